Context: an optimization exercise on an open-source flow, tuned for small area and a short achievable clock period. The choices shown serve that exercise and are no tape-out recipe. Function was checked by simulation only, so behaviour that the tests miss may differ from the original. Order is by start time. A run may have started before the one above it ended, and the first run may already hold edits. Not every run is shown, and edits may drop behaviour that the tests do not exercise.

==> flow/design.v <==
`default_nettype none
module gimbal_bilinear_servo_map (
  input  wire                                      clk,
  input  wire                                      rst_n,
  input  wire                                      start,
  output logic                                     busy,
  input  wire  signed [15:0]         in_pitch_setpoint,
  input  wire  signed [15:0]         in_yaw_setpoint,
  output logic                                     out_valid,
  output logic signed [14:0]        out_top_angle_raw,
  output logic signed [14:0]        out_bottom_angle_raw,
  output logic        [6:0]        out_top_servo_cmd,
  output logic        [6:0]        out_bottom_servo_cmd,
  input  wire                                      cfg_valid,
  output logic                                     cfg_ready,
  input  wire         [0:0]    cfg_index,
  input  wire         [15:0]        cfg_data
);
  localparam int ANGLE_FRAC_BITS = 8;
  localparam int SP_W      = 16;
  localparam int OFS_W     = 16;
  localparam int RAW_W     = 15;
  localparam int CMD_W     = 7;
  localparam int CFG_IDX_W = 1;
  localparam logic [CFG_IDX_W-1:0] REG_PITCH_OFFSET = 1'b0;
  localparam logic [CFG_IDX_W-1:0] REG_YAW_OFFSET   = 1'b1;
  localparam logic [OFS_W-1:0] PITCH_OFFSET_RST = 16'd23040;
  localparam logic [OFS_W-1:0] YAW_OFFSET_RST   = 16'd22784;
  localparam int GRID_N    = 9;
  localparam int MAP_CELLS = GRID_N * GRID_N;
  localparam int CELL_MAX  = 7;
  localparam int IDX_W     = 3;
  localparam int AW        = $clog2(MAP_CELLS);
  localparam int LIM_DEG   = 20;
  localparam int STEP_DEG  = 5;
  localparam int LIM       = LIM_DEG << ANGLE_FRAC_BITS;
  localparam int STEP      = STEP_DEG << ANGLE_FRAC_BITS;
  localparam int ROM_W   = ANGLE_FRAC_BITS + 7;   
  localparam int U_W     = ANGLE_FRAC_BITS + 6;   
  localparam int WHOLE_W = 6;
  localparam int REM_W   = ANGLE_FRAC_BITS + 3;   
  localparam int FR_W    = ANGLE_FRAC_BITS + 1;   
  localparam int DIV_K   = REM_W + 3;
  localparam int DIV_M   = ((2 ** DIV_K) + STEP_DEG - 1) / STEP_DEG;
  localparam int DIVP_W  = REM_W + DIV_K;
  localparam int LP_W    = ROM_W + FR_W + 2;
  localparam int SUM_W   = ((ROM_W > OFS_W + 1) ? ROM_W : OFS_W + 1) + 1;
  localparam int CMD_MIN = 60;
  localparam int CMD_MAX = 120;
  localparam int RAW_MAX = (2 ** (RAW_W - 1)) - 1;
  localparam int RAW_MIN = -(2 ** (RAW_W - 1));
  typedef logic signed [ROM_W-1:0] rom_t;
  typedef logic [FR_W-1:0]         frac_t;
  function automatic rom_t top_rom_at(input logic [AW-1:0] a);
    case (a)
      7'd0: top_rom_at = 15'h7eb2;   
      7'd1: top_rom_at = 15'h052a;   
      7'd2: top_rom_at = 15'h0b4c;   
      7'd3: top_rom_at = 15'h1136;   
      7'd4: top_rom_at = 15'h1705;   
      7'd5: top_rom_at = 15'h1cf7;   
      7'd6: top_rom_at = 15'h231c;   
      7'd7: top_rom_at = 15'h294f;   
      7'd8: top_rom_at = 15'h2f93;   
      7'd9: top_rom_at = 15'h7942;   
      7'd10: top_rom_at = 15'h7f94;   
      7'd11: top_rom_at = 15'h0594;   
      7'd12: top_rom_at = 15'h0b5d;   
      7'd13: top_rom_at = 15'h10f4;   
      7'd14: top_rom_at = 15'h171b;   
      7'd15: top_rom_at = 15'h1d11;   
      7'd16: top_rom_at = 15'h2311;   
      7'd17: top_rom_at = 15'h291c;   
      7'd18: top_rom_at = 15'h73e2;   
      7'd19: top_rom_at = 15'h7a17;   
      7'd20: top_rom_at = 15'h0000;   
      7'd21: top_rom_at = 15'h05b6;   
      7'd22: top_rom_at = 15'h0b2c;   
      7'd23: top_rom_at = 15'h1141;   
      7'd24: top_rom_at = 15'h1714;   
      7'd25: top_rom_at = 15'h1cef;   
      7'd26: top_rom_at = 15'h22d2;   
      7'd27: top_rom_at = 15'h6e82;   
      7'd28: top_rom_at = 15'h74a2;   
      7'd29: top_rom_at = 15'h7a7d;   
      7'd30: top_rom_at = 15'h0028;   
      7'd31: top_rom_at = 15'h058e;   
      7'd32: top_rom_at = 15'h0b70;   
      7'd33: top_rom_at = 15'h112d;   
      7'd34: top_rom_at = 15'h16f0;   
      7'd35: top_rom_at = 15'h1cba;   
      7'd36: top_rom_at = 15'h68fb;   
      7'd37: top_rom_at = 15'h6f3f;   
      7'd38: top_rom_at = 15'h7512;   
      7'd39: top_rom_at = 15'h7aba;   
      7'd40: top_rom_at = 15'h0000;   
      7'd41: top_rom_at = 15'h0546;   
      7'd42: top_rom_at = 15'h0aee;   
      7'd43: top_rom_at = 15'h10c1;   
      7'd44: top_rom_at = 15'h1705;   
      7'd45: top_rom_at = 15'h6346;   
      7'd46: top_rom_at = 15'h6910;   
      7'd47: top_rom_at = 15'h6ed3;   
      7'd48: top_rom_at = 15'h7490;   
      7'd49: top_rom_at = 15'h7a72;   
      7'd50: top_rom_at = 15'h7fd8;   
      7'd51: top_rom_at = 15'h0583;   
      7'd52: top_rom_at = 15'h0b5e;   
      7'd53: top_rom_at = 15'h117e;   
      7'd54: top_rom_at = 15'h5d2e;   
      7'd55: top_rom_at = 15'h6311;   
      7'd56: top_rom_at = 15'h68ec;   
      7'd57: top_rom_at = 15'h6ebf;   
      7'd58: top_rom_at = 15'h74d4;   
      7'd59: top_rom_at = 15'h7a4a;   
      7'd60: top_rom_at = 15'h0000;   
      7'd61: top_rom_at = 15'h05e9;   
      7'd62: top_rom_at = 15'h0c1e;   
      7'd63: top_rom_at = 15'h56e4;   
      7'd64: top_rom_at = 15'h5cef;   
      7'd65: top_rom_at = 15'h62ef;   
      7'd66: top_rom_at = 15'h68e5;   
      7'd67: top_rom_at = 15'h6f0c;   
      7'd68: top_rom_at = 15'h74a3;   
      7'd69: top_rom_at = 15'h7a6c;   
      7'd70: top_rom_at = 15'h006c;   
      7'd71: top_rom_at = 15'h06be;   
      7'd72: top_rom_at = 15'h506d;   
      7'd73: top_rom_at = 15'h56b1;   
      7'd74: top_rom_at = 15'h5ce4;   
      7'd75: top_rom_at = 15'h6309;   
      7'd76: top_rom_at = 15'h68fb;   
      7'd77: top_rom_at = 15'h6eca;   
      7'd78: top_rom_at = 15'h74b4;   
      7'd79: top_rom_at = 15'h7ad6;   
      7'd80: top_rom_at = 15'h014e;   
      default: top_rom_at = '0;
    endcase
  endfunction
  function automatic rom_t bot_rom_at(input logic [AW-1:0] a);
    case (a)
      7'd0: bot_rom_at = 15'h55df;   
      7'd1: bot_rom_at = 15'h5b41;   
      7'd2: bot_rom_at = 15'h60cd;   
      7'd3: bot_rom_at = 15'h666c;   
      7'd4: bot_rom_at = 15'h6b88;   
      7'd5: bot_rom_at = 15'h70d2;   
      7'd6: bot_rom_at = 15'h769c;   
      7'd7: bot_rom_at = 15'h7c54;   
      7'd8: bot_rom_at = 15'h0201;   
      7'd9: bot_rom_at = 15'h5aaa;   
      7'd10: bot_rom_at = 15'h5ff0;   
      7'd11: bot_rom_at = 15'h656a;   
      7'd12: bot_rom_at = 15'h6afe;   
      7'd13: bot_rom_at = 15'h702a;   
      7'd14: bot_rom_at = 15'h760f;   
      7'd15: bot_rom_at = 15'h7ba3;   
      7'd16: bot_rom_at = 15'h012f;   
      7'd17: bot_rom_at = 15'h06b7;   
      7'd18: bot_rom_at = 15'h6005;   
      7'd19: bot_rom_at = 15'h652d;   
      7'd20: bot_rom_at = 15'h6a8f;   
      7'd21: bot_rom_at = 15'h7010;   
      7'd22: bot_rom_at = 15'h753f;   
      7'd23: bot_rom_at = 15'h7b32;   
      7'd24: bot_rom_at = 15'h00a5;   
      7'd25: bot_rom_at = 15'h0615;   
      7'd26: bot_rom_at = 15'h0b83;   
      7'd27: bot_rom_at = 15'h659c;   
      7'd28: bot_rom_at = 15'h6aaa;   
      7'd29: bot_rom_at = 15'h6ff6;   
      7'd30: bot_rom_at = 15'h7567;   
      7'd31: bot_rom_at = 15'h7a94;   
      7'd32: bot_rom_at = 15'h004e;   
      7'd33: bot_rom_at = 15'h05af;   
      7'd34: bot_rom_at = 15'h0b0f;   
      7'd35: bot_rom_at = 15'h106f;   
      7'd36: bot_rom_at = 15'h6aa3;   
      7'd37: bot_rom_at = 15'h6fbb;   
      7'd38: bot_rom_at = 15'h750d;   
      7'd39: bot_rom_at = 15'h7a80;   
      7'd40: bot_rom_at = 15'h0000;   
      7'd41: bot_rom_at = 15'h0580;   
      7'd42: bot_rom_at = 15'h0af3;   
      7'd43: bot_rom_at = 15'h1045;   
      7'd44: bot_rom_at = 15'h155d;   
      7'd45: bot_rom_at = 15'h6f91;   
      7'd46: bot_rom_at = 15'h74f1;   
      7'd47: bot_rom_at = 15'h7a51;   
      7'd48: bot_rom_at = 15'h7fb2;   
      7'd49: bot_rom_at = 15'h056c;   
      7'd50: bot_rom_at = 15'h0a99;   
      7'd51: bot_rom_at = 15'h100a;   
      7'd52: bot_rom_at = 15'h1556;   
      7'd53: bot_rom_at = 15'h1a64;   
      7'd54: bot_rom_at = 15'h747d;   
      7'd55: bot_rom_at = 15'h79eb;   
      7'd56: bot_rom_at = 15'h7f5b;   
      7'd57: bot_rom_at = 15'h04ce;   
      7'd58: bot_rom_at = 15'h0ac1;   
      7'd59: bot_rom_at = 15'h0ff0;   
      7'd60: bot_rom_at = 15'h1571;   
      7'd61: bot_rom_at = 15'h1ad3;   
      7'd62: bot_rom_at = 15'h1ffb;   
      7'd63: bot_rom_at = 15'h7949;   
      7'd64: bot_rom_at = 15'h7ed1;   
      7'd65: bot_rom_at = 15'h045d;   
      7'd66: bot_rom_at = 15'h09f1;   
      7'd67: bot_rom_at = 15'h0fd6;   
      7'd68: bot_rom_at = 15'h1502;   
      7'd69: bot_rom_at = 15'h1a96;   
      7'd70: bot_rom_at = 15'h2010;   
      7'd71: bot_rom_at = 15'h2556;   
      7'd72: bot_rom_at = 15'h7dff;   
      7'd73: bot_rom_at = 15'h03ac;   
      7'd74: bot_rom_at = 15'h0964;   
      7'd75: bot_rom_at = 15'h0f2e;   
      7'd76: bot_rom_at = 15'h1478;   
      7'd77: bot_rom_at = 15'h1994;   
      7'd78: bot_rom_at = 15'h1f33;   
      7'd79: bot_rom_at = 15'h24bf;   
      7'd80: bot_rom_at = 15'h2a21;   
      default: bot_rom_at = '0;
    endcase
  endfunction
  function automatic logic [U_W-1:0] clamp_shift(input logic signed [SP_W-1:0] sp);
    logic signed [SP_W:0] v;
    logic signed [SP_W:0] lim;
    lim = LIM;
    v   = {sp[SP_W-1], sp};
    if (v < -lim) begin
      v = -lim;
    end else if (v > lim) begin
      v = lim;
    end
    clamp_shift = U_W'(v + lim);
  endfunction
  function automatic rom_t lerp(input rom_t q0, input rom_t q1, input frac_t f);
    logic signed [ROM_W:0]   d;
    logic signed [LP_W-1:0]  p;
    logic signed [LP_W-1:0]  t;
    d = (ROM_W + 1)'(q1) - (ROM_W + 1)'(q0);
    p = LP_W'(d) * LP_W'($signed({1'b0, f}));
    t = p[LP_W-1] ? -((-p) >>> ANGLE_FRAC_BITS) : (p >>> ANGLE_FRAC_BITS);
    lerp = rom_t'(LP_W'(q0) + t);
  endfunction
  function automatic logic [CMD_W-1:0] to_cmd(input logic signed [SUM_W-1:0] s);
    logic signed [SUM_W-1:0] d;
    logic signed [SUM_W-1:0] lo;
    logic signed [SUM_W-1:0] hi;
    lo = CMD_MIN;
    hi = CMD_MAX;
    d  = s[SUM_W-1] ? -((-s) >>> ANGLE_FRAC_BITS) : (s >>> ANGLE_FRAC_BITS);
    if (d < lo) begin
      to_cmd = CMD_W'(CMD_MIN);
    end else if (d > hi) begin
      to_cmd = CMD_W'(CMD_MAX);
    end else begin
      to_cmd = CMD_W'(d);
    end
  endfunction
  function automatic logic [RAW_W-1:0] raw_sat(input rom_t v);
    logic signed [ROM_W:0] w;
    logic signed [ROM_W:0] lo;
    logic signed [ROM_W:0] hi;
    lo = RAW_MIN;
    hi = RAW_MAX;
    w  = {v[ROM_W-1], v};
    if (w < lo) begin
      raw_sat = RAW_W'(RAW_MIN);
    end else if (w > hi) begin
      raw_sat = RAW_W'(RAW_MAX);
    end else begin
      raw_sat = RAW_W'(v);
    end
  endfunction
  logic busy_r;
  logic accept;
  always_ff @(posedge clk) begin
    busy_r <= ~rst_n;
  end
  assign busy      = busy_r;
  assign cfg_ready = 1'b1;
  assign accept    = start & ~busy_r;
  logic [OFS_W-1:0] pitch_ofs_r;
  logic [OFS_W-1:0] yaw_ofs_r;
  always_ff @(posedge clk) begin
    if (!rst_n) begin
      pitch_ofs_r <= PITCH_OFFSET_RST;
      yaw_ofs_r   <= YAW_OFFSET_RST;
    end else if (cfg_valid && cfg_ready) begin
      case (cfg_index)
        REG_PITCH_OFFSET: pitch_ofs_r <= cfg_data;
        REG_YAW_OFFSET:   yaw_ofs_r   <= cfg_data;
        default: ;
      endcase
    end
  end
  logic [5:0] vld_r;
  always_ff @(posedge clk) begin
    if (!rst_n) begin
      vld_r <= '0;
    end else begin
      vld_r <= {vld_r[4:0], accept};
    end
  end
  logic [U_W-1:0] s1_pu_r, s1_yu_r;
  always_ff @(posedge clk) begin
    s1_pu_r <= clamp_shift(in_pitch_setpoint);
    s1_yu_r <= clamp_shift(in_yaw_setpoint);
  end
  logic [IDX_W-1:0] col_nxt, row_nxt;
  logic [REM_W-1:0] s2_prem_r, s2_yrem_r;
  logic [AW-1:0]    s2_base_r;
  always_comb begin
    col_nxt = '0;
    row_nxt = '0;
    for (int k = 1; k <= CELL_MAX; k++) begin
      if (s1_pu_r[U_W-1 -: WHOLE_W] >= WHOLE_W'(STEP_DEG * k)) col_nxt = IDX_W'(k);
      if (s1_yu_r[U_W-1 -: WHOLE_W] >= WHOLE_W'(STEP_DEG * k)) row_nxt = IDX_W'(k);
    end
  end
  always_ff @(posedge clk) begin
    s2_prem_r <= REM_W'(s1_pu_r - U_W'(int'(col_nxt) * STEP));
    s2_yrem_r <= REM_W'(s1_yu_r - U_W'(int'(row_nxt) * STEP));
    s2_base_r <= AW'(int'(row_nxt) * GRID_N + int'(col_nxt));
  end
  logic [DIVP_W-1:0] pdiv, ydiv;
  frac_t             s3_pf_r, s3_yf_r;
  rom_t              s3_t11_r, s3_t12_r, s3_t21_r, s3_t22_r;
  rom_t              s3_b11_r, s3_b12_r, s3_b21_r, s3_b22_r;
  assign pdiv = DIVP_W'(s2_prem_r) * DIVP_W'(DIV_M);
  assign ydiv = DIVP_W'(s2_yrem_r) * DIVP_W'(DIV_M);
  always_ff @(posedge clk) begin
    s3_pf_r  <= FR_W'(pdiv >> DIV_K);
    s3_yf_r  <= FR_W'(ydiv >> DIV_K);
    s3_t11_r <= top_rom_at(s2_base_r);
    s3_t12_r <= top_rom_at(AW'(s2_base_r + AW'(1)));
    s3_t21_r <= top_rom_at(AW'(s2_base_r + AW'(GRID_N)));
    s3_t22_r <= top_rom_at(AW'(s2_base_r + AW'(GRID_N + 1)));
    s3_b11_r <= bot_rom_at(s2_base_r);
    s3_b12_r <= bot_rom_at(AW'(s2_base_r + AW'(1)));
    s3_b21_r <= bot_rom_at(AW'(s2_base_r + AW'(GRID_N)));
    s3_b22_r <= bot_rom_at(AW'(s2_base_r + AW'(GRID_N + 1)));
  end
  rom_t  s4_ta_r, s4_tb_r, s4_ba_r, s4_bb_r;
  frac_t s4_yf_r;
  always_ff @(posedge clk) begin
    s4_ta_r <= lerp(s3_t11_r, s3_t12_r, s3_pf_r);
    s4_tb_r <= lerp(s3_t21_r, s3_t22_r, s3_pf_r);
    s4_ba_r <= lerp(s3_b11_r, s3_b12_r, s3_pf_r);
    s4_bb_r <= lerp(s3_b21_r, s3_b22_r, s3_pf_r);
    s4_yf_r <= s3_yf_r;
  end
  rom_t s5_top_r, s5_bot_r;
  always_ff @(posedge clk) begin
    s5_top_r <= lerp(s4_ta_r, s4_tb_r, s4_yf_r);
    s5_bot_r <= lerp(s4_ba_r, s4_bb_r, s4_yf_r);
  end
  logic signed [SUM_W-1:0] top_sum, bot_sum;
  assign top_sum = SUM_W'(s5_top_r) + SUM_W'($signed({1'b0, pitch_ofs_r}));
  assign bot_sum = SUM_W'($signed({1'b0, yaw_ofs_r})) - SUM_W'(s5_bot_r);
  logic signed [RAW_W-1:0] out_top_raw_r, out_bot_raw_r;
  logic [CMD_W-1:0]        out_top_cmd_r, out_bot_cmd_r;
  always_ff @(posedge clk) begin
    out_top_raw_r <= raw_sat(s5_top_r);
    out_bot_raw_r <= raw_sat(s5_bot_r);
    out_top_cmd_r <= to_cmd(top_sum);
    out_bot_cmd_r <= to_cmd(bot_sum);
  end
  assign out_valid            = vld_r[5];
  assign out_top_angle_raw    = out_top_raw_r;
  assign out_bottom_angle_raw = out_bot_raw_r;
  assign out_top_servo_cmd    = out_top_cmd_r;
  assign out_bottom_servo_cmd = out_bot_cmd_r;
endmodule
`default_nettype wire
==> flow/run.sh <==
#!/bin/bash
# synth_recipe.tcl (not shown) runs the flow's synth.tcl, then flattens the netlist and writes it again
# the make line also repeats each setting of config.mk as NAME=value (left out here)
make -C /OpenROAD-flow-scripts/flow DESIGN_CONFIG=/design/flow/config.mk WORK_HOME=/design/flow/orfs CLKGATE_MAP_FILE= SYNTH_SCRIPT=/design/flow/synth_recipe.tcl finish
==> flow/config.mk <==
export PLATFORM = sky130hd
export DESIGN_NAME = gimbal_bilinear_servo_map
export DESIGN_NICKNAME = gimbal_bilinear_servo_map
export VERILOG_FILES = /design/flow/design.v
export SDC_FILE = /design/flow/constraint.sdc
export NUM_CORES = 4
export LEC_CHECK = 0
export CAP_MARGIN = 40
export CORE_MARGIN = 2
export CORE_UTILIZATION = 40
export SLEW_MARGIN = 20
==> flow/constraint.sdc <==
create_clock -name core_clock -period 11.0 [get_ports {clk}]
set_input_delay 2.2000 -clock core_clock [delete_from_list [all_inputs] [get_ports {clk}]]
set_output_delay 2.2000 -clock core_clock [all_outputs]
set_load 0.01 [all_outputs]
==> impl.org, run 1 <==
** Timing
- Final setup violation count :: 0
- Unrepaired setup endpoints after global routing :: yes
- Measured slew at the worst slew-check pin :: 0.967 ns
- The number of pins with negative max-slew slack in the final report was 0.
- Final Hold Vio Count :: 0
- The clock arrives with 0.0353 ns of skew.
- Counting I/O delays and the setup requirement, the final critical path takes 10.47 ns.
- The worst pin sits at a relative slew slack of 0.347.
- Final worst path period share :: 0.952
- Maximum operating frequency :: 95.5 MHz

** Synthesis
- Avg Cell Area, Syn :: 7.92 um^2
- Mapped Area :: 69600 um^2
- Number of enable-type register cells in the synthesized netlist :: 0
- In this run, synthesis produced a sequential element count of 377.
- Of all flip-flops after synthesis, the portion carrying an async set or reset was 0.
- Post-synth top flop :: sky130_fd_sc_hd__dfxtp_1
- Total nets after synthesis :: 10400
- In this run, distinct cell masters in the synthesized netlist total 102.
- Portion of the post-synthesis area used by sequential elements :: 0.108
- The cell count after synthesis came out at 8784.
- For this run, the number of Yosys warnings is 1.

** Final layout
- In the final layout, the share of cells above drive strength 1 is 0.0589.
- Filler instances :: 17500
- Once layout is complete, the utilization of the core stands at 0.438.
- Excluding fillers, the count of instances in the completed layout stands at 11100.
- Final-stage net count :: 10400
- Area growth from synthesis to layout :: 9.30%
- With fillers left out, the area of the finished cells amounts to 76000 um^2.

** CTS
- The tree is rooted in a sky130_fd_sc_hd__clkbuf_16.
- Insertion delay to the later sink of the worst-skew pair :: 0.66 ns
- Hold-fix buffer count after cts :: 0
- After clock tree synthesis, the clock-pin slew on the worst setup and hold paths is 0.06 ns.
- CTS tree :: done
- The number of clock buffers added by TritonCTS is 47.
- The H-tree was split into 2 levels.
- The clock passes through at most 3 buffers.
- TritonCTS Sinks :: 377

** Routing
- DRC :: 0
- In this run, the number of DRC markers left after iteration 0 of detailed routing was 5691.
- Via Count :: 63400
- Number of antenna-violating nets in the routed design :: 0
- Detailed-route wire length per cell :: 21.5 um
- After detailed routing, the total wire length is 239000 um.
- Dividing the detail-routed via count by the number of cells gives 5.69.
- Drt pass-1 iters :: 7

** Placed design
- Cell count after placement :: 11000
- Number of buffer cells added on primary ports :: 98
- Placed standard-cell area :: 73800 um^2
- DPL Wire Length :: 187000 um
- RD Place Congestion :: 1.02

** Floorplanning
- Chip width :: 421 um
- The floorplan has 153 rows.
- Number of placed I/O pins :: 100
- Starting density of the core :: 0.401
- Die area :: 177000 um^2
- In this run the standard cell core region covers 173000 um^2.
- In this run the vertical extent of the chip is 421 um.

** Global route
- Entering global routing, the biggest net connects 155 pins.
- The first global-routing pass estimated 370000 um of wire.
- GR Overflow Total :: 0
- For this run, the total global-route usage over all layers was measured as 0.264.
- Initial antenna violation count :: 10
- Vias in the first global route :: 63400

** Setup path
- Crit path DAT :: 11.00 ns
- STA classifies the critical path startpoint as a register.
- Highest fanout seen on the critical path :: 9
- Cell with the biggest individual delay on the critical path :: sky130_fd_sc_hd__fa_1
- Crit-path max cell delay :: 0.56 ns
- Most repeated library cell on the critical path :: sky130_fd_sc_hd__fa_1
- Category of the most critical setup path :: register to register
- Data on the critical path is required at its endpoint by 11.53 ns.
- The worst setup path is captured at a register.

** Run status
- Status :: finished clean

** Flow run
- MaxCap Viol Count :: 0

** Min path
- Type of the worst min-delay path :: register to register
[stage by stage]
stage               hold slack [ns]  setup WS, ns  TNS [ns]
CTS                           0.325       0.00197         0
global route                  0.326        -0.119    -0.179
finish                        0.320         0.533         0
detailed placement            0.312        -0.144    -0.168
floorplan                     0.310         0.514         0
global placement              0.312         0.232         0
[layer usage]
layer  up-vias  share of wire  GRT usage  routed length, um
met4        14          0.052      0.120              12300
met2      2598           0.44      0.411             105000
met5         -        0.00039          0                 93
met3       583          0.079     0.0440              18800
li1      29300              -          -                  -
met1     30900           0.43      0.358             103000
[path summary, 6_finish.rpt]
check                        startpoint              endpoint  slack, ns  depth (start not counted)
setup / recovery    s3_b11_r[2]$_DFF_P_   s4_ba_r[14]$_DFF_P_       0.53                         46
hold / removal    s1_yu_r[0]$_SDFF_PP0_  s2_yrem_r[0]$_DFF_P_       0.32                          0
setup reg to reg    s3_b11_r[2]$_DFF_P_   s4_ba_r[14]$_DFF_P_       0.53                         46
hold reg to reg   s1_yu_r[0]$_SDFF_PP0_  s2_yrem_r[0]$_DFF_P_       0.32                          0
[registers in the layout, indices dropped and copies added (netlist names), 14 cells and up]
name	flops
s3_t12_r	15
s1_pu_r	14
s3_t22_r	15
s4_bb_r	15
yaw_ofs_r	16
s3_b21_r	15
out_bot_raw_r	15
s3_t21_r	15
s3_b11_r	15
pitch_ofs_r	16
s3_b22_r	15
s3_b12_r	15
out_top_raw_r	15
s1_yu_r	14
s4_ba_r	15
s3_t11_r	15
s5_top_r	15
s5_bot_r	15
s4_tb_r	15
s4_ta_r	15
[cells in the mapped netlist (78+ instances only)]
cell                       number  area share
sky130_fd_sc_hd__a21o_1        88      0.0095
sky130_fd_sc_hd__fa_1         818        0.24
sky130_fd_sc_hd__o22ai_1       78      0.0070
sky130_fd_sc_hd__dfxtp_1      377        0.11
sky130_fd_sc_hd__a211oi_1      83      0.0090
sky130_fd_sc_hd__ha_1         763        0.14
sky130_fd_sc_hd__o21ai_0      404       0.029
sky130_fd_sc_hd__nand3_1      181       0.013
sky130_fd_sc_hd__nor3_1       186       0.013
sky130_fd_sc_hd__nor2_1       542       0.029
sky130_fd_sc_hd__and2_1       340       0.031
sky130_fd_sc_hd__xor2_1       117       0.015
sky130_fd_sc_hd__nand2_1     1029       0.056
sky130_fd_sc_hd__clkbuf_1     350       0.019
sky130_fd_sc_hd__nor2b_1      155       0.014
sky130_fd_sc_hd__a21oi_1      511       0.037
sky130_fd_sc_hd__xnor2_1      321       0.040
sky130_fd_sc_hd__a31oi_1       89      0.0080
sky130_fd_sc_hd__inv_1       1283       0.069
[worst max-delay path, delay by kind of cell, from the launching register on]
kind / cells / cell delay [ns]
AOI/OAI and AO/OA: 17 / 3.25
buffers and inverters: 5 / 0.43
adders and majority gates: 9 / 3.87
and+or+nand+nor: 10 / 1.60
xor gates and xnor gates: 5 / 0.82
DFF: 1 / 0.34
[what timing repair did]
action | in CTS | in global routing
setup endpoints to repair | 3 | 23
resized for setup | 5 | 89
pin swaps | 1 | 23
setup buffers | 1 | 23
[cell usage in the layout, fill, tap and decap left out, types with 212 or more instances in the layout]
cell type                 synthesis  routed
sky130_fd_sc_hd__nand2_1       1029    1027
sky130_fd_sc_hd__xnor2_1        321     297
sky130_fd_sc_hd__fa_1           818     818
sky130_fd_sc_hd__inv_1         1283    1282
sky130_fd_sc_hd__dfxtp_1        377     359
sky130_fd_sc_hd__buf_4            1     212
sky130_fd_sc_hd__ha_1           763     758
sky130_fd_sc_hd__and2_1         340     340
sky130_fd_sc_hd__nor2_1         542     537
sky130_fd_sc_hd__a21oi_1        511     501
sky130_fd_sc_hd__o21ai_0        404     394
[layout make-up]
class                   instances  area, um^2  share of cell area
diodes                          4        10.0            0.000132
clock buffers                  57        1250              0.0165
clock inverters                28         400             0.00526
inverters                    1290        4850              0.0637
multi-input cells            6710       56200               0.739
flip-flops and latches        377        7570              0.0996
well taps                    2325        2910              0.0383
repair buffers                336        2870              0.0378
[logic make-up (layout without fill, tap and decap cells)]
| kind of cell | after synthesis | after routing | share of synthesized area |
|---|---|---|---|
| and+or+nand+nor | 2789 | 2789 | 0.191 |
| DFF | 377 | 377 | 0.108 |
| other | 1 | 5 | 0.0000539 |
| AOI/OAI and AO/OA | 1864 | 1864 | 0.173 |
| buffers and inverters | 1697 | 1711 | 0.0917 |
| adders and majority gates | 1582 | 1582 | 0.373 |
| muxes | 34 | 34 | 0.00716 |
| xor gates and xnor gates | 440 | 440 | 0.0558 |
Power of run 1 is left out: the tool's default activity adds up to more than one toggle a clock period on the data nets, which glitch-free logic cannot reach.
==> run 2: too many edits to list; what changed since run 1 <==
flow/design.v: 377 -> 3982 lines; modules unchanged: 0
  gimbal_bilinear_servo_map: edited, 375 -> 3980 lines, shown in part
==> module gimbal_bilinear_servo_map, changes in run 2, first 39 of 4340 lines <==
@@ -1,375 +1,3980 @@
 module gimbal_bilinear_servo_map (
-  input  wire                                      clk,
-  input  wire                                      rst_n,
-  input  wire                                      start,
-  output logic                                     busy,
-  input  wire  signed [15:0]         in_pitch_setpoint,
-  input  wire  signed [15:0]         in_yaw_setpoint,
-  output logic                                     out_valid,
-  output logic signed [14:0]        out_top_angle_raw,
-  output logic signed [14:0]        out_bottom_angle_raw,
-  output logic        [6:0]        out_top_servo_cmd,
-  output logic        [6:0]        out_bottom_servo_cmd,
-  input  wire                                      cfg_valid,
-  output logic                                     cfg_ready,
-  input  wire         [0:0]    cfg_index,
-  input  wire         [15:0]        cfg_data
+  input  wire                clk,
+  input  wire                rst_n,
+  input  wire                start,
+  output logic               busy,
+  input  wire  signed [15:0] in_pitch_setpoint,
+  input  wire  signed [15:0] in_yaw_setpoint,
+  output logic               out_valid,
+  output logic signed [14:0] out_top_angle_raw,
+  output logic signed [14:0] out_bottom_angle_raw,
+  output logic        [6:0]  out_top_servo_cmd,
+  output logic        [6:0]  out_bottom_servo_cmd,
+  input  wire                cfg_valid,
+  output logic               cfg_ready,
+  input  wire         [0:0]  cfg_index,
+  input  wire         [15:0] cfg_data
 );
-  localparam int ANGLE_FRAC_BITS = 8;
-  localparam int SP_W      = 16;
-  localparam int OFS_W     = 16;
-  localparam int RAW_W     = 15;
-  localparam int CMD_W     = 7;
-  localparam int CFG_IDX_W = 1;
==> run 2 against run 1 <==
Against the previous run:
- setup slack better by 5.0 ns
- critical endpoint is now q_t[10]$_DFF_P_
- non-clock buffer count is 167 lower
- sequential share of layout area is 7.6 points higher
- clock skew is 0.029 ns higher
- flip-flop and latch count is 8 higher
- critical path depth is 29 lower
- synthesized cell count is 41% lower
- still clean
==> impl.org, run 2 <==
** Final layout
- Leaving out fill and tap cells, the most frequent cell in the layout is sky130_fd_sc_hd__inv_1.
- Area growth from synthesis to layout :: 9.07%
- The final layout contains 5798 nets.
- In the final layout, the registers with the most flip-flops are pitch_ofs_r: 16 flops, yaw_ofs_r: 16 flops.
- In the final layout, the share of cells above drive strength 1 is 0.0389.
- Highest-count cells in the layout ignoring fill and taps :: sky130_fd_sc_hd__inv_1, sky130_fd_sc_hd__nand2_1, sky130_fd_sc_hd__and2_1

** CTS
- Buffers inserted during clock tree synthesis total 47.
- Clock buffer depth :: 3
- Insertion delay to the later sink of the worst-skew pair :: 0.65 ns
- Post-cts repair resize count :: 0
- TritonCTS built the clock tree.
- After clock tree synthesis, the clock-pin slew on the worst setup and hold paths is 0.06 ns.
- Clock root buffer :: sky130_fd_sc_hd__clkbuf_16
- Hold-fix buffer count after cts :: 0
- Post-CTS setup-driven buffer insertion count :: 0
- H-tree levels :: 2
- Counting every sink on the clock net gives 385.

** Floorplanning
- Measured along the x axis, the die boundary spans 321 um.
- The initialized floorplan defines 116 standard-cell rows.
- Die area :: 103000 um^2
- Starting density of the core :: 0.403
- In this run the vertical extent of the chip is 321 um.
- Number of placed I/O pins :: 100
- The total area inside the core boundary comes to 100000 um^2.

** Min path
- The worst hold path belongs to the class register to register.

** Synthesis
- Post-synthesis share of cell area spent on full adders, half adders and majority gates :: 0.278
- Most numerous cell types in the synthesized netlist :: sky130_fd_sc_hd__inv_1, sky130_fd_sc_hd__nand2_1, sky130_fd_sc_hd__and2_1
- Asr flop ratio synth :: 0
- In the post-synthesis netlist, the cell with the most instances is sky130_fd_sc_hd__inv_1.
- Mapped Area :: 40300 um^2
- Post-synth top flop :: sky130_fd_sc_hd__dfxtp_1
- Synthesis produced a netlist whose cell count is 5145.
- Synthesized flop and latch total :: 385
- The largest total area in the synthesized netlist belongs to sky130_fd_sc_hd__dfxtp_1.
- Total nets after synthesis :: 5890
- Portion of the post-synthesis area used by sequential elements :: 0.191
- Of the post-synthesis cell area, the dominant cell type holds 0.191.
- Dominant cells by area after synthesis :: sky130_fd_sc_hd__dfxtp_1, sky130_fd_sc_hd__fa_1, sky130_fd_sc_hd__ha_1, sky130_fd_sc_hd__and2_1, sky130_fd_sc_hd__inv_1
- Compound-gate portion of the synthesized area :: 0.207
- For this run, the number of Yosys warnings is 1.
- Largest family of logic cells by synthesized area :: adder cells
- Post-synthesis cell type count :: 93
- Of the post-synthesis cell area, the part taken by muxes is 0.00863.
- Simple-gate share of the synthesized area :: 0.197
- Avg Cell Area, Syn :: 7.83 um^2
- Of the total synthesized cell area, the portion taken by XOR and XNOR cells is 0.0335.
- Number of enable-type register cells in the synthesized netlist :: 0

** Routing
- Number of DRC markers in iteration 0 :: 3745
- Number of antenna-violating nets in the routed design :: 0
- Via density per instance :: 5.69
- Drt pass-1 iters :: 9
- Wires add up to 127000 um.
- Detailed-route wire length per cell :: 19.9 um
- In the routed design, unresolved DRC markers number 0.
- Summing over every cut layer, the via total after detailed routing is 36400.

** Setup path
- Start of the worst register-to-register path :: yf4[7]$_DFF_P_
- STA puts the critical path data required time at 11.53 ns.
- At the worst endpoint, the arrival time is 6.02 ns.
- The endpoint identified for the worst register-to-register timing path is q_t[10]$_DFF_P_.
- Kind of start point of the critical path :: register
- The number of cells on the worst reg-to-reg path is 17.
- Worst setup startpoint :: yf4[7]$_DFF_P_
- Setup slack on the worst reg-to-reg path comes out at 5.51 ns.
- Nature of the critical path endpoint :: register
- In this run the worst path has a maximum fanout of 22.
- Category of the most critical setup path :: register to register
- In this run the worst setup path terminates at q_t[10]$_DFF_P_.

** Timing
- Layout Skew :: 0.0645 ns
- Of the available clock period, the critical path in the final layout requires 0.499.
- Timing would allow up to 182 MHz.
- The number of hold violations in the final report is 0.
- Setup TNS after final layout :: 0 ns
- Setup repair after global routing left no endpoint under its margin.
- The worst pin sits at a relative slew slack of 0.390.
- For the pin with the worst max-slew slack, the measured transition is 0.912 ns.
- Final Critical Period :: 5.49 ns
- Setup violations remaining at the end of the flow were counted as 0.
- Fin. max-slew vios :: 0

** Run status
- The run finished with no timing, DRC or antenna violations.

** Global route
- Initial antenna violation count :: 5
- First-pass GRT wire length :: 200000 um
- Entering global routing, the biggest net connects 81 pins.
- Vias in the first global route :: 35200
- For this run, the total global-route usage over all layers was measured as 0.243.
- GR Overflow Total :: 0

** Placed design
- Detailed placement ended at an HPWL of 92900 um.
- In this run the tool buffered the top-level ports with 98 buffer cells.
- RD Place Congestion :: 1.01

** Flow run
- Max-cap violations in this run came to 0.
## run 2: changes by cell type in the layout (fill, tap and decap cells not counted), sizes merged, moves of 59 or more
cell / before / now
nand3: 181 / 74
xor2: 117 / 41
inv: 1291 / 590
ha: 763 / 356
nor2: 542 / 395
nor2b: 155 / 38
fa: 818 / 336
nor3: 188 / 109
xnor2: 321 / 113
nand2: 1029 / 490
a21oi: 511 / 360
buf: 237 / 70
and2: 340 / 399
## run 2: kinds of logic (layout without fill, tap and decap cells)
family	count (synthesis)	in the layout
compound gates	1333	1333
xor+xnor	154	154
fa+ha+maj	694	694
buf+inv	900	846
flops	385	385
mux	28	28
other cells	1	2
simple gates	1650	1650
## run 2: cell type report
type	count	area, um^2
Antenna cell	1	2.50
Clock buffer	66	1340
Clock inverter	21	287
Fill cell	10100	56100
Inverter	590	2210
Multi-Input combinational cell	3860	29200
Sequential cell	385	7720
Tap cell	1298	1620
Timing Repair Buffer	169	1560
## run 2: how the worst min path moves through the flow
stage / from / end / slack (ns) / depth (start not counted)
floorplan: a_b[0]$_DFF_P_ / a_b_5[0]$_DFF_P_ / 0.31 / 0
global placement: a_b[7]$_DFF_P_ / a_b_5[7]$_DFF_P_ / 0.31 / 0
global route: a_t[6]$_DFF_P_ / a_t_5[6]$_DFF_P_ / 0.33 / 0
detailed placement: a_b[9]$_DFF_P_ / a_b_5[9]$_DFF_P_ / 0.31 / 0
finish: a_t[8]$_DFF_P_ / a_t_5[8]$_DFF_P_ / 0.32 / 0
CTS: a_t[8]$_DFF_P_ / a_t_5[8]$_DFF_P_ / 0.32 / 0
## run 2: per-stage QoR
stage / setup slack, ns / hold slack [ns] / utilization / cell area (um^2) / cells
after floorplan: 6.03 / 0.310 / - / 40300 / 5145
after global placement: 5.53 / 0.311 / 0.422 / 42200 / 6288
after detailed placement: 5.49 / 0.312 / 0.423 / 42300 / 6297
after CTS: 5.50 / 0.325 / 0.439 / 43900 / 6384
after global routing: 5.10 / 0.329 / 0.439 / 43900 / 6389
final: 5.51 / 0.324 / 0.439 / 43900 / 6390
## run 2: metal layers
layer | track usage | vias up | wire length (um)
li1 | - | 17100 | -
met1 | 0.322 | 17200 | 53900
met2 | 0.384 | 1584 | 56900
met3 | 0.0439 | 412 | 10500
met4 | 0.108 | 6 | 5840
met5 | 0 | - | 41
## run 2: worst max-delay path: stages, from the launching register on
cell,delay (ns)
sky130_fd_sc_hd__dfxtp_1,0.77
sky130_fd_sc_hd__and2_1,0.24
sky130_fd_sc_hd__fa_1,0.43
sky130_fd_sc_hd__fa_1,0.51
sky130_fd_sc_hd__inv_1,0.05
sky130_fd_sc_hd__fa_1,0.46
sky130_fd_sc_hd__fa_1,0.51
sky130_fd_sc_hd__inv_1,0.04
sky130_fd_sc_hd__ha_1,0.17
sky130_fd_sc_hd__a2111oi_0,0.35
sky130_fd_sc_hd__o21ai_0,0.18
sky130_fd_sc_hd__a31oi_1,0.44
sky130_fd_sc_hd__o21ai_0,0.33
sky130_fd_sc_hd__o211a_1,0.31
sky130_fd_sc_hd__o21a_1,0.20
sky130_fd_sc_hd__o21a_1,0.20
sky130_fd_sc_hd__o21ai_0,0.15
sky130_fd_sc_hd__nand2b_1,0.07
Power of run 2 is not shown: the default activity estimate is doubtful for this run.
==> run 3: too many edits to list; what changed since run 2 <==
flow/design.v: 3982 -> 4502 lines; modules unchanged: 0
  gimbal_bilinear_servo_map: edited, 3980 -> 4500 lines, shown in part
==> module gimbal_bilinear_servo_map, changes in run 3, first 58 of 2463 lines <==
@@ -15,714 +15,360 @@
   input  wire         [0:0]  cfg_index,
   input  wire         [15:0] cfg_data
 );
-  function automatic logic [14:0] g_t(input logic [7:0] a);
+  function automatic logic [14:0] g_t(input logic [6:0] a);
     case (a)
-      8'd0: g_t = 15'd32434;
-      8'd1: g_t = 15'd1322;
-      8'd2: g_t = 15'd2892;
-      8'd3: g_t = 15'd4406;
-      8'd4: g_t = 15'd5893;
-      8'd5: g_t = 15'd7415;
-      8'd6: g_t = 15'd8988;
-      8'd7: g_t = 15'd10575;
-      8'd8: g_t = 15'd12179;
-      8'd16: g_t = 15'd31042;
-      8'd17: g_t = 15'd32660;
-      8'd18: g_t = 15'd1428;
-      8'd19: g_t = 15'd2909;
-      8'd20: g_t = 15'd4340;
-      8'd21: g_t = 15'd5915;
-      8'd22: g_t = 15'd7441;
-      8'd23: g_t = 15'd8977;
-      8'd24: g_t = 15'd10524;
-      8'd32: g_t = 15'd29666;
-      8'd33: g_t = 15'd31255;
-      8'd34: g_t = 15'd0;
-      8'd35: g_t = 15'd1462;
-      8'd36: g_t = 15'd2860;
-      8'd37: g_t = 15'd4417;
-      8'd38: g_t = 15'd5908;
-      8'd39: g_t = 15'd7407;
-      8'd40: g_t = 15'd8914;
-      8'd48: g_t = 15'd28290;
-      8'd49: g_t = 15'd29858;
-      8'd50: g_t = 15'd31357;
-      8'd51: g_t = 15'd40;
-      8'd52: g_t = 15'd1422;
-      8'd53: g_t = 15'd2928;
-      8'd54: g_t = 15'd4397;
-      8'd55: g_t = 15'd5872;
-      8'd56: g_t = 15'd7354;
-      8'd64: g_t = 15'd26875;
-      8'd65: g_t = 15'd28479;
-      8'd66: g_t = 15'd29970;
-      8'd67: g_t = 15'd31418;
-      8'd68: g_t = 15'd0;
-      8'd69: g_t = 15'd1350;
-      8'd70: g_t = 15'd2798;
-      8'd71: g_t = 15'd4289;
-      8'd72: g_t = 15'd5893;
-      8'd80: g_t = 15'd25414;
-      8'd81: g_t = 15'd26896;
-      8'd82: g_t = 15'd28371;
-      8'd83: g_t = 15'd29840;
-      8'd84: g_t = 15'd31346;
-      8'd85: g_t = 15'd32728;
--- a/flow/config.mk
+++ b/flow/config.mk
@@ -5,7 +5,9 @@
 export SDC_FILE = /design/flow/constraint.sdc
 export NUM_CORES = 4
 export LEC_CHECK = 0
+export ABC_AREA = 1
 export CAP_MARGIN = 40
 export CORE_MARGIN = 2
-export CORE_UTILIZATION = 40
+export CORE_UTILIZATION = 60
+export PLACE_DENSITY = 0.72
 export SLEW_MARGIN = 20
==> run 3 against run 2 <==
Against the previous run:
- still clean on timing, DRC and antenna
- clock skew decreased by 0.040 ns
- register-to-register slack improved by 1.4 ns
- routed wire length decreased by 20%
- final cell count increased by 0.41%
- worst hold slack got worse by 0.0043 ns
- non-clock buffer count decreased by 38
- global-route usage increased by 5.3 points
- die area decreased by 32%
- sequential share of layout area increased by 2.5 points
- synthesized cell count increased by 7.3%
- setup slack improved by 1.2 ns
- synthesized area increased by 2.0%
==> impl.org, run 3 <==
** Run status
- The run finished with no timing, DRC or antenna violations.

** Final layout
- Compared with the post-synthesis result, the final layout area differs by 7.84%.
- Of the cells placed in the final design, the portion with a size suffix greater than 1 is 0.0303.
- The number of antenna diodes in the final layout is 0.
- Leaving out fill and tap cells, the most frequent cell in the layout is sky130_fd_sc_hd__inv_1.
- In the layout the commonest cells are sky130_fd_sc_hd__inv_1, sky130_fd_sc_hd__nand2_1, sky130_fd_sc_hd__fa_1.
- For this run, the post-layout net count is 6367.
- The largest registers in the layout are pitch_ofs_r: 16 flops, yaw_ofs_r: 16 flops.

** Setup path
- STA classifies the critical path startpoint as an input port.
- Highest fanout seen on the critical path :: 21
- Nature of the critical path endpoint :: register
- STA puts the critical path data required time at 11.51 ns.
- Category of the most critical setup path :: input port to register
- STA puts the critical path data arrival time at 4.84 ns.

** Synthesis
- Among all cell types in the netlist, the one instantiated most often is sky130_fd_sc_hd__inv_1.
- Sorting the synthesized cells by area gives the leading types as sky130_fd_sc_hd__fa_1, sky130_fd_sc_hd__dfxtp_1, sky130_fd_sc_hd__inv_1, sky130_fd_sc_hd__nand2_1, sky130_fd_sc_hd__ha_1.
- In this run the mean area of a mapped cell was 7.44 um^2.
- In the synthesized netlist, the cells that appear most often are sky130_fd_sc_hd__inv_1, sky130_fd_sc_hd__nand2_1, sky130_fd_sc_hd__fa_1.
- In this run, distinct cell masters in the synthesized netlist total 62.
- Parity-gate share of the synthesized area counting xor and xnor cells :: 0.0227
- The share of the Yosys chip area taken by registers is 0.217.
- Asr flop ratio synth :: 0
- Largest family of logic cells by synthesized area :: adder cells
- Counting every instance in the synthesized netlist gives 5522.
- The synthesized design contains 0 enable-type register cells.
- The portion of synthesized area spent on multiplexers is 0.000731.
- Synthesized flop and latch total :: 445
- After synthesis the cells add up to 41100 um^2.
- Area share of the largest cell type after synthesis :: 0.219
- The compound-gate portion of the synthesized area was 0.103.
- Total nets after synthesis :: 6386
- Post-synth top flop :: sky130_fd_sc_hd__dfxtp_1
- Post-synthesis share of cell area spent on full adders, half adders and majority gates :: 0.329
- Simple-gate share of the synthesized area :: 0.181
- Synth warnings :: 1
- Cell accounting for the most synthesized area :: sky130_fd_sc_hd__fa_1

** Floorplanning
- 100 I/O pins were placed.
- The floorplan step set the die width to 266 um.
- Die Y-Extent :: 266 um
- In this run the standard cell core region covers 67500 um^2.
- The die covers 70600 um^2.
- The floorplan has 95 rows.
- Starting density of the core :: 0.609

** Placed design
- Number of buffer cells added on primary ports :: 98
- Detailed placement finished with a half-perimeter wire length of 79600 um.
- At the end of routability-driven placement, the weighted congestion stood at 0.966.

** Global route
- First-pass GRT wire length :: 170000 um
- Initial antenna violation count :: 1
- The number of global-route vias before repair was 33800.
- Pin count of the biggest net entering global routing :: 54
- After global routing the overflow that remains totals 0.
- Total routing usage reported by global routing :: 0.295

** Timing
- Measured against its own limit, the worst slew margin works out to 0.424.
- Setup TNS after final layout :: 0 ns
- For the pin with the worst max-slew slack, the measured transition is 0.862 ns.
- Final setup violation count :: 0
- The clock arrives with 0.0248 ns of skew.
- Final Critical Period :: 4.33 ns
- Final worst path period share :: 0.393
- Setup repair after global routing left no endpoint under its margin.
- The number of pins with negative max-slew slack in the final report was 0.
- The number of hold violations in the final report came to 0.
- Maximum operating frequency :: 231 MHz

** CTS
- The later pin in the worst-skew pair is clocked with a latency of 0.61 ns.
- CTS clk-pin slew, worst paths :: 0.06 ns
- Once the clock tree was built, the resizer swapped 0 gates to a different size.
- Clock buffer depth :: 3
- H-tree levels :: 2
- Number of buffers created by CTS :: 50
- Buffers added to address setup during post-CTS repair amount to 0.
- TritonCTS built the clock tree.
- The clock drives 445 sinks.
- For this design, the CTS-stage hold fixing added 0 buffers.
- The cell sitting at the root of the clock tree is a sky130_fd_sc_hd__clkbuf_16.

** Flow run
- The tool flagged a number of max-cap violations equal to 0.

** Routing
- The count of nets left with antenna violations once routing finished came out at 0.
- Via density per instance :: 5.22
- DRC :: 0
- Drt pass-1 iters :: 6
- Via Count :: 33500
- After detailed routing, the total wire length is 101000 um.
- Detailed-route wire length per cell :: 15.8 um
- For this block, the initial DRC count from the detailed router was 2030.

** Min path
- Type of the worst min-delay path :: register to register
## run 3: logic make-up after synthesis
group	count (synthesis)
xor+xnor	104
buf+inv	1582
simple gates	1830
mux	3
other cells	1
compound gates	746
fa+ha+maj	811
flops	445
## run 3: per-stage QoR
stage	area, um^2	utilization	cells	hold WS [ns]	setup WS, ns
after floorplan	41100	-	5522	0.310	7.37
after global placement	42600	0.630	6321	0.310	6.14
final	44300	0.656	6416	0.320	6.67
after CTS	44300	0.656	6415	0.320	6.57
after detailed placement	42600	0.631	6323	0.312	6.15
after global routing	44300	0.656	6416	0.329	6.45
## run 3: critical path: stages
cell and delay [ns]:
sky130_fd_sc_hd__clkdlybuf4s50_1 0.94, sky130_fd_sc_hd__clkinv_1 0.45, sky130_fd_sc_hd__nor2_1 0.52, sky130_fd_sc_hd__inv_1 0.23, sky130_fd_sc_hd__o21ai_0 0.22, sky130_fd_sc_hd__a21oi_1 0.06
sky130_fd_sc_hd__a32oi_1 0.21
## run 3: worst paths after layout
check / startpoint / to / slack (ns) / depth (start not counted)
hold reg to reg: f_y[2]$_DFF_P_ / yf3[2]$_DFF_P_ / 0.32 / 0
hold / removal: f_y[2]$_DFF_P_ / yf3[2]$_DFF_P_ / 0.32 / 0
setup / recovery: in_yaw_setpoint[5] / q5u_y[0]$_DFF_P_ / 6.67 / 7
setup reg to reg: hi_y$_DFF_P_ / dh1_b_v[4]$_DFF_P_ / 6.92 / 16
## run 3: final cells by class
type	instances	area, um^2
fillers	6053	23200
multi-input cells	3495	26200
clock inverters	28	365
repair buffers	131	1240
well taps	873	1090
inverters	1380	5180
flip-flops and latches	445	8910
clock buffers	64	1360
## run 3: metal layers
layer	track usage	vias to the layer above	routed length (um)	part of all wire
met2	0.510	904	49000	0.48
met4	0.0958	2	3380	0.033
li1	-	16700	-	-
met5	0	-	13	0.00013
met1	0.388	15700	43800	0.43
met3	0.0346	184	5180	0.051
Power of run 3 is not shown: the default activity estimate is doubtful for this run.
==> inputs of run 4 (changes only) <==
--- a/flow/design.v
+++ b/flow/design.v
@@ -372,526 +372,44 @@
       default: mod_hi = 'x;
     endcase
   endfunction
-  function automatic logic [5:0] div5l(input logic [7:0] a);
+  function automatic logic [2:0] div5t(input logic [5:0] a);
     case (a)
-      8'd0: div5l = 6'd0;
-      8'd1: div5l = 6'd0;
-      8'd2: div5l = 6'd0;
-      8'd3: div5l = 6'd0;
-      8'd4: div5l = 6'd0;
-      8'd5: div5l = 6'd1;
-      8'd6: div5l = 6'd1;
-      8'd7: div5l = 6'd1;
-      8'd8: div5l = 6'd1;
-      8'd9: div5l = 6'd1;
-      8'd10: div5l = 6'd2;
-      8'd11: div5l = 6'd2;
-      8'd12: div5l = 6'd2;
-      8'd13: div5l = 6'd2;
-      8'd14: div5l = 6'd2;
-      8'd15: div5l = 6'd3;
-      8'd16: div5l = 6'd3;
-      8'd17: div5l = 6'd3;
-      8'd18: div5l = 6'd3;
-      8'd19: div5l = 6'd3;
-      8'd20: div5l = 6'd4;
-      8'd21: div5l = 6'd4;
-      8'd22: div5l = 6'd4;
-      8'd23: div5l = 6'd4;
-      8'd24: div5l = 6'd4;
-      8'd25: div5l = 6'd5;
-      8'd26: div5l = 6'd5;
-      8'd27: div5l = 6'd5;
-      8'd28: div5l = 6'd5;
-      8'd29: div5l = 6'd5;
-      8'd30: div5l = 6'd6;
-      8'd31: div5l = 6'd6;
-      8'd32: div5l = 6'd6;
-      8'd33: div5l = 6'd6;
-      8'd34: div5l = 6'd6;
-      8'd35: div5l = 6'd7;
-      8'd36: div5l = 6'd7;
-      8'd37: div5l = 6'd7;
-      8'd38: div5l = 6'd7;
-      8'd39: div5l = 6'd7;
-      8'd40: div5l = 6'd8;
-      8'd41: div5l = 6'd8;
-      8'd42: div5l = 6'd8;
-      8'd43: div5l = 6'd8;
-      8'd44: div5l = 6'd8;
-      8'd45: div5l = 6'd9;
-      8'd46: div5l = 6'd9;
-      8'd47: div5l = 6'd9;
-      8'd48: div5l = 6'd9;
-      8'd49: div5l = 6'd9;
-      8'd50: div5l = 6'd10;
-      8'd51: div5l = 6'd10;
-      8'd52: div5l = 6'd10;
-      8'd53: div5l = 6'd10;
-      8'd54: div5l = 6'd10;
-      8'd55: div5l = 6'd11;
-      8'd56: div5l = 6'd11;
-      8'd57: div5l = 6'd11;
-      8'd58: div5l = 6'd11;
-      8'd59: div5l = 6'd11;
-      8'd60: div5l = 6'd12;
-      8'd61: div5l = 6'd12;
-      8'd62: div5l = 6'd12;
-      8'd63: div5l = 6'd12;
-      8'd64: div5l = 6'd12;
-      8'd65: div5l = 6'd13;
-      8'd66: div5l = 6'd13;
-      8'd67: div5l = 6'd13;
-      8'd68: div5l = 6'd13;
-      8'd69: div5l = 6'd13;
-      8'd70: div5l = 6'd14;
-      8'd71: div5l = 6'd14;
-      8'd72: div5l = 6'd14;
-      8'd73: div5l = 6'd14;
-      8'd74: div5l = 6'd14;
-      8'd75: div5l = 6'd15;
-      8'd76: div5l = 6'd15;
-      8'd77: div5l = 6'd15;
-      8'd78: div5l = 6'd15;
-      8'd79: div5l = 6'd15;
-      8'd80: div5l = 6'd16;
-      8'd81: div5l = 6'd16;
-      8'd82: div5l = 6'd16;
-      8'd83: div5l = 6'd16;
-      8'd84: div5l = 6'd16;
-      8'd85: div5l = 6'd17;
-      8'd86: div5l = 6'd17;
-      8'd87: div5l = 6'd17;
-      8'd88: div5l = 6'd17;
-      8'd89: div5l = 6'd17;
-      8'd90: div5l = 6'd18;
-      8'd91: div5l = 6'd18;
-      8'd92: div5l = 6'd18;
-      8'd93: div5l = 6'd18;
-      8'd94: div5l = 6'd18;
-      8'd95: div5l = 6'd19;
-      8'd96: div5l = 6'd19;
-      8'd97: div5l = 6'd19;
-      8'd98: div5l = 6'd19;
-      8'd99: div5l = 6'd19;
-      8'd100: div5l = 6'd20;
-      8'd101: div5l = 6'd20;
-      8'd102: div5l = 6'd20;
-      8'd103: div5l = 6'd20;
-      8'd104: div5l = 6'd20;
-      8'd105: div5l = 6'd21;
-      8'd106: div5l = 6'd21;
-      8'd107: div5l = 6'd21;
-      8'd108: div5l = 6'd21;
-      8'd109: div5l = 6'd21;
-      8'd110: div5l = 6'd22;
-      8'd111: div5l = 6'd22;
-      8'd112: div5l = 6'd22;
-      8'd113: div5l = 6'd22;
-      8'd114: div5l = 6'd22;
-      8'd115: div5l = 6'd23;
-      8'd116: div5l = 6'd23;
-      8'd117: div5l = 6'd23;
-      8'd118: div5l = 6'd23;
-      8'd119: div5l = 6'd23;
-      8'd120: div5l = 6'd24;
-      8'd121: div5l = 6'd24;
-      8'd122: div5l = 6'd24;
-      8'd123: div5l = 6'd24;
-      8'd124: div5l = 6'd24;
-      8'd125: div5l = 6'd25;
-      8'd126: div5l = 6'd25;
-      8'd127: div5l = 6'd25;
-      8'd128: div5l = 6'd25;
-      8'd129: div5l = 6'd25;
-      8'd130: div5l = 6'd26;
-      8'd131: div5l = 6'd26;
-      8'd132: div5l = 6'd26;
-      8'd133: div5l = 6'd26;
-      8'd134: div5l = 6'd26;
-      8'd135: div5l = 6'd27;
-      8'd136: div5l = 6'd27;
-      8'd137: div5l = 6'd27;
-      8'd138: div5l = 6'd27;
-      8'd139: div5l = 6'd27;
-      8'd140: div5l = 6'd28;
-      8'd141: div5l = 6'd28;
-      8'd142: div5l = 6'd28;
-      8'd143: div5l = 6'd28;
-      8'd144: div5l = 6'd28;
-      8'd145: div5l = 6'd29;
-      8'd146: div5l = 6'd29;
-      8'd147: div5l = 6'd29;
-      8'd148: div5l = 6'd29;
-      8'd149: div5l = 6'd29;
-      8'd150: div5l = 6'd30;
-      8'd151: div5l = 6'd30;
-      8'd152: div5l = 6'd30;
-      8'd153: div5l = 6'd30;
-      8'd154: div5l = 6'd30;
-      8'd155: div5l = 6'd31;
-      8'd156: div5l = 6'd31;
-      8'd157: div5l = 6'd31;
-      8'd158: div5l = 6'd31;
-      8'd159: div5l = 6'd31;
-      8'd160: div5l = 6'd32;
-      8'd161: div5l = 6'd32;
-      8'd162: div5l = 6'd32;
-      8'd163: div5l = 6'd32;
-      8'd164: div5l = 6'd32;
-      8'd165: div5l = 6'd33;
-      8'd166: div5l = 6'd33;
-      8'd167: div5l = 6'd33;
-      8'd168: div5l = 6'd33;
-      8'd169: div5l = 6'd33;
-      8'd170: div5l = 6'd34;
-      8'd171: div5l = 6'd34;
-      8'd172: div5l = 6'd34;
-      8'd173: div5l = 6'd34;
-      8'd174: div5l = 6'd34;
-      8'd175: div5l = 6'd35;
-      8'd176: div5l = 6'd35;
-      8'd177: div5l = 6'd35;
-      8'd178: div5l = 6'd35;
-      8'd179: div5l = 6'd35;
-      8'd180: div5l = 6'd36;
-      8'd181: div5l = 6'd36;
-      8'd182: div5l = 6'd36;
-      8'd183: div5l = 6'd36;
-      8'd184: div5l = 6'd36;
-      8'd185: div5l = 6'd37;
-      8'd186: div5l = 6'd37;
-      8'd187: div5l = 6'd37;
-      8'd188: div5l = 6'd37;
-      8'd189: div5l = 6'd37;
-      8'd190: div5l = 6'd38;
-      8'd191: div5l = 6'd38;
-      8'd192: div5l = 6'd38;
-      8'd193: div5l = 6'd38;
-      8'd194: div5l = 6'd38;
-      8'd195: div5l = 6'd39;
-      8'd196: div5l = 6'd39;
-      8'd197: div5l = 6'd39;
-      8'd198: div5l = 6'd39;
-      8'd199: div5l = 6'd39;
-      8'd200: div5l = 6'd40;
-      8'd201: div5l = 6'd40;
-      8'd202: div5l = 6'd40;
-      8'd203: div5l = 6'd40;
-      8'd204: div5l = 6'd40;
-      8'd205: div5l = 6'd41;
-      8'd206: div5l = 6'd41;
-      8'd207: div5l = 6'd41;
-      8'd208: div5l = 6'd41;
-      8'd209: div5l = 6'd41;
-      8'd210: div5l = 6'd42;
-      8'd211: div5l = 6'd42;
-      8'd212: div5l = 6'd42;
-      8'd213: div5l = 6'd42;
-      8'd214: div5l = 6'd42;
-      8'd215: div5l = 6'd43;
-      8'd216: div5l = 6'd43;
-      8'd217: div5l = 6'd43;
-      8'd218: div5l = 6'd43;
-      8'd219: div5l = 6'd43;
-      8'd220: div5l = 6'd44;
-      8'd221: div5l = 6'd44;
-      8'd222: div5l = 6'd44;
-      8'd223: div5l = 6'd44;
-      8'd224: div5l = 6'd44;
-      8'd225: div5l = 6'd45;
-      8'd226: div5l = 6'd45;
-      8'd227: div5l = 6'd45;
-      8'd228: div5l = 6'd45;
-      8'd229: div5l = 6'd45;
-      8'd230: div5l = 6'd46;
-      8'd231: div5l = 6'd46;
-      8'd232: div5l = 6'd46;
-      8'd233: div5l = 6'd46;
-      8'd234: div5l = 6'd46;
-      8'd235: div5l = 6'd47;
-      8'd236: div5l = 6'd47;
-      8'd237: div5l = 6'd47;
-      8'd238: div5l = 6'd47;
-      8'd239: div5l = 6'd47;
-      8'd240: div5l = 6'd48;
-      8'd241: div5l = 6'd48;
-      8'd242: div5l = 6'd48;
-      8'd243: div5l = 6'd48;
-      8'd244: div5l = 6'd48;
-      8'd245: div5l = 6'd49;
-      8'd246: div5l = 6'd49;
-      8'd247: div5l = 6'd49;
-      8'd248: div5l = 6'd49;
-      8'd249: div5l = 6'd49;
-      8'd250: div5l = 6'd50;
-      8'd251: div5l = 6'd50;
-      8'd252: div5l = 6'd50;
-      8'd253: div5l = 6'd50;
-      8'd254: div5l = 6'd50;
-      8'd255: div5l = 6'd51;
-      default: div5l = '0;
-    endcase
-  endfunction
-  function automatic logic [2:0] mod5l(input logic [7:0] a);
-    case (a)
-      8'd0: mod5l = 3'd0;
-      8'd1: mod5l = 3'd1;
-      8'd2: mod5l = 3'd2;
-      8'd3: mod5l = 3'd3;
-      8'd4: mod5l = 3'd4;
-      8'd5: mod5l = 3'd0;
-      8'd6: mod5l = 3'd1;
-      8'd7: mod5l = 3'd2;
-      8'd8: mod5l = 3'd3;
-      8'd9: mod5l = 3'd4;
-      8'd10: mod5l = 3'd0;
-      8'd11: mod5l = 3'd1;
-      8'd12: mod5l = 3'd2;
-      8'd13: mod5l = 3'd3;
-      8'd14: mod5l = 3'd4;
-      8'd15: mod5l = 3'd0;
-      8'd16: mod5l = 3'd1;
-      8'd17: mod5l = 3'd2;
-      8'd18: mod5l = 3'd3;
-      8'd19: mod5l = 3'd4;
-      8'd20: mod5l = 3'd0;
-      8'd21: mod5l = 3'd1;
-      8'd22: mod5l = 3'd2;
-      8'd23: mod5l = 3'd3;
-      8'd24: mod5l = 3'd4;
-      8'd25: mod5l = 3'd0;
-      8'd26: mod5l = 3'd1;
-      8'd27: mod5l = 3'd2;
-      8'd28: mod5l = 3'd3;
-      8'd29: mod5l = 3'd4;
-      8'd30: mod5l = 3'd0;
-      8'd31: mod5l = 3'd1;
-      8'd32: mod5l = 3'd2;
-      8'd33: mod5l = 3'd3;
-      8'd34: mod5l = 3'd4;
-      8'd35: mod5l = 3'd0;
-      8'd36: mod5l = 3'd1;
-      8'd37: mod5l = 3'd2;
-      8'd38: mod5l = 3'd3;
-      8'd39: mod5l = 3'd4;
-      8'd40: mod5l = 3'd0;
-      8'd41: mod5l = 3'd1;
-      8'd42: mod5l = 3'd2;
-      8'd43: mod5l = 3'd3;
-      8'd44: mod5l = 3'd4;
-      8'd45: mod5l = 3'd0;
-      8'd46: mod5l = 3'd1;
-      8'd47: mod5l = 3'd2;
-      8'd48: mod5l = 3'd3;
-      8'd49: mod5l = 3'd4;
-      8'd50: mod5l = 3'd0;
-      8'd51: mod5l = 3'd1;
-      8'd52: mod5l = 3'd2;
-      8'd53: mod5l = 3'd3;
-      8'd54: mod5l = 3'd4;
-      8'd55: mod5l = 3'd0;
-      8'd56: mod5l = 3'd1;
-      8'd57: mod5l = 3'd2;
-      8'd58: mod5l = 3'd3;
-      8'd59: mod5l = 3'd4;
-      8'd60: mod5l = 3'd0;
-      8'd61: mod5l = 3'd1;
-      8'd62: mod5l = 3'd2;
-      8'd63: mod5l = 3'd3;
-      8'd64: mod5l = 3'd4;
-      8'd65: mod5l = 3'd0;
-      8'd66: mod5l = 3'd1;
-      8'd67: mod5l = 3'd2;
-      8'd68: mod5l = 3'd3;
-      8'd69: mod5l = 3'd4;
-      8'd70: mod5l = 3'd0;
-      8'd71: mod5l = 3'd1;
-      8'd72: mod5l = 3'd2;
-      8'd73: mod5l = 3'd3;
-      8'd74: mod5l = 3'd4;
-      8'd75: mod5l = 3'd0;
-      8'd76: mod5l = 3'd1;
-      8'd77: mod5l = 3'd2;
-      8'd78: mod5l = 3'd3;
-      8'd79: mod5l = 3'd4;
-      8'd80: mod5l = 3'd0;
-      8'd81: mod5l = 3'd1;
-      8'd82: mod5l = 3'd2;
-      8'd83: mod5l = 3'd3;
-      8'd84: mod5l = 3'd4;
-      8'd85: mod5l = 3'd0;
-      8'd86: mod5l = 3'd1;
-      8'd87: mod5l = 3'd2;
-      8'd88: mod5l = 3'd3;
-      8'd89: mod5l = 3'd4;
-      8'd90: mod5l = 3'd0;
-      8'd91: mod5l = 3'd1;
-      8'd92: mod5l = 3'd2;
-      8'd93: mod5l = 3'd3;
-      8'd94: mod5l = 3'd4;
-      8'd95: mod5l = 3'd0;
-      8'd96: mod5l = 3'd1;
-      8'd97: mod5l = 3'd2;
-      8'd98: mod5l = 3'd3;
-      8'd99: mod5l = 3'd4;
-      8'd100: mod5l = 3'd0;
-      8'd101: mod5l = 3'd1;
-      8'd102: mod5l = 3'd2;
-      8'd103: mod5l = 3'd3;
-      8'd104: mod5l = 3'd4;
-      8'd105: mod5l = 3'd0;
-      8'd106: mod5l = 3'd1;
-      8'd107: mod5l = 3'd2;
-      8'd108: mod5l = 3'd3;
-      8'd109: mod5l = 3'd4;
-      8'd110: mod5l = 3'd0;
-      8'd111: mod5l = 3'd1;
-      8'd112: mod5l = 3'd2;
-      8'd113: mod5l = 3'd3;
-      8'd114: mod5l = 3'd4;
-      8'd115: mod5l = 3'd0;
-      8'd116: mod5l = 3'd1;
-      8'd117: mod5l = 3'd2;
-      8'd118: mod5l = 3'd3;
-      8'd119: mod5l = 3'd4;
-      8'd120: mod5l = 3'd0;
-      8'd121: mod5l = 3'd1;
-      8'd122: mod5l = 3'd2;
-      8'd123: mod5l = 3'd3;
-      8'd124: mod5l = 3'd4;
-      8'd125: mod5l = 3'd0;
-      8'd126: mod5l = 3'd1;
-      8'd127: mod5l = 3'd2;
-      8'd128: mod5l = 3'd3;
-      8'd129: mod5l = 3'd4;
-      8'd130: mod5l = 3'd0;
-      8'd131: mod5l = 3'd1;
-      8'd132: mod5l = 3'd2;
-      8'd133: mod5l = 3'd3;
-      8'd134: mod5l = 3'd4;
-      8'd135: mod5l = 3'd0;
-      8'd136: mod5l = 3'd1;
-      8'd137: mod5l = 3'd2;
-      8'd138: mod5l = 3'd3;
-      8'd139: mod5l = 3'd4;
-      8'd140: mod5l = 3'd0;
-      8'd141: mod5l = 3'd1;
-      8'd142: mod5l = 3'd2;
-      8'd143: mod5l = 3'd3;
-      8'd144: mod5l = 3'd4;
-      8'd145: mod5l = 3'd0;
-      8'd146: mod5l = 3'd1;
-      8'd147: mod5l = 3'd2;
-      8'd148: mod5l = 3'd3;
-      8'd149: mod5l = 3'd4;
-      8'd150: mod5l = 3'd0;
-      8'd151: mod5l = 3'd1;
-      8'd152: mod5l = 3'd2;
-      8'd153: mod5l = 3'd3;
-      8'd154: mod5l = 3'd4;
-      8'd155: mod5l = 3'd0;
-      8'd156: mod5l = 3'd1;
-      8'd157: mod5l = 3'd2;
-      8'd158: mod5l = 3'd3;
-      8'd159: mod5l = 3'd4;
-      8'd160: mod5l = 3'd0;
-      8'd161: mod5l = 3'd1;
-      8'd162: mod5l = 3'd2;
-      8'd163: mod5l = 3'd3;
-      8'd164: mod5l = 3'd4;
-      8'd165: mod5l = 3'd0;
-      8'd166: mod5l = 3'd1;
-      8'd167: mod5l = 3'd2;
-      8'd168: mod5l = 3'd3;
-      8'd169: mod5l = 3'd4;
-      8'd170: mod5l = 3'd0;
-      8'd171: mod5l = 3'd1;
-      8'd172: mod5l = 3'd2;
-      8'd173: mod5l = 3'd3;
-      8'd174: mod5l = 3'd4;
-      8'd175: mod5l = 3'd0;
-      8'd176: mod5l = 3'd1;
-      8'd177: mod5l = 3'd2;
-      8'd178: mod5l = 3'd3;
-      8'd179: mod5l = 3'd4;
-      8'd180: mod5l = 3'd0;
-      8'd181: mod5l = 3'd1;
-      8'd182: mod5l = 3'd2;
-      8'd183: mod5l = 3'd3;
-      8'd184: mod5l = 3'd4;
-      8'd185: mod5l = 3'd0;
-      8'd186: mod5l = 3'd1;
-      8'd187: mod5l = 3'd2;
-      8'd188: mod5l = 3'd3;
-      8'd189: mod5l = 3'd4;
-      8'd190: mod5l = 3'd0;
-      8'd191: mod5l = 3'd1;
-      8'd192: mod5l = 3'd2;
-      8'd193: mod5l = 3'd3;
-      8'd194: mod5l = 3'd4;
-      8'd195: mod5l = 3'd0;
-      8'd196: mod5l = 3'd1;
-      8'd197: mod5l = 3'd2;
-      8'd198: mod5l = 3'd3;
-      8'd199: mod5l = 3'd4;
-      8'd200: mod5l = 3'd0;
-      8'd201: mod5l = 3'd1;
-      8'd202: mod5l = 3'd2;
-      8'd203: mod5l = 3'd3;
-      8'd204: mod5l = 3'd4;
-      8'd205: mod5l = 3'd0;
-      8'd206: mod5l = 3'd1;
-      8'd207: mod5l = 3'd2;
-      8'd208: mod5l = 3'd3;
-      8'd209: mod5l = 3'd4;
-      8'd210: mod5l = 3'd0;
-      8'd211: mod5l = 3'd1;
-      8'd212: mod5l = 3'd2;
-      8'd213: mod5l = 3'd3;
-      8'd214: mod5l = 3'd4;
-      8'd215: mod5l = 3'd0;
-      8'd216: mod5l = 3'd1;
-      8'd217: mod5l = 3'd2;
-      8'd218: mod5l = 3'd3;
-      8'd219: mod5l = 3'd4;
-      8'd220: mod5l = 3'd0;
-      8'd221: mod5l = 3'd1;
-      8'd222: mod5l = 3'd2;
-      8'd223: mod5l = 3'd3;
-      8'd224: mod5l = 3'd4;
-      8'd225: mod5l = 3'd0;
-      8'd226: mod5l = 3'd1;
-      8'd227: mod5l = 3'd2;
-      8'd228: mod5l = 3'd3;
-      8'd229: mod5l = 3'd4;
-      8'd230: mod5l = 3'd0;
-      8'd231: mod5l = 3'd1;
-      8'd232: mod5l = 3'd2;
-      8'd233: mod5l = 3'd3;
-      8'd234: mod5l = 3'd4;
-      8'd235: mod5l = 3'd0;
-      8'd236: mod5l = 3'd1;
-      8'd237: mod5l = 3'd2;
-      8'd238: mod5l = 3'd3;
-      8'd239: mod5l = 3'd4;
-      8'd240: mod5l = 3'd0;
-      8'd241: mod5l = 3'd1;
-      8'd242: mod5l = 3'd2;
-      8'd243: mod5l = 3'd3;
-      8'd244: mod5l = 3'd4;
-      8'd245: mod5l = 3'd0;
-      8'd246: mod5l = 3'd1;
-      8'd247: mod5l = 3'd2;
-      8'd248: mod5l = 3'd3;
-      8'd249: mod5l = 3'd4;
-      8'd250: mod5l = 3'd0;
-      8'd251: mod5l = 3'd1;
-      8'd252: mod5l = 3'd2;
-      8'd253: mod5l = 3'd3;
-      8'd254: mod5l = 3'd4;
-      8'd255: mod5l = 3'd0;
-      default: mod5l = '0;
+      6'd0: div5t = 3'd0;
+      6'd1: div5t = 3'd0;
+      6'd2: div5t = 3'd0;
+      6'd3: div5t = 3'd0;
+      6'd4: div5t = 3'd0;
+      6'd5: div5t = 3'd1;
+      6'd6: div5t = 3'd1;
+      6'd7: div5t = 3'd1;
+      6'd8: div5t = 3'd1;
+      6'd9: div5t = 3'd1;
+      6'd10: div5t = 3'd2;
+      6'd11: div5t = 3'd2;
+      6'd12: div5t = 3'd2;
+      6'd13: div5t = 3'd2;
+      6'd14: div5t = 3'd2;
+      6'd15: div5t = 3'd3;
+      6'd16: div5t = 3'd3;
+      6'd17: div5t = 3'd3;
+      6'd18: div5t = 3'd3;
+      6'd19: div5t = 3'd3;
+      6'd20: div5t = 3'd4;
+      6'd21: div5t = 3'd4;
+      6'd22: div5t = 3'd4;
+      6'd23: div5t = 3'd4;
+      6'd24: div5t = 3'd4;
+      6'd25: div5t = 3'd5;
+      6'd26: div5t = 3'd5;
+      6'd27: div5t = 3'd5;
+      6'd28: div5t = 3'd5;
+      6'd29: div5t = 3'd5;
+      6'd30: div5t = 3'd6;
+      6'd31: div5t = 3'd6;
+      6'd32: div5t = 3'd6;
+      6'd33: div5t = 3'd6;
+      6'd34: div5t = 3'd6;
+      default: div5t = 'x;
     endcase
   endfunction
   function automatic logic [7:0] x51(input logic [2:0] a);
@@ -929,58 +447,120 @@
     else        vld_r <= {vld_r[4:0], start & ~busy_r};
   end
   assign out_valid = vld_r[5];
-  logic [0:0] lo_p;
-  always_ff @(posedge clk) lo_p <= in_pitch_setpoint < -16'sd5120;
-  logic [0:0] hi_p;
-  always_ff @(posedge clk) hi_p <= in_pitch_setpoint > 16'sd5120;
-  logic [3:0] iu_p;
-  always_ff @(posedge clk) iu_p <= idx_hi(in_pitch_setpoint[13:8]);
-  logic [2:0] hmu_p;
-  always_ff @(posedge clk) hmu_p <= mod_hi(in_pitch_setpoint[13:8]);
-  logic [5:0] q5u_p;
-  always_ff @(posedge clk) q5u_p <= div5l(in_pitch_setpoint[7:0]);
-  logic [2:0] m5u_p;
-  always_ff @(posedge clk) m5u_p <= mod5l(in_pitch_setpoint[7:0]);
-  logic cl_p;
-  logic [3:0] i_p;
-  logic [2:0] hm_p, m5_p;
-  logic [5:0] q5_p;
+  logic lo_p, hi_p, cl_p;
+  assign lo_p = in_pitch_setpoint < -16'sd5120;
+  assign hi_p = in_pitch_setpoint > 16'sd5120;
   assign cl_p = lo_p | hi_p;
-  assign i_p  = lo_p ? 4'd0 : hi_p ? 4'd8 : iu_p;
-  assign hm_p = cl_p ? 3'd0 : hmu_p;
-  assign q5_p = cl_p ? 6'd0 : q5u_p;
-  assign m5_p = cl_p ? 3'd0 : m5u_p;
-  logic [3:0] m5s_p;
-  assign m5s_p = 4'(m5_p) + 4'(hm_p);
+  logic [3:0] i_p;
+  always_ff @(posedge clk) i_p <= lo_p ? 4'd0 : hi_p ? 4'd8 : idx_hi(in_pitch_setpoint[13:8]);
+  logic [2:0] hm_p;
+  always_ff @(posedge clk) hm_p <= cl_p ? 3'd0 : mod_hi(in_pitch_setpoint[13:8]);
+  logic [3:0] la_p;
+  always_ff @(posedge clk) la_p <= cl_p ? 4'd0 : in_pitch_setpoint[7:4];
+  logic [4:0] ls_p;
+  always_ff @(posedge clk) ls_p <= cl_p ? 5'd0 : 5'(in_pitch_setpoint[7:4]) + 5'(in_pitch_setpoint[3:0]);
+  logic [5:0] t_p;
+  logic [7:0] x51_p;
+  logic [2:0] ft_p;
+  logic up_s0;
+  logic up_c1;
+  logic up_s2;
+  logic up_c3;
+  logic up_s4;
+  logic up_c5;
+  logic up_s6;
+  logic up_c7;
+  logic up_s8;
+  logic up_c9;
+  logic up_s10;
+  logic up_c11;
+  logic up_s12;
+  logic up_c13;
+  logic up_s14;
+  logic up_c15;
+  logic [7:0] fs_p;
+  assign t_p = 6'(ls_p) + 6'(hm_p);
+  assign x51_p = x51(hm_p);
+  assign ft_p = div5t(t_p);
+  assign up_s0 = ft_p[1] ^ la_p[0];
+  assign up_c1 = ft_p[1] & la_p[0];
+  assign up_s2 = ft_p[2] ^ la_p[1] ^ la_p[2];
+  assign up_c3 = (ft_p[2] & la_p[1]) | (ft_p[2] & la_p[2]) | (la_p[1] & la_p[2]);
+  assign up_s4 = la_p[2] ^ la_p[3];
+  assign up_c5 = la_p[2] & la_p[3];
+  assign up_s6 = ft_p[0] ^ la_p[0];
+  assign up_c7 = ft_p[0] & la_p[0];
+  assign up_s8 = la_p[1] ^ x51_p[1] ^ up_s0;
+  assign up_c9 = (la_p[1] & x51_p[1]) | (la_p[1] & up_s0) | (x51_p[1] & up_s0);
+  assign up_s10 = x51_p[2] ^ up_s2 ^ up_c1;
+  assign up_c11 = (x51_p[2] & up_s2) | (x51_p[2] & up_c1) | (up_s2 & up_c1);
+  assign up_s12 = x51_p[3] ^ up_s4 ^ up_c3;
+  assign up_c13 = (x51_p[3] & up_s4) | (x51_p[3] & up_c3) | (up_s4 & up_c3);
+  assign up_s14 = la_p[3] ^ x51_p[4] ^ up_c5;
+  assign up_c15 = (la_p[3] & x51_p[4]) | (la_p[3] & up_c5) | (x51_p[4] & up_c5);
+  assign fs_p = {x51_p[7], x51_p[6], up_c15, up_c13, up_c11, up_c9, up_c7, up_s6} + {1'b0, 1'b0, x51_p[5], up_s14, up_s12, up_s10, up_s8, x51_p[0]};
   logic [7:0] f_p;
-  always_ff @(posedge clk) f_p <= x51(hm_p) + 8'(q5_p) + 8'(m5s_p >= 4'd5);
+  always_ff @(posedge clk) f_p <= fs_p;
+  logic [3:0] ic_p;
+  assign ic_p = i_p;
   logic [3:0] i2_p;
   always_ff @(posedge clk) i2_p <= i_p;
-  logic [0:0] lo_y;
-  always_ff @(posedge clk) lo_y <= in_yaw_setpoint < -16'sd5120;
-  logic [0:0] hi_y;
-  always_ff @(posedge clk) hi_y <= in_yaw_setpoint > 16'sd5120;
-  logic [3:0] iu_y;
-  always_ff @(posedge clk) iu_y <= idx_hi(in_yaw_setpoint[13:8]);
-  logic [2:0] hmu_y;
-  always_ff @(posedge clk) hmu_y <= mod_hi(in_yaw_setpoint[13:8]);
-  logic [5:0] q5u_y;
-  always_ff @(posedge clk) q5u_y <= div5l(in_yaw_setpoint[7:0]);
-  logic [2:0] m5u_y;
-  always_ff @(posedge clk) m5u_y <= mod5l(in_yaw_setpoint[7:0]);
-  logic cl_y;
-  logic [3:0] i_y;
-  logic [2:0] hm_y, m5_y;
-  logic [5:0] q5_y;
+  logic lo_y, hi_y, cl_y;
+  assign lo_y = in_yaw_setpoint < -16'sd5120;
+  assign hi_y = in_yaw_setpoint > 16'sd5120;
   assign cl_y = lo_y | hi_y;
-  assign i_y  = lo_y ? 4'd0 : hi_y ? 4'd8 : iu_y;
-  assign hm_y = cl_y ? 3'd0 : hmu_y;
-  assign q5_y = cl_y ? 6'd0 : q5u_y;
-  assign m5_y = cl_y ? 3'd0 : m5u_y;
-  logic [3:0] m5s_y;
-  assign m5s_y = 4'(m5_y) + 4'(hm_y);
+  logic [3:0] i_y;
+  always_ff @(posedge clk) i_y <= lo_y ? 4'd0 : hi_y ? 4'd8 : idx_hi(in_yaw_setpoint[13:8]);
+  logic [2:0] hm_y;
+  always_ff @(posedge clk) hm_y <= cl_y ? 3'd0 : mod_hi(in_yaw_setpoint[13:8]);
+  logic [3:0] la_y;
+  always_ff @(posedge clk) la_y <= cl_y ? 4'd0 : in_yaw_setpoint[7:4];
+  logic [4:0] ls_y;
+  always_ff @(posedge clk) ls_y <= cl_y ? 5'd0 : 5'(in_yaw_setpoint[7:4]) + 5'(in_yaw_setpoint[3:0]);
+  logic [5:0] t_y;
+  logic [7:0] x51_y;
+  logic [2:0] ft_y;
+  logic uy_s0;
+  logic uy_c1;
+  logic uy_s2;
+  logic uy_c3;
+  logic uy_s4;
+  logic uy_c5;
+  logic uy_s6;
+  logic uy_c7;
+  logic uy_s8;
+  logic uy_c9;
+  logic uy_s10;
+  logic uy_c11;
+  logic uy_s12;
+  logic uy_c13;
+  logic uy_s14;
+  logic uy_c15;
+  logic [7:0] fs_y;
+  assign t_y = 6'(ls_y) + 6'(hm_y);
+  assign x51_y = x51(hm_y);
+  assign ft_y = div5t(t_y);
+  assign uy_s0 = ft_y[1] ^ la_y[0];
+  assign uy_c1 = ft_y[1] & la_y[0];
+  assign uy_s2 = ft_y[2] ^ la_y[1] ^ la_y[2];
+  assign uy_c3 = (ft_y[2] & la_y[1]) | (ft_y[2] & la_y[2]) | (la_y[1] & la_y[2]);
+  assign uy_s4 = la_y[2] ^ la_y[3];
+  assign uy_c5 = la_y[2] & la_y[3];
+  assign uy_s6 = ft_y[0] ^ la_y[0];
+  assign uy_c7 = ft_y[0] & la_y[0];
+  assign uy_s8 = la_y[1] ^ x51_y[1] ^ uy_s0;
+  assign uy_c9 = (la_y[1] & x51_y[1]) | (la_y[1] & uy_s0) | (x51_y[1] & uy_s0);
+  assign uy_s10 = x51_y[2] ^ uy_s2 ^ uy_c1;
+  assign uy_c11 = (x51_y[2] & uy_s2) | (x51_y[2] & uy_c1) | (uy_s2 & uy_c1);
+  assign uy_s12 = x51_y[3] ^ uy_s4 ^ uy_c3;
+  assign uy_c13 = (x51_y[3] & uy_s4) | (x51_y[3] & uy_c3) | (uy_s4 & uy_c3);
+  assign uy_s14 = la_y[3] ^ x51_y[4] ^ uy_c5;
+  assign uy_c15 = (la_y[3] & x51_y[4]) | (la_y[3] & uy_c5) | (x51_y[4] & uy_c5);
+  assign fs_y = {x51_y[7], x51_y[6], uy_c15, uy_c13, uy_c11, uy_c9, uy_c7, uy_s6} + {1'b0, 1'b0, x51_y[5], uy_s14, uy_s12, uy_s10, uy_s8, x51_y[0]};
   logic [7:0] f_y;
-  always_ff @(posedge clk) f_y <= x51(hm_y) + 8'(q5_y) + 8'(m5s_y >= 4'd5);
+  always_ff @(posedge clk) f_y <= fs_y;
+  logic [3:0] ic_y;
+  assign ic_y = i_y;
   logic [3:0] i2_y;
   always_ff @(posedge clk) i2_y <= i_y;
   logic [7:0] yf3;
==> flow/flow/run.sh (new file) <==
#!/bin/bash
# Own layout flow: the standard flow, with one extra step between synthesis and
# floorplan. polar.py removes the inverters that Yosys's full-adder extraction leaves
# between adders, choosing each full adder's polarity (fa(~a,~b,~c) = ~fa(a,b,c)).
# Registers, ports and all other cells are kept as synthesis made them.
set -euo pipefail
WORK=$(pwd)
R="$WORK/orfs/results/${FLOW_PLATFORM:-sky130hd}/gimbal_bilinear_servo_map/base"
bash standard.sh synth > "$WORK/synth.log" 2>&1
cp "$R/1_2_yosys.v" "$WORK/synth_netlist.v"
python3 "$WORK/flow/polar.py" "$WORK/synth_netlist.v" "$WORK/polar_netlist.v" > "$WORK/polar.log" 2>&1
cp "$WORK/polar_netlist.v" "$R/1_2_yosys.v"
rm -f "$R/1_synth.odb" "$R/1_synth.sdc"
bash standard.sh > "$WORK/layout.log" 2>&1
==> flow/flow/polar.py (new file) <==
#!/usr/bin/env python3
"""Inverter clean-up for a flat sky130hd gate netlist written by Yosys.

The full adders that Yosys extracts often come with an inverter in front of an input or
behind an output.  A full adder with every input complemented gives complemented outputs
(fa(~a, ~b, ~c) = (~s, ~co)), so each full adder may be used in either polarity.  This script
removes all plain inverters, picks a polarity for every full adder that needs the fewest
inverters, swaps a few two-input gates for their complement (nand2/and2, nor2/or2,
xor2/xnor2) where that saves an inverter, and puts back one shared inverter per signal that
still needs its complement.  Registers, ports and every other cell are left as they are.

usage: polar.py IN.v OUT.v
"""
import re
import sys
from collections import defaultdict

LIB = 'sky130_fd_sc_hd__'
OUT_PINS = {'X', 'Y', 'Q', 'Q_N', 'SUM', 'COUT', 'HI', 'LO'}
SWAP = {'nand2_1': ('and2_1', 'X'), 'and2_1': ('nand2_1', 'Y'),
        'nor2_1': ('or2_1', 'X'), 'or2_1': ('nor2_1', 'Y'),
        'xor2_1': ('xnor2_1', 'Y'), 'xnor2_1': ('xor2_1', 'X')}
AREA = {'inv_1': 3.7536, 'nand2_1': 3.7536, 'and2_1': 6.256, 'nor2_1': 3.7536, 'or2_1': 6.256,
        'xor2_1': 8.7584, 'xnor2_1': 8.7584}
INV_COST = AREA['inv_1']


def parse(text):
    m = re.search(r'\bmodule\s+(\w+)\s*\((.*?)\);(.*)\bendmodule', text, re.S)
    name, body = m.group(1), m.group(3)
    header = text[:m.start(3)]
    cells = []
    decls = []
    assigns = []
    pos = 0
    stmt_re = re.compile(r'\s*(.*?);', re.S)
    while True:
        mm = stmt_re.match(body, pos)
        if not mm:
            break
        st = mm.group(1).strip()
        pos = mm.end()
        if not st:
            continue
        if st.startswith(LIB):
            cm = re.match(r'(\S+)\s+(\S+)\s*\((.*)\)\s*$', st, re.S)
            typ, inst, pins = cm.group(1), cm.group(2), cm.group(3)
            conns = {}
            for pm in re.finditer(r'\.(\w+)\s*\(\s*(.*?)\s*\)\s*(?:,|$)', pins, re.S):
                conns[pm.group(1)] = pm.group(2).strip()
            cells.append([typ, inst, conns])
        elif st.startswith('assign'):
            assigns.append(st)
        else:
            decls.append(st)
    return name, header, decls, assigns, cells


def norm(n):
    return n.strip()


def main():
    src, dst = sys.argv[1], sys.argv[2]
    text = open(src).read()
    name, header, decls, assigns, cells = parse(text)
    ports = set()
    for d in decls:
        if d.startswith('input') or d.startswith('output'):
            for p in re.split(r'[,\s]+', re.sub(r'^(input|output)\s*(\[[^\]]*\])?', '', d)):
                if p:
                    ports.add(p)
    frozen = set()
    for a in assigns:
        for tok in re.findall(r"(\\\S+|[A-Za-z_][\w$]*(?:\s*\[\d+\])?)", a[len('assign'):]):
            frozen.add(tok.strip())
    # drivers and loads
    driver = {}
    loads = defaultdict(list)
    for ci, (typ, inst, conns) in enumerate(cells):
        for p, n in conns.items():
            n = norm(n)
            if p in OUT_PINS:
                driver[n] = (ci, p)
            else:
                loads[n].append((ci, p))

    def base_name(n):
        return re.sub(r'\s*\[\d+\]$', '', n)

    def is_port(n):
        return base_name(n) in ports or n in ports

    def short(t):
        return t[len(LIB):] if t.startswith(LIB) else t

    # inverters that can be removed: plain inv cells whose input and output are internal
    # nets (no port, no assign)
    removable = set()
    for ci, (typ, inst, conns) in enumerate(cells):
        if short(typ).startswith('inv_') and 'A' in conns and 'Y' in conns:
            a, y = norm(conns['A']), norm(conns['Y'])
            if is_port(a) or is_port(y) or a in frozen or y in frozen:
                continue
            removable.add(ci)
    # signal classes: follow removable inverter chains back to a root net
    root = {}

    def find_root(n):
        pol = 0
        seen = 0
        while n in driver and driver[n][0] in removable:
            ci = driver[n][0]
            n = norm(cells[ci][2]['A'])
            pol ^= 1
            seen += 1
            if seen > 1000:
                raise RuntimeError('inverter loop')
        return n, pol

    # each consumer pin (not a removable inverter) needs (root, polarity)
    need = []  # (ci, pin, root, pol)
    for n, ls in loads.items():
        r, pol = find_root(n)
        for ci, p in ls:
            if ci in removable:
                continue
            need.append((ci, p, r, pol))
    # roots that are ports or frozen: no inverter removal possible there unless the port is
    # the root (an input port is a fine root, we just drive its complement with a new inverter)
    fa_cells = [ci for ci, c in enumerate(cells) if short(c[0]).startswith('fa_') and ci not in removable]
    fa_set = set(fa_cells)
    # output net of cells that are roots
    # flip[ci] for full adders; swapped[ci] for swappable gates
    flip = {ci: 0 for ci in fa_cells}
    swapped = {}
    # per root: produced polarity = flip of its driver if it is an FA output (else 0)
    root_driver = {}
    for ci, (typ, inst, conns) in enumerate(cells):
        if ci in removable:
            continue
        for p, n in conns.items():
            if p in OUT_PINS:
                root_driver[norm(n)] = (ci, p)
    # consumer requirements per root, with FA consumers flipping their need
    cons = defaultdict(list)   # root -> list of (ci, pin, pol)
    for ci, p, r, pol in need:
        cons[r].append((ci, p, pol))
    outputs_of = defaultdict(list)  # fa ci -> roots it drives
    inputs_of = defaultdict(list)   # fa ci -> roots it reads
    for r, lst in cons.items():
        for ci, p, pol in lst:
            if ci in fa_set:
                inputs_of[ci].append(r)
    for r, (ci, p) in root_driver.items():
        if ci in fa_set:
            outputs_of[ci].append(r)
    swappable_root = {}
    for r, (ci, p) in root_driver.items():
        s = short(cells[ci][0])
        if s in SWAP and r not in frozen and not is_port(r):
            swappable_root[r] = ci

    def root_cost(r):
        drv = root_driver.get(r)
        prod = flip[drv[0]] if drv and drv[0] in fa_set else 0
        wants = set()
        for ci, p, pol in cons[r]:
            w = pol ^ (flip[ci] if ci in fa_set else 0)
            wants.add(w ^ prod)   # 1: consumer needs the complement of what is produced
        if 1 not in wants:
            return 0.0
        if 0 not in wants and r in swappable_root:
            s = short(cells[swappable_root[r]][0])
            return AREA[SWAP[s][0]] - AREA[s]
        return INV_COST

    def local(ci):
        rs = set(inputs_of[ci]) | set(outputs_of[ci])
        return sum(root_cost(r) for r in rs)

    total0 = sum(root_cost(r) for r in cons)
    improved = True
    it = 0
    while improved and it < 50:
        improved = False
        it += 1
        for ci in fa_cells:
            before = local(ci)
            flip[ci] ^= 1
            after = local(ci)
            if after < before - 1e-9:
                improved = True
            else:
                flip[ci] ^= 1
    total1 = sum(root_cost(r) for r in cons)
    # rebuild
    new_cells = []
    extra_decl = []
    ninv = 0
    comp_net = {}

    def complement_net(r):
        nonlocal ninv
        if r not in comp_net:
            nn = f'_pol{ninv}_'
            ninv += 1
            extra_decl.append(f'wire {nn}')
            comp_net[r] = nn
            new_cells.append([LIB + 'inv_1', f'_polinv{ninv}_', {'A': r, 'Y': nn}])
        return comp_net[r]

    conn_override = {}  # (ci, pin) -> net
    cell_type = {}
    for r in cons:
        drv = root_driver.get(r)
        prod = flip[drv[0]] if drv and drv[0] in fa_set else 0
        wants = {}
        for ci, p, pol in cons[r]:
            w = pol ^ (flip[ci] if ci in fa_set else 0) ^ prod
            wants[(ci, p)] = w
        need_comp = any(wants.values())
        all_comp = all(wants.values())
        if need_comp and all_comp and r in swappable_root:
            sci = swappable_root[r]
            s = short(cells[sci][0])
            cell_type[sci] = SWAP[s]
            for k in wants:
                conn_override[k] = r
            continue
        for k, w in wants.items():
            conn_override[k] = complement_net(r) if w else r
    for ci, (typ, inst, conns) in enumerate(cells):
        if ci in removable:
            continue
        c2 = dict(conns)
        for p in list(c2):
            if (ci, p) in conn_override:
                c2[p] = conn_override[(ci, p)]
        if ci in cell_type:
            nt, outp = cell_type[ci]
            oldout = [p for p in c2 if p in OUT_PINS][0]
            net = c2.pop(oldout)
            c2[outp] = net
            typ = LIB + nt
        new_cells.append([typ, inst, c2])
    # output
    out = [header.rstrip() + '\n']
    for d in decls:
        out.append(f'  {d} ;\n')
    for d in extra_decl:
        out.append(f'  {d} ;\n')
    for typ, inst, conns in new_cells:
        pins = ',\n'.join(f'    .{p}({n} )' for p, n in conns.items())
        out.append(f'  {typ} {inst} (\n{pins}\n  );\n')
    for a in assigns:
        out.append(f'  {a} ;\n')
    out.append('endmodule\n')
    open(dst, 'w').write(''.join(out))
    area_inv_before = sum(1 for ci in removable) * INV_COST
    print(f'removable inverters {len(removable)} ({area_inv_before:.0f} um2); cost before flips '
          f'{total0:.0f}, after {total1:.0f}; new inverters {ninv}; swaps {len(cell_type)}; '
          f'full adders flipped {sum(flip.values())}/{len(fa_cells)}')


if __name__ == '__main__':
    main()
==> flow/standard.sh (new file) <==
#!/bin/bash
# synth_recipe.tcl (not shown) runs the flow's synth.tcl, then flattens the netlist and writes it again
# the make line also repeats each setting of config.mk as NAME=value (left out here)
make -C /OpenROAD-flow-scripts/flow DESIGN_CONFIG=/design/flow/config.mk WORK_HOME=/design/flow/orfs CLKGATE_MAP_FILE= SYNTH_SCRIPT=/design/flow/synth_recipe.tcl "${@:-finish}"
removed: flow/run.sh
==> run 4 against run 3 <==
Against the previous run:
- flip-flop and latch count is 4 lower
- non-clock buffer count rose by 3
- first-iteration DRC count rose by 1.4%
- register-to-register slack got worse by 0.36 ns
- final cell count fell by 21%
- critical path depth up 10
- routed wire length down 11%
- worst hold slack worse by 0.0023 ns
- clock skew is 0.0013 ns higher
- setup slack got worse by 0.11 ns
==> impl.org, run 4 <==
** CTS
- Post-CTS setup-driven buffer insertion count :: 0
- For the worst-skew pair, the clock arrives at the later sink with an insertion delay of 0.59 ns.
- The H-tree was split into 2 levels.
- The clock net in this run drives a total of 441 sinks.
- TritonCTS built the clock tree.
- Hold-fix buffer count after cts :: 0
- No sink is reached through more buffers than the 3 on the longest clock path.
- After clock tree synthesis, the clock-pin slew on the worst setup and hold paths is 0.06 ns.
- In this run the clock root is driven by a sky130_fd_sc_hd__clkbuf_16.
- Number of buffers created by CTS :: 50
- Post-cts repair resize count :: 0

** Setup path
- On the worst path, the slowest cell contributes a delay of 0.77 ns.
- Data arrives at the worst endpoint at 4.88 ns.
- Cells along the critical path :: inv_1 -> ha_1 -> inv_1 -> nand2_1 -> nand2_1 -> nand2_2 -> nand2_4 -> nand2_1 -> o21ai_2 -> buf_4 -> inv_1 -> nor2_1 -> buf_4 -> inv_1 -> nor2_1 -> a21boi_1 -> xor2_1
- Along the worst path, the maximum fanout reaches 32.
- Kind of start point of the critical path :: register
- The slowest stage of the critical path belongs to the cell sky130_fd_sc_hd__dfxtp_1.
- Nature of the critical path endpoint :: register
- Required time reported for the critical path endpoint :: 11.44 ns
- By startpoint and endpoint, the worst setup path is classified as register to register.
- For the worst flop-to-flop path, the logic depth is 17.
- Most repeated library cell on the critical path :: sky130_fd_sc_hd__inv_1

** Routing
- Detailed-route wire length per cell :: 17.8 um
- After detailed routing, the number of remaining DRC violations is 0.
- For this block, the initial DRC count from the detailed router was 2058.
- Summed over all nets, wire length on met3 after detailed routing comes to 5050 um.
- Via density per instance :: 5.60
- Routed length on met1 :: 38500 um
- Number of antenna-violating nets in the routed design :: 0
- Drt pass-1 iters :: 6
- Summed over all nets, wire length on met2 after detailed routing comes to 43200 um.
- The highest metal layer carrying signal wires in the routed design is met4.
- Final wirelength :: 89900 um
- Via Count :: 28400

** Global route
- The first global-routing pass estimated 147000 um of wire.
- Initial antenna violation count :: 0
- GR Overflow Total :: 0
- Vias in the first global route :: 28400
- Total routing usage reported by global routing :: 0.291
- Entering global routing, the biggest net connects 57 pins.

** Floorplanning
- Standard-cell rows :: 90
- The core region is 60400 um^2.
- The die is 251 um wide.
- Starting density of the core :: 0.606
- Die area :: 62900 um^2
- In this run the vertical extent of the chip is 251 um.
- Number of placed I/O pins :: 100

** Timing
- Fin. max-slew vios :: 0
- Maximum operating frequency :: 225 MHz
- At the pin with the least slew margin, the transition time is 0.858 ns.
- Layout Skew :: 0.0261 ns
- Setup TNS after final layout :: 0 ns
- Unrepaired setup endpoints after global routing :: no
- The smallest clock period supported by the final layout is computed as 4.44 ns.
- Of the available clock period, the critical path in the final layout requires 0.403.
- Setup violations remaining at the end of the flow were counted as 0.
- Final Hold Vio Count :: 0
- Worst-case headroom to the max-slew limit :: 0.427

** Synthesis
- After synthesis, the mean cell area works out to 8.64 um^2.
- For this run, the number of Yosys warnings is 1.
- Mapped Area :: 36600 um^2
- Number of instances in the synthesized netlist :: 4233
- Total nets after synthesis :: 5111

** Min path
- The path class of the tightest hold or removal check is register to register.
- Hold Path Cell Cnt :: 0

** Final layout
- Of the cells placed in the final design, the portion with a size suffix greater than 1 is 0.0376.
- In the final layout, the registers with the most flip-flops are pitch_ofs_r: 16 flops, yaw_ofs_r: 16 flops.
- In the layout the commonest cells are sky130_fd_sc_hd__nand2_1, sky130_fd_sc_hd__inv_1, sky130_fd_sc_hd__fa_1.
- The number of antenna diodes in the final layout is 0.
- The filler cells instantiated in the layout total 5060.
- Leaving out fill and tap cells, the most frequent cell in the layout is sky130_fd_sc_hd__nand2_1.
- Area growth from synthesis to layout :: 8.85%
- In the final design database the tool counted 5124 nets.

** Placed design
- Summed over all nets, the half-perimeter wirelength after detailed placement is 70500 um.
- Input and output buffers added on the ports amount to 98.
- RD Place Congestion :: 0.992

** Flow run
- Max-cap violations in this run came to 0.

** Run status
- Status :: finished clean
-- run 4: cell count changes in the layout (fill, tap and decap cells not counted), sizes merged, moves of 12 or more --
cell and change:
inv -901, nand2 -355, and2 +186, o21ai -100, nand3 -44, nor2 -40
o211ai -15, xor2 +14, a21oi -12
-- run 4: cell type report --
| type | instances | area, um^2 | area share |
|---|---|---|---|
| Sequential cell | 441 | 8830 | 0.222 |
| Clock inverter | 23 | 330 | 0.00830 |
| Multi-Input combinational cell | 3140 | 25200 | 0.633 |
| Inverter | 479 | 1800 | 0.0452 |
| Clock buffer | 65 | 1390 | 0.0349 |
| Timing Repair Buffer | 134 | 1290 | 0.0324 |
| Tap cell | 782 | 978 | 0.0246 |
-- run 4: routing by layer --
metal / vias up / global-route usage
li1: 13600 / -
met1: 13700 / 0.387
met2: 987 / 0.493
met3: 160 / 0.0339
met4: 0 / 0.101
met5: - / 0
-- run 4: through the flow --
stage	area (um^2)	setup WS [ns]	cells	hold WS (ns)	utilization
after floorplan	36600	7.24	4233	0.310	-
after global placement	38000	6.28	4967	0.310	0.629
after detailed placement	38100	6.54	4975	0.312	0.631
after CTS	39800	6.69	5063	0.320	0.659
after global routing	39800	6.26	5064	0.323	0.659
final	39800	6.56	5064	0.317	0.659
-- run 4: final timing paths --
path,start,to,slack (ns)
min reg2reg,a_t[11]$_DFF_P_,a_t_5[11]$_DFF_P_,0.32
max,i2_p[0]$_DFF_P_,g_b_3[6]$_DFF_P_,6.56
max reg2reg,i2_p[0]$_DFF_P_,g_b_3[6]$_DFF_P_,6.56
min,a_t[11]$_DFF_P_,a_t_5[11]$_DFF_P_,0.32
-- run 4: critical path: cells and delay by family (launching register included) --
kind,cells,cell delay (ns)
AOI/OAI and AO/OA,2,0.17
DFF,1,0.77
and+or+nand+nor,7,1.16
buffers and inverters,6,1.59
xor gates and xnor gates,1,0.14
adders and majority gates,1,0.44
Power of run 4 is not shown: the default activity estimate is doubtful for this run.
==> inputs of run 5 (changes only) <==
==> flow/run.sh (new file) <==
#!/bin/bash
# synth_recipe.tcl (not shown) runs the flow's synth.tcl, then flattens the netlist and writes it again
# the make line also repeats each setting of config.mk as NAME=value (left out here)
make -C /OpenROAD-flow-scripts/flow DESIGN_CONFIG=/design/flow/config.mk WORK_HOME=/design/flow/orfs CLKGATE_MAP_FILE= SYNTH_SCRIPT=/design/flow/synth_recipe.tcl finish
--- a/flow/config.mk
+++ b/flow/config.mk
@@ -9,5 +9,6 @@
 export CAP_MARGIN = 40
 export CORE_MARGIN = 2
 export CORE_UTILIZATION = 60
+export CTS_BUF_LIST = sky130_fd_sc_hd__clkbuf_4 sky130_fd_sc_hd__clkbuf_8
 export PLACE_DENSITY = 0.72
 export SLEW_MARGIN = 20
removed: flow/flow/run.sh
removed: flow/flow/polar.py
removed: flow/standard.sh
==> run 5 against run 4 <==
Against the previous run:
- still clean
- clock skew grew 0.0033 ns
- final cell count grew 19%
- core utilization shrank 0.055 points
- worst hold slack lost 0.0055 ns
- maximum frequency grew 0.54%
- final area grew 6.9%
- die area grew 7.2%
- setup slack gained 0.024 ns
- synthesized cell count grew 20%
- non-clock buffer count grew 1
- critical path type unchanged
- critical endpoint unchanged
==> impl.org, run 5 <==
** Final layout
- Area growth from synthesis to layout :: 8.46%
- Final Non-Filler Cells :: 6026
- The library cells used most frequently in the layout, excluding fill and tap cells, are sky130_fd_sc_hd__inv_1, sky130_fd_sc_hd__nand2_1, sky130_fd_sc_hd__fa_1.
- After the last flow step, the layout net total stands at 5991.
- In the final layout, the share of cells above drive strength 1 is 0.0432.
- With fillers left out, the area of the finished cells amounts to 42600 um^2.
- Leaving out fill and tap cells, the most frequent cell in the layout is sky130_fd_sc_hd__inv_1.
- The largest registers in the layout are pitch_ofs_r: 16 flops, yaw_ofs_r: 16 flops.

** Min path
- Counting instances, the worst hold path has a depth of 0.
- Type of the worst min-delay path :: register to register

** Synthesis
- Number of instances in the synthesized netlist :: 5072
- Mapped Area :: 39200 um^2
- The synthesized design spends more area on one cell type than any other, namely sky130_fd_sc_hd__fa_1.
- Synthesized flop and latch total :: 441
- The share of the Yosys chip area taken by registers is 0.225.
- Among all flip-flop cells after synthesis, the most frequent one is sky130_fd_sc_hd__dfxtp_1.
- Ranked by total cell area, the synthesized netlist is headed by sky130_fd_sc_hd__fa_1, sky130_fd_sc_hd__dfxtp_1, sky130_fd_sc_hd__inv_1, sky130_fd_sc_hd__ha_1, sky130_fd_sc_hd__nand2_1.
- The number of nets handed over by synthesis was 5950.
- For this run, the number of Yosys warnings is 1.
- Area share of the largest cell type after synthesis :: 0.234
- Counting flops with a built-in enable in the synthesized netlist gives 0.
- The commonest cells after synthesis are sky130_fd_sc_hd__inv_1, sky130_fd_sc_hd__nand2_1, sky130_fd_sc_hd__fa_1.
- For this run, asynchronously set or reset flops after synthesis account for 0.
- Post-synthesis cell type count :: 56
- Avg Cell Area, Syn :: 7.73 um^2
- By instance count, the leading cell after synthesis is sky130_fd_sc_hd__inv_1.

** Flow run
- MaxCap Viol Count :: 0

** Routing
- Number of antenna-violating nets in the routed design :: 0
- Via Count :: 31000
- The first detailed-routing pass took 5 iterations.
- Via density per instance :: 5.15
- The detailed router put a total of 40200 um of wire on met1.
- Wire segments on met3 add up to 5350 um in the final route.
- Highest routing layer actually used :: met5
- After detailed routing, the average wire length per cell comes to 15.6 um.
- Met2 WL post-DR :: 44700 um
- DRC :: 0
- The final layout contains routed wiring with a total length of 94000 um.
- In this run, the number of DRC markers left after iteration 0 of detailed routing was 2049.

** CTS
- Post-cts repair resize count :: 0
- Clock root buffer :: sky130_fd_sc_hd__clkbuf_8
- The later pin in the worst-skew pair is clocked with a latency of 0.66 ns.
- The clock drives 441 sinks.
- CTS clk-pin slew, worst paths :: 0.07 ns
- In this run the number of H-tree levels came out at 3.
- Clock buffer depth :: 3
- Buffers inserted to repair hold after CTS numbered 0.
- The number of clock buffers added by TritonCTS is 77.
- CTS tree :: done
- Once the clock tree was built, the setup fixing pass inserted 0 buffers.

** Run status
- Status :: finished clean

** Timing
- For the pin with the worst max-slew slack, the measured transition is 0.836 ns.
- Across all hold checks on the routed design, the worst slack comes to 0.312 ns.
- Setup repair after global routing left no endpoint under its margin.
- Adding up every negative setup slack in the final design gives 0 ns.
- Setup violations remaining at the end of the flow were counted as 0.
- Final worst path period share :: 0.401
- Layout Skew :: 0.0294 ns
- In this run the tightest slew margin relative to its limit is 0.442.
- Maximum operating frequency :: 227 MHz
- For the finished layout, the period the worst path requires is 4.41 ns.
- Final Hold Vio Count :: 0
- The number of pins with negative max-slew slack in the final report was 0.

** Floorplanning
- Starting density of the core :: 0.607
- Standard-cell rows :: 93
- The die is 260 um wide.
- Die area :: 67400 um^2
- Core outline area :: 64600 um^2
- Die Y-Extent :: 260 um
- Pin placement for this block handled 100 I/O pins.

** Setup path
- At the worst endpoint, the required time is 11.54 ns.
- For the worst flop-to-flop path, the logic depth is 17.
- The worst setup path is launched from a register.
- Data on the critical path arrives at its endpoint at 4.96 ns.
- For this run, the slowest stage of the critical path takes 0.87 ns.
- By startpoint and endpoint, the worst setup path is classified as register to register.
- The largest individual stage delay along the critical path comes from the cell sky130_fd_sc_hd__dfxtp_1.
- Highest fanout seen on the critical path :: 32
- STA classifies the critical path endpoint as a register.
- Cells along the critical path :: inv_2 -> ha_1 -> inv_2 -> nand2_1 -> nand2_1 -> nand2_2 -> nand2_4 -> nand2_1 -> o21ai_2 -> buf_4 -> inv_2 -> nor2_1 -> buf_4 -> inv_1 -> nor2_1 -> a21boi_1 -> xor2_1

** Placed design
- After detailed placement, the total cell area comes to 40800 um^2.
- RD Place Congestion :: 0.953
- The count of buffers added on input and output ports is 98.
- Detailed placement ended at an HPWL of 73800 um.
- Including well taps, the total number of placed cells is 5888.

** Global route
- Across every metal layer, demand over resource in global routing totals 0.288.
- The number of global-route vias before repair was 31200.
- Initial antenna violation count :: 4
- Global routing finished with a remaining overflow of 0.
- Entering global routing, the biggest net connects 57 pins.
- First-pass GRT wire length :: 156000 um
run 5: worst paths after layout:
kind | startpoint | to | slack (ns)
min | a_t[5]$_DFF_P_ | a_t_5[5]$_DFF_P_ | 0.31
min reg2reg | a_t[5]$_DFF_P_ | a_t_5[5]$_DFF_P_ | 0.31
max | i2_p[0]$_DFF_P_ | g_b_3[6]$_DFF_P_ | 6.59
max reg2reg | i2_p[0]$_DFF_P_ | g_b_3[6]$_DFF_P_ | 6.59
run 5: kinds of logic after synthesis:
group	share of synthesized area
and+or+nand+nor	0.167
xor gates and xnor gates	0.0266
adders and majority gates	0.351
buffers and inverters	0.145
AOI/OAI and AO/OA	0.0849
muxes	0.000287
other	0.0000956
DFF	0.225
run 5: layer usage:
| metal | track usage | vias to the layer above |
|---|---|---|
| met1 | 0.370 | 14500 |
| met3 | 0.0373 | 208 |
| met4 | 0.119 | 2 |
| met2 | 0.490 | 985 |
| li1 | - | 15300 |
| met5 | 0 | - |
run 5: stage by stage:
stage	utilization	setup WS (ns)
after floorplan	-	7.20
after global placement	0.631	5.63
after detailed placement	0.632	6.54
after CTS	0.659	6.70
after global routing	0.659	6.23
final	0.659	6.59
run 5: cell type report:
class | count | area, um^2
sequential | 441 | 8830
fill | 5755 | 22000
inverter | 1318 | 4950
multi-input combinational | 3140 | 24700
timing repair buffer | 135 | 1300
tap | 855 | 1070
clock buffer | 108 | 1390
clock inverter | 26 | 304
antenna | 3 | 7.51
run 5: worst max-delay path: cells and delay by family, from the launching register on:
kind | cells | cell delay, ns
DFF | 1 | 0.87
xor gates and xnor gates | 1 | 0.15
and+or+nand+nor | 7 | 1.28
buffers and inverters | 6 | 1.35
adders and majority gates | 1 | 0.43
AOI/OAI and AO/OA | 2 | 0.18
Power of run 5 is not shown: the default activity estimate is doubtful for this run.
==> inputs of run 6 (changes only) <==
--- a/flow/design.v
+++ b/flow/design.v
@@ -17,50 +17,45 @@
   input  wire         [15:0] cfg_data
 );
   function automatic logic [14:0] g_t(input logic [6:0] a);
-    case (a)
-      7'd0: g_t = 15'd32434;
-      7'd1: g_t = 15'd1322;
-      7'd2: g_t = 15'd2892;
-      7'd3: g_t = 15'd4406;
-      7'd4: g_t = 15'd5893;
-      7'd5: g_t = 15'd7415;
-      7'd6: g_t = 15'd8988;
-      7'd7: g_t = 15'd10575;
-      7'd8: g_t = 15'd12179;
-      7'd16: g_t = 15'd31042;
-      7'd17: g_t = 15'd32660;
-      7'd18: g_t = 15'd1428;
-      7'd19: g_t = 15'd2909;
-      7'd20: g_t = 15'd4340;
-      7'd21: g_t = 15'd5915;
-      7'd22: g_t = 15'd7441;
-      7'd23: g_t = 15'd8977;
-      7'd24: g_t = 15'd10524;
-      7'd32: g_t = 15'd29666;
-      7'd33: g_t = 15'd31255;
-      7'd34: g_t = 15'd0;
-      7'd35: g_t = 15'd1462;
-      7'd36: g_t = 15'd2860;
-      7'd37: g_t = 15'd4417;
-      7'd38: g_t = 15'd5908;
-      7'd39: g_t = 15'd7407;
-      7'd40: g_t = 15'd8914;
-      7'd48: g_t = 15'd28290;
-      7'd49: g_t = 15'd29858;
-      7'd50: g_t = 15'd31357;
-      7'd51: g_t = 15'd40;
-      7'd52: g_t = 15'd1422;
-      7'd53: g_t = 15'd2928;
-      7'd54: g_t = 15'd4397;
-      7'd55: g_t = 15'd5872;
-      7'd56: g_t = 15'd7354;
-      7'd64: g_t = 15'd26875;
-      7'd65: g_t = 15'd28479;
-      7'd66: g_t = 15'd29970;
-      7'd67: g_t = 15'd31418;
-      7'd68: g_t = 15'd0;
-      default: g_t = 'x;
-    endcase
+    g_t = ({15{a == 7'd0}} & 15'd32434) |
+      ({15{a == 7'd1}} & 15'd1322) |
+      ({15{a == 7'd2}} & 15'd2892) |
+      ({15{a == 7'd3}} & 15'd4406) |
+      ({15{a == 7'd4}} & 15'd5893) |
+      ({15{a == 7'd5}} & 15'd7415) |
+      ({15{a == 7'd6}} & 15'd8988) |
+      ({15{a == 7'd7}} & 15'd10575) |
+      ({15{a == 7'd8}} & 15'd12179) |
+      ({15{a == 7'd16}} & 15'd31042) |
+      ({15{a == 7'd17}} & 15'd32660) |
+      ({15{a == 7'd18}} & 15'd1428) |
+      ({15{a == 7'd19}} & 15'd2909) |
+      ({15{a == 7'd20}} & 15'd4340) |
+      ({15{a == 7'd21}} & 15'd5915) |
+      ({15{a == 7'd22}} & 15'd7441) |
+      ({15{a == 7'd23}} & 15'd8977) |
+      ({15{a == 7'd24}} & 15'd10524) |
+      ({15{a == 7'd32}} & 15'd29666) |
+      ({15{a == 7'd33}} & 15'd31255) |
+      ({15{a == 7'd35}} & 15'd1462) |
+      ({15{a == 7'd36}} & 15'd2860) |
+      ({15{a == 7'd37}} & 15'd4417) |
+      ({15{a == 7'd38}} & 15'd5908) |
+      ({15{a == 7'd39}} & 15'd7407) |
+      ({15{a == 7'd40}} & 15'd8914) |
+      ({15{a == 7'd48}} & 15'd28290) |
+      ({15{a == 7'd49}} & 15'd29858) |
+      ({15{a == 7'd50}} & 15'd31357) |
+      ({15{a == 7'd51}} & 15'd40) |
+      ({15{a == 7'd52}} & 15'd1422) |
+      ({15{a == 7'd53}} & 15'd2928) |
+      ({15{a == 7'd54}} & 15'd4397) |
+      ({15{a == 7'd55}} & 15'd5872) |
+      ({15{a == 7'd56}} & 15'd7354) |
+      ({15{a == 7'd64}} & 15'd26875) |
+      ({15{a == 7'd65}} & 15'd28479) |
+      ({15{a == 7'd66}} & 15'd29970) |
+      ({15{a == 7'd67}} & 15'd31418);
   endfunction
   function automatic logic [9:0] dh1_t(input logic [5:0] a);
     case (a)
@@ -108,91 +103,84 @@
     endcase
   endfunction
   function automatic logic [9:0] nd_t(input logic [5:0] a);
-    case (a)
-      6'd0: nd_t = 10'd368;
-      6'd1: nd_t = 10'd406;
-      6'd2: nd_t = 10'd440;
-      6'd3: nd_t = 10'd473;
-      6'd4: nd_t = 10'd529;
-      6'd5: nd_t = 10'd476;
-      6'd6: nd_t = 10'd523;
-      6'd7: nd_t = 10'd574;
-      6'd8: nd_t = 10'd631;
-      6'd16: nd_t = 10'd352;
-      6'd17: nd_t = 10'd381;
-      6'd18: nd_t = 10'd404;
-      6'd19: nd_t = 10'd423;
-      6'd20: nd_t = 10'd456;
-      6'd21: nd_t = 10'd474;
-      6'd22: nd_t = 10'd509;
-      6'd23: nd_t = 10'd546;
-      6'd24: nd_t = 10'd586;
-      6'd32: nd_t = 10'd352;
-      6'd33: nd_t = 10'd373;
-      6'd34: nd_t = 10'd387;
-      6'd35: nd_t = 10'd398;
-      6'd36: nd_t = 10'd414;
-      6'd37: nd_t = 10'd465;
-      6'd38: nd_t = 10'd487;
-      6'd39: nd_t = 10'd511;
-      6'd40: nd_t = 10'd536;
-      6'd48: nd_t = 10'd391;
-      6'd49: nd_t = 10'd355;
-      6'd50: nd_t = 10'd363;
-      6'd51: nd_t = 10'd366;
-      6'd52: nd_t = 10'd398;
-      6'd53: nd_t = 10'd554;
-      6'd54: nd_t = 10'd575;
-      6'd55: nd_t = 10'd559;
-      6'd56: nd_t = 10'd437;
-      default: nd_t = 'x;
-    endcase
+    nd_t = ({10{a == 6'd0}} & 10'd368) |
+      ({10{a == 6'd1}} & 10'd406) |
+      ({10{a == 6'd2}} & 10'd440) |
+      ({10{a == 6'd3}} & 10'd473) |
+      ({10{a == 6'd4}} & 10'd529) |
+      ({10{a == 6'd5}} & 10'd476) |
+      ({10{a == 6'd6}} & 10'd523) |
+      ({10{a == 6'd7}} & 10'd574) |
+      ({10{a == 6'd8}} & 10'd631) |
+      ({10{a == 6'd16}} & 10'd352) |
+      ({10{a == 6'd17}} & 10'd381) |
+      ({10{a == 6'd18}} & 10'd404) |
+      ({10{a == 6'd19}} & 10'd423) |
+      ({10{a == 6'd20}} & 10'd456) |
+      ({10{a == 6'd21}} & 10'd474) |
+      ({10{a == 6'd22}} & 10'd509) |
+      ({10{a == 6'd23}} & 10'd546) |
+      ({10{a == 6'd24}} & 10'd586) |
+      ({10{a == 6'd32}} & 10'd352) |
+      ({10{a == 6'd33}} & 10'd373) |
+      ({10{a == 6'd34}} & 10'd387) |
+      ({10{a == 6'd35}} & 10'd398) |
+      ({10{a == 6'd36}} & 10'd414) |
+      ({10{a == 6'd37}} & 10'd465) |
+      ({10{a == 6'd38}} & 10'd487) |
+      ({10{a == 6'd39}} & 10'd511) |
+      ({10{a == 6'd40}} & 10'd536) |
+      ({10{a == 6'd48}} & 10'd391) |
+      ({10{a == 6'd49}} & 10'd355) |
+      ({10{a == 6'd50}} & 10'd363) |
+      ({10{a == 6'd51}} & 10'd366) |
+      ({10{a == 6'd52}} & 10'd398) |
+      ({10{a == 6'd53}} & 10'd554) |
+      ({10{a == 6'd54}} & 10'd575) |
+      ({10{a == 6'd55}} & 10'd559) |
+      ({10{a == 6'd56}} & 10'd437);
   endfunction
   function automatic logic [14:0] g_b(input logic [6:0] a);
-    case (a)
-      7'd0: g_b = 15'd21983;
-      7'd1: g_b = 15'd23361;
-      7'd2: g_b = 15'd24781;
-      7'd3: g_b = 15'd26220;
-      7'd4: g_b = 15'd27528;
-      7'd5: g_b = 15'd28882;
-      7'd6: g_b = 15'd30364;
-      7'd7: g_b = 15'd31828;
-      7'd8: g_b = 15'd513;
-      7'd16: g_b = 15'd23210;
-      7'd17: g_b = 15'd24560;
-      7'd18: g_b = 15'd25962;
-      7'd19: g_b = 15'd27390;
-      7'd20: g_b = 15'd28714;
-      7'd21: g_b = 15'd30223;
-      7'd22: g_b = 15'd31651;
-      7'd23: g_b = 15'd303;
-      7'd24: g_b = 15'd1719;
-      7'd32: g_b = 15'd24581;
-      7'd33: g_b = 15'd25901;
-      7'd34: g_b = 15'd27279;
-      7'd35: g_b = 15'd28688;
-      7'd36: g_b = 15'd30015;
-      7'd37: g_b = 15'd31538;
-      7'd38: g_b = 15'd165;
-      7'd39: g_b = 15'd1557;
-      7'd40: g_b = 15'd2947;
-      7'd48: g_b = 15'd26012;
-      7'd49: g_b = 15'd27306;
-      7'd50: g_b = 15'd28662;
-      7'd51: g_b = 15'd30055;
-      7'd52: g_b = 15'd31380;
-      7'd53: g_b = 15'd78;
-      7'd54: g_b = 15'd1455;
-      7'd55: g_b = 15'd2831;
-      7'd56: g_b = 15'd4207;
-      7'd64: g_b = 15'd27299;
-      7'd65: g_b = 15'd28603;
-      7'd66: g_b = 15'd29965;
-      7'd67: g_b = 15'd31360;
-      7'd68: g_b = 15'd0;
-      default: g_b = 'x;
-    endcase
+    g_b = ({15{a == 7'd0}} & 15'd21983) |
+      ({15{a == 7'd1}} & 15'd23361) |
+      ({15{a == 7'd2}} & 15'd24781) |
+      ({15{a == 7'd3}} & 15'd26220) |
+      ({15{a == 7'd4}} & 15'd27528) |
+      ({15{a == 7'd5}} & 15'd28882) |
+      ({15{a == 7'd6}} & 15'd30364) |
+      ({15{a == 7'd7}} & 15'd31828) |
+      ({15{a == 7'd8}} & 15'd513) |
+      ({15{a == 7'd16}} & 15'd23210) |
+      ({15{a == 7'd17}} & 15'd24560) |
+      ({15{a == 7'd18}} & 15'd25962) |
+      ({15{a == 7'd19}} & 15'd27390) |
+      ({15{a == 7'd20}} & 15'd28714) |
+      ({15{a == 7'd21}} & 15'd30223) |
+      ({15{a == 7'd22}} & 15'd31651) |
+      ({15{a == 7'd23}} & 15'd303) |
+      ({15{a == 7'd24}} & 15'd1719) |
+      ({15{a == 7'd32}} & 15'd24581) |
+      ({15{a == 7'd33}} & 15'd25901) |
+      ({15{a == 7'd34}} & 15'd27279) |
+      ({15{a == 7'd35}} & 15'd28688) |
+      ({15{a == 7'd36}} & 15'd30015) |
+      ({15{a == 7'd37}} & 15'd31538) |
+      ({15{a == 7'd38}} & 15'd165) |
+      ({15{a == 7'd39}} & 15'd1557) |
+      ({15{a == 7'd40}} & 15'd2947) |
+      ({15{a == 7'd48}} & 15'd26012) |
+      ({15{a == 7'd49}} & 15'd27306) |
+      ({15{a == 7'd50}} & 15'd28662) |
+      ({15{a == 7'd51}} & 15'd30055) |
+      ({15{a == 7'd52}} & 15'd31380) |
+      ({15{a == 7'd53}} & 15'd78) |
+      ({15{a == 7'd54}} & 15'd1455) |
+      ({15{a == 7'd55}} & 15'd2831) |
+      ({15{a == 7'd56}} & 15'd4207) |
+      ({15{a == 7'd64}} & 15'd27299) |
+      ({15{a == 7'd65}} & 15'd28603) |
+      ({15{a == 7'd66}} & 15'd29965) |
+      ({15{a == 7'd67}} & 15'd31360);
   endfunction
   function automatic logic [9:0] dh1_b(input logic [5:0] a);
     case (a)
@@ -240,45 +228,42 @@
     endcase
   endfunction
   function automatic logic [9:0] nd_b(input logic [5:0] a);
-    case (a)
-      6'd0: nd_b = 10'd203;
-      6'd1: nd_b = 10'd175;
-      6'd2: nd_b = 10'd157;
-      6'd3: nd_b = 10'd146;
-      6'd4: nd_b = 10'd162;
-      6'd5: nd_b = 10'd317;
-      6'd6: nd_b = 10'd263;
-      6'd7: nd_b = 10'd219;
-      6'd8: nd_b = 10'd182;
-      6'd16: nd_b = 10'd347;
-      6'd17: nd_b = 10'd317;
-      6'd18: nd_b = 10'd293;
-      6'd19: nd_b = 10'd274;
-      6'd20: nd_b = 10'd277;
-      6'd21: nd_b = 10'd291;
-      6'd22: nd_b = 10'd258;
-      6'd23: nd_b = 10'd230;
-      6'd24: nd_b = 10'd204;
-      6'd32: nd_b = 10'd407;
-      6'd33: nd_b = 10'd381;
-      6'd34: nd_b = 10'd359;
-      6'd35: nd_b = 10'd343;
-      6'd36: nd_b = 10'd341;
-      6'd37: nd_b = 10'd284;
-      6'd38: nd_b = 10'd266;
-      6'd39: nd_b = 10'd250;
-      6'd40: nd_b = 10'd236;
-      6'd48: nd_b = 10'd263;
-      6'd49: nd_b = 10'd273;
-      6'd50: nd_b = 10'd279;
-      6'd51: nd_b = 10'd281;
-      6'd52: nd_b = 10'd364;
-      6'd53: nd_b = 10'd306;
-      6'd54: nd_b = 10'd324;
-      6'd55: nd_b = 10'd310;
-      6'd56: nd_b = 10'd238;
-      default: nd_b = 'x;
-    endcase
+    nd_b = ({10{a == 6'd0}} & 10'd203) |
+      ({10{a == 6'd1}} & 10'd175) |
+      ({10{a == 6'd2}} & 10'd157) |
+      ({10{a == 6'd3}} & 10'd146) |
+      ({10{a == 6'd4}} & 10'd162) |
+      ({10{a == 6'd5}} & 10'd317) |
+      ({10{a == 6'd6}} & 10'd263) |
+      ({10{a == 6'd7}} & 10'd219) |
+      ({10{a == 6'd8}} & 10'd182) |
+      ({10{a == 6'd16}} & 10'd347) |
+      ({10{a == 6'd17}} & 10'd317) |
+      ({10{a == 6'd18}} & 10'd293) |
+      ({10{a == 6'd19}} & 10'd274) |
+      ({10{a == 6'd20}} & 10'd277) |
+      ({10{a == 6'd21}} & 10'd291) |
+      ({10{a == 6'd22}} & 10'd258) |
+      ({10{a == 6'd23}} & 10'd230) |
+      ({10{a == 6'd24}} & 10'd204) |
+      ({10{a == 6'd32}} & 10'd407) |
+      ({10{a == 6'd33}} & 10'd381) |
+      ({10{a == 6'd34}} & 10'd359) |
+      ({10{a == 6'd35}} & 10'd343) |
+      ({10{a == 6'd36}} & 10'd341) |
+      ({10{a == 6'd37}} & 10'd284) |
+      ({10{a == 6'd38}} & 10'd266) |
+      ({10{a == 6'd39}} & 10'd250) |
+      ({10{a == 6'd40}} & 10'd236) |
+      ({10{a == 6'd48}} & 10'd263) |
+      ({10{a == 6'd49}} & 10'd273) |
+      ({10{a == 6'd50}} & 10'd279) |
+      ({10{a == 6'd51}} & 10'd281) |
+      ({10{a == 6'd52}} & 10'd364) |
+      ({10{a == 6'd53}} & 10'd306) |
+      ({10{a == 6'd54}} & 10'd324) |
+      ({10{a == 6'd55}} & 10'd310) |
+      ({10{a == 6'd56}} & 10'd238);
   endfunction
   function automatic logic [3:0] idx_hi(input logic [5:0] a);
     case (a)
@@ -503,8 +488,6 @@
   always_ff @(posedge clk) f_p <= fs_p;
   logic [3:0] ic_p;
   assign ic_p = i_p;
-  logic [3:0] i2_p;
-  always_ff @(posedge clk) i2_p <= i_p;
   logic lo_y, hi_y, cl_y;
   assign lo_y = in_yaw_setpoint < -16'sd5120;
   assign hi_y = in_yaw_setpoint > 16'sd5120;
@@ -561,8 +544,6 @@
   always_ff @(posedge clk) f_y <= fs_y;
   logic [3:0] ic_y;
   assign ic_y = i_y;
-  logic [3:0] i2_y;
-  always_ff @(posedge clk) i2_y <= i_y;
   logic [7:0] yf3;
   always_ff @(posedge clk) yf3 <= f_y;
   logic [7:0] yf4;
@@ -576,12 +557,14 @@
   logic [5:0] a_dh2;
   assign a_dh1 = {r1, i_p[2:0] ^ {3{m1}}};
   assign a_dh2 = {m2 ? {1'b0, ~i_y[1:0]} : 3'(i_y[1:0] + 3'd1), i_p[2:0] ^ {3{m2}}};
-  logic mg;
-  assign mg = (i2_y > 4'd4) | (i2_y == 4'd4 && i2_p > 4'd4);
+  logic mg_c;
+  assign mg_c = (i_y > 4'd4) | (i_y == 4'd4 && i_p > 4'd4);
+  logic [0:0] mg;
+  always_ff @(posedge clk) mg <= mg_c;
   logic [6:0] a_g;
-  assign a_g = {mg ? 3'(4'd8 - i2_y) : i2_y[2:0], mg ? 4'(4'd8 - i2_p) : i2_p};
+  always_ff @(posedge clk) a_g <= {mg_c ? 3'(4'd8 - i_y) : i_y[2:0], mg_c ? 4'(4'd8 - i_p) : i_p};
   logic [5:0] a_nd;
-  assign a_nd = {i2_y[1:0] ^ {2{i2_y[2]}}, i2_y[2] ? 4'(4'd8 - i2_p) : i2_p};
+  always_ff @(posedge clk) a_nd <= {i_y[1:0] ^ {2{i_y[2]}}, i_y[2] ? 4'(4'd8 - i_p) : i_p};
   logic [0:0] mg3;
   always_ff @(posedge clk) mg3 <= mg;
   logic [9:0] dh1_t_v;
==> flow/flow/run.sh (new file) <==
#!/bin/bash
# Own layout flow: the standard flow with two changes.
#  1. Between synthesis and floorplan, polar.py removes the inverters that Yosys's
#     full-adder extraction leaves between adders, by choosing each full adder's
#     polarity (fa(~a,~b,~c) = ~fa(a,b,c)). Registers, ports and all other cells stay
#     as synthesis made them.
#  2. The port buffers that global placement inserts are buf_2 cells instead of the
#     default delay buffer.
set -euo pipefail
WORK=$(pwd)
R="$WORK/orfs/results/${FLOW_PLATFORM:-sky130hd}/gimbal_bilinear_servo_map/base"
bash standard.sh synth > "$WORK/synth.log" 2>&1
cp "$R/1_2_yosys.v" "$WORK/synth_netlist.v"
python3 "$WORK/flow/polar.py" "$WORK/synth_netlist.v" "$WORK/polar_netlist.v" > "$WORK/polar.log" 2>&1
cp "$WORK/polar_netlist.v" "$R/1_2_yosys.v"
rm -f "$R/1_synth.odb" "$R/1_synth.sdc"
export BUFFER_PORTS_ARGS="-buffer_cell sky130_fd_sc_hd__buf_2"
bash standard.sh > "$WORK/layout.log" 2>&1
==> flow/flow/polar.py: back to that of run 4 <==
==> flow/standard.sh (new file) <==
#!/bin/bash
# synth_recipe.tcl (not shown) runs the flow's synth.tcl, then flattens the netlist and writes it again
# the make line also repeats each setting of config.mk as NAME=value (left out here)
make -C /OpenROAD-flow-scripts/flow DESIGN_CONFIG=/design/flow/config.mk WORK_HOME=/design/flow/orfs CLKGATE_MAP_FILE= SYNTH_SCRIPT=/design/flow/synth_recipe.tcl "${@:-finish}"
removed: flow/run.sh
==> run 6 against run 5 <==
Against the previous run:
- still clean
- final area decreased by 7.5%
- register-to-register slack better by 0.15 ns
- flip-flop and latch count rose by 5
- setup slack improved by 0.15 ns
- die area fell by 6.6%
- worst hold slack improved by 0.013 ns
- clock skew fell by 0.00069 ns
- via count decreased by 8.2%
- critical endpoint is now dh1_b_v[7]$_DFF_P_
- highest routed layer is now met4
==> impl.org, run 6 <==
** Timing
- The number of hold violations in the final report is 0.
- Setup TNS after final layout :: 0 ns
- Maximum operating frequency :: 235 MHz
- Measured slew at the worst slew-check pin :: 0.884 ns
- The routed design could run at a clock period as short as 4.26 ns.
- The number of pins with negative max-slew slack in the final report was 0.
- Final setup violation count :: 0
- Layout Skew :: 0.0287 ns
- Setup repair after global routing left no endpoint under its margin.
- Of the available clock period, the critical path in the final layout requires 0.387.
- Worst-case headroom to the max-slew limit :: 0.410

** Setup path
- Category of the most critical setup path :: register to register
- Required time reported for the critical path endpoint :: 11.57 ns
- Worst setup startpoint :: i_y[0]$_SDFF_PP0_
- Crit path DAT :: 4.82 ns
- The critical path goes through inv_1 -> ha_1 -> inv_1 -> nand2_2 -> nand2_4 -> xor2_1 -> inv_1 -> ha_1 -> inv_1 -> nand2_1 -> nand2_1 -> nand2_1 -> nand3_1 -> o31ai_1 -> o21ai_0.
- Start of the worst register-to-register path :: i_y[0]$_SDFF_PP0_
- Worst Reg-to-Reg Cells :: 15
- The critical path contains buffers and inverters numbering 4 combined.
- Grouping stages by cell kind, the critical path spends the most delay in buffers and inverters.
- Number of gates on the worst path with buffers counted :: 15
- Nature of the critical path endpoint :: register
- Highest fanout seen on the critical path :: 27
- For this run, the slowest stage of the critical path takes 0.76 ns.
- For this design, the slowest cell found on the critical path is sky130_fd_sc_hd__dfxtp_1.
- Kind of start point of the critical path :: register
- Most repeated library cell on the critical path :: sky130_fd_sc_hd__inv_1

** Global route
- Initial antenna violation count :: 1
- GR Overflow Total :: 0
- In the global route stage, overall resource usage came out at 0.307.
- Entering global routing, the biggest net connects 43 pins.
- The number of global-route vias before repair came to 29300.
- First-pass GRT wire length :: 153000 um

** Final layout
- The library cell used most frequently in the layout, excluding fill and tap cells, is sky130_fd_sc_hd__nand2_1.
- The finished layout holds 5119 standard cells, fillers aside.
- In the final layout, the registers with the most flip-flops are pitch_ofs_r: 16 flops, yaw_ofs_r: 16 flops.
- The filler cells instantiated in the layout total 5154.
- The top cell types in the final layout, fill and taps aside, are sky130_fd_sc_hd__nand2_1, sky130_fd_sc_hd__inv_1, sky130_fd_sc_hd__fa_1.
- In the final design database the tool counted 5143 nets.
- Post-route design area :: 39400 um^2
- Fraction of layout instances using a drive strength above 1 :: 0.0706
- Final core utilization :: 0.652
- Area growth from synthesis to layout :: 7.57%

** Placed design
- At the end of routability-driven placement, the weighted congestion stood at 0.974.
- DPL Wire Length :: 74500 um
- Placed standard-cell area :: 37600 um^2
- After detailed placement, the design holds a cell count of 4975.
- During placement, the flow inserted port buffers numbering 98.

** Routing
- The first detailed-routing pass ran for 5 iterations.
- The detail route stage leaves a number of antenna-violating nets equal to 0.
- In the routed layout, each cell is associated on average with a via count of 5.56.
- Dividing the detail-routed wire length by the instance count gives 18.2 um.
- Across all layers, the routed design uses 28500 vias.
- After the first detailed-routing iteration, the DRC count stood at 1898.
- DRC :: 0
- The final layout contains routed wiring with a total length of 93400 um.

** Floorplanning
- Starting density of the core :: 0.606
- Core outline area :: 60400 um^2
- The die covers 63000 um^2.
- 100 I/O pins were placed.
- Chip width :: 251 um
- The floorplan step set the die height to 251 um.
- The floorplan has 90 rows.

** CTS
- CTS clk-pin slew, worst paths :: 0.06 ns
- Once the clock tree was built, the resizer swapped 0 gates to a different size.
- CTS tree :: done
- H-tree levels :: 3
- The number of setup buffers added after CTS is 0.
- Clock root buffer :: sky130_fd_sc_hd__clkbuf_8
- No sink is reached through more buffers than the 3 on the longest clock path.
- Clock tree synthesis found a total of 446 sinks.
- Number of buffers created by CTS :: 79
- Hold-fix buffer count after cts :: 0
- Insertion delay to the later sink of the worst-skew pair :: 0.69 ns

** Synthesis
- A synthesized cell averages 8.67 um^2.
- After technology mapping, the gate count stands at 4221.
- For this run, the number of Yosys warnings is 1.
- In this run the cell area of the synthesized design comes to 36600 um^2.
- When the netlist entered floorplanning its net count stood at 5087.

** Flow run
- MaxCap Viol Count :: 0

** Min path
- In this run the most critical hold path is launched from a_b[6]$_DFF_P_.
- Hold Path Cell Cnt :: 0
- The worst hold path belongs to the class register to register.

** Run status
- The run finished with no timing, DRC or antenna violations.
==> run 6: area by class of cell <==
| class | instances | area [um^2] | share of cell area |
|---|---|---|---|
| Clock inverter | 30 | 319 | 0.00810 |
| Inverter | 541 | 2030 | 0.0516 |
| Tap cell | 782 | 978 | 0.0248 |
| Antenna cell | 2 | 5.00 | 0.000127 |
| Clock buffer | 109 | 1420 | 0.0360 |
| Multi-Input combinational cell | 3086 | 25000 | 0.634 |
| Timing Repair Buffer | 123 | 711 | 0.0180 |
| Sequential cell | 446 | 8930 | 0.227 |
==> run 6: metrics by stage <==
stage               setup slack [ns]  hold WS (ns)
global placement                6.70         0.310
finish                          6.74         0.325
floorplan                       7.24         0.310
global route                    6.55         0.330
detailed placement              6.73         0.312
CTS                             6.86         0.325
==> run 6: per-layer routing <==
layer,vias to the layer above,track usage,part of all wire
met5,-,0,0
met4,0,0.127,0.041
li1,13600,-,-
met3,238,0.0475,0.061
met1,13600,0.399,0.42
met2,1014,0.514,0.48
==> run 6: final timing paths <==
kind	endpoint	slack, ns
max reg2reg	dh1_b_v[7]$_DFF_P_	6.74
max	dh1_b_v[7]$_DFF_P_	6.74
min	a_b_5[6]$_DFF_P_	0.32
min reg2reg	a_b_5[6]$_DFF_P_	0.32
==> run 6: worst reg2reg max path, cell delays in order, from the launching register on <==
cell and delay (ns):
sky130_fd_sc_hd__dfxtp_1 0.76, sky130_fd_sc_hd__inv_1 0.60, sky130_fd_sc_hd__ha_1 0.41, sky130_fd_sc_hd__inv_1 0.07, sky130_fd_sc_hd__nand2_2 0.07, sky130_fd_sc_hd__nand2_4 0.17
sky130_fd_sc_hd__xor2_1 0.63, sky130_fd_sc_hd__inv_1 0.28, sky130_fd_sc_hd__ha_1 0.28, sky130_fd_sc_hd__inv_1 0.10, sky130_fd_sc_hd__nand2_1 0.12, sky130_fd_sc_hd__nand2_1 0.14
sky130_fd_sc_hd__nand2_1 0.07, sky130_fd_sc_hd__nand3_1 0.10, sky130_fd_sc_hd__o31ai_1 0.09, sky130_fd_sc_hd__o21ai_0 0.27
Power of run 6 is not shown: the default activity estimate is doubtful for this run.
==> inputs of run 7 (changes only) <==
--- a/flow/config.mk
+++ b/flow/config.mk
@@ -9,6 +9,8 @@
 export CAP_MARGIN = 40
 export CORE_MARGIN = 2
 export CORE_UTILIZATION = 60
-export CTS_BUF_LIST = sky130_fd_sc_hd__clkbuf_4 sky130_fd_sc_hd__clkbuf_8
+export CTS_BUF_LIST = sky130_fd_sc_hd__clkbuf_16
+export CTS_CLUSTER_DIAMETER = 100
+export CTS_CLUSTER_SIZE = 30
 export PLACE_DENSITY = 0.72
 export SLEW_MARGIN = 20
==> run 7 against run 6 <==
Against the previous run:
- critical path type unchanged
- routed wire length is 1.3% lower
- highest routed layer is now met5
- non-clock buffer count is the same
- maximum frequency is 1.8% higher
- synthesized cell count unchanged
==> impl.org, run 7 <==
** Global route
- The number of antenna violations at the first check in global routing is 1.
- Across every metal layer, demand over resource in global routing totals 0.300.
- The first global-routing pass estimated 151000 um of wire.
- Pin count of the biggest net entering global routing :: 43
- GR Overflow Total :: 0
- Vias in the first global route :: 28800

** Timing
- Hold slack final :: 0.309 ns
- Of the available clock period, the critical path in the final layout requires 0.380.
- For the final routed database, the setup TNS stands at 0 ns.
- Final Critical Period :: 4.18 ns
- Final Hold Vio Count :: 0
- Setup repair after global routing left no endpoint under its margin.
- Headroom to the max-slew limit came out at 0.412.
- Derived from the worst setup path, the maximum achievable clock frequency is 239 MHz.
- At the pin with the least slew margin, the transition time is 0.881 ns.
- Setup violations remaining at the end of the flow were counted as 0.
- Fin. max-slew vios :: 0
- Layout Skew :: 0.0307 ns

** Floorplanning
- The die is 251 um wide.
- Starting density of the core :: 0.606
- The floorplan has 90 rows.
- During I/O placement, the number of pins put on the boundary was 100.
- The region available for standard cell placement spans 60400 um^2.
- The floorplan step defined a die boundary enclosing 63000 um^2.
- From bottom edge to top edge, the die measures 251 um.

** Final layout
- Of the cells placed in the final design, the portion with a size suffix greater than 1 is 0.0498.
- Most frequent standard cell in the layout excluding fill and tap cells :: sky130_fd_sc_hd__nand2_1
- After filler insertion, the fill cell instance count of the layout stands at 5224.
- Area growth from synthesis to layout :: 5.37%
- In the final layout, the registers with the most flip-flops are pitch_ofs_r: 16 flops, yaw_ofs_r: 16 flops.
- Final-stage net count :: 5089
- The repair_antennas step left the layout with diodes totalling 0.
- Highest-count cells in the layout ignoring fill and taps :: sky130_fd_sc_hd__nand2_1, sky130_fd_sc_hd__inv_1, sky130_fd_sc_hd__fa_1

** Setup path
- Worst Reg-to-Reg Cells :: 15
- Kind of start point of the critical path :: register
- Category of the most critical setup path :: register to register
- In this run the critical register-to-register path is captured at dh1_b_v[7]$_DFF_P_.
- Nature of the critical path endpoint :: register
- Crit path DAT :: 4.72 ns
- Required time reported for the critical path endpoint :: 11.54 ns
- Highest fanout seen on the critical path :: 27
- Worst setup startpoint :: i_y[0]$_SDFF_PP0_
- Start of the worst register-to-register path :: i_y[0]$_SDFF_PP0_
- The most critical setup path has its endpoint at dh1_b_v[7]$_DFF_P_.
- The setup check on the worst reg-to-reg path leaves a slack of 6.82 ns.

** CTS
- Clock buffer depth :: 3
- The number of hold buffers added after CTS was 0.
- Number of buffers created by CTS :: 25
- In this run the clock root is driven by a sky130_fd_sc_hd__clkbuf_16.
- CTS tree :: done
- Post-cts repair resize count :: 0
- H-tree levels :: 1
- Once the clock tree was built, the setup fixing pass inserted 0 buffers.
- Clock-pin slew was measured on the worst setup and hold paths at 0.12 ns.
- TritonCTS Sinks :: 446
- Insertion delay to the later sink of the worst-skew pair :: 0.63 ns

** Synthesis
- Dividing the synthesized area by the synthesized cell count gives 8.67 um^2.
- Mapped Area :: 36600 um^2
- For this run, the number of Yosys warnings is 1.
- Synthesis produced 4221 cells.
- Counting every net in the synthesized netlist gives 5087.

** Placed design
- DPL Wire Length :: 74500 um
- Number of buffer cells added on primary ports :: 98
- RD Place Congestion :: 0.974

** Routing
- Dividing the detail-routed via count by the number of cells gives 5.60.
- The first detailed-routing pass ran for 6 iterations.
- The count of nets left with antenna violations once routing finished came out at 0.
- Detailed-route wire length per cell :: 18.3 um
- Via Count :: 28100
- Wires add up to 92200 um.
- Number of DRC markers in iteration 0 :: 1794
- For this run, design rule violations remaining after detail routing come to 0.

** Min path
- Type of the worst min-delay path :: register to register

** Run status
- The flow ran to the end and the layout has no timing, DRC or antenna violations.

** Flow run
- Across the run, the number of max-cap violations was 0.
run 7: routing by layer:
metal,vias to the layer above,GRT usage,part of all wire
met5,-,0,0.00014
met3,224,0.0322,0.053
met4,2,0.114,0.045
met1,13500,0.398,0.43
met2,966,0.510,0.48
li1,13400,-,-
run 7: worst min path at each step:
| stage | startpoint | to | slack [ns] | cells past startpoint |
|---|---|---|---|---|
| after floorplan | a_b[0]$_DFF_P_ | a_b_5[0]$_DFF_P_ | 0.31 | 0 |
| after global placement | f_y[6]$_DFF_P_ | yf3[6]$_DFF_P_ | 0.31 | 0 |
| after detailed placement | a_b[12]$_DFF_P_ | a_b_5[12]$_DFF_P_ | 0.31 | 0 |
| after CTS | a_t[14]$_DFF_P_ | a_t_5[14]$_DFF_P_ | 0.31 | 0 |
| after global routing | a_t[14]$_DFF_P_ | a_t_5[14]$_DFF_P_ | 0.33 | 0 |
| final | a_t[14]$_DFF_P_ | a_t_5[14]$_DFF_P_ | 0.31 | 0 |
run 7: final cells by class:
cell class	count	area [um^2]	share of cell area
multi-input cells	3086	25000	0.648
well taps	782	978	0.0254
inverters	541	2030	0.0526
flip-flops and latches	446	8930	0.232
repair buffers	123	711	0.0184
clock inverters	20	314	0.00814
clock buffers	25	626	0.0162
run 7: stage by stage:
stage / cells / utilization / instance area (um^2) / setup slack [ns]
finish: 5023 / 0.639 / 38600 / 6.82
global route: 5023 / 0.639 / 38600 / 6.54
CTS: 5020 / 0.638 / 38500 / 6.87
detailed placement: 4975 / 0.623 / 37600 / 6.73
global placement: 4971 / 0.622 / 37500 / 6.70
floorplan: 4221 / - / 36600 / 7.24
run 7: critical path, cell delays in order (launching register included):
cell                      delay, ns
sky130_fd_sc_hd__dfxtp_1       0.78
sky130_fd_sc_hd__inv_1         0.59
sky130_fd_sc_hd__ha_1          0.40
sky130_fd_sc_hd__inv_1         0.07
sky130_fd_sc_hd__nand2_2       0.07
sky130_fd_sc_hd__nand2_4       0.17
sky130_fd_sc_hd__xor2_1        0.64
sky130_fd_sc_hd__inv_1         0.29
sky130_fd_sc_hd__ha_1          0.29
sky130_fd_sc_hd__inv_1         0.10
sky130_fd_sc_hd__nand2_1       0.11
sky130_fd_sc_hd__nand2_1       0.14
sky130_fd_sc_hd__nand2_1       0.08
sky130_fd_sc_hd__nand3_1       0.10
sky130_fd_sc_hd__o31ai_1       0.08
sky130_fd_sc_hd__o21ai_0       0.21
Power of run 7 is not shown: the default activity estimate is doubtful for this run.
==> inputs of run 8 (changes only) <==
--- a/flow/design.v
+++ b/flow/design.v
@@ -397,6 +397,52 @@
       default: div5t = 'x;
     endcase
   endfunction
+  function automatic logic [7:0] fold_hi(input logic [5:0] a);
+    case (a)
+      6'd0: fold_hi = 8'd75;
+      6'd1: fold_hi = 8'd75;
+      6'd2: fold_hi = 8'd75;
+      6'd3: fold_hi = 8'd75;
+      6'd4: fold_hi = 8'd75;
+      6'd5: fold_hi = 8'd186;
+      6'd6: fold_hi = 8'd186;
+      6'd7: fold_hi = 8'd186;
+      6'd8: fold_hi = 8'd186;
+      6'd9: fold_hi = 8'd186;
+      6'd10: fold_hi = 8'd169;
+      6'd11: fold_hi = 8'd169;
+      6'd12: fold_hi = 8'd169;
+      6'd13: fold_hi = 8'd169;
+      6'd14: fold_hi = 8'd169;
+      6'd15: fold_hi = 8'd152;
+      6'd16: fold_hi = 8'd152;
+      6'd17: fold_hi = 8'd152;
+      6'd18: fold_hi = 8'd152;
+      6'd19: fold_hi = 8'd152;
+      6'd20: fold_hi = 8'd129;
+      6'd44: fold_hi = 8'd1;
+      6'd45: fold_hi = 8'd1;
+      6'd46: fold_hi = 8'd1;
+      6'd47: fold_hi = 8'd1;
+      6'd48: fold_hi = 8'd1;
+      6'd49: fold_hi = 8'd18;
+      6'd50: fold_hi = 8'd18;
+      6'd51: fold_hi = 8'd18;
+      6'd52: fold_hi = 8'd18;
+      6'd53: fold_hi = 8'd18;
+      6'd54: fold_hi = 8'd35;
+      6'd55: fold_hi = 8'd35;
+      6'd56: fold_hi = 8'd35;
+      6'd57: fold_hi = 8'd35;
+      6'd58: fold_hi = 8'd35;
+      6'd59: fold_hi = 8'd52;
+      6'd60: fold_hi = 8'd52;
+      6'd61: fold_hi = 8'd52;
+      6'd62: fold_hi = 8'd52;
+      6'd63: fold_hi = 8'd52;
+      default: fold_hi = 'x;
+    endcase
+  endfunction
   function automatic logic [7:0] x51(input logic [2:0] a);
     case (a)
       3'd0: x51 = 8'd0;
@@ -496,6 +542,11 @@
   always_ff @(posedge clk) i_y <= lo_y ? 4'd0 : hi_y ? 4'd8 : idx_hi(in_yaw_setpoint[13:8]);
   logic [2:0] hm_y;
   always_ff @(posedge clk) hm_y <= cl_y ? 3'd0 : mod_hi(in_yaw_setpoint[13:8]);
+  logic [7:0] fy;
+  always_ff @(posedge clk) fy <= lo_y ? 8'd1 : hi_y ? 8'h81 : fold_hi(in_yaw_setpoint[13:8]);
+  logic fy_m1, fy_m2;
+  logic [2:0] fy_r1, fy_r2;
+  assign {fy_m1, fy_r1, fy_m2, fy_r2} = fy;
   logic [3:0] la_y;
   always_ff @(posedge clk) la_y <= cl_y ? 4'd0 : in_yaw_setpoint[7:4];
   logic [4:0] ls_y;
@@ -548,15 +599,10 @@
   always_ff @(posedge clk) yf3 <= f_y;
   logic [7:0] yf4;
   always_ff @(posedge clk) yf4 <= yf3;
-  logic m1, m2;
-  logic [2:0] r1;
-  assign m1 = i_y > 4'd4;
-  assign r1 = m1 ? 3'(4'd8 - i_y) : i_y[2:0];
-  assign m2 = i_y[2];
   logic [5:0] a_dh1;
   logic [5:0] a_dh2;
-  assign a_dh1 = {r1, i_p[2:0] ^ {3{m1}}};
-  assign a_dh2 = {m2 ? {1'b0, ~i_y[1:0]} : 3'(i_y[1:0] + 3'd1), i_p[2:0] ^ {3{m2}}};
+  assign a_dh1 = {fy_r1, i_p[2:0] ^ {3{fy_m1}}};
+  assign a_dh2 = {fy_r2, i_p[2:0] ^ {3{fy_m2}}};
   logic mg_c;
   assign mg_c = (i_y > 4'd4) | (i_y == 4'd4 && i_p > 4'd4);
   logic [0:0] mg;
--- a/flow/config.mk
+++ b/flow/config.mk
@@ -11,6 +11,6 @@
 export CORE_UTILIZATION = 60
 export CTS_BUF_LIST = sky130_fd_sc_hd__clkbuf_16
 export CTS_CLUSTER_DIAMETER = 100
-export CTS_CLUSTER_SIZE = 30
+export CTS_CLUSTER_SIZE = 25
 export PLACE_DENSITY = 0.72
 export SLEW_MARGIN = 20
==> run 8 against run 7 <==
Against the previous run:
- synthesized cell count rose by 1.2%
- setup slack better by 0.27 ns
- global-route usage rose by 0.11 points
- critical endpoint is now f_y[7]$_DFF_P_
- largest cell class unchanged
==> impl.org, run 8 <==
** Run status
- Status :: finished clean

** Timing
- Fin. max-slew vios :: 0
- Layout Skew :: 0.0244 ns
- Unrepaired setup endpoints after global routing :: no
- Final worst path period share :: 0.356
- The number of hold violations in the final report was 0.
- Final setup violation count :: 0
- The smallest clock period supported by the final layout is computed as 3.91 ns.
- Setup total negative slack on the finished layout was measured at 0 ns.
- On the final layout, the worst hold slack is 0.319 ns.
- For the pin with the worst max-slew slack, the measured transition is 0.864 ns.
- Maximum operating frequency :: 256 MHz
- Worst-case headroom to the max-slew limit :: 0.423

** Final layout
- Highest-count cells in the layout ignoring fill and taps :: sky130_fd_sc_hd__nand2_1, sky130_fd_sc_hd__inv_1, sky130_fd_sc_hd__fa_1
- Filler instances :: 5199
- The number of antenna diodes in the final layout is 0.
- Leaving out fill and tap cells, the most frequent cell in the layout is sky130_fd_sc_hd__nand2_1.
- Biggest regs :: pitch_ofs_r: 16 flops, yaw_ofs_r: 16 flops
- In the final design database the tool counted 5142 nets.
- From synthesis to final layout, the design area changed by 5.22%.
- In the final layout, the share of cells above drive strength 1 is 0.0468.

** CTS
- Clock buffer depth :: 3
- TritonCTS Sinks :: 452
- Hold-fix buffer count after cts :: 0
- Once the clock tree was built, the setup fixing pass inserted 0 buffers.
- CTS clk-pin slew, worst paths :: 0.10 ns
- TritonCTS built the clock tree.
- Post-CTS repair changed the size of 0 cells.
- H-tree levels :: 1
- Clock root buffer :: sky130_fd_sc_hd__clkbuf_16
- Number of buffers created by CTS :: 27
- Insertion delay to the later sink of the worst-skew pair :: 0.59 ns

** Routing
- The final layout contains routed wiring with a total length of 93400 um.
- For this block, the initial DRC count from the detailed router was 1991.
- The count of nets left with antenna violations once routing finished came out at 0.
- For this run, design rule violations remaining after detail routing come to 0.
- Dividing the detail-routed wire length by the instance count gives 18.4 um.
- Drt pass-1 iters :: 5
- Via density per instance :: 5.56
- Across all layers, the routed design uses 28200 vias.

** Synthesis
- Number of instances in the synthesized netlist :: 4271
- Mapped Area :: 36900 um^2
- Synth warnings :: 1
- Total nets after synthesis :: 5134
- Avg Cell Area, Syn :: 8.63 um^2

** Floorplanning
- The floorplan has 90 rows.
- Number of placed I/O pins :: 100
- The initial utilization of the core area, before any placement, comes to 0.608.
- Chip width :: 252 um
- In this run the vertical extent of the chip is 252 um.
- Core outline area :: 60600 um^2
- The die covers 63400 um^2.

** Setup path
- For the worst setup path, the data arrival time is 4.44 ns.
- Crit-path max cell delay :: 0.47 ns
- Kind of start point of the critical path :: register
- Cell with the biggest individual delay on the critical path :: sky130_fd_sc_hd__fa_1
- Of all nets on the critical path, the largest fanout is 6.
- Category of the most critical setup path :: register to register
- Top Family by Delay on Critical Path :: adder cells
- Start of the worst register-to-register path :: hm_y[1]$_SDFF_PP0_
- Cells along the critical path :: ha_1 -> nand3_1 -> nand3_1 -> xor2_1 -> nand2_1 -> nand2_1 -> o21a_1 -> inv_1 -> fa_1 -> fa_1 -> ha_1 -> nand3_1 -> nand2_1 -> a21oi_1 -> o21bai_1 -> a21oi_1 -> nor3_1 -> xor2_1
- R2R setup slack :: 7.09 ns
- Required time reported for the critical path endpoint :: 11.53 ns
- WP buf/inv :: 1
- The endpoint identified for the worst register-to-register timing path is f_y[7]$_DFF_P_.
- The worst register-to-register path has a depth of 18.
- STA classifies the critical path endpoint as a register.

** Global route
- Met2 Track Usage GR :: 0.502
- First-pass GRT wire length :: 152000 um
- The number of global-route vias before repair was 28700.
- Across every metal layer, demand over resource in global routing totals 0.302.
- Pin count of the biggest net entering global routing :: 42
- GR Overflow Total :: 0
- The number of antenna violations at the first check in global routing came to 1.
- Met3 track utilization from global routing :: 0.0312
- For this run, global-route usage on met1 was measured as 0.405.
- Grt peak-use layer :: met2

** Placed design
- At the end of routability-driven placement, the weighted congestion stood at 1.05.
- Number of buffer cells added on primary ports :: 98
- Detailed placement ended at an HPWL of 75000 um.

** Min path
- The tightest min-delay check is of the register to register type.
- The startpoint identified for the worst hold timing path is a_t[11]$_DFF_P_.
- The worst hold path terminates at a_t_5[11]$_DFF_P_.
- The worst hold path passes through 0 cells.

** Flow run
- MaxCap Viol Count :: 0
[run 8: cell types whose count changed in the layout (fill, tap and decap cells not counted), sizes merged, moves of 7 or more]
cell   previous run  this run
nand4            60        43
nand2           794       774
a21oi           197       187
nand3           150       161
o21ai           168       158
nor2            310       348
nor3             62        69
inv             547       589
xnor2            25        35
a21o             14         2
[run 8: through the flow]
step / setup WS (ns) / instances / util / area, um^2
CTS: 7.10 / 5074 / 0.640 / 38800
global placement: 6.91 / 5030 / 0.626 / 37900
finish: 7.09 / 5074 / 0.640 / 38800
detailed placement: 6.86 / 5032 / 0.626 / 37900
global route: 6.67 / 5074 / 0.640 / 38800
floorplan: 7.17 / 4271 / - / 36900
[run 8: worst max path at each step]
stage | startpoint | endpoint | slack (ns) | cells past startpoint
4_1_cts | hm_y[0]$_SDFF_PP0_ | f_y[7]$_DFF_P_ | 7.10 | 20
5_1_grt | hm_y[1]$_SDFF_PP0_ | f_y[7]$_DFF_P_ | 6.67 | 18
3_3_place_gp | in_yaw_setpoint[9] | fy[0]$_SDFF_PP1_ | 6.91 | 12
6_report | hm_y[1]$_SDFF_PP0_ | f_y[7]$_DFF_P_ | 7.09 | 18
2_1_floorplan | f_p[5]$_DFF_P_ | p2l_b$_DFF_P_ | 7.17 | 11
3_5_place_dp | in_yaw_setpoint[9] | fy[0]$_SDFF_PP1_ | 6.86 | 12
[run 8: layout make-up]
cell class / instances / area [um^2] / area share
timing repair buffer: 119 / 663 / 0.0171
clock buffer: 27 / 676 / 0.0174
clock inverter: 15 / 185 / 0.00477
multi-input combinational: 3094 / 25000 / 0.646
sequential: 452 / 9050 / 0.233
inverter: 585 / 2200 / 0.0566
tap: 782 / 978 / 0.0252
[run 8: metal layers]
layer  wire, um  vias up
li1           -    13600
met1      40100    13500
met2      43400      972
met3       5370      213
met4       4450        0
met5          0        -
Power of run 8 is not shown: the default activity estimate is doubtful for this run.
==> inputs of run 9 (changes only) <==
--- a/flow/design.v
+++ b/flow/design.v
@@ -1699,8 +1699,6 @@
   always_ff @(posedge clk) a_t <= a_t_s;
   logic [9:0] d_t;
   always_ff @(posedge clk) d_t <= d_t_s[9:0];
-  logic [14:0] a_t_5;
-  always_ff @(posedge clk) a_t_5 <= a_t;
   logic qt_p0;
   logic qt_p1;
   logic qt_p2;
@@ -1902,6 +1900,51 @@
   logic qt_s198;
   logic qt_c199;
   logic [8:0] lcq_t;
+  logic qt_s200;
+  logic qt_s201;
+  logic qt_c202;
+  logic qt_s203;
+  logic qt_c204;
+  logic qt_s205;
+  logic qt_c206;
+  logic qt_s207;
+  logic qt_c208;
+  logic qt_s209;
+  logic qt_c210;
+  logic qt_s211;
+  logic qt_c212;
+  logic qt_s213;
+  logic qt_c214;
+  logic qt_s215;
+  logic qt_c216;
+  logic qt_s217;
+  logic qt_c218;
+  logic qt_s219;
+  logic qt_c220;
+  logic qt_s221;
+  logic qt_c222;
+  logic qt_s223;
+  logic qt_c224;
+  logic qt_s225;
+  logic qt_c226;
+  logic qt_s227;
+  logic qt_c228;
+  logic qt_s229;
+  logic qt_c230;
+  logic qt_s231;
+  logic qt_c232;
+  logic qt_s233;
+  logic qt_c234;
+  logic qt_s235;
+  logic qt_c236;
+  logic qt_s237;
+  logic qt_c238;
+  logic qt_s239;
+  logic qt_c240;
+  logic qt_s241;
+  logic qt_s242;
+  logic qt_s243;
+  logic qt_s244;
   assign qt_p0 = yf4[0] & d_t[0];
   assign qt_p1 = yf4[0] & d_t[1];
   assign qt_p2 = yf4[0] & d_t[2];
@@ -2103,262 +2146,121 @@
   assign qt_s198 = qt_p79 ^ yf4[6] ^ qt_c169;
   assign qt_c199 = (qt_p79 & yf4[6]) | (qt_p79 & qt_c169) | (yf4[6] & qt_c169);
   assign lcq_t = {1'b0, {qt_c179, qt_c177, qt_c175, qt_c173, qt_c171, qt_s170, qt_p1, qt_p0}} + {1'b0, {qt_s180, qt_s178, qt_s176, qt_s174, qt_s172, qt_p2, qt_p10, 1'b0}};
-  logic [9:0] qs_t;
-  always_ff @(posedge clk) qs_t <= {qt_c199, qt_c197, qt_c195, qt_c193, qt_c191, qt_c189, qt_c187, qt_c185, qt_c183, qt_c181};
-  logic [9:0] qc_t;
-  always_ff @(posedge clk) qc_t <= {yf4[7], qt_s198, qt_s196, qt_s194, qt_s192, qt_s190, qt_s188, qt_s186, qt_s184, qt_s182};
+  assign qt_s200 = ~~qt_s182;
+  assign qt_s201 = ~qt_s184 ^ ~qt_c183;
+  assign qt_c202 = ~qt_s184 & ~qt_c183;
+  assign qt_s203 = ~qt_s186 ^ ~qt_c185;
+  assign qt_c204 = ~qt_s186 & ~qt_c185;
+  assign qt_s205 = ~qt_s188 ^ ~qt_c187;
+  assign qt_c206 = ~qt_s188 & ~qt_c187;
+  assign qt_s207 = ~qt_s190 ^ ~qt_c189;
+  assign qt_c208 = ~qt_s190 & ~qt_c189;
+  assign qt_s209 = ~qt_s192 ^ ~qt_c191;
+  assign qt_c210 = ~qt_s192 & ~qt_c191;
+  assign qt_s211 = ~qt_s194 ^ ~qt_c193;
+  assign qt_c212 = ~qt_s194 & ~qt_c193;
+  assign qt_s213 = ~qt_s196 ^ ~qt_c195;
+  assign qt_c214 = ~qt_s196 & ~qt_c195;
+  assign qt_s215 = ~qt_s198 ^ ~qt_c197;
+  assign qt_c216 = ~qt_s198 & ~qt_c197;
+  assign qt_s217 = ~yf4[7] ^ ~qt_c199;
+  assign qt_c218 = ~yf4[7] & ~qt_c199;
+  assign qt_s219 = ~qt_c181 ^ a_t[0];
+  assign qt_c220 = ~qt_c181 & a_t[0];
+  assign qt_s221 = a_t[1] ^ qt_s201 ^ ~qt_s182;
+  assign qt_c222 = (a_t[1] & qt_s201) | (a_t[1] & ~qt_s182) | (qt_s201 & ~qt_s182);
+  assign qt_s223 = a_t[2] ^ qt_s203 ^ qt_c202;
+  assign qt_c224 = (a_t[2] & qt_s203) | (a_t[2] & qt_c202) | (qt_s203 & qt_c202);
+  assign qt_s225 = a_t[3] ^ qt_s205 ^ qt_c204;
+  assign qt_c226 = (a_t[3] & qt_s205) | (a_t[3] & qt_c204) | (qt_s205 & qt_c204);
+  assign qt_s227 = a_t[4] ^ qt_s207 ^ qt_c206;
+  assign qt_c228 = (a_t[4] & qt_s207) | (a_t[4] & qt_c206) | (qt_s207 & qt_c206);
+  assign qt_s229 = a_t[5] ^ qt_s209 ^ qt_c208;
+  assign qt_c230 = (a_t[5] & qt_s209) | (a_t[5] & qt_c208) | (qt_s209 & qt_c208);
+  assign qt_s231 = a_t[6] ^ qt_s211 ^ qt_c210;
+  assign qt_c232 = (a_t[6] & qt_s211) | (a_t[6] & qt_c210) | (qt_s211 & qt_c210);
+  assign qt_s233 = a_t[7] ^ qt_s213 ^ qt_c212;
+  assign qt_c234 = (a_t[7] & qt_s213) | (a_t[7] & qt_c212) | (qt_s213 & qt_c212);
+  assign qt_s235 = a_t[8] ^ qt_s215 ^ qt_c214;
+  assign qt_c236 = (a_t[8] & qt_s215) | (a_t[8] & qt_c214) | (qt_s215 & qt_c214);
+  assign qt_s237 = a_t[9] ^ qt_s217 ^ qt_c216;
+  assign qt_c238 = (a_t[9] & qt_s217) | (a_t[9] & qt_c216) | (qt_s217 & qt_c216);
+  assign qt_s239 = a_t[10] ^ qt_c218;
+  assign qt_c240 = a_t[10] & qt_c218;
+  assign qt_s241 = ~a_t[11];
+  assign qt_s242 = ~a_t[12];
+  assign qt_s243 = ~a_t[13];
+  assign qt_s244 = ~a_t[14];
+  logic [14:0] va_t;
+  always_ff @(posedge clk) va_t <= {a_t[13], a_t[12], a_t[11], qt_c240, qt_c238, qt_c236, qt_c234, qt_c232, qt_c230, qt_c228, qt_c226, qt_c224, qt_c222, qt_c220, qt_s219};
+  logic [14:0] vb_t;
+  always_ff @(posedge clk) vb_t <= {qt_s244, qt_s243, qt_s242, qt_s241, qt_s239, qt_s237, qt_s235, qt_s233, qt_s231, qt_s229, qt_s227, qt_s225, qt_s223, qt_s221, qt_s200};
   logic [0:0] ql_t;
   always_ff @(posedge clk) ql_t <= {lcq_t[8]};
   logic vt_s0;
-  logic vt_s1;
-  logic vt_c2;
-  logic vt_s3;
-  logic vt_c4;
-  logic vt_s5;
-  logic vt_c6;
-  logic vt_s7;
-  logic vt_c8;
-  logic vt_s9;
-  logic vt_c10;
-  logic vt_s11;
-  logic vt_c12;
-  logic vt_s13;
-  logic vt_c14;
-  logic vt_s15;
-  logic vt_c16;
-  logic vt_s17;
-  logic vt_c18;
-  logic vt_s19;
-  logic vt_c20;
-  logic vt_s21;
-  logic vt_c22;
-  logic vt_s23;
-  logic vt_c24;
-  logic vt_s25;
-  logic vt_c26;
-  logic vt_s27;
-  logic vt_c28;
-  logic vt_s29;
-  logic vt_c30;
-  logic vt_s31;
-  logic vt_c32;
-  logic vt_s33;
-  logic vt_c34;
-  logic vt_s35;
-  logic vt_c36;
-  logic vt_s37;
-  logic vt_c38;
-  logic vt_s39;
-  logic vt_c40;
-  logic vt_s41;
-  logic vt_c42;
-  logic vt_s43;
-  logic vt_s44;
-  logic vt_s45;
-  logic vt_s46;
+  logic vt_c1;
+  logic vt_s2;
+  logic vt_c3;
+  logic vt_s4;
+  logic vt_c5;
+  logic vt_s6;
+  logic vt_c7;
+  logic vt_s8;
+  logic vt_c9;
+  logic vt_s10;
+  logic vt_c11;
+  logic vt_s12;
+  logic vt_c13;
+  logic vt_s14;
+  logic vt_c15;
+  logic vt_s16;
+  logic vt_c17;
+  logic vt_s18;
+  logic vt_c19;
+  logic vt_s20;
+  logic vt_c21;
+  logic vt_s22;
+  logic vt_c23;
+  logic vt_s24;
+  logic vt_c25;
+  logic vt_s26;
+  logic vt_c27;
+  logic vt_s28;
+  logic vt_c29;
   logic [14:0] v_t;
-  logic vt_s47;
-  logic vt_c48;
-  logic vt_s49;
-  logic vt_c50;
-  logic vt_s51;
-  logic vt_c52;
-  logic vt_s53;
-  logic vt_c54;
-  logic vt_s55;
-  logic vt_c56;
-  logic vt_s57;
-  logic vt_c58;
-  logic vt_s59;
-  logic vt_c60;
-  logic vt_s61;
-  logic vt_c62;
-  logic vt_s63;
-  logic vt_c64;
-  logic vt_s65;
-  logic vt_c66;
-  logic vt_s67;
-  logic vt_c68;
-  logic vt_s69;
-  logic vt_c70;
-  logic vt_s71;
-  logic vt_c72;
-  logic vt_s73;
-  logic vt_c74;
-  logic vt_s75;
-  logic vt_c76;
-  logic vt_s77;
-  logic vt_c78;
-  logic vt_s79;
-  logic vt_c80;
-  logic vt_s81;
-  logic vt_c82;
-  logic vt_s83;
-  logic vt_c84;
-  logic vt_s85;
-  logic vt_c86;
-  logic vt_s87;
-  logic vt_c88;
-  logic vt_s89;
-  logic vt_s90;
-  logic vt_s91;
-  logic vt_s92;
-  logic vt_c93;
-  logic vt_s94;
-  logic vt_c95;
-  logic vt_s96;
-  logic vt_c97;
-  logic vt_s98;
-  logic vt_c99;
-  logic vt_s100;
-  logic vt_c101;
-  logic vt_s102;
-  logic vt_c103;
-  logic vt_s104;
-  logic vt_c105;
-  logic vt_s106;
-  logic vt_c107;
-  logic vt_s108;
-  logic vt_c109;
-  logic vt_s110;
-  logic vt_c111;
-  logic vt_s112;
-  logic vt_c113;
-  logic vt_s114;
-  logic vt_c115;
-  logic vt_s116;
-  logic vt_c117;
-  logic vt_s118;
-  logic vt_c119;
-  logic vt_s120;
-  logic vt_c121;
-  logic vt_s122;
-  logic [17:0] cs_t;
-  assign vt_s0 = ~~ql_t[0];
-  assign vt_s1 = ~qc_t[0] ^ ~qs_t[0];
-  assign vt_c2 = ~qc_t[0] & ~qs_t[0];
-  assign vt_s3 = ~qc_t[1] ^ ~qs_t[1] ^ a_t_5[1];
-  assign vt_c4 = (~qc_t[1] & ~qs_t[1]) | (~qc_t[1] & a_t_5[1]) | (~qs_t[1] & a_t_5[1]);
-  assign vt_s5 = ~qc_t[2] ^ ~qs_t[2];
-  assign vt_c6 = ~qc_t[2] & ~qs_t[2];
-  assign vt_s7 = ~qc_t[3] ^ ~qs_t[3];
-  assign vt_c8 = ~qc_t[3] & ~qs_t[3];
-  assign vt_s9 = ~qc_t[4] ^ ~qs_t[4];
-  assign vt_c10 = ~qc_t[4] & ~qs_t[4];
-  assign vt_s11 = ~qc_t[5] ^ ~qs_t[5];
-  assign vt_c12 = ~qc_t[5] & ~qs_t[5];
-  assign vt_s13 = ~qc_t[6] ^ ~qs_t[6];
-  assign vt_c14 = ~qc_t[6] & ~qs_t[6];
-  assign vt_s15 = ~qc_t[7] ^ ~qs_t[7];
-  assign vt_c16 = ~qc_t[7] & ~qs_t[7];
-  assign vt_s17 = ~qc_t[8] ^ ~qs_t[8];
-  assign vt_c18 = ~qc_t[8] & ~qs_t[8];
-  assign vt_s19 = ~qc_t[9] ^ ~qs_t[9];
-  assign vt_c20 = ~qc_t[9] & ~qs_t[9];
-  assign vt_s21 = a_t_5[0] ^ vt_s0;
-  assign vt_c22 = a_t_5[0] & vt_s0;
-  assign vt_s23 = ~ql_t[0] ^ vt_s3 ^ vt_c2;
-  assign vt_c24 = (~ql_t[0] & vt_s3) | (~ql_t[0] & vt_c2) | (vt_s3 & vt_c2);
-  assign vt_s25 = a_t_5[2] ^ vt_s5 ^ vt_c4;
-  assign vt_c26 = (a_t_5[2] & vt_s5) | (a_t_5[2] & vt_c4) | (vt_s5 & vt_c4);
-  assign vt_s27 = a_t_5[3] ^ vt_s7 ^ vt_c6;
-  assign vt_c28 = (a_t_5[3] & vt_s7) | (a_t_5[3] & vt_c6) | (vt_s7 & vt_c6);
-  assign vt_s29 = a_t_5[4] ^ vt_s9 ^ vt_c8;
-  assign vt_c30 = (a_t_5[4] & vt_s9) | (a_t_5[4] & vt_c8) | (vt_s9 & vt_c8);
-  assign vt_s31 = a_t_5[5] ^ vt_s11 ^ vt_c10;
-  assign vt_c32 = (a_t_5[5] & vt_s11) | (a_t_5[5] & vt_c10) | (vt_s11 & vt_c10);
-  assign vt_s33 = a_t_5[6] ^ vt_s13 ^ vt_c12;
-  assign vt_c34 = (a_t_5[6] & vt_s13) | (a_t_5[6] & vt_c12) | (vt_s13 & vt_c12);
-  assign vt_s35 = a_t_5[7] ^ vt_s15 ^ vt_c14;
-  assign vt_c36 = (a_t_5[7] & vt_s15) | (a_t_5[7] & vt_c14) | (vt_s15 & vt_c14);
-  assign vt_s37 = a_t_5[8] ^ vt_s17 ^ vt_c16;
-  assign vt_c38 = (a_t_5[8] & vt_s17) | (a_t_5[8] & vt_c16) | (vt_s17 & vt_c16);
-  assign vt_s39 = a_t_5[9] ^ vt_s19 ^ vt_c18;
-  assign vt_c40 = (a_t_5[9] & vt_s19) | (a_t_5[9] & vt_c18) | (vt_s19 & vt_c18);
-  assign vt_s41 = a_t_5[10] ^ vt_c20;
-  assign vt_c42 = a_t_5[10] & vt_c20;
-  assign vt_s43 = ~a_t_5[11];
-  assign vt_s44 = ~a_t_5[12];
-  assign vt_s45 = ~a_t_5[13];
-  assign vt_s46 = ~a_t_5[14];
-  assign v_t = {a_t_5[13], a_t_5[12], a_t_5[11], vt_c42, vt_c40, vt_c38, vt_c36, vt_c34, vt_c32, vt_c30, vt_c28, vt_c26, vt_c24, vt_c22, vt_s21} + {vt_s46, vt_s45, vt_s44, vt_s43, vt_s41, vt_s39, vt_s37, vt_s35, vt_s33, vt_s31, vt_s29, vt_s27, vt_s25, vt_s23, vt_s1};
-  assign vt_s47 = ~(~ql_t[0] ^ ~qc_t[0]);
-  assign vt_c48 = ~ql_t[0] | ~qc_t[0];
-  assign vt_s49 = ~qc_t[1] ^ ~qs_t[1];
-  assign vt_c50 = ~qc_t[1] & ~qs_t[1];
-  assign vt_s51 = ~qc_t[2] ^ ~qs_t[2];
-  assign vt_c52 = ~qc_t[2] & ~qs_t[2];
-  assign vt_s53 = ~qc_t[3] ^ ~qs_t[3];
-  assign vt_c54 = ~qc_t[3] & ~qs_t[3];
-  assign vt_s55 = ~qc_t[4] ^ ~qs_t[4];
-  assign vt_c56 = ~qc_t[4] & ~qs_t[4];
-  assign vt_s57 = ~qc_t[5] ^ ~qs_t[5];
-  assign vt_c58 = ~qc_t[5] & ~qs_t[5];
-  assign vt_s59 = ~qc_t[6] ^ ~qs_t[6];
-  assign vt_c60 = ~qc_t[6] & ~qs_t[6];
-  assign vt_s61 = ~qc_t[7] ^ ~qs_t[7];
-  assign vt_c62 = ~qc_t[7] & ~qs_t[7];
-  assign vt_s63 = ~qc_t[8] ^ ~qs_t[8];
-  assign vt_c64 = ~qc_t[8] & ~qs_t[8];
-  assign vt_s65 = ~qc_t[9] ^ ~qs_t[9];
-  assign vt_c66 = ~qc_t[9] & ~qs_t[9];
-  assign vt_s67 = ~qs_t[0] ^ a_t_5[0];
-  assign vt_c68 = ~qs_t[0] & a_t_5[0];
-  assign vt_s69 = a_t_5[1] ^ pitch_ofs_r[1] ^ vt_s49;
-  assign vt_c70 = (a_t_5[1] & pitch_ofs_r[1]) | (a_t_5[1] & vt_s49) | (pitch_ofs_r[1] & vt_s49);
-  assign vt_s71 = a_t_5[2] ^ pitch_ofs_r[2] ^ vt_s51;
-  assign vt_c72 = (a_t_5[2] & pitch_ofs_r[2]) | (a_t_5[2] & vt_s51) | (pitch_ofs_r[2] & vt_s51);
-  assign vt_s73 = a_t_5[3] ^ pitch_ofs_r[3] ^ vt_s53;
-  assign vt_c74 = (a_t_5[3] & pitch_ofs_r[3]) | (a_t_5[3] & vt_s53) | (pitch_ofs_r[3] & vt_s53);
-  assign vt_s75 = a_t_5[4] ^ pitch_ofs_r[4] ^ vt_s55;
-  assign vt_c76 = (a_t_5[4] & pitch_ofs_r[4]) | (a_t_5[4] & vt_s55) | (pitch_ofs_r[4] & vt_s55);
-  assign vt_s77 = a_t_5[5] ^ pitch_ofs_r[5] ^ vt_s57;
-  assign vt_c78 = (a_t_5[5] & pitch_ofs_r[5]) | (a_t_5[5] & vt_s57) | (pitch_ofs_r[5] & vt_s57);
-  assign vt_s79 = a_t_5[6] ^ pitch_ofs_r[6] ^ vt_s59;
-  assign vt_c80 = (a_t_5[6] & pitch_ofs_r[6]) | (a_t_5[6] & vt_s59) | (pitch_ofs_r[6] & vt_s59);
-  assign vt_s81 = a_t_5[7] ^ pitch_ofs_r[7] ^ vt_s61;
-  assign vt_c82 = (a_t_5[7] & pitch_ofs_r[7]) | (a_t_5[7] & vt_s61) | (pitch_ofs_r[7] & vt_s61);
-  assign vt_s83 = a_t_5[8] ^ pitch_ofs_r[8] ^ vt_s63;
-  assign vt_c84 = (a_t_5[8] & pitch_ofs_r[8]) | (a_t_5[8] & vt_s63) | (pitch_ofs_r[8] & vt_s63);
-  assign vt_s85 = a_t_5[9] ^ pitch_ofs_r[9] ^ vt_s65;
-  assign vt_c86 = (a_t_5[9] & pitch_ofs_r[9]) | (a_t_5[9] & vt_s65) | (pitch_ofs_r[9] & vt_s65);
-  assign vt_s87 = a_t_5[10] ^ pitch_ofs_r[10];
-  assign vt_c88 = a_t_5[10] & pitch_ofs_r[10];
-  assign vt_s89 = ~a_t_5[11];
-  assign vt_s90 = ~a_t_5[12];
-  assign vt_s91 = ~a_t_5[13];
-  assign vt_s92 = pitch_ofs_r[0] ^ vt_s47;
-  assign vt_c93 = pitch_ofs_r[0] & vt_s47;
-  assign vt_s94 = vt_c48 ^ vt_s69 ^ vt_c68;
-  assign vt_c95 = (vt_c48 & vt_s69) | (vt_c48 & vt_c68) | (vt_s69 & vt_c68);
-  assign vt_s96 = vt_c50 ^ vt_s71 ^ vt_c70;
-  assign vt_c97 = (vt_c50 & vt_s71) | (vt_c50 & vt_c70) | (vt_s71 & vt_c70);
-  assign vt_s98 = vt_c52 ^ vt_s73 ^ vt_c72;
-  assign vt_c99 = (vt_c52 & vt_s73) | (vt_c52 & vt_c72) | (vt_s73 & vt_c72);
-  assign vt_s100 = vt_c54 ^ vt_s75 ^ vt_c74;
-  assign vt_c101 = (vt_c54 & vt_s75) | (vt_c54 & vt_c74) | (vt_s75 & vt_c74);
-  assign vt_s102 = vt_c56 ^ vt_s77 ^ vt_c76;
-  assign vt_c103 = (vt_c56 & vt_s77) | (vt_c56 & vt_c76) | (vt_s77 & vt_c76);
-  assign vt_s104 = vt_c58 ^ vt_s79 ^ vt_c78;
-  assign vt_c105 = (vt_c58 & vt_s79) | (vt_c58 & vt_c78) | (vt_s79 & vt_c78);
-  assign vt_s106 = vt_c60 ^ vt_s81 ^ vt_c80;
-  assign vt_c107 = (vt_c60 & vt_s81) | (vt_c60 & vt_c80) | (vt_s81 & vt_c80);
-  assign vt_s108 = vt_c62 ^ vt_s83 ^ vt_c82;
-  assign vt_c109 = (vt_c62 & vt_s83) | (vt_c62 & vt_c82) | (vt_s83 & vt_c82);
-  assign vt_s110 = vt_c64 ^ vt_s85 ^ vt_c84;
-  assign vt_c111 = (vt_c64 & vt_s85) | (vt_c64 & vt_c84) | (vt_s85 & vt_c84);
-  assign vt_s112 = vt_c66 ^ vt_s87 ^ vt_c86;
-  assign vt_c113 = (vt_c66 & vt_s87) | (vt_c66 & vt_c86) | (vt_s87 & vt_c86);
-  assign vt_s114 = pitch_ofs_r[11] ^ vt_s89 ^ vt_c88;
-  assign vt_c115 = (pitch_ofs_r[11] & vt_s89) | (pitch_ofs_r[11] & vt_c88) | (vt_s89 & vt_c88);
-  assign vt_s116 = pitch_ofs_r[12] ^ vt_s90 ^ a_t_5[11];
-  assign vt_c117 = (pitch_ofs_r[12] & vt_s90) | (pitch_ofs_r[12] & a_t_5[11]) | (vt_s90 & a_t_5[11]);
-  assign vt_s118 = pitch_ofs_r[13] ^ vt_s91 ^ a_t_5[12];
-  assign vt_c119 = (pitch_ofs_r[13] & vt_s91) | (pitch_ofs_r[13] & a_t_5[12]) | (vt_s91 & a_t_5[12]);
-  assign vt_s120 = ~a_t_5[14] ^ pitch_ofs_r[14] ^ a_t_5[13];
-  assign vt_c121 = (~a_t_5[14] & pitch_ofs_r[14]) | (~a_t_5[14] & a_t_5[13]) | (pitch_ofs_r[14] & a_t_5[13]);
-  assign vt_s122 = ~pitch_ofs_r[15];
-  assign cs_t = {1'b1, pitch_ofs_r[15], vt_c121, vt_c119, vt_c117, vt_c115, vt_c113, vt_c111, vt_c109, vt_c107, vt_c105, vt_c103, vt_c101, vt_c99, vt_c97, vt_c95, vt_c93, vt_s92} + {1'b0, 1'b1, vt_s122, vt_s120, vt_s118, vt_s116, vt_s114, vt_s112, vt_s110, vt_s108, vt_s106, vt_s104, vt_s102, vt_s100, vt_s98, vt_s96, vt_s94, vt_s67};
+  assign vt_s0 = ~ql_t[0] ^ vb_t[0];
+  assign vt_c1 = ~ql_t[0] & vb_t[0];
+  assign vt_s2 = vb_t[1] ^ va_t[1];
+  assign vt_c3 = vb_t[1] & va_t[1];
+  assign vt_s4 = vb_t[2] ^ va_t[2];
+  assign vt_c5 = vb_t[2] & va_t[2];
+  assign vt_s6 = vb_t[3] ^ va_t[3];
+  assign vt_c7 = vb_t[3] & va_t[3];
+  assign vt_s8 = vb_t[4] ^ va_t[4];
+  assign vt_c9 = vb_t[4] & va_t[4];
+  assign vt_s10 = vb_t[5] ^ va_t[5];
+  assign vt_c11 = vb_t[5] & va_t[5];
+  assign vt_s12 = vb_t[6] ^ va_t[6];
+  assign vt_c13 = vb_t[6] & va_t[6];
+  assign vt_s14 = vb_t[7] ^ va_t[7];
+  assign vt_c15 = vb_t[7] & va_t[7];
+  assign vt_s16 = vb_t[8] ^ va_t[8];
+  assign vt_c17 = vb_t[8] & va_t[8];
+  assign vt_s18 = vb_t[9] ^ va_t[9];
+  assign vt_c19 = vb_t[9] & va_t[9];
+  assign vt_s20 = vb_t[10] ^ va_t[10];
+  assign vt_c21 = vb_t[10] & va_t[10];
+  assign vt_s22 = vb_t[11] ^ va_t[11];
+  assign vt_c23 = vb_t[11] & va_t[11];
+  assign vt_s24 = vb_t[12] ^ va_t[12];
+  assign vt_c25 = vb_t[12] & va_t[12];
+  assign vt_s26 = vb_t[13] ^ va_t[13];
+  assign vt_c27 = vb_t[13] & va_t[13];
+  assign vt_s28 = vb_t[14] ^ va_t[14];
+  assign vt_c29 = vb_t[14] & va_t[14];
+  assign v_t = {vt_c27, vt_c25, vt_c23, vt_c21, vt_c19, vt_c17, vt_c15, vt_c13, vt_c11, vt_c9, vt_c7, vt_c5, vt_c3, vt_c1, vt_s0} + {vt_s28, vt_s26, vt_s24, vt_s22, vt_s20, vt_s18, vt_s16, vt_s14, vt_s12, vt_s10, vt_s8, vt_s6, vt_s4, vt_s2, va_t[0]};
+  logic signed [17:0] cs_t;
+  assign cs_t = 18'($signed(v_t)) + 18'($signed({2'b0, pitch_ofs_r}));
   logic [9:0] dh1_b_v;
   always_ff @(posedge clk) dh1_b_v <= dh1_b(a_dh1);
   logic [9:0] dh2_b_v;
@@ -3445,8 +3347,6 @@
   always_ff @(posedge clk) a_b <= a_b_s;
   logic [9:0] d_b;
   always_ff @(posedge clk) d_b <= d_b_s[9:0];
-  logic [14:0] a_b_5;
-  always_ff @(posedge clk) a_b_5 <= a_b;
   logic qb_p0;
   logic qb_p1;
   logic qb_p2;
@@ -3648,6 +3548,26 @@
   logic qb_s198;
   logic qb_c199;
   logic [8:0] lcq_b;
+  logic qb_s200;
+  logic qb_c201;
+  logic qb_s202;
+  logic qb_c203;
+  logic qb_s204;
+  logic qb_c205;
+  logic qb_s206;
+  logic qb_c207;
+  logic qb_s208;
+  logic qb_c209;
+  logic qb_s210;
+  logic qb_c211;
+  logic qb_s212;
+  logic qb_c213;
+  logic qb_s214;
+  logic qb_c215;
+  logic qb_s216;
+  logic qb_c217;
+  logic qb_s218;
+  logic qb_c219;
   assign qb_p0 = yf4[0] & d_b[0];
   assign qb_p1 = yf4[0] & d_b[1];
   assign qb_p2 = yf4[0] & d_b[2];
@@ -3849,10 +3769,30 @@
   assign qb_s198 = qb_p79 ^ yf4[6] ^ qb_c169;
   assign qb_c199 = (qb_p79 & yf4[6]) | (qb_p79 & qb_c169) | (yf4[6] & qb_c169);
   assign lcq_b = {1'b0, {qb_c179, qb_c177, qb_c175, qb_c173, qb_c171, qb_s170, qb_p1, qb_p0}} + {1'b0, {qb_s180, qb_s178, qb_s176, qb_s174, qb_s172, qb_p2, qb_p10, 1'b0}};
-  logic [9:0] qs_b;
-  always_ff @(posedge clk) qs_b <= {qb_c199, qb_c197, qb_c195, qb_c193, qb_c191, qb_c189, qb_c187, qb_c185, qb_c183, qb_c181};
-  logic [9:0] qc_b;
-  always_ff @(posedge clk) qc_b <= {yf4[7], qb_s198, qb_s196, qb_s194, qb_s192, qb_s190, qb_s188, qb_s186, qb_s184, qb_s182};
+  assign qb_s200 = qb_s182 ^ qb_c181;
+  assign qb_c201 = qb_s182 & qb_c181;
+  assign qb_s202 = qb_s184 ^ qb_c183 ^ a_b[1];
+  assign qb_c203 = (qb_s184 & qb_c183) | (qb_s184 & a_b[1]) | (qb_c183 & a_b[1]);
+  assign qb_s204 = qb_s186 ^ qb_c185 ^ a_b[2];
+  assign qb_c205 = (qb_s186 & qb_c185) | (qb_s186 & a_b[2]) | (qb_c185 & a_b[2]);
+  assign qb_s206 = qb_s188 ^ qb_c187 ^ a_b[3];
+  assign qb_c207 = (qb_s188 & qb_c187) | (qb_s188 & a_b[3]) | (qb_c187 & a_b[3]);
+  assign qb_s208 = qb_s190 ^ qb_c189 ^ a_b[4];
+  assign qb_c209 = (qb_s190 & qb_c189) | (qb_s190 & a_b[4]) | (qb_c189 & a_b[4]);
+  assign qb_s210 = qb_s192 ^ qb_c191 ^ a_b[5];
+  assign qb_c211 = (qb_s192 & qb_c191) | (qb_s192 & a_b[5]) | (qb_c191 & a_b[5]);
+  assign qb_s212 = qb_s194 ^ qb_c193 ^ a_b[6];
+  assign qb_c213 = (qb_s194 & qb_c193) | (qb_s194 & a_b[6]) | (qb_c193 & a_b[6]);
+  assign qb_s214 = qb_s196 ^ qb_c195 ^ a_b[7];
+  assign qb_c215 = (qb_s196 & qb_c195) | (qb_s196 & a_b[7]) | (qb_c195 & a_b[7]);
+  assign qb_s216 = qb_s198 ^ qb_c197 ^ a_b[8];
+  assign qb_c217 = (qb_s198 & qb_c197) | (qb_s198 & a_b[8]) | (qb_c197 & a_b[8]);
+  assign qb_s218 = yf4[7] ^ qb_c199 ^ a_b[9];
+  assign qb_c219 = (yf4[7] & qb_c199) | (yf4[7] & a_b[9]) | (qb_c199 & a_b[9]);
+  logic [14:0] va_b;
+  always_ff @(posedge clk) va_b <= {a_b[14], a_b[13], a_b[12], a_b[11], qb_c219, qb_c217, qb_c215, qb_c213, qb_c211, qb_c209, qb_c207, qb_c205, qb_c203, qb_c201, qb_s200};
+  logic [10:0] vb_b;
+  always_ff @(posedge clk) vb_b <= {a_b[10], qb_s218, qb_s216, qb_s214, qb_s212, qb_s210, qb_s208, qb_s206, qb_s204, qb_s202, a_b[0]};
   logic [0:0] ql_b;
   always_ff @(posedge clk) ql_b <= {lcq_b[8]};
   logic vb_s0;
@@ -3877,224 +3817,32 @@
   logic vb_c19;
   logic vb_s20;
   logic vb_c21;
-  logic vb_s22;
-  logic vb_c23;
-  logic vb_s24;
-  logic vb_c25;
-  logic vb_s26;
-  logic vb_c27;
-  logic vb_s28;
-  logic vb_c29;
-  logic vb_s30;
-  logic vb_c31;
-  logic vb_s32;
-  logic vb_c33;
-  logic vb_s34;
-  logic vb_c35;
-  logic vb_s36;
-  logic vb_c37;
-  logic vb_s38;
-  logic vb_c39;
-  logic vb_s40;
-  logic vb_c41;
   logic [14:0] v_b;
-  logic vb_s42;
-  logic vb_c43;
-  logic vb_s44;
-  logic vb_c45;
-  logic vb_s46;
-  logic vb_c47;
-  logic vb_s48;
-  logic vb_c49;
-  logic vb_s50;
-  logic vb_c51;
-  logic vb_s52;
-  logic vb_c53;
-  logic vb_s54;
-  logic vb_c55;
-  logic vb_s56;
-  logic vb_c57;
-  logic vb_s58;
-  logic vb_c59;
-  logic vb_s60;
-  logic vb_c61;
-  logic vb_s62;
-  logic vb_c63;
-  logic vb_s64;
-  logic vb_c65;
-  logic vb_s66;
-  logic vb_c67;
-  logic vb_s68;
-  logic vb_c69;
-  logic vb_s70;
-  logic vb_c71;
-  logic vb_s72;
-  logic vb_c73;
-  logic vb_s74;
-  logic vb_c75;
-  logic vb_s76;
-  logic vb_c77;
-  logic vb_s78;
-  logic vb_c79;
-  logic vb_s80;
-  logic vb_c81;
-  logic vb_s82;
-  logic vb_c83;
-  logic vb_s84;
-  logic vb_s85;
-  logic vb_s86;
-  logic vb_s87;
-  logic vb_c88;
-  logic vb_s89;
-  logic vb_c90;
-  logic vb_s91;
-  logic vb_c92;
-  logic vb_s93;
-  logic vb_c94;
-  logic vb_s95;
-  logic vb_c96;
-  logic vb_s97;
-  logic vb_c98;
-  logic vb_s99;
-  logic vb_c100;
-  logic vb_s101;
-  logic vb_c102;
-  logic vb_s103;
-  logic vb_c104;
-  logic vb_s105;
-  logic vb_c106;
-  logic vb_s107;
-  logic vb_c108;
-  logic vb_s109;
-  logic vb_c110;
-  logic vb_s111;
-  logic vb_c112;
-  logic vb_s113;
-  logic vb_c114;
-  logic vb_s115;
-  logic vb_c116;
-  logic vb_s117;
-  logic [17:0] cs_b;
-  assign vb_s0 = ql_b[0] ^ qc_b[0];
-  assign vb_c1 = ql_b[0] & qc_b[0];
-  assign vb_s2 = qc_b[1] ^ qs_b[1];
-  assign vb_c3 = qc_b[1] & qs_b[1];
-  assign vb_s4 = qc_b[2] ^ qs_b[2];
-  assign vb_c5 = qc_b[2] & qs_b[2];
-  assign vb_s6 = qc_b[3] ^ qs_b[3];
-  assign vb_c7 = qc_b[3] & qs_b[3];
-  assign vb_s8 = qc_b[4] ^ qs_b[4];
-  assign vb_c9 = qc_b[4] & qs_b[4];
-  assign vb_s10 = qc_b[5] ^ qs_b[5];
-  assign vb_c11 = qc_b[5] & qs_b[5];
-  assign vb_s12 = qc_b[6] ^ qs_b[6];
-  assign vb_c13 = qc_b[6] & qs_b[6];
-  assign vb_s14 = qc_b[7] ^ qs_b[7];
-  assign vb_c15 = qc_b[7] & qs_b[7];
-  assign vb_s16 = qc_b[8] ^ qs_b[8];
-  assign vb_c17 = qc_b[8] & qs_b[8];
-  assign vb_s18 = qc_b[9] ^ qs_b[9];
-  assign vb_c19 = qc_b[9] & qs_b[9];
-  assign vb_s20 = qs_b[0] ^ a_b_5[0];
-  assign vb_c21 = qs_b[0] & a_b_5[0];
-  assign vb_s22 = a_b_5[1] ^ vb_s2 ^ vb_c1;
-  assign vb_c23 = (a_b_5[1] & vb_s2) | (a_b_5[1] & vb_c1) | (vb_s2 & vb_c1);
-  assign vb_s24 = a_b_5[2] ^ vb_s4 ^ vb_c3;
-  assign vb_c25 = (a_b_5[2] & vb_s4) | (a_b_5[2] & vb_c3) | (vb_s4 & vb_c3);
-  assign vb_s26 = a_b_5[3] ^ vb_s6 ^ vb_c5;
-  assign vb_c27 = (a_b_5[3] & vb_s6) | (a_b_5[3] & vb_c5) | (vb_s6 & vb_c5);
-  assign vb_s28 = a_b_5[4] ^ vb_s8 ^ vb_c7;
-  assign vb_c29 = (a_b_5[4] & vb_s8) | (a_b_5[4] & vb_c7) | (vb_s8 & vb_c7);
-  assign vb_s30 = a_b_5[5] ^ vb_s10 ^ vb_c9;
-  assign vb_c31 = (a_b_5[5] & vb_s10) | (a_b_5[5] & vb_c9) | (vb_s10 & vb_c9);
-  assign vb_s32 = a_b_5[6] ^ vb_s12 ^ vb_c11;
-  assign vb_c33 = (a_b_5[6] & vb_s12) | (a_b_5[6] & vb_c11) | (vb_s12 & vb_c11);
-  assign vb_s34 = a_b_5[7] ^ vb_s14 ^ vb_c13;
-  assign vb_c35 = (a_b_5[7] & vb_s14) | (a_b_5[7] & vb_c13) | (vb_s14 & vb_c13);
-  assign vb_s36 = a_b_5[8] ^ vb_s16 ^ vb_c15;
-  assign vb_c37 = (a_b_5[8] & vb_s16) | (a_b_5[8] & vb_c15) | (vb_s16 & vb_c15);
-  assign vb_s38 = a_b_5[9] ^ vb_s18 ^ vb_c17;
-  assign vb_c39 = (a_b_5[9] & vb_s18) | (a_b_5[9] & vb_c17) | (vb_s18 & vb_c17);
-  assign vb_s40 = a_b_5[10] ^ vb_c19;
-  assign vb_c41 = a_b_5[10] & vb_c19;
-  assign v_b = {a_b_5[14], a_b_5[13], a_b_5[12], vb_c41, vb_c39, vb_c37, vb_c35, vb_c33, vb_c31, vb_c29, vb_c27, vb_c25, vb_c23, vb_c21, vb_s20} + {1'b0, 1'b0, 1'b0, a_b_5[11], vb_s40, vb_s38, vb_s36, vb_s34, vb_s32, vb_s30, vb_s28, vb_s26, vb_s24, vb_s22, vb_s0};
-  assign vb_s42 = ~ql_b[0] ^ ~qc_b[0];
-  assign vb_c43 = ~ql_b[0] & ~qc_b[0];
-  assign vb_s44 = ~(~qc_b[1] ^ ~qs_b[1]);
-  assign vb_c45 = ~qc_b[1] | ~qs_b[1];
-  assign vb_s46 = ~qc_b[2] ^ ~qs_b[2];
-  assign vb_c47 = ~qc_b[2] & ~qs_b[2];
-  assign vb_s48 = ~qc_b[3] ^ ~qs_b[3];
-  assign vb_c49 = ~qc_b[3] & ~qs_b[3];
-  assign vb_s50 = ~qc_b[4] ^ ~qs_b[4];
-  assign vb_c51 = ~qc_b[4] & ~qs_b[4];
-  assign vb_s52 = ~qc_b[5] ^ ~qs_b[5];
-  assign vb_c53 = ~qc_b[5] & ~qs_b[5];
-  assign vb_s54 = ~qc_b[6] ^ ~qs_b[6];
-  assign vb_c55 = ~qc_b[6] & ~qs_b[6];
-  assign vb_s56 = ~qc_b[7] ^ ~qs_b[7];
-  assign vb_c57 = ~qc_b[7] & ~qs_b[7];
-  assign vb_s58 = ~qc_b[8] ^ ~qs_b[8];
-  assign vb_c59 = ~qc_b[8] & ~qs_b[8];
-  assign vb_s60 = ~qc_b[9] ^ ~qs_b[9];
-  assign vb_c61 = ~qc_b[9] & ~qs_b[9];
-  assign vb_s62 = ~qs_b[0] ^ ~a_b_5[0];
-  assign vb_c63 = ~qs_b[0] & ~a_b_5[0];
-  assign vb_s64 = ~a_b_5[1] ^ yaw_ofs_r[1] ^ vb_s44;
-  assign vb_c65 = (~a_b_5[1] & yaw_ofs_r[1]) | (~a_b_5[1] & vb_s44) | (yaw_ofs_r[1] & vb_s44);
-  assign vb_s66 = ~a_b_5[2] ^ yaw_ofs_r[2] ^ vb_s46;
-  assign vb_c67 = (~a_b_5[2] & yaw_ofs_r[2]) | (~a_b_5[2] & vb_s46) | (yaw_ofs_r[2] & vb_s46);
-  assign vb_s68 = ~a_b_5[3] ^ yaw_ofs_r[3] ^ vb_s48;
-  assign vb_c69 = (~a_b_5[3] & yaw_ofs_r[3]) | (~a_b_5[3] & vb_s48) | (yaw_ofs_r[3] & vb_s48);
-  assign vb_s70 = ~a_b_5[4] ^ yaw_ofs_r[4] ^ vb_s50;
-  assign vb_c71 = (~a_b_5[4] & yaw_ofs_r[4]) | (~a_b_5[4] & vb_s50) | (yaw_ofs_r[4] & vb_s50);
-  assign vb_s72 = ~a_b_5[5] ^ yaw_ofs_r[5] ^ vb_s52;
-  assign vb_c73 = (~a_b_5[5] & yaw_ofs_r[5]) | (~a_b_5[5] & vb_s52) | (yaw_ofs_r[5] & vb_s52);
-  assign vb_s74 = ~a_b_5[6] ^ yaw_ofs_r[6] ^ vb_s54;
-  assign vb_c75 = (~a_b_5[6] & yaw_ofs_r[6]) | (~a_b_5[6] & vb_s54) | (yaw_ofs_r[6] & vb_s54);
-  assign vb_s76 = ~a_b_5[7] ^ yaw_ofs_r[7] ^ vb_s56;
-  assign vb_c77 = (~a_b_5[7] & yaw_ofs_r[7]) | (~a_b_5[7] & vb_s56) | (yaw_ofs_r[7] & vb_s56);
-  assign vb_s78 = ~a_b_5[8] ^ yaw_ofs_r[8] ^ vb_s58;
-  assign vb_c79 = (~a_b_5[8] & yaw_ofs_r[8]) | (~a_b_5[8] & vb_s58) | (yaw_ofs_r[8] & vb_s58);
-  assign vb_s80 = ~a_b_5[9] ^ yaw_ofs_r[9] ^ vb_s60;
-  assign vb_c81 = (~a_b_5[9] & yaw_ofs_r[9]) | (~a_b_5[9] & vb_s60) | (yaw_ofs_r[9] & vb_s60);
-  assign vb_s82 = ~a_b_5[10] ^ yaw_ofs_r[10];
-  assign vb_c83 = ~a_b_5[10] & yaw_ofs_r[10];
-  assign vb_s84 = ~~a_b_5[11];
-  assign vb_s85 = ~~a_b_5[12];
-  assign vb_s86 = ~~a_b_5[13];
-  assign vb_s87 = yaw_ofs_r[0] ^ vb_s42;
-  assign vb_c88 = yaw_ofs_r[0] & vb_s42;
-  assign vb_s89 = vb_c43 ^ vb_s64 ^ vb_c63;
-  assign vb_c90 = (vb_c43 & vb_s64) | (vb_c43 & vb_c63) | (vb_s64 & vb_c63);
-  assign vb_s91 = vb_c45 ^ vb_s66 ^ vb_c65;
-  assign vb_c92 = (vb_c45 & vb_s66) | (vb_c45 & vb_c65) | (vb_s66 & vb_c65);
-  assign vb_s93 = vb_c47 ^ vb_s68 ^ vb_c67;
-  assign vb_c94 = (vb_c47 & vb_s68) | (vb_c47 & vb_c67) | (vb_s68 & vb_c67);
-  assign vb_s95 = vb_c49 ^ vb_s70 ^ vb_c69;
-  assign vb_c96 = (vb_c49 & vb_s70) | (vb_c49 & vb_c69) | (vb_s70 & vb_c69);
-  assign vb_s97 = vb_c51 ^ vb_s72 ^ vb_c71;
-  assign vb_c98 = (vb_c51 & vb_s72) | (vb_c51 & vb_c71) | (vb_s72 & vb_c71);
-  assign vb_s99 = vb_c53 ^ vb_s74 ^ vb_c73;
-  assign vb_c100 = (vb_c53 & vb_s74) | (vb_c53 & vb_c73) | (vb_s74 & vb_c73);
-  assign vb_s101 = vb_c55 ^ vb_s76 ^ vb_c75;
-  assign vb_c102 = (vb_c55 & vb_s76) | (vb_c55 & vb_c75) | (vb_s76 & vb_c75);
-  assign vb_s103 = vb_c57 ^ vb_s78 ^ vb_c77;
-  assign vb_c104 = (vb_c57 & vb_s78) | (vb_c57 & vb_c77) | (vb_s78 & vb_c77);
-  assign vb_s105 = vb_c59 ^ vb_s80 ^ vb_c79;
-  assign vb_c106 = (vb_c59 & vb_s80) | (vb_c59 & vb_c79) | (vb_s80 & vb_c79);
-  assign vb_s107 = vb_c61 ^ vb_s82 ^ vb_c81;
-  assign vb_c108 = (vb_c61 & vb_s82) | (vb_c61 & vb_c81) | (vb_s82 & vb_c81);
-  assign vb_s109 = yaw_ofs_r[11] ^ vb_s84 ^ vb_c83;
-  assign vb_c110 = (yaw_ofs_r[11] & vb_s84) | (yaw_ofs_r[11] & vb_c83) | (vb_s84 & vb_c83);
-  assign vb_s111 = yaw_ofs_r[12] ^ vb_s85 ^ ~a_b_5[11];
-  assign vb_c112 = (yaw_ofs_r[12] & vb_s85) | (yaw_ofs_r[12] & ~a_b_5[11]) | (vb_s85 & ~a_b_5[11]);
-  assign vb_s113 = yaw_ofs_r[13] ^ vb_s86 ^ ~a_b_5[12];
-  assign vb_c114 = (yaw_ofs_r[13] & vb_s86) | (yaw_ofs_r[13] & ~a_b_5[12]) | (vb_s86 & ~a_b_5[12]);
-  assign vb_s115 = a_b_5[14] ^ yaw_ofs_r[14] ^ ~a_b_5[13];
-  assign vb_c116 = (a_b_5[14] & yaw_ofs_r[14]) | (a_b_5[14] & ~a_b_5[13]) | (yaw_ofs_r[14] & ~a_b_5[13]);
-  assign vb_s117 = ~yaw_ofs_r[15];
-  assign cs_b = {1'b1, yaw_ofs_r[15], vb_c116, vb_c114, vb_c112, vb_c110, vb_c108, vb_c106, vb_c104, vb_c102, vb_c100, vb_c98, vb_c96, vb_c94, vb_c92, vb_c90, vb_c88, vb_s87} + {1'b0, 1'b1, vb_s117, vb_s115, vb_s113, vb_s111, vb_s109, vb_s107, vb_s105, vb_s103, vb_s101, vb_s99, vb_s97, vb_s95, vb_s93, vb_s91, vb_s89, vb_s62};
+  assign vb_s0 = ql_b[0] ^ vb_b[0];
+  assign vb_c1 = ql_b[0] & vb_b[0];
+  assign vb_s2 = vb_b[1] ^ va_b[1];
+  assign vb_c3 = vb_b[1] & va_b[1];
+  assign vb_s4 = vb_b[2] ^ va_b[2];
+  assign vb_c5 = vb_b[2] & va_b[2];
+  assign vb_s6 = vb_b[3] ^ va_b[3];
+  assign vb_c7 = vb_b[3] & va_b[3];
+  assign vb_s8 = vb_b[4] ^ va_b[4];
+  assign vb_c9 = vb_b[4] & va_b[4];
+  assign vb_s10 = vb_b[5] ^ va_b[5];
+  assign vb_c11 = vb_b[5] & va_b[5];
+  assign vb_s12 = vb_b[6] ^ va_b[6];
+  assign vb_c13 = vb_b[6] & va_b[6];
+  assign vb_s14 = vb_b[7] ^ va_b[7];
+  assign vb_c15 = vb_b[7] & va_b[7];
+  assign vb_s16 = vb_b[8] ^ va_b[8];
+  assign vb_c17 = vb_b[8] & va_b[8];
+  assign vb_s18 = vb_b[9] ^ va_b[9];
+  assign vb_c19 = vb_b[9] & va_b[9];
+  assign vb_s20 = vb_b[10] ^ va_b[10];
+  assign vb_c21 = vb_b[10] & va_b[10];
+  assign v_b = {va_b[14], va_b[13], va_b[12], vb_c21, vb_c19, vb_c17, vb_c15, vb_c13, vb_c11, vb_c9, vb_c7, vb_c5, vb_c3, vb_c1, vb_s0} + {1'b0, 1'b0, 1'b0, va_b[11], vb_s20, vb_s18, vb_s16, vb_s14, vb_s12, vb_s10, vb_s8, vb_s6, vb_s4, vb_s2, va_b[0]};
+  logic signed [17:0] cs_b;
+  assign cs_b = 18'($signed({2'b0, yaw_ofs_r})) - 18'($signed(v_b));
   logic signed [14:0] o_vt;
   always_ff @(posedge clk) o_vt <= v_t;
   logic signed [14:0] o_vb;
==> run 9 against run 8 <==
Against the previous run:
- worst hold slack better by 0.010 ns
- die area is 3.2% lower
- maximum frequency is 7.9% lower
- setup slack worse by 0.34 ns
- first-iteration DRC count is 5.3% lower
- synthesized cell count is 0.14% lower
- clock skew is 0.0032 ns higher
- flip-flop and latch count is 13 lower
- critical path type unchanged
- highest routed layer unchanged
==> impl.org, run 9 <==
** Timing
- The routed design could run at a clock period as short as 4.25 ns.
- Derived from the worst setup path, the maximum achievable clock frequency is 235 MHz.
- Across the routed clock network, the largest skew measured is 0.0277 ns.
- Fin. max-slew vios :: 0
- Final setup violation count :: 0
- Setup repair after global routing left no endpoint under its margin.
- Setup TNS after final layout :: 0 ns
- Measured slew at the worst slew-check pin :: 0.842 ns
- Dividing the final minimum period by the clock period gives 0.386.
- The number of hold violations in the final report was 0.
- Measured against its own limit, the worst slew margin works out to 0.436.

** Routing
- Drt pass-1 iters :: 6
- After detailed routing, the total wire length is 91100 um.
- Detailed-route wire length per cell :: 18.0 um
- Once detail routing completed, the nets flagged for antenna violations numbered 0.
- Via density per instance :: 5.59
- After detailed routing, the number of remaining DRC violations is 0.
- Via Count :: 28200
- Number of DRC markers in iteration 0 :: 1885

** Placed design
- Number of buffer cells added on primary ports :: 98
- RD Place Congestion :: 1.04
- Once detailed placement completed, the half-perimeter wirelength came to 73400 um.

** Floorplanning
- In this run the vertical extent of the chip is 248 um.
- Measured along the x axis, the die boundary spans 248 um.
- Die area :: 61400 um^2
- Core outline area :: 58900 um^2
- Standard-cell rows :: 89
- During I/O placement, the number of pins put on the boundary was 100.
- For this configuration, the core starts out at a cell density of 0.606.

** Setup path
- STA classifies the critical path startpoint as a register.
- At the worst endpoint, the required time is 11.47 ns.
- The worst setup path is captured at a register.
- Highest fanout seen on the critical path :: 5
- Crit path DAT :: 4.72 ns
- Category of the most critical setup path :: register to register

** CTS
- Clock tree synthesis selected as its root buffer the cell sky130_fd_sc_hd__clkbuf_16.
- Clock-pin slew was measured on the worst setup and hold paths at 0.09 ns.
- For this design, the CTS-stage hold fixing added 0 buffers.
- TritonCTS Sinks :: 439
- Insertion delay to the later sink of the worst-skew pair :: 0.61 ns
- Once the clock tree was built, the resizer swapped 0 gates to a different size.
- In this run the deepest clock path goes through 3 buffers.
- Number of buffers created by CTS :: 24
- Post-CTS timing repair inserted 0 buffers for setup.
- CTS tree :: done
- H-tree levels :: 1

** Global route
- Pin count of the biggest net entering global routing :: 42
- The first global-routing pass estimated 146000 um of wire.
- The number of antenna violations at the first check in global routing was 0.
- Total routing usage reported by global routing :: 0.301
- For this run the aggregate overflow at the end of global routing stands at 0.
- Vias in the first global route :: 27800

** Run status
- Status :: finished clean

** Synthesis
- Synth warnings :: 1
- Total nets after synthesis :: 5077
- Number of instances in the synthesized netlist :: 4265
- Mapped Area :: 35700 um^2
- Each instance of the synthesized netlist takes up on average 8.36 um^2.

** Final layout
- Highest-count cells in the layout ignoring fill and taps :: sky130_fd_sc_hd__nand2_1, sky130_fd_sc_hd__inv_1, sky130_fd_sc_hd__dfxtp_1
- Filler instances :: 5144
- Most frequent standard cell in the layout excluding fill and tap cells :: sky130_fd_sc_hd__nand2_1
- Area growth from synthesis to layout :: 5.02%
- Biggest regs :: pitch_ofs_r: 16 flops, yaw_ofs_r: 16 flops
- In the final layout, the multi-input gates occupy 24300 um^2.
- Fraction of layout instances using a drive strength above 1 :: 0.0435
- 0 antenna diodes ended up in the layout.
- Sequential Area :: 8790 um^2
- Final-stage net count :: 5082

** Flow run
- MaxCap Viol Count :: 0

** Min path
- Type of the worst min-delay path :: register to register
-- run 9: changes by cell type in the layout (fill, tap and decap cells not counted), sizes merged, moves of 6 or more --
cell and change:
fa -47, nand3 +13, inv -46, and2 -16, nand2 +92, nor2 +34, a21o +9, o211ai -6
a21oi -22, o21a +9, nand4 +12, o21ai +10, or2 -7, dfxtp -13
-- run 9: worst max-delay path, cell delays in order (launching register included) --
cell                       delay, ns
sky130_fd_sc_hd__dfxtp_1        0.31
sky130_fd_sc_hd__ha_1           0.28
sky130_fd_sc_hd__ha_1           0.22
sky130_fd_sc_hd__fa_1           0.49
sky130_fd_sc_hd__nand2_1        0.11
sky130_fd_sc_hd__nand3_2        0.10
sky130_fd_sc_hd__a31o_2         0.24
sky130_fd_sc_hd__a21boi_0       0.25
sky130_fd_sc_hd__o21ai_0        0.22
sky130_fd_sc_hd__xor2_1         0.20
sky130_fd_sc_hd__ha_1           0.38
sky130_fd_sc_hd__and2_1         0.18
sky130_fd_sc_hd__nand2_1        0.09
sky130_fd_sc_hd__nor3_1         0.20
sky130_fd_sc_hd__nand3_1        0.10
sky130_fd_sc_hd__nand3_1        0.14
sky130_fd_sc_hd__inv_1          0.05
sky130_fd_sc_hd__nand2_1        0.07
sky130_fd_sc_hd__nand2_1        0.05
sky130_fd_sc_hd__nor2_1         0.16
sky130_fd_sc_hd__nand2_1        0.10
sky130_fd_sc_hd__nand2_1        0.11
sky130_fd_sc_hd__nand3_1        0.08
-- run 9: per-stage QoR --
step	util	hold WS [ns]	std cells	area [um^2]	worst slack [ns]
5_1_grt	0.636	0.331	5051	37500	6.35
2_1_floorplan	-	0.310	4265	35700	7.20
4_1_cts	0.636	0.331	5050	37400	6.76
3_3_place_gp	0.623	0.310	5015	36700	6.93
3_5_place_dp	0.623	0.312	5016	36700	6.78
6_report	0.636	0.329	5051	37500	6.75
-- run 9: path summary, 6_finish.rpt --
kind / cells past startpoint / endpoint / slack [ns] / from
min: 0 / va_b[14]$_DFF_P_ / 0.33 / a_b[14]$_DFF_P_
max reg2reg: 22 / o_cb[5]$_SDFF_PP1_ / 6.75 / vb_b[0]$_DFF_P_
max: 22 / o_cb[5]$_SDFF_PP1_ / 6.75 / vb_b[0]$_DFF_P_
min reg2reg: 0 / va_b[14]$_DFF_P_ / 0.33 / a_b[14]$_DFF_P_
-- run 9: layer usage --
layer  vias to the layer above  GRT usage  part of all wire
met5                         -          0                 0
met4                         0      0.121             0.049
met3                       231     0.0313             0.054
met2                       974      0.518              0.48
met1                     13400      0.389              0.42
li1                      13600          -                 -
-- run 9: final cells by class --
class	count	area share
clock buffer	25	0.0167
clock inverter	9	0.00304
inverter	544	0.0545
multi-input combinational	3142	0.648
sequential	439	0.235
tap	773	0.0258
timing repair buffer	119	0.0177
Power of run 9 is not shown: the default activity estimate is doubtful for this run.
==> inputs of run 10 (changes only) <==
--- a/flow/design.v
+++ b/flow/design.v
@@ -357,44 +357,164 @@
       default: mod_hi = 'x;
     endcase
   endfunction
-  function automatic logic [2:0] div5t(input logic [5:0] a);
+  function automatic logic [7:0] fhs(input logic [7:0] a);
     case (a)
-      6'd0: div5t = 3'd0;
-      6'd1: div5t = 3'd0;
-      6'd2: div5t = 3'd0;
-      6'd3: div5t = 3'd0;
-      6'd4: div5t = 3'd0;
-      6'd5: div5t = 3'd1;
-      6'd6: div5t = 3'd1;
-      6'd7: div5t = 3'd1;
-      6'd8: div5t = 3'd1;
-      6'd9: div5t = 3'd1;
-      6'd10: div5t = 3'd2;
-      6'd11: div5t = 3'd2;
-      6'd12: div5t = 3'd2;
-      6'd13: div5t = 3'd2;
-      6'd14: div5t = 3'd2;
-      6'd15: div5t = 3'd3;
-      6'd16: div5t = 3'd3;
-      6'd17: div5t = 3'd3;
-      6'd18: div5t = 3'd3;
-      6'd19: div5t = 3'd3;
-      6'd20: div5t = 3'd4;
-      6'd21: div5t = 3'd4;
-      6'd22: div5t = 3'd4;
-      6'd23: div5t = 3'd4;
-      6'd24: div5t = 3'd4;
-      6'd25: div5t = 3'd5;
-      6'd26: div5t = 3'd5;
-      6'd27: div5t = 3'd5;
-      6'd28: div5t = 3'd5;
-      6'd29: div5t = 3'd5;
-      6'd30: div5t = 3'd6;
-      6'd31: div5t = 3'd6;
-      6'd32: div5t = 3'd6;
-      6'd33: div5t = 3'd6;
-      6'd34: div5t = 3'd6;
-      default: div5t = 'x;
+      8'd0: fhs = 8'd0;
+      8'd1: fhs = 8'd51;
+      8'd2: fhs = 8'd102;
+      8'd3: fhs = 8'd153;
+      8'd4: fhs = 8'd204;
+      8'd8: fhs = 8'd0;
+      8'd9: fhs = 8'd51;
+      8'd10: fhs = 8'd102;
+      8'd11: fhs = 8'd153;
+      8'd12: fhs = 8'd205;
+      8'd16: fhs = 8'd0;
+      8'd17: fhs = 8'd51;
+      8'd18: fhs = 8'd102;
+      8'd19: fhs = 8'd154;
+      8'd20: fhs = 8'd205;
+      8'd24: fhs = 8'd0;
+      8'd25: fhs = 8'd51;
+      8'd26: fhs = 8'd103;
+      8'd27: fhs = 8'd154;
+      8'd28: fhs = 8'd205;
+      8'd32: fhs = 8'd0;
+      8'd33: fhs = 8'd52;
+      8'd34: fhs = 8'd103;
+      8'd35: fhs = 8'd154;
+      8'd36: fhs = 8'd205;
+      8'd40: fhs = 8'd1;
+      8'd41: fhs = 8'd52;
+      8'd42: fhs = 8'd103;
+      8'd43: fhs = 8'd154;
+      8'd44: fhs = 8'd205;
+      8'd48: fhs = 8'd1;
+      8'd49: fhs = 8'd52;
+      8'd50: fhs = 8'd103;
+      8'd51: fhs = 8'd154;
+      8'd52: fhs = 8'd206;
+      8'd56: fhs = 8'd1;
+      8'd57: fhs = 8'd52;
+      8'd58: fhs = 8'd103;
+      8'd59: fhs = 8'd155;
+      8'd60: fhs = 8'd206;
+      8'd64: fhs = 8'd1;
+      8'd65: fhs = 8'd52;
+      8'd66: fhs = 8'd104;
+      8'd67: fhs = 8'd155;
+      8'd68: fhs = 8'd206;
+      8'd72: fhs = 8'd1;
+      8'd73: fhs = 8'd53;
+      8'd74: fhs = 8'd104;
+      8'd75: fhs = 8'd155;
+      8'd76: fhs = 8'd206;
+      8'd80: fhs = 8'd2;
+      8'd81: fhs = 8'd53;
+      8'd82: fhs = 8'd104;
+      8'd83: fhs = 8'd155;
+      8'd84: fhs = 8'd206;
+      8'd88: fhs = 8'd2;
+      8'd89: fhs = 8'd53;
+      8'd90: fhs = 8'd104;
+      8'd91: fhs = 8'd155;
+      8'd92: fhs = 8'd207;
+      8'd96: fhs = 8'd2;
+      8'd97: fhs = 8'd53;
+      8'd98: fhs = 8'd104;
+      8'd99: fhs = 8'd156;
+      8'd100: fhs = 8'd207;
+      8'd104: fhs = 8'd2;
+      8'd105: fhs = 8'd53;
+      8'd106: fhs = 8'd105;
+      8'd107: fhs = 8'd156;
+      8'd108: fhs = 8'd207;
+      8'd112: fhs = 8'd2;
+      8'd113: fhs = 8'd54;
+      8'd114: fhs = 8'd105;
+      8'd115: fhs = 8'd156;
+      8'd116: fhs = 8'd207;
+      8'd120: fhs = 8'd3;
+      8'd121: fhs = 8'd54;
+      8'd122: fhs = 8'd105;
+      8'd123: fhs = 8'd156;
+      8'd124: fhs = 8'd207;
+      8'd128: fhs = 8'd3;
+      8'd129: fhs = 8'd54;
+      8'd130: fhs = 8'd105;
+      8'd131: fhs = 8'd156;
+      8'd132: fhs = 8'd208;
+      8'd136: fhs = 8'd3;
+      8'd137: fhs = 8'd54;
+      8'd138: fhs = 8'd105;
+      8'd139: fhs = 8'd157;
+      8'd140: fhs = 8'd208;
+      8'd144: fhs = 8'd3;
+      8'd145: fhs = 8'd54;
+      8'd146: fhs = 8'd106;
+      8'd147: fhs = 8'd157;
+      8'd148: fhs = 8'd208;
+      8'd152: fhs = 8'd3;
+      8'd153: fhs = 8'd55;
+      8'd154: fhs = 8'd106;
+      8'd155: fhs = 8'd157;
+      8'd156: fhs = 8'd208;
+      8'd160: fhs = 8'd4;
+      8'd161: fhs = 8'd55;
+      8'd162: fhs = 8'd106;
+      8'd163: fhs = 8'd157;
+      8'd164: fhs = 8'd208;
+      8'd168: fhs = 8'd4;
+      8'd169: fhs = 8'd55;
+      8'd170: fhs = 8'd106;
+      8'd171: fhs = 8'd157;
+      8'd172: fhs = 8'd209;
+      8'd176: fhs = 8'd4;
+      8'd177: fhs = 8'd55;
+      8'd178: fhs = 8'd106;
+      8'd179: fhs = 8'd158;
+      8'd180: fhs = 8'd209;
+      8'd184: fhs = 8'd4;
+      8'd185: fhs = 8'd55;
+      8'd186: fhs = 8'd107;
+      8'd187: fhs = 8'd158;
+      8'd188: fhs = 8'd209;
+      8'd192: fhs = 8'd4;
+      8'd193: fhs = 8'd56;
+      8'd194: fhs = 8'd107;
+      8'd195: fhs = 8'd158;
+      8'd196: fhs = 8'd209;
+      8'd200: fhs = 8'd5;
+      8'd201: fhs = 8'd56;
+      8'd202: fhs = 8'd107;
+      8'd203: fhs = 8'd158;
+      8'd204: fhs = 8'd209;
+      8'd208: fhs = 8'd5;
+      8'd209: fhs = 8'd56;
+      8'd210: fhs = 8'd107;
+      8'd211: fhs = 8'd158;
+      8'd212: fhs = 8'd210;
+      8'd216: fhs = 8'd5;
+      8'd217: fhs = 8'd56;
+      8'd218: fhs = 8'd107;
+      8'd219: fhs = 8'd159;
+      8'd220: fhs = 8'd210;
+      8'd224: fhs = 8'd5;
+      8'd225: fhs = 8'd56;
+      8'd226: fhs = 8'd108;
+      8'd227: fhs = 8'd159;
+      8'd228: fhs = 8'd210;
+      8'd232: fhs = 8'd5;
+      8'd233: fhs = 8'd57;
+      8'd234: fhs = 8'd108;
+      8'd235: fhs = 8'd159;
+      8'd236: fhs = 8'd210;
+      8'd240: fhs = 8'd6;
+      8'd241: fhs = 8'd57;
+      8'd242: fhs = 8'd108;
+      8'd243: fhs = 8'd159;
+      8'd244: fhs = 8'd210;
+      default: fhs = 'x;
     endcase
   endfunction
   function automatic logic [7:0] fold_hi(input logic [5:0] a);
@@ -443,16 +563,6 @@
       default: fold_hi = 'x;
     endcase
   endfunction
-  function automatic logic [7:0] x51(input logic [2:0] a);
-    case (a)
-      3'd0: x51 = 8'd0;
-      3'd1: x51 = 8'd51;
-      3'd2: x51 = 8'd102;
-      3'd3: x51 = 8'd153;
-      3'd4: x51 = 8'd204;
-      default: x51 = 'x;
-    endcase
-  endfunction
   function automatic logic [6:0] to_cmd(input logic signed [17:0] s);
     if (s < 18'sd15360)       to_cmd = 7'd60;
     else if (s >= 18'sd30976) to_cmd = 7'd120;
@@ -486,50 +596,14 @@
   always_ff @(posedge clk) i_p <= lo_p ? 4'd0 : hi_p ? 4'd8 : idx_hi(in_pitch_setpoint[13:8]);
   logic [2:0] hm_p;
   always_ff @(posedge clk) hm_p <= cl_p ? 3'd0 : mod_hi(in_pitch_setpoint[13:8]);
-  logic [3:0] la_p;
-  always_ff @(posedge clk) la_p <= cl_p ? 4'd0 : in_pitch_setpoint[7:4];
+  logic [5:0] la3_p;
+  always_ff @(posedge clk) la3_p <= cl_p ? 6'd0 : 6'(in_pitch_setpoint[7:4]) + 6'({in_pitch_setpoint[7:4], 1'b0});
   logic [4:0] ls_p;
   always_ff @(posedge clk) ls_p <= cl_p ? 5'd0 : 5'(in_pitch_setpoint[7:4]) + 5'(in_pitch_setpoint[3:0]);
-  logic [5:0] t_p;
-  logic [7:0] x51_p;
-  logic [2:0] ft_p;
-  logic up_s0;
-  logic up_c1;
-  logic up_s2;
-  logic up_c3;
-  logic up_s4;
-  logic up_c5;
-  logic up_s6;
-  logic up_c7;
-  logic up_s8;
-  logic up_c9;
-  logic up_s10;
-  logic up_c11;
-  logic up_s12;
-  logic up_c13;
-  logic up_s14;
-  logic up_c15;
+  logic [7:0] fh_p;
   logic [7:0] fs_p;
-  assign t_p = 6'(ls_p) + 6'(hm_p);
-  assign x51_p = x51(hm_p);
-  assign ft_p = div5t(t_p);
-  assign up_s0 = ft_p[1] ^ la_p[0];
-  assign up_c1 = ft_p[1] & la_p[0];
-  assign up_s2 = ft_p[2] ^ la_p[1] ^ la_p[2];
-  assign up_c3 = (ft_p[2] & la_p[1]) | (ft_p[2] & la_p[2]) | (la_p[1] & la_p[2]);
-  assign up_s4 = la_p[2] ^ la_p[3];
-  assign up_c5 = la_p[2] & la_p[3];
-  assign up_s6 = ft_p[0] ^ la_p[0];
-  assign up_c7 = ft_p[0] & la_p[0];
-  assign up_s8 = la_p[1] ^ x51_p[1] ^ up_s0;
-  assign up_c9 = (la_p[1] & x51_p[1]) | (la_p[1] & up_s0) | (x51_p[1] & up_s0);
-  assign up_s10 = x51_p[2] ^ up_s2 ^ up_c1;
-  assign up_c11 = (x51_p[2] & up_s2) | (x51_p[2] & up_c1) | (up_s2 & up_c1);
-  assign up_s12 = x51_p[3] ^ up_s4 ^ up_c3;
-  assign up_c13 = (x51_p[3] & up_s4) | (x51_p[3] & up_c3) | (up_s4 & up_c3);
-  assign up_s14 = la_p[3] ^ x51_p[4] ^ up_c5;
-  assign up_c15 = (la_p[3] & x51_p[4]) | (la_p[3] & up_c5) | (x51_p[4] & up_c5);
-  assign fs_p = {x51_p[7], x51_p[6], up_c15, up_c13, up_c11, up_c9, up_c7, up_s6} + {1'b0, 1'b0, x51_p[5], up_s14, up_s12, up_s10, up_s8, x51_p[0]};
+  assign fh_p = fhs({ls_p, hm_p});
+  assign fs_p = fh_p + 8'(la3_p);
   logic [7:0] f_p;
   always_ff @(posedge clk) f_p <= fs_p;
   logic [3:0] ic_p;
@@ -547,50 +621,14 @@
   logic fy_m1, fy_m2;
   logic [2:0] fy_r1, fy_r2;
   assign {fy_m1, fy_r1, fy_m2, fy_r2} = fy;
-  logic [3:0] la_y;
-  always_ff @(posedge clk) la_y <= cl_y ? 4'd0 : in_yaw_setpoint[7:4];
+  logic [5:0] la3_y;
+  always_ff @(posedge clk) la3_y <= cl_y ? 6'd0 : 6'(in_yaw_setpoint[7:4]) + 6'({in_yaw_setpoint[7:4], 1'b0});
   logic [4:0] ls_y;
   always_ff @(posedge clk) ls_y <= cl_y ? 5'd0 : 5'(in_yaw_setpoint[7:4]) + 5'(in_yaw_setpoint[3:0]);
-  logic [5:0] t_y;
-  logic [7:0] x51_y;
-  logic [2:0] ft_y;
-  logic uy_s0;
-  logic uy_c1;
-  logic uy_s2;
-  logic uy_c3;
-  logic uy_s4;
-  logic uy_c5;
-  logic uy_s6;
-  logic uy_c7;
-  logic uy_s8;
-  logic uy_c9;
-  logic uy_s10;
-  logic uy_c11;
-  logic uy_s12;
-  logic uy_c13;
-  logic uy_s14;
-  logic uy_c15;
+  logic [7:0] fh_y;
   logic [7:0] fs_y;
-  assign t_y = 6'(ls_y) + 6'(hm_y);
-  assign x51_y = x51(hm_y);
-  assign ft_y = div5t(t_y);
-  assign uy_s0 = ft_y[1] ^ la_y[0];
-  assign uy_c1 = ft_y[1] & la_y[0];
-  assign uy_s2 = ft_y[2] ^ la_y[1] ^ la_y[2];
-  assign uy_c3 = (ft_y[2] & la_y[1]) | (ft_y[2] & la_y[2]) | (la_y[1] & la_y[2]);
-  assign uy_s4 = la_y[2] ^ la_y[3];
-  assign uy_c5 = la_y[2] & la_y[3];
-  assign uy_s6 = ft_y[0] ^ la_y[0];
-  assign uy_c7 = ft_y[0] & la_y[0];
-  assign uy_s8 = la_y[1] ^ x51_y[1] ^ uy_s0;
-  assign uy_c9 = (la_y[1] & x51_y[1]) | (la_y[1] & uy_s0) | (x51_y[1] & uy_s0);
-  assign uy_s10 = x51_y[2] ^ uy_s2 ^ uy_c1;
-  assign uy_c11 = (x51_y[2] & uy_s2) | (x51_y[2] & uy_c1) | (uy_s2 & uy_c1);
-  assign uy_s12 = x51_y[3] ^ uy_s4 ^ uy_c3;
-  assign uy_c13 = (x51_y[3] & uy_s4) | (x51_y[3] & uy_c3) | (uy_s4 & uy_c3);
-  assign uy_s14 = la_y[3] ^ x51_y[4] ^ uy_c5;
-  assign uy_c15 = (la_y[3] & x51_y[4]) | (la_y[3] & uy_c5) | (x51_y[4] & uy_c5);
-  assign fs_y = {x51_y[7], x51_y[6], uy_c15, uy_c13, uy_c11, uy_c9, uy_c7, uy_s6} + {1'b0, 1'b0, x51_y[5], uy_s14, uy_s12, uy_s10, uy_s8, x51_y[0]};
+  assign fh_y = fhs({ls_y, hm_y});
+  assign fs_y = fh_y + 8'(la3_y);
   logic [7:0] f_y;
   always_ff @(posedge clk) f_y <= fs_y;
   logic [3:0] ic_y;
@@ -1944,7 +1982,6 @@
   logic qt_s241;
   logic qt_s242;
   logic qt_s243;
-  logic qt_s244;
   assign qt_p0 = yf4[0] & d_t[0];
   assign qt_p1 = yf4[0] & d_t[1];
   assign qt_p2 = yf4[0] & d_t[2];
@@ -2190,11 +2227,10 @@
   assign qt_s241 = ~a_t[11];
   assign qt_s242 = ~a_t[12];
   assign qt_s243 = ~a_t[13];
-  assign qt_s244 = ~a_t[14];
   logic [14:0] va_t;
   always_ff @(posedge clk) va_t <= {a_t[13], a_t[12], a_t[11], qt_c240, qt_c238, qt_c236, qt_c234, qt_c232, qt_c230, qt_c228, qt_c226, qt_c224, qt_c222, qt_c220, qt_s219};
   logic [14:0] vb_t;
-  always_ff @(posedge clk) vb_t <= {qt_s244, qt_s243, qt_s242, qt_s241, qt_s239, qt_s237, qt_s235, qt_s233, qt_s231, qt_s229, qt_s227, qt_s225, qt_s223, qt_s221, qt_s200};
+  always_ff @(posedge clk) vb_t <= {~a_t[14], qt_s243, qt_s242, qt_s241, qt_s239, qt_s237, qt_s235, qt_s233, qt_s231, qt_s229, qt_s227, qt_s225, qt_s223, qt_s221, qt_s200};
   logic [0:0] ql_t;
   always_ff @(posedge clk) ql_t <= {lcq_t[8]};
   logic vt_s0;
@@ -2228,6 +2264,69 @@
   logic vt_s28;
   logic vt_c29;
   logic [14:0] v_t;
+  logic vt_s30;
+  logic vt_c31;
+  logic vt_s32;
+  logic vt_c33;
+  logic vt_s34;
+  logic vt_c35;
+  logic vt_s36;
+  logic vt_c37;
+  logic vt_s38;
+  logic vt_c39;
+  logic vt_s40;
+  logic vt_c41;
+  logic vt_s42;
+  logic vt_c43;
+  logic vt_s44;
+  logic vt_c45;
+  logic vt_s46;
+  logic vt_c47;
+  logic vt_s48;
+  logic vt_c49;
+  logic vt_s50;
+  logic vt_c51;
+  logic vt_s52;
+  logic vt_c53;
+  logic vt_s54;
+  logic vt_c55;
+  logic vt_s56;
+  logic vt_c57;
+  logic vt_s58;
+  logic vt_c59;
+  logic vt_s60;
+  logic vt_c61;
+  logic vt_s62;
+  logic vt_c63;
+  logic vt_s64;
+  logic vt_c65;
+  logic vt_s66;
+  logic vt_c67;
+  logic vt_s68;
+  logic vt_c69;
+  logic vt_s70;
+  logic vt_c71;
+  logic vt_s72;
+  logic vt_c73;
+  logic vt_s74;
+  logic vt_c75;
+  logic vt_s76;
+  logic vt_c77;
+  logic vt_s78;
+  logic vt_c79;
+  logic vt_s80;
+  logic vt_c81;
+  logic vt_s82;
+  logic vt_c83;
+  logic vt_s84;
+  logic vt_c85;
+  logic vt_s86;
+  logic vt_c87;
+  logic vt_s88;
+  logic vt_c89;
+  logic vt_s90;
+  logic vt_c91;
+  logic [17:0] cs_t;
   assign vt_s0 = ~ql_t[0] ^ vb_t[0];
   assign vt_c1 = ~ql_t[0] & vb_t[0];
   assign vt_s2 = vb_t[1] ^ va_t[1];
@@ -2259,8 +2358,69 @@
   assign vt_s28 = vb_t[14] ^ va_t[14];
   assign vt_c29 = vb_t[14] & va_t[14];
   assign v_t = {vt_c27, vt_c25, vt_c23, vt_c21, vt_c19, vt_c17, vt_c15, vt_c13, vt_c11, vt_c9, vt_c7, vt_c5, vt_c3, vt_c1, vt_s0} + {vt_s28, vt_s26, vt_s24, vt_s22, vt_s20, vt_s18, vt_s16, vt_s14, vt_s12, vt_s10, vt_s8, vt_s6, vt_s4, vt_s2, va_t[0]};
-  logic signed [17:0] cs_t;
-  assign cs_t = 18'($signed(v_t)) + 18'($signed({2'b0, pitch_ofs_r}));
+  assign vt_s30 = ~ql_t[0] ^ vb_t[0];
+  assign vt_c31 = ~ql_t[0] & vb_t[0];
+  assign vt_s32 = vb_t[1] ^ va_t[1];
+  assign vt_c33 = vb_t[1] & va_t[1];
+  assign vt_s34 = vb_t[2] ^ va_t[2];
+  assign vt_c35 = vb_t[2] & va_t[2];
+  assign vt_s36 = vb_t[3] ^ va_t[3];
+  assign vt_c37 = vb_t[3] & va_t[3];
+  assign vt_s38 = vb_t[4] ^ va_t[4];
+  assign vt_c39 = vb_t[4] & va_t[4];
+  assign vt_s40 = vb_t[5] ^ va_t[5];
+  assign vt_c41 = vb_t[5] & va_t[5];
+  assign vt_s42 = vb_t[6] ^ va_t[6];
+  assign vt_c43 = vb_t[6] & va_t[6];
+  assign vt_s44 = vb_t[7] ^ va_t[7];
+  assign vt_c45 = vb_t[7] & va_t[7];
+  assign vt_s46 = vb_t[8] ^ va_t[8];
+  assign vt_c47 = vb_t[8] & va_t[8];
+  assign vt_s48 = vb_t[9] ^ va_t[9];
+  assign vt_c49 = vb_t[9] & va_t[9];
+  assign vt_s50 = vb_t[10] ^ va_t[10];
+  assign vt_c51 = vb_t[10] & va_t[10];
+  assign vt_s52 = vb_t[11] ^ va_t[11];
+  assign vt_c53 = vb_t[11] & va_t[11];
+  assign vt_s54 = vb_t[12] ^ va_t[12];
+  assign vt_c55 = vb_t[12] & va_t[12];
+  assign vt_s56 = vb_t[13] ^ va_t[13];
+  assign vt_c57 = vb_t[13] & va_t[13];
+  assign vt_s58 = vb_t[14] ^ va_t[14];
+  assign vt_c59 = vb_t[14] & va_t[14];
+  assign vt_s60 = va_t[0] ^ pitch_ofs_r[0];
+  assign vt_c61 = va_t[0] & pitch_ofs_r[0];
+  assign vt_s62 = pitch_ofs_r[1] ^ vt_s32 ^ vt_c31;
+  assign vt_c63 = (pitch_ofs_r[1] & vt_s32) | (pitch_ofs_r[1] & vt_c31) | (vt_s32 & vt_c31);
+  assign vt_s64 = pitch_ofs_r[2] ^ vt_s34 ^ vt_c33;
+  assign vt_c65 = (pitch_ofs_r[2] & vt_s34) | (pitch_ofs_r[2] & vt_c33) | (vt_s34 & vt_c33);
+  assign vt_s66 = pitch_ofs_r[3] ^ vt_s36 ^ vt_c35;
+  assign vt_c67 = (pitch_ofs_r[3] & vt_s36) | (pitch_ofs_r[3] & vt_c35) | (vt_s36 & vt_c35);
+  assign vt_s68 = pitch_ofs_r[4] ^ vt_s38 ^ vt_c37;
+  assign vt_c69 = (pitch_ofs_r[4] & vt_s38) | (pitch_ofs_r[4] & vt_c37) | (vt_s38 & vt_c37);
+  assign vt_s70 = pitch_ofs_r[5] ^ vt_s40 ^ vt_c39;
+  assign vt_c71 = (pitch_ofs_r[5] & vt_s40) | (pitch_ofs_r[5] & vt_c39) | (vt_s40 & vt_c39);
+  assign vt_s72 = pitch_ofs_r[6] ^ vt_s42 ^ vt_c41;
+  assign vt_c73 = (pitch_ofs_r[6] & vt_s42) | (pitch_ofs_r[6] & vt_c41) | (vt_s42 & vt_c41);
+  assign vt_s74 = pitch_ofs_r[7] ^ vt_s44 ^ vt_c43;
+  assign vt_c75 = (pitch_ofs_r[7] & vt_s44) | (pitch_ofs_r[7] & vt_c43) | (vt_s44 & vt_c43);
+  assign vt_s76 = pitch_ofs_r[8] ^ vt_s46 ^ vt_c45;
+  assign vt_c77 = (pitch_ofs_r[8] & vt_s46) | (pitch_ofs_r[8] & vt_c45) | (vt_s46 & vt_c45);
+  assign vt_s78 = pitch_ofs_r[9] ^ vt_s48 ^ vt_c47;
+  assign vt_c79 = (pitch_ofs_r[9] & vt_s48) | (pitch_ofs_r[9] & vt_c47) | (vt_s48 & vt_c47);
+  assign vt_s80 = pitch_ofs_r[10] ^ vt_s50 ^ vt_c49;
+  assign vt_c81 = (pitch_ofs_r[10] & vt_s50) | (pitch_ofs_r[10] & vt_c49) | (vt_s50 & vt_c49);
+  assign vt_s82 = pitch_ofs_r[11] ^ vt_s52 ^ vt_c51;
+  assign vt_c83 = (pitch_ofs_r[11] & vt_s52) | (pitch_ofs_r[11] & vt_c51) | (vt_s52 & vt_c51);
+  assign vt_s84 = pitch_ofs_r[12] ^ vt_s54 ^ vt_c53;
+  assign vt_c85 = (pitch_ofs_r[12] & vt_s54) | (pitch_ofs_r[12] & vt_c53) | (vt_s54 & vt_c53);
+  assign vt_s86 = pitch_ofs_r[13] ^ vt_s56 ^ vt_c55;
+  assign vt_c87 = (pitch_ofs_r[13] & vt_s56) | (pitch_ofs_r[13] & vt_c55) | (vt_s56 & vt_c55);
+  assign vt_s88 = pitch_ofs_r[14] ^ vt_s58 ^ vt_c57;
+  assign vt_c89 = (pitch_ofs_r[14] & vt_s58) | (pitch_ofs_r[14] & vt_c57) | (vt_s58 & vt_c57);
+  assign vt_s90 = ~(pitch_ofs_r[15] ^ vt_c59);
+  assign vt_c91 = pitch_ofs_r[15] | vt_c59;
+  assign cs_t = {1'b1, vt_c91, vt_c89, vt_c87, vt_c85, vt_c83, vt_c81, vt_c79, vt_c77, vt_c75, vt_c73, vt_c71, vt_c69, vt_c67, vt_c65, vt_c63, vt_c61, vt_s60} + {1'b0, 1'b1, vt_s90, vt_s88, vt_s86, vt_s84, vt_s82, vt_s80, vt_s78, vt_s76, vt_s74, vt_s72, vt_s70, vt_s68, vt_s66, vt_s64, vt_s62, vt_s30};
   logic [9:0] dh1_b_v;
   always_ff @(posedge clk) dh1_b_v <= dh1_b(a_dh1);
   logic [9:0] dh2_b_v;
@@ -3790,7 +3950,7 @@
   assign qb_s218 = yf4[7] ^ qb_c199 ^ a_b[9];
   assign qb_c219 = (yf4[7] & qb_c199) | (yf4[7] & a_b[9]) | (qb_c199 & a_b[9]);
   logic [14:0] va_b;
-  always_ff @(posedge clk) va_b <= {a_b[14], a_b[13], a_b[12], a_b[11], qb_c219, qb_c217, qb_c215, qb_c213, qb_c211, qb_c209, qb_c207, qb_c205, qb_c203, qb_c201, qb_s200};
+  always_ff @(posedge clk) va_b <= {~a_b[14], a_b[13], a_b[12], a_b[11], qb_c219, qb_c217, qb_c215, qb_c213, qb_c211, qb_c209, qb_c207, qb_c205, qb_c203, qb_c201, qb_s200};
   logic [10:0] vb_b;
   always_ff @(posedge clk) vb_b <= {a_b[10], qb_s218, qb_s216, qb_s214, qb_s212, qb_s210, qb_s208, qb_s206, qb_s204, qb_s202, a_b[0]};
   logic [0:0] ql_b;
@@ -3818,6 +3978,64 @@
   logic vb_s20;
   logic vb_c21;
   logic [14:0] v_b;
+  logic vb_s22;
+  logic vb_s23;
+  logic vb_c24;
+  logic vb_s25;
+  logic vb_c26;
+  logic vb_s27;
+  logic vb_c28;
+  logic vb_s29;
+  logic vb_c30;
+  logic vb_s31;
+  logic vb_c32;
+  logic vb_s33;
+  logic vb_c34;
+  logic vb_s35;
+  logic vb_c36;
+  logic vb_s37;
+  logic vb_c38;
+  logic vb_s39;
+  logic vb_c40;
+  logic vb_s41;
+  logic vb_c42;
+  logic vb_s43;
+  logic vb_c44;
+  logic vb_s45;
+  logic vb_s46;
+  logic vb_s47;
+  logic vb_s48;
+  logic vb_c49;
+  logic vb_s50;
+  logic vb_c51;
+  logic vb_s52;
+  logic vb_c53;
+  logic vb_s54;
+  logic vb_c55;
+  logic vb_s56;
+  logic vb_c57;
+  logic vb_s58;
+  logic vb_c59;
+  logic vb_s60;
+  logic vb_c61;
+  logic vb_s62;
+  logic vb_c63;
+  logic vb_s64;
+  logic vb_c65;
+  logic vb_s66;
+  logic vb_c67;
+  logic vb_s68;
+  logic vb_c69;
+  logic vb_s70;
+  logic vb_c71;
+  logic vb_s72;
+  logic vb_c73;
+  logic vb_s74;
+  logic vb_c75;
+  logic vb_s76;
+  logic vb_c77;
+  logic vb_s78;
+  logic [17:0] cs_b;
   assign vb_s0 = ql_b[0] ^ vb_b[0];
   assign vb_c1 = ql_b[0] & vb_b[0];
   assign vb_s2 = vb_b[1] ^ va_b[1];
@@ -3840,9 +4058,65 @@
   assign vb_c19 = vb_b[9] & va_b[9];
   assign vb_s20 = vb_b[10] ^ va_b[10];
   assign vb_c21 = vb_b[10] & va_b[10];
-  assign v_b = {va_b[14], va_b[13], va_b[12], vb_c21, vb_c19, vb_c17, vb_c15, vb_c13, vb_c11, vb_c9, vb_c7, vb_c5, vb_c3, vb_c1, vb_s0} + {1'b0, 1'b0, 1'b0, va_b[11], vb_s20, vb_s18, vb_s16, vb_s14, vb_s12, vb_s10, vb_s8, vb_s6, vb_s4, vb_s2, va_b[0]};
-  logic signed [17:0] cs_b;
-  assign cs_b = 18'($signed({2'b0, yaw_ofs_r})) - 18'($signed(v_b));
+  assign v_b = {va_b[14], va_b[13], va_b[12], vb_c21, vb_c19, vb_c17, vb_c15, vb_c13, vb_c11, vb_c9, vb_c7, vb_c5, vb_c3, vb_c1, vb_s0} + {1'b1, 1'b0, 1'b0, va_b[11], vb_s20, vb_s18, vb_s16, vb_s14, vb_s12, vb_s10, vb_s8, vb_s6, vb_s4, vb_s2, va_b[0]};
+  assign vb_s22 = ~~ql_b[0];
+  assign vb_s23 = ~vb_b[0] ^ ~va_b[0];
+  assign vb_c24 = ~vb_b[0] & ~va_b[0];
+  assign vb_s25 = ~vb_b[1] ^ ~va_b[1] ^ yaw_ofs_r[1];
+  assign vb_c26 = (~vb_b[1] & ~va_b[1]) | (~vb_b[1] & yaw_ofs_r[1]) | (~va_b[1] & yaw_ofs_r[1]);
+  assign vb_s27 = ~vb_b[2] ^ ~va_b[2];
+  assign vb_c28 = ~vb_b[2] & ~va_b[2];
+  assign vb_s29 = ~vb_b[3] ^ ~va_b[3];
+  assign vb_c30 = ~vb_b[3] & ~va_b[3];
+  assign vb_s31 = ~vb_b[4] ^ ~va_b[4];
+  assign vb_c32 = ~vb_b[4] & ~va_b[4];
+  assign vb_s33 = ~vb_b[5] ^ ~va_b[5];
+  assign vb_c34 = ~vb_b[5] & ~va_b[5];
+  assign vb_s35 = ~vb_b[6] ^ ~va_b[6];
+  assign vb_c36 = ~vb_b[6] & ~va_b[6];
+  assign vb_s37 = ~vb_b[7] ^ ~va_b[7];
+  assign vb_c38 = ~vb_b[7] & ~va_b[7];
+  assign vb_s39 = ~vb_b[8] ^ ~va_b[8];
+  assign vb_c40 = ~vb_b[8] & ~va_b[8];
+  assign vb_s41 = ~vb_b[9] ^ ~va_b[9];
+  assign vb_c42 = ~vb_b[9] & ~va_b[9];
+  assign vb_s43 = ~vb_b[10] ^ ~va_b[10];
+  assign vb_c44 = ~vb_b[10] & ~va_b[10];
+  assign vb_s45 = ~~va_b[11];
+  assign vb_s46 = ~~va_b[12];
+  assign vb_s47 = ~~va_b[13];
+  assign vb_s48 = yaw_ofs_r[0] ^ vb_s22;
+  assign vb_c49 = yaw_ofs_r[0] & vb_s22;
+  assign vb_s50 = ~ql_b[0] ^ vb_s25 ^ vb_c24;
+  assign vb_c51 = (~ql_b[0] & vb_s25) | (~ql_b[0] & vb_c24) | (vb_s25 & vb_c24);
+  assign vb_s52 = yaw_ofs_r[2] ^ vb_s27 ^ vb_c26;
+  assign vb_c53 = (yaw_ofs_r[2] & vb_s27) | (yaw_ofs_r[2] & vb_c26) | (vb_s27 & vb_c26);
+  assign vb_s54 = yaw_ofs_r[3] ^ vb_s29 ^ vb_c28;
+  assign vb_c55 = (yaw_ofs_r[3] & vb_s29) | (yaw_ofs_r[3] & vb_c28) | (vb_s29 & vb_c28);
+  assign vb_s56 = yaw_ofs_r[4] ^ vb_s31 ^ vb_c30;
+  assign vb_c57 = (yaw_ofs_r[4] & vb_s31) | (yaw_ofs_r[4] & vb_c30) | (vb_s31 & vb_c30);
+  assign vb_s58 = yaw_ofs_r[5] ^ vb_s33 ^ vb_c32;
+  assign vb_c59 = (yaw_ofs_r[5] & vb_s33) | (yaw_ofs_r[5] & vb_c32) | (vb_s33 & vb_c32);
+  assign vb_s60 = yaw_ofs_r[6] ^ vb_s35 ^ vb_c34;
+  assign vb_c61 = (yaw_ofs_r[6] & vb_s35) | (yaw_ofs_r[6] & vb_c34) | (vb_s35 & vb_c34);
+  assign vb_s62 = yaw_ofs_r[7] ^ vb_s37 ^ vb_c36;
+  assign vb_c63 = (yaw_ofs_r[7] & vb_s37) | (yaw_ofs_r[7] & vb_c36) | (vb_s37 & vb_c36);
+  assign vb_s64 = yaw_ofs_r[8] ^ vb_s39 ^ vb_c38;
+  assign vb_c65 = (yaw_ofs_r[8] & vb_s39) | (yaw_ofs_r[8] & vb_c38) | (vb_s39 & vb_c38);
+  assign vb_s66 = yaw_ofs_r[9] ^ vb_s41 ^ vb_c40;
+  assign vb_c67 = (yaw_ofs_r[9] & vb_s41) | (yaw_ofs_r[9] & vb_c40) | (vb_s41 & vb_c40);
+  assign vb_s68 = yaw_ofs_r[10] ^ vb_s43 ^ vb_c42;
+  assign vb_c69 = (yaw_ofs_r[10] & vb_s43) | (yaw_ofs_r[10] & vb_c42) | (vb_s43 & vb_c42);
+  assign vb_s70 = yaw_ofs_r[11] ^ vb_s45 ^ vb_c44;
+  assign vb_c71 = (yaw_ofs_r[11] & vb_s45) | (yaw_ofs_r[11] & vb_c44) | (vb_s45 & vb_c44);
+  assign vb_s72 = yaw_ofs_r[12] ^ vb_s46 ^ ~va_b[11];
+  assign vb_c73 = (yaw_ofs_r[12] & vb_s46) | (yaw_ofs_r[12] & ~va_b[11]) | (vb_s46 & ~va_b[11]);
+  assign vb_s74 = yaw_ofs_r[13] ^ vb_s47 ^ ~va_b[12];
+  assign vb_c75 = (yaw_ofs_r[13] & vb_s47) | (yaw_ofs_r[13] & ~va_b[12]) | (vb_s47 & ~va_b[12]);
+  assign vb_s76 = ~va_b[14] ^ yaw_ofs_r[14] ^ ~va_b[13];
+  assign vb_c77 = (~va_b[14] & yaw_ofs_r[14]) | (~va_b[14] & ~va_b[13]) | (yaw_ofs_r[14] & ~va_b[13]);
+  assign vb_s78 = ~yaw_ofs_r[15];
+  assign cs_b = {1'b1, yaw_ofs_r[15], vb_c77, vb_c75, vb_c73, vb_c71, vb_c69, vb_c67, vb_c65, vb_c63, vb_c61, vb_c59, vb_c57, vb_c55, vb_c53, vb_c51, vb_c49, vb_s48} + {1'b0, 1'b1, vb_s78, vb_s76, vb_s74, vb_s72, vb_s70, vb_s68, vb_s66, vb_s64, vb_s62, vb_s60, vb_s58, vb_s56, vb_s54, vb_s52, vb_s50, vb_s23};
   logic signed [14:0] o_vt;
   always_ff @(posedge clk) o_vt <= v_t;
   logic signed [14:0] o_vb;
==> run 10 against run 9 <==
Against the previous run:
- still clean
- sequential share of layout area decreased by 0.35 points
- via count increased by 2.6%
- global-route usage increased by 0.25 points
- count of clock-buffer cells in the layout decreased by 2
- flip-flop and latch count increased by 4
- synthesized cell count increased by 1.5%
- register-to-register slack improved by 0.27 ns
- final area increased by 2.4%
- setup slack improved by 0.27 ns
- die area increased by 2.8%
- largest cell class unchanged
==> impl.org, run 10 <==
** Floorplanning
- For this design the top-level I/O count stands at 100.
- From bottom edge to top edge, the die measures 251 um.
- Standard-cell rows :: 90
- Core outline area :: 60500 um^2
- Chip width :: 251 um
- The die covers 63200 um^2.
- Starting density of the core :: 0.607

** Timing
- Hold timing on the final database bottoms out at a slack of 0.332 ns.
- Maximum operating frequency :: 252 MHz
- Fin. max-slew vios :: 0
- At the pin with the least slew margin, the transition time is 0.913 ns.
- Final worst path period share :: 0.361
- Unrepaired setup endpoints after global routing :: no
- Headroom to the max-slew limit came out at 0.386.
- Layout Skew :: 0.0243 ns
- The number of hold violations in the final report was 0.
- Final Critical Period :: 3.97 ns
- Final setup violation count :: 0
- Adding up every negative setup slack in the final design gives 0 ns.

** CTS
- Clock latency on the worst-skew pair, taken at its later pin, is 0.60 ns.
- After clock tree synthesis, the setup repair step added 0 buffers.
- Number of buffers created by CTS :: 23
- After clock tree synthesis, the clock-pin slew on the worst setup and hold paths is 0.10 ns.
- Hold repair after CTS inserted 0 buffers.
- In this run, post-CTS repair resized a total of 0 instances.
- Clock root buffer :: sky130_fd_sc_hd__clkbuf_16
- Clock buffer depth :: 3
- CTS built an H-tree with a depth of 1.
- TritonCTS Sinks :: 443
- TritonCTS built the clock tree.

** Min path
- For hold timing, the worst endpoint is yf4[6]$_DFF_P_.
- Type of the worst min-delay path :: register to register
- Worst hold start :: yf3[6]$_DFF_P_
- Hold Path Cell Cnt :: 0

** Setup path
- Along the worst path, the maximum fanout reaches 20.
- Worst Reg-to-Reg Cells :: 10
- For the worst setup path, the data required time is 11.47 ns.
- STA classifies the critical path endpoint as a register.
- In this run the register-to-register setup slack is 7.03 ns.
- The endpoint identified for the worst register-to-register timing path is p1l_t$_DFF_P_.
- Data arrives at the worst endpoint at 4.44 ns.
- Kind of start point of the critical path :: register
- Category of the most critical setup path :: register to register
- In this run the critical register-to-register path is launched from f_p[7]$_DFF_P_.

** Routing
- Number of antenna-violating nets in the routed design :: 0
- The routed layout has 28900 vias.
- For this run, design rule violations remaining after detail routing come to 0.
- In the routed layout, each cell is associated on average with a via count of 5.67.
- Drt pass-1 iters :: 6
- Number of DRC markers in iteration 0 :: 2252
- Final wirelength :: 94600 um
- Detailed-route wire length per cell :: 18.5 um

** Placed design
- The count of buffers added on input and output ports is 98.
- Placed standard-cell area :: 37700 um^2
- Routability-driven placement finished with a final weighted congestion of 1.00.
- DPL Wire Length :: 76100 um

** Global route
- GR Overflow Total :: 0
- Vias in the first global route :: 29000
- The number of antenna violations at the first check in global routing came to 0.
- The first global-routing pass estimated 153000 um of wire.
- Total routing usage reported by global routing :: 0.304
- Pin count of the biggest net entering global routing :: 42

** Final layout
- At the end of the flow the core is filled with cells to 0.635.
- Most frequent standard cell in the layout excluding fill and tap cells :: sky130_fd_sc_hd__nand2_1
- Filler instances :: 5298
- In the final layout, the share of cells above drive strength 1 is 0.0405.
- Compared with the post-synthesis result, the final layout area differs by 4.56%.
- Post-route design area :: 38400 um^2
- Final-stage net count :: 5173
- Highest-count cells in the layout ignoring fill and taps :: sky130_fd_sc_hd__nand2_1, sky130_fd_sc_hd__inv_1, sky130_fd_sc_hd__dfxtp_1
- The largest registers in the layout are pitch_ofs_r: 16 flops, yaw_ofs_r: 16 flops.
- The repair_antennas step left the layout with diodes totalling 0.

** Synthesis
- Synthesis produced 4330 cells.
- Synth warnings :: 1
- Synthesis produced a netlist with a net count of 5186.
- Mapped Area :: 36700 um^2
- Avg Cell Area, Syn :: 8.48 um^2

** Flow run
- Across the run, the number of max-cap violations was 0.

** Run status
- Status :: finished clean
run 10: area by class of cell:
class / count / area [um^2] / share of cell area
Multi-Input combinational cell: 3163 / 25100 / 0.653
Clock inverter: 10 / 85.1 / 0.00222
Sequential cell: 443 / 8870 / 0.231
Tap cell: 782 / 978 / 0.0255
Clock buffer: 23 / 576 / 0.0150
Inverter: 567 / 2130 / 0.0555
Timing Repair Buffer: 119 / 676 / 0.0176
run 10: metal layers:
layer | vias to the layer above | GRT usage | wire length, um
li1 | 13800 | - | -
met1 | 13900 | 0.405 | 40700
met2 | 1031 | 0.513 | 44700
met3 | 220 | 0.0270 | 4840
met4 | 0 | 0.120 | 4320
met5 | - | 0 | 0
run 10: worst max path at each step:
stage,endpoint,cells after the start,start
floorplan,p1l_b$_DFF_P_,13,f_p[5]$_DFF_P_
global placement,fy[0]$_SDFF_PP1_,10,in_yaw_setpoint[5]
detailed placement,fy[6]$_SDFF_PP0_,9,in_yaw_setpoint[5]
CTS,vb_t[3]$_DFF_P_,7,yf4[5]$_DFF_P_
global route,p1l_t$_DFF_P_,10,f_p[7]$_DFF_P_
finish,p1l_t$_DFF_P_,10,f_p[7]$_DFF_P_
run 10: worst max-delay path, cell delays in order (launching register included):
cell                      delay (ns)
sky130_fd_sc_hd__dfxtp_1        0.85
sky130_fd_sc_hd__buf_4          0.38
sky130_fd_sc_hd__nand2_1        0.11
sky130_fd_sc_hd__fa_1           0.49
sky130_fd_sc_hd__inv_1          0.05
sky130_fd_sc_hd__fa_1           0.52
sky130_fd_sc_hd__fa_1           0.44
sky130_fd_sc_hd__fa_1           0.49
sky130_fd_sc_hd__ha_1           0.30
sky130_fd_sc_hd__a21oi_1        0.12
sky130_fd_sc_hd__o21ai_0        0.09
run 10: metrics by stage:
step / setup slack (ns) / std cells
2_1_floorplan: 7.15 / 4330
3_3_place_gp: 6.87 / 5068
3_5_place_dp: 6.82 / 5072
4_1_cts: 6.98 / 5105
5_1_grt: 6.80 / 5107
6_report: 7.03 / 5107
Power of run 10 is not shown: the default activity estimate is doubtful for this run.
==> inputs of run 11 (changes only) <==
==> flow/design.v: back to that of run 8 <==
--- a/flow/config.mk
+++ b/flow/config.mk
@@ -8,9 +8,9 @@
 export ABC_AREA = 1
 export CAP_MARGIN = 40
 export CORE_MARGIN = 2
-export CORE_UTILIZATION = 60
+export CORE_UTILIZATION = 70
 export CTS_BUF_LIST = sky130_fd_sc_hd__clkbuf_16
 export CTS_CLUSTER_DIAMETER = 100
 export CTS_CLUSTER_SIZE = 25
-export PLACE_DENSITY = 0.72
+export PLACE_DENSITY = 0.85
 export SLEW_MARGIN = 20
==> run 11 against run 10 <==
Against the previous run:
- worst hold slack got worse by 0.0068 ns
- first-iteration DRC count up 25%
- die area fell by 14%
- routed wire length grew 1.1%
- count of clock-buffer cells in the layout increased by 1
- synthesized area up 0.44%
- critical path type unchanged
- critical endpoint is now f_y[7]$_DFF_P_
- largest cell class unchanged
==> impl.org, run 11 <==
** Setup path
- For the worst setup path, the data arrival time is 4.58 ns.
- For this run, the slowest stage of the critical path takes 0.49 ns.
- Along the worst path, the maximum fanout reaches 6.
- Nature of the critical path endpoint :: register
- On the critical path, the stage with the largest delay is an instance of sky130_fd_sc_hd__fa_1.
- Category of the most critical setup path :: register to register
- The worst register-to-register path has a depth of 18.
- Required time reported for the critical path endpoint :: 11.53 ns
- The worst setup path is launched from a register.
- The critical path goes through ha_1 -> nand3_1 -> nand3_1 -> xor2_1 -> nand2_1 -> nand2_1 -> o21a_1 -> inv_1 -> fa_1 -> fa_1 -> ha_1 -> nand3_1 -> nand2_1 -> a21oi_1 -> o21bai_1 -> a21oi_1 -> nor3_1 -> xor2_1.
- R2R setup slack :: 6.95 ns

** Routing
- The first TritonRoute pass finished after 8 iterations.
- Detailed-route wire length per cell :: 19.2 um
- The detailed router finished its first iteration with 2809 violations.
- Final wirelength :: 95600 um
- Via Count :: 29300
- Via density per instance :: 5.89
- Number of antenna-violating nets in the routed design :: 0
- After detailed routing, the number of remaining DRC violations is 0.

** Global route
- Pin count of the biggest net entering global routing :: 42
- Initial antenna violation count :: 1
- Total routing usage reported by global routing :: 0.356
- Summed over all layers, the global routing overflow is 0.
- First-pass GRT wire length :: 152000 um
- Vias in the first global route :: 29400

** Timing
- Final Hold Vio Count :: 0
- Unrepaired setup endpoints after global routing :: no
- Final Critical Period :: 4.05 ns
- Final setup violation count :: 0
- Setup TNS after final layout :: 0 ns
- Worst-case headroom to the max-slew limit :: 0.465
- For this run, the top clock speed supported by timing is 247 MHz.
- Layout Skew :: 0.0239 ns
- The number of pins with negative max-slew slack in the final report came to 0.
- Of the available clock period, the critical path in the final layout requires 0.368.
- For the pin with the worst max-slew slack, the measured transition is 0.795 ns.

** Placed design
- Number of buffer cells added on primary ports :: 98
- DPL Wire Length :: 76200 um
- The congestion estimate from routability-driven global placement came to 1.10.

** CTS
- Clock root buffer :: sky130_fd_sc_hd__clkbuf_16
- The clock passes through at most 3 buffers.
- Post-cts repair resize count :: 0
- After clock tree synthesis, the clock-pin slew on the worst setup and hold paths is 0.10 ns.
- Clock latency on the worst-skew pair, taken at its later pin, is 0.60 ns.
- CTS tree :: done
- H-tree levels :: 1
- Number of buffers created by CTS :: 24
- Post-CTS setup-driven buffer insertion count :: 0
- The clock net in this run drives a total of 452 sinks.
- Hold-fix buffer count after cts :: 0

** Final layout
- The library cell used most frequently in the layout, excluding fill and tap cells, is sky130_fd_sc_hd__nand2_1.
- Final-stage net count :: 5142
- The area growth from synthesis to layout is 4.66%.
- Number of antenna diodes :: 0
- Of the cells placed in the final design, the portion with a size suffix greater than 1 is 0.0462.
- Biggest regs :: pitch_ofs_r: 16 flops, yaw_ofs_r: 16 flops
- Highest-count cells in the layout ignoring fill and taps :: sky130_fd_sc_hd__nand2_1, sky130_fd_sc_hd__inv_1, sky130_fd_sc_hd__fa_1
- Filler instances :: 3846

** Synthesis
- Number of instances in the synthesized netlist :: 4271
- Synth warnings :: 1
- When the netlist entered floorplanning its net count stood at 5134.
- Avg Cell Area, Syn :: 8.63 um^2
- The synthesized netlist occupies a cell area of 36900 um^2.

** Floorplanning
- Chip width :: 233 um
- Standard-cell rows :: 84
- The floorplan step defined a die boundary enclosing 54500 um^2.
- Measured along the y axis, the die boundary spans 233 um.
- For this configuration, the core starts out at a cell density of 0.704.
- Number of placed I/O pins :: 100
- The region available for standard cell placement spans 52300 um^2.

** Flow run
- The tool flagged a number of max-cap violations equal to 0.

** Run status
- The flow ran to the end and the layout has no timing, DRC or antenna violations.

** Min path
- The worst hold path passes through 0 cells.
- Type of the worst min-delay path :: register to register
-- run 11: metrics by stage --
step	cells	hold WS (ns)	area, um^2	setup WS (ns)	util
5_1_grt	4976	0.336	38600	6.65	0.737
3_5_place_dp	4941	0.312	37800	6.84	0.723
6_report	4976	0.325	38600	6.95	0.737
3_3_place_gp	4940	0.310	37800	6.97	0.722
2_1_floorplan	4271	0.310	36900	7.17	-
4_1_cts	4976	0.330	38600	7.00	0.737
-- run 11: area by class of cell --
cell class | count | area [um^2] | share of cell area
clock buffer | 24 | 601 | 0.0156
clock inverter | 11 | 155 | 0.00402
inverter | 585 | 2200 | 0.0569
multi-input combinational | 3094 | 25000 | 0.649
sequential | 452 | 9050 | 0.235
tap | 688 | 861 | 0.0223
timing repair buffer | 122 | 678 | 0.0176
-- run 11: layer usage --
metal  share of wire  vias up  GRT usage
li1                -    13500          -
met1            0.39    14000      0.444
met2            0.48     1489      0.616
met3           0.078      322     0.0552
met4           0.051        2      0.154
met5         0.00014        -          0
-- run 11: final timing paths --
| path | to | from |
|---|---|---|
| worst max-delay path | f_y[7]$_DFF_P_ | hm_y[1]$_SDFF_PP0_ |
| worst min-delay path | a_t_5[2]$_DFF_P_ | a_t[2]$_DFF_P_ |
| worst max register to register | f_y[7]$_DFF_P_ | hm_y[1]$_SDFF_PP0_ |
| worst min register to register | a_t_5[2]$_DFF_P_ | a_t[2]$_DFF_P_ |
-- run 11: critical path, delay by kind of cell, from the launching register on --
kind            cells  cell delay, ns
buf+inv             1            0.06
xor+xnor            2            0.51
fa+ha+maj           4            1.59
simple gates        7            0.85
compound gates      4            0.50
flops               1            0.47
Power of run 11 is not shown: the default activity estimate is doubtful for this run.
==> inputs of run 12 (changes only) <==
--- a/flow/design.v
+++ b/flow/design.v
@@ -486,8 +486,8 @@
   always_ff @(posedge clk) i_p <= lo_p ? 4'd0 : hi_p ? 4'd8 : idx_hi(in_pitch_setpoint[13:8]);
   logic [2:0] hm_p;
   always_ff @(posedge clk) hm_p <= cl_p ? 3'd0 : mod_hi(in_pitch_setpoint[13:8]);
-  logic [3:0] la_p;
-  always_ff @(posedge clk) la_p <= cl_p ? 4'd0 : in_pitch_setpoint[7:4];
+  logic [5:0] la3_p;
+  always_ff @(posedge clk) la3_p <= cl_p ? 6'd0 : 6'(in_pitch_setpoint[7:4]) + 6'({in_pitch_setpoint[7:4], 1'b0});
   logic [4:0] ls_p;
   always_ff @(posedge clk) ls_p <= cl_p ? 5'd0 : 5'(in_pitch_setpoint[7:4]) + 5'(in_pitch_setpoint[3:0]);
   logic [5:0] t_p;
@@ -505,33 +505,27 @@
   logic up_c9;
   logic up_s10;
   logic up_c11;
-  logic up_s12;
-  logic up_c13;
-  logic up_s14;
-  logic up_c15;
   logic [7:0] fs_p;
   assign t_p = 6'(ls_p) + 6'(hm_p);
   assign x51_p = x51(hm_p);
   assign ft_p = div5t(t_p);
-  assign up_s0 = ft_p[1] ^ la_p[0];
-  assign up_c1 = ft_p[1] & la_p[0];
-  assign up_s2 = ft_p[2] ^ la_p[1] ^ la_p[2];
-  assign up_c3 = (ft_p[2] & la_p[1]) | (ft_p[2] & la_p[2]) | (la_p[1] & la_p[2]);
-  assign up_s4 = la_p[2] ^ la_p[3];
-  assign up_c5 = la_p[2] & la_p[3];
-  assign up_s6 = ft_p[0] ^ la_p[0];
-  assign up_c7 = ft_p[0] & la_p[0];
-  assign up_s8 = la_p[1] ^ x51_p[1] ^ up_s0;
-  assign up_c9 = (la_p[1] & x51_p[1]) | (la_p[1] & up_s0) | (x51_p[1] & up_s0);
-  assign up_s10 = x51_p[2] ^ up_s2 ^ up_c1;
-  assign up_c11 = (x51_p[2] & up_s2) | (x51_p[2] & up_c1) | (up_s2 & up_c1);
-  assign up_s12 = x51_p[3] ^ up_s4 ^ up_c3;
-  assign up_c13 = (x51_p[3] & up_s4) | (x51_p[3] & up_c3) | (up_s4 & up_c3);
-  assign up_s14 = la_p[3] ^ x51_p[4] ^ up_c5;
-  assign up_c15 = (la_p[3] & x51_p[4]) | (la_p[3] & up_c5) | (x51_p[4] & up_c5);
-  assign fs_p = {x51_p[7], x51_p[6], up_c15, up_c13, up_c11, up_c9, up_c7, up_s6} + {1'b0, 1'b0, x51_p[5], up_s14, up_s12, up_s10, up_s8, x51_p[0]};
+  assign up_s0 = ft_p[0] ^ la3_p[0];
+  assign up_c1 = ft_p[0] & la3_p[0];
+  assign up_s2 = ft_p[1] ^ la3_p[1] ^ x51_p[1];
+  assign up_c3 = (ft_p[1] & la3_p[1]) | (ft_p[1] & x51_p[1]) | (la3_p[1] & x51_p[1]);
+  assign up_s4 = ft_p[2] ^ la3_p[2] ^ x51_p[2];
+  assign up_c5 = (ft_p[2] & la3_p[2]) | (ft_p[2] & x51_p[2]) | (la3_p[2] & x51_p[2]);
+  assign up_s6 = la3_p[3] ^ x51_p[3];
+  assign up_c7 = la3_p[3] & x51_p[3];
+  assign up_s8 = la3_p[4] ^ x51_p[4];
+  assign up_c9 = la3_p[4] & x51_p[4];
+  assign up_s10 = la3_p[5] ^ x51_p[5];
+  assign up_c11 = la3_p[5] & x51_p[5];
+  assign fs_p = {x51_p[7], up_c11, up_c9, up_c7, up_c5, up_c3, up_c1, up_s0} + {1'b0, x51_p[6], up_s10, up_s8, up_s6, up_s4, up_s2, x51_p[0]};
   logic [7:0] f_p;
   always_ff @(posedge clk) f_p <= fs_p;
+  logic [7:0] f_pn;
+  always_ff @(posedge clk) f_pn <= ~fs_p;
   logic [3:0] ic_p;
   assign ic_p = i_p;
   logic lo_y, hi_y, cl_y;
@@ -547,8 +541,8 @@
   logic fy_m1, fy_m2;
   logic [2:0] fy_r1, fy_r2;
   assign {fy_m1, fy_r1, fy_m2, fy_r2} = fy;
-  logic [3:0] la_y;
-  always_ff @(posedge clk) la_y <= cl_y ? 4'd0 : in_yaw_setpoint[7:4];
+  logic [5:0] la3_y;
+  always_ff @(posedge clk) la3_y <= cl_y ? 6'd0 : 6'(in_yaw_setpoint[7:4]) + 6'({in_yaw_setpoint[7:4], 1'b0});
   logic [4:0] ls_y;
   always_ff @(posedge clk) ls_y <= cl_y ? 5'd0 : 5'(in_yaw_setpoint[7:4]) + 5'(in_yaw_setpoint[3:0]);
   logic [5:0] t_y;
@@ -566,31 +560,23 @@
   logic uy_c9;
   logic uy_s10;
   logic uy_c11;
-  logic uy_s12;
-  logic uy_c13;
-  logic uy_s14;
-  logic uy_c15;
   logic [7:0] fs_y;
   assign t_y = 6'(ls_y) + 6'(hm_y);
   assign x51_y = x51(hm_y);
   assign ft_y = div5t(t_y);
-  assign uy_s0 = ft_y[1] ^ la_y[0];
-  assign uy_c1 = ft_y[1] & la_y[0];
-  assign uy_s2 = ft_y[2] ^ la_y[1] ^ la_y[2];
-  assign uy_c3 = (ft_y[2] & la_y[1]) | (ft_y[2] & la_y[2]) | (la_y[1] & la_y[2]);
-  assign uy_s4 = la_y[2] ^ la_y[3];
-  assign uy_c5 = la_y[2] & la_y[3];
-  assign uy_s6 = ft_y[0] ^ la_y[0];
-  assign uy_c7 = ft_y[0] & la_y[0];
-  assign uy_s8 = la_y[1] ^ x51_y[1] ^ uy_s0;
-  assign uy_c9 = (la_y[1] & x51_y[1]) | (la_y[1] & uy_s0) | (x51_y[1] & uy_s0);
-  assign uy_s10 = x51_y[2] ^ uy_s2 ^ uy_c1;
-  assign uy_c11 = (x51_y[2] & uy_s2) | (x51_y[2] & uy_c1) | (uy_s2 & uy_c1);
-  assign uy_s12 = x51_y[3] ^ uy_s4 ^ uy_c3;
-  assign uy_c13 = (x51_y[3] & uy_s4) | (x51_y[3] & uy_c3) | (uy_s4 & uy_c3);
-  assign uy_s14 = la_y[3] ^ x51_y[4] ^ uy_c5;
-  assign uy_c15 = (la_y[3] & x51_y[4]) | (la_y[3] & uy_c5) | (x51_y[4] & uy_c5);
-  assign fs_y = {x51_y[7], x51_y[6], uy_c15, uy_c13, uy_c11, uy_c9, uy_c7, uy_s6} + {1'b0, 1'b0, x51_y[5], uy_s14, uy_s12, uy_s10, uy_s8, x51_y[0]};
+  assign uy_s0 = ft_y[0] ^ la3_y[0];
+  assign uy_c1 = ft_y[0] & la3_y[0];
+  assign uy_s2 = ft_y[1] ^ la3_y[1] ^ x51_y[1];
+  assign uy_c3 = (ft_y[1] & la3_y[1]) | (ft_y[1] & x51_y[1]) | (la3_y[1] & x51_y[1]);
+  assign uy_s4 = ft_y[2] ^ la3_y[2] ^ x51_y[2];
+  assign uy_c5 = (ft_y[2] & la3_y[2]) | (ft_y[2] & x51_y[2]) | (la3_y[2] & x51_y[2]);
+  assign uy_s6 = la3_y[3] ^ x51_y[3];
+  assign uy_c7 = la3_y[3] & x51_y[3];
+  assign uy_s8 = la3_y[4] ^ x51_y[4];
+  assign uy_c9 = la3_y[4] & x51_y[4];
+  assign uy_s10 = la3_y[5] ^ x51_y[5];
+  assign uy_c11 = la3_y[5] & x51_y[5];
+  assign fs_y = {x51_y[7], uy_c11, uy_c9, uy_c7, uy_c5, uy_c3, uy_c1, uy_s0} + {1'b0, x51_y[6], uy_s10, uy_s8, uy_s6, uy_s4, uy_s2, x51_y[0]};
   logic [7:0] f_y;
   always_ff @(posedge clk) f_y <= fs_y;
   logic [3:0] ic_y;
@@ -2769,86 +2755,86 @@
   logic mb_s398;
   logic mb_c399;
   logic [8:0] lc2_b;
-  assign mb_p0 = f_p[0] & dh1_b_v[0];
-  assign mb_p1 = f_p[0] & dh1_b_v[1];
-  assign mb_p2 = f_p[0] & dh1_b_v[2];
-  assign mb_p3 = f_p[0] & dh1_b_v[3];
-  assign mb_p4 = f_p[0] & dh1_b_v[4];
-  assign mb_p5 = f_p[0] & dh1_b_v[5];
-  assign mb_p6 = f_p[0] & dh1_b_v[6];
-  assign mb_p7 = f_p[0] & dh1_b_v[7];
-  assign mb_p8 = f_p[0] & dh1_b_v[8];
-  assign mb_p9 = f_p[0] & dh1_b_v[9];
-  assign mb_p10 = f_p[1] & dh1_b_v[0];
-  assign mb_p11 = f_p[1] & dh1_b_v[1];
-  assign mb_p12 = f_p[1] & dh1_b_v[2];
-  assign mb_p13 = f_p[1] & dh1_b_v[3];
-  assign mb_p14 = f_p[1] & dh1_b_v[4];
-  assign mb_p15 = f_p[1] & dh1_b_v[5];
-  assign mb_p16 = f_p[1] & dh1_b_v[6];
-  assign mb_p17 = f_p[1] & dh1_b_v[7];
-  assign mb_p18 = f_p[1] & dh1_b_v[8];
-  assign mb_p19 = f_p[1] & dh1_b_v[9];
-  assign mb_p20 = f_p[2] & dh1_b_v[0];
-  assign mb_p21 = f_p[2] & dh1_b_v[1];
-  assign mb_p22 = f_p[2] & dh1_b_v[2];
-  assign mb_p23 = f_p[2] & dh1_b_v[3];
-  assign mb_p24 = f_p[2] & dh1_b_v[4];
-  assign mb_p25 = f_p[2] & dh1_b_v[5];
-  assign mb_p26 = f_p[2] & dh1_b_v[6];
-  assign mb_p27 = f_p[2] & dh1_b_v[7];
-  assign mb_p28 = f_p[2] & dh1_b_v[8];
-  assign mb_p29 = f_p[2] & dh1_b_v[9];
-  assign mb_p30 = f_p[3] & dh1_b_v[0];
-  assign mb_p31 = f_p[3] & dh1_b_v[1];
-  assign mb_p32 = f_p[3] & dh1_b_v[2];
-  assign mb_p33 = f_p[3] & dh1_b_v[3];
-  assign mb_p34 = f_p[3] & dh1_b_v[4];
-  assign mb_p35 = f_p[3] & dh1_b_v[5];
-  assign mb_p36 = f_p[3] & dh1_b_v[6];
-  assign mb_p37 = f_p[3] & dh1_b_v[7];
-  assign mb_p38 = f_p[3] & dh1_b_v[8];
-  assign mb_p39 = f_p[3] & dh1_b_v[9];
-  assign mb_p40 = f_p[4] & dh1_b_v[0];
-  assign mb_p41 = f_p[4] & dh1_b_v[1];
-  assign mb_p42 = f_p[4] & dh1_b_v[2];
-  assign mb_p43 = f_p[4] & dh1_b_v[3];
-  assign mb_p44 = f_p[4] & dh1_b_v[4];
-  assign mb_p45 = f_p[4] & dh1_b_v[5];
-  assign mb_p46 = f_p[4] & dh1_b_v[6];
-  assign mb_p47 = f_p[4] & dh1_b_v[7];
-  assign mb_p48 = f_p[4] & dh1_b_v[8];
-  assign mb_p49 = f_p[4] & dh1_b_v[9];
-  assign mb_p50 = f_p[5] & dh1_b_v[0];
-  assign mb_p51 = f_p[5] & dh1_b_v[1];
-  assign mb_p52 = f_p[5] & dh1_b_v[2];
-  assign mb_p53 = f_p[5] & dh1_b_v[3];
-  assign mb_p54 = f_p[5] & dh1_b_v[4];
-  assign mb_p55 = f_p[5] & dh1_b_v[5];
-  assign mb_p56 = f_p[5] & dh1_b_v[6];
-  assign mb_p57 = f_p[5] & dh1_b_v[7];
-  assign mb_p58 = f_p[5] & dh1_b_v[8];
-  assign mb_p59 = f_p[5] & dh1_b_v[9];
-  assign mb_p60 = f_p[6] & dh1_b_v[0];
-  assign mb_p61 = f_p[6] & dh1_b_v[1];
-  assign mb_p62 = f_p[6] & dh1_b_v[2];
-  assign mb_p63 = f_p[6] & dh1_b_v[3];
-  assign mb_p64 = f_p[6] & dh1_b_v[4];
-  assign mb_p65 = f_p[6] & dh1_b_v[5];
-  assign mb_p66 = f_p[6] & dh1_b_v[6];
-  assign mb_p67 = f_p[6] & dh1_b_v[7];
-  assign mb_p68 = f_p[6] & dh1_b_v[8];
-  assign mb_p69 = f_p[6] & dh1_b_v[9];
-  assign mb_p70 = f_p[7] & dh1_b_v[0];
-  assign mb_p71 = f_p[7] & dh1_b_v[1];
-  assign mb_p72 = f_p[7] & dh1_b_v[2];
-  assign mb_p73 = f_p[7] & dh1_b_v[3];
-  assign mb_p74 = f_p[7] & dh1_b_v[4];
-  assign mb_p75 = f_p[7] & dh1_b_v[5];
-  assign mb_p76 = f_p[7] & dh1_b_v[6];
-  assign mb_p77 = f_p[7] & dh1_b_v[7];
-  assign mb_p78 = f_p[7] & dh1_b_v[8];
-  assign mb_p79 = f_p[7] & dh1_b_v[9];
+  assign mb_p0 = ~f_pn[0] & dh1_b_v[0];
+  assign mb_p1 = ~f_pn[0] & dh1_b_v[1];
+  assign mb_p2 = ~f_pn[0] & dh1_b_v[2];
+  assign mb_p3 = ~f_pn[0] & dh1_b_v[3];
+  assign mb_p4 = ~f_pn[0] & dh1_b_v[4];
+  assign mb_p5 = ~f_pn[0] & dh1_b_v[5];
+  assign mb_p6 = ~f_pn[0] & dh1_b_v[6];
+  assign mb_p7 = ~f_pn[0] & dh1_b_v[7];
+  assign mb_p8 = ~f_pn[0] & dh1_b_v[8];
+  assign mb_p9 = ~f_pn[0] & dh1_b_v[9];
+  assign mb_p10 = ~f_pn[1] & dh1_b_v[0];
+  assign mb_p11 = ~f_pn[1] & dh1_b_v[1];
+  assign mb_p12 = ~f_pn[1] & dh1_b_v[2];
+  assign mb_p13 = ~f_pn[1] & dh1_b_v[3];
+  assign mb_p14 = ~f_pn[1] & dh1_b_v[4];
+  assign mb_p15 = ~f_pn[1] & dh1_b_v[5];
+  assign mb_p16 = ~f_pn[1] & dh1_b_v[6];
+  assign mb_p17 = ~f_pn[1] & dh1_b_v[7];
+  assign mb_p18 = ~f_pn[1] & dh1_b_v[8];
+  assign mb_p19 = ~f_pn[1] & dh1_b_v[9];
+  assign mb_p20 = ~f_pn[2] & dh1_b_v[0];
+  assign mb_p21 = ~f_pn[2] & dh1_b_v[1];
+  assign mb_p22 = ~f_pn[2] & dh1_b_v[2];
+  assign mb_p23 = ~f_pn[2] & dh1_b_v[3];
+  assign mb_p24 = ~f_pn[2] & dh1_b_v[4];
+  assign mb_p25 = ~f_pn[2] & dh1_b_v[5];
+  assign mb_p26 = ~f_pn[2] & dh1_b_v[6];
+  assign mb_p27 = ~f_pn[2] & dh1_b_v[7];
+  assign mb_p28 = ~f_pn[2] & dh1_b_v[8];
+  assign mb_p29 = ~f_pn[2] & dh1_b_v[9];
+  assign mb_p30 = ~f_pn[3] & dh1_b_v[0];
+  assign mb_p31 = ~f_pn[3] & dh1_b_v[1];
+  assign mb_p32 = ~f_pn[3] & dh1_b_v[2];
+  assign mb_p33 = ~f_pn[3] & dh1_b_v[3];
+  assign mb_p34 = ~f_pn[3] & dh1_b_v[4];
+  assign mb_p35 = ~f_pn[3] & dh1_b_v[5];
+  assign mb_p36 = ~f_pn[3] & dh1_b_v[6];
+  assign mb_p37 = ~f_pn[3] & dh1_b_v[7];
+  assign mb_p38 = ~f_pn[3] & dh1_b_v[8];
+  assign mb_p39 = ~f_pn[3] & dh1_b_v[9];
+  assign mb_p40 = ~f_pn[4] & dh1_b_v[0];
+  assign mb_p41 = ~f_pn[4] & dh1_b_v[1];
+  assign mb_p42 = ~f_pn[4] & dh1_b_v[2];
+  assign mb_p43 = ~f_pn[4] & dh1_b_v[3];
+  assign mb_p44 = ~f_pn[4] & dh1_b_v[4];
+  assign mb_p45 = ~f_pn[4] & dh1_b_v[5];
+  assign mb_p46 = ~f_pn[4] & dh1_b_v[6];
+  assign mb_p47 = ~f_pn[4] & dh1_b_v[7];
+  assign mb_p48 = ~f_pn[4] & dh1_b_v[8];
+  assign mb_p49 = ~f_pn[4] & dh1_b_v[9];
+  assign mb_p50 = ~f_pn[5] & dh1_b_v[0];
+  assign mb_p51 = ~f_pn[5] & dh1_b_v[1];
+  assign mb_p52 = ~f_pn[5] & dh1_b_v[2];
+  assign mb_p53 = ~f_pn[5] & dh1_b_v[3];
+  assign mb_p54 = ~f_pn[5] & dh1_b_v[4];
+  assign mb_p55 = ~f_pn[5] & dh1_b_v[5];
+  assign mb_p56 = ~f_pn[5] & dh1_b_v[6];
+  assign mb_p57 = ~f_pn[5] & dh1_b_v[7];
+  assign mb_p58 = ~f_pn[5] & dh1_b_v[8];
+  assign mb_p59 = ~f_pn[5] & dh1_b_v[9];
+  assign mb_p60 = ~f_pn[6] & dh1_b_v[0];
+  assign mb_p61 = ~f_pn[6] & dh1_b_v[1];
+  assign mb_p62 = ~f_pn[6] & dh1_b_v[2];
+  assign mb_p63 = ~f_pn[6] & dh1_b_v[3];
+  assign mb_p64 = ~f_pn[6] & dh1_b_v[4];
+  assign mb_p65 = ~f_pn[6] & dh1_b_v[5];
+  assign mb_p66 = ~f_pn[6] & dh1_b_v[6];
+  assign mb_p67 = ~f_pn[6] & dh1_b_v[7];
+  assign mb_p68 = ~f_pn[6] & dh1_b_v[8];
+  assign mb_p69 = ~f_pn[6] & dh1_b_v[9];
+  assign mb_p70 = ~f_pn[7] & dh1_b_v[0];
+  assign mb_p71 = ~f_pn[7] & dh1_b_v[1];
+  assign mb_p72 = ~f_pn[7] & dh1_b_v[2];
+  assign mb_p73 = ~f_pn[7] & dh1_b_v[3];
+  assign mb_p74 = ~f_pn[7] & dh1_b_v[4];
+  assign mb_p75 = ~f_pn[7] & dh1_b_v[5];
+  assign mb_p76 = ~f_pn[7] & dh1_b_v[6];
+  assign mb_p77 = ~f_pn[7] & dh1_b_v[7];
+  assign mb_p78 = ~f_pn[7] & dh1_b_v[8];
+  assign mb_p79 = ~f_pn[7] & dh1_b_v[9];
   assign mb_s80 = mb_p60 ^ mb_p51;
   assign mb_c81 = mb_p60 & mb_p51;
   assign mb_s82 = mb_p70 ^ mb_p61 ^ mb_p52;
@@ -2895,22 +2881,22 @@
   assign mb_c123 = (mb_p18 & mb_p9) | (mb_p18 & mb_s92) | (mb_p9 & mb_s92);
   assign mb_s124 = mb_s90 ^ mb_c89 ^ mb_c87;
   assign mb_c125 = (mb_s90 & mb_c89) | (mb_s90 & mb_c87) | (mb_c89 & mb_c87);
-  assign mb_s126 = mb_p19 ^ f_p[0] ^ mb_s96;
-  assign mb_c127 = (mb_p19 & f_p[0]) | (mb_p19 & mb_s96) | (f_p[0] & mb_s96);
+  assign mb_s126 = mb_p19 ^ ~f_pn[0] ^ mb_s96;
+  assign mb_c127 = (mb_p19 & ~f_pn[0]) | (mb_p19 & mb_s96) | (~f_pn[0] & mb_s96);
   assign mb_s128 = mb_s94 ^ mb_c93 ^ mb_c91;
   assign mb_c129 = (mb_s94 & mb_c93) | (mb_s94 & mb_c91) | (mb_c93 & mb_c91);
-  assign mb_s130 = mb_p29 ^ f_p[1] ^ mb_s100;
-  assign mb_c131 = (mb_p29 & f_p[1]) | (mb_p29 & mb_s100) | (f_p[1] & mb_s100);
+  assign mb_s130 = mb_p29 ^ ~f_pn[1] ^ mb_s100;
+  assign mb_c131 = (mb_p29 & ~f_pn[1]) | (mb_p29 & mb_s100) | (~f_pn[1] & mb_s100);
   assign mb_s132 = mb_s98 ^ mb_c97 ^ mb_c95;
   assign mb_c133 = (mb_s98 & mb_c97) | (mb_s98 & mb_c95) | (mb_c97 & mb_c95);
-  assign mb_s134 = mb_p48 ^ mb_p39 ^ f_p[2];
-  assign mb_c135 = (mb_p48 & mb_p39) | (mb_p48 & f_p[2]) | (mb_p39 & f_p[2]);
+  assign mb_s134 = mb_p48 ^ mb_p39 ^ ~f_pn[2];
+  assign mb_c135 = (mb_p48 & mb_p39) | (mb_p48 & ~f_pn[2]) | (mb_p39 & ~f_pn[2]);
   assign mb_s136 = mb_s102 ^ mb_c101 ^ mb_c99;
   assign mb_c137 = (mb_s102 & mb_c101) | (mb_s102 & mb_c99) | (mb_c101 & mb_c99);
   assign mb_s138 = mb_p76 ^ mb_p67 ^ mb_p58;
   assign mb_c139 = (mb_p76 & mb_p67) | (mb_p76 & mb_p58) | (mb_p67 & mb_p58);
-  assign mb_s140 = mb_p49 ^ f_p[3] ^ mb_c103;
-  assign mb_c141 = (mb_p49 & f_p[3]) | (mb_p49 & mb_c103) | (f_p[3] & mb_c103);
+  assign mb_s140 = mb_p49 ^ ~f_pn[3] ^ mb_c103;
+  assign mb_c141 = (mb_p49 & ~f_pn[3]) | (mb_p49 & mb_c103) | (~f_pn[3] & mb_c103);
   assign mb_s142 = mb_p77 ^ mb_p68 ^ mb_p59;
   assign mb_c143 = (mb_p77 & mb_p68) | (mb_p77 & mb_p59) | (mb_p68 & mb_p59);
   assign mb_s144 = mb_p30 ^ mb_p21;
@@ -2935,10 +2921,10 @@
   assign mb_c163 = (mb_s136 & mb_s134) | (mb_s136 & mb_c133) | (mb_s134 & mb_c133);
   assign mb_s164 = mb_s140 ^ mb_s138 ^ mb_c137;
   assign mb_c165 = (mb_s140 & mb_s138) | (mb_s140 & mb_c137) | (mb_s138 & mb_c137);
-  assign mb_s166 = f_p[4] ^ mb_s142 ^ mb_c141;
-  assign mb_c167 = (f_p[4] & mb_s142) | (f_p[4] & mb_c141) | (mb_s142 & mb_c141);
-  assign mb_s168 = mb_p78 ^ mb_p69 ^ f_p[5];
-  assign mb_c169 = (mb_p78 & mb_p69) | (mb_p78 & f_p[5]) | (mb_p69 & f_p[5]);
+  assign mb_s166 = ~f_pn[4] ^ mb_s142 ^ mb_c141;
+  assign mb_c167 = (~f_pn[4] & mb_s142) | (~f_pn[4] & mb_c141) | (mb_s142 & mb_c141);
+  assign mb_s168 = mb_p78 ^ mb_p69 ^ ~f_pn[5];
+  assign mb_c169 = (mb_p78 & mb_p69) | (mb_p78 & ~f_pn[5]) | (mb_p69 & ~f_pn[5]);
   assign mb_s170 = mb_p20 ^ mb_p11;
   assign mb_c171 = mb_p20 & mb_p11;
   assign mb_s172 = mb_p12 ^ mb_p3 ^ mb_s144;
@@ -2967,89 +2953,89 @@
   assign mb_c195 = (mb_c139 & mb_s166) | (mb_c139 & mb_c165) | (mb_s166 & mb_c165);
   assign mb_s196 = mb_c143 ^ mb_s168 ^ mb_c167;
   assign mb_c197 = (mb_c143 & mb_s168) | (mb_c143 & mb_c167) | (mb_s168 & mb_c167);
-  assign mb_s198 = mb_p79 ^ f_p[6] ^ mb_c169;
-  assign mb_c199 = (mb_p79 & f_p[6]) | (mb_p79 & mb_c169) | (f_p[6] & mb_c169);
+  assign mb_s198 = mb_p79 ^ ~f_pn[6] ^ mb_c169;
+  assign mb_c199 = (mb_p79 & ~f_pn[6]) | (mb_p79 & mb_c169) | (~f_pn[6] & mb_c169);
   assign lc1_b = {1'b0, {mb_c179, mb_c177, mb_c175, mb_c173, mb_c171, mb_s170, mb_p1, mb_p0}} + {1'b0, {mb_s180, mb_s178, mb_s176, mb_s174, mb_s172, mb_p2, mb_p10, 1'b0}};
-  assign mb_p200 = f_p[0] & dh2_b_v[0];
-  assign mb_p201 = f_p[0] & dh2_b_v[1];
-  assign mb_p202 = f_p[0] & dh2_b_v[2];
-  assign mb_p203 = f_p[0] & dh2_b_v[3];
-  assign mb_p204 = f_p[0] & dh2_b_v[4];
-  assign mb_p205 = f_p[0] & dh2_b_v[5];
-  assign mb_p206 = f_p[0] & dh2_b_v[6];
-  assign mb_p207 = f_p[0] & dh2_b_v[7];
-  assign mb_p208 = f_p[0] & dh2_b_v[8];
-  assign mb_p209 = f_p[0] & dh2_b_v[9];
-  assign mb_p210 = f_p[1] & dh2_b_v[0];
-  assign mb_p211 = f_p[1] & dh2_b_v[1];
-  assign mb_p212 = f_p[1] & dh2_b_v[2];
-  assign mb_p213 = f_p[1] & dh2_b_v[3];
-  assign mb_p214 = f_p[1] & dh2_b_v[4];
-  assign mb_p215 = f_p[1] & dh2_b_v[5];
-  assign mb_p216 = f_p[1] & dh2_b_v[6];
-  assign mb_p217 = f_p[1] & dh2_b_v[7];
-  assign mb_p218 = f_p[1] & dh2_b_v[8];
-  assign mb_p219 = f_p[1] & dh2_b_v[9];
-  assign mb_p220 = f_p[2] & dh2_b_v[0];
-  assign mb_p221 = f_p[2] & dh2_b_v[1];
-  assign mb_p222 = f_p[2] & dh2_b_v[2];
-  assign mb_p223 = f_p[2] & dh2_b_v[3];
-  assign mb_p224 = f_p[2] & dh2_b_v[4];
-  assign mb_p225 = f_p[2] & dh2_b_v[5];
-  assign mb_p226 = f_p[2] & dh2_b_v[6];
-  assign mb_p227 = f_p[2] & dh2_b_v[7];
-  assign mb_p228 = f_p[2] & dh2_b_v[8];
-  assign mb_p229 = f_p[2] & dh2_b_v[9];
-  assign mb_p230 = f_p[3] & dh2_b_v[0];
-  assign mb_p231 = f_p[3] & dh2_b_v[1];
-  assign mb_p232 = f_p[3] & dh2_b_v[2];
-  assign mb_p233 = f_p[3] & dh2_b_v[3];
-  assign mb_p234 = f_p[3] & dh2_b_v[4];
-  assign mb_p235 = f_p[3] & dh2_b_v[5];
-  assign mb_p236 = f_p[3] & dh2_b_v[6];
-  assign mb_p237 = f_p[3] & dh2_b_v[7];
-  assign mb_p238 = f_p[3] & dh2_b_v[8];
-  assign mb_p239 = f_p[3] & dh2_b_v[9];
-  assign mb_p240 = f_p[4] & dh2_b_v[0];
-  assign mb_p241 = f_p[4] & dh2_b_v[1];
-  assign mb_p242 = f_p[4] & dh2_b_v[2];
-  assign mb_p243 = f_p[4] & dh2_b_v[3];
-  assign mb_p244 = f_p[4] & dh2_b_v[4];
-  assign mb_p245 = f_p[4] & dh2_b_v[5];
-  assign mb_p246 = f_p[4] & dh2_b_v[6];
-  assign mb_p247 = f_p[4] & dh2_b_v[7];
-  assign mb_p248 = f_p[4] & dh2_b_v[8];
-  assign mb_p249 = f_p[4] & dh2_b_v[9];
-  assign mb_p250 = f_p[5] & dh2_b_v[0];
-  assign mb_p251 = f_p[5] & dh2_b_v[1];
-  assign mb_p252 = f_p[5] & dh2_b_v[2];
-  assign mb_p253 = f_p[5] & dh2_b_v[3];
-  assign mb_p254 = f_p[5] & dh2_b_v[4];
-  assign mb_p255 = f_p[5] & dh2_b_v[5];
-  assign mb_p256 = f_p[5] & dh2_b_v[6];
-  assign mb_p257 = f_p[5] & dh2_b_v[7];
-  assign mb_p258 = f_p[5] & dh2_b_v[8];
-  assign mb_p259 = f_p[5] & dh2_b_v[9];
-  assign mb_p260 = f_p[6] & dh2_b_v[0];
-  assign mb_p261 = f_p[6] & dh2_b_v[1];
-  assign mb_p262 = f_p[6] & dh2_b_v[2];
-  assign mb_p263 = f_p[6] & dh2_b_v[3];
-  assign mb_p264 = f_p[6] & dh2_b_v[4];
-  assign mb_p265 = f_p[6] & dh2_b_v[5];
-  assign mb_p266 = f_p[6] & dh2_b_v[6];
-  assign mb_p267 = f_p[6] & dh2_b_v[7];
-  assign mb_p268 = f_p[6] & dh2_b_v[8];
-  assign mb_p269 = f_p[6] & dh2_b_v[9];
-  assign mb_p270 = f_p[7] & dh2_b_v[0];
-  assign mb_p271 = f_p[7] & dh2_b_v[1];
-  assign mb_p272 = f_p[7] & dh2_b_v[2];
-  assign mb_p273 = f_p[7] & dh2_b_v[3];
-  assign mb_p274 = f_p[7] & dh2_b_v[4];
-  assign mb_p275 = f_p[7] & dh2_b_v[5];
-  assign mb_p276 = f_p[7] & dh2_b_v[6];
-  assign mb_p277 = f_p[7] & dh2_b_v[7];
-  assign mb_p278 = f_p[7] & dh2_b_v[8];
-  assign mb_p279 = f_p[7] & dh2_b_v[9];
+  assign mb_p200 = ~f_pn[0] & dh2_b_v[0];
+  assign mb_p201 = ~f_pn[0] & dh2_b_v[1];
+  assign mb_p202 = ~f_pn[0] & dh2_b_v[2];
+  assign mb_p203 = ~f_pn[0] & dh2_b_v[3];
+  assign mb_p204 = ~f_pn[0] & dh2_b_v[4];
+  assign mb_p205 = ~f_pn[0] & dh2_b_v[5];
+  assign mb_p206 = ~f_pn[0] & dh2_b_v[6];
+  assign mb_p207 = ~f_pn[0] & dh2_b_v[7];
+  assign mb_p208 = ~f_pn[0] & dh2_b_v[8];
+  assign mb_p209 = ~f_pn[0] & dh2_b_v[9];
+  assign mb_p210 = ~f_pn[1] & dh2_b_v[0];
+  assign mb_p211 = ~f_pn[1] & dh2_b_v[1];
+  assign mb_p212 = ~f_pn[1] & dh2_b_v[2];
+  assign mb_p213 = ~f_pn[1] & dh2_b_v[3];
+  assign mb_p214 = ~f_pn[1] & dh2_b_v[4];
+  assign mb_p215 = ~f_pn[1] & dh2_b_v[5];
+  assign mb_p216 = ~f_pn[1] & dh2_b_v[6];
+  assign mb_p217 = ~f_pn[1] & dh2_b_v[7];
+  assign mb_p218 = ~f_pn[1] & dh2_b_v[8];
+  assign mb_p219 = ~f_pn[1] & dh2_b_v[9];
+  assign mb_p220 = ~f_pn[2] & dh2_b_v[0];
+  assign mb_p221 = ~f_pn[2] & dh2_b_v[1];
+  assign mb_p222 = ~f_pn[2] & dh2_b_v[2];
+  assign mb_p223 = ~f_pn[2] & dh2_b_v[3];
+  assign mb_p224 = ~f_pn[2] & dh2_b_v[4];
+  assign mb_p225 = ~f_pn[2] & dh2_b_v[5];
+  assign mb_p226 = ~f_pn[2] & dh2_b_v[6];
+  assign mb_p227 = ~f_pn[2] & dh2_b_v[7];
+  assign mb_p228 = ~f_pn[2] & dh2_b_v[8];
+  assign mb_p229 = ~f_pn[2] & dh2_b_v[9];
+  assign mb_p230 = ~f_pn[3] & dh2_b_v[0];
+  assign mb_p231 = ~f_pn[3] & dh2_b_v[1];
+  assign mb_p232 = ~f_pn[3] & dh2_b_v[2];
+  assign mb_p233 = ~f_pn[3] & dh2_b_v[3];
+  assign mb_p234 = ~f_pn[3] & dh2_b_v[4];
+  assign mb_p235 = ~f_pn[3] & dh2_b_v[5];
+  assign mb_p236 = ~f_pn[3] & dh2_b_v[6];
+  assign mb_p237 = ~f_pn[3] & dh2_b_v[7];
+  assign mb_p238 = ~f_pn[3] & dh2_b_v[8];
+  assign mb_p239 = ~f_pn[3] & dh2_b_v[9];
+  assign mb_p240 = ~f_pn[4] & dh2_b_v[0];
+  assign mb_p241 = ~f_pn[4] & dh2_b_v[1];
+  assign mb_p242 = ~f_pn[4] & dh2_b_v[2];
+  assign mb_p243 = ~f_pn[4] & dh2_b_v[3];
+  assign mb_p244 = ~f_pn[4] & dh2_b_v[4];
+  assign mb_p245 = ~f_pn[4] & dh2_b_v[5];
+  assign mb_p246 = ~f_pn[4] & dh2_b_v[6];
+  assign mb_p247 = ~f_pn[4] & dh2_b_v[7];
+  assign mb_p248 = ~f_pn[4] & dh2_b_v[8];
+  assign mb_p249 = ~f_pn[4] & dh2_b_v[9];
+  assign mb_p250 = ~f_pn[5] & dh2_b_v[0];
+  assign mb_p251 = ~f_pn[5] & dh2_b_v[1];
+  assign mb_p252 = ~f_pn[5] & dh2_b_v[2];
+  assign mb_p253 = ~f_pn[5] & dh2_b_v[3];
+  assign mb_p254 = ~f_pn[5] & dh2_b_v[4];
+  assign mb_p255 = ~f_pn[5] & dh2_b_v[5];
+  assign mb_p256 = ~f_pn[5] & dh2_b_v[6];
+  assign mb_p257 = ~f_pn[5] & dh2_b_v[7];
+  assign mb_p258 = ~f_pn[5] & dh2_b_v[8];
+  assign mb_p259 = ~f_pn[5] & dh2_b_v[9];
+  assign mb_p260 = ~f_pn[6] & dh2_b_v[0];
+  assign mb_p261 = ~f_pn[6] & dh2_b_v[1];
+  assign mb_p262 = ~f_pn[6] & dh2_b_v[2];
+  assign mb_p263 = ~f_pn[6] & dh2_b_v[3];
+  assign mb_p264 = ~f_pn[6] & dh2_b_v[4];
+  assign mb_p265 = ~f_pn[6] & dh2_b_v[5];
+  assign mb_p266 = ~f_pn[6] & dh2_b_v[6];
+  assign mb_p267 = ~f_pn[6] & dh2_b_v[7];
+  assign mb_p268 = ~f_pn[6] & dh2_b_v[8];
+  assign mb_p269 = ~f_pn[6] & dh2_b_v[9];
+  assign mb_p270 = ~f_pn[7] & dh2_b_v[0];
+  assign mb_p271 = ~f_pn[7] & dh2_b_v[1];
+  assign mb_p272 = ~f_pn[7] & dh2_b_v[2];
+  assign mb_p273 = ~f_pn[7] & dh2_b_v[3];
+  assign mb_p274 = ~f_pn[7] & dh2_b_v[4];
+  assign mb_p275 = ~f_pn[7] & dh2_b_v[5];
+  assign mb_p276 = ~f_pn[7] & dh2_b_v[6];
+  assign mb_p277 = ~f_pn[7] & dh2_b_v[7];
+  assign mb_p278 = ~f_pn[7] & dh2_b_v[8];
+  assign mb_p279 = ~f_pn[7] & dh2_b_v[9];
   assign mb_s280 = mb_p260 ^ mb_p251;
   assign mb_c281 = mb_p260 & mb_p251;
   assign mb_s282 = mb_p270 ^ mb_p261 ^ mb_p252;
@@ -3096,22 +3082,22 @@
   assign mb_c323 = (mb_p218 & mb_p209) | (mb_p218 & mb_s292) | (mb_p209 & mb_s292);
   assign mb_s324 = mb_s290 ^ mb_c289 ^ mb_c287;
   assign mb_c325 = (mb_s290 & mb_c289) | (mb_s290 & mb_c287) | (mb_c289 & mb_c287);
-  assign mb_s326 = mb_p219 ^ f_p[0] ^ mb_s296;
-  assign mb_c327 = (mb_p219 & f_p[0]) | (mb_p219 & mb_s296) | (f_p[0] & mb_s296);
+  assign mb_s326 = mb_p219 ^ ~f_pn[0] ^ mb_s296;
+  assign mb_c327 = (mb_p219 & ~f_pn[0]) | (mb_p219 & mb_s296) | (~f_pn[0] & mb_s296);
   assign mb_s328 = mb_s294 ^ mb_c293 ^ mb_c291;
   assign mb_c329 = (mb_s294 & mb_c293) | (mb_s294 & mb_c291) | (mb_c293 & mb_c291);
-  assign mb_s330 = mb_p229 ^ f_p[1] ^ mb_s300;
-  assign mb_c331 = (mb_p229 & f_p[1]) | (mb_p229 & mb_s300) | (f_p[1] & mb_s300);
+  assign mb_s330 = mb_p229 ^ ~f_pn[1] ^ mb_s300;
+  assign mb_c331 = (mb_p229 & ~f_pn[1]) | (mb_p229 & mb_s300) | (~f_pn[1] & mb_s300);
   assign mb_s332 = mb_s298 ^ mb_c297 ^ mb_c295;
   assign mb_c333 = (mb_s298 & mb_c297) | (mb_s298 & mb_c295) | (mb_c297 & mb_c295);
-  assign mb_s334 = mb_p248 ^ mb_p239 ^ f_p[2];
-  assign mb_c335 = (mb_p248 & mb_p239) | (mb_p248 & f_p[2]) | (mb_p239 & f_p[2]);
+  assign mb_s334 = mb_p248 ^ mb_p239 ^ ~f_pn[2];
+  assign mb_c335 = (mb_p248 & mb_p239) | (mb_p248 & ~f_pn[2]) | (mb_p239 & ~f_pn[2]);
   assign mb_s336 = mb_s302 ^ mb_c301 ^ mb_c299;
   assign mb_c337 = (mb_s302 & mb_c301) | (mb_s302 & mb_c299) | (mb_c301 & mb_c299);
   assign mb_s338 = mb_p276 ^ mb_p267 ^ mb_p258;
   assign mb_c339 = (mb_p276 & mb_p267) | (mb_p276 & mb_p258) | (mb_p267 & mb_p258);
-  assign mb_s340 = mb_p249 ^ f_p[3] ^ mb_c303;
-  assign mb_c341 = (mb_p249 & f_p[3]) | (mb_p249 & mb_c303) | (f_p[3] & mb_c303);
+  assign mb_s340 = mb_p249 ^ ~f_pn[3] ^ mb_c303;
+  assign mb_c341 = (mb_p249 & ~f_pn[3]) | (mb_p249 & mb_c303) | (~f_pn[3] & mb_c303);
   assign mb_s342 = mb_p277 ^ mb_p268 ^ mb_p259;
   assign mb_c343 = (mb_p277 & mb_p268) | (mb_p277 & mb_p259) | (mb_p268 & mb_p259);
   assign mb_s344 = mb_p230 ^ mb_p221;
@@ -3136,10 +3122,10 @@
   assign mb_c363 = (mb_s336 & mb_s334) | (mb_s336 & mb_c333) | (mb_s334 & mb_c333);
   assign mb_s364 = mb_s340 ^ mb_s338 ^ mb_c337;
   assign mb_c365 = (mb_s340 & mb_s338) | (mb_s340 & mb_c337) | (mb_s338 & mb_c337);
-  assign mb_s366 = f_p[4] ^ mb_s342 ^ mb_c341;
-  assign mb_c367 = (f_p[4] & mb_s342) | (f_p[4] & mb_c341) | (mb_s342 & mb_c341);
-  assign mb_s368 = mb_p278 ^ mb_p269 ^ f_p[5];
-  assign mb_c369 = (mb_p278 & mb_p269) | (mb_p278 & f_p[5]) | (mb_p269 & f_p[5]);
+  assign mb_s366 = ~f_pn[4] ^ mb_s342 ^ mb_c341;
+  assign mb_c367 = (~f_pn[4] & mb_s342) | (~f_pn[4] & mb_c341) | (mb_s342 & mb_c341);
+  assign mb_s368 = mb_p278 ^ mb_p269 ^ ~f_pn[5];
+  assign mb_c369 = (mb_p278 & mb_p269) | (mb_p278 & ~f_pn[5]) | (mb_p269 & ~f_pn[5]);
   assign mb_s370 = mb_p220 ^ mb_p211;
   assign mb_c371 = mb_p220 & mb_p211;
   assign mb_s372 = mb_p212 ^ mb_p203 ^ mb_s344;
@@ -3168,19 +3154,19 @@
   assign mb_c395 = (mb_c339 & mb_s366) | (mb_c339 & mb_c365) | (mb_s366 & mb_c365);
   assign mb_s396 = mb_c343 ^ mb_s368 ^ mb_c367;
   assign mb_c397 = (mb_c343 & mb_s368) | (mb_c343 & mb_c367) | (mb_s368 & mb_c367);
-  assign mb_s398 = mb_p279 ^ f_p[6] ^ mb_c369;
-  assign mb_c399 = (mb_p279 & f_p[6]) | (mb_p279 & mb_c369) | (f_p[6] & mb_c369);
+  assign mb_s398 = mb_p279 ^ ~f_pn[6] ^ mb_c369;
+  assign mb_c399 = (mb_p279 & ~f_pn[6]) | (mb_p279 & mb_c369) | (~f_pn[6] & mb_c369);
   assign lc2_b = {1'b0, {mb_c379, mb_c377, mb_c375, mb_c373, mb_c371, mb_s370, mb_p201, mb_p200}} + {1'b0, {mb_s380, mb_s378, mb_s376, mb_s374, mb_s372, mb_p202, mb_p210, 1'b0}};
   logic [9:0] p1s_b;
   always_ff @(posedge clk) p1s_b <= {mb_c199, mb_c197, mb_c195, mb_c193, mb_c191, mb_c189, mb_c187, mb_c185, mb_c183, mb_c181};
   logic [9:0] p1c_b;
-  always_ff @(posedge clk) p1c_b <= {f_p[7], mb_s198, mb_s196, mb_s194, mb_s192, mb_s190, mb_s188, mb_s186, mb_s184, mb_s182};
+  always_ff @(posedge clk) p1c_b <= {~f_pn[7], mb_s198, mb_s196, mb_s194, mb_s192, mb_s190, mb_s188, mb_s186, mb_s184, mb_s182};
   logic [0:0] p1l_b;
   always_ff @(posedge clk) p1l_b <= {lc1_b[8]};
   logic [9:0] p2s_b;
   always_ff @(posedge clk) p2s_b <= {mb_c399, mb_c397, mb_c395, mb_c393, mb_c391, mb_c389, mb_c387, mb_c385, mb_c383, mb_c381};
   logic [9:0] p2c_b;
-  always_ff @(posedge clk) p2c_b <= {f_p[7], mb_s398, mb_s396, mb_s394, mb_s392, mb_s390, mb_s388, mb_s386, mb_s384, mb_s382};
+  always_ff @(posedge clk) p2c_b <= {~f_pn[7], mb_s398, mb_s396, mb_s394, mb_s392, mb_s390, mb_s388, mb_s386, mb_s384, mb_s382};
   logic [0:0] p2l_b;
   always_ff @(posedge clk) p2l_b <= {lc2_b[8]};
   logic nb_s0;
--- a/flow/config.mk
+++ b/flow/config.mk
@@ -8,9 +8,9 @@
 export ABC_AREA = 1
 export CAP_MARGIN = 40
 export CORE_MARGIN = 2
-export CORE_UTILIZATION = 70
+export CORE_UTILIZATION = 60
 export CTS_BUF_LIST = sky130_fd_sc_hd__clkbuf_16
 export CTS_CLUSTER_DIAMETER = 100
 export CTS_CLUSTER_SIZE = 25
-export PLACE_DENSITY = 0.85
+export PLACE_DENSITY = 0.72
 export SLEW_MARGIN = 20
==> run 12 against run 11 <==
Against the previous run:
- non-clock buffer count shrank 7
- highest routed layer unchanged
- first-iteration DRC count shrank 28%
- die area grew 17%
- flip-flop and latch count grew 13
- via count shrank 2.6%
- critical path type unchanged
==> impl.org, run 12 <==
** Run status
- The run finished with no timing, DRC or antenna violations.

** Timing
- Of the available clock period, the critical path in the final layout requires 0.349.
- Final setup violation count :: 0
- Minimum setup slack in the final design :: 7.17 ns
- Subtracting the final worst setup slack from the clock period gives 3.83 ns.
- Final Hold Vio Count :: 0
- Setup repair after global routing left no endpoint under its margin.
- After routing, the total negative slack on setup checks comes to 0 ns.
- The number of pins with negative max-slew slack in the final report was 0.
- Maximum operating frequency :: 261 MHz
- Worst-case headroom to the max-slew limit :: 0.416
- Across the routed clock network, the largest skew measured is 0.0271 ns.
- At the pin with the least slew margin, the transition time is 0.869 ns.

** CTS
- CTS tree :: done
- Clock buffer depth :: 3
- The clock net in this run drives a total of 465 sinks.
- After clock tree synthesis, the clock-pin slew on the worst setup and hold paths is 0.09 ns.
- Clock latency on the worst-skew pair, taken at its later pin, is 0.61 ns.
- Hold-fix buffer count after cts :: 0
- Number of buffers created by CTS :: 26
- Post-CTS repair changed the size of 0 cells.
- Once the clock tree was built, the setup fixing pass inserted 0 buffers.
- Clock root buffer :: sky130_fd_sc_hd__clkbuf_16
- H-tree levels :: 1

** Floorplanning
- The die is 253 um wide.
- The total area inside the core boundary comes to 61400 um^2.
- During I/O placement, the number of pins put on the boundary was 100.
- Die area :: 63800 um^2
- For this configuration, the core starts out at a cell density of 0.604.
- Row generation in the floorplan step produced 91 rows.
- Die Y-Extent :: 253 um

** Final layout
- Area growth from synthesis to layout :: 5.18%
- Highest-count cells in the layout ignoring fill and taps :: sky130_fd_sc_hd__nand2_1, sky130_fd_sc_hd__inv_1, sky130_fd_sc_hd__dfxtp_1
- Fraction of layout instances using a drive strength above 1 :: 0.0428
- Biggest regs :: pitch_ofs_r: 16 flops, yaw_ofs_r: 16 flops
- Counting the fill cells in the layout gives 5300.
- Final-stage net count :: 5189
- Most frequent standard cell in the layout excluding fill and tap cells :: sky130_fd_sc_hd__nand2_1
- Final Non-Filler Cells :: 5113

** Synthesis
- Number of instances in the synthesized netlist :: 4298
- A synthesized cell averages 8.63 um^2.
- When the netlist entered floorplanning its net count stood at 5175.
- For this run, the number of Yosys warnings is 1.
- Mapped Area :: 37100 um^2

** Global route
- Entering global routing, the biggest net connects 40 pins.
- The number of antenna violations at the first check in global routing was 1.
- The total overflow left after global routing is 0.
- The number of global-route vias before repair came to 28800.
- For this run, the total global-route usage over all layers was measured as 0.302.
- The first global-routing pass estimated 153000 um of wire.

** Routing
- In the routed layout, each cell is associated on average with a via count of 5.58.
- Number of antenna-violating nets in the routed design :: 0
- Number of DRC markers in iteration 0 :: 2029
- Wires add up to 94300 um.
- Drt pass-1 iters :: 8
- Detailed-route wire length per cell :: 18.4 um
- The final route contains 28600 vias.
- After detailed routing, the number of remaining DRC violations is 0.

** Placed design
- Worst-case setup slack after placement :: 7.04 ns
- In this run, placement finished with an instance count of 5072.
- Detailed placement finished with a half-perimeter wire length of 76800 um.
- RD Place Congestion :: 1.01
- In this run the tool buffered the top-level ports with 98 buffer cells.

** Setup path
- The worst setup path is captured at a register.
- Data on the critical path arrives at its endpoint at 4.32 ns.
- Of all nets on the critical path, the largest fanout is 4.
- Kind of start point of the critical path :: register
- Category of the most critical setup path :: register to register
- Worst Reg-to-Reg Cells :: 19
- Data on the critical path is required at its endpoint by 11.48 ns.

** Flow run
- The tool flagged a number of max-cap violations equal to 0.

** Min path
- Hold Path Cell Cnt :: 0
- Type of the worst min-delay path :: register to register
==> run 12: changes by cell type in the layout (fill, tap and decap cells not counted), moves of 9 or more <==
cell / change
sky130_fd_sc_hd__nand2_1: -29
sky130_fd_sc_hd__inv_1: -15
sky130_fd_sc_hd__a21o_1: +9
sky130_fd_sc_hd__xor2_1: -9
sky130_fd_sc_hd__and2_1: -51
sky130_fd_sc_hd__o31ai_1: -10
sky130_fd_sc_hd__nand3_1: +23
sky130_fd_sc_hd__dfxtp_1: +13
sky130_fd_sc_hd__ha_1: +16
sky130_fd_sc_hd__nand4_1: +9
sky130_fd_sc_hd__nor2_1: +102
sky130_fd_sc_hd__buf_4: -9
sky130_fd_sc_hd__nor4_1: -11
==> run 12: worst max-delay path: stages, from the launching register on <==
cell and delay (ns):
sky130_fd_sc_hd__dfxtp_1 0.35, sky130_fd_sc_hd__ha_1 0.23, sky130_fd_sc_hd__fa_1 0.38, sky130_fd_sc_hd__and2_1 0.16, sky130_fd_sc_hd__o21ai_0 0.21, sky130_fd_sc_hd__xor2_1 0.25, sky130_fd_sc_hd__o21ai_0 0.17, sky130_fd_sc_hd__nand2_1 0.12
sky130_fd_sc_hd__a21oi_1 0.07, sky130_fd_sc_hd__ha_1 0.28, sky130_fd_sc_hd__ha_1 0.24, sky130_fd_sc_hd__fa_1 0.41, sky130_fd_sc_hd__inv_1 0.09, sky130_fd_sc_hd__nand3b_1 0.11, sky130_fd_sc_hd__and2_1 0.16, sky130_fd_sc_hd__nor2_1 0.05
sky130_fd_sc_hd__nor2_1 0.08, sky130_fd_sc_hd__o21bai_1 0.08, sky130_fd_sc_hd__xor2_1 0.22, sky130_fd_sc_hd__inv_1 0.07
==> run 12: layout make-up <==
class	instances	area [um^2]	area share
antenna	1	2.50	0.0000641
inverter	573	2150	0.0551
clock buffer	27	676	0.0173
sequential	465	9310	0.239
multi-input combinational	3131	25100	0.643
tap	790	988	0.0253
timing repair buffer	115	641	0.0164
clock inverter	11	161	0.00414
==> run 12: through the flow <==
step	instance area (um^2)	util	hold slack, ns
2_1_floorplan	37100	-	0.310
3_3_place_gp	38100	0.621	0.310
3_5_place_dp	38100	0.622	0.312
4_1_cts	39000	0.635	0.331
5_1_grt	39000	0.636	0.337
6_report	39000	0.636	0.332
==> run 12: metal layers <==
| metal | track usage | routed length [um] | part of all wire | vias to the layer above |
|---|---|---|---|---|
| li1 | - | - | - | 13700 |
| met2 | 0.521 | 45700 | 0.49 | 992 |
| met3 | 0.0327 | 5130 | 0.054 | 240 |
| met4 | 0.117 | 4070 | 0.043 | 2 |
| met1 | 0.391 | 39300 | 0.42 | 13600 |
| met5 | 0 | 12 | 0.00013 | - |
==> run 12: final timing paths <==
path	from	endpoint	slack (ns)
worst min-delay path	a_t[8]$_DFF_P_	a_t_5[8]$_DFF_P_	0.33
worst max-delay path	hm_p[0]$_SDFF_PP0_	f_p[6]$_DFF_P_	7.17
worst min register to register	a_t[8]$_DFF_P_	a_t_5[8]$_DFF_P_	0.33
worst max register to register	hm_p[0]$_SDFF_PP0_	f_p[6]$_DFF_P_	7.17
Power of run 12 is not shown: the default activity estimate is doubtful for this run.
==> inputs of run 13 (changes only) <==
--- a/flow/config.mk
+++ b/flow/config.mk
@@ -11,6 +11,6 @@
 export CORE_UTILIZATION = 60
 export CTS_BUF_LIST = sky130_fd_sc_hd__clkbuf_16
 export CTS_CLUSTER_DIAMETER = 100
-export CTS_CLUSTER_SIZE = 25
+export CTS_CLUSTER_SIZE = 30
 export PLACE_DENSITY = 0.72
 export SLEW_MARGIN = 20
==> run 13 against run 12 <==
Against the previous run:
- critical endpoint unchanged
- via count rose by 0.15%
- non-clock buffer count did not move
- global-route usage barely moved
- core utilization barely moved
- critical path depth rose by 1
- worst hold slack got worse by 0.0056 ns
- count of clock-buffer cells in the layout fell by 2
- die area did not move
- still clean on timing, DRC and antenna
==> impl.org, run 13 <==
** Floorplanning
- Starting density of the core :: 0.604
- Core outline area :: 61400 um^2
- In this run the horizontal extent of the chip is 253 um.
- 100 I/O pins were placed.
- The initialized floorplan defines 91 standard-cell rows.
- In this run the vertical extent of the chip is 253 um.
- Die area :: 63800 um^2

** CTS
- Hold-fix buffer count after cts :: 0
- After clock tree synthesis, the setup repair step added 0 buffers.
- Clock-pin slew was measured on the worst setup and hold paths at 0.11 ns.
- Post-cts repair resize count :: 0
- Clock buffer depth :: 3
- TritonCTS Sinks :: 465
- At the later pin of the worst-skew pair, clock insertion delay measures 0.61 ns.
- CTS tree :: done
- Counting the buffers created by CTS gives 24.
- Clock root buffer :: sky130_fd_sc_hd__clkbuf_16
- H-tree levels :: 1

** Final layout
- The filler cells instantiated in the layout total 5297.
- The library cells used most frequently in the layout, excluding fill and tap cells, are sky130_fd_sc_hd__nand2_1, sky130_fd_sc_hd__inv_1, sky130_fd_sc_hd__dfxtp_1.
- The finished layout holds 5113 standard cells, fillers aside.
- Most frequent standard cell in the layout excluding fill and tap cells :: sky130_fd_sc_hd__nand2_1
- In the final layout, the multi-input gates occupy 25100 um^2.
- In the final layout, the share of cells above drive strength 1 is 0.0433.
- Relative to the synthesized area, the layout overhead comes to 5.13%.
- Number of antenna diodes :: 0
- Across the whole layout, storage elements account for 9310 um^2.
- Biggest regs :: pitch_ofs_r: 16 flops, yaw_ofs_r: 16 flops
- At the end of the flow, the number of nets in the layout was 5187.

** Flow run
- MaxCap Viol Count :: 0

** Timing
- Measured slew at the worst slew-check pin :: 0.866 ns
- Setup violations remaining at the end of the flow were counted as 0.
- On the final layout, the worst clock skew is 0.0219 ns.
- The smallest clock period supported by the final layout is computed as 3.86 ns.
- Setup TNS after final layout :: 0 ns
- Unrepaired setup endpoints after global routing :: no
- Of the available clock period, the critical path in the final layout requires 0.351.
- Worst-case headroom to the max-slew limit :: 0.418
- Timing would allow up to 259 MHz.
- Fin. max-slew vios :: 0
- Final Hold Vio Count :: 0
- Minimum setup slack in the final design :: 7.14 ns

** Global route
- Entering global routing, the biggest net connects 40 pins.
- The first global-routing pass estimated 153000 um of wire.
- The total overflow left after global routing is 0.
- Initial antenna violation count :: 2
- Across every metal layer, demand over resource in global routing totals 0.302.
- Vias in the first global route :: 28900

** Routing
- DRC :: 0
- Highest routing layer actually used :: met5
- For this block, the via count after detailed routing is 28600.
- Number of antenna-violating nets in the routed design :: 0
- After detailed routing, the number of vias per cell comes to 5.59.
- Number of DRC markers in iteration 0 :: 2019
- Drt pass-1 iters :: 6
- In the final routing, the length of wire on met1 measures 39300 um.
- Met2 WL post-DR :: 45500 um
- Detailed-route wire length per cell :: 18.4 um
- Met3 wire len :: 5070 um
- Final wirelength :: 94200 um

** Run status
- The flow ran to the end and the layout has no timing, DRC or antenna violations.

** Placed design
- At the end of routability-driven placement, the weighted congestion stood at 1.01.
- Cell count after placement :: 5072
- Worst-case setup slack after placement :: 7.04 ns
- Number of buffer cells added on primary ports :: 98
- Detailed placement ended at an HPWL of 76800 um.

** Min path
- The worst hold path was traced through 0 stages.
- Type of the worst min-delay path :: register to register

** Setup path
- The worst setup path is launched from a register.
- Highest fanout seen on the critical path :: 4
- Measured in cells, the most critical reg-to-reg path has a length of 20.
- Crit path DAT :: 4.36 ns
- The worst setup path is captured at a register.
- The setup path with the least slack is of type register to register.
- For the worst setup path, the data required time is 11.50 ns.

** Synthesis
- Avg Cell Area, Syn :: 8.63 um^2
- Number of instances in the synthesized netlist :: 4298
- Synthesis produced a netlist with a net count of 5175.
- After synthesis the cells add up to 37100 um^2.
- For this run, the number of Yosys warnings is 1.
## run 13: metrics by stage
stage | hold WS (ns) | area (um^2) | utilization
2_1_floorplan | 0.310 | 37100 | -
3_3_place_gp | 0.310 | 38100 | 0.621
3_5_place_dp | 0.312 | 38100 | 0.622
4_1_cts | 0.329 | 39000 | 0.635
5_1_grt | 0.331 | 39000 | 0.635
6_report | 0.326 | 39000 | 0.635
## run 13: path summary, 6_finish.rpt
kind	startpoint	endpoint	slack, ns
worst max-delay path	hm_p[0]$_SDFF_PP0_	f_p[6]$_DFF_P_	7.14
worst min register to register	yf3[2]$_DFF_P_	yf4[2]$_DFF_P_	0.33
worst max register to register	hm_p[0]$_SDFF_PP0_	f_p[6]$_DFF_P_	7.14
worst min-delay path	yf3[2]$_DFF_P_	yf4[2]$_DFF_P_	0.33
## run 13: cell type report
| type | count | area share |
|---|---|---|
| clock buffers | 25 | 0.0160 |
| clock inverters | 14 | 0.00500 |
| inverters | 573 | 0.0552 |
| multi-input cells | 3131 | 0.643 |
| flip-flops and latches | 465 | 0.239 |
| well taps | 790 | 0.0253 |
| repair buffers | 115 | 0.0164 |
## run 13: critical path: stages, from the launching register on
cell and delay, ns:
sky130_fd_sc_hd__dfxtp_1 0.35, sky130_fd_sc_hd__ha_1 0.23, sky130_fd_sc_hd__fa_1 0.39, sky130_fd_sc_hd__and2_1 0.16, sky130_fd_sc_hd__nor2_1 0.19, sky130_fd_sc_hd__inv_1 0.09, sky130_fd_sc_hd__a21oi_1 0.21, sky130_fd_sc_hd__o21ai_0 0.11
sky130_fd_sc_hd__a21oi_1 0.18, sky130_fd_sc_hd__a21oi_1 0.06, sky130_fd_sc_hd__ha_1 0.28, sky130_fd_sc_hd__ha_1 0.24, sky130_fd_sc_hd__fa_1 0.42, sky130_fd_sc_hd__inv_1 0.08, sky130_fd_sc_hd__nand3b_1 0.10, sky130_fd_sc_hd__and2_1 0.16
sky130_fd_sc_hd__nor2_1 0.05, sky130_fd_sc_hd__nor2_1 0.08, sky130_fd_sc_hd__o21bai_1 0.08, sky130_fd_sc_hd__xor2_1 0.22, sky130_fd_sc_hd__inv_1 0.06
## run 13: layer usage
metal  GRT usage  vias to the layer above
met2       0.519                     1032
met3      0.0340                      250
met5           0                        -
li1            -                    13700
met4       0.121                        4
met1       0.391                    13600
Power of run 13 is not shown: the default activity estimate is doubtful for this run.
==> inputs of run 14 (changes only) <==
--- a/flow/design.v
+++ b/flow/design.v
@@ -357,44 +357,164 @@
       default: mod_hi = 'x;
     endcase
   endfunction
-  function automatic logic [2:0] div5t(input logic [5:0] a);
+  function automatic logic [7:0] fhs(input logic [7:0] a);
     case (a)
-      6'd0: div5t = 3'd0;
-      6'd1: div5t = 3'd0;
-      6'd2: div5t = 3'd0;
-      6'd3: div5t = 3'd0;
-      6'd4: div5t = 3'd0;
-      6'd5: div5t = 3'd1;
-      6'd6: div5t = 3'd1;
-      6'd7: div5t = 3'd1;
-      6'd8: div5t = 3'd1;
-      6'd9: div5t = 3'd1;
-      6'd10: div5t = 3'd2;
-      6'd11: div5t = 3'd2;
-      6'd12: div5t = 3'd2;
-      6'd13: div5t = 3'd2;
-      6'd14: div5t = 3'd2;
-      6'd15: div5t = 3'd3;
-      6'd16: div5t = 3'd3;
-      6'd17: div5t = 3'd3;
-      6'd18: div5t = 3'd3;
-      6'd19: div5t = 3'd3;
-      6'd20: div5t = 3'd4;
-      6'd21: div5t = 3'd4;
-      6'd22: div5t = 3'd4;
-      6'd23: div5t = 3'd4;
-      6'd24: div5t = 3'd4;
-      6'd25: div5t = 3'd5;
-      6'd26: div5t = 3'd5;
-      6'd27: div5t = 3'd5;
-      6'd28: div5t = 3'd5;
-      6'd29: div5t = 3'd5;
-      6'd30: div5t = 3'd6;
-      6'd31: div5t = 3'd6;
-      6'd32: div5t = 3'd6;
-      6'd33: div5t = 3'd6;
-      6'd34: div5t = 3'd6;
-      default: div5t = 'x;
+      8'd0: fhs = 8'd0;
+      8'd1: fhs = 8'd51;
+      8'd2: fhs = 8'd102;
+      8'd3: fhs = 8'd153;
+      8'd4: fhs = 8'd204;
+      8'd8: fhs = 8'd0;
+      8'd9: fhs = 8'd51;
+      8'd10: fhs = 8'd102;
+      8'd11: fhs = 8'd153;
+      8'd12: fhs = 8'd205;
+      8'd16: fhs = 8'd0;
+      8'd17: fhs = 8'd51;
+      8'd18: fhs = 8'd102;
+      8'd19: fhs = 8'd154;
+      8'd20: fhs = 8'd205;
+      8'd24: fhs = 8'd0;
+      8'd25: fhs = 8'd51;
+      8'd26: fhs = 8'd103;
+      8'd27: fhs = 8'd154;
+      8'd28: fhs = 8'd205;
+      8'd32: fhs = 8'd0;
+      8'd33: fhs = 8'd52;
+      8'd34: fhs = 8'd103;
+      8'd35: fhs = 8'd154;
+      8'd36: fhs = 8'd205;
+      8'd40: fhs = 8'd1;
+      8'd41: fhs = 8'd52;
+      8'd42: fhs = 8'd103;
+      8'd43: fhs = 8'd154;
+      8'd44: fhs = 8'd205;
+      8'd48: fhs = 8'd1;
+      8'd49: fhs = 8'd52;
+      8'd50: fhs = 8'd103;
+      8'd51: fhs = 8'd154;
+      8'd52: fhs = 8'd206;
+      8'd56: fhs = 8'd1;
+      8'd57: fhs = 8'd52;
+      8'd58: fhs = 8'd103;
+      8'd59: fhs = 8'd155;
+      8'd60: fhs = 8'd206;
+      8'd64: fhs = 8'd1;
+      8'd65: fhs = 8'd52;
+      8'd66: fhs = 8'd104;
+      8'd67: fhs = 8'd155;
+      8'd68: fhs = 8'd206;
+      8'd72: fhs = 8'd1;
+      8'd73: fhs = 8'd53;
+      8'd74: fhs = 8'd104;
+      8'd75: fhs = 8'd155;
+      8'd76: fhs = 8'd206;
+      8'd80: fhs = 8'd2;
+      8'd81: fhs = 8'd53;
+      8'd82: fhs = 8'd104;
+      8'd83: fhs = 8'd155;
+      8'd84: fhs = 8'd206;
+      8'd88: fhs = 8'd2;
+      8'd89: fhs = 8'd53;
+      8'd90: fhs = 8'd104;
+      8'd91: fhs = 8'd155;
+      8'd92: fhs = 8'd207;
+      8'd96: fhs = 8'd2;
+      8'd97: fhs = 8'd53;
+      8'd98: fhs = 8'd104;
+      8'd99: fhs = 8'd156;
+      8'd100: fhs = 8'd207;
+      8'd104: fhs = 8'd2;
+      8'd105: fhs = 8'd53;
+      8'd106: fhs = 8'd105;
+      8'd107: fhs = 8'd156;
+      8'd108: fhs = 8'd207;
+      8'd112: fhs = 8'd2;
+      8'd113: fhs = 8'd54;
+      8'd114: fhs = 8'd105;
+      8'd115: fhs = 8'd156;
+      8'd116: fhs = 8'd207;
+      8'd120: fhs = 8'd3;
+      8'd121: fhs = 8'd54;
+      8'd122: fhs = 8'd105;
+      8'd123: fhs = 8'd156;
+      8'd124: fhs = 8'd207;
+      8'd128: fhs = 8'd3;
+      8'd129: fhs = 8'd54;
+      8'd130: fhs = 8'd105;
+      8'd131: fhs = 8'd156;
+      8'd132: fhs = 8'd208;
+      8'd136: fhs = 8'd3;
+      8'd137: fhs = 8'd54;
+      8'd138: fhs = 8'd105;
+      8'd139: fhs = 8'd157;
+      8'd140: fhs = 8'd208;
+      8'd144: fhs = 8'd3;
+      8'd145: fhs = 8'd54;
+      8'd146: fhs = 8'd106;
+      8'd147: fhs = 8'd157;
+      8'd148: fhs = 8'd208;
+      8'd152: fhs = 8'd3;
+      8'd153: fhs = 8'd55;
+      8'd154: fhs = 8'd106;
+      8'd155: fhs = 8'd157;
+      8'd156: fhs = 8'd208;
+      8'd160: fhs = 8'd4;
+      8'd161: fhs = 8'd55;
+      8'd162: fhs = 8'd106;
+      8'd163: fhs = 8'd157;
+      8'd164: fhs = 8'd208;
+      8'd168: fhs = 8'd4;
+      8'd169: fhs = 8'd55;
+      8'd170: fhs = 8'd106;
+      8'd171: fhs = 8'd157;
+      8'd172: fhs = 8'd209;
+      8'd176: fhs = 8'd4;
+      8'd177: fhs = 8'd55;
+      8'd178: fhs = 8'd106;
+      8'd179: fhs = 8'd158;
+      8'd180: fhs = 8'd209;
+      8'd184: fhs = 8'd4;
+      8'd185: fhs = 8'd55;
+      8'd186: fhs = 8'd107;
+      8'd187: fhs = 8'd158;
+      8'd188: fhs = 8'd209;
+      8'd192: fhs = 8'd4;
+      8'd193: fhs = 8'd56;
+      8'd194: fhs = 8'd107;
+      8'd195: fhs = 8'd158;
+      8'd196: fhs = 8'd209;
+      8'd200: fhs = 8'd5;
+      8'd201: fhs = 8'd56;
+      8'd202: fhs = 8'd107;
+      8'd203: fhs = 8'd158;
+      8'd204: fhs = 8'd209;
+      8'd208: fhs = 8'd5;
+      8'd209: fhs = 8'd56;
+      8'd210: fhs = 8'd107;
+      8'd211: fhs = 8'd158;
+      8'd212: fhs = 8'd210;
+      8'd216: fhs = 8'd5;
+      8'd217: fhs = 8'd56;
+      8'd218: fhs = 8'd107;
+      8'd219: fhs = 8'd159;
+      8'd220: fhs = 8'd210;
+      8'd224: fhs = 8'd5;
+      8'd225: fhs = 8'd56;
+      8'd226: fhs = 8'd108;
+      8'd227: fhs = 8'd159;
+      8'd228: fhs = 8'd210;
+      8'd232: fhs = 8'd5;
+      8'd233: fhs = 8'd57;
+      8'd234: fhs = 8'd108;
+      8'd235: fhs = 8'd159;
+      8'd236: fhs = 8'd210;
+      8'd240: fhs = 8'd6;
+      8'd241: fhs = 8'd57;
+      8'd242: fhs = 8'd108;
+      8'd243: fhs = 8'd159;
+      8'd244: fhs = 8'd210;
+      default: fhs = 'x;
     endcase
   endfunction
   function automatic logic [7:0] fold_hi(input logic [5:0] a);
@@ -443,16 +563,6 @@
       default: fold_hi = 'x;
     endcase
   endfunction
-  function automatic logic [7:0] x51(input logic [2:0] a);
-    case (a)
-      3'd0: x51 = 8'd0;
-      3'd1: x51 = 8'd51;
-      3'd2: x51 = 8'd102;
-      3'd3: x51 = 8'd153;
-      3'd4: x51 = 8'd204;
-      default: x51 = 'x;
-    endcase
-  endfunction
   function automatic logic [6:0] to_cmd(input logic signed [17:0] s);
     if (s < 18'sd15360)       to_cmd = 7'd60;
     else if (s >= 18'sd30976) to_cmd = 7'd120;
@@ -490,38 +600,10 @@
   always_ff @(posedge clk) la3_p <= cl_p ? 6'd0 : 6'(in_pitch_setpoint[7:4]) + 6'({in_pitch_setpoint[7:4], 1'b0});
   logic [4:0] ls_p;
   always_ff @(posedge clk) ls_p <= cl_p ? 5'd0 : 5'(in_pitch_setpoint[7:4]) + 5'(in_pitch_setpoint[3:0]);
-  logic [5:0] t_p;
-  logic [7:0] x51_p;
-  logic [2:0] ft_p;
-  logic up_s0;
-  logic up_c1;
-  logic up_s2;
-  logic up_c3;
-  logic up_s4;
-  logic up_c5;
-  logic up_s6;
-  logic up_c7;
-  logic up_s8;
-  logic up_c9;
-  logic up_s10;
-  logic up_c11;
+  logic [7:0] fh_p;
   logic [7:0] fs_p;
-  assign t_p = 6'(ls_p) + 6'(hm_p);
-  assign x51_p = x51(hm_p);
-  assign ft_p = div5t(t_p);
-  assign up_s0 = ft_p[0] ^ la3_p[0];
-  assign up_c1 = ft_p[0] & la3_p[0];
-  assign up_s2 = ft_p[1] ^ la3_p[1] ^ x51_p[1];
-  assign up_c3 = (ft_p[1] & la3_p[1]) | (ft_p[1] & x51_p[1]) | (la3_p[1] & x51_p[1]);
-  assign up_s4 = ft_p[2] ^ la3_p[2] ^ x51_p[2];
-  assign up_c5 = (ft_p[2] & la3_p[2]) | (ft_p[2] & x51_p[2]) | (la3_p[2] & x51_p[2]);
-  assign up_s6 = la3_p[3] ^ x51_p[3];
-  assign up_c7 = la3_p[3] & x51_p[3];
-  assign up_s8 = la3_p[4] ^ x51_p[4];
-  assign up_c9 = la3_p[4] & x51_p[4];
-  assign up_s10 = la3_p[5] ^ x51_p[5];
-  assign up_c11 = la3_p[5] & x51_p[5];
-  assign fs_p = {x51_p[7], up_c11, up_c9, up_c7, up_c5, up_c3, up_c1, up_s0} + {1'b0, x51_p[6], up_s10, up_s8, up_s6, up_s4, up_s2, x51_p[0]};
+  assign fh_p = fhs({ls_p, hm_p});
+  assign fs_p = fh_p + 8'(la3_p);
   logic [7:0] f_p;
   always_ff @(posedge clk) f_p <= fs_p;
   logic [7:0] f_pn;
@@ -545,38 +627,10 @@
   always_ff @(posedge clk) la3_y <= cl_y ? 6'd0 : 6'(in_yaw_setpoint[7:4]) + 6'({in_yaw_setpoint[7:4], 1'b0});
   logic [4:0] ls_y;
   always_ff @(posedge clk) ls_y <= cl_y ? 5'd0 : 5'(in_yaw_setpoint[7:4]) + 5'(in_yaw_setpoint[3:0]);
-  logic [5:0] t_y;
-  logic [7:0] x51_y;
-  logic [2:0] ft_y;
-  logic uy_s0;
-  logic uy_c1;
-  logic uy_s2;
-  logic uy_c3;
-  logic uy_s4;
-  logic uy_c5;
-  logic uy_s6;
-  logic uy_c7;
-  logic uy_s8;
-  logic uy_c9;
-  logic uy_s10;
-  logic uy_c11;
+  logic [7:0] fh_y;
   logic [7:0] fs_y;
-  assign t_y = 6'(ls_y) + 6'(hm_y);
-  assign x51_y = x51(hm_y);
-  assign ft_y = div5t(t_y);
-  assign uy_s0 = ft_y[0] ^ la3_y[0];
-  assign uy_c1 = ft_y[0] & la3_y[0];
-  assign uy_s2 = ft_y[1] ^ la3_y[1] ^ x51_y[1];
-  assign uy_c3 = (ft_y[1] & la3_y[1]) | (ft_y[1] & x51_y[1]) | (la3_y[1] & x51_y[1]);
-  assign uy_s4 = ft_y[2] ^ la3_y[2] ^ x51_y[2];
-  assign uy_c5 = (ft_y[2] & la3_y[2]) | (ft_y[2] & x51_y[2]) | (la3_y[2] & x51_y[2]);
-  assign uy_s6 = la3_y[3] ^ x51_y[3];
-  assign uy_c7 = la3_y[3] & x51_y[3];
-  assign uy_s8 = la3_y[4] ^ x51_y[4];
-  assign uy_c9 = la3_y[4] & x51_y[4];
-  assign uy_s10 = la3_y[5] ^ x51_y[5];
-  assign uy_c11 = la3_y[5] & x51_y[5];
-  assign fs_y = {x51_y[7], uy_c11, uy_c9, uy_c7, uy_c5, uy_c3, uy_c1, uy_s0} + {1'b0, x51_y[6], uy_s10, uy_s8, uy_s6, uy_s4, uy_s2, x51_y[0]};
+  assign fh_y = fhs({ls_y, hm_y});
+  assign fs_y = fh_y + 8'(la3_y);
   logic [7:0] f_y;
   always_ff @(posedge clk) f_y <= fs_y;
   logic [3:0] ic_y;
--- a/flow/config.mk
+++ b/flow/config.mk
@@ -11,6 +11,6 @@
 export CORE_UTILIZATION = 60
 export CTS_BUF_LIST = sky130_fd_sc_hd__clkbuf_16
 export CTS_CLUSTER_DIAMETER = 100
-export CTS_CLUSTER_SIZE = 30
+export CTS_CLUSTER_SIZE = 25
 export PLACE_DENSITY = 0.72
 export SLEW_MARGIN = 20
==> run 14 against run 13 <==
Against the previous run:
- final cell count grew 4.0%
- non-clock buffer count grew 5
- critical path depth shrank 12
- critical path type unchanged
- worst hold slack lost 0.0080 ns
- first-iteration DRC count grew 26%
- via count grew 4.4%
==> impl.org, run 14 <==
** Final layout
- Highest-count cells in the layout ignoring fill and taps :: sky130_fd_sc_hd__nand2_1, sky130_fd_sc_hd__inv_1, sky130_fd_sc_hd__dfxtp_1
- In the final layout, the multi-input gates occupy 25500 um^2.
- The filler cells instantiated in the layout total 5378.
- Sequential Area :: 9310 um^2
- Biggest regs :: pitch_ofs_r: 16 flops, yaw_ofs_r: 16 flops
- Leaving out fill and tap cells, the most frequent cell in the layout is sky130_fd_sc_hd__nand2_1.
- Relative to the synthesized area, the layout overhead comes to 5.49%.
- Final-stage net count :: 5335
- Fraction of layout instances using a drive strength above 1 :: 0.0431

** Global route
- Entering global routing, the biggest net connects 40 pins.
- Vias in the first global route :: 29800
- The number of antenna violations at the first check in global routing came to 2.
- Across every metal layer, demand over resource in global routing totals 0.306.
- The first global-routing pass estimated 158000 um of wire.
- Summed over all layers, the global routing overflow is 0.

** Timing
- In this run the tightest slew margin relative to its limit is 0.436.
- Hold slack final :: 0.318 ns
- The clock period could shrink to 3.59 ns.
- At the pin with the least slew margin, the transition time is 0.844 ns.
- Setup TNS after final layout :: 0 ns
- Clock skew on the completed layout was measured at 0.0252 ns.
- The number of pins with negative max-slew slack in the final report is 0.
- Setup slack on the critical path of the routed design comes to 7.41 ns.
- Setup repair after global routing left no endpoint under its margin.
- Static timing analysis puts the maximum clock frequency at 278 MHz.
- Final worst path period share :: 0.327
- Setup violations remaining at the end of the flow were counted as 0.
- The number of hold violations in the final report is 0.

** Floorplanning
- Die area :: 64800 um^2
- Die Y-Extent :: 255 um
- Chip width :: 255 um
- After floorplanning, the core was divided into 91 placement rows.
- The initial utilization of the core area, before any placement, comes to 0.608.
- For this design the top-level I/O count stands at 100.
- Core outline area :: 61900 um^2

** Setup path
- Destination of the worst register-to-register timing path :: p1l_b$_DFF_P_
- STA classifies the critical path endpoint as a register.
- STA classifies the critical path startpoint as a register.
- Of all nets on the critical path, the largest fanout is 17.
- For the worst flop-to-flop path, the logic depth is 8.
- Start of the worst register-to-register path :: f_pn[5]$_DFF_P_
- Category of the most critical setup path :: register to register
- Required time reported for the critical path endpoint :: 11.48 ns
- R2R setup slack :: 7.41 ns
- Worst setup startpoint :: f_pn[5]$_DFF_P_
- Crit path DAT :: 4.08 ns

** CTS
- Post-cts repair resize count :: 0
- TritonCTS Sinks :: 465
- In this run the number of H-tree levels came out at 1.
- Post-CTS setup-driven buffer insertion count :: 0
- After clock tree synthesis, the clock-pin slew on the worst setup and hold paths is 0.09 ns.
- Hold-fix buffer count after cts :: 0
- Insertion delay to the later sink of the worst-skew pair :: 0.60 ns
- Number of buffers created by CTS :: 26
- Clock buffer depth :: 3
- The tree is rooted in a sky130_fd_sc_hd__clkbuf_16.
- CTS tree :: done

** Min path
- Endpoint of the worst hold path :: a_b_5[13]$_DFF_P_
- Along the worst hold path, the cell count comes to 0.
- The worst hold path begins at a_b[13]$_DFF_P_.
- Type of the worst min-delay path :: register to register

** Routing
- DRC :: 0
- Dividing the detail-routed via count by the number of cells gives 5.61.
- Number of DRC markers in iteration 0 :: 2545
- Drt pass-1 iters :: 6
- After detailed routing, the average wire length per cell comes to 18.3 um.
- Final wirelength :: 97400 um
- Via Count :: 29900
- The count of nets left with antenna violations once routing finished came out at 0.

** Placed design
- DPL Wire Length :: 79200 um
- Worst-case setup slack after placement :: 7.15 ns
- RD Place Congestion :: 1.02
- Buffers placed on the I/O ports in this run total 98.

** Synthesis
- Synth warnings :: 1
- Averaged over all synthesized cells, the footprint is 8.45 um^2.
- Number of instances in the synthesized netlist :: 4458
- Summing every instance area after synthesis gives 37700 um^2.
- Total nets after synthesis :: 5323

** Run status
- Status :: finished clean

** Flow run
- Max-cap violations in this run came to 0.
==> run 14: changes by cell type in the layout (fill, tap and decap cells not counted), sizes merged, moves of 7 or more <==
cell / previous run / this run
a21oi: 191 / 204
inv: 578 / 607
nand2: 739 / 789
nand3: 183 / 206
nor2: 448 / 434
o21ai: 155 / 202
xnor2: 38 / 31
==> run 14: final cells by class <==
cell class	count	area share
clock buffers	27	0.0170
inverters	610	0.0576
clock inverters	10	0.00460
multi-input cells	3247	0.642
well taps	837	0.0263
flip-flops and latches	465	0.234
diodes	1	0.0000630
repair buffers	120	0.0181
==> run 14: how the worst max path moves through the flow <==
stage               slack (ns)                 end  cells past startpoint
CTS                       7.21       p1l_t$_DFF_P_                      9
global route              7.08  o_ct[4]$_SDFF_PP1_                     17
global placement          7.18  hm_y[1]$_SDFF_PP0_                      8
detailed placement        7.15  ls_y[2]$_SDFF_PP0_                      8
finish                    7.41       p1l_b$_DFF_P_                      8
floorplan                 7.60       p1l_b$_DFF_P_                     10
==> run 14: metal layers <==
| metal | GRT usage | part of all wire | vias up | routed length [um] |
|---|---|---|---|---|
| met5 | 0 | 0.00012 | - | 12 |
| met4 | 0.135 | 0.051 | 2 | 4940 |
| met3 | 0.0267 | 0.055 | 275 | 5330 |
| met2 | 0.524 | 0.48 | 1103 | 46400 |
| met1 | 0.398 | 0.42 | 14300 | 40700 |
| li1 | - | - | 14200 | - |
==> run 14: worst max-delay path: stages (launching register included) <==
cell and delay, ns:
sky130_fd_sc_hd__dfxtp_1 0.76, sky130_fd_sc_hd__nor2_1 0.16, sky130_fd_sc_hd__fa_1 0.59, sky130_fd_sc_hd__fa_1 0.44, sky130_fd_sc_hd__fa_1 0.56, sky130_fd_sc_hd__fa_1 0.45, sky130_fd_sc_hd__ha_1 0.31, sky130_fd_sc_hd__a21oi_1 0.15
sky130_fd_sc_hd__nand2_1 0.07
==> run 14: per-stage QoR <==
step / cells / instance area [um^2] / utilization
after floorplan: 4458 / 37700 / -
after global placement: 5269 / 38700 / 0.626
after detailed placement: 5273 / 38800 / 0.626
after CTS: 5310 / 39700 / 0.640
after global routing: 5317 / 39700 / 0.642
final: 5317 / 39700 / 0.642
Power of run 14 is not shown: the default activity estimate is doubtful for this run.
==> inputs of run 15 (changes only) <==
--- a/flow/config.mk
+++ b/flow/config.mk
@@ -8,9 +8,9 @@
 export ABC_AREA = 1
 export CAP_MARGIN = 40
 export CORE_MARGIN = 2
-export CORE_UTILIZATION = 60
+export CORE_UTILIZATION = 50
 export CTS_BUF_LIST = sky130_fd_sc_hd__clkbuf_16
 export CTS_CLUSTER_DIAMETER = 100
 export CTS_CLUSTER_SIZE = 25
-export PLACE_DENSITY = 0.72
+export PLACE_DENSITY = 0.62
 export SLEW_MARGIN = 20
==> run 15 against run 14 <==
Against the previous run:
- sequential share of layout area is 0.066 points lower
- non-clock buffer count is 1 lower
- final area is 0.28% higher
- clock skew is 0.0083 ns lower
- setup slack worse by 0.052 ns
- worst hold slack better by 0.0060 ns
- core utilization is 11 points lower
- die area is 20% higher
- first-iteration DRC count is 26% lower
- routed wire length is 1.7% higher
- final cell count is 2.5% higher
- flip-flop and latch count stayed put
==> impl.org, run 15 <==
** Synthesis
- Synthesis produced 4458 cells.
- A synthesized cell averages 8.45 um^2.
- Total nets after synthesis :: 5323
- Mapped Area :: 37700 um^2
- Synth warnings :: 1

** Placed design
- RD Place Congestion :: 1.01
- Summed over all nets, the half-perimeter wirelength after detailed placement is 81000 um.
- Buffers placed on the I/O ports in this run total 98.

** Routing
- Detailed routing inserted a total of 29100 vias.
- Number of DRC markers in iteration 0 :: 1882
- DRC :: 0
- Number of antenna-violating nets in the routed design :: 0
- Drt pass-1 iters :: 6
- In the routed layout, each cell is associated on average with a via count of 5.35.
- Dividing the detail-routed wire length by the instance count gives 18.2 um.
- Final wirelength :: 99000 um

** CTS
- The root buffer cell chosen for the clock tree is sky130_fd_sc_hd__clkbuf_16.
- Post-CTS repair changed the size of 0 cells.
- H-tree levels :: 1
- TritonCTS built the clock tree.
- Number of buffers created by CTS :: 26
- The later pin in the worst-skew pair is clocked with a latency of 0.61 ns.
- Clock buffer depth :: 3
- CTS clk-pin slew, worst paths :: 0.10 ns
- TritonCTS Sinks :: 465
- Post-CTS setup-driven buffer insertion count :: 0
- Hold repair after CTS inserted 0 buffers.

** Setup path
- In this run the critical register-to-register path is captured at ql_b$_DFF_P_.
- STA classifies the critical path endpoint as a register.
- Counting cells, the worst reg-to-reg path comes to 9.
- Crit path DAT :: 4.14 ns
- Cells along the critical path :: nand2_1 -> fa_1 -> inv_1 -> fa_1 -> fa_1 -> fa_1 -> ha_1 -> a21oi_1 -> nand2_1
- STA puts the critical path data required time at 11.50 ns.
- Along the worst path, the maximum fanout reaches 21.
- Most repeated library cell on the critical path :: sky130_fd_sc_hd__fa_1
- Kind of start point of the critical path :: register
- On the critical path the largest part of the delay comes from adder cells.
- The startpoint identified for the worst register-to-register timing path is yf4[7]$_DFF_P_.
- Category of the most critical setup path :: register to register
- WP buf/inv :: 1
- In this run the register-to-register setup slack is 7.35 ns.
- Crit-path max cell delay :: 0.86 ns
- Cell with the biggest individual delay on the critical path :: sky130_fd_sc_hd__dfxtp_1

** Global route
- For this run, the total global-route usage over all layers was measured as 0.259.
- The first global-routing pass estimated 160000 um of wire.
- GR Overflow Total :: 0
- Entering global routing, the biggest net connects 40 pins.
- The number of global-route vias before repair came to 29700.
- The number of antenna violations at the first check in global routing was 1.

** Final layout
- Leaving out fill and tap cells, the most frequent cell in the layout is sky130_fd_sc_hd__nand2_1.
- The largest registers in the layout are pitch_ofs_r: 16 flops, yaw_ofs_r: 16 flops.
- After the last flow step, the layout net total stands at 5334.
- Final core utilization :: 0.534
- Highest-count cells in the layout ignoring fill and taps :: sky130_fd_sc_hd__nand2_1, sky130_fd_sc_hd__inv_1, sky130_fd_sc_hd__dfxtp_1
- Filler instances :: 7070
- Compared with the post-synthesis result, the final layout area differs by 5.79%.
- Fraction of layout instances using a drive strength above 1 :: 0.0435
- Number of antenna diodes :: 0

** Timing
- Based on the critical path, the design can be clocked at up to 274 MHz.
- After layout, the minimum clock period comes to 3.65 ns.
- Fin. max-slew vios :: 0
- Unrepaired setup endpoints after global routing :: no
- The number of hold violations in the final report is 0.
- Layout Skew :: 0.0169 ns
- At the pin with the least slew margin, the transition time is 0.865 ns.
- Adding up every negative setup slack in the final design gives 0 ns.
- Setup violations remaining at the end of the flow were counted as 0.
- In this run the tightest slew margin relative to its limit is 0.418.
- Final worst path period share :: 0.331

** Floorplanning
- For this configuration, the core starts out at a cell density of 0.505.
- Standard-cell rows :: 100
- The die is 279 um wide.
- Die Y-Extent :: 279 um
- Die area :: 77600 um^2
- Pin placement for this block handled 100 I/O pins.
- The core region is 74600 um^2.

** Min path
- In this run the worst hold path is classified as register to register.
- In this run the most critical hold path is launched from a_b[0]$_DFF_P_.
- The worst hold path was traced through 0 stages.
- Endpoint of the worst hold path :: a_b_5[0]$_DFF_P_

** Flow run
- The tool flagged a number of max-cap violations equal to 0.

** Run status
- The run finished with no timing, DRC or antenna violations.
-- run 15: layout make-up --
cell class                      count  area, um^2  share of cell area
Clock buffer                       26         651              0.0163
Multi-Input combinational cell   3247       25500               0.640
Clock inverter                     14         179             0.00449
Inverter                          610        2290              0.0574
Sequential cell                   465        9310               0.234
Timing Repair Buffer              119         698              0.0175
Tap cell                          969        1210              0.0304
-- run 15: worst register-to-register path, cell delays in order, from the launching register on --
cell                      delay [ns]
sky130_fd_sc_hd__dfxtp_1        0.86
sky130_fd_sc_hd__nand2_1        0.17
sky130_fd_sc_hd__fa_1           0.53
sky130_fd_sc_hd__inv_1          0.06
sky130_fd_sc_hd__fa_1           0.52
sky130_fd_sc_hd__fa_1           0.45
sky130_fd_sc_hd__fa_1           0.47
sky130_fd_sc_hd__ha_1           0.30
sky130_fd_sc_hd__a21oi_1        0.13
sky130_fd_sc_hd__nand2_1        0.06
-- run 15: worst max path at each step --
stage | startpoint | endpoint | slack (ns) | cells after the start
floorplan | f_pn[5]$_DFF_P_ | p1l_b$_DFF_P_ | 7.60 | 10
global placement | in_pitch_setpoint[10] | hm_p[0]$_SDFF_PP0_ | 7.26 | 7
detailed placement | in_yaw_setpoint[11] | hm_y[1]$_SDFF_PP0_ | 7.20 | 8
CTS | f_p[6]$_DFF_P_ | p2l_t$_DFF_P_ | 7.31 | 9
global route | qc_b[9]$_DFF_P_ | o_ct[5]$_SDFF_PP1_ | 7.11 | 16
finish | yf4[7]$_DFF_P_ | ql_b$_DFF_P_ | 7.35 | 9
-- run 15: metrics by stage --
| step | setup WS (ns) | hold slack [ns] | std cells | cell area, um^2 |
|---|---|---|---|---|
| after global routing | 7.11 | 0.336 | 5450 | 39900 |
| after detailed placement | 7.20 | 0.312 | 5406 | 39000 |
| after floorplan | 7.60 | 0.310 | 4458 | 37700 |
| final | 7.35 | 0.324 | 5450 | 39900 |
| after CTS | 7.31 | 0.327 | 5446 | 39800 |
| after global placement | 7.26 | 0.311 | 5401 | 38900 |
-- run 15: metal layers --
layer | track usage | wire [um] | part of all wire
met4 | 0.0955 | 3870 | 0.039
met3 | 0.0247 | 4620 | 0.047
met2 | 0.443 | 46900 | 0.47
met5 | 0 | 13 | 0.00013
met1 | 0.341 | 43500 | 0.44
Power of run 15 is not shown: the default activity estimate is doubtful for this run.

==> static timing again, ports no longer ideal <==
The results above use ideal ports. As a check the final layouts listed here were re-extracted and re-timed, cells and wires unchanged. Step 1: set_driving_cell puts a clkbuf_16 on clk and a buf_2 on each other input, an assumption about the parent block. Step 2 moves the port delays by t, midway between the first and last clock arrival at a register: inputs arrive t later, outputs are due t later. That takes back most of the time a late clock gives input paths. Three values: ideal, step 1, step 2; two values: the first two.
run	t, ns	setup WS [ns]	latest minus earliest clock arrival (ns)	worst slew at a driven data input, ns
run 1	0.724	0.533 / 0.533 / 0.533	0.037 / 0.037	0.07
run 2	0.684	5.512 / 5.512 / 5.512	0.070 / 0.070	0.05
run 3	0.657	6.673 / 6.704 / 6.047	0.030 / 0.030	0.06
run 4	0.649	6.563 / 6.563 / 6.520	0.027 / 0.027	0.05
run 5	0.705	6.587 / 6.587 / 6.468	0.029 / 0.030	0.05
run 6	0.734	6.741 / 6.741 / 6.736	0.028 / 0.029	0.06
run 7	0.682	6.818 / 6.818 / 6.785	0.030 / 0.030	0.06
run 8	0.645	7.089 / 7.089 / 6.889	0.028 / 0.029	0.05
run 9	0.655	6.754 / 6.754 / 6.754	0.032 / 0.032	0.05
run 10	0.653	7.026 / 7.026 / 6.792	0.025 / 0.026	0.05
run 11	0.651	6.949 / 6.949 / 6.780	0.029 / 0.029	0.06
run 12	0.657	7.165 / 7.165 / 7.067	0.027 / 0.028	0.05
run 13	0.657	7.144 / 7.144 / 7.042	0.027 / 0.026	0.06
run 14	0.651	7.406 / 7.406 / 7.136	0.027 / 0.028	0.06
run 15	0.671	7.355 / 7.355 / 7.223	0.022 / 0.021	0.06
After both steps every run listed still meets setup and hold. For run 3, which loses most, drivers alone change the setup slack by +0.031 ns; drivers and shift together by -0.626 ns.
